Context: an optimization exercise on an open-source flow, tuned for small area and a short achievable clock period. The choices shown serve that exercise and are no tape-out recipe. At most, simulation tests tie the RTL to the original design; equivalence was not proved. Order is by start time. A run may have started before the one above it ended, and the first run may already hold edits. The series may have gaps, and a smaller design here may also do less where the tests do not look. Function not checked in runs 8, 11 to 16, 20, 21, 30 to 33, 35 and 36: the RTL went through the layout flow alone. Power and IR drop assume default switching activity.

===== design/flow/config.mk =====
export PLATFORM = sky130hd
export DESIGN_NAME = mac_top
export DESIGN_NICKNAME = mac_top
export VERILOG_FILES = /design/flow/design.v
export SDC_FILE = /design/flow/constraint.sdc
export NUM_CORES = 4
export LEC_CHECK = 0
export CAP_MARGIN = 20
export CORE_MARGIN = 2
export CORE_UTILIZATION = 40
export SLEW_MARGIN = 20

===== design/flow/constraint.sdc =====
create_clock -name core_clock -period 10.0 [get_ports {clk}]
set_input_delay 2.0000 -clock core_clock [delete_from_list [all_inputs] [get_ports {clk}]]
set_output_delay 2.0000 -clock core_clock [all_outputs]
set_load 0.01 [all_outputs]

===== design/flow/design.v =====
`timescale 1ns/1ps
package mac_pkg;
   typedef enum logic [1:0] {
      MAC_LOAD  = 2'd0,    
      MAC_ACC   = 2'd1,    
      MAC_SUB   = 2'd2,    
      MAC_CLEAR = 2'd3     
   } mac_op_e;
   typedef struct packed {
      logic    valid;      
      mac_op_e op;         
   } mac_issue_t;
endpackage
`timescale 1ns/1ps
module mac_ctrl (
   input  logic             clk,
   input  logic             rst_n,
   input  logic             activate_mac,   
   input  mac_pkg::mac_op_e op,
   output logic             kill,           
   output logic             sub,            
   output logic             keep_q,         
   output logic             valid_q         
);
   logic             act_q;      
   logic             act_qq;     
   mac_pkg::mac_op_e op_q;
   logic             req;
   always_ff @(posedge clk or negedge rst_n) begin
      if (!rst_n) begin
         act_q  <= 1'b0;
         act_qq <= 1'b0;
      end else begin
         act_q  <= activate_mac;
         act_qq <= act_q;
      end
   end
   always_ff @(posedge clk) begin
      op_q <= op;
   end
   assign req  = act_q ^ act_qq;
   assign kill = ~req | (op_q == mac_pkg::MAC_CLEAR);
   assign sub  = (op_q == mac_pkg::MAC_SUB);
   always_ff @(posedge clk or negedge rst_n) begin
      if (!rst_n) begin
         keep_q  <= 1'b1;
         valid_q <= 1'b0;
      end else begin
         keep_q  <= ~req | (op_q == mac_pkg::MAC_ACC) | (op_q == mac_pkg::MAC_SUB);
         valid_q <= req;
      end
   end
endmodule
`timescale 1ns/1ps
module mac_mult_stage #(
   parameter int A_WIDTH = 18,
   parameter int B_WIDTH = 18,
   parameter int P_WIDTH = 48
) (
   input  logic                      clk,
   input  logic                      rst_n,
   input  logic signed [A_WIDTH-1:0] a,         
   input  logic signed [B_WIDTH-1:0] b,         
   input  logic                      kill,      
   input  logic                      sub,       
   output logic        [P_WIDTH-1:0] row0,
   output logic        [P_WIDTH-1:0] row1
);
   logic [8:0] one, two, neg;
   logic [B_WIDTH:0] bx;
   logic [A_WIDTH:0] ax;
   assign bx = {b, 1'b0};
   assign ax = {a[A_WIDTH-1], a};
   for (genvar i = 0; i < 9; i++) begin : g_enc
      assign one[i] = (bx[2*i+1] ^ bx[2*i]) & ~kill;
      assign two[i] = ((bx[2*i+2] & ~bx[2*i+1] & ~bx[2*i]) |
                       (~bx[2*i+2] & bx[2*i+1] & bx[2*i])) & ~kill;
      assign neg[i] = (bx[2*i+2] ^ sub) & ~kill;
   end
   logic pp0_0, pp0_1, pp0_2, pp0_3, pp0_4, pp0_5, pp0_6, pp0_7, pp0_8, pp0_9, pp0_10, pp0_11;
   logic pp0_12, pp0_13, pp0_14, pp0_15, pp0_16, pp0_17, pp0_18, pp1_0, pp1_1, pp1_2, pp1_3, pp1_4;
   logic pp1_5, pp1_6, pp1_7, pp1_8, pp1_9, pp1_10, pp1_11, pp1_12, pp1_13, pp1_14, pp1_15, pp1_16;
   logic pp1_17, pp1_18, pp2_0, pp2_1, pp2_2, pp2_3, pp2_4, pp2_5, pp2_6, pp2_7, pp2_8, pp2_9;
   logic pp2_10, pp2_11, pp2_12, pp2_13, pp2_14, pp2_15, pp2_16, pp2_17, pp2_18, pp3_0, pp3_1, pp3_2;
   logic pp3_3, pp3_4, pp3_5, pp3_6, pp3_7, pp3_8, pp3_9, pp3_10, pp3_11, pp3_12, pp3_13, pp3_14;
   logic pp3_15, pp3_16, pp3_17, pp3_18, pp4_0, pp4_1, pp4_2, pp4_3, pp4_4, pp4_5, pp4_6, pp4_7;
   logic pp4_8, pp4_9, pp4_10, pp4_11, pp4_12, pp4_13, pp4_14, pp4_15, pp4_16, pp4_17, pp4_18, pp5_0;
   logic pp5_1, pp5_2, pp5_3, pp5_4, pp5_5, pp5_6, pp5_7, pp5_8, pp5_9, pp5_10, pp5_11, pp5_12;
   logic pp5_13, pp5_14, pp5_15, pp5_16, pp5_17, pp5_18, pp6_0, pp6_1, pp6_2, pp6_3, pp6_4, pp6_5;
   logic pp6_6, pp6_7, pp6_8, pp6_9, pp6_10, pp6_11, pp6_12, pp6_13, pp6_14, pp6_15, pp6_16, pp6_17;
   logic pp6_18, pp7_0, pp7_1, pp7_2, pp7_3, pp7_4, pp7_5, pp7_6, pp7_7, pp7_8, pp7_9, pp7_10;
   logic pp7_11, pp7_12, pp7_13, pp7_14, pp7_15, pp7_16, pp7_17, pp7_18, pp8_0, pp8_1, pp8_2, pp8_3;
   logic pp8_4, pp8_5, pp8_6, pp8_7, pp8_8, pp8_9, pp8_10, pp8_11, pp8_12, pp8_13, pp8_14, pp8_15;
   logic pp8_16, pp8_17, pp8_18;
   assign pp0_0 = (ax[0] & one[0]) ^ neg[0];
   assign pp0_1 = ((ax[1] & one[0]) | (ax[0] & two[0])) ^ neg[0];
   assign pp0_2 = ((ax[2] & one[0]) | (ax[1] & two[0])) ^ neg[0];
   assign pp0_3 = ((ax[3] & one[0]) | (ax[2] & two[0])) ^ neg[0];
   assign pp0_4 = ((ax[4] & one[0]) | (ax[3] & two[0])) ^ neg[0];
   assign pp0_5 = ((ax[5] & one[0]) | (ax[4] & two[0])) ^ neg[0];
   assign pp0_6 = ((ax[6] & one[0]) | (ax[5] & two[0])) ^ neg[0];
   assign pp0_7 = ((ax[7] & one[0]) | (ax[6] & two[0])) ^ neg[0];
   assign pp0_8 = ((ax[8] & one[0]) | (ax[7] & two[0])) ^ neg[0];
   assign pp0_9 = ((ax[9] & one[0]) | (ax[8] & two[0])) ^ neg[0];
   assign pp0_10 = ((ax[10] & one[0]) | (ax[9] & two[0])) ^ neg[0];
   assign pp0_11 = ((ax[11] & one[0]) | (ax[10] & two[0])) ^ neg[0];
   assign pp0_12 = ((ax[12] & one[0]) | (ax[11] & two[0])) ^ neg[0];
   assign pp0_13 = ((ax[13] & one[0]) | (ax[12] & two[0])) ^ neg[0];
   assign pp0_14 = ((ax[14] & one[0]) | (ax[13] & two[0])) ^ neg[0];
   assign pp0_15 = ((ax[15] & one[0]) | (ax[14] & two[0])) ^ neg[0];
   assign pp0_16 = ((ax[16] & one[0]) | (ax[15] & two[0])) ^ neg[0];
   assign pp0_17 = ((ax[17] & one[0]) | (ax[16] & two[0])) ^ neg[0];
   assign pp0_18 = ((ax[18] & one[0]) | (ax[17] & two[0])) ^ neg[0];
   assign pp1_0 = (ax[0] & one[1]) ^ neg[1];
   assign pp1_1 = ((ax[1] & one[1]) | (ax[0] & two[1])) ^ neg[1];
   assign pp1_2 = ((ax[2] & one[1]) | (ax[1] & two[1])) ^ neg[1];
   assign pp1_3 = ((ax[3] & one[1]) | (ax[2] & two[1])) ^ neg[1];
   assign pp1_4 = ((ax[4] & one[1]) | (ax[3] & two[1])) ^ neg[1];
   assign pp1_5 = ((ax[5] & one[1]) | (ax[4] & two[1])) ^ neg[1];
   assign pp1_6 = ((ax[6] & one[1]) | (ax[5] & two[1])) ^ neg[1];
   assign pp1_7 = ((ax[7] & one[1]) | (ax[6] & two[1])) ^ neg[1];
   assign pp1_8 = ((ax[8] & one[1]) | (ax[7] & two[1])) ^ neg[1];
   assign pp1_9 = ((ax[9] & one[1]) | (ax[8] & two[1])) ^ neg[1];
   assign pp1_10 = ((ax[10] & one[1]) | (ax[9] & two[1])) ^ neg[1];
   assign pp1_11 = ((ax[11] & one[1]) | (ax[10] & two[1])) ^ neg[1];
   assign pp1_12 = ((ax[12] & one[1]) | (ax[11] & two[1])) ^ neg[1];
   assign pp1_13 = ((ax[13] & one[1]) | (ax[12] & two[1])) ^ neg[1];
   assign pp1_14 = ((ax[14] & one[1]) | (ax[13] & two[1])) ^ neg[1];
   assign pp1_15 = ((ax[15] & one[1]) | (ax[14] & two[1])) ^ neg[1];
   assign pp1_16 = ((ax[16] & one[1]) | (ax[15] & two[1])) ^ neg[1];
   assign pp1_17 = ((ax[17] & one[1]) | (ax[16] & two[1])) ^ neg[1];
   assign pp1_18 = ((ax[18] & one[1]) | (ax[17] & two[1])) ^ neg[1];
   assign pp2_0 = (ax[0] & one[2]) ^ neg[2];
   assign pp2_1 = ((ax[1] & one[2]) | (ax[0] & two[2])) ^ neg[2];
   assign pp2_2 = ((ax[2] & one[2]) | (ax[1] & two[2])) ^ neg[2];
   assign pp2_3 = ((ax[3] & one[2]) | (ax[2] & two[2])) ^ neg[2];
   assign pp2_4 = ((ax[4] & one[2]) | (ax[3] & two[2])) ^ neg[2];
   assign pp2_5 = ((ax[5] & one[2]) | (ax[4] & two[2])) ^ neg[2];
   assign pp2_6 = ((ax[6] & one[2]) | (ax[5] & two[2])) ^ neg[2];
   assign pp2_7 = ((ax[7] & one[2]) | (ax[6] & two[2])) ^ neg[2];
   assign pp2_8 = ((ax[8] & one[2]) | (ax[7] & two[2])) ^ neg[2];
   assign pp2_9 = ((ax[9] & one[2]) | (ax[8] & two[2])) ^ neg[2];
   assign pp2_10 = ((ax[10] & one[2]) | (ax[9] & two[2])) ^ neg[2];
   assign pp2_11 = ((ax[11] & one[2]) | (ax[10] & two[2])) ^ neg[2];
   assign pp2_12 = ((ax[12] & one[2]) | (ax[11] & two[2])) ^ neg[2];
   assign pp2_13 = ((ax[13] & one[2]) | (ax[12] & two[2])) ^ neg[2];
   assign pp2_14 = ((ax[14] & one[2]) | (ax[13] & two[2])) ^ neg[2];
   assign pp2_15 = ((ax[15] & one[2]) | (ax[14] & two[2])) ^ neg[2];
   assign pp2_16 = ((ax[16] & one[2]) | (ax[15] & two[2])) ^ neg[2];
   assign pp2_17 = ((ax[17] & one[2]) | (ax[16] & two[2])) ^ neg[2];
   assign pp2_18 = ((ax[18] & one[2]) | (ax[17] & two[2])) ^ neg[2];
   assign pp3_0 = (ax[0] & one[3]) ^ neg[3];
   assign pp3_1 = ((ax[1] & one[3]) | (ax[0] & two[3])) ^ neg[3];
   assign pp3_2 = ((ax[2] & one[3]) | (ax[1] & two[3])) ^ neg[3];
   assign pp3_3 = ((ax[3] & one[3]) | (ax[2] & two[3])) ^ neg[3];
   assign pp3_4 = ((ax[4] & one[3]) | (ax[3] & two[3])) ^ neg[3];
   assign pp3_5 = ((ax[5] & one[3]) | (ax[4] & two[3])) ^ neg[3];
   assign pp3_6 = ((ax[6] & one[3]) | (ax[5] & two[3])) ^ neg[3];
   assign pp3_7 = ((ax[7] & one[3]) | (ax[6] & two[3])) ^ neg[3];
   assign pp3_8 = ((ax[8] & one[3]) | (ax[7] & two[3])) ^ neg[3];
   assign pp3_9 = ((ax[9] & one[3]) | (ax[8] & two[3])) ^ neg[3];
   assign pp3_10 = ((ax[10] & one[3]) | (ax[9] & two[3])) ^ neg[3];
   assign pp3_11 = ((ax[11] & one[3]) | (ax[10] & two[3])) ^ neg[3];
   assign pp3_12 = ((ax[12] & one[3]) | (ax[11] & two[3])) ^ neg[3];
   assign pp3_13 = ((ax[13] & one[3]) | (ax[12] & two[3])) ^ neg[3];
   assign pp3_14 = ((ax[14] & one[3]) | (ax[13] & two[3])) ^ neg[3];
   assign pp3_15 = ((ax[15] & one[3]) | (ax[14] & two[3])) ^ neg[3];
   assign pp3_16 = ((ax[16] & one[3]) | (ax[15] & two[3])) ^ neg[3];
   assign pp3_17 = ((ax[17] & one[3]) | (ax[16] & two[3])) ^ neg[3];
   assign pp3_18 = ((ax[18] & one[3]) | (ax[17] & two[3])) ^ neg[3];
   assign pp4_0 = (ax[0] & one[4]) ^ neg[4];
   assign pp4_1 = ((ax[1] & one[4]) | (ax[0] & two[4])) ^ neg[4];
   assign pp4_2 = ((ax[2] & one[4]) | (ax[1] & two[4])) ^ neg[4];
   assign pp4_3 = ((ax[3] & one[4]) | (ax[2] & two[4])) ^ neg[4];
   assign pp4_4 = ((ax[4] & one[4]) | (ax[3] & two[4])) ^ neg[4];
   assign pp4_5 = ((ax[5] & one[4]) | (ax[4] & two[4])) ^ neg[4];
   assign pp4_6 = ((ax[6] & one[4]) | (ax[5] & two[4])) ^ neg[4];
   assign pp4_7 = ((ax[7] & one[4]) | (ax[6] & two[4])) ^ neg[4];
   assign pp4_8 = ((ax[8] & one[4]) | (ax[7] & two[4])) ^ neg[4];
   assign pp4_9 = ((ax[9] & one[4]) | (ax[8] & two[4])) ^ neg[4];
   assign pp4_10 = ((ax[10] & one[4]) | (ax[9] & two[4])) ^ neg[4];
   assign pp4_11 = ((ax[11] & one[4]) | (ax[10] & two[4])) ^ neg[4];
   assign pp4_12 = ((ax[12] & one[4]) | (ax[11] & two[4])) ^ neg[4];
   assign pp4_13 = ((ax[13] & one[4]) | (ax[12] & two[4])) ^ neg[4];
   assign pp4_14 = ((ax[14] & one[4]) | (ax[13] & two[4])) ^ neg[4];
   assign pp4_15 = ((ax[15] & one[4]) | (ax[14] & two[4])) ^ neg[4];
   assign pp4_16 = ((ax[16] & one[4]) | (ax[15] & two[4])) ^ neg[4];
   assign pp4_17 = ((ax[17] & one[4]) | (ax[16] & two[4])) ^ neg[4];
   assign pp4_18 = ((ax[18] & one[4]) | (ax[17] & two[4])) ^ neg[4];
   assign pp5_0 = (ax[0] & one[5]) ^ neg[5];
   assign pp5_1 = ((ax[1] & one[5]) | (ax[0] & two[5])) ^ neg[5];
   assign pp5_2 = ((ax[2] & one[5]) | (ax[1] & two[5])) ^ neg[5];
   assign pp5_3 = ((ax[3] & one[5]) | (ax[2] & two[5])) ^ neg[5];
   assign pp5_4 = ((ax[4] & one[5]) | (ax[3] & two[5])) ^ neg[5];
   assign pp5_5 = ((ax[5] & one[5]) | (ax[4] & two[5])) ^ neg[5];
   assign pp5_6 = ((ax[6] & one[5]) | (ax[5] & two[5])) ^ neg[5];
   assign pp5_7 = ((ax[7] & one[5]) | (ax[6] & two[5])) ^ neg[5];
   assign pp5_8 = ((ax[8] & one[5]) | (ax[7] & two[5])) ^ neg[5];
   assign pp5_9 = ((ax[9] & one[5]) | (ax[8] & two[5])) ^ neg[5];
   assign pp5_10 = ((ax[10] & one[5]) | (ax[9] & two[5])) ^ neg[5];
   assign pp5_11 = ((ax[11] & one[5]) | (ax[10] & two[5])) ^ neg[5];
   assign pp5_12 = ((ax[12] & one[5]) | (ax[11] & two[5])) ^ neg[5];
   assign pp5_13 = ((ax[13] & one[5]) | (ax[12] & two[5])) ^ neg[5];
   assign pp5_14 = ((ax[14] & one[5]) | (ax[13] & two[5])) ^ neg[5];
   assign pp5_15 = ((ax[15] & one[5]) | (ax[14] & two[5])) ^ neg[5];
   assign pp5_16 = ((ax[16] & one[5]) | (ax[15] & two[5])) ^ neg[5];
   assign pp5_17 = ((ax[17] & one[5]) | (ax[16] & two[5])) ^ neg[5];
   assign pp5_18 = ((ax[18] & one[5]) | (ax[17] & two[5])) ^ neg[5];
   assign pp6_0 = (ax[0] & one[6]) ^ neg[6];
   assign pp6_1 = ((ax[1] & one[6]) | (ax[0] & two[6])) ^ neg[6];
   assign pp6_2 = ((ax[2] & one[6]) | (ax[1] & two[6])) ^ neg[6];
   assign pp6_3 = ((ax[3] & one[6]) | (ax[2] & two[6])) ^ neg[6];
   assign pp6_4 = ((ax[4] & one[6]) | (ax[3] & two[6])) ^ neg[6];
   assign pp6_5 = ((ax[5] & one[6]) | (ax[4] & two[6])) ^ neg[6];
   assign pp6_6 = ((ax[6] & one[6]) | (ax[5] & two[6])) ^ neg[6];
   assign pp6_7 = ((ax[7] & one[6]) | (ax[6] & two[6])) ^ neg[6];
   assign pp6_8 = ((ax[8] & one[6]) | (ax[7] & two[6])) ^ neg[6];
   assign pp6_9 = ((ax[9] & one[6]) | (ax[8] & two[6])) ^ neg[6];
   assign pp6_10 = ((ax[10] & one[6]) | (ax[9] & two[6])) ^ neg[6];
   assign pp6_11 = ((ax[11] & one[6]) | (ax[10] & two[6])) ^ neg[6];
   assign pp6_12 = ((ax[12] & one[6]) | (ax[11] & two[6])) ^ neg[6];
   assign pp6_13 = ((ax[13] & one[6]) | (ax[12] & two[6])) ^ neg[6];
   assign pp6_14 = ((ax[14] & one[6]) | (ax[13] & two[6])) ^ neg[6];
   assign pp6_15 = ((ax[15] & one[6]) | (ax[14] & two[6])) ^ neg[6];
   assign pp6_16 = ((ax[16] & one[6]) | (ax[15] & two[6])) ^ neg[6];
   assign pp6_17 = ((ax[17] & one[6]) | (ax[16] & two[6])) ^ neg[6];
   assign pp6_18 = ((ax[18] & one[6]) | (ax[17] & two[6])) ^ neg[6];
   assign pp7_0 = (ax[0] & one[7]) ^ neg[7];
   assign pp7_1 = ((ax[1] & one[7]) | (ax[0] & two[7])) ^ neg[7];
   assign pp7_2 = ((ax[2] & one[7]) | (ax[1] & two[7])) ^ neg[7];
   assign pp7_3 = ((ax[3] & one[7]) | (ax[2] & two[7])) ^ neg[7];
   assign pp7_4 = ((ax[4] & one[7]) | (ax[3] & two[7])) ^ neg[7];
   assign pp7_5 = ((ax[5] & one[7]) | (ax[4] & two[7])) ^ neg[7];
   assign pp7_6 = ((ax[6] & one[7]) | (ax[5] & two[7])) ^ neg[7];
   assign pp7_7 = ((ax[7] & one[7]) | (ax[6] & two[7])) ^ neg[7];
   assign pp7_8 = ((ax[8] & one[7]) | (ax[7] & two[7])) ^ neg[7];
   assign pp7_9 = ((ax[9] & one[7]) | (ax[8] & two[7])) ^ neg[7];
   assign pp7_10 = ((ax[10] & one[7]) | (ax[9] & two[7])) ^ neg[7];
   assign pp7_11 = ((ax[11] & one[7]) | (ax[10] & two[7])) ^ neg[7];
   assign pp7_12 = ((ax[12] & one[7]) | (ax[11] & two[7])) ^ neg[7];
   assign pp7_13 = ((ax[13] & one[7]) | (ax[12] & two[7])) ^ neg[7];
   assign pp7_14 = ((ax[14] & one[7]) | (ax[13] & two[7])) ^ neg[7];
   assign pp7_15 = ((ax[15] & one[7]) | (ax[14] & two[7])) ^ neg[7];
   assign pp7_16 = ((ax[16] & one[7]) | (ax[15] & two[7])) ^ neg[7];
   assign pp7_17 = ((ax[17] & one[7]) | (ax[16] & two[7])) ^ neg[7];
   assign pp7_18 = ((ax[18] & one[7]) | (ax[17] & two[7])) ^ neg[7];
   assign pp8_0 = (ax[0] & one[8]) ^ neg[8];
   assign pp8_1 = ((ax[1] & one[8]) | (ax[0] & two[8])) ^ neg[8];
   assign pp8_2 = ((ax[2] & one[8]) | (ax[1] & two[8])) ^ neg[8];
   assign pp8_3 = ((ax[3] & one[8]) | (ax[2] & two[8])) ^ neg[8];
   assign pp8_4 = ((ax[4] & one[8]) | (ax[3] & two[8])) ^ neg[8];
   assign pp8_5 = ((ax[5] & one[8]) | (ax[4] & two[8])) ^ neg[8];
   assign pp8_6 = ((ax[6] & one[8]) | (ax[5] & two[8])) ^ neg[8];
   assign pp8_7 = ((ax[7] & one[8]) | (ax[6] & two[8])) ^ neg[8];
   assign pp8_8 = ((ax[8] & one[8]) | (ax[7] & two[8])) ^ neg[8];
   assign pp8_9 = ((ax[9] & one[8]) | (ax[8] & two[8])) ^ neg[8];
   assign pp8_10 = ((ax[10] & one[8]) | (ax[9] & two[8])) ^ neg[8];
   assign pp8_11 = ((ax[11] & one[8]) | (ax[10] & two[8])) ^ neg[8];
   assign pp8_12 = ((ax[12] & one[8]) | (ax[11] & two[8])) ^ neg[8];
   assign pp8_13 = ((ax[13] & one[8]) | (ax[12] & two[8])) ^ neg[8];
   assign pp8_14 = ((ax[14] & one[8]) | (ax[13] & two[8])) ^ neg[8];
   assign pp8_15 = ((ax[15] & one[8]) | (ax[14] & two[8])) ^ neg[8];
   assign pp8_16 = ((ax[16] & one[8]) | (ax[15] & two[8])) ^ neg[8];
   assign pp8_17 = ((ax[17] & one[8]) | (ax[16] & two[8])) ^ neg[8];
   assign pp8_18 = ((ax[18] & one[8]) | (ax[17] & two[8])) ^ neg[8];
   logic s1, c2, s3, c4, s5, c6, s7, c8, s9, c10, s11, c12;
   logic s13, c14, s15, c16, s17, c18, s19, c20, s21, c22, s23, c24;
   logic s25, c26, s27, c28, s29, c30, s31, c32, s33, c34, s35, c36;
   logic s37, c38, s39, c40, s41, c42, s43, c44, s45, c46, s47, c48;
   logic s49, c50, s51, c52, s53, c54, s55, c56, s57, c58, s59, c60;
   logic s61, c62, s63, c64, s65, c66, s67, c68, s69, c70, s71, c72;
   logic s73, c74, s75, c76, s77, c78, s79, c80, s81, c82, s83, c84;
   logic s85, c86, s87, c88, s89, c90, s91, c92, s93, c94, s95, c96;
   logic s97, c98, s99, c100, s101, c102, s103, c104, s105, c106, s107, c108;
   logic s109, c110, s111, c112, s113, c114, s115, c116, s117, c118, s119, c120;
   logic s121, c122, s123, c124, s125, c126, s127, c128, s129, c130, s131, c132;
   logic s133, c134, s135, c136, s137, c138, s139, c140, s141, c142, s143, c144;
   logic s145, c146, s147, c148, s149, c150, s151, c152, s153, c154, s155, c156;
   logic s157, c158, s159, c160, s161, c162, s163, c164, s165, c166, s167, c168;
   logic s169, c170, s171, c172, s173, c174, s175, c176, s177, c178, s179, c180;
   logic s181, c182, s183, c184, s185, c186, s187, c188, s189, c190, s191, c192;
   logic s193, c194, s195, c196, s197, c198, s199, c200, s201, c202, s203, c204;
   logic s205, c206, s207, c208, s209, c210, s211, c212, s213, c214, s215, c216;
   logic s217, c218, s219, c220, s221, c222, s223, c224, s225, c226, s227, c228;
   logic s229, c230, s231, c232, s233, c234, s235, c236, s237, c238, s239, c240;
   logic s241, c242, s243, c244, s245, c246, s247, c248, s249, c250, s251, c252;
   logic s253, c254, s255, c256, s257, c258, s259, c260, s261, c262, s263, c264;
   logic s265, c266, s267, c268, s269, c270, s271, c272, s273, c274, s275, c276;
   logic s277, c278, s279, c280, s281, c282, s283, c284, s285, c286, s287, c288;
   assign s1 = neg[1] ^ pp0_2;
   assign c2 = neg[1] & pp0_2;
   assign s3 = pp0_3 ^ pp1_1;
   assign c4 = pp0_3 & pp1_1;
   assign s5 = neg[2] ^ pp0_4 ^ pp1_2;
   assign c6 = (neg[2] & pp0_4) | (neg[2] & pp1_2) | (pp0_4 & pp1_2);
   assign s7 = pp2_0 ^ c4;
   assign c8 = pp2_0 & c4;
   assign s9 = pp0_5 ^ pp1_3 ^ pp2_1;
   assign c10 = (pp0_5 & pp1_3) | (pp0_5 & pp2_1) | (pp1_3 & pp2_1);
   assign s11 = c6 ^ s9;
   assign c12 = c6 & s9;
   assign s13 = neg[3] ^ pp0_6 ^ pp1_4;
   assign c14 = (neg[3] & pp0_6) | (neg[3] & pp1_4) | (pp0_6 & pp1_4);
   assign s15 = pp2_2 ^ pp3_0 ^ c10;
   assign c16 = (pp2_2 & pp3_0) | (pp2_2 & c10) | (pp3_0 & c10);
   assign s17 = s13 ^ c12;
   assign c18 = s13 & c12;
   assign s19 = pp0_7 ^ pp1_5 ^ pp2_3;
   assign c20 = (pp0_7 & pp1_5) | (pp0_7 & pp2_3) | (pp1_5 & pp2_3);
   assign s21 = pp3_1 ^ c14 ^ s19;
   assign c22 = (pp3_1 & c14) | (pp3_1 & s19) | (c14 & s19);
   assign s23 = c16 ^ s21;
   assign c24 = c16 & s21;
   assign s25 = neg[4] ^ pp0_8 ^ pp1_6;
   assign c26 = (neg[4] & pp0_8) | (neg[4] & pp1_6) | (pp0_8 & pp1_6);
   assign s27 = pp2_4 ^ pp3_2 ^ pp4_0;
   assign c28 = (pp2_4 & pp3_2) | (pp2_4 & pp4_0) | (pp3_2 & pp4_0);
   assign s29 = c20 ^ s25 ^ s27;
   assign c30 = (c20 & s25) | (c20 & s27) | (s25 & s27);
   assign s31 = c22 ^ s29;
   assign c32 = c22 & s29;
   assign s33 = pp0_9 ^ pp1_7 ^ pp2_5;
   assign c34 = (pp0_9 & pp1_7) | (pp0_9 & pp2_5) | (pp1_7 & pp2_5);
   assign s35 = pp3_3 ^ pp4_1 ^ c26;
   assign c36 = (pp3_3 & pp4_1) | (pp3_3 & c26) | (pp4_1 & c26);
   assign s37 = c28 ^ s33 ^ s35;
   assign c38 = (c28 & s33) | (c28 & s35) | (s33 & s35);
   assign s39 = c30 ^ c32;
   assign c40 = c30 & c32;
   assign s41 = neg[5] ^ pp0_10 ^ pp1_8;
   assign c42 = (neg[5] & pp0_10) | (neg[5] & pp1_8) | (pp0_10 & pp1_8);
   assign s43 = pp2_6 ^ pp3_4 ^ pp4_2;
   assign c44 = (pp2_6 & pp3_4) | (pp2_6 & pp4_2) | (pp3_4 & pp4_2);
   assign s45 = pp5_0 ^ c34 ^ s41;
   assign c46 = (pp5_0 & c34) | (pp5_0 & s41) | (c34 & s41);
   assign s47 = s43 ^ c36 ^ s45;
   assign c48 = (s43 & c36) | (s43 & s45) | (c36 & s45);
   assign s49 = c38 ^ s47;
   assign c50 = c38 & s47;
   assign s51 = pp0_11 ^ pp1_9 ^ pp2_7;
   assign c52 = (pp0_11 & pp1_9) | (pp0_11 & pp2_7) | (pp1_9 & pp2_7);
   assign s53 = pp3_5 ^ pp4_3 ^ pp5_1;
   assign c54 = (pp3_5 & pp4_3) | (pp3_5 & pp5_1) | (pp4_3 & pp5_1);
   assign s55 = c42 ^ c44 ^ s51;
   assign c56 = (c42 & c44) | (c42 & s51) | (c44 & s51);
   assign s57 = s53 ^ c46 ^ s55;
   assign c58 = (s53 & c46) | (s53 & s55) | (c46 & s55);
   assign s59 = c48 ^ s57;
   assign c60 = c48 & s57;
   assign s61 = neg[6] ^ pp0_12 ^ pp1_10;
   assign c62 = (neg[6] & pp0_12) | (neg[6] & pp1_10) | (pp0_12 & pp1_10);
   assign s63 = pp2_8 ^ pp3_6 ^ pp4_4;
   assign c64 = (pp2_8 & pp3_6) | (pp2_8 & pp4_4) | (pp3_6 & pp4_4);
   assign s65 = pp5_2 ^ pp6_0 ^ c52;
   assign c66 = (pp5_2 & pp6_0) | (pp5_2 & c52) | (pp6_0 & c52);
   assign s67 = c54 ^ s61 ^ s63;
   assign c68 = (c54 & s61) | (c54 & s63) | (s61 & s63);
   assign s69 = s65 ^ c56 ^ s67;
   assign c70 = (s65 & c56) | (s65 & s67) | (c56 & s67);
   assign s71 = c58 ^ s69;
   assign c72 = c58 & s69;
   assign s73 = pp0_13 ^ pp1_11 ^ pp2_9;
   assign c74 = (pp0_13 & pp1_11) | (pp0_13 & pp2_9) | (pp1_11 & pp2_9);
   assign s75 = pp3_7 ^ pp4_5 ^ pp5_3;
   assign c76 = (pp3_7 & pp4_5) | (pp3_7 & pp5_3) | (pp4_5 & pp5_3);
   assign s77 = pp6_1 ^ c62 ^ c64;
   assign c78 = (pp6_1 & c62) | (pp6_1 & c64) | (c62 & c64);
   assign s79 = s73 ^ s75 ^ c66;
   assign c80 = (s73 & s75) | (s73 & c66) | (s75 & c66);
   assign s81 = s77 ^ c68 ^ s79;
   assign c82 = (s77 & c68) | (s77 & s79) | (c68 & s79);
   assign s83 = c70 ^ c72;
   assign c84 = c70 & c72;
   assign s85 = neg[7] ^ pp0_14 ^ pp1_12;
   assign c86 = (neg[7] & pp0_14) | (neg[7] & pp1_12) | (pp0_14 & pp1_12);
   assign s87 = pp2_10 ^ pp3_8 ^ pp4_6;
   assign c88 = (pp2_10 & pp3_8) | (pp2_10 & pp4_6) | (pp3_8 & pp4_6);
   assign s89 = pp5_4 ^ pp6_2 ^ pp7_0;
   assign c90 = (pp5_4 & pp6_2) | (pp5_4 & pp7_0) | (pp6_2 & pp7_0);
   assign s91 = c74 ^ c76 ^ s85;
   assign c92 = (c74 & c76) | (c74 & s85) | (c76 & s85);
   assign s93 = s87 ^ s89 ^ c78;
   assign c94 = (s87 & s89) | (s87 & c78) | (s89 & c78);
   assign s95 = s91 ^ c80 ^ s93;
   assign c96 = (s91 & c80) | (s91 & s93) | (c80 & s93);
   assign s97 = c82 ^ s95;
   assign c98 = c82 & s95;
   assign s99 = pp0_15 ^ pp1_13 ^ pp2_11;
   assign c100 = (pp0_15 & pp1_13) | (pp0_15 & pp2_11) | (pp1_13 & pp2_11);
   assign s101 = pp3_9 ^ pp4_7 ^ pp5_5;
   assign c102 = (pp3_9 & pp4_7) | (pp3_9 & pp5_5) | (pp4_7 & pp5_5);
   assign s103 = pp6_3 ^ pp7_1 ^ c86;
   assign c104 = (pp6_3 & pp7_1) | (pp6_3 & c86) | (pp7_1 & c86);
   assign s105 = c88 ^ c90 ^ s99;
   assign c106 = (c88 & c90) | (c88 & s99) | (c90 & s99);
   assign s107 = s101 ^ s103 ^ c92;
   assign c108 = (s101 & s103) | (s101 & c92) | (s103 & c92);
   assign s109 = s105 ^ c94 ^ s107;
   assign c110 = (s105 & c94) | (s105 & s107) | (c94 & s107);
   assign s111 = c96 ^ s109;
   assign c112 = c96 & s109;
   assign s113 = neg[8] ^ pp0_16 ^ pp1_14;
   assign c114 = (neg[8] & pp0_16) | (neg[8] & pp1_14) | (pp0_16 & pp1_14);
   assign s115 = pp2_12 ^ pp3_10 ^ pp4_8;
   assign c116 = (pp2_12 & pp3_10) | (pp2_12 & pp4_8) | (pp3_10 & pp4_8);
   assign s117 = pp5_6 ^ pp6_4 ^ pp7_2;
   assign c118 = (pp5_6 & pp6_4) | (pp5_6 & pp7_2) | (pp6_4 & pp7_2);
   assign s119 = pp8_0 ^ c100 ^ c102;
   assign c120 = (pp8_0 & c100) | (pp8_0 & c102) | (c100 & c102);
   assign s121 = s113 ^ s115 ^ s117;
   assign c122 = (s113 & s115) | (s113 & s117) | (s115 & s117);
   assign s123 = c104 ^ s119 ^ c106;
   assign c124 = (c104 & s119) | (c104 & c106) | (s119 & c106);
   assign s125 = s121 ^ c108 ^ s123;
   assign c126 = (s121 & c108) | (s121 & s123) | (c108 & s123);
   assign s127 = c110 ^ s125;
   assign c128 = c110 & s125;
   assign s129 = pp0_17 ^ pp1_15 ^ pp2_13;
   assign c130 = (pp0_17 & pp1_15) | (pp0_17 & pp2_13) | (pp1_15 & pp2_13);
   assign s131 = pp3_11 ^ pp4_9 ^ pp5_7;
   assign c132 = (pp3_11 & pp4_9) | (pp3_11 & pp5_7) | (pp4_9 & pp5_7);
   assign s133 = pp6_5 ^ pp7_3 ^ pp8_1;
   assign c134 = (pp6_5 & pp7_3) | (pp6_5 & pp8_1) | (pp7_3 & pp8_1);
   assign s135 = c114 ^ c116 ^ c118;
   assign c136 = (c114 & c116) | (c114 & c118) | (c116 & c118);
   assign s137 = s129 ^ s131 ^ s133;
   assign c138 = (s129 & s131) | (s129 & s133) | (s131 & s133);
   assign s139 = c120 ^ s135 ^ c122;
   assign c140 = (c120 & s135) | (c120 & c122) | (s135 & c122);
   assign s141 = s137 ^ c124 ^ s139;
   assign c142 = (s137 & c124) | (s137 & s139) | (c124 & s139);
   assign s143 = c126 ^ s141;
   assign c144 = c126 & s141;
   assign s145 = 1'b1 ^ ~pp0_18 ^ pp1_16;
   assign c146 = (1'b1 & ~pp0_18) | (1'b1 & pp1_16) | (~pp0_18 & pp1_16);
   assign s147 = pp2_14 ^ pp3_12 ^ pp4_10;
   assign c148 = (pp2_14 & pp3_12) | (pp2_14 & pp4_10) | (pp3_12 & pp4_10);
   assign s149 = pp5_8 ^ pp6_6 ^ pp7_4;
   assign c150 = (pp5_8 & pp6_6) | (pp5_8 & pp7_4) | (pp6_6 & pp7_4);
   assign s151 = pp8_2 ^ c130 ^ c132;
   assign c152 = (pp8_2 & c130) | (pp8_2 & c132) | (c130 & c132);
   assign s153 = c134 ^ s145 ^ s147;
   assign c154 = (c134 & s145) | (c134 & s147) | (s145 & s147);
   assign s155 = s149 ^ c136 ^ s151;
   assign c156 = (s149 & c136) | (s149 & s151) | (c136 & s151);
   assign s157 = c138 ^ s153 ^ c140;
   assign c158 = (c138 & s153) | (c138 & c140) | (s153 & c140);
   assign s159 = s155 ^ c142 ^ s157;
   assign c160 = (s155 & c142) | (s155 & s157) | (c142 & s157);
   assign s161 = 1'b1 ^ pp1_17 ^ pp2_15;
   assign c162 = (1'b1 & pp1_17) | (1'b1 & pp2_15) | (pp1_17 & pp2_15);
   assign s163 = pp3_13 ^ pp4_11 ^ pp5_9;
   assign c164 = (pp3_13 & pp4_11) | (pp3_13 & pp5_9) | (pp4_11 & pp5_9);
   assign s165 = pp6_7 ^ pp7_5 ^ pp8_3;
   assign c166 = (pp6_7 & pp7_5) | (pp6_7 & pp8_3) | (pp7_5 & pp8_3);
   assign s167 = c146 ^ c148 ^ c150;
   assign c168 = (c146 & c148) | (c146 & c150) | (c148 & c150);
   assign s169 = s161 ^ s163 ^ s165;
   assign c170 = (s161 & s163) | (s161 & s165) | (s163 & s165);
   assign s171 = c152 ^ s167 ^ c154;
   assign c172 = (c152 & s167) | (c152 & c154) | (s167 & c154);
   assign s173 = s169 ^ c156 ^ s171;
   assign c174 = (s169 & c156) | (s169 & s171) | (c156 & s171);
   assign s175 = c158 ^ s173;
   assign c176 = c158 & s173;
   assign s177 = ~pp1_18 ^ pp2_16 ^ pp3_14;
   assign c178 = (~pp1_18 & pp2_16) | (~pp1_18 & pp3_14) | (pp2_16 & pp3_14);
   assign s179 = pp4_12 ^ pp5_10 ^ pp6_8;
   assign c180 = (pp4_12 & pp5_10) | (pp4_12 & pp6_8) | (pp5_10 & pp6_8);
   assign s181 = pp7_6 ^ pp8_4 ^ c162;
   assign c182 = (pp7_6 & pp8_4) | (pp7_6 & c162) | (pp8_4 & c162);
   assign s183 = c164 ^ c166 ^ s177;
   assign c184 = (c164 & c166) | (c164 & s177) | (c166 & s177);
   assign s185 = s179 ^ c168 ^ s181;
   assign c186 = (s179 & c168) | (s179 & s181) | (c168 & s181);
   assign s187 = c170 ^ s183 ^ c172;
   assign c188 = (c170 & s183) | (c170 & c172) | (s183 & c172);
   assign s189 = s185 ^ c174 ^ s187;
   assign c190 = (s185 & c174) | (s185 & s187) | (c174 & s187);
   assign s191 = 1'b1 ^ pp2_17 ^ pp3_15;
   assign c192 = (1'b1 & pp2_17) | (1'b1 & pp3_15) | (pp2_17 & pp3_15);
   assign s193 = pp4_13 ^ pp5_11 ^ pp6_9;
   assign c194 = (pp4_13 & pp5_11) | (pp4_13 & pp6_9) | (pp5_11 & pp6_9);
   assign s195 = pp7_7 ^ pp8_5 ^ c178;
   assign c196 = (pp7_7 & pp8_5) | (pp7_7 & c178) | (pp8_5 & c178);
   assign s197 = c180 ^ s191 ^ s193;
   assign c198 = (c180 & s191) | (c180 & s193) | (s191 & s193);
   assign s199 = c182 ^ s195 ^ c184;
   assign c200 = (c182 & s195) | (c182 & c184) | (s195 & c184);
   assign s201 = s197 ^ c186 ^ s199;
   assign c202 = (s197 & c186) | (s197 & s199) | (c186 & s199);
   assign s203 = c188 ^ s201;
   assign c204 = c188 & s201;
   assign s205 = ~pp2_18 ^ pp3_16 ^ pp4_14;
   assign c206 = (~pp2_18 & pp3_16) | (~pp2_18 & pp4_14) | (pp3_16 & pp4_14);
   assign s207 = pp5_12 ^ pp6_10 ^ pp7_8;
   assign c208 = (pp5_12 & pp6_10) | (pp5_12 & pp7_8) | (pp6_10 & pp7_8);
   assign s209 = pp8_6 ^ c192 ^ c194;
   assign c210 = (pp8_6 & c192) | (pp8_6 & c194) | (c192 & c194);
   assign s211 = s205 ^ s207 ^ c196;
   assign c212 = (s205 & s207) | (s205 & c196) | (s207 & c196);
   assign s213 = s209 ^ c198 ^ s211;
   assign c214 = (s209 & c198) | (s209 & s211) | (c198 & s211);
   assign s215 = c200 ^ s213 ^ c202;
   assign c216 = (c200 & s213) | (c200 & c202) | (s213 & c202);
   assign s217 = 1'b1 ^ pp3_17 ^ pp4_15;
   assign c218 = (1'b1 & pp3_17) | (1'b1 & pp4_15) | (pp3_17 & pp4_15);
   assign s219 = pp5_13 ^ pp6_11 ^ pp7_9;
   assign c220 = (pp5_13 & pp6_11) | (pp5_13 & pp7_9) | (pp6_11 & pp7_9);
   assign s221 = pp8_7 ^ c206 ^ c208;
   assign c222 = (pp8_7 & c206) | (pp8_7 & c208) | (c206 & c208);
   assign s223 = s217 ^ s219 ^ c210;
   assign c224 = (s217 & s219) | (s217 & c210) | (s219 & c210);
   assign s225 = s221 ^ c212 ^ s223;
   assign c226 = (s221 & c212) | (s221 & s223) | (c212 & s223);
   assign s227 = c214 ^ s225;
   assign c228 = c214 & s225;
   assign s229 = ~pp3_18 ^ pp4_16 ^ pp5_14;
   assign c230 = (~pp3_18 & pp4_16) | (~pp3_18 & pp5_14) | (pp4_16 & pp5_14);
   assign s231 = pp6_12 ^ pp7_10 ^ pp8_8;
   assign c232 = (pp6_12 & pp7_10) | (pp6_12 & pp8_8) | (pp7_10 & pp8_8);
   assign s233 = c218 ^ c220 ^ s229;
   assign c234 = (c218 & c220) | (c218 & s229) | (c220 & s229);
   assign s235 = s231 ^ c222 ^ s233;
   assign c236 = (s231 & c222) | (s231 & s233) | (c222 & s233);
   assign s237 = c224 ^ s235 ^ c226;
   assign c238 = (c224 & s235) | (c224 & c226) | (s235 & c226);
   assign s239 = 1'b1 ^ pp4_17 ^ pp5_15;
   assign c240 = (1'b1 & pp4_17) | (1'b1 & pp5_15) | (pp4_17 & pp5_15);
   assign s241 = pp6_13 ^ pp7_11 ^ pp8_9;
   assign c242 = (pp6_13 & pp7_11) | (pp6_13 & pp8_9) | (pp7_11 & pp8_9);
   assign s243 = c230 ^ c232 ^ s239;
   assign c244 = (c230 & c232) | (c230 & s239) | (c232 & s239);
   assign s245 = s241 ^ c234 ^ s243;
   assign c246 = (s241 & c234) | (s241 & s243) | (c234 & s243);
   assign s247 = c236 ^ s245;
   assign c248 = c236 & s245;
   assign s249 = ~pp4_18 ^ pp5_16 ^ pp6_14;
   assign c250 = (~pp4_18 & pp5_16) | (~pp4_18 & pp6_14) | (pp5_16 & pp6_14);
   assign s251 = pp7_12 ^ pp8_10 ^ c240;
   assign c252 = (pp7_12 & pp8_10) | (pp7_12 & c240) | (pp8_10 & c240);
   assign s253 = c242 ^ s249 ^ s251;
   assign c254 = (c242 & s249) | (c242 & s251) | (s249 & s251);
   assign s255 = c244 ^ c246 ^ s253;
   assign c256 = (c244 & c246) | (c244 & s253) | (c246 & s253);
   assign s257 = 1'b1 ^ pp5_17 ^ pp6_15;
   assign c258 = (1'b1 & pp5_17) | (1'b1 & pp6_15) | (pp5_17 & pp6_15);
   assign s259 = pp7_13 ^ pp8_11 ^ c250;
   assign c260 = (pp7_13 & pp8_11) | (pp7_13 & c250) | (pp8_11 & c250);
   assign s261 = s257 ^ c252 ^ s259;
   assign c262 = (s257 & c252) | (s257 & s259) | (c252 & s259);
   assign s263 = c254 ^ s261;
   assign c264 = c254 & s261;
   assign s265 = ~pp5_18 ^ pp6_16 ^ pp7_14;
   assign c266 = (~pp5_18 & pp6_16) | (~pp5_18 & pp7_14) | (pp6_16 & pp7_14);
   assign s267 = pp8_12 ^ c258 ^ s265;
   assign c268 = (pp8_12 & c258) | (pp8_12 & s265) | (c258 & s265);
   assign s269 = c260 ^ s267 ^ c262;
   assign c270 = (c260 & s267) | (c260 & c262) | (s267 & c262);
   assign s271 = 1'b1 ^ pp6_17 ^ pp7_15;
   assign c272 = (1'b1 & pp6_17) | (1'b1 & pp7_15) | (pp6_17 & pp7_15);
   assign s273 = pp8_13 ^ c266 ^ s271;
   assign c274 = (pp8_13 & c266) | (pp8_13 & s271) | (c266 & s271);
   assign s275 = c268 ^ s273;
   assign c276 = c268 & s273;
   assign s277 = ~pp6_18 ^ pp7_16 ^ pp8_14;
   assign c278 = (~pp6_18 & pp7_16) | (~pp6_18 & pp8_14) | (pp7_16 & pp8_14);
   assign s279 = c272 ^ s277 ^ c274;
   assign c280 = (c272 & s277) | (c272 & c274) | (s277 & c274);
   assign s281 = 1'b1 ^ pp7_17 ^ pp8_15;
   assign c282 = (1'b1 & pp7_17) | (1'b1 & pp8_15) | (pp7_17 & pp8_15);
   assign s283 = c278 ^ s281;
   assign c284 = c278 & s281;
   assign s285 = ~pp7_18 ^ pp8_16 ^ c282;
   assign c286 = (~pp7_18 & pp8_16) | (~pp7_18 & c282) | (pp8_16 & c282);
   assign s287 = 1'b1 ^ pp8_17;
   assign c288 = 1'b1 & pp8_17;
   logic [34:0] r0_q;
   logic [33:0] r1_q;
   always_ff @(posedge clk or negedge rst_n) begin
      if (!rst_n) r0_q <= 35'b00000000000001000000000000000000000;
      else        r0_q <= {c288, c286, c284, c280, c276, c270, c264, c256, c248, c238, c228, c216, c204, c190, c176, c160, c144, c128, c112, c98, c84, s81, c60, c50, c40, s37, c24, c18, s15, c8, s5, c2, pp1_0, pp0_1, neg[0]};
   end
   always_ff @(posedge clk or negedge rst_n) begin
      if (!rst_n) r1_q <= 34'b1111111111111100000000000000000000;
      else        r1_q <= {~pp8_18, s287, s285, s283, s279, s275, s269, s263, s255, s247, s237, s227, s215, s203, s189, s175, s159, s143, s127, s111, s97, s83, s71, s59, s49, s39, s31, s23, s17, s11, s7, s3, s1, pp0_0};
   end
   assign row0 = {1'b1, 1'b1, 1'b1, 1'b1, 1'b1, 1'b1, 1'b1, 1'b1, 1'b1, 1'b1, 1'b1, 1'b1, 1'b1, r0_q[34], r0_q[33], r0_q[32], r0_q[31], r0_q[30], r0_q[29], r0_q[28], r0_q[27], r0_q[26], r0_q[25], r0_q[24], r0_q[23], r0_q[22], r0_q[21], r0_q[20], r0_q[19], r0_q[18], r0_q[17], r0_q[16], r0_q[15], r0_q[14], r0_q[13], r0_q[12], r0_q[11], r0_q[10], r0_q[9], r0_q[8], r0_q[7], r0_q[6], r0_q[5], r0_q[4], r0_q[3], r0_q[2], r0_q[1], r0_q[0]};
   assign row1 = {1'b0, 1'b0, 1'b0, 1'b0, 1'b0, 1'b0, 1'b0, 1'b0, 1'b0, 1'b0, 1'b0, 1'b0, 1'b0, r1_q[33], r1_q[32], r1_q[31], r1_q[30], r1_q[29], r1_q[28], r1_q[27], r1_q[26], r1_q[25], r1_q[24], r1_q[23], r1_q[22], r1_q[21], r1_q[20], r1_q[19], r1_q[18], r1_q[17], r1_q[16], r1_q[15], r1_q[14], r1_q[13], r1_q[12], r1_q[11], r1_q[10], r1_q[9], r1_q[8], r1_q[7], r1_q[6], r1_q[5], r1_q[4], r1_q[3], r1_q[2], r1_q[1], 1'b0, r1_q[0]};
endmodule
`timescale 1ns/1ps
module mac_accumulator #(
   parameter int P_WIDTH = 48
) (
   input  logic               clk,
   input  logic               rst_n,
   input  logic               keep,       
   input  logic               valid,      
   input  logic [P_WIDTH-1:0] row0,       
   input  logic [P_WIDTH-1:0] row1,
   output logic [P_WIDTH-1:0] data_p,
   output logic               p_valid
);
   logic [P_WIDTH-1:0] p_q;
   logic [P_WIDTH-1:0] x;
   logic [P_WIDTH-1:0] s;
   logic [P_WIDTH-1:0] c;
   logic [P_WIDTH-1:0] p_next;
   logic               valid_q;
   assign x = p_q & {P_WIDTH{keep}};
   assign s      = x ^ row0 ^ row1;
   assign c      = (x & row0) | (x & row1) | (row0 & row1);
   assign p_next = s + {c[P_WIDTH-2:0], 1'b0};
   always_ff @(posedge clk or negedge rst_n) begin
      if (!rst_n) begin
         p_q     <= '0;
         valid_q <= 1'b0;
      end else begin
         p_q     <= p_next;
         valid_q <= valid;
      end
   end
   assign data_p  = p_q;
   assign p_valid = valid_q;
endmodule
`timescale 1ns/1ps
module mac_top #(
   parameter int A_WIDTH = 18,    
   parameter int B_WIDTH = 18,    
   parameter int P_WIDTH = 48     
) (
   input  logic                      clk,
   input  logic                      rst_n,
   input  logic signed [A_WIDTH-1:0] data_a,
   input  logic signed [B_WIDTH-1:0] data_b,
   input  mac_pkg::mac_op_e          op,
   input  logic                      activate_mac,   
   output logic signed [P_WIDTH-1:0] data_p,
   output logic                      p_valid
);
   logic signed [A_WIDTH-1:0] a_q;
   logic signed [B_WIDTH-1:0] b_q;
   logic                      kill, sub, keep, valid;
   logic [P_WIDTH-1:0]        row0, row1;
   always_ff @(posedge clk) begin
      a_q <= data_a;
      b_q <= data_b;
   end
   mac_ctrl u_ctrl (
      .clk          (clk),
      .rst_n        (rst_n),
      .activate_mac (activate_mac),
      .op           (op),
      .kill         (kill),
      .sub          (sub),
      .keep_q       (keep),
      .valid_q      (valid)
   );
   mac_mult_stage #(
      .A_WIDTH (A_WIDTH),
      .B_WIDTH (B_WIDTH),
      .P_WIDTH (P_WIDTH)
   ) u_mult (
      .clk   (clk),
      .rst_n (rst_n),
      .a     (a_q),
      .b     (b_q),
      .kill  (kill),
      .sub   (sub),
      .row0  (row0),
      .row1  (row1)
   );
   mac_accumulator #(
      .P_WIDTH (P_WIDTH)
   ) u_acc (
      .clk     (clk),
      .rst_n   (rst_n),
      .keep    (keep),
      .valid   (valid),
      .row0    (row0),
      .row1    (row1),
      .data_p  (data_p),
      .p_valid (p_valid)
   );
endmodule

===== design/flow/run.sh =====
#!/bin/bash
# synth_recipe.tcl (not shown) runs the flow's synth.tcl, then flattens the netlist and writes it again
# the make line also repeats each setting of config.mk as NAME=value (left out here)
make -C /OpenROAD-flow-scripts/flow DESIGN_CONFIG=/design/flow/config.mk WORK_HOME=/design/flow/orfs CLKGATE_MAP_FILE= SYNTH_SCRIPT=/design/flow/synth_recipe.tcl finish

==> qor.csv, run 1 <==
stage,metric,value,unit
setup_path,CP startpoint kind,flop,
sta,fin crit share,0.540,
global_routing,All-Layer GR Usage,0.210,
clock_tree,post-CTS sizing,0,
setup_path,CP max FO,14,
sta,final setup TNS,0,ns
setup_path,WS Path Type,flop to flop,
setup_path,CP bufs+invs,4,
yosys,share of the synthesized area in the top cell type,0.205,
yosys,Most used DFF post-synth,dfrtp_1,
setup_path,Worst Path Arrival,5.73,ns
detailed_routing,wl on met1,17.5,mm
floorplan,initial core utilization,0.405,
floorplan,Die Ht,194,um
setup_path,Reg2Reg Depth,13,
sta,Hold WS,0.366,ns
clock_tree,CTS tree,done,
detailed_routing,DR WL met2,17.0,mm
setup_path,Required @ worst endpoint,10.33,ns
setup_path,CP Capture Point,u_mult.r1_q[17],
yosys,"top cells by count, synth","inv_1 (218), a22oi_1 (152), xnor2_1 (148), fa_1 (147), dfrtp_1 (106)",
placement,Port Buffers,89,
placement,Post-Place Cells,1950,
sta,Slew HR,0.232,
clock_tree,CTS Buffer Depth,2,
floorplan,Die Wd,194,um
sta,fin. max-slew vios,0,
yosys,ys async rst share,0.763,
setup_path,Crit. Startpoint,u_ctrl.op_q[1],
setup_path,critical-path cell list,"nor2b_1, xnor2_1, nor2_2, clkinv_1, xnor2_1, fa_1, inv_1, fa_1, inv_1, fa_1, fa_1, inv_1, fa_1",
yosys,Synth area leaders,"fa_1 (20%), dfrtp_1 (18%), xnor2_1 (9.0%), a22oi_1 (7.9%), ha_1 (6.8%)",
yosys,Mapped Cells,1473,
global_routing,global-route wire length before repair,62.2,mm
detailed_routing,DR DRC count,0,
placement,gp weighted congestion,0.906,
detailed_routing,Iteration-0 DRC Markers,942,
floorplan,num rows,69,
detailed_routing,Max Used Layer,met4,
global_routing,initial antenna violation count,0,
global_routing,GRT Residual Overflow,0,
layout,diode count,0,
clock_tree,H-tree depth,4,
setup_path,reg-to-reg critical path startpoint,u_ctrl.op_q[1],
clock_tree,post-CTS setup buffer count,0,
sta,RSZ-0062 raised after global routing,false,
sta,Highest Clock Rate,185,MHz
clock_tree,CTS buffer count,17,
sta,Final Skew,0.0138,ns
yosys,synthesized area per cell,9.76,um^2
setup_path,Worst Setup End Kind,flop,
clock_tree,Worst-path clk slew,0.07,ns
layout,area delta synth->final,13.1,%
setup_path,crit-path max cell delay,0.82,ns
detailed_routing,Met3 Wirelength,2.86,mm
setup_path,critical path depth,13,
clock_tree,root buf cell,clkbuf_16,
sta,"Hold Vio Cnt, Final",0,
hold_path,Hold Path Class,flop to flop,
detailed_routing,mean number of vias per cell,5.31,
detailed_routing,WL/cell,19.2,um
global_routing,largest net degree at the start of global routing,72,
detailed_routing,ANT nets after route,0,
floorplan,DIE AREA,37500,um^2
floorplan,core region area,35500,um^2
layout,Final nets,1774,
placement,Post-DP HPWL,27.4,mm
detailed_routing,Total Routed Length,38.1,mm
clock_tree,clock sinks,160,
yosys,Post-synth EDFFs,0,
yosys,Syn Std Cell Area,14400,um^2
yosys,Mapped Nets,1739,
detailed_routing,Vias,10500,
setup_path,CP top delay family,adder cells,
clock_tree,hold buffers post-CTS,0,
floorplan,I/O pins,90,
setup_path,Worst path slowest cell,nor2b_1,
yosys,most frequent cell after synthesis,inv_1,
setup_path,flop2flop setup slack,4.60,ns
yosys,sequential-to-total area share from yosys stat,0.267,
yosys,Yosys top cell by area,fa_1,
layout,fin util,0.458,
sta,Tightest Pin Transition,1.15,ns
sta,fin crit period,5.40,ns
run_status,status,timing/DRC/antenna clean,
clock_tree,Clock Latency Late Sink,0.46,ns
setup_path,reg2reg end,u_mult.r1_q[17],
sta,Setup Viol. Count Final,0,
global_routing,number of global-route vias before repair,11300,
setup_path,cell mode on critical path,fa_1,
layout,Non-Filler Instances,1982,
yosys,Synth cell types,68,
detailed_routing,DR pass1 iterations,8,
yosys,Syn. warnings,4,
yosys,#FFs+latches synth,160,
layout,share of layout cells above drive strength 1,0.0815,
job,maxcap violations,0,
-- area by class of cell --
class                           count  area, um^2
Sequential cell                   160        3830
Multi-Input combinational cell    999        9360
Clock buffer                       18         439
Inverter                          221         830
Fill cell                        3353       19200
Timing Repair Buffer              109        1040
Clock inverter                     14         180
Tap cell                          461         577
-- cell families (layout without fill, tap and decap cells) --
| group | after synthesis | after routing | share of synthesized area |
|---|---|---|---|
| xor gates and xnor gates | 223 | 223 | 0.136 |
| DFF | 160 | 160 | 0.267 |
| muxes | 8 | 8 | 0.00609 |
| AOI/OAI and AO/OA | 317 | 317 | 0.156 |
| and+or+nand+nor | 226 | 226 | 0.0781 |
| adders and majority gates | 225 | 225 | 0.273 |
| buffers and inverters | 314 | 362 | 0.0851 |
-- metrics by stage --
stage / setup slack, ns / area [um^2]
floorplan: 5.75 / 14400
global placement: 4.77 / 15600
detailed placement: 4.58 / 15600
CTS: 4.57 / 16300
global route: 4.33 / 16300
finish: 4.60 / 16300
-- sequential cells by signal (all words and copies together), names as in the netlist --
| signal | flops |
|---|---|
| a_q | 18 |
| b_q | 18 |
| u_acc.p_q | 48 |
| u_acc.valid_q | 1 |
| u_ctrl.act_q | 1 |
| u_ctrl.act_qq | 1 |
| u_ctrl.keep_q | 1 |
| u_ctrl.op_q | 2 |
| u_ctrl.valid_q | 1 |
| u_mult.r0_q | 35 |
| u_mult.r1_q | 34 |
-- cells in the final DEF (no fill, tap or decap), drive strengths merged, types with 38 or more instances in the layout --
| master | instances |
|---|---|
| ha | 78 |
| fa | 147 |
| clkdlybuf4s50 | 88 |
| xor2 | 75 |
| xnor2 | 148 |
| dfxtp | 38 |
| a21oi | 62 |
| dfrtp | 106 |
| nor2 | 55 |
| nand2 | 74 |
| a22oi | 152 |
| o21ai | 41 |
| inv | 223 |
-- worst min-delay path by stage --
stage | from | end | slack (ns) | cells after the start
2_1_floorplan | u_ctrl.valid_q | u_acc.valid_q | 0.33 | 0
3_3_place_gp | u_ctrl.valid_q | u_acc.valid_q | 0.36 | 0
3_5_place_dp | u_ctrl.valid_q | u_acc.valid_q | 0.36 | 0
4_1_cts | u_ctrl.valid_q | u_acc.valid_q | 0.37 | 0
5_1_grt | u_ctrl.valid_q | u_acc.valid_q | 0.37 | 0
6_report | u_ctrl.valid_q | u_acc.valid_q | 0.37 | 0
-- metal layers --
layer	GRT usage	vias up
met2	0.323	409
met4	0.0645	0
met1	0.297	5195
met3	0.0465	55
met5	0	-
li1	-	4875
Power of run 1 is not shown: the default activity estimate is doubtful for this run.
==> run 2, diff against run 1 <==
--- a/design/flow/config.mk
+++ b/design/flow/config.mk
@@ -7,2 +7,3 @@
 export LEC_CHECK = 0
+export ABC_CLOCK_PERIOD_IN_PS = 4000
 export CAP_MARGIN = 20
@@ -10,2 +11,3 @@
 export CORE_UTILIZATION = 40
+export SETUP_SLACK_MARGIN = 5
 export SLEW_MARGIN = 20
==> qor.csv, run 2 <==
stage,metric,value,unit,change
setup_path,reg-to-reg critical path startpoint,u_ctrl.act_q,,
floorplan,Die Wd,194,um,unchanged
yosys,Mapped Cells,1473,,unchanged
setup_path,CP startpoint kind,flop,,
yosys,Synth cell types,68,,unchanged
sta,final setup margin,5.28,ns,+0.680 ns
layout,most frequent cells in the layout,"inv_1 (218), a22oi_1 (152), xnor2_1 (148)",,
sta,final setup TNS,0,ns,unchanged
placement,Port Buffers,89,,unchanged
floorplan,num rows,69,,unchanged
global_routing,met3 usage,0.0465,,unchanged
setup_path,CP top delay family,adder cells,,
yosys,sequential-to-total area share from yosys stat,0.267,,unchanged
sta,Highest Clock Rate,212,MHz,+14%
placement,Post-DP HPWL,27.4,mm,unchanged
global_routing,met2 track utilization from global routing,0.323,,about the same
yosys,most frequent cell after synthesis,inv_1,,
placement,Post-Place Cell Area,15600,um^2,unchanged
sta,Hold WS,0.370,ns,+0.00450 ns
setup_path,crit-path max cell delay,0.71,ns,-0.11 ns
sta,Tightest Pin Transition,1.02,ns,-0.128 ns
layout,Largest regs,"u_acc.p_q: 48 flops, u_mult.r0_q: 35 flops, u_mult.r1_q: 34 flops",,
global_routing,met1 Use GR,0.297,,+0.000561
setup_path,Worst path slowest cell,a21oi_4,,
yosys,Syn. warnings,4,,unchanged
run_status,status,timing/DRC/antenna clean,,
layout,Largest register FFs,48,,unchanged
clock_tree,Worst-path clk slew,0.07,ns,about the same
clock_tree,H-tree depth,4,,unchanged
detailed_routing,mean number of vias per cell,5.30,,-0.29%
clock_tree,CTS Buffer Depth,2,,unchanged
global_routing,All-Layer GR Usage,0.211,,+0.000226
clock_tree,CTS buffer count,17,,unchanged
clock_tree,clock sinks,160,,unchanged
detailed_routing,Iteration-0 DRC Markers,911,,-3.3%
floorplan,Die Ht,194,um,unchanged
yosys,Synth area leaders,"fa_1 (20%), dfrtp_1 (18%), xnor2_1 (9.0%), a22oi_1 (7.9%), ha_1 (6.8%)",,
job,maxcap violations,0,,unchanged
yosys,"top cells by count, synth","inv_1 (218), a22oi_1 (152), xnor2_1 (148), fa_1 (147), dfrtp_1 (106)",,
setup_path,cell mode on critical path,fa_1,,
layout,Fillers,3346,,-0.21%
placement,pre-CTS setup slack,4.58,ns,unchanged
layout,Biggest register,u_acc.p_q,,
yosys,share of the synthesized area in the top cell type,0.205,,unchanged
global_routing,initial antenna violation count,0,,unchanged
detailed_routing,WL/cell,19.2,um,+0.15%
placement,gp weighted congestion,0.906,,unchanged
detailed_routing,DR pass1 iterations,6,,-2
floorplan,DIE AREA,37500,um^2,unchanged
layout,"leading cell type in the layout, fill and taps excluded",inv_1,,
sta,Setup Viol. Count Final,0,,unchanged
setup_path,Worst Path Arrival,5.05,ns,-0.68 ns
sta,Slew HR,0.316,,+0.0841
yosys,Most used DFF post-synth,dfrtp_1,,
yosys,Yosys top cell by area,fa_1,,
clock_tree,root buf cell,clkbuf_16,,
floorplan,I/O pins,90,,unchanged
global_routing,largest net degree at the start of global routing,72,,unchanged
detailed_routing,DR DRC count,0,,unchanged
hold_path,Hold Crit Start,u_ctrl.valid_q,,
sta,fin crit period,4.72,ns,-0.680 ns
yosys,#FFs+latches synth,160,,unchanged
setup_path,Worst Setup End Kind,flop,,
detailed_routing,Vias,10500,,-0.29%
setup_path,flop2flop setup slack,5.28,ns,+0.68 ns
setup_path,CP max FO,27,,+13
layout,"Non-Filler Cell Area, Final",16300,um^2,+0.40%
clock_tree,post-CTS setup buffer count,0,,unchanged
yosys,ys async rst share,0.763,,unchanged
layout,Final nets,1774,,unchanged
setup_path,Crit. Startpoint,u_ctrl.act_q,,
clock_tree,hold buffers post-CTS,0,,unchanged
sta,fin crit share,0.472,,-0.0680
yosys,Mapped Nets,1739,,unchanged
detailed_routing,ANT nets after route,0,,unchanged
hold_path,Hold Path Class,flop to flop,,
global_routing,global-route wire length before repair,62.3,mm,+0.11%
sta,fin. max-slew vios,0,,unchanged
global_routing,number of global-route vias before repair,11300,,+0.071%
clock_tree,CTS tree,done,,
yosys,Syn Std Cell Area,14400,um^2,unchanged
setup_path,critical-path cell list,"xor2_1, nand2_4, a21oi_4, a22oi_1, xnor2_1, fa_1, fa_1, inv_1, fa_1, fa_1, inv_1, fa_1",,
detailed_routing,Total Routed Length,38.1,mm,+0.15%
yosys,synthesized area per cell,9.76,um^2,unchanged
clock_tree,post-CTS sizing,10,,+10
setup_path,WS Path Type,flop to flop,,
sta,RSZ-0062 raised after global routing,false,,
floorplan,initial core utilization,0.405,,unchanged
setup_path,CP bufs+invs,2,,-2
clock_tree,Clock Latency Late Sink,0.46,ns,about the same
sta,Final Skew,0.0140,ns,+0.000120 ns
layout,diode count,0,,unchanged
floorplan,core region area,35500,um^2,unchanged
setup_path,Required @ worst endpoint,10.34,ns,about the same
global_routing,grt peak-use layer,met2,,
sta,"Hold Vio Cnt, Final",0,,unchanged
layout,area delta synth->final,13.5,%,
layout,share of layout cells above drive strength 1,0.0835,,+0.00197
global_routing,GRT Residual Overflow,0,,unchanged
yosys,Post-synth EDFFs,0,,unchanged
-- run 2: per-stage QoR --
step / utilization / instances
after floorplan: - / 1473
after global placement: 0.441 / 1950
after detailed placement: 0.441 / 1950
after CTS: 0.459 / 1982
after global routing: 0.460 / 1982
final: 0.460 / 1982
-- run 2: cell type report --
type,instances,area [um^2],area share
sequential,160,3830,0.235
clock buffer,18,439,0.0269
timing repair buffer,109,1040,0.0636
clock inverter,14,180,0.0110
tap,461,577,0.0353
inverter,221,832,0.0510
multi-input combinational,999,9420,0.577
-- run 2: final timing paths --
kind,endpoint,cells past startpoint
worst min-delay path,u_acc.valid_q,0
worst max register to register,u_mult.r1_q[19],12
max in group asynchronous,u_mult.r0_q[33],2
min in group asynchronous,u_acc.valid_q,1
worst max-delay path,u_mult.r1_q[19],12
worst min register to register,u_acc.valid_q,0
-- run 2: metal layers --
metal  part of all wire  routed length [um]
met1               0.46               17400
met2               0.45               17000
met3              0.080                3060
met4              0.019                 734
met5                  0                   0
-- run 2: cells by family after synthesis --
logic type,count (synthesis),synth area share
buf+inv,314,0.0851
flops,160,0.267
simple gates,226,0.0781
fa+ha+maj,225,0.273
mux,8,0.00609
compound gates,317,0.156
xor+xnor,223,0.136
Power of run 2 is not shown: the default activity estimate is doubtful for this run.
==> run 3, diff against run 2 <==
--- a/design/flow/config.mk
+++ b/design/flow/config.mk
@@ -7,3 +7,2 @@
 export LEC_CHECK = 0
-export ABC_CLOCK_PERIOD_IN_PS = 4000
 export CAP_MARGIN = 20
==> qor.csv, run 3 <==
stage,metric,value,unit,change
placement,Post-DP HPWL,27.4,mm,unchanged
detailed_routing,WL/cell,19.2,um,unchanged
sta,fin crit period,4.72,ns,unchanged
layout,Biggest register,u_acc.p_q,,
setup_path,Worst Setup End Kind,flop,,
setup_path,Worst Path Arrival,5.05,ns,about the same
detailed_routing,DR pass1 iterations,6,,unchanged
layout,share of layout cells above drive strength 1,0.0835,,unchanged
detailed_routing,DR WL met2,17.0,mm,unchanged
yosys,Most used DFF post-synth,dfrtp_1,,
yosys,Yosys top cell by area,fa_1,,
detailed_routing,Iteration-0 DRC Markers,911,,unchanged
sta,Final Skew,0.0140,ns,unchanged
yosys,most frequent cell after synthesis,inv_1,,
detailed_routing,Vias,10500,,unchanged
setup_path,cell mode on critical path,fa_1,,
yosys,Syn. warnings,4,,unchanged
sta,fin crit share,0.472,,unchanged
yosys,share of the synthesized area in the top cell type,0.205,,unchanged
layout,Largest register FFs,48,,unchanged
global_routing,number of global-route vias before repair,11300,,unchanged
layout,area delta synth->final,13.5,%,unchanged
sta,Highest Clock Rate,212,MHz,unchanged
clock_tree,CTS buffer count,17,,unchanged
detailed_routing,Max Used Layer,met4,,
sta,fin. max-slew vios,0,,unchanged
global_routing,All-Layer GR Usage,0.211,,unchanged
global_routing,initial antenna violation count,0,,unchanged
yosys,Syn Std Cell Area,14400,um^2,unchanged
detailed_routing,Total Routed Length,38.1,mm,unchanged
sta,RSZ-0062 raised after global routing,false,,
layout,Final nets,1774,,unchanged
placement,Port Buffers,89,,unchanged
yosys,Mapped Nets,1739,,unchanged
clock_tree,root buf cell,clkbuf_16,,
clock_tree,CTS Buffer Depth,2,,unchanged
floorplan,num rows,69,,unchanged
clock_tree,H-tree depth,4,,unchanged
floorplan,I/O pins,90,,unchanged
layout,"leading cell type in the layout, fill and taps excluded",inv_1,,
job,maxcap violations,0,,unchanged
detailed_routing,DR DRC count,0,,unchanged
clock_tree,CTS tree,done,,
setup_path,Required @ worst endpoint,10.34,ns,about the same
clock_tree,Worst-path clk slew,0.07,ns,about the same
setup_path,Worst path slowest cell,a21oi_4,,
setup_path,CP startpoint kind,flop,,
yosys,sequential-to-total area share from yosys stat,0.267,,unchanged
clock_tree,clock sinks,160,,unchanged
detailed_routing,mean number of vias per cell,5.30,,unchanged
sta,"Hold Vio Cnt, Final",0,,unchanged
sta,Slew HR,0.316,,unchanged
placement,gp weighted congestion,0.906,,unchanged
setup_path,CP max FO,27,,unchanged
floorplan,DIE AREA,37500,um^2,unchanged
global_routing,largest net degree at the start of global routing,72,,unchanged
clock_tree,post-CTS setup buffer count,0,,unchanged
setup_path,WS Path Type,flop to flop,,
floorplan,initial core utilization,0.405,,unchanged
sta,Setup Viol. Count Final,0,,unchanged
layout,most frequent cells in the layout,"inv_1 (218), a22oi_1 (152), xnor2_1 (148)",,
layout,diode count,0,,unchanged
floorplan,Die Ht,194,um,unchanged
floorplan,core region area,35500,um^2,unchanged
yosys,Synth area leaders,"fa_1 (20%), dfrtp_1 (18%), xnor2_1 (9.0%), a22oi_1 (7.9%), ha_1 (6.8%)",,
sta,final setup TNS,0,ns,unchanged
detailed_routing,Met3 Wirelength,3.06,mm,unchanged
yosys,synthesized area per cell,9.76,um^2,unchanged
detailed_routing,ANT nets after route,0,,unchanged
global_routing,global-route wire length before repair,62.3,mm,unchanged
yosys,ys async rst share,0.763,,unchanged
hold_path,Hold Path Class,flop to flop,,
detailed_routing,wl on met1,17.4,mm,unchanged
clock_tree,Clock Latency Late Sink,0.46,ns,about the same
yosys,Mapped Cells,1473,,unchanged
yosys,Synth cell types,68,,unchanged
layout,Largest regs,"u_acc.p_q: 48 flops, u_mult.r0_q: 35 flops, u_mult.r1_q: 34 flops",,
yosys,"top cells by count, synth","inv_1 (218), a22oi_1 (152), xnor2_1 (148), fa_1 (147), dfrtp_1 (106)",,
setup_path,crit-path max cell delay,0.71,ns,about the same
sta,Tightest Pin Transition,1.02,ns,unchanged
sta,Hold WS,0.370,ns,unchanged
floorplan,Die Wd,194,um,unchanged
run_status,status,timing/DRC/antenna clean,,
yosys,Post-synth EDFFs,0,,unchanged
global_routing,GRT Residual Overflow,0,,unchanged
setup_path,critical-path cell list,"xor2_1, nand2_4, a21oi_4, a22oi_1, xnor2_1, fa_1, fa_1, inv_1, fa_1, fa_1, inv_1, fa_1",,
yosys,#FFs+latches synth,160,,unchanged
run 3: cells by family (layout without fill, tap and decap cells):
logic type / Yosys count / in the layout / synth area share
adders and majority gates: 225 / 225 / 0.273
buffers and inverters: 314 / 362 / 0.0851
and+or+nand+nor: 226 / 226 / 0.0781
AOI/OAI and AO/OA: 317 / 317 / 0.156
muxes: 8 / 8 / 0.00609
DFF: 160 / 160 / 0.267
xor gates and xnor gates: 223 / 223 / 0.136
run 3: layout make-up:
class | count | area (um^2)
clock inverters | 14 | 180
multi-input cells | 999 | 9420
well taps | 461 | 577
fillers | 3346 | 19200
inverters | 221 | 832
flip-flops and latches | 160 | 3830
clock buffers | 18 | 439
repair buffers | 109 | 1040
run 3: metal layers:
| layer | GRT usage | up-vias |
|---|---|---|
| li1 | - | 4878 |
| met2 | 0.323 | 433 |
| met1 | 0.297 | 5133 |
| met3 | 0.0465 | 59 |
| met5 | 0 | - |
| met4 | 0.0645 | 0 |
run 3: per-stage QoR:
step           setup WS, ns  instances  instance area (um^2)   util
5_1_grt                5.02       1982                 16300  0.460
2_1_floorplan          5.75       1473                 14400      -
4_1_cts                5.14       1982                 16300  0.459
3_5_place_dp           4.58       1950                 15600  0.441
3_3_place_gp           4.77       1950                 15600  0.441
6_report               5.28       1982                 16300  0.460
run 3: what timing repair did:
item                       4_1_cts  5_1_grt
hold buffers                     0        0
cloned                           0        0
gates resized for setup         10        5
setup endpoints to repair       22        8
run 3: worst paths after layout:
kind	from	to	slack (ns)	depth (start not counted)
max reg2reg	u_ctrl.act_q	u_mult.r1_q[19]	5.28	12
max in group asynchronous	rst_n	u_mult.r0_q[33]	7.06	2
min reg2reg	u_ctrl.valid_q	u_acc.valid_q	0.37	0
min	u_ctrl.valid_q	u_acc.valid_q	0.37	0
max	u_ctrl.act_q	u_mult.r1_q[19]	5.28	12
min in group asynchronous	rst_n	u_acc.valid_q	1.57	1
run 3: worst max-delay path: cells and delay by family (launching register included):
kind	cells	cell delay (ns)
DFF	1	0.38
xor gates and xnor gates	2	0.55
and+or+nand+nor	1	0.40
AOI/OAI and AO/OA	2	0.93
adders and majority gates	5	2.17
buffers and inverters	2	0.13
Power of run 3 is not shown: the default activity estimate is doubtful for this run.
==> run 4, diff against run 3 <==
==> design/flow/flow/run.sh (new file) <==
#!/bin/bash
set -euo pipefail
bash standard.sh SETUP_SLACK_MARGIN=6.5 finish > flow_make.log 2>&1
==> design/flow/standard.sh (new file) <==
#!/bin/bash
# synth_recipe.tcl (not shown) runs the flow's synth.tcl, then flattens the netlist and writes it again
# the make line also repeats each setting of config.mk as NAME=value (left out here)
make -C /OpenROAD-flow-scripts/flow DESIGN_CONFIG=/design/flow/config.mk WORK_HOME=/design/flow/orfs CLKGATE_MAP_FILE= SYNTH_SCRIPT=/design/flow/synth_recipe.tcl "${@:-finish}"
removed: design/flow/run.sh
==> qor.csv, run 4 <==
stage,metric,value,unit,change
sta,Tightest Pin Transition,1.04,ns,+0.0194 ns
clock_tree,CTS buffer count,17,,unchanged
global_routing,All-Layer GR Usage,0.223,,+0.0127
sta,Final Skew,0.00930,ns,-0.00466 ns
layout,Biggest register,u_acc.p_q,,
hold_path,Hold Path Class,flop to flop,,
yosys,"top cells by count, synth","inv_1 (218), a22oi_1 (152), xnor2_1 (148), fa_1 (147), dfrtp_1 (106)",,
global_routing,initial antenna violation count,0,,unchanged
yosys,Synth area leaders,"fa_1 (20%), dfrtp_1 (18%), xnor2_1 (9.0%), a22oi_1 (7.9%), ha_1 (6.8%)",,
floorplan,Die Ht,194,um,unchanged
clock_tree,CTS Buffer Depth,2,,unchanged
sta,fin crit period,4.04,ns,-0.680 ns
setup_path,Worst Setup End Kind,flop,,
setup_path,Required @ worst endpoint,10.38,ns,+0.04 ns
setup_path,Worst path slowest cell,fa_1,,
detailed_routing,mean number of vias per cell,5.30,,about the same
yosys,Yosys top cell by area,fa_1,,
yosys,sequential-to-total area share from yosys stat,0.267,,unchanged
layout,Final nets,1933,,+9.0%
detailed_routing,WL/cell,20.0,um,+3.9%
yosys,synthesized area per cell,9.76,um^2,unchanged
sta,Setup Viol. Count Final,0,,unchanged
clock_tree,CTS tree,done,,
global_routing,largest net degree at the start of global routing,66,,-8.3%
yosys,ys async rst share,0.763,,unchanged
global_routing,GRT Residual Overflow,0,,unchanged
clock_tree,Worst-path clk slew,0.07,ns,about the same
floorplan,core region area,35500,um^2,unchanged
floorplan,I/O pins,90,,unchanged
yosys,#FFs+latches synth,160,,unchanged
sta,"Hold Vio Cnt, Final",0,,unchanged
clock_tree,hold buffers post-CTS,0,,unchanged
placement,gp weighted congestion,0.867,,-4.3%
yosys,Mapped Cells,1473,,unchanged
clock_tree,clock sinks,160,,unchanged
layout,share of layout cells above drive strength 1,0.315,,+0.231
detailed_routing,Total Routed Length,42.8,mm,+12%
setup_path,critical-path cell list,"xor2_4, buf_6, nand2_8, buf_12, a21oi_4, buf_4, clkbuf_16, a22oi_1, xnor2_1, fa_2, fa_2, inv_2, fa_1, fa_1, inv_1, ha_2",,
floorplan,initial core utilization,0.405,,unchanged
sta,fin crit share,0.404,,-0.0680
setup_path,Worst Path Arrival,4.42,ns,-0.63 ns
clock_tree,root buf cell,clkbuf_16,,
layout,diode count,0,,unchanged
layout,Largest register FFs,48,,unchanged
sta,final setup TNS,0,ns,unchanged
clock_tree,Clock Latency Late Sink,0.45,ns,about the same
setup_path,CP startpoint kind,flop,,
layout,most frequent cells in the layout,"inv_1 (176), xnor2_1 (137), a22oi_1 (128)",,
floorplan,DIE AREA,37500,um^2,unchanged
detailed_routing,Iteration-0 DRC Markers,820,,-10%
detailed_routing,DR pass1 iterations,5,,-1
yosys,Most used DFF post-synth,dfrtp_1,,
setup_path,CP max FO,6,,-78%
yosys,Syn. warnings,4,,unchanged
global_routing,number of global-route vias before repair,11700,,+3.6%
yosys,Syn Std Cell Area,14400,um^2,unchanged
detailed_routing,DR DRC count,0,,unchanged
detailed_routing,ANT nets after route,0,,unchanged
detailed_routing,Vias,11400,,+8.1%
sta,RSZ-0062 raised after global routing,true,,
job,maxcap violations,0,,unchanged
global_routing,global-route wire length before repair,65.4,mm,+4.9%
yosys,Post-synth EDFFs,0,,unchanged
yosys,Synth cell types,68,,unchanged
placement,Post-DP HPWL,27.2,mm,-0.66%
sta,Slew HR,0.303,,-0.0130
yosys,Mapped Nets,1739,,unchanged
run_status,status,timing/DRC/antenna clean,,
floorplan,Die Wd,194,um,unchanged
layout,area delta synth->final,34.5,%,
layout,Largest regs,"u_acc.p_q: 48 flops, u_mult.r0_q: 35 flops, u_mult.r1_q: 34 flops",,
yosys,most frequent cell after synthesis,inv_1,,
setup_path,WS Path Type,flop to flop,,
clock_tree,H-tree depth,4,,unchanged
sta,fin. max-slew vios,0,,unchanged
yosys,share of the synthesized area in the top cell type,0.205,,unchanged
placement,Port Buffers,89,,unchanged
floorplan,num rows,69,,unchanged
setup_path,crit-path max cell delay,0.49,ns,-0.22 ns
sta,Highest Clock Rate,248,MHz,+17%
layout,"leading cell type in the layout, fill and taps excluded",inv_1,,
## run 4: changes by cell type in the layout (fill, tap and decap cells not counted), sizes merged
cell      change
nand2         +3
bufbuf        +1
clkinvlp      -4
buf         +152
bufinv        -3
inv           +7
clkbuf        +3
## run 4: what timing repair did
item,4_1_cts,5_1_grt
setup buffers,109,49
pin swaps,73,128
gates cloned,7,4
setup endpoints to repair,83,64
gates resized for setup,168,160
## run 4: worst max-delay path: cells and delay by family (launching register included)
kind	cells	cell delay, ns
fa+ha+maj	5	2.06
simple gates	1	0.08
buf+inv	6	0.69
flops	1	0.44
xor+xnor	2	0.43
compound gates	2	0.27
## run 4: cell families (layout without fill, tap and decap cells)
family	count (synthesis)	in the layout	synth area share
XOR/XNOR	223	223	0.136
adder cells (fa/ha/maj)	225	225	0.273
flip-flops	160	160	0.267
AND/OR/NAND/NOR	226	229	0.0781
buffers and inverters	314	518	0.0851
AO/OA/AOI/OAI	317	317	0.156
multiplexers	8	8	0.00609
## run 4: layout make-up
cell class | instances | area [um^2]
Clock buffer | 18 | 439
Inverter | 221 | 852
Multi-Input combinational cell | 1002 | 10800
Timing Repair Buffer | 265 | 2760
Sequential cell | 160 | 3840
Fill cell | 3038 | 16100
Clock inverter | 14 | 120
Tap cell | 461 | 577
## run 4: path summary, 6_finish.rpt
path | from | end | slack [ns] | cells after the start
max reg2reg | u_ctrl.act_q | u_mult.r1_q[14] | 5.96 | 16
max in group asynchronous | rst_n | u_mult.r1_q[12] | 7.06 | 2
max | u_ctrl.act_q | u_mult.r1_q[14] | 5.96 | 16
min in group asynchronous | rst_n | u_acc.valid_q | 1.61 | 1
min | u_ctrl.valid_q | u_acc.valid_q | 0.35 | 0
min reg2reg | u_ctrl.valid_q | u_acc.valid_q | 0.35 | 0
## run 4: metrics by stage
step / hold slack [ns] / std cells / setup slack, ns / instance area, um^2 / util
3_3_place_gp: 0.337 / 1940 / 5.12 / 15800 / 0.445
6_report: 0.349 / 2141 / 5.96 / 19300 / 0.545
3_5_place_dp: 0.336 / 1940 / 5.02 / 15800 / 0.445
4_1_cts: 0.346 / 2088 / 6.03 / 18200 / 0.514
5_1_grt: 0.364 / 2141 / 5.86 / 19300 / 0.545
2_1_floorplan: 0.331 / 1473 / 6.04 / 14800 / -
## run 4: routing by layer
metal / wire, um / track usage / vias up
met5: 0 / 0 / -
met4: 1370 / 0.0899 / 0
met3: 2910 / 0.0469 / 106
met2: 19700 / 0.348 / 462
li1: - / - / 5202
met1: 18800 / 0.304 / 5585
Power of run 4 is not shown: the default activity estimate is doubtful for this run.
==> run 5, diff against run 4 <==
==> design/flow/run.sh (new file) <==
#!/bin/bash
# synth_recipe.tcl (not shown) runs the flow's synth.tcl, then flattens the netlist and writes it again
# the make line also repeats each setting of config.mk as NAME=value (left out here)
make -C /OpenROAD-flow-scripts/flow DESIGN_CONFIG=/design/flow/config.mk WORK_HOME=/design/flow/orfs CLKGATE_MAP_FILE= SYNTH_SCRIPT=/design/flow/synth_recipe.tcl finish
--- a/design/flow/config.mk
+++ b/design/flow/config.mk
@@ -9,3 +9,3 @@
 export CORE_MARGIN = 2
-export CORE_UTILIZATION = 40
+export CORE_UTILIZATION = 60
 export SETUP_SLACK_MARGIN = 5
removed: design/flow/flow/run.sh
removed: design/flow/standard.sh
==> qor.csv, run 5 <==
stage,metric,value,unit,change
global_routing,initial antenna violation count,0,,unchanged
setup_path,Required @ worst endpoint,10.30,ns,-0.08 ns
placement,Post-DP HPWL,24.9,mm,-8.6%
yosys,Syn Std Cell Area,14400,um^2,unchanged
clock_tree,Clock Latency Late Sink,0.44,ns,about the same
job,maxcap violations,0,,unchanged
floorplan,DIE AREA,25200,um^2,-33%
yosys,most frequent cell after synthesis,inv_1,,
sta,Final Skew,0.0148,ns,+0.00551 ns
sta,Tightest Pin Transition,1.05,ns,+0.00176 ns
setup_path,Worst Path Arrival,5.05,ns,+0.63 ns
clock_tree,hold buffers post-CTS,0,,unchanged
detailed_routing,DR DRC count,0,,unchanged
yosys,Post-synth EDFFs,0,,unchanged
detailed_routing,WL/cell,18.7,um,-6.4%
setup_path,WS Path Type,flop to flop,,
floorplan,Die Ht,159,um,-18%
layout,most frequent cells in the layout,"inv_1 (218), a22oi_1 (152), xnor2_1 (148)",,
yosys,Synth area leaders,"fa_1 (20%), dfrtp_1 (18%), xnor2_1 (9.0%), a22oi_1 (7.9%), ha_1 (6.8%)",,
yosys,#FFs+latches synth,160,,unchanged
clock_tree,CTS buffer count,17,,unchanged
layout,Biggest register,u_acc.p_q,,
placement,Port Buffers,89,,unchanged
global_routing,largest net degree at the start of global routing,64,,-3.0%
yosys,Synth cell types,68,,unchanged
floorplan,core region area,23500,um^2,-34%
sta,final setup TNS,0,ns,unchanged
sta,fin crit period,4.75,ns,+0.715 ns
detailed_routing,DR pass1 iterations,7,,+2
sta,"Hold Vio Cnt, Final",0,,unchanged
yosys,Yosys top cell by area,fa_1,,
layout,diode count,0,,unchanged
clock_tree,post-CTS sizing,3,,-98%
yosys,synthesized area per cell,9.76,um^2,unchanged
yosys,"top cells by count, synth","inv_1 (218), a22oi_1 (152), xnor2_1 (148), fa_1 (147), dfrtp_1 (106)",,
detailed_routing,Total Routed Length,34.4,mm,-20%
yosys,Most used DFF post-synth,dfrtp_1,,
layout,share of layout cells above drive strength 1,0.0803,,-0.235
run_status,status,timing/DRC/antenna clean,,
clock_tree,Worst-path clk slew,0.07,ns,about the same
floorplan,I/O pins,90,,unchanged
sta,RSZ-0062 raised after global routing,false,,
floorplan,num rows,56,,-19%
layout,"leading cell type in the layout, fill and taps excluded",inv_1,,
placement,gp weighted congestion,0.922,,+6.3%
layout,Largest register FFs,48,,unchanged
floorplan,initial core utilization,0.613,,+0.207
sta,Highest Clock Rate,210,MHz,-15%
global_routing,number of global-route vias before repair,10700,,-8.4%
layout,Largest regs,"u_acc.p_q: 48 flops, u_mult.r0_q: 35 flops, u_mult.r1_q: 34 flops",,
global_routing,All-Layer GR Usage,0.284,,+0.0609
detailed_routing,ANT nets after route,0,,unchanged
sta,fin crit share,0.475,,+0.0715
layout,Final nets,1773,,-8.3%
global_routing,GRT Residual Overflow,0,,unchanged
setup_path,CP max FO,27,,+21
clock_tree,H-tree depth,4,,unchanged
clock_tree,clock sinks,160,,unchanged
setup_path,CP startpoint kind,flop,,
sta,fin. max-slew vios,0,,unchanged
yosys,Syn. warnings,4,,unchanged
sta,Slew HR,0.302,,-0.00117
clock_tree,CTS Buffer Depth,2,,unchanged
yosys,Mapped Cells,1473,,unchanged
floorplan,Die Wd,159,um,-18%
yosys,share of the synthesized area in the top cell type,0.205,,unchanged
placement,Post-Place Cells,1807,,-6.9%
detailed_routing,Vias,10500,,-7.7%
detailed_routing,Iteration-0 DRC Markers,1083,,+32%
detailed_routing,mean number of vias per cell,5.70,,+7.4%
hold_path,Hold Path Class,flop to flop,,
clock_tree,root buf cell,clkbuf_16,,
yosys,ys async rst share,0.763,,unchanged
yosys,Mapped Nets,1739,,unchanged
yosys,sequential-to-total area share from yosys stat,0.267,,unchanged
layout,area delta synth->final,11.8,%,
sta,Setup Viol. Count Final,0,,unchanged
global_routing,global-route wire length before repair,57.1,mm,-13%
clock_tree,post-CTS setup buffer count,0,,-100%
clock_tree,CTS tree,done,,
layout,Non-Filler Instances,1839,,-14%
setup_path,Worst Setup End Kind,flop,,
-- run 5: cell counts after synthesis --
No cell type changed its count.
-- run 5: cell type report --
type	count	area, um^2
Multi-Input combinational cell	999	9390
Fill cell	1897	7400
Sequential cell	160	3830
Timing Repair Buffer	108	1030
Inverter	221	833
Clock buffer	18	439
Tap cell	319	399
Clock inverter	14	143
-- run 5: routing by layer --
metal,routed length [um],part of all wire,vias to the layer above,track usage
li1,-,-,4878,-
met1,15700,0.46,5033,0.420
met2,15100,0.44,503,0.431
met3,2970,0.086,65,0.0580
met4,642,0.019,0,0.0717
met5,0,0,-,0
-- run 5: cell families after synthesis --
family	after synthesis	synth area share
compound gates	317	0.156
xor+xnor	223	0.136
fa+ha+maj	225	0.273
buf+inv	314	0.0851
flops	160	0.267
mux	8	0.00609
simple gates	226	0.0781
-- run 5: path summary, 6_finish.rpt --
check,from,end,slack (ns),depth (start not counted)
worst max-delay path,u_ctrl.act_qq,u_mult.r1_q[19],5.25,12
worst min-delay path,u_ctrl.valid_q,u_acc.valid_q,0.36,0
worst max register to register,u_ctrl.act_qq,u_mult.r1_q[19],5.25,12
worst min register to register,u_ctrl.valid_q,u_acc.valid_q,0.36,0
max in group asynchronous,rst_n,u_mult.r0_q[26],7.09,2
min in group asynchronous,rst_n,u_acc.p_q[8],1.64,1
-- run 5: worst max-delay path, stage by stage, from the launching register on --
cell and delay [ns]:
dfrtp_1 0.38, xor2_1 0.38, nand2_4 0.36, a21oi_2 0.86, a22oi_1 0.19, xnor2_1 0.21
fa_1 0.43, fa_1 0.42, inv_1 0.07, fa_1 0.43, fa_1 0.37, inv_1 0.08
fa_1 0.41
-- run 5: per-stage QoR --
stage	area [um^2]	setup slack [ns]	hold slack, ns	utilization
2_1_floorplan	14400	5.75	0.331	-
3_3_place_gp	15400	4.82	0.340	0.658
3_5_place_dp	15400	4.66	0.345	0.658
4_1_cts	16000	5.05	0.362	0.683
5_1_grt	16100	5.02	0.373	0.685
6_report	16100	5.25	0.360	0.685
Power of run 5 is not shown: the default activity estimate is doubtful for this run.
==> run 6, diff against run 5 <==
==> design/flow/design.v (replaced) <==
`timescale 1ns/1ps
package mac_pkg;
   typedef enum logic [1:0] {
      MAC_LOAD  = 2'd0,    
      MAC_ACC   = 2'd1,    
      MAC_SUB   = 2'd2,    
      MAC_CLEAR = 2'd3     
   } mac_op_e;
   typedef struct packed {
      logic    valid;      
      mac_op_e op;         
   } mac_issue_t;
endpackage
`timescale 1ns/1ps
module mac_ctrl (
   input  logic             clk,
   input  logic             rst_n,
   input  logic             activate_mac,   
   input  mac_pkg::mac_op_e op,
   output logic             kill,           
   output logic             sub,            
   output logic             clr,            
   output logic             valid           
);
   logic act_q;       
   logic req;
   logic clr1_q, clr2_q;
   logic valid1_q, valid2_q;
   assign req  = activate_mac ^ act_q;
   assign kill = ~req | (op == mac_pkg::MAC_CLEAR);
   assign sub  = (op == mac_pkg::MAC_SUB);
   always_ff @(posedge clk or negedge rst_n) begin
      if (!rst_n) begin
         act_q    <= 1'b0;
         clr1_q   <= 1'b0;
         clr2_q   <= 1'b0;
         valid1_q <= 1'b0;
         valid2_q <= 1'b0;
      end else begin
         act_q    <= activate_mac;
         clr1_q   <= req & ((op == mac_pkg::MAC_LOAD) | (op == mac_pkg::MAC_CLEAR));
         clr2_q   <= clr1_q;
         valid1_q <= req;
         valid2_q <= valid1_q;
      end
   end
   assign clr   = clr2_q;
   assign valid = valid2_q;
endmodule
`timescale 1ns/1ps
module mac_mult_stage #(
   parameter int A_WIDTH = 18,
   parameter int B_WIDTH = 18,
   parameter int P_WIDTH = 48
) (
   input  logic                      clk,
   input  logic                      rst_n,
   input  logic signed [A_WIDTH-1:0] data_a,
   input  logic signed [B_WIDTH-1:0] data_b,
   input  logic                      kill,      
   input  logic                      sub,       
   output logic        [P_WIDTH-1:0] row0,
   output logic        [P_WIDTH-1:0] row1
);
   logic [8:0] one, two, neg;
   logic [8:0] one_q, two_q, neg_q;
   logic [B_WIDTH:0] bx;
   logic signed [A_WIDTH-1:0] a_q;
   logic [A_WIDTH:0] ax;
   assign bx = {data_b, 1'b0};
   for (genvar i = 0; i < 9; i++) begin : g_enc
      assign one[i] = (bx[2*i+1] ^ bx[2*i]) & ~kill;
      assign two[i] = ((bx[2*i+2] & ~bx[2*i+1] & ~bx[2*i]) |
                       (~bx[2*i+2] & bx[2*i+1] & bx[2*i])) & ~kill;
      assign neg[i] = (bx[2*i+2] ^ sub) & ~kill;
   end
   always_ff @(posedge clk) begin
      a_q <= data_a;
   end
   always_ff @(posedge clk or negedge rst_n) begin
      if (!rst_n) begin
         one_q <= '0;
         two_q <= '0;
         neg_q <= '0;
      end else begin
         one_q <= one;
         two_q <= two;
         neg_q <= neg;
      end
   end
   assign ax = {a_q[A_WIDTH-1], a_q};
   logic pp0_0, pp0_1, pp0_2, pp0_3, pp0_4, pp0_5, pp0_6, pp0_7, pp0_8, pp0_9, pp0_10, pp0_11;
   logic pp0_12, pp0_13, pp0_14, pp0_15, pp0_16, pp0_17, pp0_18, pp1_0, pp1_1, pp1_2, pp1_3, pp1_4;
   logic pp1_5, pp1_6, pp1_7, pp1_8, pp1_9, pp1_10, pp1_11, pp1_12, pp1_13, pp1_14, pp1_15, pp1_16;
   logic pp1_17, pp1_18, pp2_0, pp2_1, pp2_2, pp2_3, pp2_4, pp2_5, pp2_6, pp2_7, pp2_8, pp2_9;
   logic pp2_10, pp2_11, pp2_12, pp2_13, pp2_14, pp2_15, pp2_16, pp2_17, pp2_18, pp3_0, pp3_1, pp3_2;
   logic pp3_3, pp3_4, pp3_5, pp3_6, pp3_7, pp3_8, pp3_9, pp3_10, pp3_11, pp3_12, pp3_13, pp3_14;
   logic pp3_15, pp3_16, pp3_17, pp3_18, pp4_0, pp4_1, pp4_2, pp4_3, pp4_4, pp4_5, pp4_6, pp4_7;
   logic pp4_8, pp4_9, pp4_10, pp4_11, pp4_12, pp4_13, pp4_14, pp4_15, pp4_16, pp4_17, pp4_18, pp5_0;
   logic pp5_1, pp5_2, pp5_3, pp5_4, pp5_5, pp5_6, pp5_7, pp5_8, pp5_9, pp5_10, pp5_11, pp5_12;
   logic pp5_13, pp5_14, pp5_15, pp5_16, pp5_17, pp5_18, pp6_0, pp6_1, pp6_2, pp6_3, pp6_4, pp6_5;
   logic pp6_6, pp6_7, pp6_8, pp6_9, pp6_10, pp6_11, pp6_12, pp6_13, pp6_14, pp6_15, pp6_16, pp6_17;
   logic pp6_18, pp7_0, pp7_1, pp7_2, pp7_3, pp7_4, pp7_5, pp7_6, pp7_7, pp7_8, pp7_9, pp7_10;
   logic pp7_11, pp7_12, pp7_13, pp7_14, pp7_15, pp7_16, pp7_17, pp7_18, pp8_0, pp8_1, pp8_2, pp8_3;
   logic pp8_4, pp8_5, pp8_6, pp8_7, pp8_8, pp8_9, pp8_10, pp8_11, pp8_12, pp8_13, pp8_14, pp8_15;
   logic pp8_16, pp8_17, pp8_18;
   assign pp0_0 = (ax[0] & one_q[0]) ^ neg_q[0];
   assign pp0_1 = ((ax[1] & one_q[0]) | (ax[0] & two_q[0])) ^ neg_q[0];
   assign pp0_2 = ((ax[2] & one_q[0]) | (ax[1] & two_q[0])) ^ neg_q[0];
   assign pp0_3 = ((ax[3] & one_q[0]) | (ax[2] & two_q[0])) ^ neg_q[0];
   assign pp0_4 = ((ax[4] & one_q[0]) | (ax[3] & two_q[0])) ^ neg_q[0];
   assign pp0_5 = ((ax[5] & one_q[0]) | (ax[4] & two_q[0])) ^ neg_q[0];
   assign pp0_6 = ((ax[6] & one_q[0]) | (ax[5] & two_q[0])) ^ neg_q[0];
   assign pp0_7 = ((ax[7] & one_q[0]) | (ax[6] & two_q[0])) ^ neg_q[0];
   assign pp0_8 = ((ax[8] & one_q[0]) | (ax[7] & two_q[0])) ^ neg_q[0];
   assign pp0_9 = ((ax[9] & one_q[0]) | (ax[8] & two_q[0])) ^ neg_q[0];
   assign pp0_10 = ((ax[10] & one_q[0]) | (ax[9] & two_q[0])) ^ neg_q[0];
   assign pp0_11 = ((ax[11] & one_q[0]) | (ax[10] & two_q[0])) ^ neg_q[0];
   assign pp0_12 = ((ax[12] & one_q[0]) | (ax[11] & two_q[0])) ^ neg_q[0];
   assign pp0_13 = ((ax[13] & one_q[0]) | (ax[12] & two_q[0])) ^ neg_q[0];
   assign pp0_14 = ((ax[14] & one_q[0]) | (ax[13] & two_q[0])) ^ neg_q[0];
   assign pp0_15 = ((ax[15] & one_q[0]) | (ax[14] & two_q[0])) ^ neg_q[0];
   assign pp0_16 = ((ax[16] & one_q[0]) | (ax[15] & two_q[0])) ^ neg_q[0];
   assign pp0_17 = ((ax[17] & one_q[0]) | (ax[16] & two_q[0])) ^ neg_q[0];
   assign pp0_18 = ((ax[18] & one_q[0]) | (ax[17] & two_q[0])) ^ neg_q[0];
   assign pp1_0 = (ax[0] & one_q[1]) ^ neg_q[1];
   assign pp1_1 = ((ax[1] & one_q[1]) | (ax[0] & two_q[1])) ^ neg_q[1];
   assign pp1_2 = ((ax[2] & one_q[1]) | (ax[1] & two_q[1])) ^ neg_q[1];
   assign pp1_3 = ((ax[3] & one_q[1]) | (ax[2] & two_q[1])) ^ neg_q[1];
   assign pp1_4 = ((ax[4] & one_q[1]) | (ax[3] & two_q[1])) ^ neg_q[1];
   assign pp1_5 = ((ax[5] & one_q[1]) | (ax[4] & two_q[1])) ^ neg_q[1];
   assign pp1_6 = ((ax[6] & one_q[1]) | (ax[5] & two_q[1])) ^ neg_q[1];
   assign pp1_7 = ((ax[7] & one_q[1]) | (ax[6] & two_q[1])) ^ neg_q[1];
   assign pp1_8 = ((ax[8] & one_q[1]) | (ax[7] & two_q[1])) ^ neg_q[1];
   assign pp1_9 = ((ax[9] & one_q[1]) | (ax[8] & two_q[1])) ^ neg_q[1];
   assign pp1_10 = ((ax[10] & one_q[1]) | (ax[9] & two_q[1])) ^ neg_q[1];
   assign pp1_11 = ((ax[11] & one_q[1]) | (ax[10] & two_q[1])) ^ neg_q[1];
   assign pp1_12 = ((ax[12] & one_q[1]) | (ax[11] & two_q[1])) ^ neg_q[1];
   assign pp1_13 = ((ax[13] & one_q[1]) | (ax[12] & two_q[1])) ^ neg_q[1];
   assign pp1_14 = ((ax[14] & one_q[1]) | (ax[13] & two_q[1])) ^ neg_q[1];
   assign pp1_15 = ((ax[15] & one_q[1]) | (ax[14] & two_q[1])) ^ neg_q[1];
   assign pp1_16 = ((ax[16] & one_q[1]) | (ax[15] & two_q[1])) ^ neg_q[1];
   assign pp1_17 = ((ax[17] & one_q[1]) | (ax[16] & two_q[1])) ^ neg_q[1];
   assign pp1_18 = ((ax[18] & one_q[1]) | (ax[17] & two_q[1])) ^ neg_q[1];
   assign pp2_0 = (ax[0] & one_q[2]) ^ neg_q[2];
   assign pp2_1 = ((ax[1] & one_q[2]) | (ax[0] & two_q[2])) ^ neg_q[2];
   assign pp2_2 = ((ax[2] & one_q[2]) | (ax[1] & two_q[2])) ^ neg_q[2];
   assign pp2_3 = ((ax[3] & one_q[2]) | (ax[2] & two_q[2])) ^ neg_q[2];
   assign pp2_4 = ((ax[4] & one_q[2]) | (ax[3] & two_q[2])) ^ neg_q[2];
   assign pp2_5 = ((ax[5] & one_q[2]) | (ax[4] & two_q[2])) ^ neg_q[2];
   assign pp2_6 = ((ax[6] & one_q[2]) | (ax[5] & two_q[2])) ^ neg_q[2];
   assign pp2_7 = ((ax[7] & one_q[2]) | (ax[6] & two_q[2])) ^ neg_q[2];
   assign pp2_8 = ((ax[8] & one_q[2]) | (ax[7] & two_q[2])) ^ neg_q[2];
   assign pp2_9 = ((ax[9] & one_q[2]) | (ax[8] & two_q[2])) ^ neg_q[2];
   assign pp2_10 = ((ax[10] & one_q[2]) | (ax[9] & two_q[2])) ^ neg_q[2];
   assign pp2_11 = ((ax[11] & one_q[2]) | (ax[10] & two_q[2])) ^ neg_q[2];
   assign pp2_12 = ((ax[12] & one_q[2]) | (ax[11] & two_q[2])) ^ neg_q[2];
   assign pp2_13 = ((ax[13] & one_q[2]) | (ax[12] & two_q[2])) ^ neg_q[2];
   assign pp2_14 = ((ax[14] & one_q[2]) | (ax[13] & two_q[2])) ^ neg_q[2];
   assign pp2_15 = ((ax[15] & one_q[2]) | (ax[14] & two_q[2])) ^ neg_q[2];
   assign pp2_16 = ((ax[16] & one_q[2]) | (ax[15] & two_q[2])) ^ neg_q[2];
   assign pp2_17 = ((ax[17] & one_q[2]) | (ax[16] & two_q[2])) ^ neg_q[2];
   assign pp2_18 = ((ax[18] & one_q[2]) | (ax[17] & two_q[2])) ^ neg_q[2];
   assign pp3_0 = (ax[0] & one_q[3]) ^ neg_q[3];
   assign pp3_1 = ((ax[1] & one_q[3]) | (ax[0] & two_q[3])) ^ neg_q[3];
   assign pp3_2 = ((ax[2] & one_q[3]) | (ax[1] & two_q[3])) ^ neg_q[3];
   assign pp3_3 = ((ax[3] & one_q[3]) | (ax[2] & two_q[3])) ^ neg_q[3];
   assign pp3_4 = ((ax[4] & one_q[3]) | (ax[3] & two_q[3])) ^ neg_q[3];
   assign pp3_5 = ((ax[5] & one_q[3]) | (ax[4] & two_q[3])) ^ neg_q[3];
   assign pp3_6 = ((ax[6] & one_q[3]) | (ax[5] & two_q[3])) ^ neg_q[3];
   assign pp3_7 = ((ax[7] & one_q[3]) | (ax[6] & two_q[3])) ^ neg_q[3];
   assign pp3_8 = ((ax[8] & one_q[3]) | (ax[7] & two_q[3])) ^ neg_q[3];
   assign pp3_9 = ((ax[9] & one_q[3]) | (ax[8] & two_q[3])) ^ neg_q[3];
   assign pp3_10 = ((ax[10] & one_q[3]) | (ax[9] & two_q[3])) ^ neg_q[3];
   assign pp3_11 = ((ax[11] & one_q[3]) | (ax[10] & two_q[3])) ^ neg_q[3];
   assign pp3_12 = ((ax[12] & one_q[3]) | (ax[11] & two_q[3])) ^ neg_q[3];
   assign pp3_13 = ((ax[13] & one_q[3]) | (ax[12] & two_q[3])) ^ neg_q[3];
   assign pp3_14 = ((ax[14] & one_q[3]) | (ax[13] & two_q[3])) ^ neg_q[3];
   assign pp3_15 = ((ax[15] & one_q[3]) | (ax[14] & two_q[3])) ^ neg_q[3];
   assign pp3_16 = ((ax[16] & one_q[3]) | (ax[15] & two_q[3])) ^ neg_q[3];
   assign pp3_17 = ((ax[17] & one_q[3]) | (ax[16] & two_q[3])) ^ neg_q[3];
   assign pp3_18 = ((ax[18] & one_q[3]) | (ax[17] & two_q[3])) ^ neg_q[3];
   assign pp4_0 = (ax[0] & one_q[4]) ^ neg_q[4];
   assign pp4_1 = ((ax[1] & one_q[4]) | (ax[0] & two_q[4])) ^ neg_q[4];
   assign pp4_2 = ((ax[2] & one_q[4]) | (ax[1] & two_q[4])) ^ neg_q[4];
   assign pp4_3 = ((ax[3] & one_q[4]) | (ax[2] & two_q[4])) ^ neg_q[4];
   assign pp4_4 = ((ax[4] & one_q[4]) | (ax[3] & two_q[4])) ^ neg_q[4];
   assign pp4_5 = ((ax[5] & one_q[4]) | (ax[4] & two_q[4])) ^ neg_q[4];
   assign pp4_6 = ((ax[6] & one_q[4]) | (ax[5] & two_q[4])) ^ neg_q[4];
   assign pp4_7 = ((ax[7] & one_q[4]) | (ax[6] & two_q[4])) ^ neg_q[4];
   assign pp4_8 = ((ax[8] & one_q[4]) | (ax[7] & two_q[4])) ^ neg_q[4];
   assign pp4_9 = ((ax[9] & one_q[4]) | (ax[8] & two_q[4])) ^ neg_q[4];
   assign pp4_10 = ((ax[10] & one_q[4]) | (ax[9] & two_q[4])) ^ neg_q[4];
   assign pp4_11 = ((ax[11] & one_q[4]) | (ax[10] & two_q[4])) ^ neg_q[4];
   assign pp4_12 = ((ax[12] & one_q[4]) | (ax[11] & two_q[4])) ^ neg_q[4];
   assign pp4_13 = ((ax[13] & one_q[4]) | (ax[12] & two_q[4])) ^ neg_q[4];
   assign pp4_14 = ((ax[14] & one_q[4]) | (ax[13] & two_q[4])) ^ neg_q[4];
   assign pp4_15 = ((ax[15] & one_q[4]) | (ax[14] & two_q[4])) ^ neg_q[4];
   assign pp4_16 = ((ax[16] & one_q[4]) | (ax[15] & two_q[4])) ^ neg_q[4];
   assign pp4_17 = ((ax[17] & one_q[4]) | (ax[16] & two_q[4])) ^ neg_q[4];
   assign pp4_18 = ((ax[18] & one_q[4]) | (ax[17] & two_q[4])) ^ neg_q[4];
   assign pp5_0 = (ax[0] & one_q[5]) ^ neg_q[5];
   assign pp5_1 = ((ax[1] & one_q[5]) | (ax[0] & two_q[5])) ^ neg_q[5];
   assign pp5_2 = ((ax[2] & one_q[5]) | (ax[1] & two_q[5])) ^ neg_q[5];
   assign pp5_3 = ((ax[3] & one_q[5]) | (ax[2] & two_q[5])) ^ neg_q[5];
   assign pp5_4 = ((ax[4] & one_q[5]) | (ax[3] & two_q[5])) ^ neg_q[5];
   assign pp5_5 = ((ax[5] & one_q[5]) | (ax[4] & two_q[5])) ^ neg_q[5];
   assign pp5_6 = ((ax[6] & one_q[5]) | (ax[5] & two_q[5])) ^ neg_q[5];
   assign pp5_7 = ((ax[7] & one_q[5]) | (ax[6] & two_q[5])) ^ neg_q[5];
   assign pp5_8 = ((ax[8] & one_q[5]) | (ax[7] & two_q[5])) ^ neg_q[5];
   assign pp5_9 = ((ax[9] & one_q[5]) | (ax[8] & two_q[5])) ^ neg_q[5];
   assign pp5_10 = ((ax[10] & one_q[5]) | (ax[9] & two_q[5])) ^ neg_q[5];
   assign pp5_11 = ((ax[11] & one_q[5]) | (ax[10] & two_q[5])) ^ neg_q[5];
   assign pp5_12 = ((ax[12] & one_q[5]) | (ax[11] & two_q[5])) ^ neg_q[5];
   assign pp5_13 = ((ax[13] & one_q[5]) | (ax[12] & two_q[5])) ^ neg_q[5];
   assign pp5_14 = ((ax[14] & one_q[5]) | (ax[13] & two_q[5])) ^ neg_q[5];
   assign pp5_15 = ((ax[15] & one_q[5]) | (ax[14] & two_q[5])) ^ neg_q[5];
   assign pp5_16 = ((ax[16] & one_q[5]) | (ax[15] & two_q[5])) ^ neg_q[5];
   assign pp5_17 = ((ax[17] & one_q[5]) | (ax[16] & two_q[5])) ^ neg_q[5];
   assign pp5_18 = ((ax[18] & one_q[5]) | (ax[17] & two_q[5])) ^ neg_q[5];
   assign pp6_0 = (ax[0] & one_q[6]) ^ neg_q[6];
   assign pp6_1 = ((ax[1] & one_q[6]) | (ax[0] & two_q[6])) ^ neg_q[6];
   assign pp6_2 = ((ax[2] & one_q[6]) | (ax[1] & two_q[6])) ^ neg_q[6];
   assign pp6_3 = ((ax[3] & one_q[6]) | (ax[2] & two_q[6])) ^ neg_q[6];
   assign pp6_4 = ((ax[4] & one_q[6]) | (ax[3] & two_q[6])) ^ neg_q[6];
   assign pp6_5 = ((ax[5] & one_q[6]) | (ax[4] & two_q[6])) ^ neg_q[6];
   assign pp6_6 = ((ax[6] & one_q[6]) | (ax[5] & two_q[6])) ^ neg_q[6];
   assign pp6_7 = ((ax[7] & one_q[6]) | (ax[6] & two_q[6])) ^ neg_q[6];
   assign pp6_8 = ((ax[8] & one_q[6]) | (ax[7] & two_q[6])) ^ neg_q[6];
   assign pp6_9 = ((ax[9] & one_q[6]) | (ax[8] & two_q[6])) ^ neg_q[6];
   assign pp6_10 = ((ax[10] & one_q[6]) | (ax[9] & two_q[6])) ^ neg_q[6];
   assign pp6_11 = ((ax[11] & one_q[6]) | (ax[10] & two_q[6])) ^ neg_q[6];
   assign pp6_12 = ((ax[12] & one_q[6]) | (ax[11] & two_q[6])) ^ neg_q[6];
   assign pp6_13 = ((ax[13] & one_q[6]) | (ax[12] & two_q[6])) ^ neg_q[6];
   assign pp6_14 = ((ax[14] & one_q[6]) | (ax[13] & two_q[6])) ^ neg_q[6];
   assign pp6_15 = ((ax[15] & one_q[6]) | (ax[14] & two_q[6])) ^ neg_q[6];
   assign pp6_16 = ((ax[16] & one_q[6]) | (ax[15] & two_q[6])) ^ neg_q[6];
   assign pp6_17 = ((ax[17] & one_q[6]) | (ax[16] & two_q[6])) ^ neg_q[6];
   assign pp6_18 = ((ax[18] & one_q[6]) | (ax[17] & two_q[6])) ^ neg_q[6];
   assign pp7_0 = (ax[0] & one_q[7]) ^ neg_q[7];
   assign pp7_1 = ((ax[1] & one_q[7]) | (ax[0] & two_q[7])) ^ neg_q[7];
   assign pp7_2 = ((ax[2] & one_q[7]) | (ax[1] & two_q[7])) ^ neg_q[7];
   assign pp7_3 = ((ax[3] & one_q[7]) | (ax[2] & two_q[7])) ^ neg_q[7];
   assign pp7_4 = ((ax[4] & one_q[7]) | (ax[3] & two_q[7])) ^ neg_q[7];
   assign pp7_5 = ((ax[5] & one_q[7]) | (ax[4] & two_q[7])) ^ neg_q[7];
   assign pp7_6 = ((ax[6] & one_q[7]) | (ax[5] & two_q[7])) ^ neg_q[7];
   assign pp7_7 = ((ax[7] & one_q[7]) | (ax[6] & two_q[7])) ^ neg_q[7];
   assign pp7_8 = ((ax[8] & one_q[7]) | (ax[7] & two_q[7])) ^ neg_q[7];
   assign pp7_9 = ((ax[9] & one_q[7]) | (ax[8] & two_q[7])) ^ neg_q[7];
   assign pp7_10 = ((ax[10] & one_q[7]) | (ax[9] & two_q[7])) ^ neg_q[7];
   assign pp7_11 = ((ax[11] & one_q[7]) | (ax[10] & two_q[7])) ^ neg_q[7];
   assign pp7_12 = ((ax[12] & one_q[7]) | (ax[11] & two_q[7])) ^ neg_q[7];
   assign pp7_13 = ((ax[13] & one_q[7]) | (ax[12] & two_q[7])) ^ neg_q[7];
   assign pp7_14 = ((ax[14] & one_q[7]) | (ax[13] & two_q[7])) ^ neg_q[7];
   assign pp7_15 = ((ax[15] & one_q[7]) | (ax[14] & two_q[7])) ^ neg_q[7];
   assign pp7_16 = ((ax[16] & one_q[7]) | (ax[15] & two_q[7])) ^ neg_q[7];
   assign pp7_17 = ((ax[17] & one_q[7]) | (ax[16] & two_q[7])) ^ neg_q[7];
   assign pp7_18 = ((ax[18] & one_q[7]) | (ax[17] & two_q[7])) ^ neg_q[7];
   assign pp8_0 = (ax[0] & one_q[8]) ^ neg_q[8];
   assign pp8_1 = ((ax[1] & one_q[8]) | (ax[0] & two_q[8])) ^ neg_q[8];
   assign pp8_2 = ((ax[2] & one_q[8]) | (ax[1] & two_q[8])) ^ neg_q[8];
   assign pp8_3 = ((ax[3] & one_q[8]) | (ax[2] & two_q[8])) ^ neg_q[8];
   assign pp8_4 = ((ax[4] & one_q[8]) | (ax[3] & two_q[8])) ^ neg_q[8];
   assign pp8_5 = ((ax[5] & one_q[8]) | (ax[4] & two_q[8])) ^ neg_q[8];
   assign pp8_6 = ((ax[6] & one_q[8]) | (ax[5] & two_q[8])) ^ neg_q[8];
   assign pp8_7 = ((ax[7] & one_q[8]) | (ax[6] & two_q[8])) ^ neg_q[8];
   assign pp8_8 = ((ax[8] & one_q[8]) | (ax[7] & two_q[8])) ^ neg_q[8];
   assign pp8_9 = ((ax[9] & one_q[8]) | (ax[8] & two_q[8])) ^ neg_q[8];
   assign pp8_10 = ((ax[10] & one_q[8]) | (ax[9] & two_q[8])) ^ neg_q[8];
   assign pp8_11 = ((ax[11] & one_q[8]) | (ax[10] & two_q[8])) ^ neg_q[8];
   assign pp8_12 = ((ax[12] & one_q[8]) | (ax[11] & two_q[8])) ^ neg_q[8];
   assign pp8_13 = ((ax[13] & one_q[8]) | (ax[12] & two_q[8])) ^ neg_q[8];
   assign pp8_14 = ((ax[14] & one_q[8]) | (ax[13] & two_q[8])) ^ neg_q[8];
   assign pp8_15 = ((ax[15] & one_q[8]) | (ax[14] & two_q[8])) ^ neg_q[8];
   assign pp8_16 = ((ax[16] & one_q[8]) | (ax[15] & two_q[8])) ^ neg_q[8];
   assign pp8_17 = ((ax[17] & one_q[8]) | (ax[16] & two_q[8])) ^ neg_q[8];
   assign pp8_18 = ((ax[18] & one_q[8]) | (ax[17] & two_q[8])) ^ neg_q[8];
   logic t1, t2, t3, t4, t5, t6, t7, t8, t9, t10, t11, t12;
   logic t13, t14, t15, t16, t17, t18, t19, t20, t21, t22, t23, t24;
   logic t25, t26, t27, t28, t29, t30, t31, t32, t33, t34, t35, t36;
   logic t37, t38, t39, t40, t41, t42, t43, t44, t45, t46, t47, t48;
   logic t49, t50, t51, t52, t53, t54, t55, t56, t57, t58, t59, t60;
   logic t61, t62, t63, t64, t65, t66, t67, t68, t69, t70, t71, t72;
   logic t73, t74, t75, t76, t77, t78, t79, t80, t81, t82, t83, t84;
   logic t85, t86, t87, t88, t89, t90, t91, t92, t93, t94, t95, t96;
   logic t97, t98, t99, t100, t101, t102, t103, t104, t105, t106, t107, t108;
   logic t109, t110, t111, t112, t113, t114, t115, t116, t117, t118, t119, t120;
   logic t121, t122, t123, t124, t125, t126, t127, t128, t129, t130, t131, t132;
   logic t133, t134, t135, t136, t137, t138, t139, t140, t141, t142, t143, t144;
   logic t145, t146, t147, t148, t149, t150, t151, t152, t153, t154, t155, t156;
   logic t157, t158, t159, t160, t161, t162, t163, t164, t165, t166, t167, t168;
   logic t169, t170, t171, t172, t173, t174, t175, t176, t177, t178, t179, t180;
   logic t181, t182, t183, t184, t185, t186, t187, t188, t189, t190, t191, t192;
   logic t193, t194, t195, t196, t197, t198, t199, t200, t201, t202, t203, t204;
   logic t205, t206, t207, t208, t209, t210, t211, t212, t213, t214, t215, t216;
   logic t217, t218, t219, t220, t221, t222, t223, t224, t225, t226, t227, t228;
   logic t229, t230, t231, t232, t233, t234, t235, t236, t237, t238, t239, t240;
   logic t241, t242, t243, t244, t245, t246, t247, t248, t249, t250, t251, t252;
   logic t253, t254, t255, t256, t257, t258, t259, t260, t261, t262, t263, t264;
   logic t265, t266, t267, t268, t269, t270, t271, t272, t273, t274, t275, t276;
   logic t277, t278, t279, t280, t281, t282, t283, t284, t285, t286, t287, t288;
   assign t1 = neg_q[1] ^ pp0_2;
   assign t2 = neg_q[1] & pp0_2;
   assign t3 = pp0_3 ^ pp1_1;
   assign t4 = pp0_3 & pp1_1;
   assign t5 = neg_q[2] ^ pp0_4 ^ pp1_2;
   assign t6 = (neg_q[2] & pp0_4) | (neg_q[2] & pp1_2) | (pp0_4 & pp1_2);
   assign t7 = pp2_0 ^ t4;
   assign t8 = pp2_0 & t4;
   assign t9 = pp0_5 ^ pp1_3 ^ pp2_1;
   assign t10 = (pp0_5 & pp1_3) | (pp0_5 & pp2_1) | (pp1_3 & pp2_1);
   assign t11 = t6 ^ t9;
   assign t12 = t6 & t9;
   assign t13 = neg_q[3] ^ pp0_6 ^ pp1_4;
   assign t14 = (neg_q[3] & pp0_6) | (neg_q[3] & pp1_4) | (pp0_6 & pp1_4);
   assign t15 = pp2_2 ^ pp3_0 ^ t10;
   assign t16 = (pp2_2 & pp3_0) | (pp2_2 & t10) | (pp3_0 & t10);
   assign t17 = t13 ^ t12;
   assign t18 = t13 & t12;
   assign t19 = pp0_7 ^ pp1_5 ^ pp2_3;
   assign t20 = (pp0_7 & pp1_5) | (pp0_7 & pp2_3) | (pp1_5 & pp2_3);
   assign t21 = pp3_1 ^ t14 ^ t19;
   assign t22 = (pp3_1 & t14) | (pp3_1 & t19) | (t14 & t19);
   assign t23 = t16 ^ t21;
   assign t24 = t16 & t21;
   assign t25 = neg_q[4] ^ pp0_8 ^ pp1_6;
   assign t26 = (neg_q[4] & pp0_8) | (neg_q[4] & pp1_6) | (pp0_8 & pp1_6);
   assign t27 = pp2_4 ^ pp3_2 ^ pp4_0;
   assign t28 = (pp2_4 & pp3_2) | (pp2_4 & pp4_0) | (pp3_2 & pp4_0);
   assign t29 = t20 ^ t25 ^ t27;
   assign t30 = (t20 & t25) | (t20 & t27) | (t25 & t27);
   assign t31 = t22 ^ t29;
   assign t32 = t22 & t29;
   assign t33 = pp0_9 ^ pp1_7 ^ pp2_5;
   assign t34 = (pp0_9 & pp1_7) | (pp0_9 & pp2_5) | (pp1_7 & pp2_5);
   assign t35 = pp3_3 ^ pp4_1 ^ t26;
   assign t36 = (pp3_3 & pp4_1) | (pp3_3 & t26) | (pp4_1 & t26);
   assign t37 = t28 ^ t33 ^ t30;
   assign t38 = (t28 & t33) | (t28 & t30) | (t33 & t30);
   assign t39 = t35 ^ t32;
   assign t40 = t35 & t32;
   assign t41 = neg_q[5] ^ pp0_10 ^ pp1_8;
   assign t42 = (neg_q[5] & pp0_10) | (neg_q[5] & pp1_8) | (pp0_10 & pp1_8);
   assign t43 = pp2_6 ^ pp3_4 ^ pp4_2;
   assign t44 = (pp2_6 & pp3_4) | (pp2_6 & pp4_2) | (pp3_4 & pp4_2);
   assign t45 = pp5_0 ^ t34 ^ t41;
   assign t46 = (pp5_0 & t34) | (pp5_0 & t41) | (t34 & t41);
   assign t47 = t43 ^ t36 ^ t45;
   assign t48 = (t43 & t36) | (t43 & t45) | (t36 & t45);
   assign t49 = t38 ^ t47;
   assign t50 = t38 & t47;
   assign t51 = pp0_11 ^ pp1_9 ^ pp2_7;
   assign t52 = (pp0_11 & pp1_9) | (pp0_11 & pp2_7) | (pp1_9 & pp2_7);
   assign t53 = pp3_5 ^ pp4_3 ^ pp5_1;
   assign t54 = (pp3_5 & pp4_3) | (pp3_5 & pp5_1) | (pp4_3 & pp5_1);
   assign t55 = t42 ^ t44 ^ t51;
   assign t56 = (t42 & t44) | (t42 & t51) | (t44 & t51);
   assign t57 = t53 ^ t46 ^ t55;
   assign t58 = (t53 & t46) | (t53 & t55) | (t46 & t55);
   assign t59 = t48 ^ t57;
   assign t60 = t48 & t57;
   assign t61 = neg_q[6] ^ pp0_12 ^ pp1_10;
   assign t62 = (neg_q[6] & pp0_12) | (neg_q[6] & pp1_10) | (pp0_12 & pp1_10);
   assign t63 = pp2_8 ^ pp3_6 ^ pp4_4;
   assign t64 = (pp2_8 & pp3_6) | (pp2_8 & pp4_4) | (pp3_6 & pp4_4);
   assign t65 = pp5_2 ^ pp6_0 ^ t52;
   assign t66 = (pp5_2 & pp6_0) | (pp5_2 & t52) | (pp6_0 & t52);
   assign t67 = t54 ^ t61 ^ t63;
   assign t68 = (t54 & t61) | (t54 & t63) | (t61 & t63);
   assign t69 = t56 ^ t65 ^ t67;
   assign t70 = (t56 & t65) | (t56 & t67) | (t65 & t67);
   assign t71 = t58 ^ t69;
   assign t72 = t58 & t69;
   assign t73 = pp0_13 ^ pp1_11 ^ pp2_9;
   assign t74 = (pp0_13 & pp1_11) | (pp0_13 & pp2_9) | (pp1_11 & pp2_9);
   assign t75 = pp3_7 ^ pp4_5 ^ pp5_3;
   assign t76 = (pp3_7 & pp4_5) | (pp3_7 & pp5_3) | (pp4_5 & pp5_3);
   assign t77 = pp6_1 ^ t62 ^ t64;
   assign t78 = (pp6_1 & t62) | (pp6_1 & t64) | (t62 & t64);
   assign t79 = t73 ^ t75 ^ t66;
   assign t80 = (t73 & t75) | (t73 & t66) | (t75 & t66);
   assign t81 = t68 ^ t77 ^ t79;
   assign t82 = (t68 & t77) | (t68 & t79) | (t77 & t79);
   assign t83 = t70 ^ t72;
   assign t84 = t70 & t72;
   assign t85 = neg_q[7] ^ pp0_14 ^ pp1_12;
   assign t86 = (neg_q[7] & pp0_14) | (neg_q[7] & pp1_12) | (pp0_14 & pp1_12);
   assign t87 = pp2_10 ^ pp3_8 ^ pp4_6;
   assign t88 = (pp2_10 & pp3_8) | (pp2_10 & pp4_6) | (pp3_8 & pp4_6);
   assign t89 = pp5_4 ^ pp6_2 ^ pp7_0;
   assign t90 = (pp5_4 & pp6_2) | (pp5_4 & pp7_0) | (pp6_2 & pp7_0);
   assign t91 = t74 ^ t76 ^ t85;
   assign t92 = (t74 & t76) | (t74 & t85) | (t76 & t85);
   assign t93 = t87 ^ t89 ^ t78;
   assign t94 = (t87 & t89) | (t87 & t78) | (t89 & t78);
   assign t95 = t91 ^ t80 ^ t93;
   assign t96 = (t91 & t80) | (t91 & t93) | (t80 & t93);
   assign t97 = t82 ^ t95;
   assign t98 = t82 & t95;
   assign t99 = pp0_15 ^ pp1_13 ^ pp2_11;
   assign t100 = (pp0_15 & pp1_13) | (pp0_15 & pp2_11) | (pp1_13 & pp2_11);
   assign t101 = pp3_9 ^ pp4_7 ^ pp5_5;
   assign t102 = (pp3_9 & pp4_7) | (pp3_9 & pp5_5) | (pp4_7 & pp5_5);
   assign t103 = pp6_3 ^ pp7_1 ^ t86;
   assign t104 = (pp6_3 & pp7_1) | (pp6_3 & t86) | (pp7_1 & t86);
   assign t105 = t88 ^ t90 ^ t99;
   assign t106 = (t88 & t90) | (t88 & t99) | (t90 & t99);
   assign t107 = t101 ^ t92 ^ t103;
   assign t108 = (t101 & t92) | (t101 & t103) | (t92 & t103);
   assign t109 = t105 ^ t94 ^ t107;
   assign t110 = (t105 & t94) | (t105 & t107) | (t94 & t107);
   assign t111 = t96 ^ t109;
   assign t112 = t96 & t109;
   assign t113 = neg_q[8] ^ pp0_16 ^ pp1_14;
   assign t114 = (neg_q[8] & pp0_16) | (neg_q[8] & pp1_14) | (pp0_16 & pp1_14);
   assign t115 = pp2_12 ^ pp3_10 ^ pp4_8;
   assign t116 = (pp2_12 & pp3_10) | (pp2_12 & pp4_8) | (pp3_10 & pp4_8);
   assign t117 = pp5_6 ^ pp6_4 ^ pp7_2;
   assign t118 = (pp5_6 & pp6_4) | (pp5_6 & pp7_2) | (pp6_4 & pp7_2);
   assign t119 = pp8_0 ^ t100 ^ t102;
   assign t120 = (pp8_0 & t100) | (pp8_0 & t102) | (t100 & t102);
   assign t121 = t113 ^ t115 ^ t117;
   assign t122 = (t113 & t115) | (t113 & t117) | (t115 & t117);
   assign t123 = t104 ^ t106 ^ t119;
   assign t124 = (t104 & t106) | (t104 & t119) | (t106 & t119);
   assign t125 = t121 ^ t108 ^ t123;
   assign t126 = (t121 & t108) | (t121 & t123) | (t108 & t123);
   assign t127 = t110 ^ t125;
   assign t128 = t110 & t125;
   assign t129 = pp0_17 ^ pp1_15 ^ pp2_13;
   assign t130 = (pp0_17 & pp1_15) | (pp0_17 & pp2_13) | (pp1_15 & pp2_13);
   assign t131 = pp3_11 ^ pp4_9 ^ pp5_7;
   assign t132 = (pp3_11 & pp4_9) | (pp3_11 & pp5_7) | (pp4_9 & pp5_7);
   assign t133 = pp6_5 ^ pp7_3 ^ pp8_1;
   assign t134 = (pp6_5 & pp7_3) | (pp6_5 & pp8_1) | (pp7_3 & pp8_1);
   assign t135 = t114 ^ t116 ^ t118;
   assign t136 = (t114 & t116) | (t114 & t118) | (t116 & t118);
   assign t137 = t129 ^ t131 ^ t133;
   assign t138 = (t129 & t131) | (t129 & t133) | (t131 & t133);
   assign t139 = t120 ^ t122 ^ t135;
   assign t140 = (t120 & t122) | (t120 & t135) | (t122 & t135);
   assign t141 = t137 ^ t124 ^ t139;
   assign t142 = (t137 & t124) | (t137 & t139) | (t124 & t139);
   assign t143 = t126 ^ t141;
   assign t144 = t126 & t141;
   assign t145 = 1'b1 ^ ~pp0_18 ^ pp1_16;
   assign t146 = (1'b1 & ~pp0_18) | (1'b1 & pp1_16) | (~pp0_18 & pp1_16);
   assign t147 = pp2_14 ^ pp3_12 ^ pp4_10;
   assign t148 = (pp2_14 & pp3_12) | (pp2_14 & pp4_10) | (pp3_12 & pp4_10);
   assign t149 = pp5_8 ^ pp6_6 ^ pp7_4;
   assign t150 = (pp5_8 & pp6_6) | (pp5_8 & pp7_4) | (pp6_6 & pp7_4);
   assign t151 = pp8_2 ^ t130 ^ t132;
   assign t152 = (pp8_2 & t130) | (pp8_2 & t132) | (t130 & t132);
   assign t153 = t134 ^ t145 ^ t147;
   assign t154 = (t134 & t145) | (t134 & t147) | (t145 & t147);
   assign t155 = t149 ^ t136 ^ t138;
   assign t156 = (t149 & t136) | (t149 & t138) | (t136 & t138);
   assign t157 = t151 ^ t153 ^ t140;
   assign t158 = (t151 & t153) | (t151 & t140) | (t153 & t140);
   assign t159 = t155 ^ t142 ^ t157;
   assign t160 = (t155 & t142) | (t155 & t157) | (t142 & t157);
   assign t161 = 1'b1 ^ pp1_17 ^ pp2_15;
   assign t162 = (1'b1 & pp1_17) | (1'b1 & pp2_15) | (pp1_17 & pp2_15);
   assign t163 = pp3_13 ^ pp4_11 ^ pp5_9;
   assign t164 = (pp3_13 & pp4_11) | (pp3_13 & pp5_9) | (pp4_11 & pp5_9);
   assign t165 = pp6_7 ^ pp7_5 ^ pp8_3;
   assign t166 = (pp6_7 & pp7_5) | (pp6_7 & pp8_3) | (pp7_5 & pp8_3);
   assign t167 = t146 ^ t148 ^ t150;
   assign t168 = (t146 & t148) | (t146 & t150) | (t148 & t150);
   assign t169 = t161 ^ t163 ^ t165;
   assign t170 = (t161 & t163) | (t161 & t165) | (t163 & t165);
   assign t171 = t152 ^ t154 ^ t167;
   assign t172 = (t152 & t154) | (t152 & t167) | (t154 & t167);
   assign t173 = t169 ^ t156 ^ t171;
   assign t174 = (t169 & t156) | (t169 & t171) | (t156 & t171);
   assign t175 = t158 ^ t173;
   assign t176 = t158 & t173;
   assign t177 = ~pp1_18 ^ pp2_16 ^ pp3_14;
   assign t178 = (~pp1_18 & pp2_16) | (~pp1_18 & pp3_14) | (pp2_16 & pp3_14);
   assign t179 = pp4_12 ^ pp5_10 ^ pp6_8;
   assign t180 = (pp4_12 & pp5_10) | (pp4_12 & pp6_8) | (pp5_10 & pp6_8);
   assign t181 = pp7_6 ^ pp8_4 ^ t162;
   assign t182 = (pp7_6 & pp8_4) | (pp7_6 & t162) | (pp8_4 & t162);
   assign t183 = t164 ^ t166 ^ t177;
   assign t184 = (t164 & t166) | (t164 & t177) | (t166 & t177);
   assign t185 = t179 ^ t168 ^ t170;
   assign t186 = (t179 & t168) | (t179 & t170) | (t168 & t170);
   assign t187 = t181 ^ t183 ^ t172;
   assign t188 = (t181 & t183) | (t181 & t172) | (t183 & t172);
   assign t189 = t185 ^ t174 ^ t187;
   assign t190 = (t185 & t174) | (t185 & t187) | (t174 & t187);
   assign t191 = 1'b1 ^ pp2_17 ^ pp3_15;
   assign t192 = (1'b1 & pp2_17) | (1'b1 & pp3_15) | (pp2_17 & pp3_15);
   assign t193 = pp4_13 ^ pp5_11 ^ pp6_9;
   assign t194 = (pp4_13 & pp5_11) | (pp4_13 & pp6_9) | (pp5_11 & pp6_9);
   assign t195 = pp7_7 ^ pp8_5 ^ t178;
   assign t196 = (pp7_7 & pp8_5) | (pp7_7 & t178) | (pp8_5 & t178);
   assign t197 = t180 ^ t191 ^ t193;
   assign t198 = (t180 & t191) | (t180 & t193) | (t191 & t193);
   assign t199 = t182 ^ t184 ^ t195;
   assign t200 = (t182 & t184) | (t182 & t195) | (t184 & t195);
   assign t201 = t197 ^ t186 ^ t199;
   assign t202 = (t197 & t186) | (t197 & t199) | (t186 & t199);
   assign t203 = t188 ^ t201;
   assign t204 = t188 & t201;
   assign t205 = ~pp2_18 ^ pp3_16 ^ pp4_14;
   assign t206 = (~pp2_18 & pp3_16) | (~pp2_18 & pp4_14) | (pp3_16 & pp4_14);
   assign t207 = pp5_12 ^ pp6_10 ^ pp7_8;
   assign t208 = (pp5_12 & pp6_10) | (pp5_12 & pp7_8) | (pp6_10 & pp7_8);
   assign t209 = pp8_6 ^ t192 ^ t194;
   assign t210 = (pp8_6 & t192) | (pp8_6 & t194) | (t192 & t194);
   assign t211 = t205 ^ t207 ^ t196;
   assign t212 = (t205 & t207) | (t205 & t196) | (t207 & t196);
   assign t213 = t198 ^ t209 ^ t211;
   assign t214 = (t198 & t209) | (t198 & t211) | (t209 & t211);
   assign t215 = t200 ^ t202 ^ t213;
   assign t216 = (t200 & t202) | (t200 & t213) | (t202 & t213);
   assign t217 = 1'b1 ^ pp3_17 ^ pp4_15;
   assign t218 = (1'b1 & pp3_17) | (1'b1 & pp4_15) | (pp3_17 & pp4_15);
   assign t219 = pp5_13 ^ pp6_11 ^ pp7_9;
   assign t220 = (pp5_13 & pp6_11) | (pp5_13 & pp7_9) | (pp6_11 & pp7_9);
   assign t221 = pp8_7 ^ t206 ^ t208;
   assign t222 = (pp8_7 & t206) | (pp8_7 & t208) | (t206 & t208);
   assign t223 = t217 ^ t219 ^ t210;
   assign t224 = (t217 & t219) | (t217 & t210) | (t219 & t210);
   assign t225 = t221 ^ t212 ^ t223;
   assign t226 = (t221 & t212) | (t221 & t223) | (t212 & t223);
   assign t227 = t214 ^ t225;
   assign t228 = t214 & t225;
   assign t229 = ~pp3_18 ^ pp4_16 ^ pp5_14;
   assign t230 = (~pp3_18 & pp4_16) | (~pp3_18 & pp5_14) | (pp4_16 & pp5_14);
   assign t231 = pp6_12 ^ pp7_10 ^ pp8_8;
   assign t232 = (pp6_12 & pp7_10) | (pp6_12 & pp8_8) | (pp7_10 & pp8_8);
   assign t233 = t218 ^ t220 ^ t229;
   assign t234 = (t218 & t220) | (t218 & t229) | (t220 & t229);
   assign t235 = t231 ^ t222 ^ t233;
   assign t236 = (t231 & t222) | (t231 & t233) | (t222 & t233);
   assign t237 = t224 ^ t235 ^ t226;
   assign t238 = (t224 & t235) | (t224 & t226) | (t235 & t226);
   assign t239 = 1'b1 ^ pp4_17 ^ pp5_15;
   assign t240 = (1'b1 & pp4_17) | (1'b1 & pp5_15) | (pp4_17 & pp5_15);
   assign t241 = pp6_13 ^ pp7_11 ^ pp8_9;
   assign t242 = (pp6_13 & pp7_11) | (pp6_13 & pp8_9) | (pp7_11 & pp8_9);
   assign t243 = t230 ^ t232 ^ t239;
   assign t244 = (t230 & t232) | (t230 & t239) | (t232 & t239);
   assign t245 = t241 ^ t234 ^ t243;
   assign t246 = (t241 & t234) | (t241 & t243) | (t234 & t243);
   assign t247 = t236 ^ t245;
   assign t248 = t236 & t245;
   assign t249 = ~pp4_18 ^ pp5_16 ^ pp6_14;
   assign t250 = (~pp4_18 & pp5_16) | (~pp4_18 & pp6_14) | (pp5_16 & pp6_14);
   assign t251 = pp7_12 ^ pp8_10 ^ t240;
   assign t252 = (pp7_12 & pp8_10) | (pp7_12 & t240) | (pp8_10 & t240);
   assign t253 = t242 ^ t249 ^ t244;
   assign t254 = (t242 & t249) | (t242 & t244) | (t249 & t244);
   assign t255 = t251 ^ t253 ^ t246;
   assign t256 = (t251 & t253) | (t251 & t246) | (t253 & t246);
   assign t257 = 1'b1 ^ pp5_17 ^ pp6_15;
   assign t258 = (1'b1 & pp5_17) | (1'b1 & pp6_15) | (pp5_17 & pp6_15);
   assign t259 = pp7_13 ^ pp8_11 ^ t250;
   assign t260 = (pp7_13 & pp8_11) | (pp7_13 & t250) | (pp8_11 & t250);
   assign t261 = t257 ^ t252 ^ t259;
   assign t262 = (t257 & t252) | (t257 & t259) | (t252 & t259);
   assign t263 = t254 ^ t261;
   assign t264 = t254 & t261;
   assign t265 = ~pp5_18 ^ pp6_16 ^ pp7_14;
   assign t266 = (~pp5_18 & pp6_16) | (~pp5_18 & pp7_14) | (pp6_16 & pp7_14);
   assign t267 = pp8_12 ^ t258 ^ t265;
   assign t268 = (pp8_12 & t258) | (pp8_12 & t265) | (t258 & t265);
   assign t269 = t260 ^ t267 ^ t262;
   assign t270 = (t260 & t267) | (t260 & t262) | (t267 & t262);
   assign t271 = 1'b1 ^ pp6_17 ^ pp7_15;
   assign t272 = (1'b1 & pp6_17) | (1'b1 & pp7_15) | (pp6_17 & pp7_15);
   assign t273 = pp8_13 ^ t266 ^ t271;
   assign t274 = (pp8_13 & t266) | (pp8_13 & t271) | (t266 & t271);
   assign t275 = t268 ^ t273;
   assign t276 = t268 & t273;
   assign t277 = ~pp6_18 ^ pp7_16 ^ pp8_14;
   assign t278 = (~pp6_18 & pp7_16) | (~pp6_18 & pp8_14) | (pp7_16 & pp8_14);
   assign t279 = t272 ^ t277 ^ t274;
   assign t280 = (t272 & t277) | (t272 & t274) | (t277 & t274);
   assign t281 = 1'b1 ^ pp7_17 ^ pp8_15;
   assign t282 = (1'b1 & pp7_17) | (1'b1 & pp8_15) | (pp7_17 & pp8_15);
   assign t283 = t278 ^ t281;
   assign t284 = t278 & t281;
   assign t285 = ~pp7_18 ^ pp8_16 ^ t282;
   assign t286 = (~pp7_18 & pp8_16) | (~pp7_18 & t282) | (pp8_16 & t282);
   assign t287 = 1'b1 ^ pp8_17;
   assign t288 = 1'b1 & pp8_17;
   logic [34:0] r0_q;
   logic [33:0] r1_q;
   always_ff @(posedge clk or negedge rst_n) begin
      if (!rst_n) r0_q <= 35'b00000000000001000000000000000000000;
      else        r0_q <= {t288, t286, t284, t280, t276, t270, t264, t256, t248, t238, t228, t216, t204, t190, t176, t160, t144, t128, t112, t111, t84, t81, t60, t50, t40, t37, t24, t18, t15, t11, t5, t2, pp1_0, pp0_1, neg_q[0]};
   end
   always_ff @(posedge clk or negedge rst_n) begin
      if (!rst_n) r1_q <= 34'b1111111111111100000000000000000000;
      else        r1_q <= {~pp8_18, t287, t285, t283, t279, t275, t269, t263, t255, t247, t237, t227, t215, t203, t189, t175, t159, t143, t127, t98, t97, t83, t71, t59, t49, t39, t31, t23, t17, t8, t7, t3, t1, pp0_0};
   end
   assign row0 = {1'b1, 1'b1, 1'b1, 1'b1, 1'b1, 1'b1, 1'b1, 1'b1, 1'b1, 1'b1, 1'b1, 1'b1, 1'b1, r0_q[34], r0_q[33], r0_q[32], r0_q[31], r0_q[30], r0_q[29], r0_q[28], r0_q[27], r0_q[26], r0_q[25], r0_q[24], r0_q[23], r0_q[22], r0_q[21], r0_q[20], r0_q[19], r0_q[18], r0_q[17], r0_q[16], r0_q[15], r0_q[14], r0_q[13], r0_q[12], r0_q[11], r0_q[10], r0_q[9], r0_q[8], r0_q[7], r0_q[6], r0_q[5], r0_q[4], r0_q[3], r0_q[2], r0_q[1], r0_q[0]};
   assign row1 = {1'b0, 1'b0, 1'b0, 1'b0, 1'b0, 1'b0, 1'b0, 1'b0, 1'b0, 1'b0, 1'b0, 1'b0, 1'b0, r1_q[33], r1_q[32], r1_q[31], r1_q[30], r1_q[29], r1_q[28], r1_q[27], r1_q[26], r1_q[25], r1_q[24], r1_q[23], r1_q[22], r1_q[21], r1_q[20], r1_q[19], r1_q[18], r1_q[17], r1_q[16], r1_q[15], r1_q[14], r1_q[13], r1_q[12], r1_q[11], r1_q[10], r1_q[9], r1_q[8], r1_q[7], r1_q[6], r1_q[5], r1_q[4], r1_q[3], r1_q[2], r1_q[1], 1'b0, r1_q[0]};
endmodule
`timescale 1ns/1ps
module mac_accumulator #(
   parameter int P_WIDTH = 48
) (
   input  logic               clk,
   input  logic               rst_n,
   input  logic               clr,        
   input  logic               valid,      
   input  logic [P_WIDTH-1:0] row0,
   input  logic [P_WIDTH-1:0] row1,
   output logic [P_WIDTH-1:0] data_p,
   output logic               p_valid
);
   logic [P_WIDTH-1:0] p_q;
   logic [P_WIDTH-1:0] x;
   logic [P_WIDTH-1:0] sa, sb;
   logic [P_WIDTH-1:0] p_next;
   logic               valid_q;
   assign x = p_q & ~{P_WIDTH{clr}};
   logic a1, a2, a3, a4, a5, a6, a7, a8, a9, a10, a11, a12;
   logic a13, a14, a15, a16, a17, a18, a19, a20, a21, a22, a23, a24;
   logic a25, a26, a27, a28, a29, a30, a31, a32, a33, a34, a35, a36;
   logic a37, a38, a39, a40, a41, a42, a43, a44, a45, a46, a47, a48;
   logic a49, a50, a51, a52, a53, a54, a55, a56, a57, a58, a59, a60;
   logic a61, a62, a63, a64, a65, a66, a67, a68, a69, a70, a71, a72;
   logic a73, a74, a75, a76, a77, a78, a79, a80, a81, a82, a83, a84;
   logic a85, a86, a87, a88, a89, a90, a91, a92, a93, a94, a95, a96;
   assign a1 = x[0] ^ row0[0] ^ row1[0];
   assign a2 = (x[0] & row0[0]) | (x[0] & row1[0]) | (row0[0] & row1[0]);
   assign a3 = x[1] ^ row0[1];
   assign a4 = x[1] & row0[1];
   assign a5 = x[2] ^ row0[2] ^ row1[2];
   assign a6 = (x[2] & row0[2]) | (x[2] & row1[2]) | (row0[2] & row1[2]);
   assign a7 = x[3] ^ row0[3] ^ row1[3];
   assign a8 = (x[3] & row0[3]) | (x[3] & row1[3]) | (row0[3] & row1[3]);
   assign a9 = x[4] ^ row0[4] ^ row1[4];
   assign a10 = (x[4] & row0[4]) | (x[4] & row1[4]) | (row0[4] & row1[4]);
   assign a11 = x[5] ^ row0[5] ^ row1[5];
   assign a12 = (x[5] & row0[5]) | (x[5] & row1[5]) | (row0[5] & row1[5]);
   assign a13 = x[6] ^ row0[6] ^ row1[6];
   assign a14 = (x[6] & row0[6]) | (x[6] & row1[6]) | (row0[6] & row1[6]);
   assign a15 = x[7] ^ row0[7] ^ row1[7];
   assign a16 = (x[7] & row0[7]) | (x[7] & row1[7]) | (row0[7] & row1[7]);
   assign a17 = x[8] ^ row0[8] ^ row1[8];
   assign a18 = (x[8] & row0[8]) | (x[8] & row1[8]) | (row0[8] & row1[8]);
   assign a19 = x[9] ^ row0[9] ^ row1[9];
   assign a20 = (x[9] & row0[9]) | (x[9] & row1[9]) | (row0[9] & row1[9]);
   assign a21 = x[10] ^ row0[10] ^ row1[10];
   assign a22 = (x[10] & row0[10]) | (x[10] & row1[10]) | (row0[10] & row1[10]);
   assign a23 = x[11] ^ row0[11] ^ row1[11];
   assign a24 = (x[11] & row0[11]) | (x[11] & row1[11]) | (row0[11] & row1[11]);
   assign a25 = x[12] ^ row0[12] ^ row1[12];
   assign a26 = (x[12] & row0[12]) | (x[12] & row1[12]) | (row0[12] & row1[12]);
   assign a27 = x[13] ^ row0[13] ^ row1[13];
   assign a28 = (x[13] & row0[13]) | (x[13] & row1[13]) | (row0[13] & row1[13]);
   assign a29 = x[14] ^ row0[14] ^ row1[14];
   assign a30 = (x[14] & row0[14]) | (x[14] & row1[14]) | (row0[14] & row1[14]);
   assign a31 = x[15] ^ row0[15] ^ row1[15];
   assign a32 = (x[15] & row0[15]) | (x[15] & row1[15]) | (row0[15] & row1[15]);
   assign a33 = x[16] ^ row0[16] ^ row1[16];
   assign a34 = (x[16] & row0[16]) | (x[16] & row1[16]) | (row0[16] & row1[16]);
   assign a35 = x[17] ^ row0[17] ^ row1[17];
   assign a36 = (x[17] & row0[17]) | (x[17] & row1[17]) | (row0[17] & row1[17]);
   assign a37 = x[18] ^ row0[18] ^ row1[18];
   assign a38 = (x[18] & row0[18]) | (x[18] & row1[18]) | (row0[18] & row1[18]);
   assign a39 = x[19] ^ row0[19] ^ row1[19];
   assign a40 = (x[19] & row0[19]) | (x[19] & row1[19]) | (row0[19] & row1[19]);
   assign a41 = x[20] ^ row0[20] ^ row1[20];
   assign a42 = (x[20] & row0[20]) | (x[20] & row1[20]) | (row0[20] & row1[20]);
   assign a43 = x[21] ^ row0[21] ^ row1[21];
   assign a44 = (x[21] & row0[21]) | (x[21] & row1[21]) | (row0[21] & row1[21]);
   assign a45 = x[22] ^ row0[22] ^ row1[22];
   assign a46 = (x[22] & row0[22]) | (x[22] & row1[22]) | (row0[22] & row1[22]);
   assign a47 = x[23] ^ row0[23] ^ row1[23];
   assign a48 = (x[23] & row0[23]) | (x[23] & row1[23]) | (row0[23] & row1[23]);
   assign a49 = x[24] ^ row0[24] ^ row1[24];
   assign a50 = (x[24] & row0[24]) | (x[24] & row1[24]) | (row0[24] & row1[24]);
   assign a51 = x[25] ^ row0[25] ^ row1[25];
   assign a52 = (x[25] & row0[25]) | (x[25] & row1[25]) | (row0[25] & row1[25]);
   assign a53 = x[26] ^ row0[26] ^ row1[26];
   assign a54 = (x[26] & row0[26]) | (x[26] & row1[26]) | (row0[26] & row1[26]);
   assign a55 = x[27] ^ row0[27] ^ row1[27];
   assign a56 = (x[27] & row0[27]) | (x[27] & row1[27]) | (row0[27] & row1[27]);
   assign a57 = x[28] ^ row0[28] ^ row1[28];
   assign a58 = (x[28] & row0[28]) | (x[28] & row1[28]) | (row0[28] & row1[28]);
   assign a59 = x[29] ^ row0[29] ^ row1[29];
   assign a60 = (x[29] & row0[29]) | (x[29] & row1[29]) | (row0[29] & row1[29]);
   assign a61 = x[30] ^ row0[30] ^ row1[30];
   assign a62 = (x[30] & row0[30]) | (x[30] & row1[30]) | (row0[30] & row1[30]);
   assign a63 = x[31] ^ row0[31] ^ row1[31];
   assign a64 = (x[31] & row0[31]) | (x[31] & row1[31]) | (row0[31] & row1[31]);
   assign a65 = x[32] ^ row0[32] ^ row1[32];
   assign a66 = (x[32] & row0[32]) | (x[32] & row1[32]) | (row0[32] & row1[32]);
   assign a67 = x[33] ^ row0[33] ^ row1[33];
   assign a68 = (x[33] & row0[33]) | (x[33] & row1[33]) | (row0[33] & row1[33]);
   assign a69 = x[34] ^ row0[34] ^ row1[34];
   assign a70 = (x[34] & row0[34]) | (x[34] & row1[34]) | (row0[34] & row1[34]);
   assign a71 = x[35] ^ 1'b1;
   assign a72 = x[35] & 1'b1;
   assign a73 = x[36] ^ 1'b1;
   assign a74 = x[36] & 1'b1;
   assign a75 = x[37] ^ 1'b1;
   assign a76 = x[37] & 1'b1;
   assign a77 = x[38] ^ 1'b1;
   assign a78 = x[38] & 1'b1;
   assign a79 = x[39] ^ 1'b1;
   assign a80 = x[39] & 1'b1;
   assign a81 = x[40] ^ 1'b1;
   assign a82 = x[40] & 1'b1;
   assign a83 = x[41] ^ 1'b1;
   assign a84 = x[41] & 1'b1;
   assign a85 = x[42] ^ 1'b1;
   assign a86 = x[42] & 1'b1;
   assign a87 = x[43] ^ 1'b1;
   assign a88 = x[43] & 1'b1;
   assign a89 = x[44] ^ 1'b1;
   assign a90 = x[44] & 1'b1;
   assign a91 = x[45] ^ 1'b1;
   assign a92 = x[45] & 1'b1;
   assign a93 = x[46] ^ 1'b1;
   assign a94 = x[46] & 1'b1;
   assign a95 = x[47] ^ 1'b1;
   assign a96 = x[47] & 1'b1;
   assign sa = {a95, a93, a91, a89, a87, a85, a83, a81, a79, a77, a75, a73, a71, a69, a67, a65, a63, a61, a59, a57, a55, a53, a51, a49, a47, a45, a43, a41, a39, a37, a35, a33, a31, a29, a27, a25, a23, a21, a19, a17, a15, a13, a11, a9, a7, a5, a3, a1};
   assign sb = {a94, a92, a90, a88, a86, a84, a82, a80, a78, a76, a74, a72, a70, a68, a66, a64, a62, a60, a58, a56, a54, a52, a50, a48, a46, a44, a42, a40, a38, a36, a34, a32, a30, a28, a26, a24, a22, a20, a18, a16, a14, a12, a10, a8, a6, a4, a2, 1'b0};
   assign p_next = sa + sb;
   always_ff @(posedge clk or negedge rst_n) begin
      if (!rst_n) begin
         p_q     <= '0;
         valid_q <= 1'b0;
      end else begin
         p_q     <= p_next;
         valid_q <= valid;
      end
   end
   assign data_p  = p_q;
   assign p_valid = valid_q;
endmodule
`timescale 1ns/1ps
module mac_top #(
   parameter int A_WIDTH = 18,    
   parameter int B_WIDTH = 18,    
   parameter int P_WIDTH = 48     
) (
   input  logic                      clk,
   input  logic                      rst_n,
   input  logic signed [A_WIDTH-1:0] data_a,
   input  logic signed [B_WIDTH-1:0] data_b,
   input  mac_pkg::mac_op_e          op,
   input  logic                      activate_mac,   
   output logic signed [P_WIDTH-1:0] data_p,
   output logic                      p_valid
);
   logic                      kill, sub, clr, valid;
   logic [P_WIDTH-1:0]        row0, row1;
   mac_ctrl u_ctrl (
      .clk          (clk),
      .rst_n        (rst_n),
      .activate_mac (activate_mac),
      .op           (op),
      .kill         (kill),
      .sub          (sub),
      .clr          (clr),
      .valid        (valid)
   );
   mac_mult_stage #(
      .A_WIDTH (A_WIDTH),
      .B_WIDTH (B_WIDTH),
      .P_WIDTH (P_WIDTH)
   ) u_mult (
      .clk   (clk),
      .rst_n (rst_n),
      .data_a (data_a),
      .data_b (data_b),
      .kill  (kill),
      .sub   (sub),
      .row0  (row0),
      .row1  (row1)
   );
   mac_accumulator #(
      .P_WIDTH (P_WIDTH)
   ) u_acc (
      .clk     (clk),
      .rst_n   (rst_n),
      .clr     (clr),
      .valid   (valid),
      .row0    (row0),
      .row1    (row1),
      .data_p  (data_p),
      .p_valid (p_valid)
   );
endmodule
==> design/flow/flow/run.sh (new file) <==
#!/bin/bash
# The standard layout with two changes:
#  - Yosys's coarse 'synth' calls run with -noabc, so that extract_fa sees the
#    full and half adders as the RTL writes them (the later ABC mapping pass is
#    unchanged);
#  - timing repair aims at a setup margin of 7.0 ns.
# The SDC (clock period, I/O delays, loads) is the standard flow's, unchanged.
set -euo pipefail
grep -q '^proc synth {args} { yosys synth -nofsm -noshare {\*}$args }' synth_recipe.tcl
sed 's/yosys synth -nofsm -noshare /yosys synth -nofsm -noshare -noabc /' synth_recipe.tcl > synth_noabc.tcl
bash standard.sh SYNTH_SCRIPT=$PWD/synth_noabc.tcl SETUP_SLACK_MARGIN=7.0 finish > flow_make.log 2>&1
==> design/flow/standard.sh (new file) <==
#!/bin/bash
# synth_recipe.tcl (not shown) runs the flow's synth.tcl, then flattens the netlist and writes it again
# the make line also repeats each setting of config.mk as NAME=value (left out here)
make -C /OpenROAD-flow-scripts/flow DESIGN_CONFIG=/design/flow/config.mk WORK_HOME=/design/flow/orfs CLKGATE_MAP_FILE= SYNTH_SCRIPT=/design/flow/synth_recipe.tcl "${@:-finish}"
--- a/design/flow/config.mk
+++ b/design/flow/config.mk
@@ -9,4 +9,3 @@
 export CORE_MARGIN = 2
-export CORE_UTILIZATION = 60
-export SETUP_SLACK_MARGIN = 5
+export CORE_UTILIZATION = 40
 export SLEW_MARGIN = 20
removed: design/flow/run.sh
==> qor.csv, run 6 <==
stage,metric,value,unit,change
yosys,Post-synth EDFFs,0,,unchanged
sta,Setup Viol. Count Final,0,,unchanged
yosys,share of the synthesized area in the top cell type,0.241,,+0.0360
setup_path,CP bufs+invs,2,,unchanged
detailed_routing,DR DRC count,0,,unchanged
hold_path,Hold Path Class,flop to flop,,
floorplan,Die Ht,191,um,+20%
clock_tree,Clock Latency Late Sink,0.45,ns,about the same
yosys,Mapped Cells,1309,,-11%
setup_path,CP max FO,13,,-52%
global_routing,initial antenna violation count,0,,unchanged
layout,Non-Filler Instances,1935,,+5.2%
floorplan,initial core utilization,0.406,,-0.206
layout,Fillers,2899,,+53%
job,maxcap violations,0,,unchanged
layout,"Non-Filler Cell Area, Final",18800,um^2,+17%
yosys,Yosys top cell by area,dfrtp_1,,
yosys,Mapped Nets,1578,,-9.3%
placement,Port Buffers,89,,unchanged
clock_tree,CTS buffer count,17,,unchanged
detailed_routing,mean number of vias per cell,5.46,,-4.2%
clock_tree,CTS Buffer Depth,2,,unchanged
clock_tree,clock sinks,168,,+5.0%
setup_path,Worst path slowest cell,dfrtp_4,,
yosys,Synth area leaders,"dfrtp_1 (24%), fa_1 (21%), xnor2_1 (12%), a22oi_1 (8.2%), ha_1 (7.2%)",,
clock_tree,CTS tree,done,,
layout,diode count,0,,unchanged
floorplan,DIE AREA,36600,um^2,+45%
setup_path,Worst Path Arrival,4.11,ns,-0.94 ns
floorplan,Die Wd,191,um,+20%
yosys,Synth cell types,60,,-12%
global_routing,global-route wire length before repair,62.6,mm,+9.8%
layout,Largest regs,"u_acc.p_q: 48 flops, u_mult.r0_q: 35 flops, u_mult.r1_q: 34 flops",,
detailed_routing,DR pass1 iterations,7,,unchanged
layout,fin util,0.544,,-0.140
clock_tree,hold buffers post-CTS,0,,unchanged
yosys,sequential-to-total area share from yosys stat,0.294,,+0.0278
yosys,Syn Std Cell Area,14000,um^2,-2.4%
yosys,synthesized area per cell,10.7,um^2,+9.9%
global_routing,All-Layer GR Usage,0.222,,-0.0620
clock_tree,H-tree depth,4,,unchanged
sta,RSZ-0062 raised after global routing,true,,
sta,Tightest Pin Transition,0.683,ns,-0.362 ns
sta,Highest Clock Rate,267,MHz,+27%
layout,"leading cell type in the layout, fill and taps excluded",xnor2_1,,
layout,most frequent cells in the layout,"xnor2_1 (162), dfrtp_1 (116), a22oi_1 (95)",,
run_status,status,timing/DRC/antenna clean,,
yosys,#FFs+latches synth,168,,+5.0%
clock_tree,Worst-path clk slew,0.08,ns,about the same
setup_path,critical-path cell list,"buf_6, nor2b_1, fa_1, ha_4, nand4_2, nor3_2, nand3_1, o21a_2, a21oi_4, buf_12, o311ai_4, a31oi_4, a41oi_2, xnor2_1",,
floorplan,num rows,68,,+21%
floorplan,I/O pins,90,,unchanged
setup_path,CP top delay family,compound AO/OA/AOI/OAI gates,,
floorplan,core region area,34500,um^2,+47%
detailed_routing,Iteration-0 DRC Markers,840,,-22%
setup_path,CP startpoint kind,flop,,
sta,Final Skew,0.0157,ns,+0.000906 ns
detailed_routing,Vias,10600,,+0.76%
layout,Largest register FFs,48,,unchanged
yosys,most frequent cell after synthesis,xnor2_1,,
layout,Final nets,1736,,-2.1%
placement,Post-Place Cell Area,15600,um^2,+1.1%
sta,fin crit share,0.374,,-0.101
sta,fin. max-slew vios,0,,unchanged
sta,Slew HR,0.544,,+0.242
global_routing,number of global-route vias before repair,11100,,+3.4%
global_routing,largest net degree at the start of global routing,78,,+22%
setup_path,crit-path max cell delay,0.52,ns,-0.34 ns
yosys,"top cells by count, synth","xnor2_1 (187), a22oi_1 (153), fa_1 (147), dfrtp_1 (135), clkbuf_1 (82)",,
layout,area delta synth->final,33.9,%,
layout,Biggest register,u_acc.p_q,,
detailed_routing,Total Routed Length,39.9,mm,+16%
placement,Post-Place Cells,1758,,-2.7%
sta,final setup TNS,0,ns,unchanged
setup_path,Required @ worst endpoint,10.37,ns,+0.07 ns
yosys,Most used DFF post-synth,dfrtp_1,,
clock_tree,root buf cell,clkbuf_16,,
sta,"Hold Vio Cnt, Final",0,,unchanged
setup_path,WS Path Type,flop to flop,,
detailed_routing,WL/cell,20.6,um,+10%
global_routing,GRT Residual Overflow,0,,unchanged
sta,fin crit period,3.74,ns,-1.01 ns
layout,share of layout cells above drive strength 1,0.393,,+0.313
placement,gp weighted congestion,0.845,,-8.3%
yosys,ys async rst share,0.893,,+0.130
setup_path,Worst Setup End Kind,flop,,
detailed_routing,ANT nets after route,0,,unchanged
yosys,Syn. warnings,3,,-1
placement,Post-DP HPWL,24.8,mm,-0.34%
run 6: cell types whose count changed after synthesis, moves of 27 or more:
cell,delta
nor2b_1,+30
buf_2,-27
inv_1,-165
xor2_1,-30
xnor2_1,+39
dfrtp_1,+29
run 6: through the flow:
step | hold slack, ns | setup slack [ns]
after detailed placement | 0.343 | 5.70
after floorplan | 0.331 | 6.70
after CTS | 0.356 | 6.39
after global placement | 0.335 | 5.83
final | 0.350 | 6.26
after global routing | 0.361 | 6.13
run 6: cells by family after synthesis:
logic type | share of synthesized area
adder cells (fa/ha/maj) | 0.282
buffers and inverters | 0.0450
AO/OA/AOI/OAI | 0.161
flip-flops | 0.294
XOR/XNOR | 0.145
AND/OR/NAND/NOR | 0.0734
run 6: cell type report:
cell class	instances	area [um^2]	share of cell area
clock buffer	20	467	0.0248
clock inverter	12	179	0.00952
inverter	53	199	0.0106
multi-input combinational	978	10800	0.577
sequential	168	4250	0.226
tap	455	569	0.0303
timing repair buffer	249	2290	0.122
run 6: what timing repair did:
| item | in CTS | in global routing |
|---|---|---|
| setup buffers | 114 | 31 |
| pin swaps | 116 | 105 |
| gates resized for setup | 457 | 108 |
| setup endpoints to repair | 217 | 126 |
run 6: layer usage:
| metal | vias up | track usage | share of wire | wire (um) |
|---|---|---|---|---|
| met2 | 414 | 0.344 | 0.46 | 18500 |
| met1 | 5305 | 0.308 | 0.45 | 17800 |
| met5 | - | 0 | 0 | 0 |
| met4 | 0 | 0.0743 | 0.021 | 851 |
| met3 | 72 | 0.0499 | 0.069 | 2760 |
| li1 | 4768 | - | - | - |
run 6: worst paths after layout:
path	end	from	depth (start not counted)	slack, ns
max in group asynchronous	u_ctrl.clr2_q	rst_n	2	7.27
min	u_ctrl.valid2_q	u_ctrl.valid1_q	0	0.35
max reg2reg	u_acc.p_q[41]	u_ctrl.clr2_q	14	6.26
min in group asynchronous	u_mult.two_q[5]	rst_n	1	1.58
max	u_acc.p_q[41]	u_ctrl.clr2_q	14	6.26
min reg2reg	u_ctrl.valid2_q	u_ctrl.valid1_q	0	0.35
Power of run 6 is not shown: the default activity estimate is doubtful for this run.
==> run 7, diff against run 6 <==
--- a/design/flow/flow/run.sh
+++ b/design/flow/flow/run.sh
@@ -5,3 +5,3 @@
 #    unchanged);
-#  - timing repair aims at a setup margin of 7.0 ns.
+#  - timing repair aims at a setup margin of 6.5 ns.
 # The SDC (clock period, I/O delays, loads) is the standard flow's, unchanged.
@@ -10,2 +10,2 @@
 sed 's/yosys synth -nofsm -noshare /yosys synth -nofsm -noshare -noabc /' synth_recipe.tcl > synth_noabc.tcl
-bash standard.sh SYNTH_SCRIPT=$PWD/synth_noabc.tcl SETUP_SLACK_MARGIN=7.0 finish > flow_make.log 2>&1
+bash standard.sh SYNTH_SCRIPT=$PWD/synth_noabc.tcl SETUP_SLACK_MARGIN=6.5 finish > flow_make.log 2>&1
==> qor.csv, run 7 <==
stage,metric,value,unit,change
yosys,Adder-Cell Fraction of Synth Area,0.282,,unchanged
detailed_routing,Total Routed Length,37.5,mm,-6.0%
yosys,sequential-to-total area share from yosys stat,0.294,,unchanged
clock_tree,Worst-path clk slew,0.07,ns,about the same
global_routing,global-route wire length before repair,57.4,mm,-8.4%
yosys,synthesized area per cell,10.7,um^2,unchanged
sta,Slew HR,0.387,,-0.157
placement,gp weighted congestion,0.829,,-1.9%
global_routing,largest net degree at the start of global routing,78,,unchanged
setup_path,Worst Setup End Kind,flop,,
placement,Port Buffers,89,,unchanged
yosys,Synth area leaders,"dfrtp_1 (24%), fa_1 (21%), xnor2_1 (12%), a22oi_1 (8.2%), ha_1 (7.2%)",,
job,maxcap violations,0,,unchanged
detailed_routing,Vias,10100,,-3.9%
yosys,Yosys top cell by area,dfrtp_1,,
setup_path,CP startpoint kind,flop,,
yosys,Compound-Gate Fraction of Synth Area,0.161,,unchanged
floorplan,Die Wd,191,um,unchanged
hold_path,Hold Path Class,flop to flop,,
yosys,Synth cell types,60,,unchanged
floorplan,num rows,68,,unchanged
clock_tree,CTS tree,done,,
yosys,post-synthesis simple-gate area fraction,0.0734,,unchanged
detailed_routing,DR pass1 iterations,5,,-2
sta,RSZ-0062 raised after global routing,true,,
sta,fin crit share,0.361,,-0.0136
sta,Hold WS,0.352,ns,+0.00187 ns
detailed_routing,DR DRC count,0,,unchanged
yosys,ys async rst share,0.893,,unchanged
layout,Largest register FFs,48,,unchanged
layout,share of layout cells above drive strength 1,0.217,,-0.176
setup_path,CP max FO,7,,-6
clock_tree,CTS buffer count,17,,unchanged
sta,fin crit period,3.61,ns,-0.136 ns
clock_tree,CTS Buffer Depth,2,,unchanged
layout,"leading cell type in the layout, fill and taps excluded",xnor2_1,,
sta,Tightest Pin Transition,0.919,ns,+0.236 ns
clock_tree,Clock Latency Late Sink,0.44,ns,about the same
layout,most frequent cells in the layout,"xnor2_1 (181), a22oi_1 (142), fa_1 (129)",,
layout,Biggest register,u_acc.p_q,,
sta,final setup margin,6.39,ns,+0.136 ns
global_routing,grt peak-use layer,met2,,
yosys,Syn Std Cell Area,14000,um^2,unchanged
layout,diode count,0,,unchanged
yosys,share of the synthesized area in the top cell type,0.241,,unchanged
global_routing,GRT Residual Overflow,0,,unchanged
layout,Final nets,1665,,-4.1%
sta,Setup Viol. Count Final,0,,unchanged
setup_path,WS Path Type,flop to flop,,
clock_tree,hold buffers post-CTS,0,,unchanged
yosys,Mapped Cells,1309,,unchanged
yosys,mux cell area share after synthesis,0,,unchanged
run_status,status,timing/DRC/antenna clean,,
yosys,most frequent cell after synthesis,xnor2_1,,
global_routing,number of global-route vias before repair,10400,,-6.2%
detailed_routing,mean number of vias per cell,5.44,,-0.27%
placement,Post-Place Cell Area,15100,um^2,-2.9%
layout,Largest regs,"u_acc.p_q: 48 flops, u_mult.r0_q: 35 flops, u_mult.r1_q: 34 flops",,
yosys,#FFs+latches synth,168,,unchanged
sta,"Hold Vio Cnt, Final",0,,unchanged
floorplan,I/O pins,90,,unchanged
yosys,largest family of logic cells by synthesized area,adder cells,,
detailed_routing,ANT nets after route,0,,unchanged
setup_path,Worst Path Arrival,3.94,ns,-0.17 ns
placement,pre-CTS setup slack,5.78,ns,+0.0739 ns
layout,"Non-Filler Cell Area, Final",17300,um^2,-7.8%
detailed_routing,Iteration-0 DRC Markers,851,,+1.3%
layout,area delta synth->final,23.4,%,
setup_path,Required @ worst endpoint,10.33,ns,-0.04 ns
global_routing,initial antenna violation count,0,,unchanged
global_routing,met3 usage,0.0420,,-0.00789
floorplan,core region area,34500,um^2,unchanged
yosys,Post-synth EDFFs,0,,unchanged
global_routing,met2 track utilization from global routing,0.305,,-0.0393
floorplan,Die Ht,191,um,unchanged
yosys,Syn. warnings,3,,unchanged
sta,Highest Clock Rate,277,MHz,+3.8%
yosys,Most used DFF post-synth,dfrtp_1,,
global_routing,met1 Use GR,0.292,,-0.0158
clock_tree,root buf cell,clkbuf_16,,
clock_tree,clock sinks,168,,unchanged
yosys,post-synthesis xor/xnor area fraction,0.145,,unchanged
hold_path,WHS Path Cells,0,,unchanged
placement,Post-DP HPWL,24.3,mm,-1.9%
sta,Final Skew,0.0132,ns,-0.00256 ns
yosys,Mapped Nets,1578,,unchanged
global_routing,All-Layer GR Usage,0.201,,-0.0215
floorplan,initial core utilization,0.406,,unchanged
setup_path,Reg2Reg Depth,13,,-1
yosys,"top cells by count, synth","xnor2_1 (187), a22oi_1 (153), fa_1 (147), dfrtp_1 (135), clkbuf_1 (82)",,
sta,fin. max-slew vios,0,,unchanged
detailed_routing,WL/cell,20.1,um,-2.5%
floorplan,DIE AREA,36600,um^2,unchanged
clock_tree,H-tree depth,4,,unchanged
sta,final setup TNS,0,ns,unchanged
==> run 7: cell counts after synthesis <==
No cell type changed its count.
==> run 7: kinds of logic after synthesis <==
family,after synthesis
buffers and inverters,163
DFF,168
adders and majority gates,228
and+or+nand+nor,199
xor gates and xnor gates,232
AOI/OAI and AO/OA,319
==> run 7: routing by layer <==
metal,vias up,share of wire
met5,-,0
li1,4620,-
met4,0,0.017
met3,43,0.066
met2,371,0.45
met1,5110,0.46
==> run 7: layout make-up <==
type | instances | area [um^2]
Fill cell | 3141 | 17200
Multi-Input combinational cell | 978 | 9960
Clock buffer | 17 | 425
Clock inverter | 15 | 193
Timing Repair Buffer | 178 | 1710
Tap cell | 455 | 569
Sequential cell | 168 | 4270
Inverter | 53 | 199
==> run 7: final timing paths <==
path | startpoint | end | slack [ns]
setup / recovery | u_ctrl.clr2_q | u_acc.p_q[43] | 6.39
setup reg to reg | u_ctrl.clr2_q | u_acc.p_q[43] | 6.39
hold / removal | u_ctrl.valid1_q | u_ctrl.valid2_q | 0.35
min in group asynchronous | rst_n | u_mult.one_q[0] | 1.59
max in group asynchronous | rst_n | u_ctrl.clr2_q | 6.93
hold reg to reg | u_ctrl.valid1_q | u_ctrl.valid2_q | 0.35
==> run 7: what timing repair did <==
item                                    CTS  global route
pin swaps                                 8            59
cloned                                    1             3
setup buffers                            27            48
resized for setup                        91           135
endpoints found under the setup margin   52            35
==> run 7: per-stage QoR <==
stage                     utilization  std cells
after floorplan                     -       1309
after global placement          0.438       1753
after detailed placement        0.438       1753
after CTS                       0.471       1813
after global routing            0.502       1864
final                           0.502       1864
==> run 7: worst max-delay path: stages (launching register included) <==
cell	delay (ns)
dfrtp_2	0.51
buf_6	0.20
nor2b_2	0.16
fa_1	0.45
ha_2	0.42
nand2_1	0.13
nor3_2	0.20
nand3_1	0.10
o21a_2	0.24
a21oi_4	0.24
o31ai_4	0.10
o41ai_4	0.43
a31oi_1	0.16
xnor2_1	0.15
Power of run 7 is not shown: the default activity estimate is doubtful for this run.
==> run 8, diff against run 7 <==
--- a/design/flow/design.v
+++ b/design/flow/design.v
@@ -727,3 +727,298 @@
    assign sb = {a94, a92, a90, a88, a86, a84, a82, a80, a78, a76, a74, a72, a70, a68, a66, a64, a62, a60, a58, a56, a54, a52, a50, a48, a46, a44, a42, a40, a38, a36, a34, a32, a30, a28, a26, a24, a22, a20, a18, a16, a14, a12, a10, a8, a6, a4, a2, 1'b0};
-   assign p_next = sa + sb;
+   logic kG1, kP1, kG2, kP2, kG3, kP3, kG4, kP4, kG5, kP5, kG6, kP6;
+   logic kG7, kP7, kG8, kP8, kG9, kP9, kG10, kP10, kG11, kP11, kG12, kP12;
+   logic kG13, kP13, kG14, kP14, kG15, kP15, kG16, kP16, kG17, kP17, kG18, kP18;
+   logic kG19, kP19, kG20, kP20, kG21, kP21, kG22, kP22, kG23, kP23, kG24, kP24;
+   logic kG25, kG26, kP26, kG27, kP27, kG28, kP28, kG29, kP29, kG30, kP30, kG31;
+   logic kP31, kG32, kP32, kG33, kP33, kG34, kP34, kG35, kP35, kG36, kP36, kG37;
+   logic kP37, kG38, kP38, kG39, kP39, kG40, kP40, kG41, kP41, kG42, kP42, kG43;
+   logic kP43, kG44, kP44, kG45, kP45, kG46, kP46, kG47, kP47, kG48, kG49, kG50;
+   logic kP50, kG51, kP51, kG52, kP52, kG53, kP53, kG54, kP54, kG55, kP55, kG56;
+   logic kP56, kG57, kP57, kG58, kP58, kG59, kP59, kG60, kP60, kG61, kP61, kG62;
+   logic kP62, kG63, kP63, kG64, kP64, kG65, kP65, kG66, kP66, kG67, kP67, kG68;
+   logic kP68, kG69, kP69, kG70, kG71, kG72, kG73, kG74, kP74, kG75, kP75, kG76;
+   logic kP76, kG77, kP77, kG78, kP78, kG79, kP79, kG80, kP80, kG81, kP81, kG82;
+   logic kP82, kG83, kP83, kG84, kP84, kG85, kP85, kG86, kP86, kG87, kP87, kG88;
+   logic kP88, kG89, kP89, kG90, kG91, kG92, kG93, kG94, kG95, kG96, kG97, kG98;
+   logic kP98, kG99, kP99, kG100, kP100, kG101, kP101, kG102, kP102, kG103, kP103, kG104;
+   logic kP104, kG105, kP105, kG106, kG107, kG108, kG109, kG110, kG111, kG112, kG113, kG114;
+   logic kG115, kG116, kG117, kG118, kG119, kG120, kG121, kG122, kG123, kG124, kG125, kG126;
+   logic kG127, kG128, kG129, kG130, kG131, kG132, kG133, kG134, kG135, kG136;
+   logic [P_WIDTH-1:0] kg, kp;
+   assign kg = sa & sb;
+   assign kp = sa ^ sb;
+   assign kG1 = kg[1] | (kp[1] & kg[0]);
+   assign kP1 = kp[1] & kp[0];
+   assign kG2 = kg[3] | (kp[3] & kg[2]);
+   assign kP2 = kp[3] & kp[2];
+   assign kG3 = kg[5] | (kp[5] & kg[4]);
+   assign kP3 = kp[5] & kp[4];
+   assign kG4 = kg[7] | (kp[7] & kg[6]);
+   assign kP4 = kp[7] & kp[6];
+   assign kG5 = kg[9] | (kp[9] & kg[8]);
+   assign kP5 = kp[9] & kp[8];
+   assign kG6 = kg[11] | (kp[11] & kg[10]);
+   assign kP6 = kp[11] & kp[10];
+   assign kG7 = kg[13] | (kp[13] & kg[12]);
+   assign kP7 = kp[13] & kp[12];
+   assign kG8 = kg[15] | (kp[15] & kg[14]);
+   assign kP8 = kp[15] & kp[14];
+   assign kG9 = kg[17] | (kp[17] & kg[16]);
+   assign kP9 = kp[17] & kp[16];
+   assign kG10 = kg[19] | (kp[19] & kg[18]);
+   assign kP10 = kp[19] & kp[18];
+   assign kG11 = kg[21] | (kp[21] & kg[20]);
+   assign kP11 = kp[21] & kp[20];
+   assign kG12 = kg[23] | (kp[23] & kg[22]);
+   assign kP12 = kp[23] & kp[22];
+   assign kG13 = kg[25] | (kp[25] & kg[24]);
+   assign kP13 = kp[25] & kp[24];
+   assign kG14 = kg[27] | (kp[27] & kg[26]);
+   assign kP14 = kp[27] & kp[26];
+   assign kG15 = kg[29] | (kp[29] & kg[28]);
+   assign kP15 = kp[29] & kp[28];
+   assign kG16 = kg[31] | (kp[31] & kg[30]);
+   assign kP16 = kp[31] & kp[30];
+   assign kG17 = kg[33] | (kp[33] & kg[32]);
+   assign kP17 = kp[33] & kp[32];
+   assign kG18 = kg[35] | (kp[35] & kg[34]);
+   assign kP18 = kp[35] & kp[34];
+   assign kG19 = kg[37] | (kp[37] & kg[36]);
+   assign kP19 = kp[37] & kp[36];
+   assign kG20 = kg[39] | (kp[39] & kg[38]);
+   assign kP20 = kp[39] & kp[38];
+   assign kG21 = kg[41] | (kp[41] & kg[40]);
+   assign kP21 = kp[41] & kp[40];
+   assign kG22 = kg[43] | (kp[43] & kg[42]);
+   assign kP22 = kp[43] & kp[42];
+   assign kG23 = kg[45] | (kp[45] & kg[44]);
+   assign kP23 = kp[45] & kp[44];
+   assign kG24 = kg[47] | (kp[47] & kg[46]);
+   assign kP24 = kp[47] & kp[46];
+   assign kG25 = kG2 | (kP2 & kG1);
+   assign kG26 = kG3 | (kP3 & kG2);
+   assign kP26 = kP3 & kP2;
+   assign kG27 = kG4 | (kP4 & kG3);
+   assign kP27 = kP4 & kP3;
+   assign kG28 = kG5 | (kP5 & kG4);
+   assign kP28 = kP5 & kP4;
+   assign kG29 = kG6 | (kP6 & kG5);
+   assign kP29 = kP6 & kP5;
+   assign kG30 = kG7 | (kP7 & kG6);
+   assign kP30 = kP7 & kP6;
+   assign kG31 = kG8 | (kP8 & kG7);
+   assign kP31 = kP8 & kP7;
+   assign kG32 = kG9 | (kP9 & kG8);
+   assign kP32 = kP9 & kP8;
+   assign kG33 = kG10 | (kP10 & kG9);
+   assign kP33 = kP10 & kP9;
+   assign kG34 = kG11 | (kP11 & kG10);
+   assign kP34 = kP11 & kP10;
+   assign kG35 = kG12 | (kP12 & kG11);
+   assign kP35 = kP12 & kP11;
+   assign kG36 = kG13 | (kP13 & kG12);
+   assign kP36 = kP13 & kP12;
+   assign kG37 = kG14 | (kP14 & kG13);
+   assign kP37 = kP14 & kP13;
+   assign kG38 = kG15 | (kP15 & kG14);
+   assign kP38 = kP15 & kP14;
+   assign kG39 = kG16 | (kP16 & kG15);
+   assign kP39 = kP16 & kP15;
+   assign kG40 = kG17 | (kP17 & kG16);
+   assign kP40 = kP17 & kP16;
+   assign kG41 = kG18 | (kP18 & kG17);
+   assign kP41 = kP18 & kP17;
+   assign kG42 = kG19 | (kP19 & kG18);
+   assign kP42 = kP19 & kP18;
+   assign kG43 = kG20 | (kP20 & kG19);
+   assign kP43 = kP20 & kP19;
+   assign kG44 = kG21 | (kP21 & kG20);
+   assign kP44 = kP21 & kP20;
+   assign kG45 = kG22 | (kP22 & kG21);
+   assign kP45 = kP22 & kP21;
+   assign kG46 = kG23 | (kP23 & kG22);
+   assign kP46 = kP23 & kP22;
+   assign kG47 = kG24 | (kP24 & kG23);
+   assign kP47 = kP24 & kP23;
+   assign kG48 = kG26 | (kP26 & kG1);
+   assign kG49 = kG27 | (kP27 & kG25);
+   assign kG50 = kG28 | (kP28 & kG26);
+   assign kP50 = kP28 & kP26;
+   assign kG51 = kG29 | (kP29 & kG27);
+   assign kP51 = kP29 & kP27;
+   assign kG52 = kG30 | (kP30 & kG28);
+   assign kP52 = kP30 & kP28;
+   assign kG53 = kG31 | (kP31 & kG29);
+   assign kP53 = kP31 & kP29;
+   assign kG54 = kG32 | (kP32 & kG30);
+   assign kP54 = kP32 & kP30;
+   assign kG55 = kG33 | (kP33 & kG31);
+   assign kP55 = kP33 & kP31;
+   assign kG56 = kG34 | (kP34 & kG32);
+   assign kP56 = kP34 & kP32;
+   assign kG57 = kG35 | (kP35 & kG33);
+   assign kP57 = kP35 & kP33;
+   assign kG58 = kG36 | (kP36 & kG34);
+   assign kP58 = kP36 & kP34;
+   assign kG59 = kG37 | (kP37 & kG35);
+   assign kP59 = kP37 & kP35;
+   assign kG60 = kG38 | (kP38 & kG36);
+   assign kP60 = kP38 & kP36;
+   assign kG61 = kG39 | (kP39 & kG37);
+   assign kP61 = kP39 & kP37;
+   assign kG62 = kG40 | (kP40 & kG38);
+   assign kP62 = kP40 & kP38;
+   assign kG63 = kG41 | (kP41 & kG39);
+   assign kP63 = kP41 & kP39;
+   assign kG64 = kG42 | (kP42 & kG40);
+   assign kP64 = kP42 & kP40;
+   assign kG65 = kG43 | (kP43 & kG41);
+   assign kP65 = kP43 & kP41;
+   assign kG66 = kG44 | (kP44 & kG42);
+   assign kP66 = kP44 & kP42;
+   assign kG67 = kG45 | (kP45 & kG43);
+   assign kP67 = kP45 & kP43;
+   assign kG68 = kG46 | (kP46 & kG44);
+   assign kP68 = kP46 & kP44;
+   assign kG69 = kG47 | (kP47 & kG45);
+   assign kP69 = kP47 & kP45;
+   assign kG70 = kG50 | (kP50 & kG1);
+   assign kG71 = kG51 | (kP51 & kG25);
+   assign kG72 = kG52 | (kP52 & kG48);
+   assign kG73 = kG53 | (kP53 & kG49);
+   assign kG74 = kG54 | (kP54 & kG50);
+   assign kP74 = kP54 & kP50;
+   assign kG75 = kG55 | (kP55 & kG51);
+   assign kP75 = kP55 & kP51;
+   assign kG76 = kG56 | (kP56 & kG52);
+   assign kP76 = kP56 & kP52;
+   assign kG77 = kG57 | (kP57 & kG53);
+   assign kP77 = kP57 & kP53;
+   assign kG78 = kG58 | (kP58 & kG54);
+   assign kP78 = kP58 & kP54;
+   assign kG79 = kG59 | (kP59 & kG55);
+   assign kP79 = kP59 & kP55;
+   assign kG80 = kG60 | (kP60 & kG56);
+   assign kP80 = kP60 & kP56;
+   assign kG81 = kG61 | (kP61 & kG57);
+   assign kP81 = kP61 & kP57;
+   assign kG82 = kG62 | (kP62 & kG58);
+   assign kP82 = kP62 & kP58;
+   assign kG83 = kG63 | (kP63 & kG59);
+   assign kP83 = kP63 & kP59;
+   assign kG84 = kG64 | (kP64 & kG60);
+   assign kP84 = kP64 & kP60;
+   assign kG85 = kG65 | (kP65 & kG61);
+   assign kP85 = kP65 & kP61;
+   assign kG86 = kG66 | (kP66 & kG62);
+   assign kP86 = kP66 & kP62;
+   assign kG87 = kG67 | (kP67 & kG63);
+   assign kP87 = kP67 & kP63;
+   assign kG88 = kG68 | (kP68 & kG64);
+   assign kP88 = kP68 & kP64;
+   assign kG89 = kG69 | (kP69 & kG65);
+   assign kP89 = kP69 & kP65;
+   assign kG90 = kG74 | (kP74 & kG1);
+   assign kG91 = kG75 | (kP75 & kG25);
+   assign kG92 = kG76 | (kP76 & kG48);
+   assign kG93 = kG77 | (kP77 & kG49);
+   assign kG94 = kG78 | (kP78 & kG70);
+   assign kG95 = kG79 | (kP79 & kG71);
+   assign kG96 = kG80 | (kP80 & kG72);
+   assign kG97 = kG81 | (kP81 & kG73);
+   assign kG98 = kG82 | (kP82 & kG74);
+   assign kP98 = kP82 & kP74;
+   assign kG99 = kG83 | (kP83 & kG75);
+   assign kP99 = kP83 & kP75;
+   assign kG100 = kG84 | (kP84 & kG76);
+   assign kP100 = kP84 & kP76;
+   assign kG101 = kG85 | (kP85 & kG77);
+   assign kP101 = kP85 & kP77;
+   assign kG102 = kG86 | (kP86 & kG78);
+   assign kP102 = kP86 & kP78;
+   assign kG103 = kG87 | (kP87 & kG79);
+   assign kP103 = kP87 & kP79;
+   assign kG104 = kG88 | (kP88 & kG80);
+   assign kP104 = kP88 & kP80;
+   assign kG105 = kG89 | (kP89 & kG81);
+   assign kP105 = kP89 & kP81;
+   assign kG106 = kG98 | (kP98 & kG1);
+   assign kG107 = kG99 | (kP99 & kG25);
+   assign kG108 = kG100 | (kP100 & kG48);
+   assign kG109 = kG101 | (kP101 & kG49);
+   assign kG110 = kG102 | (kP102 & kG70);
+   assign kG111 = kG103 | (kP103 & kG71);
+   assign kG112 = kG104 | (kP104 & kG72);
+   assign kG113 = kG105 | (kP105 & kG73);
+   assign kG114 = kg[2] | (kp[2] & kG1);
+   assign kG115 = kg[4] | (kp[4] & kG25);
+   assign kG116 = kg[6] | (kp[6] & kG48);
+   assign kG117 = kg[8] | (kp[8] & kG49);
+   assign kG118 = kg[10] | (kp[10] & kG70);
+   assign kG119 = kg[12] | (kp[12] & kG71);
+   assign kG120 = kg[14] | (kp[14] & kG72);
+   assign kG121 = kg[16] | (kp[16] & kG73);
+   assign kG122 = kg[18] | (kp[18] & kG90);
+   assign kG123 = kg[20] | (kp[20] & kG91);
+   assign kG124 = kg[22] | (kp[22] & kG92);
+   assign kG125 = kg[24] | (kp[24] & kG93);
+   assign kG126 = kg[26] | (kp[26] & kG94);
+   assign kG127 = kg[28] | (kp[28] & kG95);
+   assign kG128 = kg[30] | (kp[30] & kG96);
+   assign kG129 = kg[32] | (kp[32] & kG97);
+   assign kG130 = kg[34] | (kp[34] & kG106);
+   assign kG131 = kg[36] | (kp[36] & kG107);
+   assign kG132 = kg[38] | (kp[38] & kG108);
+   assign kG133 = kg[40] | (kp[40] & kG109);
+   assign kG134 = kg[42] | (kp[42] & kG110);
+   assign kG135 = kg[44] | (kp[44] & kG111);
+   assign kG136 = kg[46] | (kp[46] & kG112);
+   assign p_next[0] = kp[0];
+   assign p_next[1] = kp[1] ^ kg[0];
+   assign p_next[2] = kp[2] ^ kG1;
+   assign p_next[3] = kp[3] ^ kG114;
+   assign p_next[4] = kp[4] ^ kG25;
+   assign p_next[5] = kp[5] ^ kG115;
+   assign p_next[6] = kp[6] ^ kG48;
+   assign p_next[7] = kp[7] ^ kG116;
+   assign p_next[8] = kp[8] ^ kG49;
+   assign p_next[9] = kp[9] ^ kG117;
+   assign p_next[10] = kp[10] ^ kG70;
+   assign p_next[11] = kp[11] ^ kG118;
+   assign p_next[12] = kp[12] ^ kG71;
+   assign p_next[13] = kp[13] ^ kG119;
+   assign p_next[14] = kp[14] ^ kG72;
+   assign p_next[15] = kp[15] ^ kG120;
+   assign p_next[16] = kp[16] ^ kG73;
+   assign p_next[17] = kp[17] ^ kG121;
+   assign p_next[18] = kp[18] ^ kG90;
+   assign p_next[19] = kp[19] ^ kG122;
+   assign p_next[20] = kp[20] ^ kG91;
+   assign p_next[21] = kp[21] ^ kG123;
+   assign p_next[22] = kp[22] ^ kG92;
+   assign p_next[23] = kp[23] ^ kG124;
+   assign p_next[24] = kp[24] ^ kG93;
+   assign p_next[25] = kp[25] ^ kG125;
+   assign p_next[26] = kp[26] ^ kG94;
+   assign p_next[27] = kp[27] ^ kG126;
+   assign p_next[28] = kp[28] ^ kG95;
+   assign p_next[29] = kp[29] ^ kG127;
+   assign p_next[30] = kp[30] ^ kG96;
+   assign p_next[31] = kp[31] ^ kG128;
+   assign p_next[32] = kp[32] ^ kG97;
+   assign p_next[33] = kp[33] ^ kG129;
+   assign p_next[34] = kp[34] ^ kG106;
+   assign p_next[35] = kp[35] ^ kG130;
+   assign p_next[36] = kp[36] ^ kG107;
+   assign p_next[37] = kp[37] ^ kG131;
+   assign p_next[38] = kp[38] ^ kG108;
+   assign p_next[39] = kp[39] ^ kG132;
+   assign p_next[40] = kp[40] ^ kG109;
+   assign p_next[41] = kp[41] ^ kG133;
+   assign p_next[42] = kp[42] ^ kG110;
+   assign p_next[43] = kp[43] ^ kG134;
+   assign p_next[44] = kp[44] ^ kG111;
+   assign p_next[45] = kp[45] ^ kG135;
+   assign p_next[46] = kp[46] ^ kG112;
+   assign p_next[47] = kp[47] ^ kG136;
    always_ff @(posedge clk or negedge rst_n) begin
==> design/flow/flow/run.sh (replaced) <==
#!/bin/bash
# The standard layout with three changes:
#  - Yosys's coarse 'synth' calls run with -noabc, so that extract_fa sees the
#    full and half adders as the RTL writes them (the later ABC mapping pass is
#    unchanged);
#  - the port buffers are buf_2 cells (buffer_ports -buffer_cell);
#  - timing repair aims at a setup margin of 6.5 ns.
# The SDC (clock period, I/O delays, loads) is the standard flow's, unchanged. Each make
# step's log stays under orfs/logs; make's own output goes to flow_make.log.
set -euo pipefail
grep -q '^proc synth {args} { yosys synth -nofsm -noshare {\*}$args }' synth_recipe.tcl
sed 's/yosys synth -nofsm -noshare /yosys synth -nofsm -noshare -noabc /' synth_recipe.tcl > synth_noabc.tcl
bash standard.sh SYNTH_SCRIPT=$PWD/synth_noabc.tcl SETUP_SLACK_MARGIN=6.5 \
  "BUFFER_PORTS_ARGS=-buffer_cell sky130_fd_sc_hd__buf_2" finish > flow_make.log 2>&1
==> qor.csv, run 8 <==
stage,metric,value,unit,change
detailed_routing,Iteration-0 DRC Markers,687,,-19%
global_routing,GRT Residual Overflow,0,,unchanged
yosys,Synth cell types,50,,-17%
yosys,#FFs+latches synth,168,,unchanged
floorplan,initial core utilization,0.407,,+0.000424
yosys,Syn Std Cell Area,13600,um^2,-2.8%
setup_path,critical path depth,12,,-1
hold_path,Hold Path Class,flop to flop,,
clock_tree,root buf cell,clkbuf_16,,
floorplan,I/O pins,90,,unchanged
yosys,synthesized area per cell,11.4,um^2,+6.2%
global_routing,All-Layer GR Usage,0.202,,+0.000711
floorplan,Die Wd,189,um,-1.4%
detailed_routing,ANT nets after route,0,,unchanged
layout,fin util,0.487,,-0.0150
detailed_routing,WL/cell,20.5,um,+1.9%
clock_tree,Worst-path clk slew,0.07,ns,about the same
setup_path,CP max FO,12,,+5
floorplan,Die Ht,189,um,-1.4%
yosys,Syn. warnings,3,,unchanged
sta,Slew HR,0.379,,-0.00753
placement,pre-CTS setup slack,5.99,ns,+0.216 ns
setup_path,CP bufs+invs,1,,unchanged
sta,Setup Viol. Count Final,0,,unchanged
detailed_routing,mean number of vias per cell,5.44,,about the same
detailed_routing,Total Routed Length,35.7,mm,-4.8%
layout,Biggest register,u_acc.p_q,,
clock_tree,CTS tree,done,,
sta,fin crit period,3.59,ns,-0.0186 ns
layout,Largest regs,"u_acc.p_q: 48 flops, u_mult.r0_q: 35 flops, u_mult.r1_q: 34 flops",,
sta,Final Skew,0.0157,ns,+0.00250 ns
sta,fin. max-slew vios,0,,unchanged
run_status,status,timing/DRC/antenna clean,,
clock_tree,hold buffers post-CTS,0,,unchanged
floorplan,num rows,67,,-1.5%
setup_path,critical-path cell list,"buf_12, nor2b_1, fa_1, ha_4, a211oi_1, o21ai_1, a211oi_4, nor3_4, a211o_1, a221o_1, fa_2, xor2_1",,
yosys,Yosys top cell by area,fa_1,,
floorplan,DIE AREA,35600,um^2,-2.8%
sta,Highest Clock Rate,279,MHz,+0.52%
clock_tree,CTS buffer count,17,,unchanged
yosys,sequential-to-total area share from yosys stat,0.303,,+0.00856
setup_path,reg-to-reg critical path startpoint,u_ctrl.clr2_q,,
layout,most frequent cells in the layout,"xnor2_1 (162), fa_1 (151), a22oi_1 (145)",,
global_routing,largest net degree at the start of global routing,80,,+2.6%
sta,"Hold Vio Cnt, Final",0,,unchanged
yosys,Synth area leaders,"fa_1 (25%), dfrtp_1 (25%), xnor2_1 (11%), a22oi_1 (8.4%), ha_1 (7.3%)",,
global_routing,initial antenna violation count,1,,+1
hold_path,WHS Path Cells,0,,unchanged
setup_path,flop2flop setup slack,6.41,ns,+0.02 ns
setup_path,crit-path max cell delay,0.49,ns,-0.02 ns
yosys,most frequent cell after synthesis,fa_1,,
setup_path,Reg2Reg Depth,12,,-1
detailed_routing,DR DRC count,0,,unchanged
setup_path,Worst Setup End Kind,flop,,
global_routing,global-route wire length before repair,56.0,mm,-2.4%
yosys,Mapped Nets,1488,,-5.7%
layout,Largest register FFs,48,,unchanged
setup_path,CP startpoint kind,flop,,
clock_tree,clock sinks,168,,unchanged
job,maxcap violations,0,,unchanged
setup_path,reg2reg end,u_acc.p_q[35],,
layout,"leading cell type in the layout, fill and taps excluded",xnor2_1,,
yosys,Most used DFF post-synth,dfrtp_1,,
detailed_routing,Vias,9479,,-6.6%
layout,Final nets,1570,,-5.7%
placement,gp weighted congestion,0.836,,+0.92%
setup_path,CP top delay family,compound AO/OA/AOI/OAI gates,,
setup_path,Required @ worst endpoint,10.32,ns,about the same
placement,Post-DP HPWL,23.6,mm,-2.9%
yosys,ys async rst share,0.893,,unchanged
clock_tree,Clock Latency Late Sink,0.44,ns,about the same
setup_path,Worst Path Arrival,3.91,ns,-0.03 ns
yosys,Mapped Cells,1198,,-8.5%
sta,final setup margin,6.41,ns,+0.0186 ns
detailed_routing,DR pass1 iterations,8,,+3
clock_tree,CTS Buffer Depth,2,,unchanged
sta,fin crit share,0.359,,-0.00186
sta,RSZ-0062 raised after global routing,true,,
layout,area delta synth->final,19.6,%,
layout,share of layout cells above drive strength 1,0.282,,+0.0643
yosys,Post-synth EDFFs,0,,unchanged
yosys,"top cells by count, synth","fa_1 (169), xnor2_1 (164), a22oi_1 (153), dfrtp_1 (135), ha_1 (80)",,
sta,Tightest Pin Transition,0.931,ns,+0.0113 ns
placement,Port Buffers,89,,unchanged
setup_path,WS Path Type,flop to flop,,
hold_path,hold endpoint,u_ctrl.valid2_q,,
setup_path,Worst path slowest cell,fa_1,,
global_routing,number of global-route vias before repair,9956,,-4.1%
hold_path,Hold Crit Start,u_ctrl.valid1_q,,
yosys,share of the synthesized area in the top cell type,0.248,,+0.00736
floorplan,core region area,33500,um^2,-2.9%
sta,final setup TNS,0,ns,unchanged
clock_tree,H-tree depth,4,,unchanged
run 8: metal layers:
layer | global-route usage | vias up | share of wire
li1 | - | 4204 | -
met1 | 0.287 | 4804 | 0.45
met2 | 0.306 | 419 | 0.45
met3 | 0.0484 | 52 | 0.075
met4 | 0.0592 | 0 | 0.024
met5 | 0 | - | 0
run 8: final cells by class:
| cell class | instances | area (um^2) |
|---|---|---|
| tap | 448 | 561 |
| clock buffer | 17 | 425 |
| sequential | 168 | 4270 |
| timing repair buffer | 163 | 1140 |
| inverter | 58 | 218 |
| clock inverter | 15 | 189 |
| antenna | 1 | 2.50 |
| multi-input combinational | 872 | 9520 |
| fill | 3028 | 17200 |
run 8: stage by stage:
stage	instance area (um^2)	hold slack, ns	cells
5_1_grt	16300	0.366	1741
3_3_place_gp	14300	0.337	1644
6_report	16300	0.350	1742
3_5_place_dp	14300	0.339	1644
2_1_floorplan	13700	0.331	1198
4_1_cts	15700	0.355	1712
run 8: logic make-up after synthesis:
family,count (synthesis),synth area share
flops,168,0.303
xor+xnor,213,0.137
buf+inv,158,0.0449
fa+ha+maj,249,0.321
compound gates,255,0.131
simple gates,155,0.0631
run 8: worst max-delay path by stage:
stage / start / to / slack [ns]
CTS: u_ctrl.clr2_q / u_acc.p_q[41] / 6.42
global placement: u_ctrl.clr2_q / u_acc.p_q[35] / 6.03
global route: u_ctrl.clr2_q / u_acc.p_q[35] / 6.29
floorplan: u_mult.one_q[4] / u_mult.r1_q[17] / 6.51
detailed placement: u_ctrl.clr2_q / u_acc.p_q[41] / 5.99
finish: u_ctrl.clr2_q / u_acc.p_q[35] / 6.41
run 8: what timing repair did:
item | in CTS | in global routing
setup buffers | 34 | 28
gates resized for setup | 123 | 81
pin swaps | 25 | 49
endpoints found under the setup margin | 48 | 33
gates cloned | 2 | 1
Power of run 8 is not shown: the default activity estimate is doubtful for this run.
==> run 9: too many edits to list; what changed since run 8 <==
design/flow/design.v: 1089 -> 1071 lines; modules unchanged: 3
  mac_accumulator: edited, 432 -> 414 lines, shown in part
==> module mac_accumulator as of run 9, first 21 of 414 lines <==
module mac_accumulator #(
   parameter int P_WIDTH = 48
) (
   input  logic               clk,
   input  logic               rst_n,
   input  logic               clr,        
   input  logic               valid,      
   input  logic [P_WIDTH-1:0] row0,
   input  logic [P_WIDTH-1:0] row1,
   output logic [P_WIDTH-1:0] data_p,
   output logic               p_valid
);
   logic [P_WIDTH-1:0] p_q;
   logic [P_WIDTH-1:0] x;
   logic [P_WIDTH-1:0] sa, sb;
   logic [P_WIDTH-1:0] p_next;
   logic               valid_q;
   assign x = p_q & ~{P_WIDTH{clr}};
   logic a1, a2, a3, a4, a5, a6, a7, a8, a9, a10, a11, a12;
   logic a13, a14, a15, a16, a17, a18, a19, a20, a21, a22, a23, a24;
   logic a25, a26, a27, a28, a29, a30, a31, a32, a33, a34, a35, a36;
==> qor.csv, run 9 <==
stage,metric,value,unit,change
yosys,Synth cell types,61,,+22%
floorplan,Die Wd,188,um,-0.50%
yosys,Mapped Nets,1472,,-1.1%
yosys,sequential-to-total area share from yosys stat,0.306,,+0.00312
layout,area delta synth->final,16.7,%,
layout,most frequent cells in the layout,"xnor2_1 (177), a22oi_1 (146), fa_1 (144)",,
clock_tree,CTS Buffer Depth,2,,unchanged
setup_path,CP startpoint kind,flop,,
sta,final setup margin,6.50,ns,+0.0846 ns
sta,final setup TNS,0,ns,unchanged
global_routing,number of global-route vias before repair,9417,,-5.4%
detailed_routing,Iteration-0 DRC Markers,830,,+21%
setup_path,Worst path slowest cell,dfrtp_2,,
global_routing,global-route wire length before repair,52.9,mm,-5.6%
setup_path,critical-path cell list,"buf_12, nor2b_4, fa_1, ha_4, a211oi_4, o21bai_4, a2111oi_4, o32ai_4, o31ai_2, a21oi_2, or4_1, nand4_1",,
setup_path,Required @ worst endpoint,10.39,ns,+0.07 ns
sta,fin. max-slew vios,0,,unchanged
global_routing,initial antenna violation count,0,,-1
setup_path,Worst Setup End Kind,flop,,
global_routing,GRT Residual Overflow,0,,unchanged
detailed_routing,mean number of vias per cell,5.44,,about the same
layout,fin util,0.472,,-0.0144
placement,Port Buffers,89,,unchanged
floorplan,Die Ht,188,um,-0.50%
clock_tree,CTS tree,done,,
job,maxcap violations,0,,unchanged
sta,Tightest Pin Transition,0.923,ns,-0.00797 ns
yosys,Most used DFF post-synth,dfrtp_1,,
sta,Highest Clock Rate,285,MHz,+2.4%
detailed_routing,ANT nets after route,0,,unchanged
sta,Setup Viol. Count Final,0,,unchanged
sta,Final Skew,0.0144,ns,-0.00123 ns
placement,gp weighted congestion,0.864,,+3.2%
clock_tree,Worst-path clk slew,0.08,ns,about the same
floorplan,num rows,67,,unchanged
layout,Largest register FFs,48,,unchanged
yosys,Syn. warnings,3,,unchanged
placement,pre-CTS setup slack,6.10,ns,+0.108 ns
layout,Fillers,3085,,+1.9%
yosys,most frequent cell after synthesis,xnor2_1,,
floorplan,DIE AREA,35200,um^2,-1.0%
setup_path,crit-path max cell delay,0.47,ns,-0.02 ns
floorplan,I/O pins,90,,unchanged
yosys,synthesized area per cell,11.3,um^2,-1.1%
yosys,#FFs+latches synth,168,,unchanged
global_routing,largest net degree at the start of global routing,67,,-16%
yosys,Post-synth EDFFs,0,,unchanged
setup_path,reg-to-reg critical path startpoint,u_ctrl.clr2_q,,
layout,"leading cell type in the layout, fill and taps excluded",xnor2_1,,
yosys,Mapped Cells,1199,,+0.083%
yosys,Synth area leaders,"dfrtp_1 (25%), fa_1 (22%), xnor2_1 (12%), a22oi_1 (8.5%), ha_1 (7.5%)",,
placement,Post-DP HPWL,22.8,mm,-3.6%
clock_tree,root buf cell,clkbuf_16,,
layout,share of layout cells above drive strength 1,0.243,,-0.0386
hold_path,WHS Path Cells,0,,unchanged
setup_path,WS Path Type,flop to flop,,
setup_path,reg2reg end,u_acc.p_q[38],,
sta,RSZ-0062 raised after global routing,true,,
sta,Hold WS,0.353,ns,+0.00255 ns
floorplan,core region area,33400,um^2,-0.50%
setup_path,Crit. Startpoint,u_ctrl.clr2_q,,
detailed_routing,Total Routed Length,33.8,mm,-5.3%
setup_path,Worst Path Arrival,3.90,ns,about the same
floorplan,initial core utilization,0.405,,-0.00212
layout,Final nets,1536,,-2.2%
detailed_routing,Vias,9376,,-1.1%
clock_tree,CTS buffer count,17,,unchanged
hold_path,Hold Path Class,flop to flop,,
detailed_routing,DR DRC count,0,,unchanged
clock_tree,H-tree depth,4,,unchanged
clock_tree,hold buffers post-CTS,0,,unchanged
detailed_routing,DR pass1 iterations,6,,-2
yosys,Syn Std Cell Area,13500,um^2,-1.0%
layout,Biggest register,u_acc.p_q,,
yosys,"top cells by count, synth","xnor2_1 (178), a22oi_1 (153), fa_1 (151), dfrtp_1 (135), ha_1 (81)",,
sta,fin crit period,3.50,ns,-0.0846 ns
layout,Largest regs,"u_acc.p_q: 48 flops, u_mult.r0_q: 35 flops, u_mult.r1_q: 34 flops",,
setup_path,CP Capture Point,u_acc.p_q[38],,
yosys,ys async rst share,0.893,,unchanged
clock_tree,Clock Latency Late Sink,0.46,ns,+0.02 ns
clock_tree,clock sinks,168,,unchanged
detailed_routing,WL/cell,19.6,um,-4.3%
yosys,share of the synthesized area in the top cell type,0.250,,+0.00218
sta,Slew HR,0.385,,+0.00532
setup_path,flop2flop setup slack,6.50,ns,+0.08 ns
yosys,Yosys top cell by area,dfrtp_1,,
run_status,status,timing/DRC/antenna clean,,
global_routing,All-Layer GR Usage,0.191,,-0.0103
setup_path,Reg2Reg Depth,12,,unchanged
sta,fin crit share,0.350,,-0.00846
layout,diode count,0,,-1
setup_path,CP max FO,24,,+12
sta,"Hold Vio Cnt, Final",0,,unchanged
[run 9: cell types whose count changed after synthesis, sizes merged, moves of 4 or more]
cell    previous run  this run
xor2              49        44
clkbuf            58        72
inv               58        52
buf               42        27
xnor2            164       178
nand2b            13        18
nor3               6        10
nor2              31        41
a21oi             36        30
nand2             28        20
fa               169       151
o21ai             29        24
[run 9: area by class of cell]
class,instances,area [um^2],share of cell area
sequential,168,4270,0.271
multi-input combinational,880,9200,0.584
timing repair buffer,144,931,0.0591
clock buffer,18,439,0.0279
inverter,52,195,0.0124
tap,448,561,0.0356
clock inverter,14,159,0.0101
[run 9: worst max-delay path: cells and delay by family (launching register included)]
family	cells	cell delay, ns
and+or+nand+nor	3	0.67
DFF	1	0.47
buffers and inverters	1	0.19
adders and majority gates	2	0.76
AOI/OAI and AO/OA	6	1.33
[run 9: worst min path at each step]
stage,startpoint,endpoint
2_1_floorplan,u_ctrl.valid2_q,u_acc.valid_q
3_3_place_gp,u_ctrl.valid1_q,u_ctrl.valid2_q
3_5_place_dp,u_ctrl.valid2_q,u_acc.valid_q
4_1_cts,u_ctrl.valid1_q,u_ctrl.valid2_q
5_1_grt,u_ctrl.valid1_q,u_ctrl.valid2_q
6_report,u_ctrl.valid1_q,u_ctrl.valid2_q
[run 9: what timing repair did]
action / 4_1_cts / 5_1_grt
resized for setup: 66 / 84
pin swaps: 6 / 22
cloned: 0 / 1
setup endpoints to repair: 53 / 36
setup buffers: 9 / 33
[run 9: cells by family (layout without fill, tap and decap cells)]
group                      Yosys count  count (layout)  synth area share
adders and majority gates          232             232             0.299
and+or+nand+nor                    169             169            0.0699
DFF                                168             168             0.306
AOI/OAI and AO/OA                  257             257             0.139
buffers and inverters              151             228            0.0420
xor gates and xnor gates           222             222             0.144
[run 9: routing by layer]
metal | share of wire | track usage
met1 | 0.46 | 0.278
met2 | 0.45 | 0.290
met3 | 0.074 | 0.0369
met4 | 0.017 | 0.0581
met5 | 0 | 0
[run 9: through the flow]
stage,cells,cell area (um^2)
5_1_grt,1724,15800
6_report,1724,15800
2_1_floorplan,1199,13500
4_1_cts,1690,15100
3_5_place_dp,1649,14300
3_3_place_gp,1648,14200
Power of run 9 is not shown: the default activity estimate is doubtful for this run.
==> run 10, diff against run 9 <==
--- a/design/flow/flow/run.sh
+++ b/design/flow/flow/run.sh
@@ -6,3 +6,3 @@
 #  - the port buffers are buf_2 cells (buffer_ports -buffer_cell);
-#  - timing repair aims at a setup margin of 6.5 ns.
+#  - timing repair aims at a setup margin of 6.8 ns.
 # The SDC (clock period, I/O delays, loads) is the standard flow's, unchanged. Each make
@@ -12,3 +12,3 @@
 sed 's/yosys synth -nofsm -noshare /yosys synth -nofsm -noshare -noabc /' synth_recipe.tcl > synth_noabc.tcl
-bash standard.sh SYNTH_SCRIPT=$PWD/synth_noabc.tcl SETUP_SLACK_MARGIN=6.5 \
+bash standard.sh SYNTH_SCRIPT=$PWD/synth_noabc.tcl SETUP_SLACK_MARGIN=6.8 \
   "BUFFER_PORTS_ARGS=-buffer_cell sky130_fd_sc_hd__buf_2" finish > flow_make.log 2>&1
==> qor.csv, run 10 <==
stage,metric,value,unit,change
sta,fin crit period,3.52,ns,+0.0159 ns
yosys,synthesized area per cell,11.3,um^2,unchanged
yosys,"top cells by count, synth","xnor2_1 (178), a22oi_1 (153), fa_1 (151), dfrtp_1 (135), ha_1 (81)",,
placement,gp weighted congestion,0.855,,-0.97%
setup_path,Worst path slowest cell,dfrtp_4,,
clock_tree,clock sinks,168,,unchanged
setup_path,Required @ worst endpoint,10.33,ns,-0.06 ns
floorplan,Die Ht,188,um,unchanged
placement,Port Buffers,89,,unchanged
sta,fin crit share,0.352,,+0.00159
layout,"leading cell type in the layout, fill and taps excluded",xnor2_1,,
layout,Largest register FFs,48,,unchanged
clock_tree,hold buffers post-CTS,0,,unchanged
setup_path,critical-path cell list,"buf_8, nor2b_2, fa_1, ha_4, a211oi_4, o21bai_4, a2111oi_4, o32ai_4, buf_4, nor2_2, inv_1, fa_2, xor2_1",,
yosys,Synth area leaders,"dfrtp_1 (25%), fa_1 (22%), xnor2_1 (12%), a22oi_1 (8.5%), ha_1 (7.5%)",,
clock_tree,H-tree depth,4,,unchanged
setup_path,Worst Path Arrival,3.85,ns,-0.05 ns
layout,fin util,0.525,,+0.0524
yosys,Post-synth EDFFs,0,,unchanged
floorplan,Die Wd,188,um,unchanged
layout,Biggest register,u_acc.p_q,,
global_routing,global-route wire length before repair,58.1,mm,+9.7%
sta,"Hold Vio Cnt, Final",0,,unchanged
detailed_routing,WL/cell,20.3,um,+3.3%
yosys,#FFs+latches synth,168,,unchanged
setup_path,crit-path max cell delay,0.51,ns,+0.04 ns
sta,Hold WS,0.352,ns,-0.000262 ns
setup_path,CP Capture Point,u_acc.p_q[33],,
layout,Non-Filler Instances,1803,,+4.6%
setup_path,WS Path Type,flop to flop,,
clock_tree,Clock Latency Late Sink,0.46,ns,about the same
yosys,ys async rst share,0.893,,unchanged
layout,area delta synth->final,29.6,%,
setup_path,reg-to-reg critical path startpoint,u_ctrl.clr2_q,,
setup_path,reg2reg end,u_acc.p_q[33],,
sta,fin. max-slew vios,0,,unchanged
floorplan,I/O pins,90,,unchanged
global_routing,number of global-route vias before repair,10300,,+9.6%
sta,Setup Viol. Count Final,0,,unchanged
global_routing,initial antenna violation count,0,,unchanged
yosys,Mapped Nets,1472,,unchanged
sta,RSZ-0062 raised after global routing,true,,
sta,Final Skew,0.00943,ns,-0.00500 ns
floorplan,initial core utilization,0.405,,unchanged
job,maxcap violations,0,,unchanged
yosys,most frequent cell after synthesis,xnor2_1,,
run_status,status,timing/DRC/antenna clean,,
detailed_routing,Total Routed Length,36.6,mm,+8.1%
clock_tree,CTS tree,done,,
global_routing,All-Layer GR Usage,0.212,,+0.0207
yosys,Yosys top cell by area,dfrtp_1,,
yosys,Mapped Cells,1199,,unchanged
detailed_routing,DR pass1 iterations,5,,-1
clock_tree,CTS Buffer Depth,2,,unchanged
layout,most frequent cells in the layout,"xnor2_1 (157), dfrtp_1 (112), a22oi_1 (100)",,
detailed_routing,Vias,9750,,+4.0%
yosys,Syn Std Cell Area,13500,um^2,unchanged
detailed_routing,ANT nets after route,0,,unchanged
sta,Slew HR,0.369,,-0.0155
layout,Fillers,2906,,-5.8%
sta,Highest Clock Rate,284,MHz,-0.45%
layout,Largest regs,"u_acc.p_q: 48 flops, u_mult.r0_q: 35 flops, u_mult.r1_q: 34 flops",,
setup_path,Reg2Reg Depth,13,,+1
detailed_routing,mean number of vias per cell,5.41,,-0.57%
placement,Post-DP HPWL,22.7,mm,-0.21%
placement,Post-Place Cells,1645,,-0.24%
setup_path,flop2flop setup slack,6.48,ns,-0.02 ns
yosys,Most used DFF post-synth,dfrtp_1,,
detailed_routing,Iteration-0 DRC Markers,755,,-9.0%
hold_path,Hold Path Class,flop to flop,,
floorplan,core region area,33400,um^2,unchanged
yosys,share of the synthesized area in the top cell type,0.250,,unchanged
yosys,Syn. warnings,3,,unchanged
setup_path,Worst Setup End Kind,flop,,
yosys,sequential-to-total area share from yosys stat,0.306,,unchanged
layout,Final nets,1615,,+5.1%
clock_tree,CTS buffer count,17,,unchanged
setup_path,Crit. Startpoint,u_ctrl.clr2_q,,
yosys,Synth cell types,61,,unchanged
global_routing,largest net degree at the start of global routing,81,,+21%
sta,final setup TNS,0,ns,unchanged
detailed_routing,DR DRC count,0,,unchanged
setup_path,CP startpoint kind,flop,,
sta,Tightest Pin Transition,0.946,ns,+0.0232 ns
clock_tree,root buf cell,clkbuf_16,,
clock_tree,Worst-path clk slew,0.07,ns,about the same
layout,share of layout cells above drive strength 1,0.424,,+0.181
layout,diode count,0,,unchanged
floorplan,DIE AREA,35200,um^2,unchanged
global_routing,GRT Residual Overflow,0,,unchanged
setup_path,CP max FO,12,,-50%
floorplan,num rows,67,,unchanged
[run 10: cell counts after synthesis]
No cell type changed its count.
[run 10: critical path: cells and delay by family, from the launching register on]
| family | cells | cell delay [ns] |
|---|---|---|
| and+or+nand+nor | 2 | 0.24 |
| DFF | 1 | 0.51 |
| adders and majority gates | 3 | 1.10 |
| xor gates and xnor gates | 1 | 0.16 |
| AOI/OAI and AO/OA | 4 | 0.95 |
| buffers and inverters | 3 | 0.43 |
[run 10: final cells by class]
cell class | instances | area (um^2) | area share
tap | 448 | 561 | 0.0320
timing repair buffer | 223 | 1720 | 0.0984
inverter | 52 | 195 | 0.0112
clock inverter | 14 | 131 | 0.00751
clock buffer | 18 | 429 | 0.0245
multi-input combinational | 880 | 10200 | 0.582
sequential | 168 | 4280 | 0.244
[run 10: what timing repair did]
item / CTS / global route
gates resized for setup: 247 / 85
endpoints found under the setup margin: 77 / 120
pin swaps: 147 / 97
cloned: 1 / 0
endpoints found under the hold margin: 0 / 0
setup buffers: 93 / 32
[run 10: logic make-up after synthesis]
| kind of cell | synth area share |
|---|---|
| simple gates | 0.0699 |
| buf+inv | 0.0420 |
| flops | 0.306 |
| compound gates | 0.139 |
| xor+xnor | 0.144 |
| fa+ha+maj | 0.299 |
[run 10: routing by layer]
| layer | wire length (um) | vias to the layer above | share of wire | track usage |
|---|---|---|---|---|
| met2 | 17000 | 342 | 0.46 | 0.332 |
| met4 | 760 | 0 | 0.021 | 0.0721 |
| met5 | 0 | - | 0 | 0 |
| met1 | 16300 | 4979 | 0.45 | 0.292 |
| met3 | 2500 | 64 | 0.068 | 0.0470 |
| li1 | - | 4365 | - | - |
[run 10: worst min-delay path by stage]
stage / depth (start not counted) / slack (ns) / start / endpoint
floorplan: 0 / 0.33 / u_ctrl.valid2_q / u_acc.valid_q
detailed placement: 0 / 0.34 / u_ctrl.valid1_q / u_ctrl.valid2_q
finish: 0 / 0.35 / u_ctrl.valid2_q / u_acc.valid_q
global placement: 0 / 0.33 / u_ctrl.valid1_q / u_ctrl.valid2_q
global route: 0 / 0.36 / u_ctrl.valid2_q / u_acc.valid_q
CTS: 0 / 0.35 / u_ctrl.valid2_q / u_acc.valid_q
[run 10: through the flow]
| step | area (um^2) | setup WS (ns) |
|---|---|---|
| final | 17500 | 6.48 |
| after detailed placement | 14500 | 5.78 |
| after floorplan | 14200 | 6.76 |
| after global placement | 14500 | 5.90 |
| after global routing | 17500 | 6.34 |
| after CTS | 16900 | 6.47 |
Power of run 10 is not shown: the default activity estimate is doubtful for this run.
==> run 11, diff against run 10 <==
--- a/design/flow/design.v
+++ b/design/flow/design.v
@@ -35,3 +35,2 @@
          clr1_q   <= 1'b0;
-         clr2_q   <= 1'b0;
          valid1_q <= 1'b0;
@@ -41,3 +40,2 @@
          clr1_q   <= req & ((op == mac_pkg::MAC_LOAD) | (op == mac_pkg::MAC_CLEAR));
-         clr2_q   <= clr1_q;
          valid1_q <= req;
@@ -46,2 +44,5 @@
    end
+   always_ff @(posedge clk) begin
+      clr2_q <= clr1_q;
+   end
    assign clr   = clr2_q;
--- a/design/flow/flow/run.sh
+++ b/design/flow/flow/run.sh
@@ -6,3 +6,3 @@
 #  - the port buffers are buf_2 cells (buffer_ports -buffer_cell);
-#  - timing repair aims at a setup margin of 6.8 ns.
+#  - timing repair aims at a setup margin of 6.5 ns.
 # The SDC (clock period, I/O delays, loads) is the standard flow's, unchanged. Each make
@@ -12,3 +12,3 @@
 sed 's/yosys synth -nofsm -noshare /yosys synth -nofsm -noshare -noabc /' synth_recipe.tcl > synth_noabc.tcl
-bash standard.sh SYNTH_SCRIPT=$PWD/synth_noabc.tcl SETUP_SLACK_MARGIN=6.8 \
+bash standard.sh SYNTH_SCRIPT=$PWD/synth_noabc.tcl SETUP_SLACK_MARGIN=6.5 \
   "BUFFER_PORTS_ARGS=-buffer_cell sky130_fd_sc_hd__buf_2" finish > flow_make.log 2>&1
--- a/design/flow/config.mk
+++ b/design/flow/config.mk
@@ -9,3 +9,4 @@
 export CORE_MARGIN = 2
-export CORE_UTILIZATION = 40
+export CORE_UTILIZATION = 55
+export PLACE_DENSITY = 0.7
 export SLEW_MARGIN = 20
==> qor.csv, run 11 <==
stage,metric,value,unit,change
yosys,Syn. warnings,3,,unchanged
detailed_routing,ANT nets after route,0,,unchanged
clock_tree,hold buffers post-CTS,0,,unchanged
layout,Fillers,1832,,-37%
layout,most frequent cells in the layout,"xnor2_1 (179), a22oi_1 (142), fa_1 (140)",,
sta,Setup Viol. Count Final,0,,unchanged
clock_tree,root buf cell,clkbuf_16,,
setup_path,Required @ worst endpoint,10.32,ns,about the same
yosys,#FFs+latches synth,168,,unchanged
global_routing,number of global-route vias before repair,9396,,-9.0%
detailed_routing,Total Routed Length,32.9,mm,-10%
job,maxcap violations,0,,unchanged
global_routing,All-Layer GR Usage,0.255,,+0.0428
sta,"Hold Vio Cnt, Final",0,,unchanged
setup_path,Crit. Startpoint,u_ctrl.clr2_q,,
yosys,"top cells by count, synth","xnor2_1 (179), a22oi_1 (154), fa_1 (151), dfrtp_1 (134), ha_1 (81)",,
placement,Post-DP HPWL,21.3,mm,-6.3%
setup_path,CP max FO,12,,unchanged
setup_path,flop2flop setup slack,6.44,ns,-0.04 ns
floorplan,DIE AREA,25600,um^2,-27%
clock_tree,CTS Buffer Depth,2,,unchanged
yosys,Yosys top cell by area,dfrtp_1,,
clock_tree,Clock Latency Late Sink,0.43,ns,-0.03 ns
layout,Final nets,1535,,-5.0%
clock_tree,CTS buffer count,17,,unchanged
setup_path,Worst Path Arrival,3.88,ns,+0.03 ns
clock_tree,Worst-path clk slew,0.07,ns,about the same
global_routing,global-route wire length before repair,51.0,mm,-12%
sta,RSZ-0062 raised after global routing,true,,
layout,share of layout cells above drive strength 1,0.254,,-0.169
layout,area occupied by registers,4250,um^2,-0.70%
yosys,share of the synthesized area in the top cell type,0.251,,+0.000540
sta,Final Skew,0.0127,ns,+0.00330 ns
yosys,sequential-to-total area share from yosys stat,0.309,,+0.00258
setup_path,reg-to-reg critical path startpoint,u_ctrl.clr2_q,,
global_routing,largest net degree at the start of global routing,78,,-3.7%
layout,Largest regs,"u_acc.p_q: 48 flops, u_mult.r0_q: 35 flops, u_mult.r1_q: 34 flops",,
sta,fin crit period,3.56,ns,+0.0406 ns
run_status,status,timing/DRC/antenna clean,,
yosys,Synth cell types,48,,-21%
setup_path,WS Path Type,flop to flop,,
detailed_routing,wl on met1,14.8,mm,-9.6%
setup_path,CP startpoint kind,flop,,
yosys,synthesized area per cell,11.3,um^2,+0.56%
layout,Multi-input gate area,9100,um^2,-11%
clock_tree,H-tree depth,4,,unchanged
placement,Port Buffers,89,,unchanged
sta,Tightest Pin Transition,0.875,ns,-0.0712 ns
yosys,Syn Std Cell Area,13400,um^2,-0.95%
yosys,Post-synth EDFFs,0,,unchanged
layout,Largest register FFs,48,,unchanged
global_routing,GRT Residual Overflow,0,,unchanged
sta,Highest Clock Rate,281,MHz,-1.1%
floorplan,initial core utilization,0.555,,+0.150
global_routing,initial antenna violation count,0,,unchanged
yosys,most frequent cell after synthesis,xnor2_1,,
layout,Biggest register,u_acc.p_q,,
setup_path,Worst Setup End Kind,flop,,
layout,area delta synth->final,17.1,%,
sta,fin crit share,0.356,,+0.00406
detailed_routing,WL/cell,20.5,um,+1.3%
detailed_routing,mean number of vias per cell,5.87,,+8.6%
sta,fin. max-slew vios,0,,unchanged
detailed_routing,DR pass1 iterations,7,,+2
floorplan,Die Ht,160,um,-15%
yosys,Most used DFF post-synth,dfrtp_1,,
floorplan,I/O pins,90,,unchanged
sta,final setup TNS,0,ns,unchanged
hold_path,Hold Path Class,flop to flop,,
layout,diode count,0,,unchanged
floorplan,core region area,24100,um^2,-28%
yosys,ys async rst share,0.887,,-0.00595
placement,gp weighted congestion,0.890,,+4.1%
floorplan,num rows,57,,-15%
detailed_routing,DR DRC count,0,,unchanged
layout,"leading cell type in the layout, fill and taps excluded",xnor2_1,,
hold_path,Hold Crit Start,u_ctrl.valid1_q,,
floorplan,Die Wd,160,um,-15%
detailed_routing,Met3 Wirelength,3.08,mm,+23%
sta,Slew HR,0.417,,+0.0475
clock_tree,clock sinks,168,,unchanged
detailed_routing,Max Used Layer,met4,,
detailed_routing,Vias,9392,,-3.7%
clock_tree,CTS tree,done,,
detailed_routing,DR WL met2,14.4,mm,-15%
detailed_routing,Iteration-0 DRC Markers,914,,+21%
yosys,Mapped Cells,1181,,-1.5%
yosys,Synth area leaders,"dfrtp_1 (25%), fa_1 (23%), xnor2_1 (12%), a22oi_1 (8.6%), ha_1 (7.6%)",,
yosys,Mapped Nets,1454,,-1.2%
[run 11: worst max-delay path, stage by stage, from the launching register on]
cell and delay (ns):
dfxtp_4 0.39, bufbuf_16 0.30, nor2b_1 0.18, fa_1 0.44
ha_1 0.39, a21oi_1 0.15, o21ai_1 0.15, a22oi_2 0.20
a31oi_1 0.13, a211o_4 0.37, a31o_4 0.25, a2111o_1 0.39
o311ai_2 0.11
[run 11: cell type report]
class | count | area share
multi-input cells | 861 | 0.581
flip-flops and latches | 168 | 0.271
repair buffers | 161 | 0.0694
clock buffers | 19 | 0.0289
well taps | 324 | 0.0259
inverters | 53 | 0.0127
clock inverters | 13 | 0.0107
[run 11: per-stage QoR]
step	area [um^2]	setup slack (ns)	std cells	utilization	hold WS, ns
2_1_floorplan	13400	6.46	1181	-	0.324
3_3_place_gp	14000	6.04	1508	0.579	0.336
3_5_place_dp	14000	6.00	1508	0.579	0.336
4_1_cts	15100	6.48	1575	0.626	0.361
5_1_grt	15700	6.38	1599	0.650	0.364
6_report	15700	6.44	1599	0.650	0.360
[run 11: cell families (layout without fill, tap and decap cells)]
kind of cell	Yosys count	count (layout)	synth area share
buffers and inverters	152	246	0.0427
AND/OR/NAND/NOR	144	144	0.0602
multiplexers	1	1	0.000748
XOR/XNOR	226	226	0.148
adder cells (fa/ha/maj)	232	232	0.302
flip-flops	168	168	0.309
AO/OA/AOI/OAI	258	258	0.138
[run 11: worst paths after layout]
path,endpoint,depth (start not counted)
worst max-delay path,u_acc.p_q[42],12
worst min register to register,u_ctrl.valid2_q,0
max in group asynchronous,u_mult.r0_q[23],2
worst min-delay path,u_ctrl.valid2_q,0
min in group asynchronous,u_mult.r0_q[31],1
worst max register to register,u_acc.p_q[42],12
[run 11: what timing repair did]
item                                    4_1_cts  5_1_grt
pin swaps                                    10       30
setup buffers                                33       23
gates resized for setup                      76       76
gates cloned                                  2        1
endpoints found under the setup margin       48       32
[run 11: routing by layer]
metal  track usage  up-vias
li1              -     4165
met1         0.387     4679
met2         0.370      491
met3        0.0600       57
met4        0.0672        0
met5             0        -
Power of run 11 is not shown: the default activity estimate is doubtful for this run.
==> run 12, diff against run 11 <==
--- a/design/flow/config.mk
+++ b/design/flow/config.mk
@@ -9,4 +9,3 @@
 export CORE_MARGIN = 2
-export CORE_UTILIZATION = 55
-export PLACE_DENSITY = 0.7
+export CORE_UTILIZATION = 40
 export SLEW_MARGIN = 20
==> qor.csv, run 12 <==
stage,metric,value,unit,change
detailed_routing,WL/cell,19.4,um,-5.7%
power_and_ir_drop,Leak,6.65,nW,
global_routing,GRT Residual Overflow,0,,unchanged
clock_tree,Worst-path clk slew,0.07,ns,about the same
detailed_routing,DR DRC count,0,,unchanged
layout,share of layout cells above drive strength 1,0.250,,-0.00392
clock_tree,Clock Latency Late Sink,0.44,ns,about the same
yosys,Most used DFF post-synth,dfrtp_1,,
clock_tree,CTS buffer count,17,,unchanged
detailed_routing,Total Routed Length,33.3,mm,+1.3%
yosys,ys async rst share,0.887,,unchanged
yosys,synthesized area per cell,11.3,um^2,unchanged
sta,Final Skew,0.00967,ns,-0.00307 ns
setup_path,Required @ worst endpoint,10.34,ns,+0.02 ns
clock_tree,CTS Buffer Depth,2,,unchanged
global_routing,All-Layer GR Usage,0.193,,-0.0615
sta,Tightest Pin Transition,0.945,ns,+0.0697 ns
setup_path,Worst Setup End Kind,flop,,
setup_path,critical-path cell list,"buf_12, buf_12, nor2b_2, fa_1, ha_4, and3_4, and2_4, a221oi_4, a21oi_4, a211o_4, a31o_4, a2111o_1, o311ai_1",,
setup_path,WS Path Type,flop to flop,,
sta,Setup Viol. Count Final,0,,unchanged
run_status,status,timing/DRC/antenna clean,,
detailed_routing,DR pass1 iterations,6,,-1
yosys,Post-synth EDFFs,0,,unchanged
setup_path,CP max FO,6,,-6
yosys,most frequent cell after synthesis,xnor2_1,,
yosys,Synth cell types,48,,unchanged
global_routing,global-route wire length before repair,53.3,mm,+4.5%
power_and_ir_drop,maximum VDD drop,0.124,mV,
detailed_routing,Iteration-0 DRC Markers,753,,-18%
layout,Largest register FFs,48,,unchanged
job,maxcap violations,0,,unchanged
layout,diode count,0,,unchanged
placement,Port Buffers,89,,unchanged
layout,most frequent cells in the layout,"xnor2_1 (177), a22oi_1 (139), fa_1 (138)",,
floorplan,initial core utilization,0.409,,-0.146
setup_path,Worst Path Arrival,3.83,ns,-0.05 ns
floorplan,I/O pins,90,,unchanged
power_and_ir_drop,Tot Pwr,5.58,mW,
floorplan,Die Wd,187,um,+17%
clock_tree,hold buffers post-CTS,0,,unchanged
sta,fin. max-slew vios,0,,unchanged
setup_path,cell mode on critical path,buf_12,,
layout,area delta synth->final,17.5,%,
sta,RSZ-0062 raised after global routing,true,,
clock_tree,CTS tree,done,,
sta,Slew HR,0.370,,-0.0465
yosys,Synth area leaders,"dfrtp_1 (25%), fa_1 (23%), xnor2_1 (12%), a22oi_1 (8.6%), ha_1 (7.6%)",,
clock_tree,clock sinks,168,,unchanged
global_routing,largest net degree at the start of global routing,79,,+1.3%
detailed_routing,Vias,9186,,-2.2%
layout,Largest regs,"u_acc.p_q: 48 flops, u_mult.r0_q: 35 flops, u_mult.r1_q: 34 flops",,
sta,final setup TNS,0,ns,unchanged
sta,fin crit share,0.350,,-0.00635
setup_path,crit-path max cell delay,0.46,ns,+0.02 ns
sta,"Hold Vio Cnt, Final",0,,unchanged
sta,Highest Clock Rate,286,MHz,+1.8%
layout,Biggest register,u_acc.p_q,,
yosys,sequential-to-total area share from yosys stat,0.309,,unchanged
floorplan,num rows,66,,+16%
global_routing,initial antenna violation count,0,,unchanged
setup_path,CP bufs+invs,2,,+1
yosys,Syn. warnings,3,,unchanged
yosys,#FFs+latches synth,168,,unchanged
setup_path,CP startpoint kind,flop,,
yosys,share of the synthesized area in the top cell type,0.251,,unchanged
global_routing,number of global-route vias before repair,9383,,-0.14%
yosys,Yosys top cell by area,dfrtp_1,,
yosys,Mapped Nets,1454,,unchanged
floorplan,core region area,32700,um^2,+36%
setup_path,Worst path slowest cell,fa_1,,
placement,gp weighted congestion,0.831,,-6.6%
detailed_routing,ANT nets after route,0,,unchanged
detailed_routing,mean number of vias per cell,5.35,,-8.9%
layout,"leading cell type in the layout, fill and taps excluded",xnor2_1,,
clock_tree,H-tree depth,4,,unchanged
yosys,Syn Std Cell Area,13400,um^2,unchanged
power_and_ir_drop,PD cells,355,nW/um^2,
clock_tree,root buf cell,clkbuf_16,,
sta,fin crit period,3.50,ns,-0.0635 ns
yosys,Mapped Cells,1181,,unchanged
yosys,"top cells by count, synth","xnor2_1 (179), a22oi_1 (154), fa_1 (151), dfrtp_1 (134), ha_1 (81)",,
setup_path,CP top delay family,compound AO/OA/AOI/OAI gates,,
floorplan,DIE AREA,34900,um^2,+36%
layout,Final nets,1535,,unchanged
hold_path,Hold Path Class,flop to flop,,
placement,Post-DP HPWL,22.2,mm,+4.3%
floorplan,Die Ht,187,um,+17%
## run 12: cell count changes in the layout (fill, tap and decap cells not counted), moves of 3 or more
cell	before	now
a22oi_2	12	15
bufinv_16	3	0
nor2b_1	27	33
buf_6	3	8
ha_4	11	8
nor2b_2	8	3
buf_4	65	59
a22oi_1	142	139
dfrtp_2	4	0
ha_1	68	73
## run 12: worst register-to-register path, cell delays in order, from the launching register on
cell	delay (ns)
dfxtp_4	0.39
buf_12	0.14
buf_12	0.13
nor2b_2	0.13
fa_1	0.46
ha_4	0.26
and3_4	0.19
and2_4	0.16
a221oi_4	0.32
a21oi_4	0.13
a211o_4	0.39
a31o_4	0.26
a2111o_1	0.36
o311ai_1	0.09
## run 12: routing by layer
layer | global-route usage | wire length (um)
met5 | 0 | 0
met4 | 0.0696 | 694
met3 | 0.0328 | 2310
met2 | 0.284 | 14800
met1 | 0.287 | 15500
## run 12: worst paths after layout
| path | slack (ns) | from | cells after the start | to |
|---|---|---|---|---|
| max | 6.50 | u_ctrl.clr2_q | 13 | u_acc.p_q[42] |
| min | 0.36 | u_ctrl.valid1_q | 0 | u_ctrl.valid2_q |
| max reg2reg | 6.50 | u_ctrl.clr2_q | 13 | u_acc.p_q[42] |
| min reg2reg | 0.36 | u_ctrl.valid1_q | 0 | u_ctrl.valid2_q |
| max in group asynchronous | 7.03 | rst_n | 2 | u_acc.p_q[28] |
| min in group asynchronous | 1.59 | rst_n | 1 | u_acc.p_q[37] |
## run 12: cells by family after synthesis
kind of cell,Yosys count,synth area share
AOI/OAI and AO/OA,258,0.138
xor gates and xnor gates,226,0.148
adders and majority gates,232,0.302
buffers and inverters,152,0.0427
DFF,168,0.309
muxes,1,0.000748
and+or+nand+nor,144,0.0602
## run 12: stage by stage
stage | instance area [um^2] | hold slack [ns] | std cells | utilization | worst slack (ns)
final | 15700 | 0.357 | 1717 | 0.481 | 6.50
after CTS | 15300 | 0.360 | 1698 | 0.467 | 6.49
after floorplan | 13400 | 0.324 | 1181 | - | 6.46
after detailed placement | 14100 | 0.343 | 1628 | 0.432 | 5.89
after global routing | 15700 | 0.379 | 1717 | 0.481 | 6.37
after global placement | 14100 | 0.333 | 1628 | 0.432 | 5.98
## run 12: area by class of cell
cell class                 instances  area, um^2
clock buffer                      20         467
timing repair buffer             161        1090
tap                              442         553
sequential                       168        4250
fill                            3028       17000
inverter                          53         199
multi-input combinational        861        9060
clock inverter                    12        92.6
## run 12: repair_timing
item / 4_1_cts / 5_1_grt
pin swaps: 10 / 35
endpoints found under the setup margin: 47 / 35
gates cloned: 1 / 0
gates resized for setup: 83 / 67
setup buffers: 37 / 19
hold endpoints to repair: 0 / 0
## run 12: report_power, final
part	total, mW	internal (mW)	leakage, nW	switching (mW)
Clock	0.631	0.340	0.266	0.291
Combinational	3.77	1.77	4.43	2.00
Sequential	1.18	1.02	1.95	0.163
==> run 13, diff against run 12 <==
--- a/design/flow/flow/run.sh
+++ b/design/flow/flow/run.sh
@@ -6,3 +6,3 @@
 #  - the port buffers are buf_2 cells (buffer_ports -buffer_cell);
-#  - timing repair aims at a setup margin of 6.5 ns.
+#  - timing repair aims at a setup margin of 6.65 ns.
 # The SDC (clock period, I/O delays, loads) is the standard flow's, unchanged. Each make
@@ -12,3 +12,3 @@
 sed 's/yosys synth -nofsm -noshare /yosys synth -nofsm -noshare -noabc /' synth_recipe.tcl > synth_noabc.tcl
-bash standard.sh SYNTH_SCRIPT=$PWD/synth_noabc.tcl SETUP_SLACK_MARGIN=6.5 \
+bash standard.sh SYNTH_SCRIPT=$PWD/synth_noabc.tcl SETUP_SLACK_MARGIN=6.65 \
   "BUFFER_PORTS_ARGS=-buffer_cell sky130_fd_sc_hd__buf_2" finish > flow_make.log 2>&1
==> qor.csv, run 13 <==
stage,metric,value,unit,change
detailed_routing,Iteration-0 DRC Markers,835,,+11%
hold_path,WHS Path Cells,0,,unchanged
layout,"leading cell type in the layout, fill and taps excluded",xnor2_1,,
sta,final setup margin,6.51,ns,+0.0113 ns
setup_path,reg-to-reg critical path startpoint,u_ctrl.clr2_q,,
sta,Tightest Pin Transition,0.928,ns,-0.0166 ns
placement,pre-CTS setup slack,5.87,ns,-0.0272 ns
setup_path,CP max FO,8,,+2
layout,"Non-Filler Cell Area, Final",16700,um^2,+6.1%
global_routing,initial antenna violation count,0,,unchanged
yosys,Post-synth EDFFs,0,,unchanged
yosys,Synth cell types,48,,unchanged
hold_path,Hold Crit Start,u_ctrl.valid1_q,,
clock_tree,H-tree depth,4,,unchanged
yosys,Mapped Cells,1181,,unchanged
setup_path,Worst path slowest cell,dfxtp_4,,
yosys,Mapped Nets,1454,,unchanged
floorplan,num rows,66,,unchanged
global_routing,number of global-route vias before repair,9723,,+3.6%
setup_path,CP top delay family,compound AO/OA/AOI/OAI gates,,
placement,Post-Place Cell Area,14200,um^2,+0.46%
detailed_routing,mean number of vias per cell,5.39,,+0.70%
yosys,largest family of logic cells by synthesized area,adder cells,,
run_status,status,timing/DRC/antenna clean,,
clock_tree,Worst-path clk slew,0.07,ns,about the same
global_routing,All-Layer GR Usage,0.200,,+0.00649
clock_tree,hold buffers post-CTS,0,,unchanged
layout,area delta synth->final,24.6,%,
layout,most frequent cells in the layout,"xnor2_1 (163), dfrtp_1 (118), fa_1 (108)",,
placement,gp weighted congestion,0.841,,+1.1%
setup_path,critical-path cell list,"buf_8, nor2b_2, fa_1, ha_1, o211ai_1, o211ai_1, buf_4, nand4_1, buf_6, a21oi_4, a211o_4, a31o_4, a2111o_1, o311ai_2",,
floorplan,Die Wd,187,um,unchanged
detailed_routing,ANT nets after route,0,,unchanged
layout,diode count,0,,unchanged
setup_path,Worst Setup End Kind,flop,,
yosys,Adder-Cell Fraction of Synth Area,0.302,,unchanged
setup_path,Required @ worst endpoint,10.34,ns,about the same
job,maxcap violations,0,,unchanged
sta,Hold WS,0.353,ns,-0.00326 ns
yosys,post-synthesis xor/xnor area fraction,0.148,,unchanged
floorplan,I/O pins,90,,unchanged
detailed_routing,Total Routed Length,35.5,mm,+6.6%
yosys,Yosys top cell by area,dfrtp_1,,
global_routing,largest net degree at the start of global routing,90,,+14%
setup_path,flop2flop setup slack,6.51,ns,about the same
clock_tree,CTS tree,done,,
global_routing,global-route wire length before repair,54.5,mm,+2.2%
yosys,synthesized area per cell,11.3,um^2,unchanged
detailed_routing,DR DRC count,0,,unchanged
clock_tree,Clock Latency Late Sink,0.44,ns,about the same
detailed_routing,Vias,9412,,+2.5%
layout,share of layout cells above drive strength 1,0.352,,+0.102
floorplan,Die Ht,187,um,unchanged
yosys,sequential-to-total area share from yosys stat,0.309,,unchanged
yosys,Most used DFF post-synth,dfrtp_1,,
floorplan,initial core utilization,0.409,,unchanged
layout,Final nets,1565,,+2.0%
yosys,most frequent cell after synthesis,xnor2_1,,
clock_tree,clock sinks,168,,unchanged
setup_path,WS Path Type,flop to flop,,
yosys,"top cells by count, synth","xnor2_1 (179), a22oi_1 (154), fa_1 (151), dfrtp_1 (134), ha_1 (81)",,
layout,Largest register FFs,48,,unchanged
floorplan,core region area,32700,um^2,unchanged
clock_tree,CTS buffer count,17,,unchanged
placement,Post-DP HPWL,22.2,mm,about the same
clock_tree,CTS Buffer Depth,2,,unchanged
setup_path,Worst Path Arrival,3.82,ns,about the same
global_routing,GRT Residual Overflow,0,,unchanged
setup_path,Reg2Reg Depth,14,,+1
yosys,#FFs+latches synth,168,,unchanged
sta,Slew HR,0.381,,+0.0111
floorplan,DIE AREA,34900,um^2,unchanged
yosys,share of the synthesized area in the top cell type,0.251,,unchanged
layout,Largest regs,"u_acc.p_q: 48 flops, u_mult.r0_q: 35 flops, u_mult.r1_q: 34 flops",,
setup_path,crit-path max cell delay,0.51,ns,+0.05 ns
hold_path,Hold Path Class,flop to flop,,
placement,Port Buffers,89,,unchanged
yosys,ys async rst share,0.887,,unchanged
yosys,mux cell area share after synthesis,0.000748,,unchanged
yosys,Compound-Gate Fraction of Synth Area,0.138,,unchanged
setup_path,CP startpoint kind,flop,,
layout,Biggest register,u_acc.p_q,,
sta,Highest Clock Rate,287,MHz,+0.32%
yosys,Synth area leaders,"dfrtp_1 (25%), fa_1 (23%), xnor2_1 (12%), a22oi_1 (8.6%), ha_1 (7.6%)",,
sta,RSZ-0062 raised after global routing,true,,
setup_path,CP bufs+invs,3,,+1
sta,Setup Viol. Count Final,0,,unchanged
sta,Final Skew,0.0108,ns,+0.00109 ns
sta,"Hold Vio Cnt, Final",0,,unchanged
detailed_routing,DR pass1 iterations,6,,unchanged
yosys,post-synthesis simple-gate area fraction,0.0602,,unchanged
hold_path,hold endpoint,u_ctrl.valid2_q,,
yosys,Syn Std Cell Area,13400,um^2,unchanged
yosys,Syn. warnings,3,,unchanged
sta,fin crit period,3.49,ns,-0.0113 ns
sta,fin crit share,0.349,,-0.00113
setup_path,reg2reg end,u_acc.p_q[42],,
sta,final setup TNS,0,ns,unchanged
sta,fin. max-slew vios,0,,unchanged
detailed_routing,WL/cell,20.3,um,+4.8%
clock_tree,root buf cell,clkbuf_16,,
setup_path,cell mode on critical path,o211ai_1,,
run 13: metrics by stage:
step / std cells / utilization
finish: 1747 / 0.510
global route: 1747 / 0.510
floorplan: 1181 / -
CTS: 1721 / 0.483
global placement: 1628 / 0.434
detailed placement: 1628 / 0.434
run 13: area by class of cell:
type / count / area (um^2)
clock buffer: 19 / 443
fill: 2896 / 16000
sequential: 168 / 4250
multi-input combinational: 861 / 9680
timing repair buffer: 191 / 1430
inverter: 53 / 199
clock inverter: 13 / 114
tap: 442 / 553
run 13: worst max path at each step:
| stage | start | endpoint | slack [ns] | cells past startpoint |
|---|---|---|---|---|
| 3_5_place_dp | u_ctrl.clr2_q | u_acc.p_q[29] | 5.87 | 12 |
| 2_1_floorplan | u_mult.one_q[6] | u_mult.r1_q[17] | 6.58 | 9 |
| 4_1_cts | u_ctrl.clr2_q | u_acc.p_q[42] | 6.54 | 12 |
| 5_1_grt | u_ctrl.clr2_q | u_acc.p_q[42] | 6.43 | 12 |
| 6_report | u_ctrl.clr2_q | u_acc.p_q[42] | 6.51 | 14 |
| 3_3_place_gp | u_ctrl.clr2_q | u_acc.p_q[29] | 5.95 | 11 |
run 13: logic make-up after synthesis:
| group | Yosys count |
|---|---|
| simple gates | 144 |
| compound gates | 258 |
| flops | 168 |
| fa+ha+maj | 232 |
| mux | 1 |
| xor+xnor | 226 |
| buf+inv | 152 |
run 13: timing repair:
| item | 4_1_cts | 5_1_grt |
|---|---|---|
| gates cloned | 3 | 0 |
| gates resized for setup | 140 | 139 |
| setup endpoints to repair | 58 | 43 |
| pin swaps | 38 | 100 |
| setup buffers | 58 | 26 |
run 13: routing by layer:
| metal | up-vias | track usage | part of all wire |
|---|---|---|---|
| met2 | 409 | 0.287 | 0.44 |
| met4 | 0 | 0.0806 | 0.030 |
| li1 | 4233 | - | - |
| met5 | - | 0 | 0 |
| met3 | 62 | 0.0559 | 0.086 |
| met1 | 4708 | 0.285 | 0.45 |
run 13: worst reg2reg max path, delay by kind of cell, from the launching register on:
kind	cells	cell delay, ns
AO/OA/AOI/OAI	7	1.47
adder cells (fa/ha/maj)	2	0.79
flip-flops	1	0.51
buffers and inverters	3	0.48
AND/OR/NAND/NOR	2	0.16
Power of run 13 is not shown: the default activity estimate is doubtful for this run.
==> run 14, diff against run 13 <==
--- a/design/flow/flow/run.sh
+++ b/design/flow/flow/run.sh
@@ -6,3 +6,3 @@
 #  - the port buffers are buf_2 cells (buffer_ports -buffer_cell);
-#  - timing repair aims at a setup margin of 6.65 ns.
+#  - timing repair aims at a setup margin of 6.5 ns.
 # The SDC (clock period, I/O delays, loads) is the standard flow's, unchanged. Each make
@@ -12,3 +12,3 @@
 sed 's/yosys synth -nofsm -noshare /yosys synth -nofsm -noshare -noabc /' synth_recipe.tcl > synth_noabc.tcl
-bash standard.sh SYNTH_SCRIPT=$PWD/synth_noabc.tcl SETUP_SLACK_MARGIN=6.65 \
+bash standard.sh SYNTH_SCRIPT=$PWD/synth_noabc.tcl SETUP_SLACK_MARGIN=6.5 \
   "BUFFER_PORTS_ARGS=-buffer_cell sky130_fd_sc_hd__buf_2" finish > flow_make.log 2>&1
--- a/design/flow/config.mk
+++ b/design/flow/config.mk
@@ -7,2 +7,3 @@
 export LEC_CHECK = 0
+export ABC_AREA = 1
 export CAP_MARGIN = 20
==> qor.csv, run 14 <==
stage,metric,value,unit,change
detailed_routing,Total Routed Length,34.0,mm,-4.2%
clock_tree,H-tree depth,4,,unchanged
sta,fin. max-slew vios,0,,unchanged
detailed_routing,ANT nets after route,0,,unchanged
yosys,#FFs+latches synth,168,,unchanged
setup_path,Required @ worst endpoint,10.39,ns,+0.05 ns
clock_tree,root buf cell,clkbuf_16,,
setup_path,reg2reg end,u_mult.r1_q[21],,
power_and_ir_drop,PD cells,335,nW/um^2,
yosys,sequential-to-total area share from yosys stat,0.298,,-0.0108
sta,final setup TNS,0,ns,unchanged
hold_path,hold endpoint,u_ctrl.clr2_q,,
sta,RSZ-0062 raised after global routing,true,,
yosys,Post-synth EDFFs,0,,unchanged
placement,gp weighted congestion,0.882,,+4.9%
hold_path,Hold Path Class,flop to flop,,
hold_path,Hold Crit Start,u_ctrl.clr1_q,,
detailed_routing,Iteration-0 DRC Markers,723,,-13%
setup_path,Worst Setup End Kind,flop,,
job,maxcap violations,0,,unchanged
detailed_routing,DR pass1 iterations,5,,-1
clock_tree,CTS Buffer Depth,2,,unchanged
clock_tree,CTS buffer count,17,,unchanged
setup_path,WS Path Type,flop to flop,,
yosys,Synth cell types,44,,-8.3%
sta,Setup Viol. Count Final,0,,unchanged
layout,Largest regs,"u_acc.p_q: 48 flops, u_mult.r0_q: 35 flops, u_mult.r1_q: 34 flops",,
yosys,ys async rst share,0.887,,unchanged
clock_tree,Worst-path clk slew,0.07,ns,about the same
yosys,Yosys top cell by area,dfrtp_1,,
sta,fin crit period,3.42,ns,-0.0690 ns
sta,fin crit share,0.342,,-0.00690
yosys,Mapped Nets,1710,,+18%
yosys,share of the synthesized area in the top cell type,0.242,,-0.00874
global_routing,number of global-route vias before repair,10200,,+4.6%
global_routing,global-route wire length before repair,53.2,mm,-2.3%
placement,Port Buffers,89,,unchanged
floorplan,num rows,68,,+3.0%
layout,Largest register FFs,48,,unchanged
layout,diode count,0,,unchanged
sta,Slew HR,0.415,,+0.0340
setup_path,CP max FO,7,,-1
clock_tree,CTS tree,done,,
sta,Highest Clock Rate,293,MHz,+2.0%
layout,Fillers,3171,,+9.5%
layout,Biggest register,u_acc.p_q,,
yosys,most frequent cell after synthesis,xor2_1,,
floorplan,DIE AREA,36100,um^2,+3.5%
global_routing,All-Layer GR Usage,0.188,,-0.0114
floorplan,I/O pins,90,,unchanged
layout,most frequent cells in the layout,"xor2_1 (187), nand2_1 (178), inv_1 (163)",,
floorplan,Die Wd,190,um,+1.8%
run_status,status,timing/DRC/antenna clean,,
layout,area delta synth->final,18.1,%,
yosys,Mapped Cells,1437,,+22%
power_and_ir_drop,maximum VDD drop,0.183,mV,
yosys,"top cells by count, synth","xor2_1 (190), nand2_1 (178), inv_1 (163), o22ai_1 (153), fa_1 (151)",,
setup_path,Worst Path Arrival,3.81,ns,about the same
layout,"leading cell type in the layout, fill and taps excluded",xor2_1,,
global_routing,initial antenna violation count,0,,unchanged
sta,"Hold Vio Cnt, Final",0,,unchanged
global_routing,GRT Residual Overflow,0,,unchanged
global_routing,largest net degree at the start of global routing,82,,-8.9%
layout,Final nets,1871,,+20%
layout,share of layout cells above drive strength 1,0.227,,-0.125
placement,Post-Place Cell Area,14600,um^2,+3.0%
floorplan,core region area,34300,um^2,+4.9%
sta,Tightest Pin Transition,0.877,ns,-0.0511 ns
placement,Post-DP HPWL,24.1,mm,+8.3%
setup_path,reg-to-reg critical path startpoint,u_mult.two_q[6],,
clock_tree,clock sinks,168,,unchanged
hold_path,WHS Path Cells,0,,unchanged
clock_tree,Clock Latency Late Sink,0.45,ns,about the same
yosys,synthesized area per cell,9.64,um^2,-15%
detailed_routing,DR DRC count,0,,unchanged
setup_path,Reg2Reg Depth,9,,-5
yosys,Synth area leaders,"dfrtp_1 (24%), fa_1 (22%), xor2_1 (12%), ha_1 (7.3%), o22ai_1 (6.9%)",,
setup_path,flop2flop setup slack,6.58,ns,+0.07 ns
detailed_routing,mean number of vias per cell,5.07,,-6.0%
yosys,Syn Std Cell Area,13900,um^2,+3.6%
yosys,Syn. warnings,3,,unchanged
clock_tree,hold buffers post-CTS,0,,unchanged
layout,"Non-Filler Cell Area, Final",16400,um^2,-1.8%
sta,Final Skew,0.0108,ns,+0.0000376 ns
detailed_routing,WL/cell,16.5,um,-19%
power_and_ir_drop,Leak,8.42,nW,
floorplan,initial core utilization,0.404,,-0.00484
detailed_routing,Vias,10500,,+11%
yosys,Most used DFF post-synth,dfrtp_1,,
setup_path,CP startpoint kind,flop,,
floorplan,Die Ht,190,um,+1.8%
## run 14: cell count changes in the layout (fill, tap and decap cells not counted), moves of 49 or more
cell     before  now
o22ai_1       0  143
xnor2_1     163   13
xor2_1       47  187
a22oi_1     105    0
nand2_1      19  178
nor2_1       28   98
a22oi_2      49    0
inv_1        51  163
## run 14: kinds of logic (layout without fill, tap and decap cells)
| logic type | Yosys count | count (layout) | share of synthesized area |
|---|---|---|---|
| fa+ha+maj | 232 | 232 | 0.291 |
| xor+xnor | 203 | 203 | 0.128 |
| flops | 168 | 168 | 0.298 |
| buf+inv | 275 | 449 | 0.0777 |
| compound gates | 226 | 226 | 0.105 |
| simple gates | 333 | 333 | 0.100 |
## run 14: through the flow
stage / hold WS, ns / worst slack [ns] / util / total power [mW] / instances
after CTS: 0.349 / 6.46 / 0.449 / 5.50 / 1954
final: 0.347 / 6.58 / 0.477 / 5.48 / 2066
after global routing: 0.362 / 6.48 / 0.477 / 6.16 / 2066
after global placement: 0.327 / 6.02 / 0.426 / 4.68 / 1919
after floorplan: 0.324 / 6.51 / - / 3.96 / 1437
after detailed placement: 0.331 / 5.97 / 0.426 / 4.78 / 1919
## run 14: worst max path at each step
stage                                from              end  slack [ns]  depth (start not counted)
after floorplan           u_mult.one_q[4]  u_mult.r1_q[17]        6.51                          9
after global placement    u_mult.neg_q[3]  u_mult.r1_q[21]        6.02                          8
after detailed placement  u_mult.neg_q[3]  u_mult.r1_q[21]        5.97                          8
after CTS                 u_mult.neg_q[1]  u_mult.r1_q[21]        6.46                          8
after global routing      u_mult.two_q[4]  u_mult.r1_q[15]        6.48                          9
final                     u_mult.two_q[6]  u_mult.r1_q[21]        6.58                          9
## run 14: where the power goes
part,total (mW),internal (mW),switching [mW]
Clock,0.669,0.354,0.314
Sequential,1.16,1.02,0.144
Combinational,3.65,1.50,2.15
Total,5.48,2.87,2.61
## run 14: layout make-up
class	count	area, um^2	share of cell area
repair buffers	203	1330	0.0815
clock buffers	17	425	0.0260
repair inverters	4	20.0	0.00122
inverters	210	950	0.0580
clock inverters	15	160	0.00978
well taps	455	569	0.0348
flip-flops and latches	168	4160	0.254
multi-input cells	994	8750	0.535
## run 14: per-layer routing
metal / track usage / vias up / share of wire
met4: 0.0537 / 0 / 0.021
li1: - / 4931 / -
met5: 0 / - / 0
met2: 0.309 / 311 / 0.47
met1: 0.255 / 5161 / 0.45
met3: 0.0358 / 63 / 0.060
## run 14: what timing repair did
action                                  4_1_cts  5_1_grt
pin swaps                                     0       11
endpoints found under the setup margin       35       14
resized for setup                            78       40
gates cloned                                  0        4
setup buffers                                 3      108
## run 14: critical path, cell delays in order, from the launching register on
cell and delay (ns):
dfrtp_1 0.41, clkinv_4 0.13, buf_4 0.15, o22ai_1 0.18, xor2_1 0.22, fa_1 0.48, fa_1 0.47, fa_1 0.42
fa_1 0.39, fa_1 0.51
==> run 15, diff against run 14 <==
--- a/design/flow/design.v
+++ b/design/flow/design.v
@@ -47,3 +47,13 @@
    end
-   assign clr   = clr2_q;
+   logic zero1_q, zero2_q;
+   always_ff @(posedge clk or negedge rst_n) begin
+      if (!rst_n) begin
+         zero1_q <= 1'b1;
+         zero2_q <= 1'b1;
+      end else begin
+         zero1_q <= 1'b0;
+         zero2_q <= zero1_q;
+      end
+   end
+   assign clr   = clr2_q | zero2_q;
    assign valid = valid2_q;
@@ -302,2 +312,3 @@
    logic t277, t278, t279, t280, t281, t282, t283, t284, t285, t286, t287, t288;
+   logic t289, t290;
    assign t1 = neg_q[1] ^ pp0_2;
@@ -446,20 +457,20 @@
    assign t144 = t126 & t141;
-   assign t145 = 1'b1 ^ ~pp0_18 ^ pp1_16;
-   assign t146 = (1'b1 & ~pp0_18) | (1'b1 & pp1_16) | (~pp0_18 & pp1_16);
-   assign t147 = pp2_14 ^ pp3_12 ^ pp4_10;
-   assign t148 = (pp2_14 & pp3_12) | (pp2_14 & pp4_10) | (pp3_12 & pp4_10);
-   assign t149 = pp5_8 ^ pp6_6 ^ pp7_4;
-   assign t150 = (pp5_8 & pp6_6) | (pp5_8 & pp7_4) | (pp6_6 & pp7_4);
-   assign t151 = pp8_2 ^ t130 ^ t132;
-   assign t152 = (pp8_2 & t130) | (pp8_2 & t132) | (t130 & t132);
-   assign t153 = t134 ^ t145 ^ t147;
-   assign t154 = (t134 & t145) | (t134 & t147) | (t145 & t147);
-   assign t155 = t149 ^ t136 ^ t138;
-   assign t156 = (t149 & t136) | (t149 & t138) | (t136 & t138);
-   assign t157 = t151 ^ t153 ^ t140;
-   assign t158 = (t151 & t153) | (t151 & t140) | (t153 & t140);
-   assign t159 = t155 ^ t142 ^ t157;
-   assign t160 = (t155 & t142) | (t155 & t157) | (t142 & t157);
-   assign t161 = 1'b1 ^ pp1_17 ^ pp2_15;
-   assign t162 = (1'b1 & pp1_17) | (1'b1 & pp2_15) | (pp1_17 & pp2_15);
+   assign t145 = pp0_18 ^ pp1_16 ^ pp2_14;
+   assign t146 = (pp0_18 & pp1_16) | (pp0_18 & pp2_14) | (pp1_16 & pp2_14);
+   assign t147 = pp3_12 ^ pp4_10 ^ pp5_8;
+   assign t148 = (pp3_12 & pp4_10) | (pp3_12 & pp5_8) | (pp4_10 & pp5_8);
+   assign t149 = pp6_6 ^ pp7_4 ^ pp8_2;
+   assign t150 = (pp6_6 & pp7_4) | (pp6_6 & pp8_2) | (pp7_4 & pp8_2);
+   assign t151 = t130 ^ t132 ^ t134;
+   assign t152 = (t130 & t132) | (t130 & t134) | (t132 & t134);
+   assign t153 = t145 ^ t147 ^ t149;
+   assign t154 = (t145 & t147) | (t145 & t149) | (t147 & t149);
+   assign t155 = t136 ^ t138 ^ t151;
+   assign t156 = (t136 & t138) | (t136 & t151) | (t138 & t151);
+   assign t157 = t153 ^ t140 ^ t155;
+   assign t158 = (t153 & t140) | (t153 & t155) | (t140 & t155);
+   assign t159 = t142 ^ t157;
+   assign t160 = t142 & t157;
+   assign t161 = pp0_18 ^ pp1_17 ^ pp2_15;
+   assign t162 = (pp0_18 & pp1_17) | (pp0_18 & pp2_15) | (pp1_17 & pp2_15);
    assign t163 = pp3_13 ^ pp4_11 ^ pp5_9;
@@ -478,123 +489,123 @@
    assign t176 = t158 & t173;
-   assign t177 = ~pp1_18 ^ pp2_16 ^ pp3_14;
-   assign t178 = (~pp1_18 & pp2_16) | (~pp1_18 & pp3_14) | (pp2_16 & pp3_14);
-   assign t179 = pp4_12 ^ pp5_10 ^ pp6_8;
-   assign t180 = (pp4_12 & pp5_10) | (pp4_12 & pp6_8) | (pp5_10 & pp6_8);
-   assign t181 = pp7_6 ^ pp8_4 ^ t162;
-   assign t182 = (pp7_6 & pp8_4) | (pp7_6 & t162) | (pp8_4 & t162);
-   assign t183 = t164 ^ t166 ^ t177;
-   assign t184 = (t164 & t166) | (t164 & t177) | (t166 & t177);
-   assign t185 = t179 ^ t168 ^ t170;
-   assign t186 = (t179 & t168) | (t179 & t170) | (t168 & t170);
-   assign t187 = t181 ^ t183 ^ t172;
-   assign t188 = (t181 & t183) | (t181 & t172) | (t183 & t172);
-   assign t189 = t185 ^ t174 ^ t187;
-   assign t190 = (t185 & t174) | (t185 & t187) | (t174 & t187);
-   assign t191 = 1'b1 ^ pp2_17 ^ pp3_15;
-   assign t192 = (1'b1 & pp2_17) | (1'b1 & pp3_15) | (pp2_17 & pp3_15);
-   assign t193 = pp4_13 ^ pp5_11 ^ pp6_9;
-   assign t194 = (pp4_13 & pp5_11) | (pp4_13 & pp6_9) | (pp5_11 & pp6_9);
-   assign t195 = pp7_7 ^ pp8_5 ^ t178;
-   assign t196 = (pp7_7 & pp8_5) | (pp7_7 & t178) | (pp8_5 & t178);
-   assign t197 = t180 ^ t191 ^ t193;
-   assign t198 = (t180 & t191) | (t180 & t193) | (t191 & t193);
-   assign t199 = t182 ^ t184 ^ t195;
-   assign t200 = (t182 & t184) | (t182 & t195) | (t184 & t195);
-   assign t201 = t197 ^ t186 ^ t199;
-   assign t202 = (t197 & t186) | (t197 & t199) | (t186 & t199);
-   assign t203 = t188 ^ t201;
-   assign t204 = t188 & t201;
-   assign t205 = ~pp2_18 ^ pp3_16 ^ pp4_14;
-   assign t206 = (~pp2_18 & pp3_16) | (~pp2_18 & pp4_14) | (pp3_16 & pp4_14);
-   assign t207 = pp5_12 ^ pp6_10 ^ pp7_8;
-   assign t208 = (pp5_12 & pp6_10) | (pp5_12 & pp7_8) | (pp6_10 & pp7_8);
-   assign t209 = pp8_6 ^ t192 ^ t194;
-   assign t210 = (pp8_6 & t192) | (pp8_6 & t194) | (t192 & t194);
-   assign t211 = t205 ^ t207 ^ t196;
-   assign t212 = (t205 & t207) | (t205 & t196) | (t207 & t196);
-   assign t213 = t198 ^ t209 ^ t211;
-   assign t214 = (t198 & t209) | (t198 & t211) | (t209 & t211);
-   assign t215 = t200 ^ t202 ^ t213;
-   assign t216 = (t200 & t202) | (t200 & t213) | (t202 & t213);
-   assign t217 = 1'b1 ^ pp3_17 ^ pp4_15;
-   assign t218 = (1'b1 & pp3_17) | (1'b1 & pp4_15) | (pp3_17 & pp4_15);
-   assign t219 = pp5_13 ^ pp6_11 ^ pp7_9;
-   assign t220 = (pp5_13 & pp6_11) | (pp5_13 & pp7_9) | (pp6_11 & pp7_9);
-   assign t221 = pp8_7 ^ t206 ^ t208;
-   assign t222 = (pp8_7 & t206) | (pp8_7 & t208) | (t206 & t208);
-   assign t223 = t217 ^ t219 ^ t210;
-   assign t224 = (t217 & t219) | (t217 & t210) | (t219 & t210);
-   assign t225 = t221 ^ t212 ^ t223;
-   assign t226 = (t221 & t212) | (t221 & t223) | (t212 & t223);
-   assign t227 = t214 ^ t225;
-   assign t228 = t214 & t225;
-   assign t229 = ~pp3_18 ^ pp4_16 ^ pp5_14;
-   assign t230 = (~pp3_18 & pp4_16) | (~pp3_18 & pp5_14) | (pp4_16 & pp5_14);
-   assign t231 = pp6_12 ^ pp7_10 ^ pp8_8;
-   assign t232 = (pp6_12 & pp7_10) | (pp6_12 & pp8_8) | (pp7_10 & pp8_8);
-   assign t233 = t218 ^ t220 ^ t229;
-   assign t234 = (t218 & t220) | (t218 & t229) | (t220 & t229);
-   assign t235 = t231 ^ t222 ^ t233;
-   assign t236 = (t231 & t222) | (t231 & t233) | (t222 & t233);
-   assign t237 = t224 ^ t235 ^ t226;
-   assign t238 = (t224 & t235) | (t224 & t226) | (t235 & t226);
-   assign t239 = 1'b1 ^ pp4_17 ^ pp5_15;
-   assign t240 = (1'b1 & pp4_17) | (1'b1 & pp5_15) | (pp4_17 & pp5_15);
-   assign t241 = pp6_13 ^ pp7_11 ^ pp8_9;
-   assign t242 = (pp6_13 & pp7_11) | (pp6_13 & pp8_9) | (pp7_11 & pp8_9);
-   assign t243 = t230 ^ t232 ^ t239;
-   assign t244 = (t230 & t232) | (t230 & t239) | (t232 & t239);
-   assign t245 = t241 ^ t234 ^ t243;
-   assign t246 = (t241 & t234) | (t241 & t243) | (t234 & t243);
-   assign t247 = t236 ^ t245;
-   assign t248 = t236 & t245;
-   assign t249 = ~pp4_18 ^ pp5_16 ^ pp6_14;
-   assign t250 = (~pp4_18 & pp5_16) | (~pp4_18 & pp6_14) | (pp5_16 & pp6_14);
-   assign t251 = pp7_12 ^ pp8_10 ^ t240;
-   assign t252 = (pp7_12 & pp8_10) | (pp7_12 & t240) | (pp8_10 & t240);
-   assign t253 = t242 ^ t249 ^ t244;
-   assign t254 = (t242 & t249) | (t242 & t244) | (t249 & t244);
-   assign t255 = t251 ^ t253 ^ t246;
-   assign t256 = (t251 & t253) | (t251 & t246) | (t253 & t246);
-   assign t257 = 1'b1 ^ pp5_17 ^ pp6_15;
-   assign t258 = (1'b1 & pp5_17) | (1'b1 & pp6_15) | (pp5_17 & pp6_15);
-   assign t259 = pp7_13 ^ pp8_11 ^ t250;
-   assign t260 = (pp7_13 & pp8_11) | (pp7_13 & t250) | (pp8_11 & t250);
-   assign t261 = t257 ^ t252 ^ t259;
-   assign t262 = (t257 & t252) | (t257 & t259) | (t252 & t259);
-   assign t263 = t254 ^ t261;
-   assign t264 = t254 & t261;
-   assign t265 = ~pp5_18 ^ pp6_16 ^ pp7_14;
-   assign t266 = (~pp5_18 & pp6_16) | (~pp5_18 & pp7_14) | (pp6_16 & pp7_14);
-   assign t267 = pp8_12 ^ t258 ^ t265;
-   assign t268 = (pp8_12 & t258) | (pp8_12 & t265) | (t258 & t265);
-   assign t269 = t260 ^ t267 ^ t262;
-   assign t270 = (t260 & t267) | (t260 & t262) | (t267 & t262);
-   assign t271 = 1'b1 ^ pp6_17 ^ pp7_15;
-   assign t272 = (1'b1 & pp6_17) | (1'b1 & pp7_15) | (pp6_17 & pp7_15);
-   assign t273 = pp8_13 ^ t266 ^ t271;
-   assign t274 = (pp8_13 & t266) | (pp8_13 & t271) | (t266 & t271);
-   assign t275 = t268 ^ t273;
-   assign t276 = t268 & t273;
-   assign t277 = ~pp6_18 ^ pp7_16 ^ pp8_14;
-   assign t278 = (~pp6_18 & pp7_16) | (~pp6_18 & pp8_14) | (pp7_16 & pp8_14);
-   assign t279 = t272 ^ t277 ^ t274;
-   assign t280 = (t272 & t277) | (t272 & t274) | (t277 & t274);
-   assign t281 = 1'b1 ^ pp7_17 ^ pp8_15;
-   assign t282 = (1'b1 & pp7_17) | (1'b1 & pp8_15) | (pp7_17 & pp8_15);
-   assign t283 = t278 ^ t281;
-   assign t284 = t278 & t281;
-   assign t285 = ~pp7_18 ^ pp8_16 ^ t282;
-   assign t286 = (~pp7_18 & pp8_16) | (~pp7_18 & t282) | (pp8_16 & t282);
-   assign t287 = 1'b1 ^ pp8_17;
-   assign t288 = 1'b1 & pp8_17;
+   assign t177 = ~pp0_18 ^ ~pp1_18 ^ pp2_16;
+   assign t178 = (~pp0_18 & ~pp1_18) | (~pp0_18 & pp2_16) | (~pp1_18 & pp2_16);
+   assign t179 = pp3_14 ^ pp4_12 ^ pp5_10;
+   assign t180 = (pp3_14 & pp4_12) | (pp3_14 & pp5_10) | (pp4_12 & pp5_10);
+   assign t181 = pp6_8 ^ pp7_6 ^ pp8_4;
+   assign t182 = (pp6_8 & pp7_6) | (pp6_8 & pp8_4) | (pp7_6 & pp8_4);
+   assign t183 = t162 ^ t164 ^ t166;
+   assign t184 = (t162 & t164) | (t162 & t166) | (t164 & t166);
+   assign t185 = t177 ^ t179 ^ t181;
+   assign t186 = (t177 & t179) | (t177 & t181) | (t179 & t181);
+   assign t187 = t168 ^ t170 ^ t183;
+   assign t188 = (t168 & t170) | (t168 & t183) | (t170 & t183);
+   assign t189 = t185 ^ t172 ^ t187;
+   assign t190 = (t185 & t172) | (t185 & t187) | (t172 & t187);
+   assign t191 = t174 ^ t189;
+   assign t192 = t174 & t189;
+   assign t193 = 1'b1 ^ pp2_17 ^ pp3_15;
+   assign t194 = (1'b1 & pp2_17) | (1'b1 & pp3_15) | (pp2_17 & pp3_15);
+   assign t195 = pp4_13 ^ pp5_11 ^ pp6_9;
+   assign t196 = (pp4_13 & pp5_11) | (pp4_13 & pp6_9) | (pp5_11 & pp6_9);
+   assign t197 = pp7_7 ^ pp8_5 ^ t178;
+   assign t198 = (pp7_7 & pp8_5) | (pp7_7 & t178) | (pp8_5 & t178);
+   assign t199 = t180 ^ t182 ^ t193;
+   assign t200 = (t180 & t182) | (t180 & t193) | (t182 & t193);
+   assign t201 = t195 ^ t184 ^ t186;
+   assign t202 = (t195 & t184) | (t195 & t186) | (t184 & t186);
+   assign t203 = t197 ^ t199 ^ t188;
+   assign t204 = (t197 & t199) | (t197 & t188) | (t199 & t188);
+   assign t205 = t201 ^ t190 ^ t203;
+   assign t206 = (t201 & t190) | (t201 & t203) | (t190 & t203);
+   assign t207 = ~pp2_18 ^ pp3_16 ^ pp4_14;
+   assign t208 = (~pp2_18 & pp3_16) | (~pp2_18 & pp4_14) | (pp3_16 & pp4_14);
+   assign t209 = pp5_12 ^ pp6_10 ^ pp7_8;
+   assign t210 = (pp5_12 & pp6_10) | (pp5_12 & pp7_8) | (pp6_10 & pp7_8);
+   assign t211 = pp8_6 ^ t194 ^ t196;
+   assign t212 = (pp8_6 & t194) | (pp8_6 & t196) | (t194 & t196);
+   assign t213 = t207 ^ t209 ^ t198;
+   assign t214 = (t207 & t209) | (t207 & t198) | (t209 & t198);
+   assign t215 = t200 ^ t211 ^ t202;
+   assign t216 = (t200 & t211) | (t200 & t202) | (t211 & t202);
+   assign t217 = t213 ^ t204 ^ t215;
+   assign t218 = (t213 & t204) | (t213 & t215) | (t204 & t215);
+   assign t219 = 1'b1 ^ pp3_17 ^ pp4_15;
+   assign t220 = (1'b1 & pp3_17) | (1'b1 & pp4_15) | (pp3_17 & pp4_15);
+   assign t221 = pp5_13 ^ pp6_11 ^ pp7_9;
+   assign t222 = (pp5_13 & pp6_11) | (pp5_13 & pp7_9) | (pp6_11 & pp7_9);
+   assign t223 = pp8_7 ^ t208 ^ t210;
+   assign t224 = (pp8_7 & t208) | (pp8_7 & t210) | (t208 & t210);
+   assign t225 = t219 ^ t221 ^ t212;
+   assign t226 = (t219 & t221) | (t219 & t212) | (t221 & t212);
+   assign t227 = t223 ^ t214 ^ t225;
+   assign t228 = (t223 & t214) | (t223 & t225) | (t214 & t225);
+   assign t229 = t216 ^ t227;
+   assign t230 = t216 & t227;
+   assign t231 = ~pp3_18 ^ pp4_16 ^ pp5_14;
+   assign t232 = (~pp3_18 & pp4_16) | (~pp3_18 & pp5_14) | (pp4_16 & pp5_14);
+   assign t233 = pp6_12 ^ pp7_10 ^ pp8_8;
+   assign t234 = (pp6_12 & pp7_10) | (pp6_12 & pp8_8) | (pp7_10 & pp8_8);
+   assign t235 = t220 ^ t222 ^ t231;
+   assign t236 = (t220 & t222) | (t220 & t231) | (t222 & t231);
+   assign t237 = t233 ^ t224 ^ t235;
+   assign t238 = (t233 & t224) | (t233 & t235) | (t224 & t235);
+   assign t239 = t226 ^ t237 ^ t228;
+   assign t240 = (t226 & t237) | (t226 & t228) | (t237 & t228);
+   assign t241 = 1'b1 ^ pp4_17 ^ pp5_15;
+   assign t242 = (1'b1 & pp4_17) | (1'b1 & pp5_15) | (pp4_17 & pp5_15);
+   assign t243 = pp6_13 ^ pp7_11 ^ pp8_9;
+   assign t244 = (pp6_13 & pp7_11) | (pp6_13 & pp8_9) | (pp7_11 & pp8_9);
+   assign t245 = t232 ^ t234 ^ t241;
+   assign t246 = (t232 & t234) | (t232 & t241) | (t234 & t241);
+   assign t247 = t243 ^ t236 ^ t245;
+   assign t248 = (t243 & t236) | (t243 & t245) | (t236 & t245);
+   assign t249 = t238 ^ t247;
+   assign t250 = t238 & t247;
+   assign t251 = ~pp4_18 ^ pp5_16 ^ pp6_14;
+   assign t252 = (~pp4_18 & pp5_16) | (~pp4_18 & pp6_14) | (pp5_16 & pp6_14);
+   assign t253 = pp7_12 ^ pp8_10 ^ t242;
+   assign t254 = (pp7_12 & pp8_10) | (pp7_12 & t242) | (pp8_10 & t242);
+   assign t255 = t244 ^ t251 ^ t246;
+   assign t256 = (t244 & t251) | (t244 & t246) | (t251 & t246);
+   assign t257 = t253 ^ t255 ^ t248;
+   assign t258 = (t253 & t255) | (t253 & t248) | (t255 & t248);
+   assign t259 = 1'b1 ^ pp5_17 ^ pp6_15;
+   assign t260 = (1'b1 & pp5_17) | (1'b1 & pp6_15) | (pp5_17 & pp6_15);
+   assign t261 = pp7_13 ^ pp8_11 ^ t252;
+   assign t262 = (pp7_13 & pp8_11) | (pp7_13 & t252) | (pp8_11 & t252);
+   assign t263 = t259 ^ t254 ^ t261;
+   assign t264 = (t259 & t254) | (t259 & t261) | (t254 & t261);
+   assign t265 = t256 ^ t263;
+   assign t266 = t256 & t263;
+   assign t267 = ~pp5_18 ^ pp6_16 ^ pp7_14;
+   assign t268 = (~pp5_18 & pp6_16) | (~pp5_18 & pp7_14) | (pp6_16 & pp7_14);
+   assign t269 = pp8_12 ^ t260 ^ t267;
+   assign t270 = (pp8_12 & t260) | (pp8_12 & t267) | (t260 & t267);
+   assign t271 = t262 ^ t269 ^ t264;
+   assign t272 = (t262 & t269) | (t262 & t264) | (t269 & t264);
+   assign t273 = 1'b1 ^ pp6_17 ^ pp7_15;
+   assign t274 = (1'b1 & pp6_17) | (1'b1 & pp7_15) | (pp6_17 & pp7_15);
+   assign t275 = pp8_13 ^ t268 ^ t273;
+   assign t276 = (pp8_13 & t268) | (pp8_13 & t273) | (t268 & t273);
+   assign t277 = t270 ^ t275;
+   assign t278 = t270 & t275;
+   assign t279 = ~pp6_18 ^ pp7_16 ^ pp8_14;
+   assign t280 = (~pp6_18 & pp7_16) | (~pp6_18 & pp8_14) | (pp7_16 & pp8_14);
+   assign t281 = t274 ^ t279 ^ t276;
+   assign t282 = (t274 & t279) | (t274 & t276) | (t279 & t276);
+   assign t283 = 1'b1 ^ pp7_17 ^ pp8_15;
+   assign t284 = (1'b1 & pp7_17) | (1'b1 & pp8_15) | (pp7_17 & pp8_15);
+   assign t285 = t280 ^ t283;
+   assign t286 = t280 & t283;
+   assign t287 = ~pp7_18 ^ pp8_16 ^ t284;
+   assign t288 = (~pp7_18 & pp8_16) | (~pp7_18 & t284) | (pp8_16 & t284);
+   assign t289 = 1'b1 ^ pp8_17;
+   assign t290 = 1'b1 & pp8_17;
    logic [34:0] r0_q;
    logic [33:0] r1_q;
-   always_ff @(posedge clk or negedge rst_n) begin
-      if (!rst_n) r0_q <= 35'b00000000000001000000000000000000000;
-      else        r0_q <= {t288, t286, t284, t280, t276, t270, t264, t256, t248, t238, t228, t216, t204, t190, t176, t160, t144, t128, t112, t111, t84, t81, t60, t50, t40, t37, t24, t18, t15, t11, t5, t2, pp1_0, pp0_1, neg_q[0]};
+   always_ff @(posedge clk) begin
+      r0_q <= {t290, t288, t286, t282, t278, t272, t266, t258, t250, t240, t230, t218, t206, t192, t176, t160, t144, t128, t112, t111, t84, t81, t60, t50, t40, t37, t24, t18, t15, t11, t5, t2, pp1_0, pp0_1, neg_q[0]};
    end
-   always_ff @(posedge clk or negedge rst_n) begin
-      if (!rst_n) r1_q <= 34'b1111111111111100000000000000000000;
-      else        r1_q <= {~pp8_18, t287, t285, t283, t279, t275, t269, t263, t255, t247, t237, t227, t215, t203, t189, t175, t159, t143, t127, t98, t97, t83, t71, t59, t49, t39, t31, t23, t17, t8, t7, t3, t1, pp0_0};
+   always_ff @(posedge clk) begin
+      r1_q <= {~pp8_18, t289, t287, t285, t281, t277, t271, t265, t257, t249, t239, t229, t217, t205, t191, t175, t159, t143, t127, t98, t97, t83, t71, t59, t49, t39, t31, t23, t17, t8, t7, t3, t1, pp0_0};
    end
@@ -1006,10 +1017,8 @@
    assign p_next[47] = kp[47] ^ kG127;
+   always_ff @(posedge clk) begin
+      p_q <= p_next;
+   end
    always_ff @(posedge clk or negedge rst_n) begin
-      if (!rst_n) begin
-         p_q     <= '0;
-         valid_q <= 1'b0;
-      end else begin
-         p_q     <= p_next;
-         valid_q <= valid;
-      end
+      if (!rst_n) valid_q <= 1'b0;
+      else        valid_q <= valid;
    end
--- a/design/flow/config.mk
+++ b/design/flow/config.mk
@@ -7,3 +7,2 @@
 export LEC_CHECK = 0
-export ABC_AREA = 1
 export CAP_MARGIN = 20
@@ -11,2 +10,3 @@
 export CORE_UTILIZATION = 40
+export CTS_BUF_LIST = sky130_fd_sc_hd__clkbuf_8
 export SLEW_MARGIN = 20
==> qor.csv, run 15 <==
stage,metric,value,unit,change
run_status,status,timing/DRC/antenna clean,,
setup_path,CP max FO,6,,-1
yosys,most frequent cell after synthesis,xnor2_1,,
sta,Final Skew,0.0237,ns,+0.0129 ns
sta,fin. max-slew vios,0,,unchanged
yosys,ys async rst share,0.200,,-0.687
detailed_routing,mean number of vias per cell,5.41,,+6.7%
yosys,Syn. warnings,3,,unchanged
power_and_ir_drop,switching share of power,0.434,,-0.0419
global_routing,global-route wire length before repair,52.9,mm,-0.57%
clock_tree,root buf cell,clkbuf_8,,
floorplan,initial core utilization,0.407,,+0.00326
setup_path,reg2reg end,u_acc.p_q[27],,
sta,fin crit period,3.61,ns,+0.195 ns
yosys,Syn Std Cell Area,12900,um^2,-7.0%
placement,Post-DP HPWL,21.8,mm,-9.6%
yosys,Mapped Nets,1466,,-14%
yosys,share of the synthesized area in the top cell type,0.238,,-0.00434
setup_path,CP startpoint kind,flop,,
floorplan,num rows,65,,-4.4%
power_and_ir_drop,sequential fraction of design power,0.224,,+0.012
clock_tree,CTS buffer count,17,,unchanged
power_and_ir_drop,Tot Pwr,5.16,mW,-5.8%
sta,Setup Viol. Count Final,0,,unchanged
power_and_ir_drop,Sw Pwr,2.24,mW,-14%
detailed_routing,WL/cell,19.6,um,+19%
sta,Highest Clock Rate,277,MHz,-5.4%
floorplan,Die Wd,184,um,-3.5%
yosys,Post-synth EDFFs,0,,unchanged
layout,Fillers,2811,,-11%
layout,Final nets,1557,,-17%
yosys,"top cells by count, synth","xnor2_1 (181), a22oi_1 (153), fa_1 (153), dfxtp_1 (136), clkbuf_1 (82)",,
detailed_routing,DR DRC count,0,,unchanged
layout,share of layout cells above drive strength 1,0.273,,+0.0462
placement,pre-CTS setup slack,5.97,ns,-0.00429 ns
yosys,#FFs+latches synth,170,,+1.2%
power_and_ir_drop,Leak,6.29,nW,-25%
floorplan,core region area,31600,um^2,-7.7%
global_routing,All-Layer GR Usage,0.203,,+0.0145
layout,"leading cell type in the layout, fill and taps excluded",xnor2_1,,
setup_path,WS Path Type,flop to flop,,
clock_tree,hold buffers post-CTS,0,,unchanged
sta,fin crit share,0.361,,+0.0195
yosys,Most used DFF post-synth,dfxtp_1,,
setup_path,reg-to-reg critical path startpoint,u_ctrl.zero2_q,,
detailed_routing,DR pass1 iterations,5,,unchanged
sta,"Hold Vio Cnt, Final",0,,unchanged
yosys,Synth area leaders,"fa_1 (24%), dfxtp_1 (21%), xnor2_1 (12%), a22oi_1 (8.9%), ha_1 (7.8%)",,
detailed_routing,Vias,9175,,-12%
sta,Hold WS,0.366,ns,+0.0198 ns
layout,diode count,0,,unchanged
yosys,Synth cell types,58,,+32%
power_and_ir_drop,Int Pwr,2.92,mW,+1.7%
global_routing,number of global-route vias before repair,9341,,-8.1%
power_and_ir_drop,maximum VDD drop,0.126,mV,-31%
yosys,sequential-to-total area share from yosys stat,0.277,,-0.0204
setup_path,Crit. Startpoint,u_ctrl.zero2_q,,
layout,most frequent cells in the layout,"xnor2_1 (178), a22oi_1 (141), fa_1 (137)",,
layout,Largest regs,"u_acc.p_q: 48 flops, u_mult.r0_q: 35 flops, u_mult.r1_q: 34 flops",,
setup_path,Worst Setup End Kind,flop,,
placement,Port Buffers,89,,unchanged
sta,Slew HR,0.355,,-0.0605
sta,Tightest Pin Transition,0.968,ns,+0.0907 ns
power_and_ir_drop,combinational share of power,0.674,,+0.008
power_and_ir_drop,Clock Power Share,0.103,,-0.019
floorplan,Die Ht,184,um,-3.5%
setup_path,CP Capture Point,u_acc.p_q[27],,
clock_tree,CTS tree,done,,
detailed_routing,Total Routed Length,33.2,mm,-2.2%
sta,final setup margin,6.39,ns,-0.195 ns
yosys,synthesized area per cell,10.8,um^2,+12%
power_and_ir_drop,PD cells,333,nW/um^2,-0.44%
detailed_routing,ANT nets after route,0,,unchanged
placement,Post-Place Cell Area,13600,um^2,-6.7%
placement,gp weighted congestion,0.851,,-3.6%
global_routing,GRT Residual Overflow,0,,unchanged
hold_path,Hold Path Class,flop to flop,,
global_routing,largest net degree at the start of global routing,35,,-57%
floorplan,I/O pins,90,,unchanged
layout,Biggest register,u_acc.p_q,,
yosys,Mapped Cells,1192,,-17%
clock_tree,CTS Buffer Depth,2,,unchanged
layout,Largest register FFs,48,,unchanged
floorplan,DIE AREA,33700,um^2,-6.8%
job,maxcap violations,0,,unchanged
detailed_routing,Iteration-0 DRC Markers,720,,-0.41%
setup_path,flop2flop setup slack,6.39,ns,-0.20 ns
clock_tree,Worst-path clk slew,0.10,ns,+0.03 ns
clock_tree,H-tree depth,4,,unchanged
clock_tree,clock sinks,170,,+1.2%
sta,final setup TNS,0,ns,unchanged
setup_path,Required @ worst endpoint,10.41,ns,+0.02 ns
layout,area delta synth->final,20.1,%,
setup_path,Reg2Reg Depth,15,,+6
setup_path,Worst Path Arrival,4.03,ns,+0.22 ns
sta,RSZ-0062 raised after global routing,true,,
yosys,Yosys top cell by area,fa_1,,
layout,"Non-Filler Cell Area, Final",15500,um^2,-5.4%
clock_tree,Clock Latency Late Sink,0.49,ns,+0.04 ns
global_routing,initial antenna violation count,0,,unchanged
## run 15: cell count changes after synthesis, sizes merged, moves of 38 or more
cell / previous run / this run
dfxtp: 19 / 136
xor2: 190 / 42
clkbuf: 33 / 82
o22ai: 153 / 1
dfrtp: 134 / 32
a22oi: 0 / 153
nor2: 100 / 35
and2: 1 / 39
xnor2: 13 / 181
nand2: 191 / 33
inv: 168 / 49
clkinv: 42 / 0
## run 15: what timing repair did
item                       CTS  global route
setup buffers               44            20
hold endpoints to repair     0             0
setup endpoints to repair   54            43
gates cloned                 3             0
resized for setup          117            64
pin swaps                   46            35
## run 15: power by group through the flow
stage	combinational [mW]	clock (mW)	sequential [mW]
2_1_floorplan	2.14	0	1.15
3_3_place_gp	2.79	0	1.19
3_5_place_dp	2.86	0	1.18
4_1_cts	3.25	0.548	1.16
5_1_grt	3.91	0.575	1.18
6_report	3.48	0.531	1.15
## run 15: how the worst min path moves through the flow
stage | startpoint | end | slack, ns | cells past startpoint
CTS | u_ctrl.zero1_q | u_ctrl.zero2_q | 0.37 | 0
detailed placement | u_ctrl.valid2_q | u_acc.valid_q | 0.35 | 0
global placement | u_ctrl.valid2_q | u_acc.valid_q | 0.34 | 0
finish | u_ctrl.valid1_q | u_ctrl.valid2_q | 0.37 | 0
floorplan | u_ctrl.clr1_q | u_ctrl.clr2_q | 0.32 | 0
global route | u_ctrl.zero1_q | u_ctrl.zero2_q | 0.37 | 0
## run 15: final cells by class
cell class | instances | area, um^2 | area share
well taps | 402 | 503 | 0.0325
multi-input cells | 874 | 9420 | 0.608
clock inverters | 11 | 143 | 0.00921
inverters | 49 | 184 | 0.0119
flip-flops and latches | 170 | 3690 | 0.238
repair buffers | 171 | 1270 | 0.0820
clock buffers | 20 | 275 | 0.0178
## run 15: metal layers
layer,part of all wire,track usage,vias up
li1,-,-,4224
met1,0.47,0.299,4536
met2,0.43,0.294,378
met3,0.081,0.0527,37
met4,0.013,0.0531,0
met5,0,0,-
## run 15: cells by family (layout without fill, tap and decap cells)
| family | Yosys count | count (layout) | synth area share |
|---|---|---|---|
| other | 1 | 1 | 0.000291 |
| adder cells (fa/ha/maj) | 233 | 233 | 0.315 |
| XOR/XNOR | 223 | 223 | 0.152 |
| AO/OA/AOI/OAI | 252 | 252 | 0.141 |
| AND/OR/NAND/NOR | 165 | 165 | 0.0709 |
| buffers and inverters | 148 | 251 | 0.0431 |
| flip-flops | 170 | 170 | 0.277 |
## run 15: worst max-delay path, cell delays in order, from the launching register on
cell and delay (ns):
dfstp_2 0.56, nor2_4 0.07, buf_12 0.13, buf_16 0.14, and2_4 0.14, fa_1 0.55
ha_4 0.24, a21oi_4 0.20, o22ai_4 0.11, o2111ai_4 0.29, buf_4 0.18, a21oi_4 0.06
a41o_1 0.27, a21o_1 0.22, a31oi_1 0.23, xnor2_1 0.14
## run 15: metrics by stage
stage	std cells	utilization
2_1_floorplan	1192	-
5_1_grt	1697	0.489
3_5_place_dp	1599	0.431
6_report	1697	0.489
3_3_place_gp	1599	0.431
4_1_cts	1677	0.475
==> run 16, diff against run 15 <==
--- a/design/flow/config.mk
+++ b/design/flow/config.mk
@@ -10,3 +10,2 @@
 export CORE_UTILIZATION = 40
-export CTS_BUF_LIST = sky130_fd_sc_hd__clkbuf_8
 export SLEW_MARGIN = 20
==> qor.csv, run 16 <==
stage,metric,value,unit,change
yosys,Most used DFF post-synth,dfxtp_1,,
layout,share of layout cells above drive strength 1,0.310,,+0.0363
yosys,"top cells by count, synth","xnor2_1 (181), a22oi_1 (153), fa_1 (153), dfxtp_1 (136), clkbuf_1 (82)",,
setup_path,crit-path max cell delay,0.55,ns,about the same
clock_tree,CTS buffer count,17,,unchanged
floorplan,DIE AREA,33700,um^2,unchanged
yosys,Synth area leaders,"fa_1 (24%), dfxtp_1 (21%), xnor2_1 (12%), a22oi_1 (8.9%), ha_1 (7.8%)",,
clock_tree,CTS tree,done,,
yosys,Mapped Nets,1466,,unchanged
power_and_ir_drop,Sw Pwr,2.36,mW,+5.5%
layout,area delta synth->final,24.6,%,
layout,most frequent cells in the layout,"xnor2_1 (179), a22oi_1 (142), fa_1 (132)",,
yosys,Mapped Cells,1192,,unchanged
layout,"leading cell type in the layout, fill and taps excluded",xnor2_1,,
floorplan,core region area,31600,um^2,unchanged
layout,Largest regs,"u_acc.p_q: 48 flops, u_mult.r0_q: 35 flops, u_mult.r1_q: 34 flops",,
setup_path,CP startpoint kind,flop,,
setup_path,WS Path Type,flop to flop,,
global_routing,initial antenna violation count,0,,unchanged
sta,"Hold Vio Cnt, Final",0,,unchanged
sta,Final Skew,0.0136,ns,-0.0101 ns
global_routing,GRT Residual Overflow,0,,unchanged
setup_path,Worst path slowest cell,dfstp_2,,
hold_path,Hold Path Class,flop to flop,,
floorplan,Die Wd,184,um,unchanged
run_status,status,timing/DRC/antenna clean,,
setup_path,CP top delay family,compound AO/OA/AOI/OAI gates,,
clock_tree,H-tree depth,4,,unchanged
placement,Post-DP HPWL,21.8,mm,unchanged
sta,Setup Viol. Count Final,0,,unchanged
sta,Tightest Pin Transition,0.943,ns,-0.0250 ns
floorplan,Die Ht,184,um,unchanged
placement,gp weighted congestion,0.851,,unchanged
setup_path,CP max FO,6,,unchanged
layout,Biggest register,u_acc.p_q,,
yosys,Syn Std Cell Area,12900,um^2,unchanged
power_and_ir_drop,combinational share of power,0.669,,-0.005
setup_path,Worst Setup End Kind,flop,,
yosys,Yosys top cell by area,fa_1,,
clock_tree,root buf cell,clkbuf_16,,
clock_tree,clock sinks,170,,unchanged
yosys,largest family of logic cells by synthesized area,adder cells,,
power_and_ir_drop,maximum VDD drop,0.157,mV,+24%
yosys,mux cell area share after synthesis,0,,unchanged
yosys,most frequent cell after synthesis,xnor2_1,,
floorplan,I/O pins,90,,unchanged
clock_tree,Worst-path clk slew,0.07,ns,-0.03 ns
detailed_routing,Vias,9350,,+1.9%
power_and_ir_drop,Clock Power Share,0.125,,+0.022
global_routing,number of global-route vias before repair,9515,,+1.9%
sta,RSZ-0062 raised after global routing,true,,
detailed_routing,Iteration-0 DRC Markers,889,,+23%
detailed_routing,DR pass1 iterations,5,,unchanged
sta,Slew HR,0.372,,+0.0167
layout,Fillers,2698,,-4.0%
detailed_routing,WL/cell,20.0,um,+1.9%
global_routing,largest net degree at the start of global routing,35,,unchanged
sta,fin crit period,3.64,ns,+0.0317 ns
sta,final setup TNS,0,ns,unchanged
yosys,Adder-Cell Fraction of Synth Area,0.315,,unchanged
detailed_routing,mean number of vias per cell,5.43,,+0.37%
detailed_routing,DR DRC count,0,,unchanged
power_and_ir_drop,sequential fraction of design power,0.206,,-0.018
yosys,sequential-to-total area share from yosys stat,0.277,,unchanged
layout,Final nets,1583,,+1.7%
yosys,ys async rst share,0.200,,unchanged
power_and_ir_drop,Tot Pwr,5.62,mW,+8.9%
yosys,synthesized area per cell,10.8,um^2,unchanged
floorplan,initial core utilization,0.407,,unchanged
detailed_routing,Total Routed Length,34.4,mm,+3.4%
power_and_ir_drop,PD cells,350,nW/um^2,+5.0%
setup_path,Required @ worst endpoint,10.32,ns,-0.09 ns
sta,fin. max-slew vios,0,,unchanged
sta,Highest Clock Rate,274,MHz,-0.87%
clock_tree,CTS Buffer Depth,2,,unchanged
yosys,Post-synth EDFFs,0,,unchanged
global_routing,global-route wire length before repair,54.2,mm,+2.3%
layout,diode count,0,,unchanged
power_and_ir_drop,Int Pwr,3.26,mW,+12%
floorplan,num rows,65,,unchanged
power_and_ir_drop,Leak,6.52,nW,+3.7%
yosys,post-synthesis simple-gate area fraction,0.0709,,unchanged
placement,Port Buffers,89,,unchanged
yosys,Syn. warnings,3,,unchanged
yosys,#FFs+latches synth,170,,unchanged
sta,fin crit share,0.364,,+0.00317
global_routing,All-Layer GR Usage,0.209,,+0.00564
setup_path,critical-path cell list,"nor2_4, buf_12, buf_16, and2_1, fa_1, ha_4, a21oi_2, o21ai_2, a221oi_4, buf_4, buf_6, a21oi_4, a41o_1, a21o_1, a31oi_1, xnor2_1",,
clock_tree,Clock Latency Late Sink,0.44,ns,-0.05 ns
job,maxcap violations,0,,unchanged
yosys,post-synthesis xor/xnor area fraction,0.152,,unchanged
yosys,share of the synthesized area in the top cell type,0.238,,unchanged
detailed_routing,ANT nets after route,0,,unchanged
setup_path,CP bufs+invs,4,,+1
setup_path,Worst Path Arrival,3.97,ns,-0.06 ns
power_and_ir_drop,switching share of power,0.420,,-0.0138
yosys,Compound-Gate Fraction of Synth Area,0.141,,unchanged
layout,Largest register FFs,48,,unchanged
yosys,Synth cell types,58,,unchanged
[run 16: cell count changes in the layout (fill, tap and decap cells not counted), moves of 7 or more]
| cell | change |
|---|---|
| and2_1 | -8 |
| ha_1 | -8 |
| buf_4 | +21 |
| clkbuf_8 | -17 |
| clkbuf_16 | +17 |
| and2_4 | +8 |
| ha_4 | +7 |
[run 16: power groups by stage]
stage / clock network [mW] / logic [mW] / registers, mW
finish: 0.701 / 3.76 / 1.16
floorplan: 0 / 2.14 / 1.15
global route: 0.743 / 4.20 / 1.19
detailed placement: 0 / 2.86 / 1.18
global placement: 0 / 2.79 / 1.19
CTS: 0.716 / 3.39 / 1.16
[run 16: worst paths after layout]
| check | startpoint | end | slack, ns | cells after the start |
|---|---|---|---|---|
| max in group asynchronous | rst_n | u_mult.one_q[1] | 7.81 | 1 |
| min in group asynchronous | rst_n | u_ctrl.valid2_q | 1.62 | 1 |
| hold reg to reg | u_ctrl.valid2_q | u_acc.valid_q | 0.36 | 0 |
| hold / removal | u_ctrl.valid2_q | u_acc.valid_q | 0.36 | 0 |
| setup / recovery | u_ctrl.zero2_q | u_acc.p_q[27] | 6.36 | 16 |
| setup reg to reg | u_ctrl.zero2_q | u_acc.p_q[27] | 6.36 | 16 |
[run 16: timing repair]
| action | in CTS | in global routing |
|---|---|---|
| cloned | 6 | 0 |
| hold buffers | 0 | 0 |
| endpoints found under the setup margin | 54 | 45 |
| pin swaps | 51 | 57 |
| setup buffers | 54 | 33 |
| resized for setup | 138 | 85 |
[run 16: area by class of cell]
type | count | area [um^2] | area share
multi-input combinational | 874 | 9570 | 0.596
sequential | 170 | 3690 | 0.230
timing repair buffer | 197 | 1510 | 0.0938
tap | 402 | 503 | 0.0313
clock buffer | 21 | 470 | 0.0293
inverter | 49 | 184 | 0.0115
clock inverter | 10 | 139 | 0.00865
[run 16: layer usage]
layer	part of all wire	GRT usage	vias to the layer above	wire [um]
li1	-	-	4282	-
met1	0.47	0.305	4680	16200
met2	0.44	0.309	353	15200
met3	0.075	0.0458	35	2570
met4	0.014	0.0595	0	465
met5	0	0	-	0
[run 16: kinds of logic (layout without fill, tap and decap cells)]
| group | count (synthesis) | after routing |
|---|---|---|
| other | 1 | 1 |
| xor gates and xnor gates | 223 | 223 |
| buffers and inverters | 148 | 277 |
| and+or+nand+nor | 165 | 165 |
| AOI/OAI and AO/OA | 252 | 252 |
| adders and majority gates | 233 | 233 |
| DFF | 170 | 170 |
[run 16: worst register-to-register path, cell delays in order (launching register included)]
cell and delay (ns):
dfstp_2 0.55, nor2_4 0.07, buf_12 0.13, buf_16 0.13, and2_1 0.17, fa_1 0.53, ha_4 0.22, a21oi_2 0.14
o21ai_2 0.09, a221oi_4 0.36, buf_4 0.18, buf_6 0.10, a21oi_4 0.06, a41o_1 0.27, a21o_1 0.20, a31oi_1 0.22
xnor2_1 0.11
[run 16: metrics by stage]
step | instances | setup slack, ns | utilization | area, um^2 | hold WS (ns)
floorplan | 1192 | 6.44 | - | 13000 | 0.324
CTS | 1690 | 6.42 | 0.488 | 15400 | 0.358
global placement | 1599 | 6.01 | 0.431 | 13600 | 0.336
finish | 1723 | 6.36 | 0.508 | 16100 | 0.357
detailed placement | 1599 | 5.97 | 0.431 | 13600 | 0.345
global route | 1723 | 6.21 | 0.508 | 16100 | 0.362
==> run 17, diff against run 16 <==
--- a/design/flow/design.v
+++ b/design/flow/design.v
@@ -44,5 +44,2 @@
    end
-   always_ff @(posedge clk) begin
-      clr2_q <= clr1_q;
-   end
    logic zero1_q, zero2_q;
@@ -57,3 +54,6 @@
    end
-   assign clr   = clr2_q | zero2_q;
+   always_ff @(posedge clk) begin
+      clr2_q <= clr1_q | zero2_q;
+   end
+   assign clr   = clr2_q;
    assign valid = valid2_q;
@@ -67,3 +67,2 @@
    input  logic                      clk,
-   input  logic                      rst_n,
    input  logic signed [A_WIDTH-1:0] data_a,
@@ -90,12 +89,6 @@
    end
-   always_ff @(posedge clk or negedge rst_n) begin
-      if (!rst_n) begin
-         one_q <= '0;
-         two_q <= '0;
-         neg_q <= '0;
-      end else begin
-         one_q <= one;
-         two_q <= two;
-         neg_q <= neg;
-      end
+   always_ff @(posedge clk) begin
+      one_q <= one;
+      two_q <= two;
+      neg_q <= neg;
    end
@@ -1060,3 +1053,2 @@
       .clk   (clk),
-      .rst_n (rst_n),
       .data_a (data_a),
--- a/design/flow/config.mk
+++ b/design/flow/config.mk
@@ -10,2 +10,3 @@
 export CORE_UTILIZATION = 40
+export CTS_BUF_LIST = sky130_fd_sc_hd__clkbuf_8
 export SLEW_MARGIN = 20
==> qor.csv, run 17 <==
stage,metric,value,unit,change
run_status,status,timing/DRC/antenna clean,,
sta,"Hold Vio Cnt, Final",0,,unchanged
layout,Final nets,1546,,-2.3%
layout,Non-Filler Instances,1687,,-2.1%
setup_path,CP bufs+invs,0,,-4
floorplan,initial core utilization,0.407,,-0.000672
yosys,#FFs+latches synth,170,,unchanged
setup_path,Worst Path Arrival,3.77,ns,-0.20 ns
detailed_routing,Vias,8950,,-4.3%
yosys,Yosys top cell by area,dfxtp_1,,
power_and_ir_drop,PD cells,318,nW/um^2,-9.2%
yosys,most frequent cell after synthesis,xnor2_1,,
yosys,Synth cell types,57,,-1.7%
setup_path,reg-to-reg critical path startpoint,u_mult.a_q[3],,
layout,share of layout cells above drive strength 1,0.198,,-0.111
layout,fin util,0.461,,-0.0471
placement,pre-CTS setup slack,5.79,ns,-0.184 ns
sta,fin. max-slew vios,0,,unchanged
layout,area delta synth->final,13.2,%,
clock_tree,root buf cell,clkbuf_8,,
hold_path,WHS Path Cells,0,,unchanged
yosys,Syn Std Cell Area,12900,um^2,-0.17%
setup_path,Worst path slowest cell,fa_1,,
clock_tree,Clock Latency Late Sink,0.49,ns,+0.05 ns
clock_tree,Worst-path clk slew,0.09,ns,+0.02 ns
setup_path,CP startpoint kind,flop,,
yosys,share of the synthesized area in the top cell type,0.254,,+0.0160
floorplan,I/O pins,90,,unchanged
setup_path,reg2reg end,u_mult.r1_q[20],,
sta,Tightest Pin Transition,0.958,ns,+0.0153 ns
layout,Biggest register,u_acc.p_q,,
sta,RSZ-0062 raised after global routing,true,,
detailed_routing,Iteration-0 DRC Markers,763,,-14%
detailed_routing,WL/cell,18.4,um,-7.9%
sta,Hold WS,0.355,ns,-0.00196 ns
yosys,Mapped Nets,1489,,+1.6%
floorplan,num rows,65,,unchanged
sta,Setup Viol. Count Final,0,,unchanged
yosys,Syn. warnings,3,,unchanged
global_routing,All-Layer GR Usage,0.189,,-0.0192
floorplan,Die Wd,183,um,about the same
setup_path,WS Path Type,flop to flop,,
setup_path,Required @ worst endpoint,10.36,ns,+0.04 ns
detailed_routing,DR DRC count,0,,unchanged
power_and_ir_drop,Tot Pwr,4.63,mW,-18%
layout,"Non-Filler Cell Area, Final",14600,um^2,-9.3%
layout,Largest register FFs,48,,unchanged
yosys,Mapped Cells,1215,,+1.9%
yosys,"top cells by count, synth","xnor2_1 (182), dfxtp_1 (163), a22oi_1 (153), fa_1 (153), ha_1 (80)",,
detailed_routing,ANT nets after route,0,,unchanged
clock_tree,CTS buffer count,17,,unchanged
setup_path,critical-path cell list,"a22oi_1, xnor2_1, fa_1, fa_1, fa_1, fa_1, fa_1",,
yosys,synthesized area per cell,10.6,um^2,-2.1%
power_and_ir_drop,maximum VDD drop,0.110,mV,-30%
clock_tree,clock sinks,170,,unchanged
placement,Post-Place Cell Area,13500,um^2,-0.87%
setup_path,Worst Setup End Kind,flop,,
layout,most frequent cells in the layout,"xnor2_1 (181), a22oi_1 (153), fa_1 (153)",,
floorplan,core region area,31600,um^2,unchanged
sta,fin crit share,0.341,,-0.0233
global_routing,GRT Residual Overflow,0,,unchanged
detailed_routing,mean number of vias per cell,5.31,,-2.2%
clock_tree,CTS Buffer Depth,2,,unchanged
yosys,Post-synth EDFFs,0,,unchanged
hold_path,Hold Crit Start,u_ctrl.valid1_q,,
hold_path,hold endpoint,u_ctrl.valid2_q,,
setup_path,CP max FO,18,,+12
setup_path,Reg2Reg Depth,7,,-9
floorplan,DIE AREA,33600,um^2,-0.16%
global_routing,largest net degree at the start of global routing,28,,-20%
clock_tree,CTS tree,done,,
detailed_routing,Total Routed Length,31.0,mm,-9.8%
yosys,sequential-to-total area share from yosys stat,0.267,,-0.0100
placement,Port Buffers,89,,unchanged
clock_tree,hold buffers post-CTS,0,,unchanged
global_routing,global-route wire length before repair,49.7,mm,-8.2%
setup_path,flop2flop setup slack,6.59,ns,+0.23 ns
layout,Largest regs,"u_acc.p_q: 48 flops, u_mult.r0_q: 35 flops, u_mult.r1_q: 34 flops",,
sta,Slew HR,0.361,,-0.0102
sta,Highest Clock Rate,293,MHz,+6.8%
sta,final setup TNS,0,ns,unchanged
setup_path,crit-path max cell delay,0.54,ns,about the same
global_routing,number of global-route vias before repair,9091,,-4.5%
global_routing,initial antenna violation count,0,,unchanged
sta,final setup margin,6.59,ns,+0.233 ns
yosys,Most used DFF post-synth,dfxtp_1,,
sta,Final Skew,0.0195,ns,+0.00591 ns
clock_tree,H-tree depth,4,,unchanged
placement,gp weighted congestion,0.855,,+0.54%
power_and_ir_drop,Leak,5.99,nW,-8.2%
setup_path,CP top delay family,adder cells,,
layout,diode count,0,,unchanged
hold_path,Hold Path Class,flop to flop,,
job,maxcap violations,0,,unchanged
yosys,ys async rst share,0.0412,,-0.159
layout,"leading cell type in the layout, fill and taps excluded",xnor2_1,,
setup_path,cell mode on critical path,fa_1,,
floorplan,Die Ht,183,um,about the same
yosys,Synth area leaders,"dfxtp_1 (25%), fa_1 (24%), xnor2_1 (12%), a22oi_1 (8.9%), ha_1 (7.8%)",,
sta,fin crit period,3.41,ns,-0.233 ns
placement,Post-Place Cells,1617,,+1.1%
detailed_routing,DR pass1 iterations,6,,+1
placement,Post-DP HPWL,22.2,mm,+2.2%
==> run 17: cell types whose count changed after synthesis, sizes merged, moves of 5 or more <==
cell,previous run,this run
nor2b,3,41
and2,39,2
dfrtp,32,5
dfxtp,136,163
nand2b,4,17
buf,17,24
clkbuf,82,75
nand2,33,26
nor2,35,42
a21boi,1,6
==> run 17: how the worst max path moves through the flow <==
stage                  startpoint              end  depth (start not counted)
floorplan           u_mult.a_q[3]  u_mult.r1_q[21]                          9
global placement    u_ctrl.clr2_q    u_acc.p_q[32]                         11
detailed placement  u_ctrl.clr2_q    u_acc.p_q[32]                         11
CTS                 u_ctrl.clr2_q    u_acc.p_q[32]                         11
global route        u_ctrl.clr2_q    u_acc.p_q[33]                         11
finish              u_mult.a_q[3]  u_mult.r1_q[20]                          7
==> run 17: area by class of cell <==
| class | count | area (um^2) |
|---|---|---|
| Timing Repair Buffer | 137 | 867 |
| Fill cell | 2978 | 17100 |
| Inverter | 50 | 188 |
| Sequential cell | 170 | 3580 |
| Clock inverter | 13 | 135 |
| Clock buffer | 19 | 262 |
| Multi-Input combinational cell | 896 | 9040 |
| Tap cell | 402 | 503 |
==> run 17: cells by family (layout without fill, tap and decap cells) <==
group | Yosys count | after routing | synth area share
other | 1 | 1 | 0.000291
muxes | 3 | 3 | 0.00233
buffers and inverters | 149 | 219 | 0.0435
and+or+nand+nor | 183 | 183 | 0.0779
AOI/OAI and AO/OA | 256 | 256 | 0.143
adders and majority gates | 233 | 233 | 0.316
xor gates and xnor gates | 220 | 220 | 0.150
DFF | 170 | 170 | 0.267
==> run 17: routing by layer <==
metal	wire, um	track usage	vias up
li1	-	-	4222
met1	14700	0.274	4444
met2	14000	0.283	268
met3	1990	0.0492	16
met4	246	0.0442	0
met5	0	0	-
==> run 17: report_power, final <==
part | switching (mW) | internal, mW
Clock | 0.281 | 0.216
Combinational | 1.58 | 1.40
Sequential | 0.178 | 0.977
==> run 17: timing repair <==
item                                   in CTS  in global routing
setup buffers                               3                 34
setup endpoints to repair                  51                 28
gates resized for setup                    64                 46
endpoints found under the hold margin       0                  0
cloned                                      1                  0
pin swaps                                   2                  8
==> run 18, diff against run 17 <==
--- a/design/flow/config.mk
+++ b/design/flow/config.mk
@@ -10,3 +10,2 @@
 export CORE_UTILIZATION = 40
-export CTS_BUF_LIST = sky130_fd_sc_hd__clkbuf_8
 export SLEW_MARGIN = 20
==> qor.csv, run 18 <==
stage,metric,value,unit,change
setup_path,Crit. Startpoint,u_mult.neg_q[5],,
layout,Non-Filler Instances,1677,,-0.59%
layout,area delta synth->final,14.0,%,
clock_tree,CTS buffer count,17,,unchanged
detailed_routing,Iteration-0 DRC Markers,686,,-10%
run_status,status,timing/DRC/antenna clean,,
detailed_routing,mean number of vias per cell,5.33,,+0.53%
detailed_routing,WL/cell,18.5,um,+0.64%
yosys,"top cells by count, synth","xnor2_1 (182), dfxtp_1 (163), a22oi_1 (153), fa_1 (153), ha_1 (80)",,
global_routing,number of global-route vias before repair,9077,,-0.15%
global_routing,initial antenna violation count,0,,unchanged
floorplan,Die Wd,183,um,unchanged
hold_path,WHS Path Cells,0,,unchanged
clock_tree,Clock Latency Late Sink,0.44,ns,-0.05 ns
sta,fin crit share,0.340,,-0.00126
power_and_ir_drop,Tot Pwr,4.80,mW,+3.5%
floorplan,I/O pins,90,,unchanged
clock_tree,root buf cell,clkbuf_16,,
layout,Final nets,1536,,-0.65%
hold_path,Hold Path Class,flop to flop,,
yosys,Syn Std Cell Area,12900,um^2,unchanged
setup_path,Worst Setup End Kind,flop,,
sta,Slew HR,0.374,,+0.0128
setup_path,CP max FO,20,,+2
setup_path,Worst Path Arrival,3.71,ns,-0.06 ns
detailed_routing,Total Routed Length,31.0,mm,about the same
layout,Largest register FFs,48,,unchanged
layout,most frequent cells in the layout,"xnor2_1 (181), a22oi_1 (153), fa_1 (153)",,
layout,area occupied by registers,3580,um^2,unchanged
global_routing,All-Layer GR Usage,0.189,,-0.000506
yosys,share of the synthesized area in the top cell type,0.254,,unchanged
sta,Highest Clock Rate,294,MHz,+0.37%
hold_path,hold endpoint,u_ctrl.valid2_q,,
placement,Post-Place Cells,1617,,unchanged
clock_tree,Worst-path clk slew,0.07,ns,-0.02 ns
power_and_ir_drop,PD cells,327,nW/um^2,+2.9%
setup_path,Required @ worst endpoint,10.31,ns,-0.05 ns
layout,Biggest register,u_acc.p_q,,
hold_path,Hold Crit Start,u_ctrl.valid1_q,,
layout,fin util,0.464,,+0.00305
sta,final setup TNS,0,ns,unchanged
clock_tree,H-tree depth,4,,unchanged
setup_path,reg2reg end,u_mult.r1_q[20],,
setup_path,flop2flop setup slack,6.60,ns,about the same
yosys,synthesized area per cell,10.6,um^2,unchanged
job,maxcap violations,0,,unchanged
yosys,#FFs+latches synth,170,,unchanged
setup_path,reg-to-reg critical path startpoint,u_mult.neg_q[5],,
sta,fin crit period,3.40,ns,-0.0126 ns
layout,diode count,0,,unchanged
yosys,Synth cell types,57,,unchanged
placement,Post-Place Cell Area,13500,um^2,unchanged
layout,"Non-Filler Cell Area, Final",14700,um^2,+0.66%
placement,Port Buffers,89,,unchanged
yosys,Mapped Cells,1215,,unchanged
floorplan,initial core utilization,0.407,,unchanged
power_and_ir_drop,Leak,6.02,nW,+0.48%
sta,Tightest Pin Transition,0.939,ns,-0.0192 ns
sta,Setup Viol. Count Final,0,,unchanged
global_routing,global-route wire length before repair,49.7,mm,about the same
floorplan,core region area,31600,um^2,unchanged
detailed_routing,Vias,8944,,-0.067%
detailed_routing,ANT nets after route,0,,unchanged
global_routing,largest net degree at the start of global routing,28,,unchanged
layout,"leading cell type in the layout, fill and taps excluded",xnor2_1,,
layout,Largest regs,"u_acc.p_q: 48 flops, u_mult.r0_q: 35 flops, u_mult.r1_q: 34 flops",,
floorplan,Die Ht,183,um,unchanged
layout,Multi-input gate area,9040,um^2,unchanged
yosys,Mapped Nets,1489,,unchanged
placement,Post-DP HPWL,22.2,mm,unchanged
clock_tree,hold buffers post-CTS,0,,unchanged
sta,fin. max-slew vios,0,,unchanged
sta,RSZ-0062 raised after global routing,true,,
detailed_routing,DR DRC count,0,,unchanged
clock_tree,clock sinks,170,,unchanged
setup_path,Reg2Reg Depth,7,,unchanged
setup_path,CP startpoint kind,flop,,
clock_tree,CTS Buffer Depth,2,,unchanged
sta,"Hold Vio Cnt, Final",0,,unchanged
yosys,Syn. warnings,3,,unchanged
layout,share of layout cells above drive strength 1,0.192,,-0.00629
yosys,Post-synth EDFFs,0,,unchanged
placement,gp weighted congestion,0.855,,unchanged
global_routing,GRT Residual Overflow,0,,unchanged
floorplan,DIE AREA,33600,um^2,unchanged
setup_path,WS Path Type,flop to flop,,
clock_tree,CTS tree,done,,
yosys,sequential-to-total area share from yosys stat,0.267,,unchanged
yosys,most frequent cell after synthesis,xnor2_1,,
yosys,Yosys top cell by area,dfxtp_1,,
sta,Final Skew,0.0141,ns,-0.00543 ns
detailed_routing,DR pass1 iterations,5,,-1
floorplan,num rows,65,,unchanged
yosys,Synth area leaders,"dfxtp_1 (25%), fa_1 (24%), xnor2_1 (12%), a22oi_1 (8.9%), ha_1 (7.8%)",,
yosys,Most used DFF post-synth,dfxtp_1,,
power_and_ir_drop,maximum VDD drop,0.130,mV,+18%
yosys,ys async rst share,0.0412,,unchanged
layout,Fillers,2954,,-0.81%
[run 18: worst max path at each step]
stage / endpoint / slack, ns / depth (start not counted)
detailed placement: u_acc.p_q[32] / 5.79 / 11
CTS: u_acc.p_q[32] / 6.50 / 11
global placement: u_acc.p_q[32] / 5.85 / 11
finish: u_mult.r1_q[20] / 6.60 / 7
floorplan: u_mult.r1_q[21] / 6.44 / 9
global route: u_acc.p_q[33] / 6.47 / 11
[run 18: cell type report]
class	instances	area share
Multi-Input combinational cell	896	0.616
Sequential cell	170	0.244
Timing Repair Buffer	127	0.0526
Tap cell	402	0.0343
Clock buffer	19	0.0309
Inverter	50	0.0128
Clock inverter	13	0.00921
[run 18: per-stage QoR]
stage | worst slack, ns | hold WS (ns)
2_1_floorplan | 6.44 | 0.329
3_3_place_gp | 5.85 | 0.335
3_5_place_dp | 5.79 | 0.336
4_1_cts | 6.50 | 0.352
5_1_grt | 6.47 | 0.357
6_report | 6.60 | 0.349
[run 18: per-layer routing]
metal | vias to the layer above | track usage | wire [um]
met5 | - | 0 | 0
li1 | 4210 | - | -
met1 | 4395 | 0.274 | 14700
met3 | 18 | 0.0447 | 2150
met4 | 0 | 0.0467 | 245
met2 | 321 | 0.284 | 14000
[run 18: timing repair]
item | in CTS | in global routing
hold endpoints to repair | 0 | 0
setup buffers | 3 | 24
resized for setup | 63 | 45
endpoints found under the setup margin | 52 | 28
gates cloned | 1 | 0
pin swaps | 2 | 9
[run 18: cells by family after synthesis]
kind of cell | synth area share
AOI/OAI and AO/OA | 0.143
adders and majority gates | 0.316
xor gates and xnor gates | 0.150
and+or+nand+nor | 0.0779
DFF | 0.267
buffers and inverters | 0.0435
muxes | 0.00233
other | 0.000291
[run 18: critical path, stage by stage (launching register included)]
cell and delay (ns):
dfxtp_1 0.31, buf_4 0.36, xnor2_1 0.17, fa_1 0.47, fa_1 0.52, fa_1 0.46, fa_1 0.48, fa_1 0.50
[run 18: power by group]
part           internal [mW]  switching (mW)  leakage, nW
Clock                  0.362           0.298        0.283
Combinational           1.40            1.58         4.27
Sequential             0.978           0.181         1.46
Total                   2.74            2.06         6.02
==> run 19, diff against run 18 <==
--- a/design/flow/flow/run.sh
+++ b/design/flow/flow/run.sh
@@ -6,3 +6,3 @@
 #  - the port buffers are buf_2 cells (buffer_ports -buffer_cell);
-#  - timing repair aims at a setup margin of 6.5 ns.
+#  - timing repair aims at a setup margin of 6.8 ns.
 # The SDC (clock period, I/O delays, loads) is the standard flow's, unchanged. Each make
@@ -12,3 +12,3 @@
 sed 's/yosys synth -nofsm -noshare /yosys synth -nofsm -noshare -noabc /' synth_recipe.tcl > synth_noabc.tcl
-bash standard.sh SYNTH_SCRIPT=$PWD/synth_noabc.tcl SETUP_SLACK_MARGIN=6.5 \
+bash standard.sh SYNTH_SCRIPT=$PWD/synth_noabc.tcl SETUP_SLACK_MARGIN=6.8 \
   "BUFFER_PORTS_ARGS=-buffer_cell sky130_fd_sc_hd__buf_2" finish > flow_make.log 2>&1
==> qor.csv, run 19 <==
stage,metric,value,unit,change
sta,Highest Clock Rate,305,MHz,+3.5%
power_and_ir_drop,switching share of power,0.425,,-0.00375
layout,Non-Filler Instances,1796,,+7.1%
sta,Slew HR,0.380,,+0.00596
setup_path,Reg2Reg Depth,12,,+5
global_routing,global-route wire length before repair,56.2,mm,+13%
detailed_routing,Total Routed Length,36.3,mm,+17%
layout,Fillers,2746,,-7.0%
sta,Setup Viol. Count Final,0,,unchanged
power_and_ir_drop,combinational share of power,0.661,,+0.040
clock_tree,clock sinks,170,,unchanged
hold_path,Hold Crit Start,u_ctrl.valid1_q,,
power_and_ir_drop,sequential fraction of design power,0.214,,-0.028
global_routing,number of global-route vias before repair,10100,,+12%
setup_path,WS Path Type,flop to flop,,
sta,fin crit share,0.328,,-0.0114
hold_path,WHS Path Cells,0,,unchanged
setup_path,critical-path cell list,"buf_12, buf_16, nor2b_2, fa_1, ha_1, nor4_2, o21ai_1, a22o_1, o21ai_1, nand2b_1, fa_2, xor2_1",,
placement,gp weighted congestion,0.831,,-2.8%
job,maxcap violations,0,,unchanged
sta,"Hold Vio Cnt, Final",0,,unchanged
layout,"leading cell type in the layout, fill and taps excluded",xnor2_1,,
floorplan,Die Wd,183,um,unchanged
floorplan,DIE AREA,33600,um^2,unchanged
sta,Final Skew,0.0176,ns,+0.00354 ns
detailed_routing,WL/cell,20.2,um,+9.4%
floorplan,I/O pins,90,,unchanged
detailed_routing,Vias,9772,,+9.3%
yosys,share of the synthesized area in the top cell type,0.254,,unchanged
layout,most frequent cells in the layout,"xnor2_1 (173), dfxtp_1 (128), buf_4 (127)",,
layout,area delta synth->final,29.0,%,
global_routing,largest net degree at the start of global routing,28,,unchanged
clock_tree,CTS buffer count,17,,unchanged
hold_path,hold endpoint,u_ctrl.valid2_q,,
setup_path,reg-to-reg critical path startpoint,u_ctrl.clr2_q,,
detailed_routing,ANT nets after route,0,,unchanged
power_and_ir_drop,Clock Power Share,0.125,,-0.013
setup_path,Worst Path Arrival,3.61,ns,-0.10 ns
placement,Port Buffers,89,,unchanged
power_and_ir_drop,Leak,6.75,nW,+12%
yosys,Most used DFF post-synth,dfxtp_1,,
yosys,ys async rst share,0.0412,,unchanged
setup_path,Worst Setup End Kind,flop,,
global_routing,All-Layer GR Usage,0.218,,+0.0291
detailed_routing,Iteration-0 DRC Markers,711,,+3.6%
floorplan,core region area,31600,um^2,unchanged
yosys,Post-synth EDFFs,0,,unchanged
power_and_ir_drop,Int Pwr,3.09,mW,+13%
setup_path,Required @ worst endpoint,10.33,ns,+0.02 ns
setup_path,CP max FO,8,,-60%
layout,Largest regs,"u_acc.p_q: 48 flops, u_mult.r0_q: 35 flops, u_mult.r1_q: 34 flops",,
setup_path,Worst path slowest cell,fa_1,,
clock_tree,CTS Buffer Depth,2,,unchanged
yosys,sequential-to-total area share from yosys stat,0.267,,unchanged
yosys,Yosys top cell by area,dfxtp_1,,
layout,Largest register FFs,48,,unchanged
yosys,"top cells by count, synth","xnor2_1 (182), dfxtp_1 (163), a22oi_1 (153), fa_1 (153), ha_1 (80)",,
yosys,most frequent cell after synthesis,xnor2_1,,
power_and_ir_drop,PD cells,324,nW/um^2,-0.90%
global_routing,GRT Residual Overflow,0,,unchanged
sta,fin crit period,3.28,ns,-0.114 ns
layout,area occupied by registers,3570,um^2,-0.21%
layout,share of layout cells above drive strength 1,0.359,,+0.167
power_and_ir_drop,Sw Pwr,2.29,mW,+11%
yosys,Mapped Cells,1215,,unchanged
hold_path,Hold Path Class,flop to flop,,
detailed_routing,mean number of vias per cell,5.44,,+2.0%
setup_path,CP startpoint kind,flop,,
setup_path,cell mode on critical path,o21ai_1,,
global_routing,initial antenna violation count,0,,unchanged
setup_path,reg2reg end,u_acc.p_q[33],,
sta,RSZ-0062 raised after global routing,true,,
placement,Post-Place Cells,1619,,+0.12%
run_status,status,timing/DRC/antenna clean,,
clock_tree,Worst-path clk slew,0.07,ns,about the same
layout,diode count,0,,unchanged
yosys,synthesized area per cell,10.6,um^2,unchanged
setup_path,crit-path max cell delay,0.44,ns,-0.08 ns
placement,Post-Place Cell Area,13700,um^2,+1.6%
floorplan,num rows,65,,unchanged
yosys,Syn. warnings,3,,unchanged
yosys,Synth area leaders,"dfxtp_1 (25%), fa_1 (24%), xnor2_1 (12%), a22oi_1 (8.9%), ha_1 (7.8%)",,
sta,fin. max-slew vios,0,,unchanged
sta,Tightest Pin Transition,0.930,ns,-0.00894 ns
detailed_routing,DR pass1 iterations,6,,+1
sta,final setup TNS,0,ns,unchanged
detailed_routing,DR DRC count,0,,unchanged
clock_tree,Clock Latency Late Sink,0.44,ns,about the same
clock_tree,H-tree depth,4,,unchanged
clock_tree,CTS tree,done,,
placement,Post-DP HPWL,22.3,mm,+0.25%
yosys,Synth cell types,57,,unchanged
setup_path,flop2flop setup slack,6.72,ns,+0.11 ns
yosys,Mapped Nets,1489,,unchanged
layout,Final nets,1656,,+7.8%
layout,Biggest register,u_acc.p_q,,
power_and_ir_drop,maximum VDD drop,0.123,mV,-5.0%
layout,"Non-Filler Cell Area, Final",16600,um^2,+13%
layout,Multi-input gate area,9800,um^2,+8.5%
yosys,Syn Std Cell Area,12900,um^2,unchanged
clock_tree,root buf cell,clkbuf_16,,
floorplan,Die Ht,183,um,unchanged
floorplan,initial core utilization,0.407,,unchanged
yosys,#FFs+latches synth,170,,unchanged
## run 19: how the worst max path moves through the flow
stage               startpoint         endpoint  slack [ns]  depth (start not counted)
2_1_floorplan  u_mult.one_q[5]  u_mult.r1_q[16]        6.78                          9
3_3_place_gp     u_ctrl.clr2_q    u_acc.p_q[33]        6.00                         11
3_5_place_dp     u_ctrl.clr2_q    u_acc.p_q[33]        5.88                         11
4_1_cts          u_ctrl.clr2_q    u_acc.p_q[16]        6.75                         11
5_1_grt          u_ctrl.clr2_q    u_acc.p_q[32]        6.60                         11
6_report         u_ctrl.clr2_q    u_acc.p_q[33]        6.72                         12
## run 19: kinds of logic (layout without fill, tap and decap cells)
group                    count (synthesis)  in the layout  share of synthesized area
multiplexers                             3              3                    0.00233
flip-flops                             170            170                      0.267
AND/OR/NAND/NOR                        183            183                     0.0779
XOR/XNOR                               220            220                      0.150
other                                    1              1                   0.000291
buffers and inverters                  149            328                     0.0435
adder cells (fa/ha/maj)                233            233                      0.316
AO/OA/AOI/OAI                          256            256                      0.143
## run 19: final cells by class
class | instances | share of cell area
sequential | 170 | 0.215
multi-input combinational | 896 | 0.591
inverter | 50 | 0.0113
clock buffer | 19 | 0.0273
tap | 402 | 0.0303
clock inverter | 12 | 0.00852
timing repair buffer | 247 | 0.117
## run 19: stage by stage
step	utilization	hold WS (ns)	setup WS, ns	total power [mW]
6_report	0.525	0.349	6.72	5.38
4_1_cts	0.504	0.352	6.75	5.08
3_5_place_dp	0.434	0.336	5.88	4.09
5_1_grt	0.525	0.367	6.60	5.90
3_3_place_gp	0.434	0.336	6.00	4.03
2_1_floorplan	-	0.330	6.78	3.34
## run 19: worst max-delay path, delay by kind of cell (launching register included)
family	cells	cell delay, ns
simple gates	3	0.63
compound gates	3	0.62
xor+xnor	1	0.15
flops	1	0.43
buf+inv	2	0.29
fa+ha+maj	3	1.05
## run 19: repair_timing
item                                    4_1_cts  5_1_grt
setup buffers                               122       21
gates cloned                                  3        0
gates resized for setup                     148       97
hold buffers                                  0        0
pin swaps                                    47       63
endpoints found under the setup margin       75       50
## run 19: per-layer routing
| metal | share of wire | GRT usage |
|---|---|---|
| met5 | 0 | 0 |
| met3 | 0.081 | 0.0564 |
| met4 | 0.027 | 0.0765 |
| met2 | 0.44 | 0.335 |
| met1 | 0.45 | 0.298 |
## run 19: power by group through the flow
stage	Clock, mW	Combinational, mW	Sequential, mW
global placement	0	2.83	1.20
floorplan	0	2.19	1.15
global route	0.725	3.99	1.18
CTS	0.691	3.23	1.15
detailed placement	0	2.90	1.20
finish	0.675	3.56	1.15
==> run 20: too many edits to list; what changed since run 19 <==
design/flow/design.v: 1073 -> 988 lines; modules unchanged: 3
  mac_accumulator: edited, 412 -> 327 lines, not shown
--- a/design/flow/flow/run.sh
+++ b/design/flow/flow/run.sh
@@ -6,3 +6,3 @@
 #  - the port buffers are buf_2 cells (buffer_ports -buffer_cell);
-#  - timing repair aims at a setup margin of 6.8 ns.
+#  - timing repair aims at a setup margin of 6.65 ns.
 # The SDC (clock period, I/O delays, loads) is the standard flow's, unchanged. Each make
@@ -12,3 +12,3 @@
 sed 's/yosys synth -nofsm -noshare /yosys synth -nofsm -noshare -noabc /' synth_recipe.tcl > synth_noabc.tcl
-bash standard.sh SYNTH_SCRIPT=$PWD/synth_noabc.tcl SETUP_SLACK_MARGIN=6.8 \
+bash standard.sh SYNTH_SCRIPT=$PWD/synth_noabc.tcl SETUP_SLACK_MARGIN=6.65 \
   "BUFFER_PORTS_ARGS=-buffer_cell sky130_fd_sc_hd__buf_2" finish > flow_make.log 2>&1
==> qor.csv, run 20 <==
stage,metric,value,unit,change
yosys,ys async rst share,0.0412,,unchanged
yosys,Syn. warnings,3,,unchanged
power_and_ir_drop,Sw Pwr,2.19,mW,-4.4%
detailed_routing,DR pass1 iterations,8,,+2
yosys,Mapped Nets,1541,,+3.5%
yosys,Compound-Gate Fraction of Synth Area,0.128,,-0.0153
power_and_ir_drop,maximum VDD drop,0.143,mV,+16%
floorplan,Die Wd,185,um,+0.77%
yosys,post-synthesis simple-gate area fraction,0.0630,,-0.0149
hold_path,WHS Path Cells,0,,unchanged
yosys,most frequent cell after synthesis,xnor2_1,,
yosys,Post-synth EDFFs,0,,unchanged
job,maxcap violations,0,,unchanged
global_routing,initial antenna violation count,1,,+1
yosys,Mapped Cells,1249,,+2.8%
yosys,share of the synthesized area in the top cell type,0.250,,-0.00396
floorplan,num rows,66,,+1.5%
sta,"Hold Vio Cnt, Final",0,,unchanged
clock_tree,Worst-path clk slew,0.07,ns,about the same
detailed_routing,Vias,9515,,-2.6%
yosys,sequential-to-total area share from yosys stat,0.263,,-0.00417
yosys,largest family of logic cells by synthesized area,adder cells,,
yosys,mux cell area share after synthesis,0.00842,,+0.00609
layout,area occupied by registers,3560,um^2,-0.21%
power_and_ir_drop,combinational share of power,0.653,,-0.008
placement,Post-Place Cell Area,13800,um^2,+0.47%
yosys,Yosys top cell by area,dfxtp_1,,
clock_tree,clock sinks,170,,unchanged
sta,fin. max-slew vios,0,,unchanged
sta,Hold WS,0.358,ns,+0.00930 ns
clock_tree,Clock Latency Late Sink,0.45,ns,about the same
clock_tree,CTS buffer count,17,,unchanged
sta,fin crit share,0.347,,+0.0187
clock_tree,root buf cell,clkbuf_16,,
layout,Largest register FFs,48,,unchanged
yosys,"top cells by count, synth","xnor2_1 (200), dfxtp_1 (163), a22oi_1 (153), fa_1 (148), ha_1 (103)",,
layout,"Non-Filler Cell Area, Final",16200,um^2,-2.7%
clock_tree,CTS Buffer Depth,2,,unchanged
clock_tree,H-tree depth,4,,unchanged
layout,Final nets,1665,,+0.54%
power_and_ir_drop,Int Pwr,3.10,mW,+0.31%
hold_path,Hold Crit Start,u_ctrl.valid1_q,,
global_routing,All-Layer GR Usage,0.199,,-0.0185
yosys,#FFs+latches synth,170,,unchanged
detailed_routing,DR DRC count,0,,unchanged
setup_path,Required @ worst endpoint,10.33,ns,about the same
floorplan,Die Ht,185,um,+0.77%
setup_path,reg2reg end,u_acc.p_q[47],,
layout,most frequent cells in the layout,"xnor2_1 (197), a22oi_1 (141), fa_1 (131)",,
yosys,post-synthesis xor/xnor area fraction,0.158,,+0.00838
floorplan,initial core utilization,0.404,,-0.00293
sta,Final Skew,0.0137,ns,-0.00389 ns
yosys,Synth cell types,45,,-21%
layout,"leading cell type in the layout, fill and taps excluded",xnor2_1,,
yosys,Synth area leaders,"dfxtp_1 (25%), fa_1 (23%), xnor2_1 (13%), ha_1 (9.9%), a22oi_1 (8.8%)",,
layout,Fillers,2962,,+7.9%
floorplan,core region area,32400,um^2,+2.3%
floorplan,I/O pins,90,,unchanged
clock_tree,hold buffers post-CTS,0,,unchanged
layout,area delta synth->final,23.6,%,
yosys,synthesized area per cell,10.5,um^2,-1.2%
hold_path,Hold Path Class,flop to flop,,
sta,Highest Clock Rate,288,MHz,-5.4%
setup_path,CP max FO,7,,-1
yosys,Syn Std Cell Area,13100,um^2,+1.6%
global_routing,GRT Residual Overflow,0,,unchanged
placement,gp weighted congestion,0.820,,-1.3%
layout,Biggest register,u_acc.p_q,,
sta,RSZ-0062 raised after global routing,true,,
setup_path,Reg2Reg Depth,13,,+1
detailed_routing,mean number of vias per cell,5.20,,-4.4%
sta,Slew HR,0.392,,+0.0120
detailed_routing,ANT nets after route,0,,unchanged
detailed_routing,Iteration-0 DRC Markers,892,,+25%
placement,Post-DP HPWL,21.6,mm,-3.1%
layout,Multi-input gate area,9480,um^2,-3.3%
power_and_ir_drop,Clock Power Share,0.132,,+0.007
setup_path,reg-to-reg critical path startpoint,u_ctrl.clr2_q,,
setup_path,Worst Setup End Kind,flop,,
global_routing,number of global-route vias before repair,9637,,-5.0%
power_and_ir_drop,switching share of power,0.413,,-0.0117
power_and_ir_drop,sequential fraction of design power,0.215,,about the same
power_and_ir_drop,Leak,6.70,nW,-0.82%
yosys,Adder-Cell Fraction of Synth Area,0.325,,+0.00943
global_routing,global-route wire length before repair,52.5,mm,-6.5%
placement,Post-Place Cells,1695,,+4.7%
sta,fin crit period,3.47,ns,+0.187 ns
yosys,Most used DFF post-synth,dfxtp_1,,
setup_path,CP startpoint kind,flop,,
global_routing,largest net degree at the start of global routing,28,,unchanged
detailed_routing,WL/cell,18.3,um,-9.7%
sta,Setup Viol. Count Final,0,,unchanged
setup_path,Worst Path Arrival,3.81,ns,+0.20 ns
layout,Largest regs,"u_acc.p_q: 48 flops, u_mult.r0_q: 35 flops, u_mult.r1_q: 34 flops",,
clock_tree,CTS tree,done,,
layout,share of layout cells above drive strength 1,0.268,,-0.0903
layout,Non-Filler Instances,1829,,+1.8%
setup_path,flop2flop setup slack,6.53,ns,-0.19 ns
floorplan,DIE AREA,34100,um^2,+1.5%
sta,Tightest Pin Transition,0.912,ns,-0.0180 ns
layout,fin util,0.499,,-0.0258
setup_path,WS Path Type,flop to flop,,
run_status,status,timing/DRC/antenna clean,,
hold_path,hold endpoint,u_ctrl.valid2_q,,
sta,final setup TNS,0,ns,unchanged
detailed_routing,Total Routed Length,33.4,mm,-8.0%
placement,Port Buffers,89,,unchanged
power_and_ir_drop,PD cells,327,nW/um^2,+1.0%
run 20: cell count changes in the layout (fill, tap and decap cells not counted), moves of 12 or more:
cell,delta
nor2_1,-12
inv_1,+34
fa_1,+22
ha_1,+28
a22oi_1,+24
buf_4,-40
a22oi_2,-24
fa_2,-27
xnor2_1,+24
run 20: layout make-up:
type,count,share of cell area
Sequential cell,170,0.221
Clock buffer,20,0.0283
Timing Repair Buffer,204,0.0992
Clock inverter,12,0.00999
Antenna cell,1,0.000155
Inverter,89,0.0207
Tap cell,442,0.0342
Multi-Input combinational cell,891,0.587
run 20: what timing repair did:
action | 4_1_cts | 5_1_grt
setup endpoints to repair | 62 | 33
gates resized for setup | 134 | 66
pin swaps | 35 | 36
cloned | 2 | 0
hold endpoints to repair | 0 | 0
setup buffers | 56 | 43
run 20: layer usage:
layer,track usage,up-vias,part of all wire
met4,0.0752,0,0.026
met5,0,-,0
met1,0.279,4703,0.45
li1,-,4393,-
met3,0.0383,48,0.075
met2,0.306,371,0.45
run 20: kinds of logic after synthesis:
logic type      after synthesis
simple gates                153
fa+ha+maj                   251
flops                       170
buf+inv                     188
compound gates              239
other cells                   1
xor+xnor                    236
mux                          11
run 20: power by group through the flow:
stage / Sequential (mW) / Clock, mW / Combinational (mW)
3_3_place_gp: 1.19 / 0 / 2.78
6_report: 1.14 / 0.698 / 3.45
4_1_cts: 1.15 / 0.721 / 3.28
3_5_place_dp: 1.18 / 0 / 2.84
5_1_grt: 1.17 / 0.750 / 3.87
2_1_floorplan: 1.15 / 0 / 2.15
run 20: worst max path at each step:
stage	startpoint	to	slack, ns	cells past startpoint
global route	u_ctrl.clr2_q	u_acc.p_q[43]	6.38	14
floorplan	u_mult.one_q[6]	u_mult.r1_q[21]	6.65	9
finish	u_ctrl.clr2_q	u_acc.p_q[47]	6.53	13
global placement	u_ctrl.clr2_q	u_acc.p_q[27]	5.49	13
detailed placement	u_ctrl.clr2_q	u_acc.p_q[27]	5.41	12
CTS	u_ctrl.clr2_q	u_acc.p_q[47]	6.55	15
run 20: metrics by stage:
stage | power (mW) | worst slack, ns
floorplan | 3.30 | 6.65
global placement | 3.96 | 5.49
detailed placement | 4.03 | 5.41
CTS | 5.15 | 6.55
global route | 5.79 | 6.38
finish | 5.29 | 6.53
run 20: worst max-delay path, cell delays in order (launching register included):
cell and delay [ns]:
dfxtp_4 0.44, buf_12 0.16, nor2b_4 0.05, fa_1 0.56
inv_2 0.06, ha_4 0.26, nand4_1 0.16, or3_1 0.41
o221a_1 0.27, o32ai_4 0.30, nor4_4 0.07, o31ai_2 0.26
mux2i_1 0.27, xnor2_1 0.09
==> run 21, diff against run 20 <==
--- a/design/flow/flow/run.sh
+++ b/design/flow/flow/run.sh
@@ -6,3 +6,3 @@
 #  - the port buffers are buf_2 cells (buffer_ports -buffer_cell);
-#  - timing repair aims at a setup margin of 6.65 ns.
+#  - timing repair aims at a setup margin of 6.5 ns.
 # The SDC (clock period, I/O delays, loads) is the standard flow's, unchanged. Each make
@@ -12,3 +12,3 @@
 sed 's/yosys synth -nofsm -noshare /yosys synth -nofsm -noshare -noabc /' synth_recipe.tcl > synth_noabc.tcl
-bash standard.sh SYNTH_SCRIPT=$PWD/synth_noabc.tcl SETUP_SLACK_MARGIN=6.65 \
+bash standard.sh SYNTH_SCRIPT=$PWD/synth_noabc.tcl SETUP_SLACK_MARGIN=6.5 \
   "BUFFER_PORTS_ARGS=-buffer_cell sky130_fd_sc_hd__buf_2" finish > flow_make.log 2>&1
==> qor.csv, run 21 <==
stage,metric,value,unit,change
detailed_routing,Vias,9127,,-4.1%
floorplan,Die Ht,185,um,unchanged
power_and_ir_drop,Tot Pwr,4.98,mW,-5.8%
setup_path,CP startpoint kind,flop,,
setup_path,CP max FO,6,,-1
clock_tree,H-tree depth,4,,unchanged
detailed_routing,Total Routed Length,31.5,mm,-5.8%
placement,Port Buffers,89,,unchanged
yosys,Yosys top cell by area,dfxtp_1,,
layout,diode count,0,,-1
floorplan,I/O pins,90,,unchanged
clock_tree,CTS Buffer Depth,2,,unchanged
layout,share of layout cells above drive strength 1,0.192,,-0.0766
layout,area delta synth->final,16.1,%,
sta,Final Skew,0.0140,ns,+0.000215 ns
global_routing,All-Layer GR Usage,0.190,,-0.00894
detailed_routing,Iteration-0 DRC Markers,761,,-15%
yosys,synthesized area per cell,10.5,um^2,unchanged
clock_tree,CTS buffer count,17,,unchanged
layout,most frequent cells in the layout,"xnor2_1 (199), a22oi_1 (153), fa_1 (148)",,
sta,fin. max-slew vios,0,,unchanged
power_and_ir_drop,PD cells,328,nW/um^2,+0.23%
global_routing,largest net degree at the start of global routing,28,,unchanged
clock_tree,root buf cell,clkbuf_16,,
setup_path,Reg2Reg Depth,14,,+1
detailed_routing,DR DRC count,0,,unchanged
sta,Highest Clock Rate,281,MHz,-2.3%
sta,final setup margin,6.45,ns,-0.0833 ns
job,maxcap violations,0,,unchanged
yosys,Mapped Nets,1541,,unchanged
detailed_routing,ANT nets after route,0,,unchanged
yosys,most frequent cell after synthesis,xnor2_1,,
global_routing,global-route wire length before repair,50.3,mm,-4.2%
sta,fin crit share,0.355,,+0.00833
yosys,#FFs+latches synth,170,,unchanged
power_and_ir_drop,maximum VDD drop,0.130,mV,-8.9%
clock_tree,clock sinks,170,,unchanged
yosys,"top cells by count, synth","xnor2_1 (200), dfxtp_1 (163), a22oi_1 (153), fa_1 (148), ha_1 (103)",,
hold_path,Hold Crit Start,u_ctrl.valid1_q,,
clock_tree,Worst-path clk slew,0.07,ns,about the same
clock_tree,hold buffers post-CTS,0,,unchanged
sta,Hold WS,0.351,ns,-0.00785 ns
yosys,Synth area leaders,"dfxtp_1 (25%), fa_1 (23%), xnor2_1 (13%), ha_1 (9.9%), a22oi_1 (8.8%)",,
sta,RSZ-0062 raised after global routing,true,,
layout,fin util,0.469,,-0.0300
detailed_routing,mean number of vias per cell,5.18,,-0.37%
yosys,Most used DFF post-synth,dfxtp_1,,
setup_path,CP bufs+invs,3,,+1
floorplan,core region area,32400,um^2,unchanged
run_status,status,timing/DRC/antenna clean,,
detailed_routing,WL/cell,17.9,um,-2.2%
hold_path,WHS Path Cells,0,,unchanged
layout,Biggest register,u_acc.p_q,,
yosys,Synth cell types,45,,unchanged
detailed_routing,DR pass1 iterations,6,,-2
clock_tree,CTS tree,done,,
sta,fin crit period,3.55,ns,+0.0833 ns
sta,Tightest Pin Transition,0.918,ns,+0.00584 ns
setup_path,crit-path max cell delay,0.48,ns,-0.08 ns
hold_path,hold endpoint,u_ctrl.valid2_q,,
setup_path,Worst Path Arrival,3.89,ns,+0.08 ns
global_routing,number of global-route vias before repair,9280,,-3.7%
floorplan,initial core utilization,0.404,,unchanged
sta,"Hold Vio Cnt, Final",0,,unchanged
setup_path,Worst path slowest cell,fa_1,,
layout,"leading cell type in the layout, fill and taps excluded",xnor2_1,,
yosys,Post-synth EDFFs,0,,unchanged
setup_path,reg2reg end,u_acc.p_q[43],,
layout,Final nets,1598,,-4.0%
yosys,Syn. warnings,3,,unchanged
yosys,Syn Std Cell Area,13100,um^2,unchanged
placement,Post-DP HPWL,21.5,mm,-0.47%
placement,pre-CTS setup slack,5.41,ns,+0.00727 ns
setup_path,cell mode on critical path,buf_12,,
global_routing,GRT Residual Overflow,0,,unchanged
setup_path,Required @ worst endpoint,10.34,ns,about the same
setup_path,flop2flop setup slack,6.45,ns,-0.08 ns
floorplan,DIE AREA,34100,um^2,unchanged
hold_path,Hold Path Class,flop to flop,,
sta,Slew HR,0.388,,-0.00389
placement,gp weighted congestion,0.827,,+0.84%
layout,Largest register FFs,48,,unchanged
setup_path,reg-to-reg critical path startpoint,u_ctrl.clr2_q,,
sta,final setup TNS,0,ns,unchanged
yosys,ys async rst share,0.0412,,unchanged
floorplan,num rows,66,,unchanged
layout,Largest regs,"u_acc.p_q: 48 flops, u_mult.r0_q: 35 flops, u_mult.r1_q: 34 flops",,
yosys,sequential-to-total area share from yosys stat,0.263,,unchanged
yosys,Mapped Cells,1249,,unchanged
setup_path,Worst Setup End Kind,flop,,
sta,Setup Viol. Count Final,0,,unchanged
setup_path,critical-path cell list,"buf_12, buf_12, nor2b_2, fa_1, ha_4, nand4_1, or3_1, o221a_1, o32ai_4, buf_6, nor3_4, o21ai_2, mux2i_1, xnor2_1",,
power_and_ir_drop,Leak,6.28,nW,-6.2%
floorplan,Die Wd,185,um,unchanged
setup_path,WS Path Type,flop to flop,,
global_routing,initial antenna violation count,0,,-1
setup_path,CP top delay family,compound AO/OA/AOI/OAI gates,,
clock_tree,Clock Latency Late Sink,0.45,ns,about the same
yosys,share of the synthesized area in the top cell type,0.250,,unchanged
run 21: cell count changes in the layout (fill, tap and decap cells not counted), moves of 8 or more:
cell,previous run,this run
buf_4,87,34
buf_12,16,6
fa_2,17,0
ha_4,17,8
ha_1,86,94
a22oi_1,141,153
a22oi_2,12,0
fa_1,131,148
run 21: layout make-up:
type                            instances  area [um^2]
Clock buffer                           19          433
Clock inverter                         13          123
Fill cell                            3076        17200
Inverter                               89          334
Multi-Input combinational cell        891         9220
Sequential cell                       170         3560
Tap cell                              442          553
Timing Repair Buffer                  137          953
run 21: how the worst max path moves through the flow:
stage	start	to	slack, ns	cells after the start
after global routing	u_ctrl.clr2_q	u_acc.p_q[45]	6.31	13
after detailed placement	u_ctrl.clr2_q	u_acc.p_q[27]	5.41	12
after floorplan	u_mult.a_q[3]	u_mult.r1_q[21]	6.45	9
after CTS	u_ctrl.clr2_q	u_acc.p_q[47]	6.48	13
final	u_ctrl.clr2_q	u_acc.p_q[43]	6.45	14
after global placement	u_ctrl.clr2_q	u_acc.p_q[27]	5.49	13
run 21: layer usage:
layer  part of all wire  vias to the layer above  routed length (um)  global-route usage
li1                   -                     4250                   -                   -
met4              0.013                        0                 397              0.0527
met2               0.45                      315               14300               0.294
met1               0.46                     4529               14600               0.267
met3              0.070                       33                2220              0.0464
met5                  0                        -                   0                   0
run 21: worst reg2reg max path: stages (launching register included):
cell and delay (ns):
dfxtp_4 0.38, buf_12 0.16, buf_12 0.15, nor2b_2 0.13, fa_1 0.48, ha_4 0.31, nand4_1 0.14, or3_1 0.36
o221a_1 0.28, o32ai_4 0.34, buf_6 0.15, nor3_4 0.04, o21ai_2 0.18, mux2i_1 0.25, xnor2_1 0.09
run 21: cell families after synthesis:
group                    Yosys count  share of synthesized area
AO/OA/AOI/OAI                    239                      0.128
XOR/XNOR                         236                      0.158
adder cells (fa/ha/maj)          251                      0.325
buffers and inverters            188                     0.0540
flip-flops                       170                      0.263
multiplexers                      11                    0.00842
other                              1                   0.000287
AND/OR/NAND/NOR                  153                     0.0630
run 21: power by group:
group          switching [mW]  leakage (nW)  total, mW  internal, mW
Sequential              0.173          1.46       1.15         0.982
Combinational            1.65          4.56       3.20          1.55
Clock                   0.283         0.260      0.626         0.343
Total                    2.11          6.28       4.98          2.87
run 21: timing repair:
action                     in CTS  in global routing
gates cloned                    2                  0
resized for setup              82                 55
setup buffers                  12                 21
pin swaps                      14                 28
setup endpoints to repair      61                 27
run 21: metrics by stage:
step,cell area (um^2),std cells
2_1_floorplan,13100,1249
3_3_place_gp,13800,1694
3_5_place_dp,13800,1694
4_1_cts,14800,1740
5_1_grt,15200,1761
6_report,15200,1761
==> run 22, diff against run 21 <==
==> design/flow/design.v: back to that of run 17 <==
--- a/design/flow/flow/run.sh
+++ b/design/flow/flow/run.sh
@@ -5,3 +5,3 @@
 #    unchanged);
-#  - the port buffers are buf_2 cells (buffer_ports -buffer_cell);
+#  - the port buffers are buf_1 cells (buffer_ports -buffer_cell);
 #  - timing repair aims at a setup margin of 6.5 ns.
@@ -13,2 +13,2 @@
 bash standard.sh SYNTH_SCRIPT=$PWD/synth_noabc.tcl SETUP_SLACK_MARGIN=6.5 \
-  "BUFFER_PORTS_ARGS=-buffer_cell sky130_fd_sc_hd__buf_2" finish > flow_make.log 2>&1
+  "BUFFER_PORTS_ARGS=-buffer_cell sky130_fd_sc_hd__buf_1" finish > flow_make.log 2>&1
--- a/design/flow/config.mk
+++ b/design/flow/config.mk
@@ -10,2 +10,4 @@
 export CORE_UTILIZATION = 40
+export CTS_BUF_LIST = sky130_fd_sc_hd__clkbuf_8
+export CTS_CLUSTER_SIZE = 30
 export SLEW_MARGIN = 20
==> qor.csv, run 22 <==
stage,metric,value,unit,change
run_status,status,timing/DRC/antenna clean,,
clock_tree,Clock Latency Late Sink,0.48,ns,+0.03 ns
placement,Post-DP HPWL,22.0,mm,+2.4%
yosys,"top cells by count, synth","xnor2_1 (182), dfxtp_1 (163), a22oi_1 (153), fa_1 (153), ha_1 (80)",,
sta,final setup TNS,0,ns,unchanged
global_routing,global-route wire length before repair,49.5,mm,-1.7%
detailed_routing,WL/cell,18.5,um,+3.4%
layout,area delta synth->final,10.9,%,
layout,share of layout cells above drive strength 1,0.111,,-0.0803
setup_path,CP startpoint kind,flop,,
setup_path,Worst Path Arrival,3.82,ns,-0.07 ns
global_routing,largest net degree at the start of global routing,28,,unchanged
power_and_ir_drop,Clock Power Share,0.100,,-0.026
setup_path,CP top delay family,adder cells,,
yosys,sequential-to-total area share from yosys stat,0.267,,+0.00417
clock_tree,CTS Buffer Depth,2,,unchanged
sta,Highest Clock Rate,293,MHz,+4.3%
layout,Largest regs,"u_acc.p_q: 48 flops, u_mult.r0_q: 35 flops, u_mult.r1_q: 34 flops",,
global_routing,GRT Residual Overflow,0,,unchanged
power_and_ir_drop,combinational share of power,0.646,,+0.003
clock_tree,clock sinks,170,,unchanged
placement,Port Buffers,89,,unchanged
yosys,Syn. warnings,3,,unchanged
global_routing,All-Layer GR Usage,0.186,,-0.00414
detailed_routing,DR pass1 iterations,5,,-1
floorplan,initial core utilization,0.407,,+0.00293
power_and_ir_drop,maximum VDD drop,0.127,mV,-2.2%
layout,Biggest register,u_acc.p_q,,
floorplan,num rows,65,,-1.5%
setup_path,CP max FO,20,,+14
floorplan,DIE AREA,33600,um^2,-1.5%
clock_tree,CTS buffer count,17,,unchanged
clock_tree,hold buffers post-CTS,0,,unchanged
yosys,ys async rst share,0.0412,,unchanged
sta,RSZ-0062 raised after global routing,true,,
yosys,Mapped Nets,1489,,-3.4%
setup_path,WS Path Type,flop to flop,,
sta,Tightest Pin Transition,0.923,ns,+0.00542 ns
detailed_routing,mean number of vias per cell,5.37,,+3.6%
yosys,Synth cell types,57,,+27%
sta,"Hold Vio Cnt, Final",0,,unchanged
clock_tree,H-tree depth,4,,unchanged
global_routing,number of global-route vias before repair,9206,,-0.80%
detailed_routing,Vias,8954,,-1.9%
detailed_routing,DR DRC count,0,,unchanged
sta,fin. max-slew vios,0,,unchanged
yosys,Yosys top cell by area,dfxtp_1,,
sta,Setup Viol. Count Final,0,,unchanged
placement,pre-CTS setup slack,5.77,ns,+0.359 ns
placement,gp weighted congestion,0.854,,+3.3%
yosys,Synth area leaders,"dfxtp_1 (25%), fa_1 (24%), xnor2_1 (12%), a22oi_1 (8.9%), ha_1 (7.8%)",,
yosys,#FFs+latches synth,170,,unchanged
sta,fin crit share,0.341,,-0.0146
setup_path,crit-path max cell delay,0.54,ns,+0.06 ns
detailed_routing,Total Routed Length,30.8,mm,-2.1%
yosys,most frequent cell after synthesis,xnor2_1,,
power_and_ir_drop,PD cells,319,nW/um^2,-2.7%
yosys,Mapped Cells,1215,,-2.7%
setup_path,flop2flop setup slack,6.59,ns,+0.15 ns
floorplan,Die Ht,183,um,-0.77%
sta,fin crit period,3.41,ns,-0.146 ns
layout,"leading cell type in the layout, fill and taps excluded",xnor2_1,,
layout,Largest register FFs,48,,unchanged
setup_path,CP bufs+invs,1,,-2
clock_tree,root buf cell,clkbuf_8,,
detailed_routing,Iteration-0 DRC Markers,816,,+7.2%
sta,final setup margin,6.59,ns,+0.146 ns
setup_path,Required @ worst endpoint,10.42,ns,+0.08 ns
clock_tree,Worst-path clk slew,0.09,ns,+0.02 ns
power_and_ir_drop,sequential fraction of design power,0.254,,+0.022
yosys,share of the synthesized area in the top cell type,0.254,,+0.00396
power_and_ir_drop,Int Pwr,2.51,mW,-13%
clock_tree,CTS tree,done,,
sta,Hold WS,0.352,ns,+0.00181 ns
power_and_ir_drop,Sw Pwr,2.05,mW,-3.1%
setup_path,critical-path cell list,"buf_4, xnor2_1, fa_1, fa_1, fa_1, fa_1, fa_1",,
floorplan,I/O pins,90,,unchanged
detailed_routing,ANT nets after route,0,,unchanged
layout,most frequent cells in the layout,"xnor2_1 (181), a22oi_1 (153), fa_1 (152)",,
layout,Final nets,1526,,-4.5%
layout,diode count,0,,unchanged
sta,Slew HR,0.385,,-0.00362
setup_path,Worst Setup End Kind,flop,,
setup_path,cell mode on critical path,fa_1,,
sta,Final Skew,0.0185,ns,+0.00451 ns
global_routing,initial antenna violation count,0,,unchanged
yosys,Syn Std Cell Area,12900,um^2,-1.6%
floorplan,Die Wd,183,um,-0.77%
power_and_ir_drop,Tot Pwr,4.56,mW,-8.5%
hold_path,Hold Path Class,flop to flop,,
yosys,synthesized area per cell,10.6,um^2,+1.2%
job,maxcap violations,0,,unchanged
floorplan,core region area,31600,um^2,-2.3%
power_and_ir_drop,switching share of power,0.449,,+0.0254
yosys,Post-synth EDFFs,0,,unchanged
setup_path,Worst path slowest cell,fa_1,,
yosys,Most used DFF post-synth,dfxtp_1,,
power_and_ir_drop,Leak,5.64,nW,-10%
run 22: cell count changes after synthesis, sizes merged, moves of 6 or more:
| cell | previous run | this run |
|---|---|---|
| inv | 89 | 50 |
| and3 | 0 | 6 |
| mux2i | 11 | 3 |
| nand2 | 34 | 26 |
| xnor2 | 200 | 182 |
| ha | 103 | 80 |
| nor2 | 31 | 42 |
| nor3 | 4 | 13 |
run 22: layout make-up:
cell class	count	area [um^2]
Timing Repair Buffer	117	599
Clock buffer	17	234
Multi-Input combinational cell	896	9050
Sequential cell	170	3580
Clock inverter	15	120
Fill cell	2993	17400
Tap cell	402	503
Inverter	50	188
run 22: power groups by stage:
stage          clock, mW  combinational [mW]  sequential [mW]
2_1_floorplan          0                2.10             1.15
3_3_place_gp           0                2.71             1.18
3_5_place_dp           0                2.76             1.18
4_1_cts            0.472                2.82             1.17
5_1_grt            0.499                3.35             1.19
6_report           0.454                2.94             1.16
run 22: per-stage QoR:
step	utilization	instance area, um^2	instances
after floorplan	-	12900	1215
after global placement	0.424	13400	1618
after detailed placement	0.424	13400	1618
after CTS	0.441	14000	1655
after global routing	0.451	14300	1667
final	0.451	14300	1667
run 22: path summary, 6_finish.rpt:
path,from,to,cells past startpoint
worst max register to register,u_mult.neg_q[8],u_mult.r1_q[21],7
worst min register to register,u_ctrl.valid1_q,u_ctrl.valid2_q,0
max in group asynchronous,rst_n,u_ctrl.zero2_q,1
worst max-delay path,u_mult.neg_q[8],u_mult.r1_q[21],7
worst min-delay path,u_ctrl.valid1_q,u_ctrl.valid2_q,0
min in group asynchronous,rst_n,u_ctrl.clr1_q,1
run 22: timing repair:
| action | in CTS | in global routing |
|---|---|---|
| gates cloned | 1 | 1 |
| pin swaps | 3 | 10 |
| gates resized for setup | 58 | 52 |
| endpoints found under the setup margin | 48 | 28 |
| setup buffers | 4 | 11 |
run 22: cell families (layout without fill, tap and decap cells):
kind of cell               after synthesis  after routing  share of synthesized area
AOI/OAI and AO/OA                      256            256                      0.143
adders and majority gates              233            233                      0.316
xor gates and xnor gates               220            220                      0.150
and+or+nand+nor                        183            183                     0.0779
DFF                                    170            170                      0.267
buffers and inverters                  149            199                     0.0435
muxes                                    3              3                    0.00233
other                                    1              1                   0.000291
run 22: metal layers:
| metal | wire length (um) | global-route usage |
|---|---|---|
| met2 | 13800 | 0.289 |
| met3 | 2090 | 0.0393 |
| met4 | 274 | 0.0426 |
| met1 | 14600 | 0.267 |
| met5 | 0 | 0 |
==> run 23, diff against run 22 <==
--- a/design/flow/flow/run.sh
+++ b/design/flow/flow/run.sh
@@ -5,3 +5,3 @@
 #    unchanged);
-#  - the port buffers are buf_1 cells (buffer_ports -buffer_cell);
+#  - the port buffers are buf_2 cells (buffer_ports -buffer_cell);
 #  - timing repair aims at a setup margin of 6.5 ns.
@@ -13,2 +13,2 @@
 bash standard.sh SYNTH_SCRIPT=$PWD/synth_noabc.tcl SETUP_SLACK_MARGIN=6.5 \
-  "BUFFER_PORTS_ARGS=-buffer_cell sky130_fd_sc_hd__buf_1" finish > flow_make.log 2>&1
+  "BUFFER_PORTS_ARGS=-buffer_cell sky130_fd_sc_hd__buf_2" finish > flow_make.log 2>&1
--- a/design/flow/config.mk
+++ b/design/flow/config.mk
@@ -7,2 +7,4 @@
 export LEC_CHECK = 0
+export ABC_AREA = 1
+export ABC_CLOCK_PERIOD_IN_PS = 2800
 export CAP_MARGIN = 20
@@ -10,4 +12,2 @@
 export CORE_UTILIZATION = 40
-export CTS_BUF_LIST = sky130_fd_sc_hd__clkbuf_8
-export CTS_CLUSTER_SIZE = 30
 export SLEW_MARGIN = 20
==> qor.csv, run 23 <==
stage,metric,value,unit,change
run_status,status,timing/DRC/antenna clean,,
yosys,ys async rst share,0.0412,,unchanged
floorplan,core region area,32600,um^2,+3.1%
hold_path,Hold Path Class,flop to flop,,
sta,"Hold Vio Cnt, Final",0,,unchanged
global_routing,number of global-route vias before repair,10200,,+11%
floorplan,Die Wd,186,um,+1.5%
layout,"leading cell type in the layout, fill and taps excluded",xor2_1,,
layout,Largest regs,"u_acc.p_q: 48 flops, u_mult.r0_q: 35 flops, u_mult.r1_q: 34 flops",,
setup_path,crit-path max cell delay,0.48,ns,-0.06 ns
detailed_routing,Vias,9928,,+11%
yosys,Mapped Nets,1711,,+15%
setup_path,Worst Path Arrival,3.77,ns,-0.05 ns
clock_tree,H-tree depth,4,,unchanged
sta,Setup Viol. Count Final,0,,unchanged
sta,RSZ-0062 raised after global routing,true,,
yosys,Mapped Cells,1437,,+18%
clock_tree,Clock Latency Late Sink,0.46,ns,-0.02 ns
yosys,most frequent cell after synthesis,xor2_1,,
detailed_routing,mean number of vias per cell,4.97,,-7.5%
setup_path,reg-to-reg critical path startpoint,u_mult.a_q[14],,
hold_path,Hold Crit Start,u_ctrl.valid2_q,,
layout,"Non-Filler Cell Area, Final",15300,um^2,+7.3%
placement,Post-DP HPWL,23.3,mm,+5.7%
clock_tree,clock sinks,170,,unchanged
job,maxcap violations,0,,unchanged
layout,area delta synth->final,15.5,%,
power_and_ir_drop,Leak,7.77,nW,+38%
clock_tree,CTS Buffer Depth,2,,unchanged
sta,Tightest Pin Transition,0.632,ns,-0.291 ns
sta,Highest Clock Rate,291,MHz,-0.76%
layout,Largest register FFs,48,,unchanged
sta,Slew HR,0.579,,+0.194
detailed_routing,WL/cell,15.7,um,-15%
placement,Post-Place Cell Area,14000,um^2,+4.2%
setup_path,Worst path slowest cell,fa_1,,
yosys,#FFs+latches synth,170,,unchanged
layout,Biggest register,u_acc.p_q,,
sta,final setup TNS,0,ns,unchanged
global_routing,All-Layer GR Usage,0.193,,+0.00667
setup_path,reg2reg end,u_mult.r1_q[20],,
sta,fin crit period,3.43,ns,+0.0260 ns
yosys,Synth cell types,46,,-19%
yosys,Syn. warnings,3,,unchanged
setup_path,WS Path Type,flop to flop,,
setup_path,Worst Setup End Kind,flop,,
floorplan,I/O pins,90,,unchanged
floorplan,DIE AREA,34600,um^2,+3.0%
yosys,Most used DFF post-synth,dfxtp_1,,
hold_path,hold endpoint,u_acc.valid_q,,
setup_path,CP startpoint kind,flop,,
floorplan,initial core utilization,0.407,,about the same
placement,gp weighted congestion,0.890,,+4.2%
yosys,Syn Std Cell Area,13300,um^2,+3.1%
detailed_routing,Total Routed Length,31.4,mm,+1.8%
yosys,share of the synthesized area in the top cell type,0.246,,-0.00751
power_and_ir_drop,PD cells,314,nW/um^2,-1.7%
sta,fin. max-slew vios,0,,unchanged
setup_path,flop2flop setup slack,6.57,ns,-0.03 ns
layout,Final nets,1817,,+19%
clock_tree,root buf cell,clkbuf_16,,
yosys,Yosys top cell by area,dfxtp_1,,
sta,Final Skew,0.0113,ns,-0.00717 ns
setup_path,Reg2Reg Depth,8,,+1
setup_path,Required @ worst endpoint,10.34,ns,-0.08 ns
layout,share of layout cells above drive strength 1,0.192,,+0.0807
setup_path,CP max FO,18,,-10%
global_routing,global-route wire length before repair,51.8,mm,+4.7%
floorplan,num rows,66,,+1.5%
yosys,Post-synth EDFFs,0,,unchanged
detailed_routing,ANT nets after route,0,,unchanged
yosys,"top cells by count, synth","xor2_1 (186), nand2_1 (170), dfxtp_1 (163), inv_1 (161)",,
detailed_routing,DR pass1 iterations,5,,unchanged
sta,fin crit share,0.343,,+0.00260
global_routing,initial antenna violation count,0,,unchanged
detailed_routing,DR DRC count,0,,unchanged
hold_path,WHS Path Cells,0,,unchanged
clock_tree,CTS tree,done,,
layout,diode count,0,,unchanged
clock_tree,CTS buffer count,17,,unchanged
global_routing,largest net degree at the start of global routing,33,,+18%
yosys,sequential-to-total area share from yosys stat,0.259,,-0.00792
setup_path,critical-path cell list,"clkinv_4, o22ai_1, xor2_1, fa_1, fa_1, fa_1, fa_1, fa_1",,
global_routing,GRT Residual Overflow,0,,unchanged
power_and_ir_drop,maximum VDD drop,0.135,mV,+6.0%
sta,Hold WS,0.355,ns,+0.00276 ns
clock_tree,Worst-path clk slew,0.08,ns,about the same
detailed_routing,Iteration-0 DRC Markers,599,,-27%
floorplan,Die Ht,186,um,+1.5%
placement,Port Buffers,89,,unchanged
layout,most frequent cells in the layout,"xor2_1 (183), nand2_1 (170), inv_1 (161)",,
yosys,Synth area leaders,"dfxtp_1 (25%), fa_1 (23%), xor2_1 (12%), ha_1 (7.5%), o22ai_1 (7.2%)",,
yosys,synthesized area per cell,9.23,um^2,-13%
setup_path,cell mode on critical path,fa_1,,
clock_tree,hold buffers post-CTS,0,,unchanged
## run 23: cell count changes in the layout (fill, tap and decap cells not counted), sizes merged, moves of 25 or more
cell and delta:
a22oi -153, buf +37, clkinv +30, inv +124, nand2 +165, nand3 +25
nor2 +57, nor2b -41, o22ai +152, xnor2 -167, xor2 +148
## run 23: area by class of cell
class	instances	area, um^2
tap	442	553
fill	3129	17300
clock buffer	17	425
clock inverter	15	176
multi-input combinational	997	8820
inverter	205	935
timing repair buffer	152	931
sequential	170	3470
## run 23: per-stage QoR
step / setup slack [ns] / instances / power, mW / util
floorplan: 6.54 / 1437 / 3.44 / -
global placement: 6.03 / 1907 / 4.05 / 0.429
detailed placement: 5.99 / 1907 / 4.13 / 0.429
CTS: 6.49 / 1941 / 4.87 / 0.453
global route: 6.46 / 1998 / 5.42 / 0.469
finish: 6.57 / 1998 / 4.81 / 0.469
## run 23: repair_timing
action                                  4_1_cts  5_1_grt
setup buffers                                 2       57
endpoints found under the setup margin       38       17
gates resized for setup                      80       28
gates cloned                                  0        0
pin swaps                                     0        4
endpoints found under the hold margin         0        0
## run 23: power by group
group	internal, mW	switching (mW)
clock network	0.358	0.323
logic	1.24	1.76
registers	0.983	0.147
total	2.58	2.23
## run 23: worst max-delay path by stage
| stage | end | startpoint | slack, ns | cells after the start |
|---|---|---|---|---|
| 2_1_floorplan | u_mult.r1_q[21] | u_mult.one_q[7] | 6.54 | 9 |
| 3_3_place_gp | u_mult.r1_q[23] | u_mult.neg_q[5] | 6.03 | 7 |
| 3_5_place_dp | u_mult.r1_q[23] | u_mult.neg_q[4] | 5.99 | 7 |
| 4_1_cts | u_mult.r1_q[23] | u_mult.neg_q[3] | 6.49 | 7 |
| 5_1_grt | u_mult.r1_q[20] | u_mult.one_q[5] | 6.46 | 8 |
| 6_report | u_mult.r1_q[20] | u_mult.a_q[14] | 6.57 | 8 |
## run 23: logic make-up (layout without fill, tap and decap cells)
kind of cell    Yosys count  after routing  synth area share
simple gates            333            333             0.108
buf+inv                 270            389            0.0811
fa+ha+maj               233            233             0.306
compound gates          229            229             0.112
xor+xnor                201            201             0.133
flops                   170            170             0.259
other cells               1              1          0.000283
## run 23: metal layers
| layer | vias to the layer above | part of all wire | global-route usage | wire length [um] |
|---|---|---|---|---|
| met2 | 248 | 0.49 | 0.330 | 15400 |
| li1 | 4821 | - | - | - |
| met3 | 63 | 0.041 | 0.0293 | 1280 |
| met1 | 4796 | 0.43 | 0.244 | 13600 |
| met4 | 0 | 0.033 | 0.0797 | 1040 |
| met5 | - | 0 | 0 | 0 |
## run 23: critical path: cells and delay by family, from the launching register on
family / cells / cell delay (ns)
adders and majority gates: 5 / 2.25
DFF: 1 / 0.37
xor gates and xnor gates: 1 / 0.29
AOI/OAI and AO/OA: 1 / 0.23
buffers and inverters: 1 / 0.16
==> run 24, diff against run 23 <==
--- a/design/flow/flow/run.sh
+++ b/design/flow/flow/run.sh
@@ -5,3 +5,5 @@
 #    unchanged);
-#  - the port buffers are buf_2 cells (buffer_ports -buffer_cell);
+#  - the port buffers are buf_1 cells (buffer_ports -buffer_cell);
+#  - clock tree synthesis uses clkbuf_8 cells, sink clusters of up to 40 and
+#    no dummy loads;
 #  - timing repair aims at a setup margin of 6.5 ns.
@@ -13,2 +15,4 @@
 bash standard.sh SYNTH_SCRIPT=$PWD/synth_noabc.tcl SETUP_SLACK_MARGIN=6.5 \
-  "BUFFER_PORTS_ARGS=-buffer_cell sky130_fd_sc_hd__buf_2" finish > flow_make.log 2>&1
+  "BUFFER_PORTS_ARGS=-buffer_cell sky130_fd_sc_hd__buf_1" \
+  "CTS_ARGS=-sink_clustering_enable -repair_clock_nets -buf_list sky130_fd_sc_hd__clkbuf_8 -sink_clustering_size 40 -dont_use_dummy_load" \
+  finish > flow_make.log 2>&1
--- a/design/flow/config.mk
+++ b/design/flow/config.mk
@@ -7,4 +7,2 @@
 export LEC_CHECK = 0
-export ABC_AREA = 1
-export ABC_CLOCK_PERIOD_IN_PS = 2800
 export CAP_MARGIN = 20
==> qor.csv, run 24 <==
stage,metric,value,unit,change
clock_tree,Worst-path clk slew,0.09,ns,about the same
sta,fin crit period,3.41,ns,-0.0230 ns
layout,Final nets,1542,,-15%
clock_tree,hold buffers post-CTS,0,,unchanged
global_routing,initial antenna violation count,0,,unchanged
yosys,#FFs+latches synth,170,,unchanged
yosys,sequential-to-total area share from yosys stat,0.267,,+0.00792
setup_path,Reg2Reg Depth,7,,-1
sta,Highest Clock Rate,293,MHz,+0.67%
sta,Setup Viol. Count Final,0,,unchanged
yosys,Mapped Cells,1215,,-15%
yosys,ys async rst share,0.0412,,unchanged
layout,Largest register FFs,48,,unchanged
detailed_routing,Total Routed Length,30.9,mm,-1.4%
placement,Port Buffers,89,,unchanged
setup_path,flop2flop setup slack,6.59,ns,+0.02 ns
clock_tree,clock sinks,170,,unchanged
power_and_ir_drop,sequential fraction of design power,0.257,,+0.022
sta,RSZ-0062 raised after global routing,true,,
yosys,most frequent cell after synthesis,xnor2_1,,
placement,pre-CTS setup slack,5.77,ns,-0.214 ns
detailed_routing,ANT nets after route,0,,unchanged
setup_path,CP max FO,20,,+2
hold_path,Hold Path Class,flop to flop,,
sta,final setup TNS,0,ns,unchanged
power_and_ir_drop,Int Pwr,2.51,mW,-3.1%
detailed_routing,DR DRC count,0,,unchanged
detailed_routing,wl on met1,14.6,mm,+6.8%
detailed_routing,DR pass1 iterations,6,,+1
placement,Post-Place Cell Area,13400,um^2,-4.1%
setup_path,Required @ worst endpoint,10.33,ns,about the same
hold_path,WHS Path Cells,0,,unchanged
yosys,Mapped Nets,1489,,-13%
yosys,synthesized area per cell,10.6,um^2,+15%
floorplan,Die Ht,183,um,-1.5%
clock_tree,Clock Latency Late Sink,0.48,ns,+0.02 ns
yosys,share of the synthesized area in the top cell type,0.254,,+0.00751
sta,fin crit share,0.341,,-0.00230
yosys,Synth area leaders,"dfxtp_1 (25%), fa_1 (24%), xnor2_1 (12%), a22oi_1 (8.9%), ha_1 (7.8%)",,
global_routing,global-route wire length before repair,49.4,mm,-4.6%
clock_tree,CTS Buffer Depth,2,,unchanged
layout,most frequent cells in the layout,"xnor2_1 (182), a22oi_1 (153), fa_1 (152)",,
clock_tree,CTS tree,done,,
layout,area occupied by registers,3580,um^2,+3.0%
clock_tree,H-tree depth,4,,unchanged
detailed_routing,Met3 Wirelength,2.27,mm,+77%
setup_path,CP startpoint kind,flop,,
detailed_routing,mean number of vias per cell,5.38,,+8.2%
sta,Tightest Pin Transition,0.925,ns,+0.294 ns
global_routing,largest net degree at the start of global routing,28,,-15%
layout,share of layout cells above drive strength 1,0.117,,-0.0753
detailed_routing,DR WL met2,13.8,mm,-11%
power_and_ir_drop,Leak,5.65,nW,-27%
floorplan,DIE AREA,33600,um^2,-2.9%
power_and_ir_drop,PD cells,315,nW/um^2,+0.20%
detailed_routing,Vias,8971,,-9.6%
power_and_ir_drop,maximum VDD drop,0.123,mV,-8.7%
yosys,"top cells by count, synth","xnor2_1 (182), dfxtp_1 (163), a22oi_1 (153), fa_1 (153), ha_1 (80)",,
layout,"Non-Filler Cell Area, Final",14300,um^2,-6.7%
floorplan,core region area,31600,um^2,-3.0%
layout,"leading cell type in the layout, fill and taps excluded",xnor2_1,,
floorplan,initial core utilization,0.407,,about the same
floorplan,Die Wd,183,um,-1.5%
power_and_ir_drop,combinational share of power,0.660,,+0.036
placement,Post-Place Cells,1618,,-15%
layout,diode count,0,,unchanged
detailed_routing,Iteration-0 DRC Markers,772,,+29%
power_and_ir_drop,Clock Power Share,0.083,,-0.058
setup_path,reg-to-reg critical path startpoint,u_mult.neg_q[5],,
clock_tree,CTS buffer count,17,,unchanged
power_and_ir_drop,switching share of power,0.443,,-0.0201
global_routing,GRT Residual Overflow,0,,unchanged
yosys,Post-synth EDFFs,0,,unchanged
sta,Final Skew,0.0302,ns,+0.0189 ns
hold_path,Hold Crit Start,u_ctrl.valid1_q,,
layout,Non-Filler Instances,1668,,-17%
run_status,status,timing/DRC/antenna clean,,
floorplan,I/O pins,90,,unchanged
layout,Multi-input gate area,9060,um^2,+2.7%
yosys,Synth cell types,57,,+24%
layout,Largest regs,"u_acc.p_q: 48 flops, u_mult.r0_q: 35 flops, u_mult.r1_q: 34 flops",,
layout,Biggest register,u_acc.p_q,,
setup_path,Worst Path Arrival,3.74,ns,-0.03 ns
hold_path,hold endpoint,u_ctrl.valid2_q,,
sta,Slew HR,0.383,,-0.196
yosys,Most used DFF post-synth,dfxtp_1,,
placement,gp weighted congestion,0.854,,-4.0%
job,maxcap violations,0,,unchanged
yosys,Yosys top cell by area,dfxtp_1,,
yosys,Syn. warnings,3,,unchanged
layout,Fillers,2988,,-4.5%
sta,"Hold Vio Cnt, Final",0,,unchanged
global_routing,number of global-route vias before repair,9229,,-9.7%
placement,Post-DP HPWL,22.0,mm,-5.4%
setup_path,reg2reg end,u_mult.r1_q[21],,
layout,area delta synth->final,11.0,%,
power_and_ir_drop,Tot Pwr,4.49,mW,-6.6%
setup_path,WS Path Type,flop to flop,,
floorplan,num rows,65,,-1.5%
power_and_ir_drop,Sw Pwr,1.99,mW,-11%
yosys,Syn Std Cell Area,12900,um^2,-3.0%
global_routing,All-Layer GR Usage,0.186,,-0.00676
setup_path,Worst Setup End Kind,flop,,
sta,final setup margin,6.59,ns,+0.0230 ns
detailed_routing,WL/cell,18.5,um,+18%
clock_tree,root buf cell,clkbuf_8,,
sta,fin. max-slew vios,0,,unchanged
detailed_routing,Max Used Layer,met4,,
[run 24: power by group through the flow]
stage          registers (mW)  logic, mW  clock network [mW]
2_1_floorplan            1.15       2.10                   0
3_5_place_dp             1.18       2.76                   0
6_report                 1.16       2.96               0.373
4_1_cts                  1.17       2.85               0.389
5_1_grt                  1.19       3.38               0.414
3_3_place_gp             1.18       2.71                   0
[run 24: layout make-up]
cell class,instances,area share
timing repair buffer,133,0.0504
tap,402,0.0352
clock buffer,17,0.0164
multi-input combinational,896,0.634
sequential,170,0.250
inverter,50,0.0131
[run 24: worst max-delay path by stage]
stage | to | cells after the start | startpoint
after detailed placement | u_acc.p_q[32] | 11 | u_ctrl.clr2_q
after global routing | u_acc.p_q[47] | 12 | u_ctrl.clr2_q
after floorplan | u_mult.r1_q[21] | 9 | u_mult.a_q[3]
after global placement | u_acc.p_q[32] | 11 | u_ctrl.clr2_q
after CTS | u_mult.r1_q[20] | 7 | u_mult.a_q[17]
final | u_mult.r1_q[21] | 7 | u_mult.neg_q[5]
[run 24: worst max-delay path, cell delays in order (launching register included)]
cell	delay, ns
dfxtp_1	0.32
buf_4	0.36
xnor2_1	0.17
fa_1	0.54
fa_1	0.44
fa_1	0.43
fa_1	0.53
fa_1	0.48
[run 24: kinds of logic after synthesis]
family | count (synthesis) | share of synthesized area
other | 1 | 0.000291
AOI/OAI and AO/OA | 256 | 0.143
adders and majority gates | 233 | 0.316
muxes | 3 | 0.00233
xor gates and xnor gates | 220 | 0.150
and+or+nand+nor | 183 | 0.0779
buffers and inverters | 149 | 0.0435
DFF | 170 | 0.267
[run 24: per-layer routing]
layer  up-vias  global-route usage
met4         0              0.0432
met5         -                   0
li1       4199                   -
met3        17              0.0399
met2       357               0.289
met1      4398               0.266
[run 24: per-stage QoR]
stage | util | hold WS (ns)
after floorplan | - | 0.329
after global placement | 0.424 | 0.336
after detailed placement | 0.424 | 0.336
after CTS | 0.439 | 0.352
after global routing | 0.451 | 0.361
final | 0.451 | 0.348
[run 24: what timing repair did]
item | in CTS | in global routing
pin swaps | 4 | 13
resized for setup | 63 | 49
setup buffers | 5 | 26
gates cloned | 1 | 1
endpoints found under the setup margin | 48 | 28
==> run 25, diff against run 24 <==
==> design/flow/flow/run.sh (replaced) <==
#!/bin/bash
# The standard layout with these changes:
#  - Yosys's coarse 'synth' calls run with -noabc, so that extract_fa sees the
#    full and half adders as the RTL writes them (the later ABC mapping pass is
#    unchanged);
#  - the port buffers are buf_1 cells (buffer_ports -buffer_cell);
#  - timing repair aims at a setup margin of 6.5 ns.
# The SDC (clock period, I/O delays, loads) is the standard flow's, unchanged. Each make
# step's log stays under orfs/logs; make's own output goes to flow_make.log.
set -euo pipefail
grep -q '^proc synth {args} { yosys synth -nofsm -noshare {\*}$args }' synth_recipe.tcl
sed 's/yosys synth -nofsm -noshare /yosys synth -nofsm -noshare -noabc /' synth_recipe.tcl > synth_noabc.tcl
bash standard.sh SYNTH_SCRIPT=$PWD/synth_noabc.tcl SETUP_SLACK_MARGIN=6.5 \
  "BUFFER_PORTS_ARGS=-buffer_cell sky130_fd_sc_hd__buf_1" finish > flow_make.log 2>&1
--- a/design/flow/config.mk
+++ b/design/flow/config.mk
@@ -10,2 +10,4 @@
 export CORE_UTILIZATION = 40
+export CTS_BUF_LIST = sky130_fd_sc_hd__clkbuf_8
+export CTS_CLUSTER_SIZE = 30
 export SLEW_MARGIN = 20
==> qor.csv, run 25 <==
stage,metric,value,unit,change
sta,Tightest Pin Transition,0.923,ns,-0.00233 ns
yosys,#FFs+latches synth,170,,unchanged
sta,Setup Viol. Count Final,0,,unchanged
yosys,post-synthesis simple-gate area fraction,0.0779,,unchanged
layout,share of layout cells above drive strength 1,0.111,,-0.00544
yosys,Post-synth EDFFs,0,,unchanged
clock_tree,CTS tree,done,,
setup_path,Worst Setup End Kind,flop,,
sta,fin crit share,0.341,,about the same
setup_path,Reg2Reg Depth,7,,unchanged
layout,Final nets,1526,,-1.0%
placement,Port Buffers,89,,unchanged
floorplan,initial core utilization,0.407,,unchanged
setup_path,flop2flop setup slack,6.59,ns,about the same
layout,Largest register FFs,48,,unchanged
placement,Post-DP HPWL,22.0,mm,unchanged
yosys,Compound-Gate Fraction of Synth Area,0.143,,unchanged
yosys,Adder-Cell Fraction of Synth Area,0.316,,unchanged
job,maxcap violations,0,,unchanged
yosys,Syn Std Cell Area,12900,um^2,unchanged
yosys,Yosys top cell by area,dfxtp_1,,
placement,gp weighted congestion,0.854,,unchanged
yosys,Mapped Nets,1489,,unchanged
hold_path,Hold Path Class,flop to flop,,
setup_path,CP max FO,20,,unchanged
floorplan,core region area,31600,um^2,unchanged
sta,"Hold Vio Cnt, Final",0,,unchanged
clock_tree,root buf cell,clkbuf_8,,
clock_tree,CTS buffer count,17,,unchanged
yosys,ys async rst share,0.0412,,unchanged
yosys,Most used DFF post-synth,dfxtp_1,,
setup_path,CP Capture Point,u_mult.r1_q[21],,
global_routing,largest net degree at the start of global routing,28,,unchanged
sta,Slew HR,0.385,,+0.00155
sta,Highest Clock Rate,293,MHz,about the same
yosys,synthesized area per cell,10.6,um^2,unchanged
detailed_routing,DR DRC count,0,,unchanged
floorplan,Die Ht,183,um,unchanged
layout,Largest regs,"u_acc.p_q: 48 flops, u_mult.r0_q: 35 flops, u_mult.r1_q: 34 flops",,
global_routing,initial antenna violation count,0,,unchanged
yosys,mux cell area share after synthesis,0.00233,,unchanged
setup_path,Required @ worst endpoint,10.42,ns,+0.09 ns
sta,final setup margin,6.59,ns,+0.00308 ns
sta,fin. max-slew vios,0,,unchanged
clock_tree,Worst-path clk slew,0.09,ns,about the same
sta,fin crit period,3.41,ns,-0.00308 ns
run_status,status,timing/DRC/antenna clean,,
placement,pre-CTS setup slack,5.77,ns,unchanged
yosys,share of the synthesized area in the top cell type,0.254,,unchanged
setup_path,CP startpoint kind,flop,,
floorplan,DIE AREA,33600,um^2,unchanged
yosys,"top cells by count, synth","xnor2_1 (182), dfxtp_1 (163), a22oi_1 (153), fa_1 (153), ha_1 (80)",,
clock_tree,CTS Buffer Depth,2,,unchanged
yosys,Syn. warnings,3,,unchanged
setup_path,reg-to-reg critical path startpoint,u_mult.neg_q[8],,
setup_path,Crit. Startpoint,u_mult.neg_q[8],,
power_and_ir_drop,maximum VDD drop,0.127,mV,+3.4%
detailed_routing,DR pass1 iterations,5,,-1
global_routing,All-Layer GR Usage,0.186,,about the same
floorplan,Die Wd,183,um,unchanged
setup_path,reg2reg end,u_mult.r1_q[21],,
yosys,Synth cell types,57,,unchanged
detailed_routing,Total Routed Length,30.8,mm,-0.32%
detailed_routing,Iteration-0 DRC Markers,816,,+5.7%
global_routing,number of global-route vias before repair,9206,,-0.25%
yosys,largest family of logic cells by synthesized area,adder cells,,
yosys,post-synthesis xor/xnor area fraction,0.150,,unchanged
layout,Fillers,2993,,+0.17%
yosys,sequential-to-total area share from yosys stat,0.267,,unchanged
detailed_routing,WL/cell,18.5,um,-0.26%
detailed_routing,Vias,8954,,-0.19%
power_and_ir_drop,PD cells,319,nW/um^2,+1.5%
clock_tree,hold buffers post-CTS,0,,unchanged
layout,Biggest register,u_acc.p_q,,
layout,diode count,0,,unchanged
global_routing,global-route wire length before repair,49.5,mm,+0.14%
layout,"leading cell type in the layout, fill and taps excluded",xnor2_1,,
clock_tree,clock sinks,170,,unchanged
layout,most frequent cells in the layout,"xnor2_1 (181), a22oi_1 (153), fa_1 (152)",,
sta,Final Skew,0.0185,ns,-0.0117 ns
global_routing,GRT Residual Overflow,0,,unchanged
layout,area delta synth->final,10.9,%,about the same
yosys,Mapped Cells,1215,,unchanged
power_and_ir_drop,Leak,5.64,nW,about the same
sta,final setup TNS,0,ns,unchanged
detailed_routing,mean number of vias per cell,5.37,,-0.13%
clock_tree,H-tree depth,4,,unchanged
sta,RSZ-0062 raised after global routing,true,,
detailed_routing,ANT nets after route,0,,unchanged
setup_path,Worst Path Arrival,3.82,ns,+0.08 ns
yosys,most frequent cell after synthesis,xnor2_1,,
clock_tree,Clock Latency Late Sink,0.48,ns,about the same
setup_path,WS Path Type,flop to flop,,
floorplan,I/O pins,90,,unchanged
yosys,Synth area leaders,"dfxtp_1 (25%), fa_1 (24%), xnor2_1 (12%), a22oi_1 (8.9%), ha_1 (7.8%)",,
floorplan,num rows,65,,unchanged
-- run 25: cell counts after synthesis --
Identical to the previous run, type by type.
-- run 25: how the worst min path moves through the flow --
stage,slack [ns],end,depth (start not counted),start
CTS,0.36,u_ctrl.valid2_q,0,u_ctrl.valid1_q
detailed placement,0.34,u_ctrl.valid2_q,0,u_ctrl.valid1_q
finish,0.35,u_ctrl.valid2_q,0,u_ctrl.valid1_q
global route,0.37,u_acc.valid_q,0,u_ctrl.valid2_q
floorplan,0.33,u_mult.r0_q[0],0,u_mult.neg_q[0]
global placement,0.34,u_ctrl.valid2_q,0,u_ctrl.valid1_q
-- run 25: kinds of logic (layout without fill, tap and decap cells) --
logic type / Yosys count / in the layout
mux: 3 / 3
other cells: 1 / 1
compound gates: 256 / 256
simple gates: 183 / 183
xor+xnor: 220 / 220
flops: 170 / 170
fa+ha+maj: 233 / 233
buf+inv: 149 / 199
-- run 25: metal layers --
| layer | global-route usage | share of wire | wire [um] | up-vias |
|---|---|---|---|---|
| li1 | - | - | - | 4182 |
| met1 | 0.267 | 0.47 | 14600 | 4456 |
| met2 | 0.289 | 0.45 | 13800 | 301 |
| met3 | 0.0393 | 0.068 | 2090 | 15 |
| met4 | 0.0426 | 0.0089 | 274 | 0 |
| met5 | 0 | 0 | 0 | - |
-- run 25: power breakdown --
group	internal [mW]	total, mW	leakage (nW)	switching [mW]
sequential	0.977	1.16	1.46	0.182
combinational	1.36	2.94	4.00	1.59
clock	0.176	0.454	0.179	0.277
-- run 25: worst max-delay path: stages, from the launching register on --
cell     delay, ns
dfxtp_1       0.32
buf_4         0.35
xnor2_1       0.18
fa_1          0.53
fa_1          0.47
fa_1          0.43
fa_1          0.53
fa_1          0.54
-- run 25: final cells by class --
type	instances	area (um^2)	area share
inverter	50	188	0.0132
clock inverter	15	120	0.00842
timing repair buffer	117	599	0.0420
clock buffer	17	234	0.0164
tap	402	503	0.0353
multi-input combinational	896	9050	0.634
sequential	170	3580	0.251
-- run 25: what timing repair did --
| action | CTS | global route |
|---|---|---|
| gates cloned | 1 | 1 |
| setup buffers | 4 | 11 |
| endpoints found under the setup margin | 48 | 28 |
| resized for setup | 58 | 52 |
| pin swaps | 3 | 10 |
-- run 25: stage by stage --
stage          total power, mW  cell area [um^2]  hold slack (ns)   util  std cells
6_report                  4.56             14300            0.352  0.451       1667
4_1_cts                   4.46             14000            0.357  0.441       1655
3_3_place_gp              3.90             13400            0.336  0.424       1618
5_1_grt                   5.05             14300            0.366  0.451       1667
2_1_floorplan             3.25             12900            0.329      -       1215
3_5_place_dp              3.94             13400            0.336  0.424       1618
==> run 26, diff against run 25 <==
--- a/design/flow/flow/run.sh
+++ b/design/flow/flow/run.sh
@@ -6,3 +6,3 @@
 #  - the port buffers are buf_1 cells (buffer_ports -buffer_cell);
-#  - timing repair aims at a setup margin of 6.5 ns.
+#  - timing repair aims at a setup margin of 6.75 ns.
 # The SDC (clock period, I/O delays, loads) is the standard flow's, unchanged. Each make
@@ -12,3 +12,3 @@
 sed 's/yosys synth -nofsm -noshare /yosys synth -nofsm -noshare -noabc /' synth_recipe.tcl > synth_noabc.tcl
-bash standard.sh SYNTH_SCRIPT=$PWD/synth_noabc.tcl SETUP_SLACK_MARGIN=6.5 \
+bash standard.sh SYNTH_SCRIPT=$PWD/synth_noabc.tcl SETUP_SLACK_MARGIN=6.75 \
   "BUFFER_PORTS_ARGS=-buffer_cell sky130_fd_sc_hd__buf_1" finish > flow_make.log 2>&1
--- a/design/flow/config.mk
+++ b/design/flow/config.mk
@@ -13 +13,2 @@
 export SLEW_MARGIN = 20
+export TNS_END_PERCENT = 5
==> qor.csv, run 26 <==
stage,metric,value,unit,change
placement,Port Buffers,89,,unchanged
layout,diode count,0,,unchanged
setup_path,Worst path slowest cell,fa_1,,
yosys,most frequent cell after synthesis,xnor2_1,,
yosys,Synth area leaders,"dfxtp_1 (25%), fa_1 (24%), xnor2_1 (12%), a22oi_1 (8.9%), ha_1 (7.8%)",,
detailed_routing,DR pass1 iterations,8,,+3
sta,Setup Viol. Count Final,0,,unchanged
clock_tree,CTS buffer count,17,,unchanged
detailed_routing,Vias,9446,,+5.5%
clock_tree,root buf cell,clkbuf_8,,
clock_tree,hold buffers post-CTS,0,,unchanged
global_routing,largest net degree at the start of global routing,28,,unchanged
yosys,Adder-Cell Fraction of Synth Area,0.316,,unchanged
yosys,Mapped Nets,1489,,unchanged
clock_tree,CTS tree,done,,
global_routing,number of global-route vias before repair,9294,,+0.96%
yosys,sequential-to-total area share from yosys stat,0.267,,unchanged
setup_path,CP max FO,8,,-60%
yosys,share of the synthesized area in the top cell type,0.254,,unchanged
yosys,mux cell area share after synthesis,0.00233,,unchanged
detailed_routing,mean number of vias per cell,5.39,,+0.26%
placement,gp weighted congestion,0.832,,-2.6%
clock_tree,clock sinks,170,,unchanged
floorplan,Die Wd,183,um,unchanged
sta,fin crit period,3.33,ns,-0.0807 ns
floorplan,initial core utilization,0.407,,unchanged
power_and_ir_drop,Leak,6.13,nW,+8.7%
detailed_routing,WL/cell,19.1,um,+3.5%
yosys,Post-synth EDFFs,0,,unchanged
yosys,Synth cell types,57,,unchanged
setup_path,Worst Path Arrival,3.69,ns,-0.13 ns
layout,Largest regs,"u_acc.p_q: 48 flops, u_mult.r0_q: 35 flops, u_mult.r1_q: 34 flops",,
yosys,post-synthesis xor/xnor area fraction,0.150,,unchanged
hold_path,Hold Path Class,flop to flop,,
sta,Highest Clock Rate,300,MHz,+2.4%
power_and_ir_drop,PD cells,317,nW/um^2,-0.79%
clock_tree,Clock Latency Late Sink,0.50,ns,+0.02 ns
floorplan,I/O pins,90,,unchanged
floorplan,core region area,31600,um^2,unchanged
sta,final setup TNS,0,ns,unchanged
setup_path,critical-path cell list,"buf_4, a22oi_1, xnor2_1, fa_2, fa_2, fa_2, fa_1, fa_1",,
setup_path,WS Path Type,flop to flop,,
detailed_routing,ANT nets after route,0,,unchanged
setup_path,CP startpoint kind,flop,,
placement,Post-DP HPWL,22.0,mm,about the same
layout,share of layout cells above drive strength 1,0.210,,+0.0986
layout,Biggest register,u_acc.p_q,,
yosys,synthesized area per cell,10.6,um^2,unchanged
yosys,Mapped Cells,1215,,unchanged
layout,Largest register FFs,48,,unchanged
setup_path,crit-path max cell delay,0.50,ns,-0.04 ns
global_routing,GRT Residual Overflow,0,,unchanged
setup_path,Worst Setup End Kind,flop,,
layout,area delta synth->final,19.5,%,
yosys,Syn Std Cell Area,12900,um^2,unchanged
sta,fin crit share,0.333,,-0.00807
global_routing,All-Layer GR Usage,0.198,,+0.0120
yosys,Syn. warnings,3,,unchanged
yosys,Yosys top cell by area,dfxtp_1,,
setup_path,cell mode on critical path,fa_2,,
sta,Slew HR,0.381,,-0.00407
sta,"Hold Vio Cnt, Final",0,,unchanged
yosys,ys async rst share,0.0412,,unchanged
setup_path,Required @ worst endpoint,10.36,ns,-0.06 ns
layout,Fillers,2885,,-3.6%
sta,RSZ-0062 raised after global routing,true,,
yosys,Most used DFF post-synth,dfxtp_1,,
global_routing,global-route wire length before repair,51.7,mm,+4.4%
sta,Tightest Pin Transition,0.929,ns,+0.00610 ns
layout,fin util,0.486,,+0.0350
detailed_routing,Iteration-0 DRC Markers,869,,+6.5%
layout,Final nets,1613,,+5.7%
floorplan,Die Ht,183,um,unchanged
global_routing,initial antenna violation count,0,,unchanged
detailed_routing,Total Routed Length,33.6,mm,+8.9%
yosys,post-synthesis simple-gate area fraction,0.0779,,unchanged
floorplan,DIE AREA,33600,um^2,unchanged
yosys,#FFs+latches synth,170,,unchanged
run_status,status,timing/DRC/antenna clean,,
clock_tree,H-tree depth,4,,unchanged
job,maxcap violations,0,,unchanged
layout,"leading cell type in the layout, fill and taps excluded",xnor2_1,,
sta,fin. max-slew vios,0,,unchanged
layout,most frequent cells in the layout,"xnor2_1 (179), a22oi_1 (143), fa_1 (138)",,
yosys,"top cells by count, synth","xnor2_1 (182), dfxtp_1 (163), a22oi_1 (153), fa_1 (153), ha_1 (80)",,
clock_tree,CTS Buffer Depth,2,,unchanged
yosys,largest family of logic cells by synthesized area,adder cells,,
detailed_routing,DR DRC count,0,,unchanged
clock_tree,Worst-path clk slew,0.09,ns,about the same
yosys,Compound-Gate Fraction of Synth Area,0.143,,unchanged
floorplan,num rows,65,,unchanged
sta,Final Skew,0.0168,ns,-0.00169 ns
power_and_ir_drop,maximum VDD drop,0.109,mV,-14%
## run 26: cell counts after synthesis
No cell type changed its count.
## run 26: layout make-up
type                       instances  area [um^2]  share of cell area
clock buffer                      17          234              0.0152
clock inverter                    15          194              0.0126
inverter                          50          188              0.0122
multi-input combinational        896         9340               0.608
sequential                       170         3570               0.232
tap                              402          503              0.0327
timing repair buffer             204         1340              0.0874
## run 26: final timing paths
| kind | startpoint | endpoint | slack (ns) | cells after the start |
|---|---|---|---|---|
| setup / recovery | u_mult.one_q[6] | u_mult.r1_q[20] | 6.67 | 8 |
| hold / removal | u_ctrl.valid1_q | u_ctrl.valid2_q | 0.35 | 0 |
| setup reg to reg | u_mult.one_q[6] | u_mult.r1_q[20] | 6.67 | 8 |
| hold reg to reg | u_ctrl.valid1_q | u_ctrl.valid2_q | 0.35 | 0 |
| max in group asynchronous | rst_n | u_ctrl.zero2_q | 8.31 | 1 |
| min in group asynchronous | rst_n | u_acc.valid_q | 1.39 | 1 |
## run 26: stage by stage
step / cells / cell area, um^2 / power [mW] / setup WS, ns / hold slack, ns
after CTS: 1686 / 14400 / 4.64 / 6.67 / 0.357
after global placement: 1618 / 13500 / 3.96 / 5.99 / 0.338
after global routing: 1754 / 15400 / 5.37 / 6.61 / 0.363
final: 1754 / 15400 / 4.87 / 6.67 / 0.353
after detailed placement: 1618 / 13500 / 4.02 / 5.94 / 0.336
after floorplan: 1215 / 13100 / 3.29 / 6.72 / 0.330
## run 26: kinds of logic after synthesis
kind of cell,Yosys count
AOI/OAI and AO/OA,256
xor gates and xnor gates,220
adders and majority gates,233
buffers and inverters,149
DFF,170
muxes,3
other,1
and+or+nand+nor,183
## run 26: what timing repair did
item                                    in CTS  in global routing
pin swaps                                    4                 43
endpoints found under the setup margin      71                 47
setup buffers                               36                 68
resized for setup                           83                 79
## run 26: power by group
group / internal (mW) / switching (mW)
Combinational: 1.51 / 1.68
Clock: 0.252 / 0.276
Sequential: 0.977 / 0.175
## run 26: worst max-delay path, delay by kind of cell, from the launching register on
kind	cells	cell delay (ns)
DFF	1	0.40
xor gates and xnor gates	1	0.17
buffers and inverters	1	0.15
adders and majority gates	5	2.27
AOI/OAI and AO/OA	1	0.20
## run 26: metal layers
metal / track usage / wire length [um] / vias to the layer above
met2: 0.296 / 14800 / 410
met4: 0.0550 / 526 / 0
li1: - / - / 4368
met1: 0.290 / 15500 / 4624
met5: 0 / 0 / -
met3: 0.0415 / 2760 / 44
==> run 27, diff against run 26 <==
--- a/design/flow/flow/run.sh
+++ b/design/flow/flow/run.sh
@@ -6,3 +6,3 @@
 #  - the port buffers are buf_1 cells (buffer_ports -buffer_cell);
-#  - timing repair aims at a setup margin of 6.75 ns.
+#  - timing repair aims at a setup margin of 6.5 ns.
 # The SDC (clock period, I/O delays, loads) is the standard flow's, unchanged. Each make
@@ -12,3 +12,3 @@
 sed 's/yosys synth -nofsm -noshare /yosys synth -nofsm -noshare -noabc /' synth_recipe.tcl > synth_noabc.tcl
-bash standard.sh SYNTH_SCRIPT=$PWD/synth_noabc.tcl SETUP_SLACK_MARGIN=6.75 \
+bash standard.sh SYNTH_SCRIPT=$PWD/synth_noabc.tcl SETUP_SLACK_MARGIN=6.5 \
   "BUFFER_PORTS_ARGS=-buffer_cell sky130_fd_sc_hd__buf_1" finish > flow_make.log 2>&1
==> qor.csv, run 27 <==
stage,metric,value,unit,change
clock_tree,Worst-path clk slew,0.09,ns,about the same
floorplan,num rows,65,,unchanged
sta,Setup Viol. Count Final,0,,unchanged
power_and_ir_drop,PD cells,324,nW/um^2,+2.2%
setup_path,critical path depth,7,,-1
yosys,Most used DFF post-synth,dfxtp_1,,
global_routing,largest net degree at the start of global routing,28,,unchanged
floorplan,initial core utilization,0.407,,unchanged
setup_path,cell mode on critical path,fa_1,,
yosys,ys async rst share,0.0412,,unchanged
setup_path,Required @ worst endpoint,10.35,ns,about the same
setup_path,CP Capture Point,u_mult.r1_q[21],,
sta,Highest Clock Rate,288,MHz,-4.1%
yosys,sequential-to-total area share from yosys stat,0.267,,unchanged
yosys,#FFs+latches synth,170,,unchanged
layout,"leading cell type in the layout, fill and taps excluded",xnor2_1,,
clock_tree,hold buffers post-CTS,0,,unchanged
placement,Port Buffers,89,,unchanged
global_routing,number of global-route vias before repair,9151,,-1.5%
setup_path,crit-path max cell delay,0.60,ns,+0.10 ns
floorplan,DIE AREA,33600,um^2,unchanged
detailed_routing,DR DRC count,0,,unchanged
sta,RSZ-0062 raised after global routing,true,,
sta,fin. max-slew vios,0,,unchanged
setup_path,CP bufs+invs,0,,-1
setup_path,CP top delay family,adder cells,,
detailed_routing,mean number of vias per cell,5.30,,-1.6%
placement,Post-Place Cell Area,13400,um^2,-0.57%
yosys,Post-synth EDFFs,0,,unchanged
placement,Post-Place Cells,1618,,unchanged
layout,area delta synth->final,10.9,%,
placement,Post-DP HPWL,21.9,mm,-0.46%
yosys,share of the synthesized area in the top cell type,0.254,,unchanged
hold_path,Hold Path Class,flop to flop,,
clock_tree,Clock Latency Late Sink,0.49,ns,about the same
layout,"Non-Filler Cell Area, Final",14300,um^2,-7.2%
global_routing,GRT Residual Overflow,0,,unchanged
job,maxcap violations,0,,unchanged
floorplan,I/O pins,90,,unchanged
layout,diode count,0,,unchanged
clock_tree,root buf cell,clkbuf_8,,
yosys,"top cells by count, synth","xnor2_1 (182), dfxtp_1 (163), a22oi_1 (153), fa_1 (153), ha_1 (80)",,
setup_path,WS Path Type,flop to flop,,
global_routing,initial antenna violation count,0,,unchanged
detailed_routing,Total Routed Length,30.7,mm,-8.6%
clock_tree,CTS buffer count,17,,unchanged
sta,Tightest Pin Transition,0.948,ns,+0.0189 ns
run_status,status,timing/DRC/antenna clean,,
clock_tree,H-tree depth,4,,unchanged
sta,Final Skew,0.0226,ns,+0.00581 ns
yosys,Yosys top cell by area,dfxtp_1,,
layout,Non-Filler Instances,1664,,-5.1%
yosys,most frequent cell after synthesis,xnor2_1,,
yosys,Synth area leaders,"dfxtp_1 (25%), fa_1 (24%), xnor2_1 (12%), a22oi_1 (8.9%), ha_1 (7.8%)",,
setup_path,Worst path slowest cell,dfxtp_2,,
floorplan,Die Wd,183,um,unchanged
setup_path,reg2reg end,u_mult.r1_q[21],,
setup_path,Worst Setup End Kind,flop,,
layout,Final nets,1523,,-5.6%
setup_path,Crit. Startpoint,u_mult.a_q[7],,
setup_path,CP max FO,18,,+10
layout,share of layout cells above drive strength 1,0.107,,-0.103
yosys,Mapped Cells,1215,,unchanged
yosys,Syn Std Cell Area,12900,um^2,unchanged
setup_path,Reg2Reg Depth,7,,-1
setup_path,CP startpoint kind,flop,,
floorplan,core region area,31600,um^2,unchanged
layout,Fillers,2955,,+2.4%
yosys,Mapped Nets,1489,,unchanged
global_routing,All-Layer GR Usage,0.189,,-0.00891
yosys,synthesized area per cell,10.6,um^2,unchanged
layout,Biggest register,u_acc.p_q,,
clock_tree,clock sinks,170,,unchanged
layout,Largest register FFs,48,,unchanged
sta,"Hold Vio Cnt, Final",0,,unchanged
floorplan,Die Ht,183,um,unchanged
setup_path,Worst Path Arrival,3.82,ns,+0.13 ns
power_and_ir_drop,Leak,5.65,nW,-7.9%
yosys,Synth cell types,57,,unchanged
detailed_routing,ANT nets after route,0,,unchanged
detailed_routing,Vias,8819,,-6.6%
sta,fin crit period,3.47,ns,+0.142 ns
layout,Largest regs,"u_acc.p_q: 48 flops, u_mult.r0_q: 35 flops, u_mult.r1_q: 34 flops",,
detailed_routing,WL/cell,18.4,um,-3.7%
setup_path,flop2flop setup slack,6.53,ns,-0.14 ns
detailed_routing,DR pass1 iterations,6,,-2
detailed_routing,Iteration-0 DRC Markers,636,,-27%
setup_path,reg-to-reg critical path startpoint,u_mult.a_q[7],,
sta,fin crit share,0.347,,+0.0142
power_and_ir_drop,maximum VDD drop,0.138,mV,+26%
sta,final setup TNS,0,ns,unchanged
placement,gp weighted congestion,0.840,,+0.94%
setup_path,critical-path cell list,"a22oi_1, xnor2_1, fa_1, fa_1, fa_1, fa_1, fa_1",,
yosys,Syn. warnings,3,,unchanged
layout,most frequent cells in the layout,"xnor2_1 (181), a22oi_1 (153), fa_1 (151)",,
sta,Slew HR,0.368,,-0.0126
clock_tree,CTS Buffer Depth,2,,unchanged
clock_tree,CTS tree,done,,
global_routing,global-route wire length before repair,49.9,mm,-3.3%
sta,Hold WS,0.356,ns,+0.00347 ns
## run 27: cell types whose count changed in the layout (fill, tap and decap cells not counted), sizes merged
cell      before  now
inv           53   55
bufinv         3    4
clkinv         8    2
clkinvlp       1    2
buf          203  113
clkbuf        18   19
bufbuf         0    1
## run 27: logic make-up (layout without fill, tap and decap cells)
| group | after synthesis | count (layout) | synth area share |
|---|---|---|---|
| other | 1 | 1 | 0.000291 |
| AOI/OAI and AO/OA | 256 | 256 | 0.143 |
| and+or+nand+nor | 183 | 183 | 0.0779 |
| muxes | 3 | 3 | 0.00233 |
| xor gates and xnor gates | 220 | 220 | 0.150 |
| adders and majority gates | 233 | 233 | 0.316 |
| buffers and inverters | 149 | 196 | 0.0435 |
| DFF | 170 | 170 | 0.267 |
## run 27: per-layer routing
layer / wire length, um / track usage / up-vias
li1: - / - / 4174
met1: 14800 / 0.275 / 4308
met2: 13400 / 0.284 / 304
met3: 2020 / 0.0361 / 33
met4: 492 / 0.0621 / 0
met5: 0 / 0 / -
## run 27: per-stage QoR
step                utilization  power [mW]  setup slack, ns
floorplan                     -        3.25             6.43
global placement          0.424        3.90             5.78
detailed placement        0.424        3.96             5.73
CTS                       0.444        4.60             6.46
global route              0.451        5.12             6.46
finish                    0.451        4.62             6.53
## run 27: cell type report
type / instances / area [um^2] / share of cell area
Multi-Input combinational cell: 896 / 9000 / 0.630
Sequential cell: 170 / 3570 / 0.250
Timing Repair Buffer: 114 / 559 / 0.0392
Tap cell: 402 / 503 / 0.0353
Clock buffer: 19 / 262 / 0.0183
Clock inverter: 13 / 190 / 0.0133
Inverter: 50 / 188 / 0.0132
## run 27: power breakdown
group | total, mW | internal [mW] | switching, mW
sequential | 1.16 | 0.977 | 0.183
clock | 0.562 | 0.289 | 0.274
combinational | 2.90 | 1.32 | 1.57
## run 27: how the worst min path moves through the flow
| stage | start | to | slack [ns] | depth (start not counted) |
|---|---|---|---|---|
| floorplan | u_mult.neg_q[0] | u_mult.r0_q[0] | 0.33 | 0 |
| global placement | u_ctrl.valid1_q | u_ctrl.valid2_q | 0.34 | 0 |
| detailed placement | u_ctrl.valid1_q | u_ctrl.valid2_q | 0.34 | 0 |
| CTS | u_ctrl.valid1_q | u_ctrl.valid2_q | 0.36 | 0 |
| global route | u_ctrl.zero1_q | u_ctrl.zero2_q | 0.37 | 0 |
| finish | u_ctrl.valid1_q | u_ctrl.valid2_q | 0.36 | 0 |
## run 27: what timing repair did
action | 4_1_cts | 5_1_grt
gates resized for setup | 50 | 49
cloned | 1 | 0
setup endpoints to repair | 51 | 27
pin swaps | 2 | 6
setup buffers | 4 | 9
hold endpoints to repair | 0 | 0
==> run 28, diff against run 27 <==
--- a/design/flow/config.mk
+++ b/design/flow/config.mk
@@ -12,3 +12,3 @@
 export CTS_CLUSTER_SIZE = 30
+export GPL_ROUTABILITY_DRIVEN = 0
 export SLEW_MARGIN = 20
-export TNS_END_PERCENT = 5
==> qor.csv, run 28 <==
stage,metric,value,unit,change
run_status,status,timing/DRC/antenna clean,,
yosys,Post-synth EDFFs,0,,unchanged
yosys,Most used DFF post-synth,dfxtp_1,,
yosys,sequential-to-total area share from yosys stat,0.267,,unchanged
sta,fin. max-slew vios,0,,unchanged
sta,final setup TNS,0,ns,unchanged
detailed_routing,DR DRC count,0,,unchanged
layout,share of layout cells above drive strength 1,0.111,,+0.00449
setup_path,Required @ worst endpoint,10.42,ns,+0.07 ns
yosys,"top cells by count, synth","xnor2_1 (182), dfxtp_1 (163), a22oi_1 (153), fa_1 (153), ha_1 (80)",,
yosys,Compound-Gate Fraction of Synth Area,0.143,,unchanged
sta,Slew HR,0.385,,+0.0167
yosys,Mapped Cells,1215,,unchanged
clock_tree,hold buffers post-CTS,0,,unchanged
yosys,Syn Std Cell Area,12900,um^2,unchanged
yosys,Synth area leaders,"dfxtp_1 (25%), fa_1 (24%), xnor2_1 (12%), a22oi_1 (8.9%), ha_1 (7.8%)",,
layout,Final nets,1526,,+0.20%
yosys,Synth cell types,57,,unchanged
sta,fin crit share,0.341,,-0.00613
clock_tree,clock sinks,170,,unchanged
clock_tree,CTS tree,done,,
clock_tree,CTS buffer count,17,,unchanged
power_and_ir_drop,maximum VDD drop,0.127,mV,-7.5%
sta,Highest Clock Rate,293,MHz,+1.8%
clock_tree,CTS Buffer Depth,2,,unchanged
detailed_routing,mean number of vias per cell,5.37,,+1.3%
layout,most frequent cells in the layout,"xnor2_1 (181), a22oi_1 (153), fa_1 (152)",,
detailed_routing,ANT nets after route,0,,unchanged
sta,Final Skew,0.0185,ns,-0.00412 ns
floorplan,Die Wd,183,um,unchanged
yosys,synthesized area per cell,10.6,um^2,unchanged
layout,area delta synth->final,10.9,%,unchanged
clock_tree,Clock Latency Late Sink,0.48,ns,about the same
floorplan,core region area,31600,um^2,unchanged
setup_path,WS Path Type,flop to flop,,
setup_path,crit-path max cell delay,0.54,ns,-0.06 ns
yosys,post-synthesis simple-gate area fraction,0.0779,,unchanged
layout,Largest register FFs,48,,unchanged
power_and_ir_drop,PD cells,319,nW/um^2,-1.4%
setup_path,Worst Setup End Kind,flop,,
sta,"Hold Vio Cnt, Final",0,,unchanged
layout,Biggest register,u_acc.p_q,,
yosys,Syn. warnings,3,,unchanged
clock_tree,Worst-path clk slew,0.09,ns,about the same
layout,"leading cell type in the layout, fill and taps excluded",xnor2_1,,
global_routing,initial antenna violation count,0,,unchanged
setup_path,CP max FO,20,,+2
yosys,Mapped Nets,1489,,unchanged
hold_path,Hold Path Class,flop to flop,,
yosys,post-synthesis xor/xnor area fraction,0.150,,unchanged
job,maxcap violations,0,,unchanged
global_routing,global-route wire length before repair,49.5,mm,-0.95%
detailed_routing,Iteration-0 DRC Markers,816,,+28%
clock_tree,H-tree depth,4,,unchanged
layout,diode count,0,,unchanged
global_routing,GRT Residual Overflow,0,,unchanged
placement,Port Buffers,89,,unchanged
sta,Hold WS,0.352,ns,-0.00392 ns
detailed_routing,DR pass1 iterations,5,,-1
yosys,share of the synthesized area in the top cell type,0.254,,unchanged
clock_tree,root buf cell,clkbuf_8,,
floorplan,Die Ht,183,um,unchanged
yosys,mux cell area share after synthesis,0.00233,,unchanged
floorplan,I/O pins,90,,unchanged
floorplan,DIE AREA,33600,um^2,unchanged
detailed_routing,Total Routed Length,30.8,mm,+0.44%
global_routing,largest net degree at the start of global routing,28,,unchanged
setup_path,Worst path slowest cell,fa_1,,
sta,Setup Viol. Count Final,0,,unchanged
global_routing,All-Layer GR Usage,0.186,,-0.00313
yosys,#FFs+latches synth,170,,unchanged
setup_path,cell mode on critical path,fa_1,,
yosys,Yosys top cell by area,dfxtp_1,,
yosys,Adder-Cell Fraction of Synth Area,0.316,,unchanged
placement,Post-DP HPWL,22.0,mm,+0.55%
sta,RSZ-0062 raised after global routing,true,,
yosys,ys async rst share,0.0412,,unchanged
setup_path,Worst Path Arrival,3.82,ns,about the same
power_and_ir_drop,Tot Pwr,4.56,mW,-1.4%
sta,Tightest Pin Transition,0.923,ns,-0.0250 ns
setup_path,critical-path cell list,"buf_4, xnor2_1, fa_1, fa_1, fa_1, fa_1, fa_1",,
detailed_routing,Vias,8954,,+1.5%
yosys,most frequent cell after synthesis,xnor2_1,,
layout,Largest regs,"u_acc.p_q: 48 flops, u_mult.r0_q: 35 flops, u_mult.r1_q: 34 flops",,
yosys,largest family of logic cells by synthesized area,adder cells,,
floorplan,initial core utilization,0.407,,unchanged
floorplan,num rows,65,,unchanged
sta,fin crit period,3.41,ns,-0.0613 ns
global_routing,number of global-route vias before repair,9206,,+0.60%
detailed_routing,WL/cell,18.5,um,+0.26%
power_and_ir_drop,Leak,5.64,nW,-0.11%
setup_path,CP startpoint kind,flop,,
[run 28: cell counts after synthesis]
No cell type changed its count.
[run 28: path summary, 6_finish.rpt]
| kind | start | end | slack [ns] | depth (start not counted) |
|---|---|---|---|---|
| setup reg to reg | u_mult.neg_q[8] | u_mult.r1_q[21] | 6.59 | 7 |
| setup / recovery | u_mult.neg_q[8] | u_mult.r1_q[21] | 6.59 | 7 |
| max in group asynchronous | rst_n | u_ctrl.zero2_q | 8.29 | 1 |
| hold reg to reg | u_ctrl.valid1_q | u_ctrl.valid2_q | 0.35 | 0 |
| hold / removal | u_ctrl.valid1_q | u_ctrl.valid2_q | 0.35 | 0 |
| min in group asynchronous | rst_n | u_ctrl.clr1_q | 1.40 | 1 |
[run 28: power breakdown]
part           leakage [nW]  switching (mW)  internal (mW)
sequential             1.46           0.182          0.977
combinational          4.00            1.59           1.36
clock                 0.179           0.277          0.176
[run 28: what timing repair did]
| action | 4_1_cts | 5_1_grt |
|---|---|---|
| gates cloned | 1 | 1 |
| gates resized for setup | 58 | 52 |
| pin swaps | 3 | 10 |
| setup buffers | 4 | 11 |
| setup endpoints to repair | 48 | 28 |
[run 28: logic make-up after synthesis]
family                   after synthesis
AO/OA/AOI/OAI                        256
adder cells (fa/ha/maj)              233
other                                  1
XOR/XNOR                             220
AND/OR/NAND/NOR                      183
flip-flops                           170
buffers and inverters                149
multiplexers                           3
[run 28: routing by layer]
metal | vias to the layer above | track usage | part of all wire
li1 | 4182 | - | -
met1 | 4456 | 0.267 | 0.47
met2 | 301 | 0.289 | 0.45
met3 | 15 | 0.0393 | 0.068
met4 | 0 | 0.0426 | 0.0089
met5 | - | 0 | 0
[run 28: metrics by stage]
stage	utilization	area [um^2]	setup slack, ns	instances
2_1_floorplan	-	12900	6.44	1215
3_3_place_gp	0.424	13400	5.80	1618
3_5_place_dp	0.424	13400	5.77	1618
4_1_cts	0.441	14000	6.48	1655
5_1_grt	0.451	14300	6.47	1667
6_report	0.451	14300	6.59	1667
[run 28: worst max-delay path, delay by kind of cell (launching register included)]
family	cells	cell delay [ns]
flops	1	0.32
buf+inv	1	0.35
fa+ha+maj	5	2.50
xor+xnor	1	0.18
[run 28: cell type report]
cell class | instances | area [um^2]
clock inverter | 15 | 120
timing repair buffer | 117 | 599
multi-input combinational | 896 | 9050
fill | 2993 | 17400
inverter | 50 | 188
tap | 402 | 503
clock buffer | 17 | 234
sequential | 170 | 3580
==> run 29, diff against run 28 <==
--- a/design/flow/flow/run.sh
+++ b/design/flow/flow/run.sh
@@ -6,3 +6,3 @@
 #  - the port buffers are buf_1 cells (buffer_ports -buffer_cell);
-#  - timing repair aims at a setup margin of 6.5 ns.
+#  - timing repair aims at a setup margin of 6.6 ns.
 # The SDC (clock period, I/O delays, loads) is the standard flow's, unchanged. Each make
@@ -12,3 +12,3 @@
 sed 's/yosys synth -nofsm -noshare /yosys synth -nofsm -noshare -noabc /' synth_recipe.tcl > synth_noabc.tcl
-bash standard.sh SYNTH_SCRIPT=$PWD/synth_noabc.tcl SETUP_SLACK_MARGIN=6.5 \
+bash standard.sh SYNTH_SCRIPT=$PWD/synth_noabc.tcl SETUP_SLACK_MARGIN=6.6 \
   "BUFFER_PORTS_ARGS=-buffer_cell sky130_fd_sc_hd__buf_1" finish > flow_make.log 2>&1
--- a/design/flow/config.mk
+++ b/design/flow/config.mk
@@ -12,3 +12,2 @@
 export CTS_CLUSTER_SIZE = 30
-export GPL_ROUTABILITY_DRIVEN = 0
 export SLEW_MARGIN = 20
==> qor.csv, run 29 <==
stage,metric,value,unit,change
placement,pre-CTS setup slack,5.72,ns,-0.0497 ns
detailed_routing,DR pass1 iterations,5,,unchanged
yosys,Synth area leaders,"dfxtp_1 (25%), fa_1 (24%), xnor2_1 (12%), a22oi_1 (8.9%), ha_1 (7.8%)",,
yosys,#FFs+latches synth,170,,unchanged
setup_path,CP max FO,14,,-30%
yosys,Syn. warnings,3,,unchanged
yosys,"top cells by count, synth","xnor2_1 (182), dfxtp_1 (163), a22oi_1 (153), fa_1 (153), ha_1 (80)",,
sta,Setup Viol. Count Final,0,,unchanged
floorplan,core region area,31600,um^2,unchanged
power_and_ir_drop,Tot Pwr,4.98,mW,+9.2%
floorplan,Die Ht,183,um,unchanged
floorplan,Die Wd,183,um,unchanged
placement,Post-DP HPWL,22.1,mm,+0.56%
placement,Post-Place Cells,1617,,-0.062%
layout,share of layout cells above drive strength 1,0.214,,+0.103
detailed_routing,Vias,9526,,+6.4%
layout,diode count,0,,unchanged
setup_path,CP startpoint kind,flop,,
sta,Highest Clock Rate,298,MHz,+1.4%
clock_tree,Clock Latency Late Sink,0.48,ns,about the same
run_status,status,timing/DRC/antenna clean,,
global_routing,number of global-route vias before repair,9321,,+1.2%
yosys,Mapped Cells,1215,,unchanged
layout,Largest regs,"u_acc.p_q: 48 flops, u_mult.r0_q: 35 flops, u_mult.r1_q: 34 flops",,
clock_tree,CTS Buffer Depth,2,,unchanged
layout,"Non-Filler Cell Area, Final",15600,um^2,+9.3%
setup_path,crit-path max cell delay,0.50,ns,-0.04 ns
sta,fin crit period,3.36,ns,-0.0487 ns
clock_tree,CTS buffer count,17,,unchanged
power_and_ir_drop,PD cells,319,nW/um^2,-0.10%
global_routing,GRT Residual Overflow,0,,unchanged
layout,Non-Filler Instances,1775,,+6.5%
layout,Largest register FFs,48,,unchanged
global_routing,global-route wire length before repair,50.7,mm,+2.6%
global_routing,All-Layer GR Usage,0.193,,+0.00710
global_routing,initial antenna violation count,0,,unchanged
yosys,ys async rst share,0.0412,,unchanged
detailed_routing,DR DRC count,0,,unchanged
sta,Hold WS,0.355,ns,+0.00218 ns
global_routing,largest net degree at the start of global routing,28,,unchanged
yosys,Most used DFF post-synth,dfxtp_1,,
floorplan,DIE AREA,33600,um^2,unchanged
sta,Tightest Pin Transition,0.986,ns,+0.0631 ns
clock_tree,H-tree depth,4,,unchanged
yosys,Mapped Nets,1489,,unchanged
clock_tree,clock sinks,170,,unchanged
yosys,Post-synth EDFFs,0,,unchanged
setup_path,cell mode on critical path,fa_1,,
yosys,Synth cell types,57,,unchanged
setup_path,WS Path Type,flop to flop,,
placement,Port Buffers,89,,unchanged
detailed_routing,WL/cell,18.5,um,+0.25%
sta,final setup margin,6.64,ns,+0.0487 ns
clock_tree,CTS tree,done,,
placement,Post-Place Cell Area,13400,um^2,about the same
power_and_ir_drop,maximum VDD drop,0.125,mV,-1.9%
yosys,synthesized area per cell,10.6,um^2,unchanged
setup_path,Worst Path Arrival,3.70,ns,-0.12 ns
sta,"Hold Vio Cnt, Final",0,,unchanged
layout,area delta synth->final,21.2,%,
sta,final setup TNS,0,ns,unchanged
clock_tree,Worst-path clk slew,0.09,ns,about the same
yosys,Yosys top cell by area,dfxtp_1,,
setup_path,Worst path slowest cell,fa_1,,
sta,RSZ-0062 raised after global routing,true,,
job,maxcap violations,0,,unchanged
setup_path,Required @ worst endpoint,10.34,ns,-0.08 ns
sta,Slew HR,0.343,,-0.0421
sta,fin. max-slew vios,0,,unchanged
power_and_ir_drop,Leak,6.23,nW,+10%
yosys,Syn Std Cell Area,12900,um^2,unchanged
yosys,most frequent cell after synthesis,xnor2_1,,
yosys,share of the synthesized area in the top cell type,0.254,,unchanged
floorplan,I/O pins,90,,unchanged
detailed_routing,ANT nets after route,0,,unchanged
hold_path,Hold Path Class,flop to flop,,
floorplan,initial core utilization,0.407,,unchanged
placement,gp weighted congestion,0.859,,
layout,fin util,0.493,,+0.0420
layout,Final nets,1635,,+7.1%
sta,Final Skew,0.0171,ns,-0.00136 ns
sta,fin crit share,0.336,,-0.00487
setup_path,Worst Setup End Kind,flop,,
layout,most frequent cells in the layout,"xnor2_1 (181), a22oi_1 (151), fa_1 (151)",,
yosys,sequential-to-total area share from yosys stat,0.267,,unchanged
clock_tree,root buf cell,clkbuf_8,,
detailed_routing,mean number of vias per cell,5.37,,about the same
setup_path,critical-path cell list,"a22oi_1, xnor2_1, fa_1, fa_1, fa_1, fa_1, fa_1",,
detailed_routing,Total Routed Length,32.9,mm,+6.7%
layout,"leading cell type in the layout, fill and taps excluded",xnor2_1,,
layout,Biggest register,u_acc.p_q,,
floorplan,num rows,65,,unchanged
detailed_routing,Iteration-0 DRC Markers,775,,-5.0%
[run 29: cell counts after synthesis]
No cell type changed its count.
[run 29: final timing paths]
| kind | startpoint | endpoint | slack (ns) | cells past startpoint |
|---|---|---|---|---|
| max | u_mult.a_q[7] | u_mult.r1_q[20] | 6.64 | 7 |
| min | u_ctrl.valid1_q | u_ctrl.valid2_q | 0.35 | 0 |
| max reg2reg | u_mult.a_q[7] | u_mult.r1_q[20] | 6.64 | 7 |
| min reg2reg | u_ctrl.valid1_q | u_ctrl.valid2_q | 0.35 | 0 |
| max in group asynchronous | rst_n | u_ctrl.zero1_q | 8.29 | 1 |
| min in group asynchronous | rst_n | u_acc.valid_q | 1.41 | 1 |
[run 29: cell type report]
class	count	area, um^2
Sequential cell	170	3580
Inverter	50	188
Timing Repair Buffer	226	1550
Fill cell	2812	16000
Clock inverter	12	141
Tap cell	402	503
Multi-Input combinational cell	896	9380
Clock buffer	19	262
[run 29: worst max-delay path, delay by kind of cell, from the launching register on]
family,cells,cell delay (ns)
AOI/OAI and AO/OA,1,0.14
adders and majority gates,5,2.36
DFF,1,0.48
xor gates and xnor gates,1,0.24
[run 29: kinds of logic (layout without fill, tap and decap cells)]
group | after synthesis | after routing | share of synthesized area
muxes | 3 | 3 | 0.00233
xor gates and xnor gates | 220 | 220 | 0.150
buffers and inverters | 149 | 307 | 0.0435
adders and majority gates | 233 | 233 | 0.316
DFF | 170 | 170 | 0.267
AOI/OAI and AO/OA | 256 | 256 | 0.143
other | 1 | 1 | 0.000291
and+or+nand+nor | 183 | 183 | 0.0779
[run 29: repair_timing]
action                                  CTS  global route
hold buffers                              0             0
gates resized for setup                 108            64
endpoints found under the setup margin   54            35
hold endpoints to repair                  0             0
pin swaps                                12            30
cloned                                    2             0
setup buffers                            18           107
[run 29: metal layers]
| metal | vias up | global-route usage | wire [um] |
|---|---|---|---|
| met5 | - | 0 | 0 |
| met4 | 0 | 0.0525 | 533 |
| met3 | 38 | 0.0459 | 2680 |
| met2 | 402 | 0.295 | 14800 |
| met1 | 4683 | 0.275 | 14900 |
| li1 | 4403 | - | - |
[run 29: power by group]
part	internal, mW	switching [mW]
Clock	0.237	0.271
Sequential	0.977	0.166
Combinational	1.60	1.73
Total	2.81	2.16
--- run 30: outline of the changes from run 29 ---
design/flow/design.v: 1073 -> 1084 lines; modules unchanged: 1
  mac_mult_stage: edited, 546 -> 482 lines, not shown
  mac_accumulator: edited, 412 -> 485 lines, not shown
  mac_top: edited, 52 -> 54 lines, not shown
--- a/design/flow/flow/run.sh
+++ b/design/flow/flow/run.sh
@@ -6,3 +6,3 @@
 #  - the port buffers are buf_1 cells (buffer_ports -buffer_cell);
-#  - timing repair aims at a setup margin of 6.6 ns.
+#  - timing repair aims at a setup margin of 6.5 ns.
 # The SDC (clock period, I/O delays, loads) is the standard flow's, unchanged. Each make
@@ -12,3 +12,3 @@
 sed 's/yosys synth -nofsm -noshare /yosys synth -nofsm -noshare -noabc /' synth_recipe.tcl > synth_noabc.tcl
-bash standard.sh SYNTH_SCRIPT=$PWD/synth_noabc.tcl SETUP_SLACK_MARGIN=6.6 \
+bash standard.sh SYNTH_SCRIPT=$PWD/synth_noabc.tcl SETUP_SLACK_MARGIN=6.5 \
   "BUFFER_PORTS_ARGS=-buffer_cell sky130_fd_sc_hd__buf_1" finish > flow_make.log 2>&1
==> qor.csv, run 30 <==
stage,metric,value,unit,change
detailed_routing,Max Used Layer,met4,,
sta,Tightest Pin Transition,0.963,ns,-0.0233 ns
setup_path,CP startpoint kind,flop,,
hold_path,Hold Crit Start,u_ctrl.valid1_q,,
layout,Largest register FFs,48,,unchanged
global_routing,GRT Residual Overflow,0,,unchanged
detailed_routing,Total Routed Length,31.8,mm,-3.3%
setup_path,Worst path slowest cell,fa_1,,
yosys,"top cells by count, synth","dfxtp_1 (191), xnor2_1 (185), fa_1 (154), a22oi_1 (153)",,
layout,diode count,0,,unchanged
setup_path,crit-path max cell delay,0.55,ns,+0.05 ns
setup_path,Crit. Startpoint,u_mult.r2_q[18],,
clock_tree,clock sinks,198,,+16%
sta,"Hold Vio Cnt, Final",0,,unchanged
floorplan,num rows,66,,+1.5%
layout,area occupied by registers,4020,um^2,+12%
sta,Slew HR,0.358,,+0.0155
setup_path,Required @ worst endpoint,10.38,ns,+0.04 ns
clock_tree,hold buffers post-CTS,0,,unchanged
setup_path,CP top delay family,adder cells,,
detailed_routing,DR DRC count,0,,unchanged
detailed_routing,DR pass1 iterations,8,,+3
hold_path,Hold Path Class,flop to flop,,
detailed_routing,Iteration-0 DRC Markers,704,,-9.2%
layout,Biggest register,u_acc.p_q,,
detailed_routing,WL/cell,18.6,um,about the same
clock_tree,H-tree depth,4,,unchanged
floorplan,Die Wd,186,um,+1.4%
layout,Final nets,1535,,-6.1%
setup_path,CP bufs+invs,1,,+1
detailed_routing,Met3 Wirelength,2.54,mm,-5.4%
sta,final setup TNS,0,ns,unchanged
yosys,Synth cell types,52,,-8.8%
yosys,most frequent cell after synthesis,dfxtp_1,,
layout,share of layout cells above drive strength 1,0.125,,-0.0893
yosys,Mapped Cells,1209,,-0.49%
placement,gp weighted congestion,0.862,,+0.35%
detailed_routing,ANT nets after route,0,,unchanged
layout,area delta synth->final,12.5,%,
yosys,Syn. warnings,3,,unchanged
setup_path,CP max FO,4,,-10
yosys,sequential-to-total area share from yosys stat,0.302,,+0.0347
detailed_routing,DR WL met2,14.4,mm,-2.6%
setup_path,critical-path cell list,"fa_1, fa_1, ha_4, nand4_1, nor3_4, nand4_1, a21oi_4, o2111ai_4, a31oi_4, a31oi_4, o32ai_4, buf_4, o21a_1, nor2_1, xnor2_1",,
detailed_routing,mean number of vias per cell,5.16,,-3.8%
clock_tree,Clock Latency Late Sink,0.49,ns,about the same
clock_tree,CTS Buffer Depth,2,,unchanged
sta,Setup Viol. Count Final,0,,unchanged
yosys,Mapped Nets,1483,,-0.40%
floorplan,initial core utilization,0.407,,about the same
clock_tree,Worst-path clk slew,0.11,ns,+0.02 ns
job,maxcap violations,0,,unchanged
setup_path,WS Path Type,flop to flop,,
clock_tree,CTS buffer count,17,,unchanged
layout,most frequent cells in the layout,"xnor2_1 (183), dfxtp_1 (178), a22oi_1 (153), fa_1 (153), buf_1 (89)",,
layout,Largest regs,"u_acc.p_q: 48 flops, u_mult.r0_q: 34 flops, u_mult.r1_q: 33 flops",,
sta,Highest Clock Rate,247,MHz,-17%
floorplan,I/O pins,90,,unchanged
yosys,Yosys top cell by area,dfxtp_1,,
setup_path,critical path depth,15,,+8
clock_tree,CTS tree,done,,
run_status,status,timing/DRC/antenna clean,,
yosys,share of the synthesized area in the top cell type,0.289,,+0.0351
sta,Final Skew,0.0219,ns,+0.00477 ns
yosys,ys async rst share,0.0354,,-0.00582
global_routing,number of global-route vias before repair,9331,,+0.11%
detailed_routing,Vias,8855,,-7.0%
setup_path,Reg2Reg Depth,15,,+8
floorplan,Die Ht,186,um,+1.4%
yosys,Most used DFF post-synth,dfxtp_1,,
yosys,Post-synth EDFFs,0,,unchanged
global_routing,initial antenna violation count,0,,unchanged
detailed_routing,wl on met1,14.6,mm,-2.1%
clock_tree,root buf cell,clkbuf_8,,
setup_path,reg-to-reg critical path startpoint,u_mult.r2_q[18],,
yosys,Syn Std Cell Area,13200,um^2,+2.9%
placement,Port Buffers,89,,unchanged
sta,fin crit period,4.05,ns,+0.687 ns
sta,RSZ-0062 raised after global routing,true,,
layout,Fillers,3088,,+9.8%
layout,"leading cell type in the layout, fill and taps excluded",xnor2_1,,
layout,Multi-input gate area,9050,um^2,-3.5%
setup_path,Worst Setup End Kind,flop,,
hold_path,WHS Path Cells,0,,unchanged
floorplan,DIE AREA,34600,um^2,+2.9%
global_routing,largest net degree at the start of global routing,49,,+75%
setup_path,Worst Path Arrival,4.43,ns,+0.73 ns
global_routing,All-Layer GR Usage,0.192,,-0.00139
yosys,#FFs+latches synth,198,,+16%
yosys,Synth area leaders,"dfxtp_1 (29%), fa_1 (23%), xnor2_1 (12%), a22oi_1 (8.7%), ha_1 (7.5%)",,
sta,fin crit share,0.405,,+0.0687
placement,Post-DP HPWL,21.7,mm,-2.0%
floorplan,core region area,32500,um^2,+2.8%
sta,fin. max-slew vios,0,,unchanged
yosys,synthesized area per cell,11.0,um^2,+3.5%
global_routing,global-route wire length before repair,51.0,mm,+0.56%
## run 30: per-stage QoR
stage	hold slack, ns	instance area, um^2	worst slack [ns]	util	std cells
finish	0.368	14900	5.95	0.458	1716
global route	0.374	14900	5.80	0.458	1716
CTS	0.372	14800	6.01	0.454	1713
detailed placement	0.344	14000	5.82	0.429	1655
global placement	0.334	14000	5.89	0.429	1655
floorplan	0.329	13300	6.41	-	1209
## run 30: logic make-up after synthesis
logic type,Yosys count,synth area share
compound gates,241,0.135
fa+ha+maj,233,0.307
other cells,1,0.000283
buf+inv,148,0.0419
flops,198,0.302
xor+xnor,222,0.147
simple gates,166,0.0670
## run 30: final timing paths
check | to | slack, ns
min in group asynchronous | u_ctrl.act_q | 1.36
worst min-delay path | u_ctrl.valid2_q | 0.37
worst max-delay path | u_acc.p_q[43] | 5.95
worst min register to register | u_ctrl.valid2_q | 0.37
max in group asynchronous | u_ctrl.zero2_q | 8.33
worst max register to register | u_acc.p_q[43] | 5.95
## run 30: area by class of cell
class | instances | share of cell area
clock buffers | 17 | 0.0157
multi-input cells | 863 | 0.607
inverters | 49 | 0.0123
repair buffers | 132 | 0.0467
well taps | 442 | 0.0371
clock inverters | 15 | 0.0112
flip-flops and latches | 198 | 0.270
## run 30: timing repair
| item | CTS | global route |
|---|---|---|
| gates resized for setup | 45 | 26 |
| endpoints found under the setup margin | 24 | 28 |
| pin swaps | 20 | 9 |
| setup buffers | 26 | 3 |
| hold endpoints to repair | 0 | 0 |
## run 30: routing by layer
layer | vias to the layer above | track usage
met5 | - | 0
met4 | 0 | 0.0466
met3 | 22 | 0.0454
met2 | 303 | 0.296
met1 | 4385 | 0.272
li1 | 4145 | -
Power of run 30 is not shown: the default activity estimate is doubtful for this run.
## Run 31: large edit since run 30, in outline
design/flow/design.v: 1084 -> 1044 lines; modules unchanged: 1
  mac_mult_stage: edited, 482 -> 527 lines, shown in part
  mac_accumulator: edited, 485 -> 402 lines, not shown
  mac_top: edited, 54 -> 52 lines
==> module mac_mult_stage, changes in run 31, first 11 of 601 lines <==
@@ -11,7 +11,9 @@
    output logic        [P_WIDTH-1:0] row0,
-   output logic        [P_WIDTH-1:0] row1,
-   output logic        [P_WIDTH-1:0] row2
+   output logic        [P_WIDTH-1:0] row1
 );
-   logic [8:0] one, two, neg;
-   logic [8:0] one_q, two_q, neg_q;
+   logic [7:0] one, two, neg;
+   logic [7:0] one_q, two_q, neg_q;
+   logic one8, two8, neg8;
==> module mac_top, changes in run 31 <==
@@ -15,3 +15,3 @@
    logic                      kill, sub, clr, valid;
-   logic [P_WIDTH-1:0]        row0, row1, row2;
+   logic [P_WIDTH-1:0]        row0, row1;
    mac_ctrl u_ctrl (
@@ -37,4 +37,3 @@
       .row0  (row0),
-      .row1  (row1),
-      .row2  (row2)
+      .row1  (row1)
    );
@@ -49,3 +48,2 @@
       .row1    (row1),
-      .row2    (row2),
       .data_p  (data_p),
==> qor.csv, run 31 <==
stage,metric,value,unit,change
sta,fin. max-slew vios,0,,unchanged
clock_tree,root buf cell,clkbuf_8,,
layout,Final nets,1647,,+7.3%
layout,Largest register FFs,48,,unchanged
placement,Port Buffers,89,,unchanged
clock_tree,clock sinks,189,,-4.5%
clock_tree,CTS Buffer Depth,2,,unchanged
sta,Hold WS,0.348,ns,-0.0199 ns
setup_path,WS Path Type,primary input to flop,,
floorplan,DIE AREA,35600,um^2,+3.1%
sta,Setup Viol. Count Final,0,,unchanged
sta,RSZ-0062 raised after global routing,true,,
power_and_ir_drop,Leak,6.27,nW,
yosys,sequential-to-total area share from yosys stat,0.280,,-0.0223
setup_path,CP startpoint kind,primary input,,
placement,Post-DP HPWL,23.3,mm,+7.3%
yosys,Synth cell types,71,,+37%
setup_path,critical-path cell list,"buf_8, or3b_4, nand2_2, a22o_1, nand2_2, ha_4, inv_2, a221o_1, a211oi_4, nand4_1, o21ai_1, nand2_1, a311oi_2",,
yosys,most frequent cell after synthesis,xnor2_1,,
yosys,Yosys top cell by area,dfxtp_1,,
detailed_routing,Total Routed Length,34.1,mm,+7.2%
job,maxcap violations,0,,unchanged
yosys,synthesized area per cell,10.5,um^2,-3.9%
setup_path,CP top delay family,compound AO/OA/AOI/OAI gates,,
yosys,Most used DFF post-synth,dfxtp_1,,
run_status,status,timing/DRC/antenna clean,,
layout,share of layout cells above drive strength 1,0.191,,+0.0657
floorplan,Die Wd,189,um,+1.5%
setup_path,Required @ worst endpoint,10.40,ns,+0.02 ns
layout,most frequent cells in the layout,"xnor2_1 (188), dfxtp_1 (160), fa_1 (153)",,
setup_path,Worst path slowest cell,a221o_1,,
yosys,#FFs+latches synth,189,,-4.5%
clock_tree,CTS buffer count,17,,unchanged
detailed_routing,Vias,9755,,+10%
sta,Slew HR,0.477,,+0.118
sta,Tightest Pin Transition,0.783,ns,-0.180 ns
yosys,ys async rst share,0.0370,,+0.00168
layout,"leading cell type in the layout, fill and taps excluded",xnor2_1,,
clock_tree,Clock Latency Late Sink,0.50,ns,about the same
sta,Highest Clock Rate,270,MHz,+9.2%
layout,Largest regs,"u_acc.p_q: 48 flops, u_mult.r0_q: 36 flops, u_mult.r1_q: 35 flops",,
clock_tree,H-tree depth,4,,unchanged
clock_tree,Worst-path clk slew,0.11,ns,about the same
yosys,share of the synthesized area in the top cell type,0.267,,-0.0219
sta,fin crit share,0.371,,-0.0339
floorplan,initial core utilization,0.406,,-0.000758
detailed_routing,WL/cell,18.6,um,about the same
global_routing,global-route wire length before repair,54.7,mm,+7.1%
sta,fin crit period,3.71,ns,-0.339 ns
yosys,Post-synth EDFFs,0,,unchanged
layout,diode count,0,,unchanged
detailed_routing,ANT nets after route,0,,unchanged
detailed_routing,Iteration-0 DRC Markers,577,,-18%
clock_tree,hold buffers post-CTS,0,,unchanged
setup_path,CP bufs+invs,2,,+1
yosys,"top cells by count, synth","xnor2_1 (188), dfxtp_1 (182), fa_1 (156), a22oi_1 (151), clkbuf_1 (83)",,
sta,Final Skew,0.0222,ns,+0.000350 ns
floorplan,Die Ht,189,um,+1.5%
clock_tree,CTS tree,done,,
power_and_ir_drop,maximum VDD drop,0.170,mV,
global_routing,initial antenna violation count,0,,unchanged
floorplan,core region area,33600,um^2,+3.3%
setup_path,crit-path max cell delay,0.32,ns,-0.23 ns
yosys,Syn Std Cell Area,13700,um^2,+3.1%
yosys,Synth area leaders,"dfxtp_1 (27%), fa_1 (23%), xnor2_1 (12%), a22oi_1 (8.3%), ha_1 (6.5%)",,
floorplan,I/O pins,90,,unchanged
global_routing,largest net degree at the start of global routing,25,,-49%
setup_path,Worst Path Arrival,4.11,ns,-0.32 ns
detailed_routing,DR DRC count,0,,unchanged
global_routing,number of global-route vias before repair,10000,,+7.2%
yosys,Syn. warnings,3,,unchanged
yosys,Mapped Cells,1298,,+7.4%
power_and_ir_drop,PD cells,329,nW/um^2,
floorplan,num rows,67,,+1.5%
layout,area delta synth->final,18.3,%,
sta,"Hold Vio Cnt, Final",0,,unchanged
placement,gp weighted congestion,0.843,,-2.2%
setup_path,cell mode on critical path,nand2_2,,
detailed_routing,DR pass1 iterations,6,,-2
detailed_routing,mean number of vias per cell,5.30,,+2.8%
global_routing,All-Layer GR Usage,0.195,,+0.00315
sta,final setup TNS,0,ns,unchanged
setup_path,CP max FO,6,,+2
global_routing,GRT Residual Overflow,0,,unchanged
yosys,Mapped Nets,1566,,+5.6%
setup_path,Worst Setup End Kind,flop,,
hold_path,Hold Path Class,flop to flop,,
layout,Biggest register,u_acc.p_q,,
run 31: cell types whose count changed after synthesis, moves of 4 or more:
cell      change
nand2b_1      -4
clkbuf_1      +4
a21oi_1       +8
buf_1         -5
a31oi_1       +5
o31ai_1       +4
o21ai_0       +9
nand2_1      +17
ha_1          -8
a211oi_1      +4
inv_1        +21
dfxtp_1       -9
run 31: repair_timing:
action                     CTS  global route
gates cloned                 5             2
setup endpoints to repair   53            61
setup buffers               35            21
pin swaps                   45            55
resized for setup           98            85
run 31: logic make-up (layout without fill, tap and decap cells):
logic type	after synthesis	in the layout	share of synthesized area
AOI/OAI and AO/OA	284	284	0.153
xor gates and xnor gates	224	224	0.145
adders and majority gates	227	227	0.294
buffers and inverters	171	263	0.0473
DFF	189	189	0.280
muxes	3	3	0.00247
other	1	1	0.000275
and+or+nand+nor	199	200	0.0792
run 31: final timing paths:
check / to / cells after the start / startpoint / slack, ns
worst max register to register: u_acc.p_q[46] / 12 / u_ctrl.clr2_q / 6.42
worst min register to register: u_acc.valid_q / 0 / u_ctrl.valid2_q / 0.35
max in group asynchronous: u_ctrl.zero2_q / 1 / rst_n / 8.33
worst min-delay path: u_acc.valid_q / 0 / u_ctrl.valid2_q / 0.35
worst max-delay path: u_mult.v8_q[18] / 13 / data_b[17] / 6.29
min in group asynchronous: u_acc.valid_q / 1 / rst_n / 1.35
run 31: where the power goes:
part	leakage, nW	total (mW)	internal [mW]	switching [mW]
combinational	4.47	3.55	1.73	1.83
clock	0.194	0.507	0.229	0.278
sequential	1.61	1.26	1.08	0.179
run 31: final cells by class:
| type | instances | area [um^2] |
|---|---|---|
| Timing Repair Buffer | 162 | 1110 |
| Inverter | 70 | 263 |
| Clock inverter | 13 | 140 |
| Multi-Input combinational cell | 939 | 9990 |
| Fill cell | 3084 | 17500 |
| Clock buffer | 18 | 248 |
| Tap cell | 448 | 561 |
| Sequential cell | 189 | 3850 |
run 31: worst reg2reg max path: stages, from the launching register on:
cell and delay, ns:
dfxtp_4 0.40, buf_12 0.16, nor2b_2 0.14, fa_1 0.46, ha_4 0.31, and4_4 0.26
or4b_4 0.48, or4_4 0.44, nor3_4 0.23, a2111oi_4 0.09, o31ai_4 0.28, a21oi_2 0.09
xnor2_1 0.12
run 31: metrics by stage:
step	instance area (um^2)	total power [mW]	utilization	setup WS [ns]	std cells
final	16200	5.32	0.481	6.29	1839
after detailed placement	14400	4.08	0.427	5.03	1745
after global routing	16200	5.80	0.481	6.25	1839
after global placement	14400	4.02	0.427	5.13	1745
after floorplan	13800	3.38	-	5.69	1298
after CTS	15600	4.92	0.464	6.36	1816
run 31: layer usage:
| layer | track usage | routed length [um] |
|---|---|---|
| met2 | 0.298 | 15100 |
| met5 | 0 | 0 |
| met1 | 0.279 | 16200 |
| met4 | 0.0661 | 620 |
| met3 | 0.0345 | 2190 |
--- run 32: outline of the changes from run 31 ---
design/flow/design.v: 1044 -> 1091 lines; modules unchanged: 2
  mac_mult_stage: edited, 527 -> 546 lines, not shown
  mac_accumulator: edited, 402 -> 430 lines, not shown
==> qor.csv, run 32 <==
stage,metric,value,unit,change
yosys,most frequent cell after synthesis,fa_1,,
clock_tree,H-tree depth,4,,unchanged
yosys,"top cells by count, synth","fa_1 (174), xnor2_1 (168), dfxtp_1 (163), a22oi_1 (154), clkbuf_1 (75)",,
layout,Biggest register,u_acc.p_q,,
floorplan,num rows,65,,-3.0%
setup_path,WS Path Type,flop to flop,,
yosys,Yosys top cell by area,fa_1,,
sta,fin crit share,0.373,,+0.00230
layout,Fillers,2897,,-6.1%
layout,"leading cell type in the layout, fill and taps excluded",xnor2_1,,
yosys,Compound-Gate Fraction of Synth Area,0.142,,-0.0110
layout,fin util,0.464,,-0.0171
power_and_ir_drop,maximum VDD drop,0.134,mV,-21%
layout,Non-Filler Instances,1640,,-11%
power_and_ir_drop,Leak,5.80,nW,-7.5%
layout,Largest regs,"u_acc.p_q: 48 flops, u_mult.r0_q: 35 flops, u_mult.r1_q: 34 flops",,
setup_path,CP max FO,6,,unchanged
yosys,Mapped Nets,1465,,-6.4%
layout,diode count,0,,unchanged
clock_tree,clock sinks,170,,-10%
layout,most frequent cells in the layout,"xnor2_1 (168), fa_1 (160), a22oi_1 (153)",,
yosys,mux cell area share after synthesis,0,,-0.00247
detailed_routing,Total Routed Length,31.9,mm,-6.4%
setup_path,Worst Path Arrival,4.11,ns,about the same
setup_path,CP startpoint kind,flop,,
placement,Post-Place Cells,1579,,-9.5%
global_routing,initial antenna violation count,0,,unchanged
clock_tree,Worst-path clk slew,0.09,ns,-0.02 ns
global_routing,All-Layer GR Usage,0.196,,+0.000491
yosys,Synth area leaders,"fa_1 (27%), dfxtp_1 (25%), xnor2_1 (11%), a22oi_1 (9.0%), ha_1 (7.1%)",,
floorplan,core region area,31600,um^2,-5.9%
yosys,share of the synthesized area in the top cell type,0.270,,+0.00308
global_routing,global-route wire length before repair,51.5,mm,-5.7%
detailed_routing,ANT nets after route,0,,unchanged
clock_tree,CTS buffer count,17,,unchanged
setup_path,Worst Setup End Kind,flop,,
sta,"Hold Vio Cnt, Final",0,,unchanged
yosys,ys async rst share,0.0412,,+0.00414
yosys,Adder-Cell Fraction of Synth Area,0.341,,+0.0469
sta,Tightest Pin Transition,0.905,ns,+0.122 ns
global_routing,number of global-route vias before repair,9143,,-8.6%
yosys,post-synthesis xor/xnor area fraction,0.144,,-0.000224
placement,Post-DP HPWL,21.9,mm,-6.1%
sta,RSZ-0062 raised after global routing,true,,
detailed_routing,DR DRC count,0,,unchanged
layout,area delta synth->final,13.6,%,
floorplan,Die Wd,184,um,-2.7%
power_and_ir_drop,PD cells,347,nW/um^2,+5.3%
yosys,synthesized area per cell,11.0,um^2,+4.2%
clock_tree,CTS tree,done,,
job,maxcap violations,0,,unchanged
yosys,Mapped Cells,1177,,-9.3%
sta,Final Skew,0.0180,ns,-0.00420 ns
sta,Slew HR,0.397,,-0.0798
floorplan,Die Ht,184,um,-2.7%
detailed_routing,DR pass1 iterations,5,,-1
sta,fin crit period,3.73,ns,+0.0230 ns
floorplan,DIE AREA,33700,um^2,-5.4%
floorplan,I/O pins,90,,unchanged
sta,final setup TNS,0,ns,unchanged
placement,gp weighted congestion,0.841,,-0.19%
run_status,status,timing/DRC/antenna clean,,
yosys,Most used DFF post-synth,dfxtp_1,,
layout,Final nets,1513,,-8.1%
floorplan,initial core utilization,0.408,,+0.00174
detailed_routing,mean number of vias per cell,5.33,,+0.47%
global_routing,largest net degree at the start of global routing,28,,+12%
yosys,sequential-to-total area share from yosys stat,0.266,,-0.0132
yosys,largest family of logic cells by synthesized area,adder cells,,
sta,Setup Viol. Count Final,0,,unchanged
clock_tree,Clock Latency Late Sink,0.48,ns,-0.02 ns
clock_tree,CTS Buffer Depth,2,,unchanged
yosys,Post-synth EDFFs,0,,unchanged
global_routing,GRT Residual Overflow,0,,unchanged
layout,Largest register FFs,48,,unchanged
setup_path,Required @ worst endpoint,10.38,ns,-0.02 ns
yosys,#FFs+latches synth,170,,-10%
detailed_routing,Iteration-0 DRC Markers,760,,+32%
sta,fin. max-slew vios,0,,unchanged
yosys,post-synthesis simple-gate area fraction,0.0625,,-0.0167
clock_tree,root buf cell,clkbuf_8,,
hold_path,Hold Path Class,flop to flop,,
detailed_routing,WL/cell,19.5,um,+4.9%
detailed_routing,Vias,8740,,-10%
yosys,Syn Std Cell Area,12900,um^2,-5.5%
layout,share of layout cells above drive strength 1,0.153,,-0.0378
yosys,Syn. warnings,3,,unchanged
placement,Port Buffers,89,,unchanged
yosys,Synth cell types,56,,-21%
sta,Highest Clock Rate,268,MHz,-0.62%
## run 32: changes by cell type after synthesis, moves of 5 or more
cell / change
xnor2_1: -20
dfxtp_1: -19
inv_1: -19
fa_1: +18
nor2_1: -18
nand2_1: -17
a21oi_1: -11
o21ai_0: -11
xor2_1: +11
a21o_1: +8
buf_1: +8
clkbuf_1: -8
a31oi_1: -5
## run 32: where the power goes
group	leakage, nW	switching (mW)	total [mW]	internal [mW]
Sequential	1.46	0.191	1.18	0.990
Clock	0.226	0.260	0.543	0.283
Combinational	4.12	1.79	3.36	1.57
## run 32: final timing paths
path | from | to | slack (ns) | cells past startpoint
min reg2reg | u_ctrl.valid1_q | u_ctrl.valid2_q | 0.36 | 0
max reg2reg | u_ctrl.clr2_q | u_acc.p_q[44] | 6.27 | 15
min in group asynchronous | rst_n | u_ctrl.clr1_q | 1.40 | 1
max in group asynchronous | rst_n | u_ctrl.zero2_q | 8.30 | 1
max | u_ctrl.clr2_q | u_acc.p_q[44] | 6.27 | 15
min | u_ctrl.valid1_q | u_ctrl.valid2_q | 0.36 | 0
## run 32: final cells by class
type | instances | area (um^2) | share of cell area
multi-input cells | 856 | 9290 | 0.634
flip-flops and latches | 170 | 3490 | 0.238
repair buffers | 128 | 741 | 0.0505
well taps | 402 | 503 | 0.0343
clock buffers | 19 | 262 | 0.0178
inverters | 52 | 195 | 0.0133
clock inverters | 13 | 178 | 0.0121
## run 32: what timing repair did
item / CTS / global route
setup buffers: 24 / 4
gates resized for setup: 80 / 43
setup endpoints to repair: 50 / 56
pin swaps: 36 / 20
cloned: 1 / 0
hold buffers: 0 / 0
## run 32: metal layers
metal	global-route usage	share of wire	vias to the layer above
li1	-	-	4048
met1	0.292	0.47	4349
met2	0.298	0.45	316
met3	0.0305	0.068	27
met4	0.0438	0.011	0
met5	0	0	-
## run 32: stage by stage
step           hold slack (ns)  power [mW]  cell area [um^2]  worst slack [ns]
6_report                 0.358        5.08             14700              6.27
4_1_cts                  0.361        5.01             14500              6.28
5_1_grt                  0.365        5.60             14700              6.12
3_3_place_gp             0.335        3.98             13500              5.48
3_5_place_dp             0.339        4.05             13500              5.41
2_1_floorplan            0.329        3.29             12900              6.46
## run 32: kinds of logic after synthesis
group	after synthesis
buffers and inverters	151
XOR/XNOR	213
flip-flops	170
AND/OR/NAND/NOR	145
other	1
adder cells (fa/ha/maj)	247
AO/OA/AOI/OAI	250
## run 32: critical path: stages, from the launching register on
cell and delay (ns):
dfxtp_4 0.48, buf_12 0.18, nor2b_4 0.04, fa_1 0.48, ha_1 0.30, o211ai_1 0.10
o21ai_2 0.27, a41oi_4 0.22, buf_6 0.17, a41oi_4 0.25, a21oi_4 0.11, inv_2 0.09
a21oi_4 0.07, o31a_1 0.29, fa_2 0.53, inv_1 0.03
## Run 33: large edit since run 32, in outline
design/flow/design.v: 1091 -> 1283 lines; modules unchanged: 3
  mac_accumulator: edited, 430 -> 622 lines, shown in part
==> module mac_accumulator, changes in run 33, first 8 of 770 lines <==
@@ -124,7 +124,7 @@
    assign sb = {a94, a92, a90, a88, a86, a84, a82, a80, a78, a76, a74, a72, a70, a68, a66, a64, a62, a60, a58, a56, a54, a52, a50, a48, a46, a44, a42, a40, a38, a36, a34, a32, a30, a28, a26, a24, a22, a20, a18, a16, a14, a12, a10, a8, a6, a4, a2, 1'b0};
-   logic kG1, kP1, kG2, kP2, kG3, kP3, kG4, kP4, kG5, kP5, kG6, kP6;
-   logic kG7, kP7, kG8, kP8, kG9, kP9, kG10, kP10, kG11, kP11, kG12, kP12;
-   logic kG13, kP13, kG14, kP14, kG15, kP15, kG16, kP16, kG17, kP17, kG18, kP18;
-   logic kG19, kP19, kG20, kP20, kG21, kP21, kG22, kP22, kG23, kP23, kG24, kP24;
-   logic kG25, kG26, kP26, kG27, kP27, kG28, kP28, kG29, kP29, kG30, kP30, kG31;
+   logic kG1, kG2, kP2, kG3, kP3, kG4, kP4, kG5, kP5, kG6, kP6, kG7;
==> qor.csv, run 33 <==
stage,metric,value,unit,change
placement,Post-Place Cells,1716,,+8.7%
setup_path,Worst path slowest cell,fa_1,,
layout,Largest regs,"u_acc.p_q: 48 flops, u_mult.r0_q: 35 flops, u_mult.r1_q: 34 flops",,
yosys,sequential-to-total area share from yosys stat,0.259,,-0.00772
sta,fin crit share,0.345,,-0.0276
detailed_routing,Iteration-0 DRC Markers,672,,-12%
detailed_routing,Total Routed Length,34.2,mm,+7.2%
yosys,#FFs+latches synth,170,,unchanged
detailed_routing,DR pass1 iterations,5,,unchanged
yosys,Mapped Nets,1550,,+5.8%
clock_tree,H-tree depth,4,,unchanged
detailed_routing,DR DRC count,0,,unchanged
layout,"leading cell type in the layout, fill and taps excluded",xnor2_1,,
clock_tree,CTS Buffer Depth,2,,unchanged
placement,Port Buffers,89,,unchanged
global_routing,number of global-route vias before repair,9761,,+6.8%
detailed_routing,Vias,9498,,+8.7%
setup_path,Reg2Reg Depth,13,,-2
detailed_routing,mean number of vias per cell,5.41,,+1.5%
clock_tree,CTS tree,done,,
floorplan,Die Ht,186,um,+1.4%
yosys,Synth area leaders,"dfxtp_1 (25%), fa_1 (23%), xnor2_1 (13%), a22oi_1 (8.6%), ha_1 (7.0%)",,
clock_tree,root buf cell,clkbuf_8,,
yosys,Syn Std Cell Area,13300,um^2,+3.0%
hold_path,WHS Path Cells,0,,unchanged
clock_tree,hold buffers post-CTS,0,,unchanged
setup_path,CP max FO,8,,+2
setup_path,Worst Setup End Kind,flop,,
sta,RSZ-0062 raised after global routing,true,,
hold_path,hold endpoint,u_ctrl.valid2_q,,
setup_path,reg-to-reg critical path startpoint,u_ctrl.clr2_q,,
placement,gp weighted congestion,0.845,,+0.46%
sta,Tightest Pin Transition,0.955,ns,+0.0503 ns
layout,Biggest register,u_acc.p_q,,
detailed_routing,ANT nets after route,0,,unchanged
floorplan,num rows,66,,+1.5%
floorplan,core region area,32600,um^2,+3.1%
yosys,synthesized area per cell,10.4,um^2,-5.5%
hold_path,Hold Crit Start,u_ctrl.valid1_q,,
layout,area delta synth->final,12.1,%,
yosys,Yosys top cell by area,dfxtp_1,,
sta,fin. max-slew vios,0,,unchanged
global_routing,GRT Residual Overflow,0,,unchanged
setup_path,critical-path cell list,"buf_8, nor2b_2, fa_1, ha_4, a21o_2, a221oi_4, a211oi_2, buf_4, a31o_4, a21o_4, a2111oi_4, o31ai_2, xor2_1",,
floorplan,I/O pins,90,,unchanged
placement,Post-DP HPWL,23.8,mm,+8.7%
detailed_routing,WL/cell,19.5,um,+0.11%
placement,pre-CTS setup slack,5.82,ns,+0.411 ns
setup_path,Required @ worst endpoint,10.39,ns,about the same
sta,Setup Viol. Count Final,0,,unchanged
yosys,Mapped Cells,1283,,+9.0%
floorplan,Die Wd,186,um,+1.4%
layout,Largest register FFs,48,,unchanged
layout,Final nets,1569,,+3.7%
global_routing,global-route wire length before repair,54.7,mm,+6.1%
global_routing,All-Layer GR Usage,0.197,,+0.00168
layout,"Non-Filler Cell Area, Final",14900,um^2,+1.6%
clock_tree,Clock Latency Late Sink,0.51,ns,+0.03 ns
setup_path,Worst Path Arrival,3.85,ns,-0.26 ns
yosys,ys async rst share,0.0412,,unchanged
clock_tree,clock sinks,170,,unchanged
hold_path,Hold Path Class,flop to flop,,
setup_path,CP startpoint kind,flop,,
floorplan,initial core utilization,0.408,,-0.000474
clock_tree,CTS buffer count,17,,unchanged
yosys,Syn. warnings,3,,unchanged
placement,Post-Place Cell Area,13800,um^2,+2.6%
yosys,most frequent cell after synthesis,xnor2_1,,
yosys,Most used DFF post-synth,dfxtp_1,,
global_routing,initial antenna violation count,0,,unchanged
sta,Final Skew,0.0211,ns,+0.00311 ns
run_status,status,timing/DRC/antenna clean,,
floorplan,DIE AREA,34700,um^2,+2.9%
setup_path,crit-path max cell delay,0.48,ns,-0.05 ns
job,maxcap violations,0,,unchanged
layout,diode count,0,,unchanged
setup_path,reg2reg end,u_acc.p_q[40],,
layout,most frequent cells in the layout,"xnor2_1 (191), a22oi_1 (153), fa_1 (150)",,
sta,"Hold Vio Cnt, Final",0,,unchanged
layout,share of layout cells above drive strength 1,0.136,,-0.0164
yosys,Post-synth EDFFs,0,,unchanged
setup_path,WS Path Type,flop to flop,,
layout,Non-Filler Instances,1756,,+7.1%
setup_path,flop2flop setup slack,6.55,ns,+0.28 ns
sta,final setup margin,6.55,ns,+0.276 ns
global_routing,largest net degree at the start of global routing,28,,unchanged
sta,fin crit period,3.45,ns,-0.276 ns
sta,final setup TNS,0,ns,unchanged
setup_path,Crit. Startpoint,u_ctrl.clr2_q,,
yosys,Synth cell types,65,,+16%
clock_tree,Worst-path clk slew,0.10,ns,about the same
sta,Slew HR,0.363,,-0.0335
yosys,share of the synthesized area in the top cell type,0.245,,-0.0244
sta,Highest Clock Rate,290,MHz,+8.0%
yosys,"top cells by count, synth","xnor2_1 (191), dfxtp_1 (163), a22oi_1 (153), fa_1 (152), clkbuf_1 (79)",,
-- run 33: cell count changes after synthesis, sizes merged, moves of 4 or more --
| cell | delta |
|---|---|
| nand2 | +20 |
| a21oi | +19 |
| xnor2 | +23 |
| and3 | +7 |
| o21ai | +9 |
| and2 | +4 |
| a21o | +8 |
| fa | -22 |
| xor2 | -4 |
| a31oi | +8 |
| a221oi | +4 |
| clkbuf | +5 |
-- run 33: routing by layer --
layer  share of wire  up-vias  track usage
met5               0        -            0
li1                -     4403            -
met2            0.45      320        0.298
met3           0.067       30       0.0395
met4           0.012        0       0.0538
met1            0.47     4745        0.287
-- run 33: cell type report --
class,instances,area (um^2)
clock buffers,18,248
flip-flops and latches,170,3500
multi-input cells,952,9680
inverters,54,203
clock inverters,13,179
fillers,3066,17700
well taps,442,553
repair buffers,107,543
-- run 33: how the worst max path moves through the flow --
stage,endpoint,slack [ns],cells past startpoint
after floorplan,u_mult.r1_q[20],6.51,7
after global placement,u_acc.p_q[42],5.91,11
after detailed placement,u_acc.p_q[40],5.82,12
after CTS,u_mult.r1_q[18],6.50,6
after global routing,u_acc.p_q[41],6.41,13
final,u_acc.p_q[40],6.55,13
-- run 33: cells by family after synthesis --
group | share of synthesized area
other cells | 0.000282
flops | 0.259
simple gates | 0.0774
buf+inv | 0.0478
fa+ha+maj | 0.298
mux | 0.000847
compound gates | 0.164
xor+xnor | 0.153
-- run 33: per-stage QoR --
| step | hold WS [ns] | utilization |
|---|---|---|
| after floorplan | 0.329 | - |
| after global placement | 0.334 | 0.424 |
| after detailed placement | 0.342 | 0.424 |
| after CTS | 0.365 | 0.446 |
| after global routing | 0.368 | 0.457 |
| final | 0.357 | 0.457 |
-- run 33: critical path, delay by kind of cell (launching register included) --
family | cells | cell delay (ns)
AND/OR/NAND/NOR | 1 | 0.16
flip-flops | 1 | 0.42
AO/OA/AOI/OAI | 7 | 1.53
XOR/XNOR | 1 | 0.14
adder cells (fa/ha/maj) | 2 | 0.75
buffers and inverters | 2 | 0.33
-- run 33: repair_timing --
| action | CTS | global route |
|---|---|---|
| pin swaps | 2 | 13 |
| resized for setup | 45 | 79 |
| setup endpoints to repair | 44 | 35 |
| gates cloned | 0 | 1 |
| setup buffers | 5 | 3 |
Power of run 33 is not shown: the default activity estimate is doubtful for this run.
--- run 34: outline of the changes from run 33 ---
design/flow/design.v: 1283 -> 1073 lines; modules unchanged: 3
  mac_accumulator: edited, 622 -> 412 lines, shown in part
==> module mac_accumulator, changes in run 34, first 10 of 752 lines <==
@@ -128,32 +128,16 @@
    logic kP19, kG20, kP20, kG21, kP21, kG22, kP22, kG23, kP23, kG24, kP24, kG25;
-   logic kP25, kG26, kP26, kG27, kP27, kG28, kP28, kG29, kP29, kG30, kP30, kG31;
-   logic kP31, kG32, kP32, kG33, kP33, kG34, kP34, kG35, kP35, kG36, kP36, kG37;
-   logic kP37, kG38, kP38, kG39, kP39, kG40, kP40, kG41, kP41, kG42, kP42, kG43;
-   logic kP43, kG44, kP44, kG45, kP45, kG46, kP46, kG47, kP47, kG48, kG49, kG50;
-   logic kP50, kG51, kP51, kG52, kP52, kG53, kP53, kG54, kP54, kG55, kP55, kG56;
-   logic kP56, kG57, kP57, kG58, kP58, kG59, kP59, kG60, kP60, kG61, kP61, kG62;
-   logic kP62, kG63, kP63, kG64, kP64, kG65, kP65, kG66, kP66, kG67, kP67, kG68;
-   logic kP68, kG69, kP69, kG70, kP70, kG71, kP71, kG72, kP72, kG73, kP73, kG74;
==> qor.csv, run 34 <==
stage,metric,value,unit,change
clock_tree,Worst-path clk slew,0.09,ns,about the same
yosys,Yosys top cell by area,dfxtp_1,,
floorplan,initial core utilization,0.405,,-0.00281
clock_tree,root buf cell,clkbuf_8,,
sta,final setup margin,6.54,ns,-0.00980 ns
power_and_ir_drop,Clock Power Share,0.118,,
layout,area delta synth->final,10.5,%,
sta,fin crit period,3.46,ns,+0.00980 ns
global_routing,number of global-route vias before repair,8815,,-9.7%
layout,Largest register FFs,48,,unchanged
yosys,post-synthesis simple-gate area fraction,0.0685,,-0.00892
global_routing,initial antenna violation count,0,,unchanged
job,maxcap violations,0,,unchanged
yosys,post-synthesis xor/xnor area fraction,0.154,,+0.00156
setup_path,Worst Setup End Kind,flop,,
sta,fin. max-slew vios,0,,unchanged
yosys,sequential-to-total area share from yosys stat,0.271,,+0.0120
yosys,mux cell area share after synthesis,0,,-0.000847
floorplan,Die Ht,182,um,-2.2%
detailed_routing,WL/cell,18.3,um,-6.2%
placement,Port Buffers,89,,unchanged
clock_tree,CTS tree,done,,
setup_path,CP top delay family,compound AO/OA/AOI/OAI gates,,
detailed_routing,Vias,8609,,-9.4%
layout,Non-Filler Instances,1629,,-7.2%
yosys,largest family of logic cells by synthesized area,adder cells,,
layout,"leading cell type in the layout, fill and taps excluded",xnor2_1,,
yosys,Post-synth EDFFs,0,,unchanged
sta,Slew HR,0.340,,-0.0233
yosys,Mapped Nets,1457,,-6.0%
sta,"Hold Vio Cnt, Final",0,,unchanged
global_routing,global-route wire length before repair,47.6,mm,-13%
setup_path,CP startpoint kind,flop,,
power_and_ir_drop,Leak,5.52,nW,
yosys,most frequent cell after synthesis,xnor2_1,,
power_and_ir_drop,sequential fraction of design power,0.259,,
sta,Setup Viol. Count Final,0,,unchanged
setup_path,Required @ worst endpoint,10.37,ns,-0.02 ns
setup_path,CP max FO,6,,-2
power_and_ir_drop,PD cells,328,nW/um^2,
yosys,share of the synthesized area in the top cell type,0.257,,+0.0114
floorplan,core region area,31400,um^2,-3.8%
sta,Tightest Pin Transition,0.990,ns,+0.0350 ns
global_routing,largest net degree at the start of global routing,49,,+75%
sta,fin crit share,0.346,,+0.000980
setup_path,Worst Path Arrival,3.84,ns,about the same
sta,Final Skew,0.0187,ns,-0.00245 ns
setup_path,Worst path slowest cell,dfxtp_4,,
layout,Largest regs,"u_acc.p_q: 48 flops, u_mult.r0_q: 35 flops, u_mult.r1_q: 34 flops",,
layout,Biggest register,u_acc.p_q,,
yosys,synthesized area per cell,10.7,um^2,+3.4%
yosys,Most used DFF post-synth,dfxtp_1,,
run_status,status,timing/DRC/antenna clean,,
yosys,Synth cell types,55,,-15%
floorplan,Die Wd,182,um,-2.2%
yosys,"top cells by count, synth","xnor2_1 (181), dfxtp_1 (163), fa_1 (156), a22oi_1 (154), clkbuf_1 (78)",,
placement,Post-Place Cells,1588,,-7.5%
clock_tree,CTS buffer count,17,,unchanged
yosys,ys async rst share,0.0412,,unchanged
placement,pre-CTS setup slack,6.20,ns,+0.376 ns
floorplan,num rows,65,,-1.5%
floorplan,DIE AREA,33200,um^2,-4.3%
yosys,Syn. warnings,3,,unchanged
sta,Highest Clock Rate,289,MHz,-0.28%
detailed_routing,Total Routed Length,29.8,mm,-13%
setup_path,WS Path Type,flop to flop,,
clock_tree,H-tree depth,4,,unchanged
floorplan,I/O pins,90,,unchanged
layout,share of layout cells above drive strength 1,0.104,,-0.0327
sta,final setup TNS,0,ns,unchanged
setup_path,critical-path cell list,"clkbuf_16, nor2b_2, fa_1, ha_1, nand4_1, a211oi_4, o2111ai_4, a2111oi_4, nor2_2, a21o_1, o22ai_1, o21ba_1",,
yosys,Synth area leaders,"dfxtp_1 (26%), fa_1 (25%), xnor2_1 (12%), a22oi_1 (9.1%), ha_1 (7.3%)",,
detailed_routing,Iteration-0 DRC Markers,677,,+0.74%
yosys,Compound-Gate Fraction of Synth Area,0.144,,-0.0198
power_and_ir_drop,maximum VDD drop,0.105,mV,
clock_tree,CTS Buffer Depth,2,,unchanged
power_and_ir_drop,Int Pwr,2.57,mW,
yosys,#FFs+latches synth,170,,unchanged
power_and_ir_drop,combinational share of power,0.623,,
setup_path,crit-path max cell delay,0.46,ns,-0.02 ns
placement,gp weighted congestion,0.849,,+0.46%
detailed_routing,DR DRC count,0,,unchanged
sta,RSZ-0062 raised after global routing,true,,
detailed_routing,mean number of vias per cell,5.28,,-2.3%
clock_tree,Clock Latency Late Sink,0.48,ns,-0.03 ns
layout,most frequent cells in the layout,"xnor2_1 (180), fa_1 (156), a22oi_1 (154)",,
hold_path,Hold Path Class,flop to flop,,
yosys,Mapped Cells,1186,,-7.6%
power_and_ir_drop,Sw Pwr,2.03,mW,
yosys,Syn Std Cell Area,12700,um^2,-4.4%
layout,Final nets,1485,,-5.4%
detailed_routing,ANT nets after route,0,,unchanged
placement,Post-DP HPWL,21.4,mm,-9.8%
clock_tree,hold buffers post-CTS,0,,unchanged
power_and_ir_drop,switching share of power,0.442,,
global_routing,All-Layer GR Usage,0.182,,-0.0151
global_routing,GRT Residual Overflow,0,,unchanged
clock_tree,clock sinks,170,,unchanged
layout,diode count,0,,unchanged
setup_path,CP bufs+invs,1,,-1
yosys,Adder-Cell Fraction of Synth Area,0.319,,+0.0201
detailed_routing,DR pass1 iterations,5,,unchanged
[run 34: cell count changes after synthesis, moves of 4 or more]
| cell | previous run | this run |
|---|---|---|
| a21o_1 | 21 | 7 |
| fa_1 | 152 | 156 |
| o21ai_0 | 28 | 23 |
| nand3_1 | 9 | 5 |
| inv_1 | 54 | 49 |
| nand2_1 | 43 | 28 |
| a21oi_1 | 50 | 38 |
| a31oi_1 | 6 | 2 |
| and3_1 | 6 | 0 |
| and2_1 | 5 | 1 |
| xnor2_1 | 191 | 181 |
[run 34: final cells by class]
type / instances / area, um^2
inverter: 49 / 184
sequential: 170 / 3500
tap: 402 / 503
clock buffer: 21 / 289
timing repair buffer: 108 / 542
clock inverter: 11 / 156
multi-input combinational: 868 / 8870
fill: 2983 / 17400
[run 34: power by group through the flow]
stage / Sequential, mW / Combinational [mW] / Clock [mW]
6_report: 1.19 / 2.87 / 0.542
5_1_grt: 1.23 / 3.25 / 0.592
4_1_cts: 1.20 / 2.76 / 0.563
3_5_place_dp: 1.21 / 2.72 / 0
3_3_place_gp: 1.21 / 2.66 / 0
2_1_floorplan: 1.16 / 2.08 / 0
[run 34: path summary, 6_finish.rpt]
kind | depth (start not counted) | to | from | slack, ns
worst max register to register | 12 | u_acc.p_q[46] | u_ctrl.clr2_q | 6.54
max in group asynchronous | 1 | u_ctrl.zero2_q | rst_n | 8.30
min in group asynchronous | 1 | u_ctrl.act_q | rst_n | 1.40
worst min-delay path | 0 | u_ctrl.valid2_q | u_ctrl.valid1_q | 0.36
worst min register to register | 0 | u_ctrl.valid2_q | u_ctrl.valid1_q | 0.36
worst max-delay path | 12 | u_acc.p_q[46] | u_ctrl.clr2_q | 6.54
[run 34: logic make-up after synthesis]
logic type / after synthesis
buffers and inverters: 148
xor gates and xnor gates: 224
other: 1
and+or+nand+nor: 159
DFF: 170
adders and majority gates: 230
AOI/OAI and AO/OA: 254
[run 34: stage by stage]
step                cell area (um^2)  utilization  hold WS [ns]  power [mW]
finish                         14000        0.447         0.356        4.60
global route                   14000        0.447         0.366        5.07
CTS                            13800        0.439         0.358        4.52
detailed placement             13300        0.422         0.338        3.93
global placement               13300        0.422         0.335        3.87
floorplan                      12700            -         0.329        3.24
[run 34: timing repair]
action,4_1_cts,5_1_grt
setup buffers,0,6
pin swaps,2,4
gates cloned,0,3
setup endpoints to repair,41,39
gates resized for setup,23,47
endpoints found under the hold margin,0,0
[run 34: layer usage]
metal / track usage / vias up / part of all wire
met2: 0.269 / 281 / 0.43
met5: 0 / - / 0
met3: 0.0381 / 27 / 0.064
li1: - / 4046 / -
met4: 0.0526 / 0 / 0.017
met1: 0.269 / 4255 / 0.49
==> run 35, diff against run 34 <==
--- a/design/flow/design.v
+++ b/design/flow/design.v
@@ -631,103 +631,167 @@
    logic a49, a50, a51, a52, a53, a54, a55, a56, a57, a58, a59, a60;
-   logic a61, a62, a63, a64, a65, a66, a67, a68, a69, a70, a71, a72;
-   logic a73, a74, a75, a76, a77, a78, a79, a80, a81, a82, a83, a84;
-   logic a85, a86, a87, a88, a89, a90, a91, a92, a93, a94, a95, a96;
-   assign a1 = x[0] ^ row0[0] ^ row1[0];
-   assign a2 = (x[0] & row0[0]) | (x[0] & row1[0]) | (row0[0] & row1[0]);
-   assign a3 = x[1] ^ row0[1];
-   assign a4 = x[1] & row0[1];
-   assign a5 = x[2] ^ row0[2] ^ row1[2];
-   assign a6 = (x[2] & row0[2]) | (x[2] & row1[2]) | (row0[2] & row1[2]);
-   assign a7 = x[3] ^ row0[3] ^ row1[3];
-   assign a8 = (x[3] & row0[3]) | (x[3] & row1[3]) | (row0[3] & row1[3]);
-   assign a9 = x[4] ^ row0[4] ^ row1[4];
-   assign a10 = (x[4] & row0[4]) | (x[4] & row1[4]) | (row0[4] & row1[4]);
-   assign a11 = x[5] ^ row0[5] ^ row1[5];
-   assign a12 = (x[5] & row0[5]) | (x[5] & row1[5]) | (row0[5] & row1[5]);
-   assign a13 = x[6] ^ row0[6] ^ row1[6];
-   assign a14 = (x[6] & row0[6]) | (x[6] & row1[6]) | (row0[6] & row1[6]);
-   assign a15 = x[7] ^ row0[7] ^ row1[7];
-   assign a16 = (x[7] & row0[7]) | (x[7] & row1[7]) | (row0[7] & row1[7]);
-   assign a17 = x[8] ^ row0[8] ^ row1[8];
-   assign a18 = (x[8] & row0[8]) | (x[8] & row1[8]) | (row0[8] & row1[8]);
-   assign a19 = x[9] ^ row0[9] ^ row1[9];
-   assign a20 = (x[9] & row0[9]) | (x[9] & row1[9]) | (row0[9] & row1[9]);
-   assign a21 = x[10] ^ row0[10] ^ row1[10];
-   assign a22 = (x[10] & row0[10]) | (x[10] & row1[10]) | (row0[10] & row1[10]);
-   assign a23 = x[11] ^ row0[11] ^ row1[11];
-   assign a24 = (x[11] & row0[11]) | (x[11] & row1[11]) | (row0[11] & row1[11]);
-   assign a25 = x[12] ^ row0[12] ^ row1[12];
-   assign a26 = (x[12] & row0[12]) | (x[12] & row1[12]) | (row0[12] & row1[12]);
-   assign a27 = x[13] ^ row0[13] ^ row1[13];
-   assign a28 = (x[13] & row0[13]) | (x[13] & row1[13]) | (row0[13] & row1[13]);
-   assign a29 = x[14] ^ row0[14] ^ row1[14];
-   assign a30 = (x[14] & row0[14]) | (x[14] & row1[14]) | (row0[14] & row1[14]);
-   assign a31 = x[15] ^ row0[15] ^ row1[15];
-   assign a32 = (x[15] & row0[15]) | (x[15] & row1[15]) | (row0[15] & row1[15]);
-   assign a33 = x[16] ^ row0[16] ^ row1[16];
-   assign a34 = (x[16] & row0[16]) | (x[16] & row1[16]) | (row0[16] & row1[16]);
-   assign a35 = x[17] ^ row0[17] ^ row1[17];
-   assign a36 = (x[17] & row0[17]) | (x[17] & row1[17]) | (row0[17] & row1[17]);
-   assign a37 = x[18] ^ row0[18] ^ row1[18];
-   assign a38 = (x[18] & row0[18]) | (x[18] & row1[18]) | (row0[18] & row1[18]);
-   assign a39 = x[19] ^ row0[19] ^ row1[19];
-   assign a40 = (x[19] & row0[19]) | (x[19] & row1[19]) | (row0[19] & row1[19]);
-   assign a41 = x[20] ^ row0[20] ^ row1[20];
-   assign a42 = (x[20] & row0[20]) | (x[20] & row1[20]) | (row0[20] & row1[20]);
-   assign a43 = x[21] ^ row0[21] ^ row1[21];
-   assign a44 = (x[21] & row0[21]) | (x[21] & row1[21]) | (row0[21] & row1[21]);
-   assign a45 = x[22] ^ row0[22] ^ row1[22];
-   assign a46 = (x[22] & row0[22]) | (x[22] & row1[22]) | (row0[22] & row1[22]);
-   assign a47 = x[23] ^ row0[23] ^ row1[23];
-   assign a48 = (x[23] & row0[23]) | (x[23] & row1[23]) | (row0[23] & row1[23]);
-   assign a49 = x[24] ^ row0[24] ^ row1[24];
-   assign a50 = (x[24] & row0[24]) | (x[24] & row1[24]) | (row0[24] & row1[24]);
-   assign a51 = x[25] ^ row0[25] ^ row1[25];
-   assign a52 = (x[25] & row0[25]) | (x[25] & row1[25]) | (row0[25] & row1[25]);
-   assign a53 = x[26] ^ row0[26] ^ row1[26];
-   assign a54 = (x[26] & row0[26]) | (x[26] & row1[26]) | (row0[26] & row1[26]);
-   assign a55 = x[27] ^ row0[27] ^ row1[27];
-   assign a56 = (x[27] & row0[27]) | (x[27] & row1[27]) | (row0[27] & row1[27]);
-   assign a57 = x[28] ^ row0[28] ^ row1[28];
-   assign a58 = (x[28] & row0[28]) | (x[28] & row1[28]) | (row0[28] & row1[28]);
-   assign a59 = x[29] ^ row0[29] ^ row1[29];
-   assign a60 = (x[29] & row0[29]) | (x[29] & row1[29]) | (row0[29] & row1[29]);
-   assign a61 = x[30] ^ row0[30] ^ row1[30];
-   assign a62 = (x[30] & row0[30]) | (x[30] & row1[30]) | (row0[30] & row1[30]);
-   assign a63 = x[31] ^ row0[31] ^ row1[31];
-   assign a64 = (x[31] & row0[31]) | (x[31] & row1[31]) | (row0[31] & row1[31]);
-   assign a65 = x[32] ^ row0[32] ^ row1[32];
-   assign a66 = (x[32] & row0[32]) | (x[32] & row1[32]) | (row0[32] & row1[32]);
-   assign a67 = x[33] ^ row0[33] ^ row1[33];
-   assign a68 = (x[33] & row0[33]) | (x[33] & row1[33]) | (row0[33] & row1[33]);
-   assign a69 = x[34] ^ row0[34] ^ row1[34];
-   assign a70 = (x[34] & row0[34]) | (x[34] & row1[34]) | (row0[34] & row1[34]);
-   assign a71 = x[35] ^ 1'b1;
-   assign a72 = x[35] & 1'b1;
-   assign a73 = x[36] ^ 1'b1;
-   assign a74 = x[36] & 1'b1;
-   assign a75 = x[37] ^ 1'b1;
-   assign a76 = x[37] & 1'b1;
-   assign a77 = x[38] ^ 1'b1;
-   assign a78 = x[38] & 1'b1;
-   assign a79 = x[39] ^ 1'b1;
-   assign a80 = x[39] & 1'b1;
-   assign a81 = x[40] ^ 1'b1;
-   assign a82 = x[40] & 1'b1;
-   assign a83 = x[41] ^ 1'b1;
-   assign a84 = x[41] & 1'b1;
-   assign a85 = x[42] ^ 1'b1;
-   assign a86 = x[42] & 1'b1;
-   assign a87 = x[43] ^ 1'b1;
-   assign a88 = x[43] & 1'b1;
-   assign a89 = x[44] ^ 1'b1;
-   assign a90 = x[44] & 1'b1;
-   assign a91 = x[45] ^ 1'b1;
-   assign a92 = x[45] & 1'b1;
-   assign a93 = x[46] ^ 1'b1;
-   assign a94 = x[46] & 1'b1;
-   assign a95 = x[47] ^ 1'b1;
-   assign a96 = x[47] & 1'b1;
-   assign sa = {a95, a93, a91, a89, a87, a85, a83, a81, a79, a77, a75, a73, a71, a69, a67, a65, a63, a61, a59, a57, a55, a53, a51, a49, a47, a45, a43, a41, a39, a37, a35, a33, a31, a29, a27, a25, a23, a21, a19, a17, a15, a13, a11, a9, a7, a5, a3, a1};
-   assign sb = {a94, a92, a90, a88, a86, a84, a82, a80, a78, a76, a74, a72, a70, a68, a66, a64, a62, a60, a58, a56, a54, a52, a50, a48, a46, a44, a42, a40, a38, a36, a34, a32, a30, a28, a26, a24, a22, a20, a18, a16, a14, a12, a10, a8, a6, a4, a2, 1'b0};
+   logic a61, a62, a63, a64, a65, a66, a67, a68;
+   assign a1 = row0[0] ^ row1[0];
+   assign a2 = row0[0] & row1[0];
+   assign a3 = row0[2] ^ row1[2];
+   assign a4 = row0[2] & row1[2];
+   assign a5 = row0[3] ^ row1[3];
+   assign a6 = row0[3] & row1[3];
+   assign a7 = row0[4] ^ row1[4];
+   assign a8 = row0[4] & row1[4];
+   assign a9 = row0[5] ^ row1[5];
+   assign a10 = row0[5] & row1[5];
+   assign a11 = row0[6] ^ row1[6];
+   assign a12 = row0[6] & row1[6];
+   assign a13 = row0[7] ^ row1[7];
+   assign a14 = row0[7] & row1[7];
+   assign a15 = row0[8] ^ row1[8];
+   assign a16 = row0[8] & row1[8];
+   assign a17 = row0[9] ^ row1[9];
+   assign a18 = row0[9] & row1[9];
+   assign a19 = row0[10] ^ row1[10];
+   assign a20 = row0[10] & row1[10];
+   assign a21 = row0[11] ^ row1[11];
+   assign a22 = row0[11] & row1[11];
+   assign a23 = row0[12] ^ row1[12];
+   assign a24 = row0[12] & row1[12];
+   assign a25 = row0[13] ^ row1[13];
+   assign a26 = row0[13] & row1[13];
+   assign a27 = row0[14] ^ row1[14];
+   assign a28 = row0[14] & row1[14];
+   assign a29 = row0[15] ^ row1[15];
+   assign a30 = row0[15] & row1[15];
+   assign a31 = row0[16] ^ row1[16];
+   assign a32 = row0[16] & row1[16];
+   assign a33 = row0[17] ^ row1[17];
+   assign a34 = row0[17] & row1[17];
+   assign a35 = row0[18] ^ row1[18];
+   assign a36 = row0[18] & row1[18];
+   assign a37 = row0[19] ^ row1[19];
+   assign a38 = row0[19] & row1[19];
+   assign a39 = row0[20] ^ row1[20];
+   assign a40 = row0[20] & row1[20];
+   assign a41 = row0[21] ^ row1[21];
+   assign a42 = row0[21] & row1[21];
+   assign a43 = row0[22] ^ row1[22];
+   assign a44 = row0[22] & row1[22];
+   assign a45 = row0[23] ^ row1[23];
+   assign a46 = row0[23] & row1[23];
+   assign a47 = row0[24] ^ row1[24];
+   assign a48 = row0[24] & row1[24];
+   assign a49 = row0[25] ^ row1[25];
+   assign a50 = row0[25] & row1[25];
+   assign a51 = row0[26] ^ row1[26];
+   assign a52 = row0[26] & row1[26];
+   assign a53 = row0[27] ^ row1[27];
+   assign a54 = row0[27] & row1[27];
+   assign a55 = row0[28] ^ row1[28];
+   assign a56 = row0[28] & row1[28];
+   assign a57 = row0[29] ^ row1[29];
+   assign a58 = row0[29] & row1[29];
+   assign a59 = row0[30] ^ row1[30];
+   assign a60 = row0[30] & row1[30];
+   assign a61 = row0[31] ^ row1[31];
+   assign a62 = row0[31] & row1[31];
+   assign a63 = row0[32] ^ row1[32];
+   assign a64 = row0[32] & row1[32];
+   assign a65 = row0[33] ^ row1[33];
+   assign a66 = row0[33] & row1[33];
+   assign a67 = row0[34] ^ row1[34];
+   assign a68 = row0[34] & row1[34];
+   assign sa[0] = clr ? a1 : (a1 ^ p_q[0]);
+   assign sa[1] = clr ? row0[1] : (row0[1] ^ p_q[1]);
+   assign sa[2] = clr ? a3 : (a3 ^ p_q[2]);
+   assign sa[3] = clr ? a5 : (a5 ^ p_q[3]);
+   assign sa[4] = clr ? a7 : (a7 ^ p_q[4]);
+   assign sa[5] = clr ? a9 : (a9 ^ p_q[5]);
+   assign sa[6] = clr ? a11 : (a11 ^ p_q[6]);
+   assign sa[7] = clr ? a13 : (a13 ^ p_q[7]);
+   assign sa[8] = clr ? a15 : (a15 ^ p_q[8]);
+   assign sa[9] = clr ? a17 : (a17 ^ p_q[9]);
+   assign sa[10] = clr ? a19 : (a19 ^ p_q[10]);
+   assign sa[11] = clr ? a21 : (a21 ^ p_q[11]);
+   assign sa[12] = clr ? a23 : (a23 ^ p_q[12]);
+   assign sa[13] = clr ? a25 : (a25 ^ p_q[13]);
+   assign sa[14] = clr ? a27 : (a27 ^ p_q[14]);
+   assign sa[15] = clr ? a29 : (a29 ^ p_q[15]);
+   assign sa[16] = clr ? a31 : (a31 ^ p_q[16]);
+   assign sa[17] = clr ? a33 : (a33 ^ p_q[17]);
+   assign sa[18] = clr ? a35 : (a35 ^ p_q[18]);
+   assign sa[19] = clr ? a37 : (a37 ^ p_q[19]);
+   assign sa[20] = clr ? a39 : (a39 ^ p_q[20]);
+   assign sa[21] = clr ? a41 : (a41 ^ p_q[21]);
+   assign sa[22] = clr ? a43 : (a43 ^ p_q[22]);
+   assign sa[23] = clr ? a45 : (a45 ^ p_q[23]);
+   assign sa[24] = clr ? a47 : (a47 ^ p_q[24]);
+   assign sa[25] = clr ? a49 : (a49 ^ p_q[25]);
+   assign sa[26] = clr ? a51 : (a51 ^ p_q[26]);
+   assign sa[27] = clr ? a53 : (a53 ^ p_q[27]);
+   assign sa[28] = clr ? a55 : (a55 ^ p_q[28]);
+   assign sa[29] = clr ? a57 : (a57 ^ p_q[29]);
+   assign sa[30] = clr ? a59 : (a59 ^ p_q[30]);
+   assign sa[31] = clr ? a61 : (a61 ^ p_q[31]);
+   assign sa[32] = clr ? a63 : (a63 ^ p_q[32]);
+   assign sa[33] = clr ? a65 : (a65 ^ p_q[33]);
+   assign sa[34] = clr ? a67 : (a67 ^ p_q[34]);
+   assign sa[35] = clr ? 1'b1 : (1'b1 ^ p_q[35]);
+   assign sa[36] = clr ? 1'b1 : (1'b1 ^ p_q[36]);
+   assign sa[37] = clr ? 1'b1 : (1'b1 ^ p_q[37]);
+   assign sa[38] = clr ? 1'b1 : (1'b1 ^ p_q[38]);
+   assign sa[39] = clr ? 1'b1 : (1'b1 ^ p_q[39]);
+   assign sa[40] = clr ? 1'b1 : (1'b1 ^ p_q[40]);
+   assign sa[41] = clr ? 1'b1 : (1'b1 ^ p_q[41]);
+   assign sa[42] = clr ? 1'b1 : (1'b1 ^ p_q[42]);
+   assign sa[43] = clr ? 1'b1 : (1'b1 ^ p_q[43]);
+   assign sa[44] = clr ? 1'b1 : (1'b1 ^ p_q[44]);
+   assign sa[45] = clr ? 1'b1 : (1'b1 ^ p_q[45]);
+   assign sa[46] = clr ? 1'b1 : (1'b1 ^ p_q[46]);
+   assign sa[47] = clr ? 1'b1 : (1'b1 ^ p_q[47]);
+   assign sb[0] = 1'b0;
+   assign sb[1] = a2 | (a1 & p_q[0] & ~clr);
+   assign sb[2] = row0[1] & p_q[1] & ~clr;
+   assign sb[3] = a4 | (a3 & p_q[2] & ~clr);
+   assign sb[4] = a6 | (a5 & p_q[3] & ~clr);
+   assign sb[5] = a8 | (a7 & p_q[4] & ~clr);
+   assign sb[6] = a10 | (a9 & p_q[5] & ~clr);
+   assign sb[7] = a12 | (a11 & p_q[6] & ~clr);
+   assign sb[8] = a14 | (a13 & p_q[7] & ~clr);
+   assign sb[9] = a16 | (a15 & p_q[8] & ~clr);
+   assign sb[10] = a18 | (a17 & p_q[9] & ~clr);
+   assign sb[11] = a20 | (a19 & p_q[10] & ~clr);
+   assign sb[12] = a22 | (a21 & p_q[11] & ~clr);
+   assign sb[13] = a24 | (a23 & p_q[12] & ~clr);
+   assign sb[14] = a26 | (a25 & p_q[13] & ~clr);
+   assign sb[15] = a28 | (a27 & p_q[14] & ~clr);
+   assign sb[16] = a30 | (a29 & p_q[15] & ~clr);
+   assign sb[17] = a32 | (a31 & p_q[16] & ~clr);
+   assign sb[18] = a34 | (a33 & p_q[17] & ~clr);
+   assign sb[19] = a36 | (a35 & p_q[18] & ~clr);
+   assign sb[20] = a38 | (a37 & p_q[19] & ~clr);
+   assign sb[21] = a40 | (a39 & p_q[20] & ~clr);
+   assign sb[22] = a42 | (a41 & p_q[21] & ~clr);
+   assign sb[23] = a44 | (a43 & p_q[22] & ~clr);
+   assign sb[24] = a46 | (a45 & p_q[23] & ~clr);
+   assign sb[25] = a48 | (a47 & p_q[24] & ~clr);
+   assign sb[26] = a50 | (a49 & p_q[25] & ~clr);
+   assign sb[27] = a52 | (a51 & p_q[26] & ~clr);
+   assign sb[28] = a54 | (a53 & p_q[27] & ~clr);
+   assign sb[29] = a56 | (a55 & p_q[28] & ~clr);
+   assign sb[30] = a58 | (a57 & p_q[29] & ~clr);
+   assign sb[31] = a60 | (a59 & p_q[30] & ~clr);
+   assign sb[32] = a62 | (a61 & p_q[31] & ~clr);
+   assign sb[33] = a64 | (a63 & p_q[32] & ~clr);
+   assign sb[34] = a66 | (a65 & p_q[33] & ~clr);
+   assign sb[35] = a68 | (a67 & p_q[34] & ~clr);
+   assign sb[36] = 1'b1 & p_q[35] & ~clr;
+   assign sb[37] = 1'b1 & p_q[36] & ~clr;
+   assign sb[38] = 1'b1 & p_q[37] & ~clr;
+   assign sb[39] = 1'b1 & p_q[38] & ~clr;
+   assign sb[40] = 1'b1 & p_q[39] & ~clr;
+   assign sb[41] = 1'b1 & p_q[40] & ~clr;
+   assign sb[42] = 1'b1 & p_q[41] & ~clr;
+   assign sb[43] = 1'b1 & p_q[42] & ~clr;
+   assign sb[44] = 1'b1 & p_q[43] & ~clr;
+   assign sb[45] = 1'b1 & p_q[44] & ~clr;
+   assign sb[46] = 1'b1 & p_q[45] & ~clr;
+   assign sb[47] = 1'b1 & p_q[46] & ~clr;
    logic kG1, kG2, kP2, kG3, kP3, kG4, kP4, kG5, kP5, kG6, kP6, kG7;
==> qor.csv, run 35 <==
stage,metric,value,unit,change
detailed_routing,DR DRC count,0,,unchanged
layout,"Non-Filler Cell Area, Final",14400,um^2,+2.5%
yosys,Yosys top cell by area,dfxtp_1,,
global_routing,initial antenna violation count,0,,unchanged
sta,"Hold Vio Cnt, Final",0,,unchanged
yosys,"top cells by count, synth","xnor2_1 (180), dfxtp_1 (163), a22oi_1 (153), ha_1 (142), fa_1 (122)",,
power_and_ir_drop,PD cells,326,nW/um^2,-0.56%
yosys,sequential-to-total area share from yosys stat,0.257,,-0.0134
hold_path,Hold Path Class,flop to flop,,
yosys,share of the synthesized area in the top cell type,0.244,,-0.0127
detailed_routing,WL/cell,18.1,um,-0.92%
setup_path,WS Path Type,flop to flop,,
setup_path,CP startpoint kind,flop,,
power_and_ir_drop,Leak,6.01,nW,+9.0%
clock_tree,Worst-path clk slew,0.11,ns,+0.02 ns
setup_path,cell mode on critical path,fa_1,,
layout,Fillers,3190,,+6.9%
setup_path,Worst Path Arrival,3.83,ns,about the same
global_routing,largest net degree at the start of global routing,48,,-2.0%
setup_path,CP max FO,18,,+12
floorplan,I/O pins,90,,unchanged
clock_tree,clock sinks,170,,unchanged
setup_path,flop2flop setup slack,6.60,ns,+0.06 ns
yosys,Mapped Nets,1563,,+7.3%
yosys,ys async rst share,0.0412,,unchanged
layout,Largest register FFs,48,,unchanged
placement,Post-DP HPWL,22.3,mm,+4.2%
layout,Final nets,1579,,+6.3%
setup_path,Crit. Startpoint,u_mult.two_q[2],,
sta,Slew HR,0.390,,+0.0505
floorplan,Die Wd,187,um,+2.5%
setup_path,critical path depth,6,,-6
yosys,#FFs+latches synth,170,,unchanged
yosys,synthesized area per cell,10.6,um^2,-0.81%
global_routing,GRT Residual Overflow,0,,unchanged
yosys,Mapped Cells,1258,,+6.1%
placement,Post-Place Cell Area,14000,um^2,+5.3%
power_and_ir_drop,maximum VDD drop,0.115,mV,+9.1%
clock_tree,CTS Buffer Depth,2,,unchanged
yosys,most frequent cell after synthesis,xnor2_1,,
placement,Port Buffers,89,,unchanged
yosys,Syn Std Cell Area,13400,um^2,+5.2%
sta,final setup TNS,0,ns,unchanged
setup_path,Required @ worst endpoint,10.43,ns,+0.06 ns
layout,most frequent cells in the layout,"xnor2_1 (180), a22oi_1 (153), ha_1 (142)",,
floorplan,num rows,66,,+1.5%
yosys,Synth area leaders,"dfxtp_1 (24%), fa_1 (18%), ha_1 (13%), xnor2_1 (12%), a22oi_1 (8.6%)",,
sta,RSZ-0062 raised after global routing,true,,
setup_path,CP bufs+invs,0,,-1
placement,gp weighted congestion,0.839,,-1.2%
setup_path,CP top delay family,adder cells,,
clock_tree,post-CTS setup buffer count,0,,unchanged
detailed_routing,DR pass1 iterations,5,,unchanged
yosys,Syn. warnings,3,,unchanged
setup_path,crit-path max cell delay,0.82,ns,+0.36 ns
setup_path,Reg2Reg Depth,6,,-6
setup_path,Worst path slowest cell,dfxtp_1,,
clock_tree,H-tree depth,4,,unchanged
layout,Biggest register,u_acc.p_q,,
placement,pre-CTS setup slack,6.05,ns,-0.145 ns
detailed_routing,Total Routed Length,31.3,mm,+5.2%
clock_tree,Clock Latency Late Sink,0.48,ns,about the same
yosys,Most used DFF post-synth,dfxtp_1,,
detailed_routing,Iteration-0 DRC Markers,735,,+8.6%
sta,Highest Clock Rate,294,MHz,+1.8%
setup_path,reg2reg end,u_mult.r1_q[16],,
floorplan,core region area,32700,um^2,+4.2%
layout,Largest regs,"u_acc.p_q: 48 flops, u_mult.r0_q: 35 flops, u_mult.r1_q: 34 flops",,
sta,Hold WS,0.350,ns,-0.00515 ns
layout,area delta synth->final,7.65,%,
floorplan,DIE AREA,34900,um^2,+5.1%
job,maxcap violations,0,,unchanged
sta,final setup margin,6.60,ns,+0.0621 ns
sta,Tightest Pin Transition,0.914,ns,-0.0757 ns
floorplan,Die Ht,187,um,+2.5%
detailed_routing,ANT nets after route,0,,unchanged
setup_path,reg-to-reg critical path startpoint,u_mult.two_q[2],,
clock_tree,CTS tree,done,,
clock_tree,root buf cell,clkbuf_8,,
detailed_routing,Vias,9169,,+6.5%
sta,Final Skew,0.0204,ns,+0.00174 ns
detailed_routing,mean number of vias per cell,5.30,,+0.34%
yosys,Synth cell types,63,,+15%
run_status,status,timing/DRC/antenna clean,,
layout,"leading cell type in the layout, fill and taps excluded",xnor2_1,,
floorplan,initial core utilization,0.409,,+0.00404
global_routing,number of global-route vias before repair,9432,,+7.0%
yosys,Post-synth EDFFs,0,,unchanged
sta,Setup Viol. Count Final,0,,unchanged
layout,share of layout cells above drive strength 1,0.112,,+0.00838
sta,fin. max-slew vios,0,,unchanged
setup_path,critical-path cell list,"a22oi_1, xnor2_1, fa_1, fa_1, fa_1, fa_1",,
layout,diode count,0,,unchanged
sta,fin crit share,0.340,,-0.00621
global_routing,global-route wire length before repair,51.3,mm,+7.8%
global_routing,All-Layer GR Usage,0.183,,+0.000835
clock_tree,CTS buffer count,17,,unchanged
setup_path,Worst Setup End Kind,flop,,
sta,fin crit period,3.40,ns,-0.0621 ns
setup_path,CP Capture Point,u_mult.r1_q[16],,
==> run 35: cell types whose count changed in the layout (fill, tap and decap cells not counted), sizes merged, moves of 6 or more <==
cell    change
a21o       +35
clkbuf      -7
nor2        +7
nand2b     -14
buf         -6
a21oi      -12
ha         +68
mux2       +35
nor2b      -22
fa         -34
nor3        +8
==> run 35: how the worst min path moves through the flow <==
stage,start,to,slack [ns],depth (start not counted)
floorplan,u_mult.neg_q[0],u_mult.r0_q[0],0.33,0
global placement,u_ctrl.valid2_q,u_acc.valid_q,0.33,0
detailed placement,u_ctrl.valid1_q,u_ctrl.valid2_q,0.34,0
CTS,u_ctrl.zero1_q,u_ctrl.zero2_q,0.35,0
global route,u_ctrl.zero1_q,u_ctrl.zero2_q,0.35,0
finish,u_ctrl.zero1_q,u_ctrl.zero2_q,0.35,0
==> run 35: per-layer routing <==
metal	global-route usage	routed length [um]	part of all wire	up-vias
li1	-	-	-	4379
met3	0.0437	2210	0.071	19
met4	0.0461	277	0.0088	0
met2	0.276	13700	0.44	276
met5	0	0	0	-
met1	0.264	15100	0.48	4495
==> run 35: area by class of cell <==
type,instances,area (um^2),area share
inverter,48,185,0.0129
clock inverter,15,116,0.00808
tap,442,553,0.0384
timing repair buffer,99,425,0.0296
clock buffer,17,234,0.0163
sequential,170,3490,0.243
multi-input combinational,938,9390,0.652
==> run 35: timing repair <==
action | 4_1_cts | 5_1_grt
setup endpoints to repair | 52 | 38
pin swaps | 0 | 3
hold endpoints to repair | 0 | 0
hold buffers | 0 | 0
gates resized for setup | 17 | 30
==> run 35: cell families (layout without fill, tap and decap cells) <==
| logic type | Yosys count | after routing | synth area share |
|---|---|---|---|
| xor gates and xnor gates | 219 | 219 | 0.143 |
| muxes | 36 | 36 | 0.0302 |
| DFF | 170 | 170 | 0.257 |
| and+or+nand+nor | 139 | 139 | 0.0551 |
| AOI/OAI and AO/OA | 279 | 279 | 0.156 |
| buffers and inverters | 150 | 179 | 0.0421 |
| adders and majority gates | 264 | 264 | 0.316 |
| other | 1 | 1 | 0.000280 |
==> run 35: where the power goes <==
| part | leakage, nW | internal, mW | switching [mW] |
|---|---|---|---|
| clock | 0.185 | 0.176 | 0.278 |
| sequential | 1.45 | 0.987 | 0.168 |
| combinational | 4.37 | 1.44 | 1.64 |
| total | 6.01 | 2.60 | 2.09 |
==> run 35: metrics by stage <==
stage	std cells	utilization	total power, mW
after floorplan	1258	-	3.50
after detailed placement	1697	0.427	4.26
after CTS	1729	0.438	4.73
final	1729	0.440	4.69
after global routing	1729	0.440	5.22
after global placement	1697	0.427	4.20
==> run 36, diff against run 35 <==
--- a/design/flow/flow/run.sh
+++ b/design/flow/flow/run.sh
@@ -6,3 +6,3 @@
 #  - the port buffers are buf_1 cells (buffer_ports -buffer_cell);
-#  - timing repair aims at a setup margin of 6.5 ns.
+#  - timing repair aims at a setup margin of 6.7 ns.
 # The SDC (clock period, I/O delays, loads) is the standard flow's, unchanged. Each make
@@ -12,3 +12,3 @@
 sed 's/yosys synth -nofsm -noshare /yosys synth -nofsm -noshare -noabc /' synth_recipe.tcl > synth_noabc.tcl
-bash standard.sh SYNTH_SCRIPT=$PWD/synth_noabc.tcl SETUP_SLACK_MARGIN=6.5 \
+bash standard.sh SYNTH_SCRIPT=$PWD/synth_noabc.tcl SETUP_SLACK_MARGIN=6.7 \
   "BUFFER_PORTS_ARGS=-buffer_cell sky130_fd_sc_hd__buf_1" finish > flow_make.log 2>&1
==> qor.csv, run 36 <==
stage,metric,value,unit,change
yosys,Synth area leaders,"dfxtp_1 (24%), fa_1 (18%), ha_1 (13%), xnor2_1 (12%), a22oi_1 (8.6%)",,
floorplan,Die Wd,187,um,unchanged
clock_tree,root buf cell,clkbuf_8,,
sta,Highest Clock Rate,309,MHz,+5.1%
sta,Hold WS,0.356,ns,+0.00565 ns
job,maxcap violations,0,,unchanged
yosys,Mapped Cells,1258,,unchanged
detailed_routing,DR DRC count,0,,unchanged
hold_path,hold endpoint,u_ctrl.valid2_q,,
placement,Post-DP HPWL,22.5,mm,+0.51%
setup_path,WS Path Type,flop to flop,,
yosys,Most used DFF post-synth,dfxtp_1,,
setup_path,Worst Setup End Kind,flop,,
setup_path,CP top delay family,adder cells,,
yosys,Synth cell types,63,,unchanged
placement,gp weighted congestion,0.841,,+0.23%
sta,fin crit period,3.24,ns,-0.165 ns
layout,share of layout cells above drive strength 1,0.184,,+0.0720
layout,"leading cell type in the layout, fill and taps excluded",xnor2_1,,
floorplan,DIE AREA,34900,um^2,unchanged
floorplan,core region area,32700,um^2,unchanged
yosys,Post-synth EDFFs,0,,unchanged
global_routing,largest net degree at the start of global routing,48,,unchanged
layout,Largest regs,"u_acc.p_q: 48 flops, u_mult.r0_q: 35 flops, u_mult.r1_q: 34 flops",,
detailed_routing,Iteration-0 DRC Markers,786,,+6.9%
setup_path,flop2flop setup slack,6.76,ns,+0.17 ns
floorplan,I/O pins,90,,unchanged
layout,area delta synth->final,15.1,%,
floorplan,Die Ht,187,um,unchanged
clock_tree,CTS tree,done,,
yosys,Syn. warnings,3,,unchanged
setup_path,CP startpoint kind,flop,,
global_routing,GRT Residual Overflow,0,,unchanged
clock_tree,H-tree depth,4,,unchanged
detailed_routing,DR pass1 iterations,6,,+1
yosys,#FFs+latches synth,170,,unchanged
layout,most frequent cells in the layout,"xnor2_1 (180), a22oi_1 (152), fa_1 (120)",,
sta,fin. max-slew vios,0,,unchanged
yosys,sequential-to-total area share from yosys stat,0.257,,unchanged
layout,area occupied by registers,3530,um^2,+1.2%
power_and_ir_drop,Leak,6.26,nW,+4.2%
yosys,Yosys top cell by area,dfxtp_1,,
setup_path,Required @ worst endpoint,10.43,ns,about the same
clock_tree,Clock Latency Late Sink,0.47,ns,about the same
setup_path,cell mode on critical path,fa_1,,
clock_tree,CTS buffer count,17,,unchanged
yosys,share of the synthesized area in the top cell type,0.244,,unchanged
placement,Post-Place Cell Area,14000,um^2,about the same
floorplan,num rows,66,,unchanged
global_routing,initial antenna violation count,0,,unchanged
yosys,synthesized area per cell,10.6,um^2,unchanged
clock_tree,clock sinks,170,,unchanged
detailed_routing,mean number of vias per cell,5.35,,+0.96%
setup_path,critical-path cell list,"a22oi_1, xnor2_1, fa_1, fa_1, fa_1, fa_1",,
layout,"Non-Filler Cell Area, Final",15400,um^2,+6.9%
layout,Final nets,1609,,+1.9%
sta,Setup Viol. Count Final,0,,unchanged
yosys,Mapped Nets,1563,,unchanged
setup_path,Reg2Reg Depth,6,,unchanged
setup_path,reg2reg end,u_mult.r1_q[16],,
sta,Final Skew,0.0171,ns,-0.00334 ns
setup_path,reg-to-reg critical path startpoint,u_mult.a_q[8],,
placement,Port Buffers,89,,unchanged
clock_tree,Worst-path clk slew,0.10,ns,about the same
setup_path,CP bufs+invs,0,,unchanged
detailed_routing,Vias,9412,,+2.7%
hold_path,Hold Crit Start,u_ctrl.valid1_q,,
hold_path,Hold Path Class,flop to flop,,
sta,Tightest Pin Transition,0.909,ns,-0.00535 ns
sta,RSZ-0062 raised after global routing,true,,
setup_path,crit-path max cell delay,0.70,ns,-0.12 ns
global_routing,global-route wire length before repair,52.3,mm,+1.9%
setup_path,Worst path slowest cell,fa_1,,
layout,Fillers,3122,,-2.1%
power_and_ir_drop,maximum VDD drop,0.138,mV,+20%
sta,Slew HR,0.394,,+0.00357
power_and_ir_drop,PD cells,349,nW/um^2,+7.2%
detailed_routing,WL/cell,19.0,um,+4.6%
yosys,ys async rst share,0.0412,,unchanged
global_routing,All-Layer GR Usage,0.187,,+0.00404
hold_path,WHS Path Cells,0,,unchanged
yosys,most frequent cell after synthesis,xnor2_1,,
yosys,"top cells by count, synth","xnor2_1 (180), dfxtp_1 (163), a22oi_1 (153), ha_1 (142), fa_1 (122)",,
sta,final setup TNS,0,ns,unchanged
clock_tree,CTS Buffer Depth,2,,unchanged
setup_path,Worst Path Arrival,3.66,ns,-0.17 ns
setup_path,CP max FO,18,,unchanged
detailed_routing,Total Routed Length,33.3,mm,+6.4%
sta,fin crit share,0.324,,-0.0165
yosys,Syn Std Cell Area,13400,um^2,unchanged
detailed_routing,ANT nets after route,0,,unchanged
run_status,status,timing/DRC/antenna clean,,
layout,diode count,0,,unchanged
layout,Biggest register,u_acc.p_q,,
sta,"Hold Vio Cnt, Final",0,,unchanged
layout,Largest register FFs,48,,unchanged
floorplan,initial core utilization,0.409,,unchanged
global_routing,number of global-route vias before repair,9689,,+2.7%
layout,Multi-input gate area,9980,um^2,+6.3%
run 36: cell counts after synthesis:
No cell type changed its count.
run 36: area by class of cell:
class                      instances  share of cell area
multi-input combinational        938               0.649
sequential                       170               0.230
timing repair buffer             129              0.0473
tap                              442              0.0359
clock buffer                      17              0.0152
inverter                          48              0.0120
clock inverter                    14              0.0111
run 36: routing by layer:
layer | up-vias | share of wire | global-route usage | routed length, um
met2 | 330 | 0.45 | 0.281 | 15100
li1 | 4446 | - | - | -
met3 | 14 | 0.067 | 0.0336 | 2220
met1 | 4622 | 0.47 | 0.277 | 15800
met5 | - | 0 | 0 | 0
met4 | 0 | 0.0077 | 0.0488 | 255
run 36: worst max path at each step:
stage / start / to / slack (ns) / depth (start not counted)
detailed placement: u_ctrl.clr2_q / u_acc.p_q[33] / 6.05 / 12
global placement: u_ctrl.clr2_q / u_acc.p_q[33] / 6.09 / 12
finish: u_mult.a_q[8] / u_mult.r1_q[16] / 6.76 / 6
global route: u_mult.r0_q[5] / u_acc.p_q[42] / 6.65 / 13
CTS: u_mult.r0_q[2] / u_acc.p_q[33] / 6.67 / 12
floorplan: u_mult.neg_q[4] / u_mult.r1_q[16] / 6.67 / 7
run 36: cells by family (layout without fill, tap and decap cells):
kind of cell | count (synthesis) | after routing | synth area share
AO/OA/AOI/OAI | 279 | 279 | 0.156
other | 1 | 1 | 0.000280
flip-flops | 170 | 170 | 0.257
buffers and inverters | 150 | 208 | 0.0421
adder cells (fa/ha/maj) | 264 | 264 | 0.316
XOR/XNOR | 219 | 219 | 0.143
multiplexers | 36 | 36 | 0.0302
AND/OR/NAND/NOR | 139 | 139 | 0.0551
run 36: what timing repair did:
| action | 4_1_cts | 5_1_grt |
|---|---|---|
| setup buffers | 6 | 20 |
| pin swaps | 11 | 51 |
| hold buffers | 0 | 0 |
| setup endpoints to repair | 65 | 32 |
| gates cloned | 0 | 3 |
| gates resized for setup | 61 | 100 |
run 36: power by group:
group	internal [mW]	leakage (nW)	switching [mW]
logic	1.80	4.60	1.88
clock network	0.247	0.198	0.266
registers	0.990	1.46	0.183
run 36: worst reg2reg max path, cell delays in order (launching register included):
cell and delay [ns]:
dfxtp_2 0.64, a22oi_1 0.17, xnor2_1 0.18, fa_1 0.52, fa_1 0.70, fa_1 0.47
fa_1 0.54
run 36: metrics by stage:
| step | power, mW | utilization | std cells | setup slack, ns |
|---|---|---|---|---|
| floorplan | 3.50 | - | 1258 | 6.67 |
| CTS | 4.89 | 0.446 | 1735 | 6.67 |
| global placement | 4.19 | 0.427 | 1698 | 6.09 |
| finish | 5.37 | 0.470 | 1758 | 6.76 |
| detailed placement | 4.27 | 0.427 | 1698 | 6.05 |
| global route | 5.91 | 0.470 | 1758 | 6.65 |
==> run 37, diff against run 36 <==
==> design/flow/design.v: back to that of run 34 <==
--- a/design/flow/flow/run.sh
+++ b/design/flow/flow/run.sh
@@ -6,3 +6,3 @@
 #  - the port buffers are buf_1 cells (buffer_ports -buffer_cell);
-#  - timing repair aims at a setup margin of 6.7 ns.
+#  - timing repair aims at a setup margin of 6.6 ns.
 # The SDC (clock period, I/O delays, loads) is the standard flow's, unchanged. Each make
@@ -12,3 +12,3 @@
 sed 's/yosys synth -nofsm -noshare /yosys synth -nofsm -noshare -noabc /' synth_recipe.tcl > synth_noabc.tcl
-bash standard.sh SYNTH_SCRIPT=$PWD/synth_noabc.tcl SETUP_SLACK_MARGIN=6.7 \
+bash standard.sh SYNTH_SCRIPT=$PWD/synth_noabc.tcl SETUP_SLACK_MARGIN=6.6 \
   "BUFFER_PORTS_ARGS=-buffer_cell sky130_fd_sc_hd__buf_1" finish > flow_make.log 2>&1
==> qor.csv, run 37 <==
stage,metric,value,unit,change
layout,fin util,0.451,,-0.0195
layout,Biggest register,u_acc.p_q,,
floorplan,DIE AREA,33200,um^2,-4.8%
setup_path,flop2flop setup slack,6.62,ns,-0.14 ns
hold_path,hold endpoint,u_ctrl.valid2_q,,
power_and_ir_drop,Leak,5.55,nW,-11%
setup_path,CP max FO,6,,-12
hold_path,Hold Crit Start,u_ctrl.valid1_q,,
clock_tree,root buf cell,clkbuf_8,,
floorplan,initial core utilization,0.405,,-0.00404
detailed_routing,WL/cell,18.6,um,-1.8%
layout,share of layout cells above drive strength 1,0.125,,-0.0591
sta,"Hold Vio Cnt, Final",0,,unchanged
yosys,most frequent cell after synthesis,xnor2_1,,
run_status,status,timing/DRC/antenna clean,,
clock_tree,hold buffers post-CTS,0,,unchanged
sta,Tightest Pin Transition,0.932,ns,+0.0226 ns
sta,Slew HR,0.379,,-0.0151
layout,Largest register FFs,48,,unchanged
global_routing,initial antenna violation count,0,,unchanged
layout,diode count,0,,unchanged
layout,Multi-input gate area,8960,um^2,-10%
setup_path,reg2reg end,u_acc.p_q[39],,
yosys,#FFs+latches synth,170,,unchanged
yosys,Synth cell types,55,,-13%
layout,"leading cell type in the layout, fill and taps excluded",xnor2_1,,
yosys,Mapped Cells,1186,,-5.7%
placement,Post-DP HPWL,21.3,mm,-5.0%
placement,Post-Place Cell Area,13200,um^2,-5.1%
job,maxcap violations,0,,unchanged
yosys,synthesized area per cell,10.7,um^2,+0.82%
clock_tree,CTS buffer count,17,,unchanged
setup_path,reg-to-reg critical path startpoint,u_ctrl.clr2_q,,
sta,Highest Clock Rate,296,MHz,-4.2%
global_routing,largest net degree at the start of global routing,28,,-42%
layout,Largest regs,"u_acc.p_q: 48 flops, u_mult.r0_q: 35 flops, u_mult.r1_q: 34 flops",,
power_and_ir_drop,PD cells,332,nW/um^2,-5.0%
floorplan,Die Ht,182,um,-2.5%
setup_path,CP startpoint kind,flop,,
detailed_routing,Iteration-0 DRC Markers,628,,-20%
hold_path,Hold Path Class,flop to flop,,
global_routing,All-Layer GR Usage,0.190,,+0.00244
setup_path,Reg2Reg Depth,12,,+6
detailed_routing,DR pass1 iterations,5,,-1
setup_path,Worst Path Arrival,3.80,ns,+0.14 ns
yosys,largest family of logic cells by synthesized area,adder cells,,
setup_path,Worst Setup End Kind,flop,,
hold_path,WHS Path Cells,0,,unchanged
setup_path,Required @ worst endpoint,10.42,ns,about the same
sta,RSZ-0062 raised after global routing,true,,
sta,fin. max-slew vios,0,,unchanged
floorplan,Die Wd,182,um,-2.5%
yosys,share of the synthesized area in the top cell type,0.257,,+0.0127
global_routing,global-route wire length before repair,49.2,mm,-6.0%
yosys,sequential-to-total area share from yosys stat,0.271,,+0.0134
yosys,ys async rst share,0.0412,,unchanged
sta,Setup Viol. Count Final,0,,unchanged
yosys,Syn. warnings,3,,unchanged
yosys,mux cell area share after synthesis,0,,-0.0302
global_routing,number of global-route vias before repair,8824,,-8.9%
floorplan,num rows,65,,-1.5%
layout,area occupied by registers,3510,um^2,-0.71%
power_and_ir_drop,Tot Pwr,4.69,mW,-13%
yosys,"top cells by count, synth","xnor2_1 (181), dfxtp_1 (163), fa_1 (156), a22oi_1 (154), clkbuf_1 (78)",,
layout,Fillers,2985,,-4.4%
sta,fin crit period,3.38,ns,+0.143 ns
clock_tree,H-tree depth,4,,unchanged
sta,Final Skew,0.0224,ns,+0.00534 ns
yosys,Mapped Nets,1457,,-6.8%
yosys,Adder-Cell Fraction of Synth Area,0.319,,+0.00304
yosys,Compound-Gate Fraction of Synth Area,0.144,,-0.0122
detailed_routing,mean number of vias per cell,5.27,,-1.6%
layout,area delta synth->final,11.4,%,
detailed_routing,Vias,8616,,-8.5%
floorplan,core region area,31400,um^2,-4.0%
clock_tree,CTS tree,done,,
clock_tree,clock sinks,170,,unchanged
power_and_ir_drop,maximum VDD drop,0.114,mV,-17%
setup_path,WS Path Type,flop to flop,,
yosys,post-synthesis simple-gate area fraction,0.0685,,+0.0134
sta,fin crit share,0.338,,+0.0143
clock_tree,Worst-path clk slew,0.09,ns,about the same
clock_tree,Clock Latency Late Sink,0.49,ns,+0.02 ns
sta,final setup TNS,0,ns,unchanged
placement,gp weighted congestion,0.838,,-0.34%
layout,Final nets,1492,,-7.3%
floorplan,I/O pins,90,,unchanged
clock_tree,CTS Buffer Depth,2,,unchanged
detailed_routing,DR DRC count,0,,unchanged
yosys,Synth area leaders,"dfxtp_1 (26%), fa_1 (25%), xnor2_1 (12%), a22oi_1 (9.1%), ha_1 (7.3%)",,
yosys,Most used DFF post-synth,dfxtp_1,,
yosys,Syn Std Cell Area,12700,um^2,-5.0%
global_routing,GRT Residual Overflow,0,,unchanged
layout,most frequent cells in the layout,"xnor2_1 (181), fa_1 (156), a22oi_1 (154)",,
layout,"Non-Filler Cell Area, Final",14200,um^2,-8.0%
detailed_routing,ANT nets after route,0,,unchanged
yosys,Yosys top cell by area,dfxtp_1,,
placement,Port Buffers,89,,unchanged
yosys,post-synthesis xor/xnor area fraction,0.154,,+0.0109
yosys,Post-synth EDFFs,0,,unchanged
detailed_routing,Total Routed Length,30.5,mm,-8.6%
-- run 37: layout make-up --
cell class                      count  share of cell area
Multi-Input combinational cell    868               0.633
Timing Repair Buffer              115              0.0431
Inverter                           49              0.0130
Clock buffer                       19              0.0185
Clock inverter                     13             0.00937
Sequential cell                   170               0.248
Tap cell                          402              0.0355
-- run 37: worst max-delay path, stage by stage, from the launching register on --
cell       delay (ns)
dfxtp_4          0.38
buf_12           0.15
nor2b_4          0.10
fa_1             0.46
ha_4             0.31
nand4_1          0.20
a211oi_4         0.36
o2111ai_4        0.23
a21oi_4          0.30
a31oi_4          0.16
o31ai_4          0.29
a41o_1           0.23
xor2_1           0.14
-- run 37: power breakdown --
part,internal [mW],switching [mW],total [mW]
registers,0.989,0.210,1.20
logic,1.37,1.63,3.00
clock network,0.217,0.278,0.495
total,2.58,2.12,4.69
-- run 37: repair_timing --
action,CTS,global route
cloned,0,0
setup buffers,4,13
pin swaps,5,22
gates resized for setup,44,61
hold endpoints to repair,0,0
endpoints found under the setup margin,57,38
-- run 37: logic make-up after synthesis --
kind of cell               Yosys count
DFF                                170
buffers and inverters              148
xor gates and xnor gates           224
AOI/OAI and AO/OA                  254
adders and majority gates          230
other                                1
and+or+nand+nor                    159
-- run 37: how the worst max path moves through the flow --
stage / start / endpoint / slack, ns / cells past startpoint
4_1_cts: u_ctrl.clr2_q / u_acc.p_q[46] / 6.60 / 11
3_3_place_gp: u_ctrl.clr2_q / u_acc.p_q[43] / 6.07 / 11
2_1_floorplan: u_ctrl.clr2_q / u_acc.p_q[33] / 6.62 / 13
6_report: u_ctrl.clr2_q / u_acc.p_q[39] / 6.62 / 12
3_5_place_dp: u_ctrl.clr2_q / u_acc.p_q[46] / 5.95 / 11
5_1_grt: u_ctrl.clr2_q / u_acc.p_q[23] / 6.49 / 13
-- run 37: routing by layer --
metal	wire length, um	part of all wire	up-vias	GRT usage
met1	14700	0.48	4242	0.278
li1	-	-	4062	-
met2	13300	0.44	287	0.282
met5	0	0	-	0
met3	2120	0.069	25	0.0425
met4	340	0.011	0	0.0513
-- run 37: stage by stage --
step / hold WS [ns] / setup slack (ns) / instances
2_1_floorplan: 0.329 / 6.62 / 1186
3_3_place_gp: 0.333 / 6.07 / 1587
3_5_place_dp: 0.339 / 5.95 / 1587
4_1_cts: 0.360 / 6.60 / 1623
5_1_grt: 0.365 / 6.49 / 1636
6_report: 0.355 / 6.62 / 1636

==> what the ideal ports hide <==
In the flow no input, the clock included, has a driving cell. The finished layouts below were timed again as built, in two steps. Step 1 sets driving cells, clkbuf_16 on the clock port and buf_2 on the other inputs (assumed; they add their load-dependent delay and slew). Step 2 also shifts input and output timing later by t, the mid clock arrival at the registers, as if the neighbouring blocks saw the same clock. Three values: ideal ports, drivers, drivers and shift; two values: the first two.
| run | t, ns | setup WS [ns] | worst hold slack (ns) | worst data-port slew with drivers (ns) |
|---|---|---|---|---|
| run 1 | 0.498 | 4.602 / 4.602 / 4.602 | 0.366 / 0.366 / 0.366 | 0.04 |
| run 2 | 0.497 | 5.283 / 5.283 / 5.283 | 0.370 / 0.370 / 0.370 | 0.04 |
| run 3 | 0.497 | 5.283 / 5.283 / 5.283 | 0.370 / 0.370 / 0.370 | 0.04 |
| run 4 | 0.491 | 5.963 / 5.963 / 5.963 | 0.349 / 0.349 / 0.349 | 0.04 |
| run 5 | 0.476 | 5.248 / 5.248 / 5.248 | 0.360 / 0.360 / 0.360 | 0.03 |
| run 6 | 0.491 | 6.257 / 6.257 / 6.257 | 0.350 / 0.350 / 0.350 | 0.04 |
| run 7 | 0.489 | 6.392 / 6.392 / 6.288 | 0.352 / 0.352 / 0.352 | 0.04 |
| run 8 | 0.483 | 6.411 / 6.411 / 6.411 | 0.350 / 0.350 / 0.350 | 0.04 |
| run 9 | 0.502 | 6.495 / 6.495 / 6.495 | 0.353 / 0.353 / 0.353 | 0.04 |
| run 10 | 0.508 | 6.480 / 6.480 / 6.480 | 0.352 / 0.352 / 0.352 | 0.04 |
| run 11 | 0.471 | 6.439 / 6.439 / 6.439 | 0.360 / 0.360 / 0.360 | 0.04 |
| run 12 | 0.480 | 6.502 / 6.502 / 6.502 | 0.357 / 0.357 / 0.357 | 0.04 |
| run 13 | 0.483 | 6.514 / 6.514 / 6.514 | 0.353 / 0.353 / 0.353 | 0.04 |
| run 14 | 0.497 | 6.583 / 6.583 / 6.506 | 0.347 / 0.347 / 0.347 | 0.04 |
| run 15 | 0.519 | 6.387 / 6.387 / 6.387 | 0.366 / 0.366 / 0.366 | 0.04 |
| run 16 | 0.487 | 6.356 / 6.356 / 6.356 | 0.357 / 0.357 / 0.357 | 0.04 |
| run 17 | 0.527 | 6.589 / 6.589 / 6.589 | 0.355 / 0.355 / 0.355 | 0.04 |
| run 18 | 0.485 | 6.602 / 6.602 / 6.602 | 0.349 / 0.349 / 0.349 | 0.03 |
| run 19 | 0.480 | 6.716 / 6.716 / 6.641 | 0.349 / 0.349 / 0.349 | 0.03 |
| run 20 | 0.492 | 6.529 / 6.529 / 6.529 | 0.358 / 0.358 / 0.358 | 0.04 |
| run 21 | 0.489 | 6.446 / 6.446 / 6.446 | 0.351 / 0.351 / 0.351 | 0.04 |
| run 22 | 0.516 | 6.591 / 6.591 / 6.591 | 0.352 / 0.352 / 0.352 | 0.04 |
| run 23 | 0.504 | 6.565 / 6.565 / 6.565 | 0.355 / 0.355 / 0.355 | 0.04 |
| run 24 | 0.505 | 6.588 / 6.588 / 6.588 | 0.348 / 0.348 / 0.348 | 0.04 |
| run 25 | 0.516 | 6.591 / 6.591 / 6.591 | 0.352 / 0.352 / 0.352 | 0.04 |
| run 26 | 0.534 | 6.672 / 6.672 / 6.637 | 0.353 / 0.353 / 0.353 | 0.05 |
| run 27 | 0.522 | 6.530 / 6.530 / 6.530 | 0.356 / 0.356 / 0.356 | 0.04 |
| run 28 | 0.516 | 6.591 / 6.591 / 6.591 | 0.352 / 0.352 / 0.352 | 0.04 |
| run 29 | 0.512 | 6.640 / 6.640 / 6.617 | 0.355 / 0.355 / 0.355 | 0.04 |
| run 30 | 0.530 | 5.953 / 5.953 / 5.953 | 0.368 / 0.368 / 0.368 | 0.05 |
| run 31 | 0.533 | 6.292 / 6.292 / 5.759 | 0.348 / 0.348 / 0.348 | 0.07 |
| run 32 | 0.513 | 6.269 / 6.269 / 6.269 | 0.358 / 0.358 / 0.358 | 0.03 |
| run 33 | 0.543 | 6.546 / 6.546 / 6.546 | 0.357 / 0.357 / 0.357 | 0.04 |
| run 34 | 0.518 | 6.536 / 6.536 / 6.536 | 0.356 / 0.356 / 0.356 | 0.04 |
| run 35 | 0.510 | 6.598 / 6.598 / 6.584 | 0.350 / 0.350 / 0.350 | 0.04 |
| run 36 | 0.511 | 6.763 / 6.763 / 6.637 | 0.356 / 0.356 / 0.356 | 0.04 |
| run 37 | 0.526 | 6.620 / 6.620 / 6.620 | 0.355 / 0.355 / 0.355 | 0.03 |
After both steps setup and hold are still met in every run listed. For run 31, which loses most, drivers alone change the setup slack by 0.000 ns; drivers and shift together by -0.533 ns. The worst setup slack also covers recovery checks on asynchronous resets.
